Source: an optimization exercise on an open RTL-to-GDS flow (aim: small area). Production flows keep margins and buffers that such runs may drop.
RTL that was checked went through simulation tests only; none was proved equivalent to the original.
Runs are listed by start time; runs that overlapped did not see each other's results, and the first one shown may already differ from the original design.
Not every run is shown, and edits may drop behaviour that the tests do not exercise.
The RTL of runs 6, 7, 17, 18, 26, 32 and 33 was laid out without a check of its function.
Power and IR drop assume default switching activity. No driver is modelled on the clock port, so clocking that relies on it looks cheaper here than on a real chip.

<file path="flow/design.v">
package bus_proto_pkg;
  localparam int data_w = 32;
  localparam int addr_w = 32;
  typedef enum logic {
    single_read  = 1'b0,
    single_write = 1'b1
  } trans_kind_t;
  typedef enum logic {
    ok  = 1'b0,
    err = 1'b1
  } ack_t;
  localparam logic [1:0] st_idle     = 2'd0;  
  localparam logic [1:0] st_request  = 2'd1;  
  localparam logic [1:0] st_response = 2'd2;  
  localparam logic [1:0] st_reply    = 2'd3;  
endpackage
package bus_map_pkg;
  localparam int slave_count  = 4;
  localparam int window_words = 8;
  localparam int offset_w     = $clog2(window_words);
  localparam int sel_w        = $clog2(slave_count);
  localparam int high_w       = 32 - sel_w - offset_w;  
  localparam int reg_count = slave_count - 1;
  localparam int rom_sel   = slave_count - 1;
  localparam logic [8*reg_count-1:0] reg_latency = {8'd5, 8'd2, 8'd0};  
  typedef union packed {
    logic [31:0] raw;  
    struct packed {
      logic [high_w-1:0]   high;    
      logic [sel_w-1:0]    sel;     
      logic [offset_w-1:0] offset;  
    } win;
  } bus_addr_u;
endpackage
`timescale 1ns/1ps
import bus_proto_pkg::*;
import bus_map_pkg::*;
module bus_router (
  input  logic                                                      ck,
  input  logic                                                      rst,
  output logic                                                      master_in_notify,
  input  logic                                                      master_in_sync,
  input  bus_proto_pkg::trans_kind_t                                master_in_trans,
  input  bus_map_pkg::bus_addr_u                                    master_in_addr,
  input  logic [bus_proto_pkg::data_w-1:0]                          master_in_data,
  output logic                                                      master_out_notify,
  input  logic                                                      master_out_sync,
  output bus_proto_pkg::ack_t                                       master_out_ack,
  output logic [bus_proto_pkg::data_w-1:0]                          master_out_data,
  output logic [bus_map_pkg::slave_count-1:0]                       slave_req_notify,
  input  logic [bus_map_pkg::slave_count-1:0]                       slave_req_sync,
  output bus_proto_pkg::trans_kind_t                                slave_req_trans,
  output logic [bus_map_pkg::offset_w-1:0]                          slave_req_offset,
  output logic [bus_proto_pkg::data_w-1:0]                          slave_req_data,
  output logic [bus_map_pkg::slave_count-1:0]                       slave_resp_notify,
  input  logic [bus_map_pkg::slave_count-1:0]                       slave_resp_sync,
  input  logic [bus_map_pkg::slave_count-1:0]                       slave_resp_ack,
  input  logic [bus_map_pkg::slave_count-1:0][bus_proto_pkg::data_w-1:0] slave_resp_data
);
  logic [1:0]          state;
  logic [1:0]          state_nxt;
  logic [sel_w-1:0]    sel_q;
  bus_proto_pkg::trans_kind_t         trans_q;
  logic [offset_w-1:0] offset_q;
  logic [data_w-1:0]   wdata_q;
  bus_proto_pkg::ack_t                ack_q;
  logic [data_w-1:0]   rdata_q;
  logic                accept;
  logic                unmapped;
  logic                resp_done;
  assign accept    = master_in_notify && master_in_sync;
  assign unmapped  = |master_in_addr.win.high;
  assign resp_done = (state == st_response) && slave_resp_sync[sel_q];
  always_comb begin
    state_nxt = state;
    case (state)
      st_idle: begin
        if (master_in_sync) begin
          state_nxt = unmapped ? st_reply : st_request;  
        end
      end
      st_request: begin
        if (slave_req_sync[sel_q]) begin
          state_nxt = st_response;
        end
      end
      st_response: begin
        if (slave_resp_sync[sel_q]) begin
          state_nxt = st_reply;
        end
      end
      st_reply: begin
        if (master_out_sync) begin
          state_nxt = st_idle;
        end
      end
      default: state_nxt = st_idle;
    endcase
  end
  always_ff @(posedge ck or posedge rst) begin
    if (rst) begin
      state <= st_idle;
      sel_q <= '0;
    end else begin
      state <= state_nxt;
      if (accept) begin
        sel_q <= master_in_addr.win.sel;
      end
    end
  end
  always_ff @(posedge ck) begin
    if (accept) begin
      trans_q  <= master_in_trans;
      offset_q <= master_in_addr.win.offset;
      wdata_q  <= (master_in_trans == single_write) ? master_in_data : '0;
      ack_q    <= ok;
      rdata_q  <= '0;
    end else if (resp_done) begin
      ack_q   <= bus_proto_pkg::ack_t'(slave_resp_ack[sel_q]);
      rdata_q <= (trans_q == single_read) ? slave_resp_data[sel_q] : '0;
    end
  end
  assign master_in_notify  = (state == st_idle);
  assign master_out_notify = (state == st_reply);
  assign master_out_ack    = ack_q;
  assign master_out_data   = rdata_q;
  assign slave_req_trans  = trans_q;
  assign slave_req_offset = offset_q;
  assign slave_req_data   = wdata_q;
  always_comb begin
    slave_req_notify  = '0;
    slave_resp_notify = '0;
    if (state == st_request) begin
      slave_req_notify[sel_q] = 1'b1;
    end
    if (state == st_response) begin
      slave_resp_notify[sel_q] = 1'b1;
    end
  end
endmodule
`timescale 1ns/1ps
import bus_proto_pkg::*;
import bus_map_pkg::*;
module reg_slave #(
  parameter int latency = 0
) (
  input  logic                             ck,
  input  logic                             rst,
  input  logic                             req_notify,
  output logic                             req_sync,
  input  bus_proto_pkg::trans_kind_t       req_trans,
  input  logic [bus_map_pkg::offset_w-1:0] req_offset,
  input  logic [bus_proto_pkg::data_w-1:0] req_data,
  input  logic                             resp_notify,
  output logic                             resp_sync,
  output bus_proto_pkg::ack_t              resp_ack,
  output logic [bus_proto_pkg::data_w-1:0] resp_data
);
  localparam int cnt_w = (latency > 0) ? $clog2(latency + 1) : 1;
  logic [data_w-1:0] mem [window_words];
  logic              busy;
  logic [cnt_w-1:0]  cnt;
  logic [data_w-1:0] rdata_q;
  assign req_sync  = req_notify && !busy;  
  assign resp_sync = busy && (cnt == '0);
  assign resp_ack  = ok;
  assign resp_data = rdata_q;
  always_ff @(posedge ck or posedge rst) begin
    if (rst) begin
      busy <= 1'b0;
      cnt  <= '0;
      for (int i = 0; i < window_words; i++) begin
        mem[i] <= '0;
      end
    end else begin
      if (req_sync) begin
        busy <= 1'b1;
        cnt  <= cnt_w'(latency);
        if (req_trans == single_write) begin
          mem[req_offset] <= req_data;
        end
      end else if (resp_sync && resp_notify) begin
        busy <= 1'b0;
      end else if (busy && (cnt != '0)) begin
        cnt <= cnt - 1'b1;  
      end
    end
  end
  always_ff @(posedge ck) begin
    if (req_sync) begin
      rdata_q <= (req_trans == single_read) ? mem[req_offset] : '0;
    end
  end
endmodule
`timescale 1ns/1ps
import bus_proto_pkg::*;
module rom_slave (
  input  logic                             ck,
  input  logic                             rst,
  input  logic                             req_notify,
  output logic                             req_sync,
  input  bus_proto_pkg::trans_kind_t       req_trans,
  input  logic [bus_map_pkg::offset_w-1:0] req_offset,
  input  logic [bus_proto_pkg::data_w-1:0] req_data,
  input  logic                             resp_notify,
  output logic                             resp_sync,
  output bus_proto_pkg::ack_t              resp_ack,
  output logic [bus_proto_pkg::data_w-1:0] resp_data
);
  localparam logic [8*32-1:0] rom_words = {  
    32'h8000_0000,
    32'h7fff_ffff,
    32'ha5a5_5a5a,
    32'h0f0f_0f0f,
    32'hffff_0000,
    32'h89ab_cdef,
    32'h1234_5678,
    32'h0000_0001
  };
  logic              busy;
  bus_proto_pkg::ack_t ack_q;
  logic [data_w-1:0] rdata_q;
  logic [8*data_w-1:0] rom_flat;
  assign rom_flat  = rom_words;
  assign req_sync  = req_notify && !busy;
  assign resp_sync = busy;  
  assign resp_ack  = ack_q;
  assign resp_data = rdata_q;
  always_ff @(posedge ck or posedge rst) begin
    if (rst) begin
      busy <= 1'b0;
    end else if (req_sync) begin
      busy <= 1'b1;
    end else if (resp_sync && resp_notify) begin
      busy <= 1'b0;
    end
  end
  always_ff @(posedge ck) begin
    if (req_sync) begin
      ack_q   <= (req_trans == single_write) ? err : ok;
      rdata_q <= (req_trans == single_read) ? rom_flat[data_w*req_offset +: data_w] : '0;
    end
  end
endmodule
`timescale 1ns/1ps
import bus_proto_pkg::*;
import bus_map_pkg::*;
module bus_subsystem (
  input  logic                             ck,
  input  logic                             rst,
  output logic                             master_in_notify,
  input  logic                             master_in_sync,
  input  logic                             master_in_trans,  
  input  logic [bus_proto_pkg::addr_w-1:0] master_in_addr,   
  input  logic [bus_proto_pkg::data_w-1:0] master_in_data,
  output logic                             master_out_notify,
  input  logic                             master_out_sync,
  output logic                             master_out_ack,   
  output logic [bus_proto_pkg::data_w-1:0] master_out_data
);
  logic [slave_count-1:0]             slave_req_notify;
  logic [slave_count-1:0]             slave_req_sync;
  bus_proto_pkg::trans_kind_t                        slave_req_trans;
  logic [offset_w-1:0]                slave_req_offset;
  logic [data_w-1:0]                  slave_req_data;
  logic [slave_count-1:0]             slave_resp_notify;
  logic [slave_count-1:0]             slave_resp_sync;
  logic [slave_count-1:0]             slave_resp_ack;
  logic [slave_count-1:0][data_w-1:0] slave_resp_data;
  bus_router router_i (
    .ck                (ck),
    .rst               (rst),
    .master_in_notify  (master_in_notify),
    .master_in_sync    (master_in_sync),
    .master_in_trans   (bus_proto_pkg::trans_kind_t'(master_in_trans)),
    .master_in_addr    (bus_map_pkg::bus_addr_u'(master_in_addr)),
    .master_in_data    (master_in_data),
    .master_out_notify (master_out_notify),
    .master_out_sync   (master_out_sync),
    .master_out_ack    (master_out_ack),
    .master_out_data   (master_out_data),
    .slave_req_notify  (slave_req_notify),
    .slave_req_sync    (slave_req_sync),
    .slave_req_trans   (slave_req_trans),
    .slave_req_offset  (slave_req_offset),
    .slave_req_data    (slave_req_data),
    .slave_resp_notify (slave_resp_notify),
    .slave_resp_sync   (slave_resp_sync),
    .slave_resp_ack    (slave_resp_ack),
    .slave_resp_data   (slave_resp_data)
  );
  for (genvar i = 0; i < reg_count; i++) begin : reg_win
    reg_slave #(
      .latency (int'(reg_latency[8*i +: 8]))
    ) reg_slave_i (
      .ck          (ck),
      .rst         (rst),
      .req_notify  (slave_req_notify[i]),
      .req_sync    (slave_req_sync[i]),
      .req_trans   (slave_req_trans),
      .req_offset  (slave_req_offset),
      .req_data    (slave_req_data),
      .resp_notify (slave_resp_notify[i]),
      .resp_sync   (slave_resp_sync[i]),
      .resp_ack    (slave_resp_ack[i]),
      .resp_data   (slave_resp_data[i])
    );
  end
  rom_slave rom_slave_i (
    .ck          (ck),
    .rst         (rst),
    .req_notify  (slave_req_notify[rom_sel]),
    .req_sync    (slave_req_sync[rom_sel]),
    .req_trans   (slave_req_trans),
    .req_offset  (slave_req_offset),
    .req_data    (slave_req_data),
    .resp_notify (slave_resp_notify[rom_sel]),
    .resp_sync   (slave_resp_sync[rom_sel]),
    .resp_ack    (slave_resp_ack[rom_sel]),
    .resp_data   (slave_resp_data[rom_sel])
  );
endmodule
</file>
<file path="flow/run.sh">
#!/bin/bash
# synth_recipe.tcl (not shown) runs the flow's synth.tcl, then flattens the netlist and writes it again
# the make line also repeats each setting of config.mk as NAME=value (left out here)
make -C /OpenROAD-flow-scripts/flow DESIGN_CONFIG=/design/flow/config.mk WORK_HOME=/design/flow/orfs CLKGATE_MAP_FILE= SYNTH_SCRIPT=/design/flow/synth_recipe.tcl finish
</file>
<file path="flow/config.mk">
export PLATFORM = sky130hd
export DESIGN_NAME = bus_subsystem
export DESIGN_NICKNAME = bus_subsystem
export VERILOG_FILES = /design/flow/design.v
export SDC_FILE = /design/flow/constraint.sdc
export NUM_CORES = 4
export LEC_CHECK = 0
export CAP_MARGIN = 20
export CORE_MARGIN = 2
export CORE_UTILIZATION = 40
export SLEW_MARGIN = 20
</file>
<file path="flow/constraint.sdc">
create_clock -name core_clock -period 4.0 [get_ports {ck}]
set_input_delay 0.8000 -clock core_clock [delete_from_list [all_inputs] [get_ports {ck}]]
set_output_delay 0.8000 -clock core_clock [all_outputs]
set_load 0.01 [all_outputs]
</file>
==> results.ini, run 1 <==
[min_path]
hold_path_class=flip-flop to flip-flop
worstHoldStart=router_i.rdata_q[13]$_SDFFE_PP0P_

[timing]
post-route-min-period_ns=3.22
hold_slack_ns=0.474
finalSetupTns_ns=0
rsz0062_at_grt=false
slew_headroom_pct=25.4
setup_ws_ns=0.778
fin_skew_ns=0.0298
finalSetupViolCount=0
slew_viol_final=0
hold_viol=0
fmax_mhz=310
period_share_pct=80.5
worst_pin_slew_ns=1.12

[final_layout]
final_area_um2=48900
drive_above_1_share_pct=35.6
area_delta_synth_final_pct=14.4
nFillCells=9402
num_antenna_cells=0
seqCellArea_um2=24900
nNetsFinal=3214
multi_input_area_um2=16400

[clock_network]
holdBufCountCts=0
cts_tree=done
cts_root_buf=clkbuf_16
cts_setup_buffers=0
clockBufferDepth=3
cts.clk_slew.worst_paths_ns=0.06
clkSinkCount=970
htreeDepth=3
cts_buffers=100
post_cts_resized=0
clock_latency_ns=0.68

[critical_path]
crit_chain=inv_1 > ha_4 > or3_4 > buf_12 > nor2_1 > a2111oi_0
crit_required_ns=4.37
criticalPathCategory=flip-flop to flip-flop
critPathSlowestCell=or3_4
worstReg2RegStart=router_i.offset_q[1]$_DFFE_PP_
critPathLaunch=router_i.offset_q[1]$_DFFE_PP_
critPathArrivalTime_ns=3.59
crit_path_max_fanout=54
worstSetupEndpointType=flip-flop
slowest_delay_ns=0.79
cp-start-kind=flip-flop

[floorplan]
die_height_um=331
design.core.area_um2=106000
initial_core_util_pct=40.5
ios=104
die_width_um=331
rows=119
die_area_um2=109000

[global_route]
grt_overflow=0
grt_pass1_wl_um=192000
grt_max_degree=154
antenna_found_initial=2
track_usage_pct=23.8
grt_pass1_vias=27347

[synth]
syn-cell-area_um2=42700
synth_cell_types=52
dominantRegCellSynth=dfrtp_1
synth_most_common_cell=mux2_2
ys_ff_latch=970
postSynthCellCount=3126
synthDominantCellAreaShare_pct=45.8
synth-warning-count=8
yosysTopAreaCell=dfrtp_1
synth_common_cells=794 x mux2_2, 782 x dfrtp_1, 164 x clkbuf_1
synthArstFlopShare_pct=80.6
postSynthAreaPerCell_um2=13.7
synthTopCellsByArea=dfrtp_1 46%, mux2_2 21%, edfxtp_1 11%, a22oi_1 2.2%, mux4_2 1.8%
syn_nets=3208
synth_edf_count=155
yosysSeqAreaShare_pct=58.2

[placement]
io_buffers=103
dp_hpwl_um=74600
place_worst_setup_slack_ns=0.874
postPlaceCellArea_um2=45400
place.gp.congestion=0.780

[drt]
wl_per_cell_um=28.1
routed_wl_um=130000
drtAntennaViolNets=0
drc=0
vias=27462
drtIter0Drc=2841
vias_per_cell=5.96
firstDrtPassIters=6

[run]
maxCapViolations=0

[pwr]
p_leak_nw=21.7
ir_drop_mv=0.409
power_density_nw_per_um2=602

[outcome]
outcome=timing/DRC/antenna clean

[metrics by stage]
step	power [mW]	util (%)	cells
detailed placement	19.8	43.0	4421
floorplan	17.6	-	3126
global route	30.7	46.3	4609
finish	29.4	46.3	4609
CTS	29.5	46.3	4609
global placement	19.7	43.0	4421
[registers in the layout, indices dropped and copies added, names as in the netlist]
| name | cells |
|---|---|
| reg_win.reg_slave_i.mem | 768 |
| reg_win.reg_slave_i.rdata_q | 96 |
| router_i.rdata_q | 32 |
| router_i.wdata_q | 32 |
| rom_slave_i.rdata_q | 22 |
| reg_win.reg_slave_i.cnt | 6 |
| reg_win.reg_slave_i.busy | 3 |
| router_i.offset_q | 3 |
| router_i.sel_q | 2 |
| router_i.state | 2 |
| rom_slave_i.ack_q | 1 |
| rom_slave_i.busy | 1 |
| router_i.ack_q | 1 |
| router_i.trans_q | 1 |
[worst paths after layout]
path	to	slack [ns]	cells after the start
min in group asynchronous	reg_win[1].reg_slave_i.mem[7][21]$_DFFE_PP0P_	0.50	2
max reg2reg	reg_win[2].reg_slave_i.rdata_q[10]$_SDFFCE_PP0P_	0.78	6
max in group asynchronous	reg_win[2].reg_slave_i.mem[3][2]$_DFFE_PP0P_	2.40	4
min	router_i.rdata_q[13]$_SDFFE_PP0P_	0.47	2
max	reg_win[2].reg_slave_i.rdata_q[10]$_SDFFCE_PP0P_	0.78	6
min reg2reg	router_i.rdata_q[13]$_SDFFE_PP0P_	0.47	2
[worst max-delay path: cells and delay by family (launching register included)]
kind,cells,cell delay (ns)
AO/OA/AOI/OAI,1,0.69
adder cells (fa/ha/maj),1,0.24
buffers and inverters,2,0.56
flip-flops,1,0.57
AND/OR/NAND/NOR,2,0.84
[routing by layer]
metal / wire [µm] / up-vias / track usage (%)
met3: 8520 / 172 / 3.82
li1: - / 11614 / -
met5: 0 / - / 0
met4: 2820 / 0 / 5.71
met2: 58700 / 952 / 36.8
met1: 59600 / 14724 / 35.2
[cells by family (layout without fill, tap and decap cells)]
family	Yosys count	after routing	synth area share (%)
muxes	884	884	24.2
buffers and inverters	329	421	3.69
and+or+nand+nor	441	441	5.36
xor gates and xnor gates	1	1	0.0205
adders and majority gates	13	13	0.381
AOI/OAI and AO/OA	488	488	8.13
DFF	970	970	58.2
[layout by cell type, fill, tap and decap left out, types with 34 or more instances in the layout]
master	n
a211oi_1	53
and2_1	37
a21oi_1	113
a221oi_1	61
buf_4	66
edfxtp_1	155
clkdlybuf4s50_1	103
nor2_1	84
a22oi_1	126
buf_12	38
mux2_1	52
a222oi_1	52
nand3_1	80
o21ai_0	59
nand2_1	109
clkbuf_16	103
mux2_2	794
mux4_2	34
dfrtp_1	780
[area by class of cell]
cell class / instances / share of cell area [%]
clock inverters: 39 / 0.886
flip-flops and latches: 970 / 50.9
clock buffers: 149 / 6.14
repair buffers: 207 / 4.68
inverters: 26 / 0.207
multi-input cells: 1827 / 33.6
well taps: 1391 / 3.56
[power breakdown]
group	switching, mW	internal [mW]
clock	4.00	5.71
combinational	3.26	2.84
sequential	1.45	12.2
total	8.71	20.7
==> run 2, diff against run 1 <==
==> flow/design.v (replaced) <==
`timescale 1ns/1ps
module bus_subsystem (
  input  logic        ck,
  input  logic        rst,
  output logic        master_in_notify,
  input  logic        master_in_sync,
  input  logic        master_in_trans,
  input  logic [31:0] master_in_addr,
  input  logic [31:0] master_in_data,
  output logic        master_out_notify,
  input  logic        master_out_sync,
  output logic        master_out_ack,
  output logic [31:0] master_out_data
);
  localparam logic [8*32-1:0] rom_words = {
    32'h8000_0000, 32'h7fff_ffff, 32'ha5a5_5a5a, 32'h0f0f_0f0f,
    32'hffff_0000, 32'h89ab_cdef, 32'h1234_5678, 32'h0000_0001
  };
  localparam logic [7:0] wport0 = 8'b0001_0001;
  localparam logic [7:0] wport1 = 8'b0001_0001;
  localparam logic [7:0] wport2 = 8'b0000_0001;
  localparam logic [7:0] rport0 = 8'b0101_0101;
  localparam logic [7:0] rport1 = 8'b0001_0001;
  localparam logic [7:0] rport2 = 8'b0001_0001;
  logic        in_n;     
  logic        out_n;    
  logic [2:0]  cnt;      
  logic [1:0]  win_q;
  logic [2:0]  off_q;
  logic        wr_q;
  logic        reg_q;    
  logic        ack_q;
  logic [2:0]  t;
  logic [31:0] r;
  logic        accept;
  logic        mapped;
  logic [1:0]  in_win;
  logic [2:0]  in_off;
  logic        busy;
  logic [2:0]  a;
  assign accept = in_n & master_in_sync;
  assign mapped = ~|master_in_addr[31:5];
  assign in_win = master_in_addr[4:3];
  assign in_off = master_in_addr[2:0];
  assign busy   = ~in_n & ~out_n;
  assign a      = off_q + t;   
  always_ff @(posedge ck or posedge rst) begin
    if (rst) begin
      in_n  <= 1'b1;
      out_n <= 1'b0;
      reg_q <= 1'b0;
      t     <= '0;
    end else begin
      t <= t + 3'd1;
      if (accept) begin
        in_n  <= 1'b0;
        out_n <= ~mapped;
        reg_q <= mapped & (in_win != 2'd3);
      end else if (out_n) begin
        if (master_out_sync) begin
          out_n <= 1'b0;
          in_n  <= 1'b1;
        end
      end else if (busy && cnt == '0) begin
        out_n <= 1'b1;
      end
    end
  end
  always_ff @(posedge ck) begin
    if (accept) begin
      case (in_win)
        2'd1:    cnt <= 3'd3;
        2'd2:    cnt <= 3'd6;
        default: cnt <= 3'd1;
      endcase
      win_q <= in_win;
      off_q <= in_off;
      wr_q  <= master_in_trans;
      ack_q <= master_in_trans & mapped & (in_win == 2'd3);
    end else begin
      cnt <= cnt - 3'd1;
    end
  end
  logic [31:0] m0 [8];
  logic [31:0] m1 [8];
  logic [31:0] m2 [8];
  logic [7:0]  v0, v1, v2;
  logic [7:0]  ws0, ws1, ws2;    
  logic [7:0]  rs0, rs1, rs2;    
  logic [31:0] cap;
  always_comb begin
    for (int p = 0; p < 8; p++) begin
      ws0[p] = wport0[p] && reg_q && wr_q && win_q == 2'd0 && a == 3'(p - 1);
      ws1[p] = wport1[p] && reg_q && wr_q && win_q == 2'd1 && a == 3'(p - 1);
      ws2[p] = wport2[p] && reg_q && wr_q && win_q == 2'd2 && a == 3'(p - 1);
      rs0[p] = rport0[p] && reg_q && !wr_q && win_q == 2'd0 && a == 3'(p) && v0[p];
      rs1[p] = rport1[p] && reg_q && !wr_q && win_q == 2'd1 && a == 3'(p) && v1[p];
      rs2[p] = rport2[p] && reg_q && !wr_q && win_q == 2'd2 && a == 3'(p) && v2[p];
    end
    cap = '0;
    for (int p = 0; p < 8; p++) begin
      if (rs0[p]) cap = cap | m0[p];
      if (rs1[p]) cap = cap | m1[p];
      if (rs2[p]) cap = cap | m2[p];
    end
  end
  always_ff @(posedge ck or posedge rst) begin
    if (rst) begin
      v0 <= '0;
      v1 <= '0;
      v2 <= '0;
    end else begin
      for (int p = 0; p < 8; p++) begin
        v0[p] <= ws0[p] | v0[(p + 7) % 8];
        v1[p] <= ws1[p] | v1[(p + 7) % 8];
        v2[p] <= ws2[p] | v2[(p + 7) % 8];
      end
    end
  end
  always_ff @(posedge ck) begin
    for (int p = 0; p < 8; p++) begin
      m0[p] <= ws0[p] ? r : m0[(p + 7) % 8];
      m1[p] <= ws1[p] ? r : m1[(p + 7) % 8];
      m2[p] <= ws2[p] ? r : m2[(p + 7) % 8];
    end
  end
  always_ff @(posedge ck) begin
    if (accept) begin
      if (master_in_trans) begin
        r <= master_in_data;
      end else if (mapped && in_win == 2'd3) begin
        r <= rom_words[32*in_off +: 32];
      end else begin
        r <= '0;
      end
    end else begin
      r <= r | cap;
    end
  end
  assign master_in_notify  = in_n;
  assign master_out_notify = out_n;
  assign master_out_ack    = ack_q;
  assign master_out_data   = wr_q ? '0 : r;
endmodule
==> run 2 against run 1 <==
Net effect:
- still clean
- register-to-register slack barely moved
- clock power decreased by 23%
- cell area fell by 44%
- wire length down 57%
- critical path depth rose by 2
- via count is 54% lower
- global-route usage fell by 5.0 points
- sequential power decreased by 34%
- clock-buffer cell count shrank 36
- worst hold slack got worse by 0.15 ns
- first-iteration DRC count fell by 63%
- critical path type unchanged
==> results.ini, run 2 <==
[synth]
synth_comb_area_leader=multiplexers
synthArstFlopShare_pct=3.57  ; -77 points
synth_most_common_cell=dfxtp_1
synthSimpleGateAreaFrac_pct=5.49  ; +0.13 points
synthDominantCellAreaShare_pct=71.0  ; +25 points
synth-warning-count=4  ; -4
synth_xor_area_share_pct=0.293  ; +0.27 points
yosysSeqAreaShare_pct=75.3  ; +17 points
yosysTopAreaCell=dfxtp_1
synth_fa_ha_area_share_pct=0.752  ; +0.37 points
synth_cell_types=63  ; +21%
synth.area.mux_share_pct=8.72  ; -15 points
postSynthCellCount=1581  ; -49%
synth_compound_area_share_pct=7.67  ; -0.46 points
postSynthAreaPerCell_um2=14.3  ; +4.8%
synth_edf_count=7  ; -95%
syn_nets=1663  ; -48%
synthTopCellsByArea=dfxtp_1 71%, mux2_2 5.3%, mux2_4 3.3%, dfrtp_1 3.2%, nand3_1 1.5%
syn-cell-area_um2=22600  ; -47%
synth_common_cells=803 x dfxtp_1, 106 x mux2_2, 68 x nand3_1
ys_ff_latch=840  ; -13%
dominantRegCellSynth=dfxtp_1

[drt]
wl_per_cell_um=21.7  ; -23%
drtIter0Drc=1039  ; -63%
drtAntennaViolNets=0  ; unchanged
routed_wl_um=55400  ; -57%
firstDrtPassIters=6  ; unchanged
drc=0  ; unchanged
vias=12587  ; -54%
vias_per_cell=4.94  ; -17%

[critical_path]
r2r_slack_ns=0.78  ; about the same
path_buf_inv=2  ; unchanged
worstSetupEndpointType=flip-flop
crit_path_max_fanout=15  ; -72%
worstReg2RegStart=t[0]$_DFF_PP0_
r2r-end=m0[0][5]$_DFF_P_
crit_required_ns=4.49  ; +0.12 ns
crit_chain=ha_1 > inv_1 > fa_1 > nand4b_1 > or2_1 > or3_2 > buf_4 > mux2_4
criticalPathCategory=flip-flop to flip-flop
critPathLaunch=t[0]$_DFF_PP0_
cpLargestDelayFamily=simple AND/OR/NAND/NOR gates
cp-start-kind=flip-flop
slowest_delay_ns=0.68  ; -0.11 ns
critPathArrivalTime_ns=3.71  ; +0.12 ns
reg2reg_depth=8  ; +2
critPathSlowestCell=or3_2

[timing]
worst_pin_slew_ns=1.05  ; -0.0685 ns
fin_skew_ns=0.0175  ; -0.0123 ns
finalSetupTns_ns=0  ; unchanged
slew_headroom_pct=30.0  ; +4.6 points
post-route-min-period_ns=3.22  ; -0.000299 ns
period_share_pct=80.5  ; about the same
fmax_mhz=310  ; about the same
slew_viol_final=0  ; unchanged
hold_viol=0  ; unchanged
rsz0062_at_grt=false
finalSetupViolCount=0  ; unchanged

[min_path]
hold_depth=0  ; -2
worstHoldStart=m1[1][25]$_DFF_P_
min_to=m1[2][25]$_DFF_P_
hold_path_class=flip-flop to flip-flop

[pwr]
power_density_nw_per_um2=647  ; +7.4%
clockPowerShare_pct=42.5  ; +9.5 points
switching_share_pct=23.2  ; -6.4 points
ir_drop_mv=0.385  ; -5.8%
power.net_switching_mw=4.09  ; -53%
combPwrFrac_pct=6.7  ; -14 points
pwr-share-seq_pct=50.8  ; +4.5 points
internal_power_mw=13.6  ; -35%
p_leak_nw=10.8  ; -50%

[global_route]
grt_max_degree=34  ; -78%
track_usage_pct=18.8  ; -5.0 points
grt_pass1_wl_um=82800  ; -57%
antenna_found_initial=1  ; -1
grt_pass1_vias=12979  ; -53%
grt_overflow=0  ; unchanged

[placement]
postPlaceCellArea_um2=24600  ; -46%
dp_hpwl_um=34800  ; -53%
place.gp.congestion=0.828  ; +6.2%
io_buffers=103  ; unchanged

[final_layout]
num_antenna_cells=0  ; unchanged
final_area_um2=27300  ; -44%
seqCellArea_um2=17000  ; -32%
nFillCells=4900  ; -48%
multi_input_area_um2=5230  ; -68%
final_common_cell=dfxtp_1
reg.largest.list=m0 x256, m1 x256, m2 x256
area_delta_synth_final_pct=20.5
drive_above_1_share_pct=19.8  ; -16 points
nNetsFinal=1812  ; -44%
final_cell_mix=803 x dfxtp_1, 106 x mux2_2, 102 x clkdlybuf4s50_1

[clock_network]
cts.clk_slew.worst_paths_ns=0.07  ; about the same
clockBufferDepth=3  ; unchanged
holdBufCountCts=0  ; unchanged
cts_tree=done
post_cts_resized=0  ; unchanged
cts_buffers=77  ; -23%
cts_setup_buffers=0  ; unchanged
htreeDepth=3  ; unchanged
cts_root_buf=clkbuf_16
clock_latency_ns=0.61  ; -0.07 ns
clkSinkCount=840  ; -13%

[outcome]
outcome=timing/DRC/antenna clean

[floorplan]
design.core.area_um2=56200  ; -47%
ios=104  ; unchanged
die_width_um=242  ; -27%
die_area_um2=58500  ; -47%
initial_core_util_pct=40.3  ; -0.17 points
die_height_um=242  ; -27%
rows=87  ; -27%

[run]
maxCapViolations=0  ; unchanged

[run 2: cell types whose count changed after synthesis, sizes merged, moves of 46 or more]
cell	before	now
nor2	109	35
mux2	846	156
nand2	109	45
a22oi	126	35
buf	139	34
edfxtp	155	7
a21oi	113	56
a211oi	53	7
clkbuf	164	43
dfrtp	782	29
o21ai	59	13
dfxtp	33	803
[run 2: cells by family (layout without fill, tap and decap cells)]
family | count (synthesis) | in the layout
DFF | 840 | 840
and+or+nand+nor | 239 | 239
AOI/OAI and AO/OA | 234 | 234
muxes | 159 | 159
buffers and inverters | 92 | 304
adders and majority gates | 13 | 13
xor gates and xnor gates | 4 | 4
[run 2: layout make-up]
type                    instances  area share [%]
clock buffers                 113            8.69
clock inverters                29            1.02
inverters                      15           0.206
multi-input cells             649            19.2
flip-flops and latches        840            62.4
well taps                     756            3.47
repair buffers                147            5.02
[run 2: per-stage QoR]
stage	cells	hold WS [ns]	util, %	setup WS, ns	total power [mW]
final	2549	0.320	48.6	0.779	17.6
after CTS	2549	0.318	48.6	0.791	17.8
after global routing	2549	0.322	48.6	0.665	18.2
after detailed placement	2407	0.312	43.9	0.822	10.3
after global placement	2407	0.310	43.9	0.808	10.3
after floorplan	1581	0.310	-	1.45	9.58
[run 2: routing by layer]
| metal | wire, µm | share of wire (%) | up-vias | GRT usage, % |
|---|---|---|---|---|
| met4 | 1150 | 2.1 | 0 | 5.21 |
| met1 | 26400 | 48 | 6264 | 26.8 |
| met3 | 3210 | 5.8 | 87 | 3.82 |
| met5 | 0 | 0 | - | 0 |
| met2 | 24600 | 44 | 406 | 29.0 |
| li1 | - | - | 5830 | - |
[run 2: power groups by stage]
stage / Combinational (mW) / Clock, mW / Sequential, mW
final: 1.18 / 7.50 / 8.96
after global routing: 1.27 / 7.95 / 8.99
after CTS: 1.19 / 7.60 / 8.96
after detailed placement: 1.18 / 0 / 9.14
after global placement: 1.16 / 0 / 9.13
after floorplan: 0.625 / 0 / 8.95
[run 2: how the worst max path moves through the flow]
stage,depth (start not counted),slack [ns],endpoint
floorplan,9,1.45,m0[0][10]$_DFF_P_
global placement,7,0.81,r[12]$_DFF_P_
detailed placement,8,0.82,m0[0][5]$_DFF_P_
CTS,8,0.79,m0[0][5]$_DFF_P_
global route,8,0.67,m0[0][5]$_DFF_P_
finish,8,0.78,m0[0][5]$_DFF_P_
==> run 3, diff against run 2 <==
--- a/flow/config.mk
+++ b/flow/config.mk
@@ -9,3 +9,6 @@
 export CORE_MARGIN = 2
 export CORE_UTILIZATION = 40
+export CTS_BUF_LIST = sky130_fd_sc_hd__clkbuf_8
+export CTS_CLUSTER_DIAMETER = 50
+export CTS_CLUSTER_SIZE = 18
 export SLEW_MARGIN = 20
==> run 3 against run 2 <==
Net effect:
- still clean on timing, DRC and antenna
- total power decreased by 20%
- clock-buffer cell count fell by 53
- global-route usage decreased by 0.45 points
- wire length down 2.0%
- critical path depth unchanged
- die area unchanged
- critical endpoint is now m0[0][10]$_DFF_P_
==> results.ini, run 3 <==
[final_layout]
reg.largest.list=m0 x256, m1 x256, m2 x256
area_delta_synth_final_pct=13.1
num_antenna_cells=0  ; unchanged
final_cell_mix=803 x dfxtp_1, 106 x mux2_2, 102 x clkdlybuf4s50_1
nNetsFinal=1791  ; -1.2%
final_common_cell=dfxtp_1
drive_above_1_share_pct=17.2  ; -2.6 points

[clock_network]
cts_root_buf=clkbuf_8
cts_buffers=56  ; -27%
cts.clk_slew.worst_paths_ns=0.11  ; +0.04 ns
clockBufferDepth=3  ; unchanged
clock_latency_ns=0.70  ; +0.09 ns
clkSinkCount=840  ; unchanged
holdBufCountCts=0  ; unchanged
cts_tree=done
post_cts_resized=0  ; unchanged
htreeDepth=2  ; -1
cts_setup_buffers=0  ; unchanged

[outcome]
outcome=timing/DRC/antenna clean

[drt]
drc=0  ; unchanged
vias=12407  ; -1.4%
vias_per_cell=4.99  ; +1.1%
firstDrtPassIters=6  ; unchanged
wl_per_cell_um=21.8  ; +0.47%
routed_wl_um=54300  ; -2.0%
drtIter0Drc=1001  ; -3.7%
drtAntennaViolNets=0  ; unchanged

[critical_path]
criticalPathCategory=flip-flop to flip-flop
crit_required_ns=4.57  ; +0.08 ns
crit_path_max_fanout=15  ; unchanged
cp-start-kind=flip-flop
worstReg2RegStart=off_q[0]$_DFFE_PP_
r2r_slack_ns=0.79  ; +0.02 ns
worstSetupEndpointType=flip-flop
critPathArrivalTime_ns=3.78  ; +0.07 ns
reg2reg_depth=8  ; unchanged
r2r-end=m0[0][10]$_DFF_P_

[timing]
post-route-min-period_ns=3.21  ; -0.0159 ns
fmax_mhz=312  ; +0.50%
fin_skew_ns=0.0298  ; +0.0122 ns
finalSetupTns_ns=0  ; unchanged
finalSetupViolCount=0  ; unchanged
period_share_pct=80.1  ; -0.40 points
worst_pin_slew_ns=0.971  ; -0.0788 ns
slew_viol_final=0  ; unchanged
hold_slack_ns=0.308  ; -0.0126 ns
hold_viol=0  ; unchanged
slew_headroom_pct=35.2  ; +5.3 points
rsz0062_at_grt=false

[pwr]
power_density_nw_per_um2=553  ; -14%
p_leak_nw=10.0  ; -7.4%
ir_drop_mv=0.331  ; -14%

[min_path]
min_to=m1[3][10]$_DFF_P_
hold_path_class=flip-flop to flip-flop
hold_depth=0  ; unchanged
worstHoldStart=m1[2][10]$_DFF_P_

[synth]
synth_most_common_cell=dfxtp_1
synth_edf_count=7  ; unchanged
syn-cell-area_um2=22600  ; unchanged
syn_nets=1663  ; unchanged
synthArstFlopShare_pct=3.57  ; unchanged
postSynthAreaPerCell_um2=14.3  ; unchanged
yosysSeqAreaShare_pct=75.3  ; unchanged
dominantRegCellSynth=dfxtp_1
synthDominantCellAreaShare_pct=71.0  ; unchanged
yosysTopAreaCell=dfxtp_1
synth_cell_types=63  ; unchanged
synth-warning-count=4  ; unchanged
postSynthCellCount=1581  ; unchanged
ys_ff_latch=840  ; unchanged
synthTopCellsByArea=dfxtp_1 71%, mux2_2 5.3%, mux2_4 3.3%, dfrtp_1 3.2%, nand3_1 1.5%
synth_common_cells=803 x dfxtp_1, 106 x mux2_2, 68 x nand3_1

[floorplan]
die_height_um=242  ; unchanged
ios=104  ; unchanged
die_width_um=242  ; unchanged
initial_core_util_pct=40.3  ; unchanged
design.core.area_um2=56200  ; unchanged
die_area_um2=58500  ; unchanged
rows=87  ; unchanged

[global_route]
grt_pass1_wl_um=80700  ; -2.6%
grt_pass1_vias=12645  ; -2.6%
grt_overflow=0  ; unchanged
antenna_found_initial=2  ; +1
grt_max_degree=34  ; unchanged
track_usage_pct=18.4  ; -0.45 points

[placement]
io_buffers=103  ; unchanged
dp_hpwl_um=34800  ; unchanged
place.gp.congestion=0.828  ; unchanged

[run]
maxCapViolations=0  ; unchanged

[run 3: cell counts after synthesis]
No cell type changed its count.
[run 3: kinds of logic after synthesis]
kind of cell,synth area share (%)
muxes,8.72
xor gates and xnor gates,0.293
buffers and inverters,1.82
and+or+nand+nor,5.49
DFF,75.3
adders and majority gates,0.752
AOI/OAI and AO/OA,7.67
[run 3: worst max-delay path, cell delays in order, from the launching register on]
cell and delay, ns:
edfxtp_1 0.39, ha_1 0.20, inv_1 0.07, fa_1 0.45
nand4b_1 0.27, or2_1 0.34, or3_2 0.68, buf_4 0.34
mux2_4 0.33
[run 3: worst max path at each step]
stage | start | endpoint | slack, ns | cells past startpoint
after detailed placement | t[0]$_DFF_PP0_ | m0[0][5]$_DFF_P_ | 0.82 | 8
after global placement | master_in_addr[0] | r[12]$_DFF_P_ | 0.81 | 7
after CTS | wr_q$_DFFE_PP_ | master_out_data[11] | 0.76 | 3
after global routing | off_q[0]$_DFFE_PP_ | m0[0][7]$_DFF_P_ | 0.69 | 8
final | off_q[0]$_DFFE_PP_ | m0[0][10]$_DFF_P_ | 0.79 | 8
after floorplan | t[0]$_DFF_PP0_ | m0[0][10]$_DFF_P_ | 1.45 | 9
[run 3: layout make-up]
class | instances | area [µm²]
Clock buffer | 60 | 826
Clock inverter | 19 | 154
Fill cell | 5063 | 30600
Inverter | 15 | 56.3
Multi-Input combinational cell | 649 | 5230
Sequential cell | 840 | 17000
Tap cell | 756 | 946
Timing Repair Buffer | 147 | 1370
[run 3: power breakdown]
| group | switching [mW] | internal [mW] |
|---|---|---|
| Sequential | 0.374 | 8.57 |
| Combinational | 0.608 | 0.577 |
| Clock | 2.57 | 1.46 |
[run 3: routing by layer]
layer,up-vias,part of all wire [%],GRT usage [%],wire (µm)
li1,5737,-,-,-
met1,6164,47,25.9,25600
met2,411,44,28.1,23600
met3,95,6.4,3.61,3470
met4,0,2.9,6.57,1600
met5,-,0,0,0
[run 3: through the flow]
| stage | instance area, µm² | setup WS [ns] | total power [mW] | std cells | utilization (%) |
|---|---|---|---|---|---|
| floorplan | 22600 | 1.45 | 9.58 | 1581 | - |
| global placement | 24600 | 0.808 | 10.3 | 2407 | 43.9 |
| detailed placement | 24600 | 0.822 | 10.3 | 2407 | 43.9 |
| CTS | 25600 | 0.763 | 14.3 | 2486 | 45.6 |
| global route | 25600 | 0.690 | 14.7 | 2486 | 45.6 |
| finish | 25600 | 0.795 | 14.2 | 2486 | 45.6 |
==> run 4, diff against run 3 <==
--- a/flow/config.mk
+++ b/flow/config.mk
@@ -9,5 +9,5 @@
 export CORE_MARGIN = 2
 export CORE_UTILIZATION = 40
-export CTS_BUF_LIST = sky130_fd_sc_hd__clkbuf_8
+export CTS_BUF_LIST = sky130_fd_sc_hd__clkbuf_4 sky130_fd_sc_hd__clkbuf_8 sky130_fd_sc_hd__clkbuf_16
 export CTS_CLUSTER_DIAMETER = 50
 export CTS_CLUSTER_SIZE = 18
==> run 4 against run 3 <==
Net effect:
- setup slack gained 0.00051 ns
- largest power group unchanged
- clock skew shrank 0.0092 ns
- wire length grew 0.95%
- via count up 0.44%
- critical path type unchanged
- die area stayed put
- first-iteration DRC count down 0.50%
- area after synthesis did not move
- worst hold slack better by 0.0016 ns
- sequential share of layout area is 1.7 points lower
- total power grew 11%
- combinational power hardly changed
- cell area increased by 2.6%
- highest routed layer unchanged
==> results.ini, run 4 <==
[min_path]
hold_path_class=flip-flop to flip-flop
worstHoldStart=m0[1][5]$_DFF_P_

[global_route]
track_usage_pct=18.5  ; +0.15 points
grt_pass1_wl_um=81300  ; +0.81%
antenna_found_initial=2  ; unchanged
grt_overflow=0  ; unchanged
grt_pass1_vias=12715  ; +0.55%
grt_max_degree=34  ; unchanged

[clock_network]
clockBufferDepth=3  ; unchanged
post_cts_resized=0  ; unchanged
clock_latency_ns=0.63  ; -0.07 ns
cts_setup_buffers=0  ; unchanged
cts_buffers=56  ; unchanged
cts_tree=done
clkSinkCount=840  ; unchanged
holdBufCountCts=0  ; unchanged
htreeDepth=2  ; unchanged
cts_root_buf=clkbuf_16
cts.clk_slew.worst_paths_ns=0.08  ; -0.03 ns

[timing]
period_share_pct=80.1  ; about the same
fin_skew_ns=0.0206  ; -0.00917 ns
slew_viol_final=0  ; unchanged
post-route-min-period_ns=3.20  ; -0.000510 ns
rsz0062_at_grt=false
fmax_mhz=312  ; about the same
finalSetupTns_ns=0  ; unchanged
finalSetupViolCount=0  ; unchanged
slew_headroom_pct=35.9  ; +0.69 points
hold_viol=0  ; unchanged
worst_pin_slew_ns=0.961  ; -0.0104 ns

[synth]
synth_most_common_cell=dfxtp_1
yosysSeqAreaShare_pct=75.3  ; unchanged
syn_nets=1663  ; unchanged
postSynthCellCount=1581  ; unchanged
synth_common_cells=803 x dfxtp_1, 106 x mux2_2, 68 x nand3_1
yosysTopAreaCell=dfxtp_1
ys_ff_latch=840  ; unchanged
synthArstFlopShare_pct=3.57  ; unchanged
postSynthAreaPerCell_um2=14.3  ; unchanged
synthDominantCellAreaShare_pct=71.0  ; unchanged
synth_edf_count=7  ; unchanged
synth-warning-count=4  ; unchanged
dominantRegCellSynth=dfxtp_1
synthTopCellsByArea=dfxtp_1 71%, mux2_2 5.3%, mux2_4 3.3%, dfrtp_1 3.2%, nand3_1 1.5%
syn-cell-area_um2=22600  ; unchanged
synth_cell_types=63  ; unchanged

[critical_path]
worstSetupEndpointType=flip-flop
worstReg2RegStart=t[0]$_DFF_PP0_
criticalPathCategory=flip-flop to flip-flop
crit_path_max_fanout=15  ; unchanged
crit_required_ns=4.51  ; -0.06 ns
critPathArrivalTime_ns=3.71  ; -0.07 ns
cp-start-kind=flip-flop
critPathLaunch=t[0]$_DFF_PP0_

[outcome]
outcome=timing/DRC/antenna clean

[floorplan]
design.core.area_um2=56200  ; unchanged
die_width_um=242  ; unchanged
die_area_um2=58500  ; unchanged
ios=104  ; unchanged
initial_core_util_pct=40.3  ; unchanged
rows=87  ; unchanged
die_height_um=242  ; unchanged

[pwr]
ir_drop_mv=0.371  ; +12%
clockPowerShare_pct=35.3  ; +6.8 points
power.net_switching_mw=3.75  ; +5.5%
power_density_nw_per_um2=596  ; +7.7%
internal_power_mw=11.9  ; +12%
pwr-share-seq_pct=57.1  ; -6.1 points
fin_total_pwr_mw=15.7  ; +11%
combPwrFrac_pct=7.6  ; -0.8 points
switching_share_pct=23.9  ; -1.1 points
p_leak_nw=10.3  ; +2.9%

[drt]
vias=12462  ; +0.44%
firstDrtPassIters=6  ; unchanged
vias_per_cell=5.01  ; +0.44%
wl_per_cell_um=22.0  ; +0.95%
drtAntennaViolNets=0  ; unchanged
drtIter0Drc=996  ; -0.50%
routed_wl_um=54800  ; +0.95%
drc=0  ; unchanged

[final_layout]
nNetsFinal=1791  ; unchanged
final_common_cell=dfxtp_1
area_delta_synth_final_pct=16.1
nFillCells=4978  ; -1.7%
final_cell_mix=803 x dfxtp_1, 106 x mux2_2, 102 x clkdlybuf4s50_1
num_antenna_cells=0  ; unchanged
reg.largest.list=m0 x256, m1 x256, m2 x256
drive_above_1_share_pct=17.6  ; +0.40 points
seqCellArea_um2=17000  ; unchanged
multi_input_area_um2=5230  ; unchanged

[placement]
place.gp.congestion=0.828  ; unchanged
io_buffers=103  ; unchanged
dp_hpwl_um=34800  ; unchanged

[run]
maxCapViolations=0  ; unchanged

## run 4: stage by stage
stage          cell area [µm²]  cells  setup slack (ns)  util [%]  hold slack, ns
2_1_floorplan            22600   1581              1.45         -           0.310
5_1_grt                  26300   2486             0.683      46.8           0.307
3_5_place_dp             24600   2407             0.822      43.9           0.312
6_report                 26300   2486             0.795      46.8           0.309
4_1_cts                  26300   2486             0.813      46.8           0.310
3_3_place_gp             24600   2407             0.808      43.9           0.310
## run 4: power groups by stage
stage	Combinational, mW	Sequential [mW]	Clock, mW
after floorplan	0.625	8.95	0
after global placement	1.16	9.13	0
after detailed placement	1.18	9.14	0
after CTS	1.19	8.94	5.65
after global routing	1.27	8.99	5.95
final	1.18	8.95	5.53
## run 4: cell type report
type / count / share of cell area (%)
tap: 756 / 3.60
clock inverter: 12 / 0.495
inverter: 15 / 0.214
clock buffer: 67 / 5.78
timing repair buffer: 147 / 5.21
sequential: 840 / 64.8
multi-input combinational: 649 / 19.9
## run 4: path summary, 6_finish.rpt
path | depth (start not counted) | endpoint | slack (ns)
max in group asynchronous | 3 | v0[1]$_DFF_PP0_ | 2.63
setup / recovery | 8 | m0[0][5]$_DFF_P_ | 0.80
hold reg to reg | 0 | m0[2][5]$_DFF_P_ | 0.31
hold / removal | 0 | m0[2][5]$_DFF_P_ | 0.31
setup reg to reg | 8 | m0[0][5]$_DFF_P_ | 0.80
min in group asynchronous | 2 | v1[1]$_DFF_PP0_ | 0.67
## run 4: per-layer routing
layer | global-route usage [%] | vias to the layer above | routed length, µm
met5 | 0 | - | 0
met4 | 5.46 | 0 | 1350
met3 | 4.13 | 91 | 3720
met2 | 28.5 | 415 | 24200
met1 | 26.0 | 6203 | 25500
li1 | - | 5753 | -
## run 4: kinds of logic (layout without fill, tap and decap cells)
logic type	Yosys count	count (layout)	synth area share [%]
compound gates	234	234	7.67
flops	840	840	75.3
xor+xnor	4	4	0.293
buf+inv	92	241	1.82
mux	159	159	8.72
fa+ha+maj	13	13	0.752
simple gates	239	239	5.49
## run 4: critical path: stages, from the launching register on
cell and delay [ns]:
dfrtp_1 0.40, ha_1 0.19, inv_1 0.07, fa_1 0.45, nand4b_1 0.27, or2_1 0.35, or3_2 0.69, buf_4 0.34
mux2_4 0.33
==> run 5, diff against run 4 <==
--- a/flow/config.mk
+++ b/flow/config.mk
@@ -9,6 +9,6 @@
 export CORE_MARGIN = 2
 export CORE_UTILIZATION = 40
-export CTS_BUF_LIST = sky130_fd_sc_hd__clkbuf_4 sky130_fd_sc_hd__clkbuf_8 sky130_fd_sc_hd__clkbuf_16
-export CTS_CLUSTER_DIAMETER = 50
-export CTS_CLUSTER_SIZE = 18
+export CTS_BUF_LIST = sky130_fd_sc_hd__clkbuf_16
+export CTS_CLUSTER_DIAMETER = 60
+export CTS_CLUSTER_SIZE = 30
 export SLEW_MARGIN = 20
==> run 5 against run 4 <==
Net effect:
- register-to-register slack about the same
- cell area shrank 1.2%
- still clean on timing, DRC and antenna
- combinational power hardly changed
- clock-buffer cell count is 25 lower
- utilization is 0.55 points lower
- largest power group unchanged
- setup slack improved by 0.0013 ns
==> results.ini, run 5 <==
[outcome]
outcome=timing/DRC/antenna clean

[synth]
synth_cell_types=63  ; unchanged
synth_most_common_cell=dfxtp_1
synth_edf_count=7  ; unchanged
postSynthAreaPerCell_um2=14.3  ; unchanged
yosysTopAreaCell=dfxtp_1
ys_ff_latch=840  ; unchanged
synthDominantCellAreaShare_pct=71.0  ; unchanged
synthTopCellsByArea=dfxtp_1 71%, mux2_2 5.3%, mux2_4 3.3%, dfrtp_1 3.2%, nand3_1 1.5%
syn-cell-area_um2=22600  ; unchanged
syn_nets=1663  ; unchanged
dominantRegCellSynth=dfxtp_1
yosysSeqAreaShare_pct=75.3  ; unchanged
synth-warning-count=4  ; unchanged
synth_common_cells=803 x dfxtp_1, 106 x mux2_2, 68 x nand3_1
postSynthCellCount=1581  ; unchanged
synthArstFlopShare_pct=3.57  ; unchanged

[pwr]
combPwrFrac_pct=7.9  ; +0.3 points
fin_total_pwr_mw=15.0  ; -4.2%
power_density_nw_per_um2=578  ; -3.0%
clockPowerShare_pct=32.5  ; -2.8 points
power.net_switching_mw=3.75  ; about the same
switching_share_pct=25.0  ; +1.1 points
p_leak_nw=10.2  ; -1.6%
internal_power_mw=11.3  ; -5.5%
pwr-share-seq_pct=59.6  ; +2.5 points
ir_drop_mv=0.405  ; +9.1%

[final_layout]
final_common_cell=dfxtp_1
num_antenna_cells=0  ; unchanged
nFillCells=5030  ; +1.0%
reg.largest.list=m0 x256, m1 x256, m2 x256
area_delta_synth_final_pct=14.7
final_cell_mix=803 x dfxtp_1, 106 x mux2_2, 102 x clkdlybuf4s50_1
drive_above_1_share_pct=16.8  ; -0.80 points
nNetsFinal=1775  ; -0.89%

[timing]
fmax_mhz=312  ; about the same
rsz0062_at_grt=false
hold_viol=0  ; unchanged
fin_skew_ns=0.0323  ; +0.0117 ns
finalSetupViolCount=0  ; unchanged
period_share_pct=80.1  ; about the same
slew_viol_final=0  ; unchanged
finalSetupTns_ns=0  ; unchanged
worst_pin_slew_ns=0.966  ; +0.00524 ns
hold_slack_ns=0.316  ; +0.00679 ns
slew_headroom_pct=35.6  ; -0.35 points
post-route-min-period_ns=3.20  ; -0.00125 ns

[floorplan]
die_height_um=242  ; unchanged
die_area_um2=58500  ; unchanged
initial_core_util_pct=40.3  ; unchanged
design.core.area_um2=56200  ; unchanged
rows=87  ; unchanged
die_width_um=242  ; unchanged
ios=104  ; unchanged

[drt]
wl_per_cell_um=21.8  ; -0.88%
vias=12277  ; -1.5%
vias_per_cell=4.96  ; -0.97%
drc=0  ; unchanged
drtAntennaViolNets=0  ; unchanged
firstDrtPassIters=6  ; unchanged
routed_wl_um=54000  ; -1.4%
drtIter0Drc=1062  ; +6.6%

[clock_network]
cts_root_buf=clkbuf_16
clockBufferDepth=3  ; unchanged
clkSinkCount=840  ; unchanged
cts.clk_slew.worst_paths_ns=0.10  ; +0.02 ns
cts_setup_buffers=0  ; unchanged
cts_tree=done
htreeDepth=2  ; unchanged
clock_latency_ns=0.61  ; -0.02 ns
post_cts_resized=0  ; unchanged
holdBufCountCts=0  ; unchanged
cts_buffers=40  ; -29%

[critical_path]
cp-start-kind=flip-flop
criticalPathCategory=flip-flop to flip-flop
crit_path_max_fanout=15  ; unchanged
worstSetupEndpointType=flip-flop
critPathArrivalTime_ns=3.69  ; -0.02 ns
crit_required_ns=4.49  ; -0.02 ns

[placement]
io_buffers=103  ; unchanged
dp_hpwl_um=34800  ; unchanged
place.gp.congestion=0.828  ; unchanged

[run]
maxCapViolations=0  ; unchanged

[min_path]
hold_path_class=flip-flop to flip-flop

[global_route]
grt_overflow=0  ; unchanged
antenna_found_initial=2  ; unchanged
grt_max_degree=34  ; unchanged
track_usage_pct=18.3  ; -0.22 points
grt_pass1_wl_um=80300  ; -1.3%
grt_pass1_vias=12435  ; -2.2%

==> run 5: cell counts after synthesis <==
Identical to the previous run, type by type.
==> run 5: path summary, 6_finish.rpt <==
check	slack, ns	end	cells past startpoint	from
worst max-delay path	0.80	m0[0][10]$_DFF_P_	8	t[0]$_DFF_PP0_
worst min-delay path	0.32	m2[2][31]$_DFF_P_	0	m2[1][31]$_DFF_P_
worst max register to register	0.80	m0[0][10]$_DFF_P_	8	t[0]$_DFF_PP0_
worst min register to register	0.32	m2[2][31]$_DFF_P_	0	m2[1][31]$_DFF_P_
max in group asynchronous	2.59	v0[6]$_DFF_PP0_	3	rst
min in group asynchronous	0.71	v1[4]$_DFF_PP0_	2	rst
==> run 5: through the flow <==
step                cell area, µm²  cells  util [%]  setup WS (ns)
floorplan                    22600   1581         -           1.45
global placement             24600   2407      43.9          0.808
detailed placement           24600   2407      43.9          0.822
CTS                          26000   2473      46.2          0.812
global route                 26000   2473      46.2          0.690
finish                       26000   2473      46.2          0.796
==> run 5: cells by family (layout without fill, tap and decap cells) <==
logic type / after synthesis / count (layout) / share of synthesized area (%)
DFF: 840 / 840 / 75.3
buffers and inverters: 92 / 228 / 1.82
xor gates and xnor gates: 4 / 4 / 0.293
AOI/OAI and AO/OA: 234 / 234 / 7.67
muxes: 159 / 159 / 8.72
and+or+nand+nor: 239 / 239 / 5.49
adders and majority gates: 13 / 13 / 0.752
==> run 5: cell type report <==
| cell class | count | area (µm²) | area share [%] |
|---|---|---|---|
| inverters | 15 | 56.3 | 0.217 |
| flip-flops and latches | 840 | 17000 | 65.6 |
| multi-input cells | 649 | 5230 | 20.1 |
| clock inverters | 24 | 289 | 1.11 |
| repair buffers | 147 | 1370 | 5.27 |
| well taps | 756 | 946 | 3.64 |
| clock buffers | 42 | 1050 | 4.05 |
==> run 5: worst max-delay path: stages, from the launching register on <==
cell,delay [ns]
dfrtp_1,0.41
ha_1,0.19
inv_1,0.07
fa_1,0.45
nand4b_1,0.27
or2_1,0.34
or3_2,0.68
buf_4,0.34
mux2_4,0.33
==> run 5: metal layers <==
layer  global-route usage [%]  vias to the layer above  wire, µm
li1                         -                     5726         -
met1                     26.2                     6088     25300
met2                     28.1                      396     23800
met3                     3.79                       67      3790
met4                     4.96                        0      1170
met5                        0                        -         0
==> run 5: power groups by stage <==
stage	Clock [mW]	Sequential, mW	Combinational (mW)
finish	4.88	8.95	1.18
global route	5.27	8.99	1.26
CTS	4.98	8.95	1.19
detailed placement	0	9.14	1.18
global placement	0	9.13	1.16
floorplan	0	8.95	0.625
==> run 6, diff against run 5 <==
--- a/flow/design.v
+++ b/flow/design.v
@@ -22,5 +22,5 @@
   localparam logic [7:0] rport0 = 8'b0101_0101;
   localparam logic [7:0] rport1 = 8'b0001_0001;
-  localparam logic [7:0] rport2 = 8'b0001_0001;
+  localparam logic [7:0] rport2 = 8'b0000_0001;
   logic        in_n;     
   logic        out_n;    
@@ -39,4 +39,6 @@
   logic        busy;
   logic [2:0]  a;
+  logic [2:0]  a_in;
+  logic        rd_in;
   assign accept = in_n & master_in_sync;
   assign mapped = ~|master_in_addr[31:5];
@@ -44,5 +46,7 @@
   assign in_off = master_in_addr[2:0];
   assign busy   = ~in_n & ~out_n;
-  assign a      = off_q + t;   
+  assign a      = off_q + t;      
+  assign a_in   = in_off + t;     
+  assign rd_in  = accept & ~master_in_trans & mapped;
   always_ff @(posedge ck or posedge rst) begin
     if (rst) begin
@@ -94,7 +98,13 @@
       ws1[p] = wport1[p] && reg_q && wr_q && win_q == 2'd1 && a == 3'(p - 1);
       ws2[p] = wport2[p] && reg_q && wr_q && win_q == 2'd2 && a == 3'(p - 1);
-      rs0[p] = rport0[p] && reg_q && !wr_q && win_q == 2'd0 && a == 3'(p) && v0[p];
-      rs1[p] = rport1[p] && reg_q && !wr_q && win_q == 2'd1 && a == 3'(p) && v1[p];
-      rs2[p] = rport2[p] && reg_q && !wr_q && win_q == 2'd2 && a == 3'(p) && v2[p];
+      if (accept) begin
+        rs0[p] = 1'b0;
+        rs1[p] = 1'b0;
+        rs2[p] = rport2[p] && rd_in && in_win == 2'd2 && a_in == 3'(p) && v2[p];
+      end else begin
+        rs0[p] = rport0[p] && reg_q && !wr_q && win_q == 2'd0 && a == 3'(p) && v0[p];
+        rs1[p] = rport1[p] && reg_q && !wr_q && win_q == 2'd1 && a == 3'(p) && v1[p];
+        rs2[p] = rport2[p] && reg_q && !wr_q && win_q == 2'd2 && a == 3'(p) && v2[p];
+      end
     end
     cap = '0;
@@ -132,5 +142,5 @@
         r <= rom_words[32*in_off +: 32];
       end else begin
-        r <= '0;
+        r <= cap;
       end
     end else begin
--- a/flow/config.mk
+++ b/flow/config.mk
@@ -8,7 +8,8 @@
 export CAP_MARGIN = 20
 export CORE_MARGIN = 2
-export CORE_UTILIZATION = 40
-export CTS_BUF_LIST = sky130_fd_sc_hd__clkbuf_16
-export CTS_CLUSTER_DIAMETER = 60
-export CTS_CLUSTER_SIZE = 30
+export CORE_UTILIZATION = 65
+export CTS_BUF_LIST = sky130_fd_sc_hd__clkbuf_8
+export CTS_CLUSTER_DIAMETER = 50
+export CTS_CLUSTER_SIZE = 18
+export PLACE_DENSITY = 0.75
 export SLEW_MARGIN = 20
==> run 6 against run 5 <==
Net effect:
- sequential share of layout area grew 1.4 points
- wire length shrank 7.1%
- total power shrank 6.2%
- cell count shrank 11%
- clock skew is essentially flat
- maximum frequency shrank 5.9%
- combinational power grew 5%
- setup slack lost 0.20 ns
- register-to-register slack lost 0.07 ns
- first-iteration DRC count shrank 17%
- critical path type is now flip-flop to output pin
- critical endpoint is now master_out_data[27]
==> results.ini, run 6 <==
[critical_path]
crit_path_max_fanout=26  ; +11
path_buf_inv=2  ; unchanged
cpLargestDelayFamily=buffers and inverters
critPathArrivalTime_ns=2.60  ; -1.09 ns
worstSetupEndpointType=output pin
crit_chain=buf_4 > nor2b_1 > clkdlybuf4s50_1
slowest_delay_ns=0.61  ; -0.07 ns
cp-start-kind=flip-flop
criticalPathCategory=flip-flop to output pin
critPathSlowestCell=edfxtp_1
crit_required_ns=3.20  ; -1.29 ns

[clock_network]
clock_latency_ns=0.69  ; +0.08 ns
clockBufferDepth=3  ; unchanged
clkSinkCount=840  ; unchanged
holdBufCountCts=0  ; unchanged
post_cts_resized=0  ; unchanged
cts_root_buf=clkbuf_8
cts_tree=done
cts_buffers=55  ; +38%
cts_setup_buffers=0  ; unchanged
cts.clk_slew.worst_paths_ns=0.11  ; about the same
htreeDepth=2  ; unchanged

[placement]
dp.cells=2131  ; -11%
io_buffers=103  ; unchanged
place.gp.congestion=0.851  ; +2.9%
dp_hpwl_um=31900  ; -8.4%

[synth]
postSynthAreaPerCell_um2=14.3  ; -0.12%
synthDominantCellAreaShare_pct=70.2  ; -0.76 points
syn-cell-area_um2=22900  ; +1.1%
yosysTopAreaCell=dfxtp_1
synthArstFlopShare_pct=3.57  ; unchanged
synthTopCellsByArea=dfxtp_1 70%, mux2_2 7.9%, dfrtp_1 3.2%, a21oi_1 1.0%, nand3_1 0.98%
synth_cell_types=85  ; +35%
synth-warning-count=4  ; unchanged
synth_most_common_cell=dfxtp_1
dominantRegCellSynth=dfxtp_1
postSynthCellCount=1600  ; +1.2%
yosysSeqAreaShare_pct=74.5  ; -0.80 points
ys_ff_latch=840  ; unchanged
syn_nets=1685  ; +1.3%
synth_edf_count=7  ; unchanged
synth_common_cells=803 x dfxtp_1, 160 x mux2_2, 46 x a21oi_1

[final_layout]
fin_cells=2209  ; -11%
nFillCells=2268  ; -55%
final_common_cell=dfxtp_1
final_cell_mix=803 x dfxtp_1, 160 x mux2_2, 102 x clkdlybuf4s50_1
drive_above_1_share_pct=17.3  ; +0.56 points
num_antenna_cells=0  ; unchanged
reg.largest.list=m0 x256, m1 x256, m2 x256
final_core_util_pct=73.5  ; +27 points
area_delta_synth_final_pct=11.2
nNetsFinal=1818  ; +2.4%

[drt]
firstDrtPassIters=5  ; -1
wl_per_cell_um=22.7  ; +4.0%
drtAntennaViolNets=0  ; unchanged
drtIter0Drc=879  ; -17%
vias=12482  ; +1.7%
vias_per_cell=5.65  ; +14%
drc=0  ; unchanged
routed_wl_um=50200  ; -7.1%

[timing]
slew_headroom_pct=34.4  ; -1.2 points
post-route-min-period_ns=3.40  ; +0.201 ns
rsz0062_at_grt=false
hold_slack_ns=0.318  ; +0.00176 ns
finalSetupTns_ns=0  ; unchanged
finalSetupViolCount=0  ; unchanged
fmax_mhz=294  ; -5.9%
slew_viol_final=0  ; unchanged
fin_skew_ns=0.0325  ; +0.000178 ns
period_share_pct=85.1  ; +5.0 points
hold_viol=0  ; unchanged
worst_pin_slew_ns=0.983  ; +0.0163 ns

[global_route]
track_usage_pct=27.9  ; +9.7 points
grt_pass1_vias=12792  ; +2.9%
grt_pass1_wl_um=76300  ; -4.9%
top_usage_layer=met2
antenna_found_initial=0  ; -2
use_met1_pct=40.3  ; +14 points
grt_overflow=0  ; unchanged
grt_use_met2_pct=43.6  ; +16 points
met3_usage_pct=4.68  ; +0.89 points
grt_max_degree=59  ; +74%

[floorplan]
ios=104  ; unchanged
rows=68  ; -22%
initial_core_util_pct=66.1  ; +26 points
design.core.area_um2=34600  ; -38%
die_width_um=192  ; -21%
die_height_um=192  ; -21%
die_area_um2=36700  ; -37%

[pwr]
ir_drop_mv=0.417  ; +3.0%
power_density_nw_per_um2=553  ; -4.2%
p_leak_nw=10.2  ; +0.61%

[run]
maxCapViolations=0  ; unchanged

[min_path]
hold_path_class=flip-flop to flip-flop

[outcome]
outcome=timing/DRC/antenna clean

run 6: cell types whose count changed after synthesis, sizes merged, moves of 13 or more:
| cell | delta |
|---|---|
| a221oi | -15 |
| a22oi | -13 |
| clkbuf | -20 |
| nand3 | -23 |
| nand4 | +13 |
| o21ai | +17 |
run 6: path summary, 6_finish.rpt:
kind                       cells past startpoint             start  slack, ns                   to
hold reg to reg                                0  m0[1][1]$_DFF_P_       0.32     m0[2][1]$_DFF_P_
hold / removal                                 0  m0[1][1]$_DFF_P_       0.32     m0[2][1]$_DFF_P_
setup / recovery                               3    wr_q$_DFFE_PP_       0.60  master_out_data[27]
max in group asynchronous                      3               rst       2.67      v0[0]$_DFF_PP0_
min in group asynchronous                      2               rst       0.65      v1[3]$_DFF_PP0_
setup reg to reg                              10    t[0]$_DFF_PP0_       0.73         r[9]$_DFF_P_
run 6: report_power, final:
| group | switching [mW] | internal (mW) | total [mW] |
|---|---|---|---|
| Combinational | 0.610 | 0.631 | 1.24 |
| Clock | 2.48 | 1.38 | 3.86 |
| Sequential | 0.395 | 8.58 | 8.98 |
| Total | 3.49 | 10.6 | 14.1 |
run 6: final cells by class:
class	count	area, µm²	share of cell area [%]
Timing Repair Buffer	143	1410	5.56
Sequential cell	840	17000	67.0
Multi-Input combinational cell	671	5410	21.3
Clock buffer	56	771	3.03
Clock inverter	22	155	0.610
Tap cell	455	569	2.24
Inverter	22	82.6	0.325
run 6: kinds of logic after synthesis:
kind of cell,synth area share [%]
flops,74.5
mux,8.18
fa+ha+maj,0.940
buf+inv,1.97
simple gates,6.62
xor+xnor,0.388
compound gates,7.45
run 6: metrics by stage:
stage	cell area [µm²]	setup slack [ns]	power [mW]
after CTS	25400	0.535	14.1
after global placement	24500	0.342	10.4
final	25400	0.596	14.1
after floorplan	22900	1.02	9.70
after global routing	25400	0.531	14.6
after detailed placement	24500	0.289	10.4
run 6: layer usage:
layer  wire length [µm]  vias up
met3               2880       91
met5                  0        -
met1              23500     6130
li1                   -     5841
met2              22600      420
met4               1240        0
==> run 7, diff against run 6 <==
--- a/flow/config.mk
+++ b/flow/config.mk
@@ -8,8 +8,7 @@
 export CAP_MARGIN = 20
 export CORE_MARGIN = 2
-export CORE_UTILIZATION = 65
+export CORE_UTILIZATION = 40
 export CTS_BUF_LIST = sky130_fd_sc_hd__clkbuf_8
-export CTS_CLUSTER_DIAMETER = 50
-export CTS_CLUSTER_SIZE = 18
-export PLACE_DENSITY = 0.75
+export CTS_CLUSTER_DIAMETER = 40
+export CTS_CLUSTER_SIZE = 22
 export SLEW_MARGIN = 20
==> run 7 against run 6 <==
Net effect:
- highest routed layer unchanged
- die area grew 61%
- synthesized cell count stayed put
- sequential power about the same
- critical path type is now flip-flop to flip-flop
- maximum frequency up 3.9%
- flip-flop and latch count is the same
- critical path depth grew 7
- total power is 18% higher
- still clean on timing, DRC and antenna
- clock skew decreased by 0.0022 ns
==> results.ini, run 7 <==
[outcome]
outcome=timing/DRC/antenna clean

[final_layout]
nFillCells=4862  ; +110%
area_delta_synth_final_pct=18.3
final_common_cell=dfxtp_1
final_core_util_pct=47.9  ; -26 points
fin_cells=2608  ; +18%
final_area_um2=27100  ; +6.4%
reg.largest.list=m0 x256, m1 x256, m2 x256
multi_input_area_um2=5420  ; +0.14%
nNetsFinal=1857  ; +2.1%
seqCellArea_um2=17000  ; unchanged
drive_above_1_share_pct=22.1  ; +4.8 points
final_cell_mix=803 x dfxtp_1, 160 x mux2_2, 102 x clkdlybuf4s50_1

[min_path]
hold_path_class=flip-flop to flip-flop
min_to=m2[7][21]$_DFF_P_
hold_depth=0  ; unchanged
worstHoldStart=m2[6][21]$_DFF_P_

[clock_network]
holdBufCountCts=0  ; unchanged
post_cts_resized=0  ; unchanged
clockBufferDepth=3  ; unchanged
cts_tree=done
clkSinkCount=840  ; unchanged
htreeDepth=3  ; +1
cts_buffers=92  ; +67%
clock_latency_ns=0.68  ; about the same
cts.clk_slew.worst_paths_ns=0.09  ; -0.02 ns
cts_root_buf=clkbuf_8
cts_setup_buffers=0  ; unchanged

[synth]
synth-warning-count=4  ; unchanged
synth_most_common_cell=dfxtp_1
syn-cell-area_um2=22900  ; unchanged
synthArstFlopShare_pct=3.57  ; unchanged
yosysSeqAreaShare_pct=74.5  ; unchanged
synth_common_cells=803 x dfxtp_1, 160 x mux2_2, 46 x a21oi_1
ys_ff_latch=840  ; unchanged
postSynthCellCount=1600  ; unchanged
dominantRegCellSynth=dfxtp_1
synthTopCellsByArea=dfxtp_1 70%, mux2_2 7.9%, dfrtp_1 3.2%, a21oi_1 1.0%, nand3_1 0.98%
synth_cell_types=85  ; unchanged
synth_edf_count=7  ; unchanged
syn_nets=1685  ; unchanged
synthDominantCellAreaShare_pct=70.2  ; unchanged
postSynthAreaPerCell_um2=14.3  ; unchanged
yosysTopAreaCell=dfxtp_1

[global_route]
grt_max_degree=41  ; -31%
grt_pass1_wl_um=81200  ; +6.4%
grt_pass1_vias=13061  ; +2.1%
antenna_found_initial=1  ; +1
track_usage_pct=18.3  ; -9.6 points
grt_overflow=0  ; unchanged

[critical_path]
criticalPathCategory=flip-flop to flip-flop
critPathArrivalTime_ns=3.86  ; +1.26 ns
worstReg2RegStart=t[0]$_DFF_PP0_
cp-start-kind=flip-flop
r2r_slack_ns=0.72  ; about the same
crit_path_max_fanout=17  ; -35%
reg2reg_depth=10  ; unchanged
crit_required_ns=4.58  ; +1.38 ns
r2r-end=r[20]$_DFF_P_
worstSetupEndpointType=flip-flop

[pwr]
power_density_nw_per_um2=612  ; +11%
ir_drop_mv=0.233  ; -44%
p_leak_nw=10.8  ; +5.8%

[floorplan]
design.core.area_um2=56500  ; +63%
initial_core_util_pct=40.5  ; -26 points
ios=104  ; unchanged
die_height_um=243  ; +27%
die_width_um=243  ; +27%
rows=87  ; +28%
die_area_um2=59100  ; +61%

[drt]
vias=12920  ; +3.5%
vias_per_cell=4.95  ; -12%
drtAntennaViolNets=0  ; unchanged
routed_wl_um=54200  ; +7.9%
wl_per_cell_um=20.8  ; -8.6%
drc=0  ; unchanged
drtIter0Drc=876  ; -0.34%
firstDrtPassIters=5  ; unchanged

[placement]
dp_hpwl_um=34600  ; +8.5%
place.gp.congestion=0.799  ; -6.2%
io_buffers=103  ; unchanged
dp.cells=2434  ; +14%
postPlaceCellArea_um2=24900  ; +1.5%

[timing]
finalSetupViolCount=0  ; unchanged
worst_pin_slew_ns=0.893  ; -0.0895 ns
hold_viol=0  ; unchanged
fin_skew_ns=0.0303  ; -0.00221 ns
period_share_pct=81.9  ; -3.2 points
fmax_mhz=305  ; +3.9%
finalSetupTns_ns=0  ; unchanged
rsz0062_at_grt=false
post-route-min-period_ns=3.28  ; -0.126 ns
slew_headroom_pct=40.0  ; +5.6 points
slew_viol_final=0  ; unchanged

[run]
maxCapViolations=0  ; unchanged

==> run 7: metal layers <==
metal	wire [µm]	track usage, %
met1	25800	26.1
met5	0	0
met3	3390	3.91
met4	1260	6.73
met2	23700	27.2
==> run 7: critical path, stage by stage (launching register included) <==
cell	delay, ns
dfrtp_1	0.42
ha_1	0.17
inv_1	0.05
fa_1	0.54
a21bo_2	0.33
nor3_4	0.42
and3_1	0.31
buf_4	0.34
a22o_1	0.23
a211oi_1	0.06
a221oi_1	0.30
==> run 7: per-stage QoR <==
step | total power, mW | hold slack, ns | worst slack [ns]
after floorplan | 9.70 | 0.310 | 1.02
after global placement | 10.4 | 0.310 | 0.102
after detailed placement | 10.5 | 0.312 | 0.281
after CTS | 16.7 | 0.311 | 0.747
after global routing | 17.2 | 0.311 | 0.616
final | 16.6 | 0.309 | 0.722
==> run 7: cells by family after synthesis <==
logic type	synth area share, %
buffers and inverters	1.97
and+or+nand+nor	6.62
DFF	74.5
xor gates and xnor gates	0.388
muxes	8.18
adders and majority gates	0.940
AOI/OAI and AO/OA	7.45
==> run 7: power breakdown <==
part	internal [mW]	switching, mW
Combinational	0.629	0.640
Sequential	8.58	0.413
Clock	2.86	3.44
==> run 7: worst max-delay path by stage <==
stage	endpoint	startpoint	depth (start not counted)	slack, ns
5_1_grt	r[14]$_DFF_P_	t[0]$_DFF_PP0_	10	0.62
4_1_cts	master_out_data[27]	wr_q$_DFFE_PP_	3	0.75
2_1_floorplan	r[29]$_DFF_P_	master_in_addr[0]	8	1.02
3_3_place_gp	r[12]$_DFF_P_	master_in_addr[0]	10	0.10
3_5_place_dp	r[14]$_DFF_P_	master_in_addr[0]	8	0.28
6_report	r[20]$_DFF_P_	t[0]$_DFF_PP0_	10	0.72
==> run 7: cell type report <==
type                       count  area share (%)
antenna                        1         0.00925
clock buffer                  96            4.88
clock inverter                77            3.14
inverter                      22           0.305
multi-input combinational    671            20.0
sequential                   840            62.9
tap                          756            3.49
timing repair buffer         145            5.19
==> run 8, diff against run 7 <==
--- a/flow/design.v
+++ b/flow/design.v
@@ -22,5 +22,5 @@
   localparam logic [7:0] rport0 = 8'b0101_0101;
   localparam logic [7:0] rport1 = 8'b0001_0001;
-  localparam logic [7:0] rport2 = 8'b0000_0001;
+  localparam logic [7:0] rport2 = 8'b0001_0001;
   logic        in_n;     
   logic        out_n;    
@@ -39,6 +39,4 @@
   logic        busy;
   logic [2:0]  a;
-  logic [2:0]  a_in;
-  logic        rd_in;
   assign accept = in_n & master_in_sync;
   assign mapped = ~|master_in_addr[31:5];
@@ -46,7 +44,5 @@
   assign in_off = master_in_addr[2:0];
   assign busy   = ~in_n & ~out_n;
-  assign a      = off_q + t;      
-  assign a_in   = in_off + t;     
-  assign rd_in  = accept & ~master_in_trans & mapped;
+  assign a      = off_q + t;   
   always_ff @(posedge ck or posedge rst) begin
     if (rst) begin
@@ -98,13 +94,7 @@
       ws1[p] = wport1[p] && reg_q && wr_q && win_q == 2'd1 && a == 3'(p - 1);
       ws2[p] = wport2[p] && reg_q && wr_q && win_q == 2'd2 && a == 3'(p - 1);
-      if (accept) begin
-        rs0[p] = 1'b0;
-        rs1[p] = 1'b0;
-        rs2[p] = rport2[p] && rd_in && in_win == 2'd2 && a_in == 3'(p) && v2[p];
-      end else begin
-        rs0[p] = rport0[p] && reg_q && !wr_q && win_q == 2'd0 && a == 3'(p) && v0[p];
-        rs1[p] = rport1[p] && reg_q && !wr_q && win_q == 2'd1 && a == 3'(p) && v1[p];
-        rs2[p] = rport2[p] && reg_q && !wr_q && win_q == 2'd2 && a == 3'(p) && v2[p];
-      end
+      rs0[p] = rport0[p] && reg_q && !wr_q && win_q == 2'd0 && a == 3'(p) && v0[p];
+      rs1[p] = rport1[p] && reg_q && !wr_q && win_q == 2'd1 && a == 3'(p) && v1[p];
+      rs2[p] = rport2[p] && reg_q && !wr_q && win_q == 2'd2 && a == 3'(p) && v2[p];
     end
     cap = '0;
@@ -142,5 +132,5 @@
         r <= rom_words[32*in_off +: 32];
       end else begin
-        r <= cap;
+        r <= '0;
       end
     end else begin
==> flow/flow/run.sh (new file) <==
#!/bin/bash
# The standard layout (standard.sh, unchanged synthesis, floorplan, power grid
# and routing), with three steps tuned for cell area:
#  - port buffers use the smallest buffer (every port still gets one),
#  - clock tree: clkbuf_8 sink clusters, no dummy loads,
#  - power recovery after global routing downsizes cells with spare slack.
# make's output goes to flow_make.log; ORFS's per-step logs stay in orfs/logs.
set -euo pipefail
bash standard.sh \
  "BUFFER_PORTS_ARGS=-buffer_cell sky130_fd_sc_hd__buf_1" \
  "CTS_ARGS=-sink_clustering_enable -repair_clock_nets -buf_list sky130_fd_sc_hd__clkbuf_8 -sink_clustering_size 18 -sink_clustering_max_diameter 50 -dont_use_dummy_load" \
  RECOVER_POWER=100 \
  finish > flow_make.log 2>&1
==> flow/standard.sh (new file) <==
#!/bin/bash
# synth_recipe.tcl (not shown) runs the flow's synth.tcl, then flattens the netlist and writes it again
# the make line also repeats each setting of config.mk as NAME=value (left out here)
make -C /OpenROAD-flow-scripts/flow DESIGN_CONFIG=/design/flow/config.mk WORK_HOME=/design/flow/orfs CLKGATE_MAP_FILE= SYNTH_SCRIPT=/design/flow/synth_recipe.tcl "${@:-finish}"
--- a/flow/config.mk
+++ b/flow/config.mk
@@ -9,6 +9,3 @@
 export CORE_MARGIN = 2
 export CORE_UTILIZATION = 40
-export CTS_BUF_LIST = sky130_fd_sc_hd__clkbuf_8
-export CTS_CLUSTER_DIAMETER = 40
-export CTS_CLUSTER_SIZE = 22
 export SLEW_MARGIN = 20
removed: flow/run.sh
==> run 8 against run 7 <==
Net effect:
- the layout now fails its checks (max-capacitance violations, max-slew violations)
- non-clock buffer count rose by 5
- first-iteration DRC count fell by 9.7%
- utilization fell by 4.3 points
- critical path depth fell by 1
- clock-buffer cell count fell by 40
- critical endpoint is now r[29]$_DFF_P_
==> results.ini, run 8 <==
[outcome]
outcome=complete, but fails checks
so_faults=max-capacitance violations, max-slew violations

[timing]
slew_viol_final=88  ; +88
fin_skew_ns=0.0590  ; +0.0287 ns
rsz0062_at_grt=false
hold_viol=0  ; unchanged
post-route-min-period_ns=3.56  ; +0.278 ns
slew_headroom_pct=-32.2  ; -72 points
worst_pin_slew_ns=1.98  ; +1.09 ns
finalSetupTns_ns=0  ; unchanged
period_share_pct=88.9  ; +6.9 points
finalSetupViolCount=0  ; unchanged
fmax_mhz=281  ; -7.8%

[global_route]
track_usage_pct=18.0  ; -0.27 points
grt_max_degree=35  ; -15%
grt_pass1_vias=12505  ; -4.3%
grt_overflow=0  ; unchanged
grt_pass1_wl_um=79500  ; -2.1%
antenna_found_initial=2  ; +1

[synth]
synth-warning-count=4  ; unchanged
yosysSeqAreaShare_pct=75.3  ; +0.80 points
synthSimpleGateAreaFrac_pct=5.49  ; -1.1 points
postSynthAreaPerCell_um2=14.3  ; +0.12%
synthTopCellsByArea=dfxtp_1 71%, mux2_2 5.3%, mux2_4 3.3%, dfrtp_1 3.2%, nand3_1 1.5%
syn_nets=1663  ; -1.3%
postSynthCellCount=1581  ; -1.2%
synth_most_common_cell=dfxtp_1
yosysTopAreaCell=dfxtp_1
synthDominantCellAreaShare_pct=71.0  ; +0.76 points
syn-cell-area_um2=22600  ; -1.1%
ys_ff_latch=840  ; unchanged
synth_xor_area_share_pct=0.293  ; -0.095 points
synth_fa_ha_area_share_pct=0.752  ; -0.19 points
synth_cell_types=63  ; -26%
dominantRegCellSynth=dfxtp_1
synth_comb_area_leader=multiplexers
synth.area.mux_share_pct=8.72  ; +0.54 points
synth_common_cells=803 x dfxtp_1, 106 x mux2_2, 68 x nand3_1
synth_edf_count=7  ; unchanged
synthArstFlopShare_pct=3.57  ; unchanged
synth_compound_area_share_pct=7.67  ; +0.22 points

[final_layout]
drive_above_1_share_pct=12.7  ; -9.4 points
final_cell_mix=803 x dfxtp_1, 106 x mux2_2, 99 x buf_1
reg.largest.list=m0 x256, m1 x256, m2 x256
nNetsFinal=1794  ; -3.4%
final_core_util_pct=43.6  ; -4.3 points
area_delta_synth_final_pct=8.28
final_common_cell=dfxtp_1
num_antenna_cells=0  ; -1

[critical_path]
crit_chain=ha_1 > inv_1 > fa_1 > xor3_1 > buf_4 > nand2_1 > clkbuf_1 > nor2_1 > o41a_1
cpLargestDelayFamily=buffers and inverters
worstReg2RegStart=t[0]$_DFF_PP0_
critPathSlowestCell=clkbuf_1
cp-start-kind=flip-flop
criticalPathCategory=flip-flop to flip-flop
r2r_slack_ns=0.44  ; -0.28 ns
crit_path_max_fanout=22  ; +5
path_buf_inv=3  ; +1
crit_required_ns=4.57  ; about the same
critPathArrivalTime_ns=4.12  ; +0.26 ns
critPathLaunch=t[0]$_DFF_PP0_
worstSetupEndpointType=flip-flop
slowest_delay_ns=0.65  ; +0.11 ns

[pwr]
ir_drop_mv=0.277  ; +19%
power_density_nw_per_um2=554  ; -9.5%
p_leak_nw=9.47  ; -12%

[drt]
vias=12300  ; -4.8%
drc=0  ; unchanged
wl_per_cell_um=21.6  ; +3.9%
routed_wl_um=53200  ; -1.7%
firstDrtPassIters=5  ; unchanged
vias_per_cell=4.99  ; +0.68%
drtIter0Drc=791  ; -9.7%
drtAntennaViolNets=0  ; unchanged

[floorplan]
rows=87  ; unchanged
die_width_um=242  ; -0.53%
initial_core_util_pct=40.3  ; -0.20 points
die_height_um=242  ; -0.53%
design.core.area_um2=56200  ; -0.58%
die_area_um2=58500  ; -1.1%
ios=104  ; unchanged

[clock_network]
cts.clk_slew.worst_paths_ns=0.11  ; +0.02 ns
clkSinkCount=840  ; unchanged
clockBufferDepth=3  ; unchanged
clock_latency_ns=0.69  ; about the same
cts_setup_buffers=0  ; unchanged
holdBufCountCts=0  ; unchanged
htreeDepth=2  ; -1
post_cts_resized=0  ; unchanged
cts_tree=done
cts_root_buf=clkbuf_8
cts_buffers=56  ; -39%

[placement]
place.gp.congestion=0.840  ; +5.1%
dp_hpwl_um=34800  ; +0.52%
io_buffers=103  ; unchanged

[run]
maxCapViolations=3  ; +3

[min_path]
hold_path_class=primary input to asynchronous set/reset pin

## run 8: path summary, 6_finish.rpt
check / to / cells past startpoint
max: r[29]$_DFF_P_ / 9
min: v1[4]$_DFF_PP0_ / 2
max reg2reg: r[29]$_DFF_P_ / 9
min reg2reg: m2[7][13]$_DFF_P_ / 0
max in group asynchronous: reg_q$_DFFE_PP0P_ / 3
min in group core_clock: m2[7][13]$_DFF_P_ / 0
## run 8: per-stage QoR
step / hold slack, ns / total power, mW / std cells / setup slack, ns / cell area (µm²)
2_1_floorplan: 0.310 / 9.58 / 1581 / 1.45 / 22600
3_3_place_gp: 0.309 / 10.1 / 2410 / 0.983 / 24000
3_5_place_dp: 0.312 / 10.1 / 2410 / 0.862 / 24000
4_1_cts: 0.00148 / 13.7 / 2466 / 0.812 / 24800
5_1_grt: 0.0193 / 14.1 / 2466 / 0.370 / 24500
6_report: 0.0489 / 13.6 / 2466 / 0.444 / 24500
## run 8: logic make-up after synthesis
group                      Yosys count
and+or+nand+nor                    239
adders and majority gates           13
DFF                                840
xor gates and xnor gates             4
buffers and inverters               92
AOI/OAI and AO/OA                  234
muxes                              159
## run 8: power by group
part | switching (mW) | leakage [nW] | internal [mW]
logic | 0.582 | 2.12 | 0.391
clock network | 2.41 | 0.403 | 1.26
registers | 0.365 | 6.95 | 8.57
total | 3.35 | 9.47 | 10.2
## run 8: per-layer routing
metal / wire (µm) / track usage (%)
met3: 3510 / 4.18
met4: 1480 / 5.83
met1: 24900 / 25.1
met5: 0 / 0
met2: 23300 / 27.8
## run 8: worst reg2reg max path, cell delays in order (launching register included)
cell and delay (ns):
dfrtp_1 0.40, ha_1 0.15, inv_1 0.05, fa_1 0.40, xor3_1 0.52, buf_4 0.38
nand2_1 0.37, clkbuf_1 0.65, nor2_1 0.11, o41a_1 0.41
## run 8: area by class of cell
cell class              count  area (µm²)
fillers                  5223       31700
repair buffers            150         669
inverters                  15        56.3
multi-input cells         649        5030
flip-flops and latches    840       17000
clock buffers              56         771
well taps                 756         946
==> run 9, diff against run 8 <==
==> flow/flow/run.sh (replaced) <==
#!/bin/bash
# The standard layout (standard.sh, unchanged synthesis, floorplan, power grid
# and routing), with two steps tuned for cell area:
#  - port buffers use the smallest buffer (every port still gets one),
#  - clock tree: clkbuf_8 sink clusters, no dummy loads,

# make's output goes to flow_make.log; ORFS's per-step logs stay in orfs/logs.
set -euo pipefail
bash standard.sh \
  "BUFFER_PORTS_ARGS=-buffer_cell sky130_fd_sc_hd__buf_1" \
  "CTS_ARGS=-sink_clustering_enable -repair_clock_nets -buf_list sky130_fd_sc_hd__clkbuf_8 -sink_clustering_size 18 -sink_clustering_max_diameter 50 -dont_use_dummy_load" \
  finish > flow_make.log 2>&1
==> run 9 against run 8 <==
Net effect:
- the run now finishes clean
- flip-flop and latch count is the same
- wire length grew 0.11%
- worst hold slack gained 0.0022 ns
- total power grew 0.19%
- area after synthesis is the same
- via count shrank 0.37%
- cell count is the same
- register-to-register slack gained 0.36 ns
- global-route usage is the same
- cell area grew 1.1%
- clock skew grew 0.0023 ns
- largest cell class unchanged
- largest power group unchanged
==> results.ini, run 9 <==
[synth]
synth_cell_types=63  ; unchanged
synthTopCellsByArea=dfxtp_1 71%, mux2_2 5.3%, mux2_4 3.3%, dfrtp_1 3.2%, nand3_1 1.5%
synth_common_cells=803 x dfxtp_1, 106 x mux2_2, 68 x nand3_1
ys_ff_latch=840  ; unchanged
synthSimpleGateAreaFrac_pct=5.49  ; unchanged
synth_edf_count=7  ; unchanged
dominantRegCellSynth=dfxtp_1
synth_xor_area_share_pct=0.293  ; unchanged
synthArstFlopShare_pct=3.57  ; unchanged
syn_nets=1663  ; unchanged
postSynthCellCount=1581  ; unchanged
yosysTopAreaCell=dfxtp_1
synth_fa_ha_area_share_pct=0.752  ; unchanged
synth_most_common_cell=dfxtp_1
synth.area.mux_share_pct=8.72  ; unchanged
synthDominantCellAreaShare_pct=71.0  ; unchanged
synth_comb_area_leader=multiplexers
synth_compound_area_share_pct=7.67  ; unchanged
synth-warning-count=4  ; unchanged
yosysSeqAreaShare_pct=75.3  ; unchanged
postSynthAreaPerCell_um2=14.3  ; unchanged
syn-cell-area_um2=22600  ; unchanged

[drt]
routed_wl_um=53300  ; +0.11%
drc=0  ; unchanged
drtAntennaViolNets=0  ; unchanged
firstDrtPassIters=5  ; unchanged
vias=12255  ; -0.37%
vias_per_cell=4.97  ; -0.37%
drtIter0Drc=800  ; +1.1%
wl_per_cell_um=21.6  ; +0.11%

[floorplan]
initial_core_util_pct=40.3  ; unchanged
die_width_um=242  ; unchanged
die_area_um2=58500  ; unchanged
design.core.area_um2=56200  ; unchanged
ios=104  ; unchanged
die_height_um=242  ; unchanged
rows=87  ; unchanged

[final_layout]
seqCellArea_um2=17000  ; unchanged
num_antenna_cells=0  ; unchanged
drive_above_1_share_pct=16.6  ; +3.9 points
final_area_um2=24800  ; +1.1%
multi_input_area_um2=5230  ; +3.8%
reg.largest.list=m0 x256, m1 x256, m2 x256
area_delta_synth_final_pct=9.44
final_common_cell=dfxtp_1
nFillCells=5171  ; -1.0%
nNetsFinal=1794  ; unchanged
final_cell_mix=803 x dfxtp_1, 106 x mux2_2, 102 x buf_1

[min_path]
hold_path_class=primary input to asynchronous set/reset pin

[clock_network]
cts_root_buf=clkbuf_8
post_cts_resized=0  ; unchanged
htreeDepth=2  ; unchanged
cts_tree=done
clkSinkCount=840  ; unchanged
cts_buffers=56  ; unchanged
clockBufferDepth=3  ; unchanged
cts.clk_slew.worst_paths_ns=0.11  ; about the same
clock_latency_ns=0.69  ; about the same
holdBufCountCts=0  ; unchanged
cts_setup_buffers=0  ; unchanged

[critical_path]
critPathLaunch=t[0]$_DFF_PP0_
crit_required_ns=4.58  ; about the same
crit_path_end=r[21]$_DFF_P_
critPathArrivalTime_ns=3.77  ; -0.35 ns
reg2reg_depth=9  ; unchanged
criticalPathCategory=flip-flop to flip-flop
crit_path_max_fanout=15  ; -32%
r2r-end=r[21]$_DFF_P_
worstSetupEndpointType=flip-flop
worstReg2RegStart=t[0]$_DFF_PP0_
cp-start-kind=flip-flop
r2r_slack_ns=0.81  ; +0.36 ns

[global_route]
grt_overflow=0  ; unchanged
grt_max_degree=35  ; unchanged
track_usage_pct=18.0  ; unchanged
grt_pass1_vias=12505  ; unchanged
antenna_found_initial=2  ; unchanged
grt_pass1_wl_um=79500  ; unchanged

[timing]
hold_slack_ns=0.0511  ; +0.00221 ns
slew_headroom_pct=33.3  ; +66 points
slew_viol_final=0  ; -100%
period_share_pct=79.8  ; -9.1 points
rsz0062_at_grt=false
finalSetupTns_ns=0  ; unchanged
setup_ws_ns=0.808  ; +0.364 ns
fin_skew_ns=0.0613  ; +0.00234 ns
fmax_mhz=313  ; +11%
post-route-min-period_ns=3.19  ; -0.364 ns
hold_viol=0  ; unchanged
finalSetupViolCount=0  ; unchanged
worst_pin_slew_ns=1.00  ; -0.983 ns

[placement]
io_buffers=103  ; unchanged
dp_hpwl_um=34800  ; unchanged
postPlaceCellArea_um2=24000  ; unchanged
place_worst_setup_slack_ns=0.862  ; unchanged
place.gp.congestion=0.840  ; unchanged

[pwr]
ir_drop_mv=0.277  ; about the same
p_leak_nw=9.67  ; +2.1%
fin_total_pwr_mw=13.6  ; +0.19%
power_density_nw_per_um2=549  ; -0.88%

[outcome]
outcome=timing/DRC/antenna clean

[run]
maxCapViolations=0  ; -3

run 9: logic make-up (layout without fill, tap and decap cells):
kind of cell	Yosys count	count (layout)
adder cells (fa/ha/maj)	13	13
multiplexers	159	159
flip-flops	840	840
XOR/XNOR	4	4
buffers and inverters	92	221
AO/OA/AOI/OAI	234	234
AND/OR/NAND/NOR	239	239
run 9: where the power goes:
group | switching [mW] | internal (mW)
Sequential | 0.380 | 8.57
Combinational | 0.585 | 0.405
Clock | 2.40 | 1.26
run 9: worst min path at each step:
stage / slack, ns / cells past startpoint / endpoint / from
after floorplan: 0.31 / 0 / m0[2][0]$_DFF_P_ / m0[1][0]$_DFF_P_
after global placement: 0.31 / 0 / m1[3][22]$_DFF_P_ / m1[2][22]$_DFF_P_
after detailed placement: 0.31 / 0 / m0[2][24]$_DFF_P_ / m0[1][24]$_DFF_P_
after CTS: 0.001 / 2 / v1[4]$_DFF_PP0_ / rst
after global routing: 0.02 / 2 / v1[4]$_DFF_PP0_ / rst
final: 0.05 / 2 / v1[4]$_DFF_PP0_ / rst
run 9: area by class of cell:
type / instances / area share, %
clock buffer: 56 / 3.11
inverter: 15 / 0.227
multi-input combinational: 649 / 21.1
sequential: 840 / 68.8
tap: 756 / 3.82
timing repair buffer: 150 / 2.99
run 9: critical path, cell delays in order (launching register included):
cell      delay, ns
dfrtp_1        0.40
ha_1           0.15
inv_1          0.05
fa_1           0.40
xor3_2         0.45
nor2_1         0.22
buf_4          0.16
and2_1         0.78
a221oi_1       0.22
a41oi_1        0.26
run 9: per-layer routing:
metal | vias up | part of all wire [%] | GRT usage (%)
li1 | 5715 | - | -
met1 | 6072 | 47 | 25.1
met2 | 374 | 44 | 27.8
met3 | 94 | 6.7 | 4.18
met4 | 0 | 2.8 | 5.83
met5 | - | 0 | 0
run 9: through the flow:
step                util [%]  cells
floorplan                  -   1581
global route            44.1   2466
global placement        42.7   2410
CTS                     44.1   2466
detailed placement      42.7   2410
finish                  44.1   2466
==> run 10, diff against run 9 <==
--- a/flow/design.v
+++ b/flow/design.v
@@ -44,5 +44,5 @@
   assign in_off = master_in_addr[2:0];
   assign busy   = ~in_n & ~out_n;
-  assign a      = off_q + t;   
+  assign a      = off_q + t;      
   always_ff @(posedge ck or posedge rst) begin
     if (rst) begin
@@ -87,14 +87,22 @@
   logic [7:0]  v0, v1, v2;
   logic [7:0]  ws0, ws1, ws2;    
+  logic [7:0]  wh0, wh1, wh2;    
+  logic [7:0]  wn0, wn1, wn2;    
+  logic        reg_n, wr_n;
+  logic [1:0]  win_n;
+  logic [2:0]  a_n;              
   logic [7:0]  rs0, rs1, rs2;    
+  logic [7:0]  rn0, rn1, rn2;    
+  logic [7:0]  vn0, vn1, vn2;    
+  logic        rd_n;
   logic [31:0] cap;
   always_comb begin
     for (int p = 0; p < 8; p++) begin
-      ws0[p] = wport0[p] && reg_q && wr_q && win_q == 2'd0 && a == 3'(p - 1);
-      ws1[p] = wport1[p] && reg_q && wr_q && win_q == 2'd1 && a == 3'(p - 1);
-      ws2[p] = wport2[p] && reg_q && wr_q && win_q == 2'd2 && a == 3'(p - 1);
-      rs0[p] = rport0[p] && reg_q && !wr_q && win_q == 2'd0 && a == 3'(p) && v0[p];
-      rs1[p] = rport1[p] && reg_q && !wr_q && win_q == 2'd1 && a == 3'(p) && v1[p];
-      rs2[p] = rport2[p] && reg_q && !wr_q && win_q == 2'd2 && a == 3'(p) && v2[p];
+      wn0[p] = wport0[p] && reg_n && wr_n && win_n == 2'd0 && a_n == 3'(p - 1);
+      wn1[p] = wport1[p] && reg_n && wr_n && win_n == 2'd1 && a_n == 3'(p - 1);
+      wn2[p] = wport2[p] && reg_n && wr_n && win_n == 2'd2 && a_n == 3'(p - 1);
+      rn0[p] = rport0[p] && rd_n && win_n == 2'd0 && a_n == 3'(p) && vn0[p];
+      rn1[p] = rport1[p] && rd_n && win_n == 2'd1 && a_n == 3'(p) && vn1[p];
+      rn2[p] = rport2[p] && rd_n && win_n == 2'd2 && a_n == 3'(p) && vn2[p];
     end
     cap = '0;
@@ -105,4 +113,38 @@
     end
   end
+  always_comb begin
+    for (int p = 0; p < 8; p++) begin
+      vn0[p] = ws0[p] | v0[(p + 7) % 8];
+      vn1[p] = ws1[p] | v1[(p + 7) % 8];
+      vn2[p] = ws2[p] | v2[(p + 7) % 8];
+    end
+  end
+  assign reg_n = accept ? (mapped & (in_win != 2'd3)) : reg_q;
+  assign wr_n  = accept ? master_in_trans : wr_q;
+  assign rd_n  = reg_n & ~wr_n;
+  assign win_n = accept ? in_win : win_q;
+  assign a_n   = (accept ? in_off : off_q) + t + 3'd1;
+  always_ff @(posedge ck or posedge rst) begin
+    if (rst) begin
+      ws0 <= '0;
+      ws1 <= '0;
+      ws2 <= '0;
+      rs0 <= '0;
+      rs1 <= '0;
+      rs2 <= '0;
+    end else begin
+      ws0 <= wn0;
+      ws1 <= wn1;
+      ws2 <= wn2;
+      rs0 <= rn0;
+      rs1 <= rn1;
+      rs2 <= rn2;
+    end
+  end
+  always_ff @(posedge ck) begin
+    wh0 <= ~wn0;
+    wh1 <= ~wn1;
+    wh2 <= ~wn2;
+  end
   always_ff @(posedge ck or posedge rst) begin
     if (rst) begin
@@ -111,16 +153,14 @@
       v2 <= '0;
     end else begin
-      for (int p = 0; p < 8; p++) begin
-        v0[p] <= ws0[p] | v0[(p + 7) % 8];
-        v1[p] <= ws1[p] | v1[(p + 7) % 8];
-        v2[p] <= ws2[p] | v2[(p + 7) % 8];
-      end
+      v0 <= vn0;
+      v1 <= vn1;
+      v2 <= vn2;
     end
   end
   always_ff @(posedge ck) begin
     for (int p = 0; p < 8; p++) begin
-      m0[p] <= ws0[p] ? r : m0[(p + 7) % 8];
-      m1[p] <= ws1[p] ? r : m1[(p + 7) % 8];
-      m2[p] <= ws2[p] ? r : m2[(p + 7) % 8];
+      m0[p] <= ({32{ws0[p]}} & r) | ({32{wh0[p]}} & m0[(p + 7) % 8]);
+      m1[p] <= ({32{ws1[p]}} & r) | ({32{wh1[p]}} & m1[(p + 7) % 8]);
+      m2[p] <= ({32{ws2[p]}} & r) | ({32{wh2[p]}} & m2[(p + 7) % 8]);
     end
   end
==> flow/flow/run.sh (replaced) <==
#!/bin/bash
# The standard layout (standard.sh, unchanged synthesis, floorplan, power grid
# and routing), with two steps tuned for cell area:
#  - port buffers use the smallest buffer (every port still gets one),
#  - clock tree: clkbuf_4 sink clusters, no dummy loads,

# make's output goes to flow_make.log; ORFS's per-step logs stay in orfs/logs.
set -euo pipefail
bash standard.sh \
  "BUFFER_PORTS_ARGS=-buffer_cell sky130_fd_sc_hd__buf_1" \
  "CTS_ARGS=-sink_clustering_enable -repair_clock_nets -buf_list sky130_fd_sc_hd__clkbuf_4 -sink_clustering_size 10 -sink_clustering_max_diameter 40 -dont_use_dummy_load" \
  finish > flow_make.log 2>&1
==> run 10 against run 9 <==
Net effect:
- still clean on timing, DRC and antenna
- area after synthesis is 3.0% lower
- clock power up 1%
- critical path depth decreased by 7
- cell count decreased by 3.4%
- critical path type is now flip-flop to output pin
==> results.ini, run 10 <==
[outcome]
outcome=timing/DRC/antenna clean

[timing]
period_share_pct=78.2  ; -1.6 points
fin_skew_ns=0.0821  ; +0.0207 ns
worst_pin_slew_ns=1.15  ; +0.152 ns
finalSetupTns_ns=0  ; unchanged
finalSetupViolCount=0  ; unchanged
slew_viol_final=0  ; unchanged
rsz0062_at_grt=false
hold_viol=0  ; unchanged
fmax_mhz=320  ; +2.1%
post-route-min-period_ns=3.13  ; -0.0654 ns
slew_headroom_pct=23.2  ; -10 points

[critical_path]
crit_path_max_fanout=33  ; +18
worstReg2RegStart=in_n$_DFFE_PP1P_
r2r-end=wh0[0]$_DFF_P_
worstSetupEndpointType=output pin
criticalPathCategory=flip-flop to output pin
cp-start-kind=flip-flop
critPathArrivalTime_ns=2.33  ; -1.44 ns
crit_required_ns=3.20  ; -1.38 ns
reg2reg_depth=9  ; unchanged
r2r_slack_ns=1.30  ; +0.49 ns

[clock_network]
cts_tree=done
post_cts_resized=0  ; unchanged
htreeDepth=3  ; +1
cts_setup_buffers=0  ; unchanged
cts_root_buf=clkbuf_4
cts.clk_slew.worst_paths_ns=0.10  ; about the same
clkSinkCount=858  ; +2.1%
clockBufferDepth=3  ; unchanged
holdBufCountCts=0  ; unchanged
cts_buffers=103  ; +84%
clock_latency_ns=0.87  ; +0.18 ns

[pwr]
internal_power_mw=10.5  ; +2.4%
clockPowerShare_pct=26.0  ; -0.9 points
power.net_switching_mw=3.80  ; +13%
power_density_nw_per_um2=598  ; +8.9%
ir_drop_mv=0.279  ; +1.0%
switching_share_pct=26.6  ; +1.9 points
fin_total_pwr_mw=14.3  ; +5.0%
combPwrFrac_pct=8.9  ; +1.6 points
pwr-share-seq_pct=65.1  ; -0.7 points
p_leak_nw=9.36  ; -3.2%

[synth]
syn-cell-area_um2=22000  ; -3.0%
synth-warning-count=4  ; unchanged
yosysTopAreaCell=dfxtp_1
synth_common_cells=814 x dfxtp_1, 168 x a22o_1, 75 x clkbuf_1
ys_ff_latch=858  ; +2.1%
postSynthAreaPerCell_um2=14.3  ; about the same
synthDominantCellAreaShare_pct=74.2  ; +3.2 points
synthArstFlopShare_pct=5.01  ; +1.4 points
synthTopCellsByArea=dfxtp_1 74%, a22o_1 6.7%, dfrtp_1 4.8%, a22oi_1 2.2%, a21oi_1 1.3%
syn_nets=1616  ; -2.8%
synth_cell_types=49  ; -22%
dominantRegCellSynth=dfxtp_1
yosysSeqAreaShare_pct=79.2  ; +4.0 points
synth_most_common_cell=dfxtp_1
postSynthCellCount=1534  ; -3.0%
synth_edf_count=1  ; -6

[global_route]
grt_max_degree=48  ; +37%
grt_pass1_vias=12791  ; +2.3%
grt_pass1_wl_um=81200  ; +2.2%
track_usage_pct=19.2  ; +1.2 points
grt_use_met2_pct=30.5  ; +2.7 points
met3_usage_pct=4.16  ; -0.012 points
top_usage_layer=met2
grt_overflow=0  ; unchanged
use_met1_pct=26.4  ; +1.3 points
antenna_found_initial=2  ; unchanged

[final_layout]
drive_above_1_share_pct=8.79  ; -7.8 points
reg.largest.list=m0 x256, m1 x256, m2 x256
final_cell_mix=809 x dfxtp_1, 168 x a22o_1, 103 x clkbuf_4
nNetsFinal=1767  ; -1.5%
final_common_cell=dfxtp_1
area_delta_synth_final_pct=8.75
final_core_util_pct=44.2  ; +0.089 points
nFillCells=4910  ; -5.0%

[drt]
wl_per_cell_um=22.7  ; +5.2%
drtIter0Drc=920  ; +15%
vias_per_cell=5.27  ; +6.0%
firstDrtPassIters=6  ; +1
drc=0  ; unchanged
vias=12541  ; +2.3%
routed_wl_um=54100  ; +1.6%
drtAntennaViolNets=0  ; unchanged

[placement]
dp_hpwl_um=31300  ; -9.8%
place.gp.congestion=0.778  ; -7.3%
io_buffers=103  ; unchanged

[floorplan]
die_height_um=238  ; -1.5%
die_area_um2=56800  ; -3.0%
initial_core_util_pct=40.6  ; +0.34 points
rows=85  ; -2.3%
die_width_um=238  ; -1.5%
design.core.area_um2=54000  ; -3.8%
ios=104  ; unchanged

[run]
maxCapViolations=0  ; unchanged

[min_path]
hold_path_class=primary input to asynchronous set/reset pin

-- run 10: per-layer routing --
metal  vias up  share of wire (%)
li1       5758                  -
met1      6271                 46
met2       426                 45
met3        86                6.3
met4         0                2.1
met5         -                  0
-- run 10: power by group through the flow --
stage | registers (mW) | clock network, mW | logic (mW)
2_1_floorplan | 9.21 | 0 | 0.881
3_3_place_gp | 9.49 | 0 | 1.27
3_5_place_dp | 9.48 | 0 | 1.29
4_1_cts | 9.29 | 3.82 | 1.29
5_1_grt | 9.34 | 4.19 | 1.41
6_report | 9.29 | 3.71 | 1.28
-- run 10: metrics by stage --
stage          hold WS (ns)  setup slack, ns  area [µm²]  instances
6_report             0.0789            0.873       23900       2381
3_3_place_gp          0.310            0.877       23100       2276
3_5_place_dp          0.312            0.799       23100       2276
4_1_cts              0.0107            0.718       23900       2379
5_1_grt              0.0782            0.724       23900       2381
2_1_floorplan         0.310            0.654       22000       1534
-- run 10: worst max-delay path, cell delays in order (launching register included) --
cell	delay, ns
dfxtp_2	1.03
nor2b_1	0.25
buf_1	0.20
-- run 10: worst max path at each step --
stage,to,startpoint,depth (start not counted)
after floorplan,wh2[0]$_DFF_P_,master_in_sync,12
after global placement,wh0[0]$_DFF_P_,master_in_sync,10
after detailed placement,wh0[0]$_DFF_P_,master_in_sync,10
after CTS,master_out_data[9],wr_q$_DFF_P_,2
after global routing,master_out_data[14],wr_q$_DFF_P_,2
final,master_out_data[14],wr_q$_DFF_P_,2
-- run 10: final cells by class --
class | count | area, µm² | area share [%]
sequential | 858 | 17400 | 72.9
multi-input combinational | 580 | 4180 | 17.5
tap | 696 | 871 | 3.65
clock buffer | 103 | 773 | 3.24
timing repair buffer | 129 | 596 | 2.49
inverter | 13 | 48.8 | 0.204
antenna | 2 | 5.00 | 0.0210
-- run 10: logic make-up (layout without fill, tap and decap cells) --
group           count (synthesis)  count (layout)  share of synthesized area, %
simple gates                  174             174                          4.19
compound gates                383             383                          13.6
flops                         858             858                          79.2
buf+inv                        96             245                          1.75
xor+xnor                        3               3                         0.120
fa+ha+maj                      13              13                         0.775
other cells                     0               2                             0
mux                             7               7                         0.319
==> run 11, diff against run 10 <==
==> flow/flow/run.sh (replaced) <==
#!/bin/bash
# The standard layout (standard.sh, unchanged synthesis, floorplan, power grid
# and routing), with two steps tuned for cell area:
#  - port buffers use the smallest buffer (every port still gets one),
#  - clock tree: clkbuf_8 sink clusters, no dummy loads,

# make's output goes to flow_make.log; ORFS's per-step logs stay in orfs/logs.
set -euo pipefail
bash standard.sh \
  "BUFFER_PORTS_ARGS=-buffer_cell sky130_fd_sc_hd__buf_1" \
  "CTS_ARGS=-sink_clustering_enable -repair_clock_nets -buf_list sky130_fd_sc_hd__clkbuf_8 -sink_clustering_size 18 -sink_clustering_max_diameter 50 -dont_use_dummy_load" \
  finish > flow_make.log 2>&1
==> run 11 against run 10 <==
Net effect:
- total power grew 0.42%
- cell area is essentially flat
- global-route usage shrank 0.26 points
- synthesized cell count is the same
- highest routed layer unchanged
==> results.ini, run 11 <==
[outcome]
outcome=timing/DRC/antenna clean

[clock_network]
cts_buffers=57  ; -45%
clkSinkCount=858  ; unchanged
clockBufferDepth=3  ; unchanged
cts_tree=done
post_cts_resized=0  ; unchanged
htreeDepth=2  ; -1
cts_setup_buffers=0  ; unchanged
cts.clk_slew.worst_paths_ns=0.11  ; about the same
holdBufCountCts=0  ; unchanged
clock_latency_ns=0.70  ; -0.17 ns
cts_root_buf=clkbuf_8

[critical_path]
worstSetupEndpointType=output pin
slowest_delay_ns=1.01  ; -0.02 ns
cp-start-kind=flip-flop
criticalPathCategory=flip-flop to output pin
crit_required_ns=3.20  ; about the same
critPathSlowestCell=dfxtp_2
crit_chain=nor2b_1 > buf_1
critPathArrivalTime_ns=2.16  ; -0.17 ns
crit_path_max_fanout=33  ; unchanged

[timing]
rsz0062_at_grt=false
setup_ws_ns=1.04  ; +0.170 ns
finalSetupViolCount=0  ; unchanged
worst_pin_slew_ns=1.17  ; +0.0144 ns
hold_viol=0  ; unchanged
slew_viol_final=0  ; unchanged
slew_headroom_pct=22.3  ; -0.96 points
fin_skew_ns=0.0565  ; -0.0255 ns
post-route-min-period_ns=2.96  ; -0.170 ns
period_share_pct=73.9  ; -4.2 points
finalSetupTns_ns=0  ; unchanged
fmax_mhz=338  ; +5.7%
hold_slack_ns=0.201  ; +0.122 ns

[drt]
vias=12283  ; -2.1%
drtAntennaViolNets=0  ; unchanged
routed_wl_um=54000  ; -0.26%
firstDrtPassIters=6  ; unchanged
vias_per_cell=5.26  ; about the same
drtIter0Drc=986  ; +7.2%
drc=0  ; unchanged
wl_per_cell_um=23.1  ; +1.8%

[placement]
place_worst_setup_slack_ns=0.799  ; unchanged
dp_hpwl_um=31300  ; unchanged
postPlaceCellArea_um2=23100  ; unchanged
io_buffers=103  ; unchanged
place.gp.congestion=0.778  ; unchanged

[synth]
ys_ff_latch=858  ; unchanged
syn_nets=1616  ; unchanged
synth_cell_types=49  ; unchanged
yosysSeqAreaShare_pct=79.2  ; unchanged
postSynthCellCount=1534  ; unchanged
synth_common_cells=814 x dfxtp_1, 168 x a22o_1, 75 x clkbuf_1
synthTopCellsByArea=dfxtp_1 74%, a22o_1 6.7%, dfrtp_1 4.8%, a22oi_1 2.2%, a21oi_1 1.3%
syn-cell-area_um2=22000  ; unchanged
synthArstFlopShare_pct=5.01  ; unchanged
synth-warning-count=4  ; unchanged
postSynthAreaPerCell_um2=14.3  ; unchanged
yosysTopAreaCell=dfxtp_1
synth_most_common_cell=dfxtp_1
synth_edf_count=1  ; unchanged
synthDominantCellAreaShare_pct=74.2  ; unchanged
dominantRegCellSynth=dfxtp_1

[floorplan]
initial_core_util_pct=40.6  ; unchanged
die_area_um2=56800  ; unchanged
ios=104  ; unchanged
die_width_um=238  ; unchanged
design.core.area_um2=54000  ; unchanged
rows=85  ; unchanged
die_height_um=238  ; unchanged

[global_route]
track_usage_pct=19.0  ; -0.26 points
grt_overflow=0  ; unchanged
antenna_found_initial=0  ; -2
grt_pass1_wl_um=80200  ; -1.3%
grt_pass1_vias=12377  ; -3.2%
grt_max_degree=48  ; unchanged

[final_layout]
reg.largest.list=m0 x256, m1 x256, m2 x256
final_cell_mix=809 x dfxtp_1, 168 x a22o_1, 102 x buf_1
drive_above_1_share_pct=6.23  ; -2.6 points
final_area_um2=23900  ; about the same
nNetsFinal=1721  ; -2.6%
area_delta_synth_final_pct=8.77  ; about the same
final_core_util_pct=44.2  ; about the same
final_common_cell=dfxtp_1
num_antenna_cells=0  ; -2

[run]
maxCapViolations=0  ; unchanged

[pwr]
power_density_nw_per_um2=600  ; +0.40%
ir_drop_mv=0.335  ; +20%
p_leak_nw=9.30  ; -0.68%

[min_path]
hold_path_class=primary input to asynchronous set/reset pin

## run 11: cell counts after synthesis
Identical to the previous run, type by type.
## run 11: metrics by stage
| stage | cells | power, mW |
|---|---|---|
| after global routing | 2333 | 14.9 |
| after CTS | 2333 | 14.4 |
| final | 2333 | 14.3 |
| after global placement | 2276 | 10.8 |
| after floorplan | 1534 | 10.1 |
| after detailed placement | 2276 | 10.8 |
## run 11: critical path, delay by kind of cell (launching register included)
kind	cells	cell delay, ns
DFF	1	1.01
buffers and inverters	1	0.20
and+or+nand+nor	1	0.27
## run 11: kinds of logic (layout without fill, tap and decap cells)
| group | count (synthesis) | in the layout | share of synthesized area [%] |
|---|---|---|---|
| buffers and inverters | 96 | 199 | 1.75 |
| adder cells (fa/ha/maj) | 13 | 13 | 0.775 |
| multiplexers | 7 | 7 | 0.319 |
| flip-flops | 858 | 858 | 79.2 |
| AND/OR/NAND/NOR | 174 | 174 | 4.19 |
| XOR/XNOR | 3 | 3 | 0.120 |
| AO/OA/AOI/OAI | 383 | 383 | 13.6 |
## run 11: cell type report
type / count / area, µm²
timing repair buffer: 129 / 596
multi-input combinational: 580 / 4180
clock buffer: 57 / 785
fill: 4912 / 30100
tap: 696 / 871
inverter: 13 / 48.8
sequential: 858 / 17400
## run 11: worst paths after layout
| check | start | endpoint | slack, ns | depth (start not counted) |
|---|---|---|---|---|
| max reg2reg | in_n$_DFFE_PP1P_ | wh1[0]$_DFF_P_ | 1.32 | 9 |
| min reg2reg | m0[5][26]$_DFF_P_ | m0[6][26]$_DFF_P_ | 0.29 | 0 |
| max in group asynchronous | rst | in_n$_DFFE_PP1P_ | 3.38 | 3 |
| max | wr_q$_DFF_P_ | master_out_data[9] | 1.04 | 2 |
| min | rst | v1[4]$_DFF_PP0_ | 0.20 | 3 |
| min in group core_clock | m0[5][26]$_DFF_P_ | m0[6][26]$_DFF_P_ | 0.29 | 0 |
## run 11: metal layers
| metal | GRT usage (%) | vias to the layer above | wire, µm |
|---|---|---|---|
| met5 | 0 | - | 0 |
| met4 | 5.55 | 0 | 1180 |
| met3 | 3.05 | 77 | 2710 |
| met2 | 30.4 | 340 | 24500 |
| met1 | 26.5 | 6237 | 25600 |
| li1 | - | 5629 | - |
## run 11: report_power, final
part	switching (mW)	internal [mW]	total (mW)	leakage, nW
Sequential	0.510	8.78	9.29	7.16
Combinational	0.767	0.512	1.28	1.72
Clock	2.49	1.28	3.76	0.410
==> run 12, diff against run 11 <==
--- a/flow/design.v
+++ b/flow/design.v
@@ -130,15 +130,14 @@
       ws1 <= '0;
       ws2 <= '0;
-      rs0 <= '0;
-      rs1 <= '0;
-      rs2 <= '0;
     end else begin
       ws0 <= wn0;
       ws1 <= wn1;
       ws2 <= wn2;
-      rs0 <= rn0;
-      rs1 <= rn1;
-      rs2 <= rn2;
     end
+  end
+  always_ff @(posedge ck) begin
+    rs0 <= rn0;
+    rs1 <= rn1;
+    rs2 <= rn2;
   end
   always_ff @(posedge ck) begin
==> flow/flow/run.sh (replaced) <==
#!/bin/bash
# The standard layout (standard.sh, unchanged synthesis, floorplan, power grid
# and routing), with two steps tuned for cell area:
#  - port buffers use the smallest buffer (every port still gets one),
#  - clock tree: clkbuf_16 sink clusters, no dummy loads,

# make's output goes to flow_make.log; ORFS's per-step logs stay in orfs/logs.
set -euo pipefail
bash standard.sh \
  "BUFFER_PORTS_ARGS=-buffer_cell sky130_fd_sc_hd__buf_1" \
  "CTS_ARGS=-sink_clustering_enable -repair_clock_nets -buf_list sky130_fd_sc_hd__clkbuf_16 -sink_clustering_size 30 -sink_clustering_max_diameter 50 -dont_use_dummy_load" \
  finish > flow_make.log 2>&1
==> run 12 against run 11 <==
Net effect:
- still clean
- cell area up 1.3%
- setup slack better by 0.049 ns
- via count down 1.3%
- maximum frequency up 1.7%
- non-clock buffer count down 3
- clock skew down 0.013 ns
- sequential share of layout area down 1.1 points
- register-to-register slack worse by 0.21 ns
- wire length down 3.3%
- sequential power about the same
- first-iteration DRC count up 13%
- highest routed layer unchanged
==> results.ini, run 12 <==
[global_route]
grt_pass1_vias=12145  ; -1.9%
track_usage_pct=18.2  ; -0.74 points
antenna_found_initial=0  ; unchanged
grt_pass1_wl_um=77100  ; -3.8%
grt_max_degree=48  ; unchanged
grt_overflow=0  ; unchanged

[drt]
firstDrtPassIters=5  ; -1
drtIter0Drc=1118  ; +13%
wl_per_cell_um=22.5  ; -2.7%
drc=0  ; unchanged
vias_per_cell=5.23  ; -0.67%
vias=12128  ; -1.3%
drtAntennaViolNets=0  ; unchanged
routed_wl_um=52200  ; -3.3%

[critical_path]
critPathLaunch=wr_q$_DFF_P_
worstSetupEndpointType=output pin
crit_path_end=master_out_data[14]
critPathArrivalTime_ns=2.11  ; -0.05 ns
crit_path_max_fanout=33  ; unchanged
cp-start-kind=flip-flop
r2r_slack_ns=1.11  ; -0.21 ns
worstReg2RegStart=in_n$_DFFE_PP1P_
criticalPathCategory=flip-flop to output pin
r2r-end=wh1[0]$_DFF_P_
reg2reg_depth=9  ; unchanged
crit_required_ns=3.20  ; about the same

[placement]
io_buffers=103  ; unchanged
place_worst_setup_slack_ns=0.657  ; -0.142 ns
place.gp.congestion=0.788  ; +1.3%
dp_hpwl_um=28900  ; -7.7%

[final_layout]
nFillCells=4844  ; -1.4%
seqCellArea_um2=17400  ; -0.23%
drive_above_1_share_pct=5.42  ; -0.81 points
num_antenna_cells=0  ; unchanged
final_common_cell=dfxtp_1
nNetsFinal=1707  ; -0.81%
final_cell_mix=816 x dfxtp_1, 168 x a22o_1, 102 x buf_1
multi_input_area_um2=4180  ; unchanged
area_delta_synth_final_pct=10.4
reg.largest.list=m0 x256, m1 x256, m2 x256

[timing]
fmax_mhz=344  ; +1.7%
period_share_pct=72.7  ; -1.2 points
hold_slack_ns=0.262  ; +0.0614 ns
fin_skew_ns=0.0433  ; -0.0132 ns
finalSetupViolCount=0  ; unchanged
finalSetupTns_ns=0  ; unchanged
setup_ws_ns=1.09  ; +0.0486 ns
slew_headroom_pct=22.6  ; +0.34 points
hold_viol=0  ; unchanged
rsz0062_at_grt=false
worst_pin_slew_ns=1.16  ; -0.00503 ns
post-route-min-period_ns=2.91  ; -0.0486 ns
slew_viol_final=0  ; unchanged

[clock_network]
cts_root_buf=clkbuf_16
cts_setup_buffers=0  ; unchanged
post_cts_resized=0  ; unchanged
clkSinkCount=858  ; unchanged
cts.clk_slew.worst_paths_ns=0.09  ; -0.02 ns
cts_buffers=46  ; -19%
cts_tree=done
holdBufCountCts=0  ; unchanged
clockBufferDepth=3  ; unchanged
htreeDepth=2  ; unchanged
clock_latency_ns=0.61  ; -0.09 ns

[floorplan]
rows=85  ; unchanged
initial_core_util_pct=40.6  ; -0.074 points
die_height_um=238  ; about the same
design.core.area_um2=54000  ; unchanged
die_width_um=238  ; about the same
die_area_um2=56700  ; -0.18%
ios=104  ; unchanged

[pwr]
ir_drop_mv=0.277  ; -17%
p_leak_nw=9.40  ; +1.1%
power_density_nw_per_um2=624  ; +4.1%
fin_total_pwr_mw=15.1  ; +5.4%

[min_path]
hold_path_class=primary input to asynchronous set/reset pin

[synth]
synth-warning-count=4  ; unchanged
yosysTopAreaCell=dfxtp_1
yosysSeqAreaShare_pct=79.2  ; about the same
postSynthAreaPerCell_um2=14.3  ; -0.18%
synth_edf_count=1  ; unchanged
postSynthCellCount=1534  ; unchanged
dominantRegCellSynth=dfxtp_1
synth_common_cells=822 x dfxtp_1, 168 x a22o_1, 75 x clkbuf_1
syn_nets=1616  ; unchanged
synthArstFlopShare_pct=4.08  ; -0.93 points
syn-cell-area_um2=21900  ; -0.18%
synthDominantCellAreaShare_pct=75.1  ; +0.87 points
ys_ff_latch=858  ; unchanged
synth_most_common_cell=dfxtp_1
synth_cell_types=49  ; unchanged
synthTopCellsByArea=dfxtp_1 75%, a22o_1 6.7%, dfrtp_1 3.9%, a22oi_1 2.2%, a21oi_1 1.3%

[run]
maxCapViolations=0  ; unchanged

[outcome]
outcome=timing/DRC/antenna clean

-- run 12: final cells by class --
cell class / count / area share, %
flip-flops and latches: 858 / 71.8
multi-input cells: 580 / 17.3
clock buffers: 46 / 4.76
well taps: 696 / 3.60
repair buffers: 126 / 2.42
inverters: 13 / 0.202
-- run 12: where the power goes --
group | switching (mW) | leakage, nW | internal [mW]
registers | 0.490 | 7.12 | 8.78
logic | 0.751 | 1.71 | 0.511
clock network | 2.53 | 0.567 | 2.05
total | 3.77 | 9.40 | 11.3
-- run 12: metal layers --
metal / GRT usage (%) / routed length [µm]
met3: 3.88 / 3480
met4: 5.25 / 1240
met5: 0 / 0
met2: 27.8 / 23000
met1: 26.1 / 24500
-- run 12: worst min-delay path by stage --
stage / start / end / cells after the start
floorplan: m0[1][0]$_DFF_P_ / m0[2][0]$_DFF_P_ / 0
global placement: m2[2][9]$_DFF_P_ / m2[3][9]$_DFF_P_ / 0
detailed placement: m1[2][15]$_DFF_P_ / m1[3][15]$_DFF_P_ / 0
CTS: rst / v2[7]$_DFF_PP0_ / 3
global route: m2[3][18]$_DFF_P_ / m2[4][18]$_DFF_P_ / 0
finish: rst / v1[7]$_DFF_PP0_ / 3
-- run 12: metrics by stage --
step                utilization, %  cell area, µm²  cells
global route                  44.8           24200   2319
global placement              42.7           23100   2273
finish                        44.8           24200   2319
CTS                           44.8           24200   2319
detailed placement            42.7           23100   2273
floorplan                        -           21900   1534
-- run 12: kinds of logic (layout without fill, tap and decap cells) --
| kind of cell | Yosys count | count (layout) | synth area share (%) |
|---|---|---|---|
| flip-flops | 858 | 858 | 79.2 |
| AO/OA/AOI/OAI | 383 | 383 | 13.6 |
| AND/OR/NAND/NOR | 174 | 174 | 4.20 |
| buffers and inverters | 96 | 185 | 1.75 |
| adder cells (fa/ha/maj) | 13 | 13 | 0.776 |
| multiplexers | 7 | 7 | 0.320 |
| XOR/XNOR | 3 | 3 | 0.120 |
-- run 12: worst max-delay path, stage by stage, from the launching register on --
cell and delay (ns):
dfxtp_2 1.05, nor2b_1 0.24, buf_1 0.20
==> run 13, diff against run 12 <==
==> flow/flow/run.sh (replaced) <==
#!/bin/bash
# The standard layout (standard.sh, unchanged synthesis, floorplan, power grid
# and routing), with two steps tuned for cell area:
#  - port buffers use the smallest buffer (every port still gets one),
#  - clock tree: clkbuf_8 sink clusters, no dummy loads,

# make's output goes to flow_make.log; ORFS's per-step logs stay in orfs/logs.
set -euo pipefail
bash standard.sh \
  "BUFFER_PORTS_ARGS=-buffer_cell sky130_fd_sc_hd__buf_1" \
  "CTS_ARGS=-sink_clustering_enable -repair_clock_nets -buf_list sky130_fd_sc_hd__clkbuf_8 -sink_clustering_size 28 -sink_clustering_max_diameter 40 -dont_use_dummy_load" \
  finish > flow_make.log 2>&1
==> run 13 against run 12 <==
Net effect:
- still clean
- sequential power about the same
- sequential share of layout area increased by 0.56 points
- cell area decreased by 0.78%
- clock skew increased by 0.013 ns
- area after synthesis unchanged
- via count increased by 0.78%
- synthesized cell count unchanged
- global-route usage increased by 0.18 points
- setup slack got worse by 0.027 ns
- critical path type is now flip-flop to flip-flop
- largest cell class unchanged
- highest routed layer unchanged
==> results.ini, run 13 <==
[outcome]
outcome=timing/DRC/antenna clean

[clock_network]
cts_tree=done
holdBufCountCts=0  ; unchanged
cts.clk_slew.worst_paths_ns=0.08  ; about the same
clock_latency_ns=0.65  ; +0.04 ns
clkSinkCount=858  ; unchanged
htreeDepth=3  ; +1
post_cts_resized=0  ; unchanged
clockBufferDepth=3  ; unchanged
cts_setup_buffers=0  ; unchanged
cts_root_buf=clkbuf_8
cts_buffers=70  ; +52%

[critical_path]
cp-start-kind=flip-flop
crit_required_ns=4.49  ; +1.29 ns
crit_path_max_fanout=12  ; -64%
worstSetupEndpointType=flip-flop
critPathArrivalTime_ns=3.42  ; +1.31 ns
criticalPathCategory=flip-flop to flip-flop
worstReg2RegStart=in_n$_DFFE_PP1P_
critPathLaunch=in_n$_DFFE_PP1P_

[drt]
drtIter0Drc=1227  ; +9.7%
vias_per_cell=5.22  ; -0.25%
firstDrtPassIters=6  ; +1
vias=12223  ; +0.78%
routed_wl_um=52200  ; about the same
drtAntennaViolNets=0  ; unchanged
wl_per_cell_um=22.3  ; -1.1%
drc=0  ; unchanged

[final_layout]
num_antenna_cells=0  ; unchanged
final_cell_mix=816 x dfxtp_1, 168 x a22o_1, 102 x buf_1
reg.largest.list=m0 x256, m1 x256, m2 x256
final_common_cell=dfxtp_1
drive_above_1_share_pct=6.80  ; +1.4 points
nFillCells=4883  ; +0.81%
nNetsFinal=1731  ; +1.4%
fin_cells=2343  ; +1.0%
area_delta_synth_final_pct=9.56

[synth]
synth_common_cells=822 x dfxtp_1, 168 x a22o_1, 75 x clkbuf_1
synthTopCellsByArea=dfxtp_1 75%, a22o_1 6.7%, dfrtp_1 3.9%, a22oi_1 2.2%, a21oi_1 1.3%
dominantRegCellSynth=dfxtp_1
ys_ff_latch=858  ; unchanged
synth_edf_count=1  ; unchanged
yosysSeqAreaShare_pct=79.2  ; unchanged
syn-cell-area_um2=21900  ; unchanged
yosysTopAreaCell=dfxtp_1
postSynthCellCount=1534  ; unchanged
synth-warning-count=4  ; unchanged
synth_cell_types=49  ; unchanged
postSynthAreaPerCell_um2=14.3  ; unchanged
syn_nets=1616  ; unchanged
synthDominantCellAreaShare_pct=75.1  ; unchanged
synth_most_common_cell=dfxtp_1
synthArstFlopShare_pct=4.08  ; unchanged

[floorplan]
design.core.area_um2=54000  ; unchanged
ios=104  ; unchanged
die_area_um2=56700  ; unchanged
die_height_um=238  ; unchanged
initial_core_util_pct=40.6  ; unchanged
die_width_um=238  ; unchanged
rows=85  ; unchanged

[timing]
slew_headroom_pct=22.3  ; -0.24 points
worst_pin_slew_ns=1.16  ; +0.00361 ns
finalSetupViolCount=0  ; unchanged
hold_viol=0  ; unchanged
finalSetupTns_ns=0  ; unchanged
rsz0062_at_grt=false
post-route-min-period_ns=2.94  ; +0.0274 ns
fin_skew_ns=0.0563  ; +0.0130 ns
slew_viol_final=0  ; unchanged
fmax_mhz=341  ; -0.93%
period_share_pct=73.4  ; +0.68 points

[pwr]
power_density_nw_per_um2=608  ; -2.7%
p_leak_nw=9.33  ; -0.68%
ir_drop_mv=0.267  ; -3.7%

[placement]
dp_hpwl_um=28900  ; unchanged
place.gp.congestion=0.788  ; unchanged
io_buffers=103  ; unchanged
dp.cells=2273  ; unchanged

[global_route]
antenna_found_initial=0  ; unchanged
grt_max_degree=48  ; unchanged
grt_pass1_wl_um=77600  ; +0.63%
grt_pass1_vias=12361  ; +1.8%
track_usage_pct=18.4  ; +0.18 points
grt_overflow=0  ; unchanged

[min_path]
hold_path_class=primary input to asynchronous set/reset pin

[run]
maxCapViolations=0  ; unchanged

run 13: cells by family after synthesis:
logic type	share of synthesized area, %
DFF	79.2
AOI/OAI and AO/OA	13.6
and+or+nand+nor	4.20
buffers and inverters	1.75
adders and majority gates	0.776
muxes	0.320
xor gates and xnor gates	0.120
run 13: report_power, final:
| group | switching [mW] | internal (mW) |
|---|---|---|
| Sequential | 0.484 | 8.78 |
| Clock | 2.49 | 1.57 |
| Combinational | 0.751 | 0.511 |
run 13: path summary, 6_finish.rpt:
path                                           to  cells after the start  slack [ns]
worst min-delay path               t[1]$_DFF_PP0_                      3        0.21
worst max-delay path               wh2[0]$_DFF_P_                      9        1.06
max in group asynchronous           ws2$_DFF_PP0_                      3        3.41
min in group core_clock         m1[7][26]$_DFF_P_                      0        0.28
worst max register to register     wh2[0]$_DFF_P_                      9        1.06
worst min register to register  m1[7][26]$_DFF_P_                      0        0.28
run 13: metal layers:
metal  routed length, µm  vias to the layer above  global-route usage (%)
met5                   0                        -                       0
met4                1610                        0                    6.63
met3                3470                      112                    4.18
met2               22900                      422                    27.9
met1               24200                     6043                    25.8
li1                    -                     5646                       -
run 13: per-stage QoR:
step                total power, mW  cell area (µm²)  hold slack [ns]  utilization [%]  setup slack [ns]
floorplan                      10.1            21900            0.310                -             0.654
global placement               10.7            23100            0.310             42.7             0.725
detailed placement             10.7            23100            0.312             42.7             0.657
CTS                            14.7            24000            0.187             44.5             0.913
global route                   15.2            24000            0.227             44.5             0.865
finish                         14.6            24000            0.213             44.5              1.06
run 13: layout make-up:
| class | instances | area, µm² | share of cell area (%) |
|---|---|---|---|
| well taps | 696 | 871 | 3.63 |
| inverters | 13 | 48.8 | 0.203 |
| multi-input cells | 580 | 4180 | 17.4 |
| clock buffers | 70 | 963 | 4.01 |
| flip-flops and latches | 858 | 17400 | 72.3 |
| repair buffers | 126 | 586 | 2.44 |
run 13: worst max-delay path: stages, from the launching register on:
cell	delay [ns]
dfstp_2	0.65
nand2_2	0.08
inv_1	0.30
mux2i_1	0.16
ha_1	0.21
fa_1	0.37
xnor2_1	0.22
nand3_1	0.13
and2_1	0.28
or3_1	0.38
==> run 14, diff against run 13 <==
--- a/flow/flow/run.sh
+++ b/flow/flow/run.sh
@@ -9,4 +9,4 @@
 bash standard.sh \
   "BUFFER_PORTS_ARGS=-buffer_cell sky130_fd_sc_hd__buf_1" \
-  "CTS_ARGS=-sink_clustering_enable -repair_clock_nets -buf_list sky130_fd_sc_hd__clkbuf_8 -sink_clustering_size 28 -sink_clustering_max_diameter 40 -dont_use_dummy_load" \
+  "CTS_ARGS=-sink_clustering_enable -repair_clock_nets -buf_list sky130_fd_sc_hd__clkbuf_8 -sink_clustering_size 24 -sink_clustering_max_diameter 40 -dont_use_dummy_load" \
   finish > flow_make.log 2>&1
==> run 14 against run 13 <==
Net effect:
- still clean on timing, DRC and antenna
- area after synthesis unchanged
- total power is the same
- wire length unchanged
- global-route usage did not move
- clock-buffer cell count did not move
- cell area unchanged
- clock power barely moved
- critical path type unchanged
==> results.ini, run 14 <==
[min_path]
hold_path_class=primary input to asynchronous set/reset pin

[final_layout]
nFillCells=4883  ; unchanged
final_common_cell=dfxtp_1
area_delta_synth_final_pct=9.56  ; unchanged
fin_cells=2343  ; unchanged
final_cell_mix=816 x dfxtp_1, 168 x a22o_1, 102 x buf_1
final_area_um2=24000  ; unchanged
drive_above_1_share_pct=6.80  ; unchanged
reg.largest.list=m0 x256, m1 x256, m2 x256
nNetsFinal=1731  ; unchanged
num_antenna_cells=0  ; unchanged

[global_route]
antenna_found_initial=0  ; unchanged
grt_pass1_vias=12361  ; unchanged
track_usage_pct=18.4  ; unchanged
grt_overflow=0  ; unchanged
grt_max_degree=48  ; unchanged
grt_pass1_wl_um=77600  ; unchanged

[drt]
vias=12223  ; unchanged
routed_wl_um=52200  ; unchanged
drtAntennaViolNets=0  ; unchanged
firstDrtPassIters=6  ; unchanged
drc=0  ; unchanged
wl_per_cell_um=22.3  ; unchanged
drtIter0Drc=1227  ; unchanged
vias_per_cell=5.22  ; unchanged

[clock_network]
cts.clk_slew.worst_paths_ns=0.08  ; about the same
clock_latency_ns=0.65  ; about the same
post_cts_resized=0  ; unchanged
cts_tree=done
cts_buffers=70  ; unchanged
clockBufferDepth=3  ; unchanged
cts_setup_buffers=0  ; unchanged
clkSinkCount=858  ; unchanged
holdBufCountCts=0  ; unchanged
cts_root_buf=clkbuf_8
htreeDepth=3  ; unchanged

[timing]
fmax_mhz=341  ; unchanged
post-route-min-period_ns=2.94  ; unchanged
rsz0062_at_grt=false
slew_viol_final=0  ; unchanged
fin_skew_ns=0.0563  ; unchanged
finalSetupTns_ns=0  ; unchanged
period_share_pct=73.4  ; unchanged
hold_viol=0  ; unchanged
finalSetupViolCount=0  ; unchanged
worst_pin_slew_ns=1.16  ; unchanged
slew_headroom_pct=22.3  ; unchanged

[synth]
synth_compound_area_share_pct=13.6  ; unchanged
synthTopCellsByArea=dfxtp_1 75%, a22o_1 6.7%, dfrtp_1 3.9%, a22oi_1 2.2%, a21oi_1 1.3%
syn_nets=1616  ; unchanged
synth_xor_area_share_pct=0.120  ; unchanged
synthArstFlopShare_pct=4.08  ; unchanged
postSynthCellCount=1534  ; unchanged
synth_fa_ha_area_share_pct=0.776  ; unchanged
yosysSeqAreaShare_pct=79.2  ; unchanged
synth_cell_types=49  ; unchanged
synthDominantCellAreaShare_pct=75.1  ; unchanged
yosysTopAreaCell=dfxtp_1
synth_edf_count=1  ; unchanged
synth-warning-count=4  ; unchanged
syn-cell-area_um2=21900  ; unchanged
synthSimpleGateAreaFrac_pct=4.20  ; unchanged
synth_most_common_cell=dfxtp_1
synth.area.mux_share_pct=0.320  ; unchanged
synth_common_cells=822 x dfxtp_1, 168 x a22o_1, 75 x clkbuf_1
ys_ff_latch=858  ; unchanged
dominantRegCellSynth=dfxtp_1
postSynthAreaPerCell_um2=14.3  ; unchanged
synth_comb_area_leader=compound AO/OA/AOI/OAI gates

[critical_path]
criticalPathCategory=flip-flop to flip-flop
critPathArrivalTime_ns=3.42  ; about the same
worstSetupEndpointType=flip-flop
slowest_delay_ns=0.65  ; about the same
worstReg2RegStart=in_n$_DFFE_PP1P_
cp-start-kind=flip-flop
critPathSlowestCell=dfstp_2
r2r_slack_ns=1.06  ; about the same
crit_chain=nand2_2 > inv_1 > mux2i_1 > ha_1 > fa_1 > xnor2_1 > nand3_1 > and2_1 > or3_1
crit_path_max_fanout=12  ; unchanged
crit_required_ns=4.49  ; about the same
r2r-end=wh2[0]$_DFF_P_
reg2reg_depth=9  ; unchanged

[floorplan]
die_area_um2=56700  ; unchanged
design.core.area_um2=54000  ; unchanged
ios=104  ; unchanged
die_height_um=238  ; unchanged
initial_core_util_pct=40.6  ; unchanged
die_width_um=238  ; unchanged
rows=85  ; unchanged

[outcome]
outcome=timing/DRC/antenna clean

[run]
maxCapViolations=0  ; unchanged

[placement]
io_buffers=103  ; unchanged
place.gp.congestion=0.788  ; unchanged
postPlaceCellArea_um2=23100  ; unchanged
dp_hpwl_um=28900  ; unchanged
dp.cells=2273  ; unchanged

[pwr]
ir_drop_mv=0.267  ; unchanged
p_leak_nw=9.33  ; unchanged
power_density_nw_per_um2=608  ; unchanged

==> run 14: cell counts after synthesis <==
No cell type changed its count.
==> run 14: cell type report <==
class	instances	area (µm²)	area share, %
Inverter	13	48.8	0.203
Clock buffer	70	963	4.01
Multi-Input combinational cell	580	4180	17.4
Sequential cell	858	17400	72.3
Timing Repair Buffer	126	586	2.44
Tap cell	696	871	3.63
==> run 14: kinds of logic (layout without fill, tap and decap cells) <==
group                    after synthesis  after routing
flip-flops                           858            858
AO/OA/AOI/OAI                        383            383
AND/OR/NAND/NOR                      174            174
buffers and inverters                 96            209
adder cells (fa/ha/maj)               13             13
multiplexers                           7              7
XOR/XNOR                               3              3
==> run 14: how the worst max path moves through the flow <==
stage                     start             endpoint  slack [ns]  depth (start not counted)
3_3_place_gp     master_in_sync       wh2[0]$_DFF_P_        0.73                         10
3_5_place_dp     master_in_sync       wh1[0]$_DFF_P_        0.66                         10
6_report       in_n$_DFFE_PP1P_       wh2[0]$_DFF_P_        1.06                          9
5_1_grt        in_n$_DFFE_PP1P_       wh2[0]$_DFF_P_        0.87                          9
4_1_cts            wr_q$_DFF_P_  master_out_data[14]        0.91                          2
2_1_floorplan    master_in_sync       wh2[0]$_DFF_P_        0.65                         12
==> run 14: stage by stage <==
step | utilization [%] | power [mW] | setup WS (ns) | hold slack [ns]
final | 44.5 | 14.6 | 1.06 | 0.213
after global routing | 44.5 | 15.2 | 0.865 | 0.227
after CTS | 44.5 | 14.7 | 0.913 | 0.187
after detailed placement | 42.7 | 10.7 | 0.657 | 0.312
after global placement | 42.7 | 10.7 | 0.725 | 0.310
after floorplan | - | 10.1 | 0.654 | 0.310
==> run 14: critical path, delay by kind of cell (launching register included) <==
family | cells | cell delay (ns)
AND/OR/NAND/NOR | 4 | 0.87
flip-flops | 1 | 0.65
adder cells (fa/ha/maj) | 2 | 0.58
buffers and inverters | 1 | 0.30
XOR/XNOR | 1 | 0.22
multiplexers | 1 | 0.16
==> run 14: layer usage <==
metal	GRT usage, %	up-vias	share of wire [%]
met5	0	-	0
met4	6.63	0	3.1
met3	4.18	112	6.6
met2	27.9	422	44
met1	25.8	6043	46
li1	-	5646	-
==> run 14: power by group <==
part	total (mW)	internal [mW]	switching (mW)
clock network	4.07	1.57	2.49
registers	9.27	8.78	0.484
logic	1.26	0.511	0.751
total	14.6	10.9	3.73
==> run 15, diff against run 14 <==
==> flow/flow/run.sh (replaced) <==
#!/bin/bash
# The standard layout (standard.sh: ORFS floorplan, power grid, placement,
# routing) with these changes for cell area:
#  - synthesis: the standard flow's script, but ABC maps for area (flow/synth.tcl),
#  - port buffers use the smallest buffer (every port still gets one),
#  - clock tree: clkbuf_8 sink clusters, no dummy loads.
# make's output goes to flow_make.log; ORFS's per-step logs stay in orfs/logs.
set -euo pipefail
here=$(pwd)
export AREA_ABC_SCRIPT=$here/flow/abc_area.script
bash standard.sh \
  "SYNTH_SCRIPT=$here/flow/synth.tcl" \
  "BUFFER_PORTS_ARGS=-buffer_cell sky130_fd_sc_hd__buf_1" \
  "CTS_ARGS=-sink_clustering_enable -repair_clock_nets -buf_list sky130_fd_sc_hd__clkbuf_8 -sink_clustering_size 18 -sink_clustering_max_diameter 50 -dont_use_dummy_load" \
  finish > flow_make.log 2>&1
==> flow/flow/abc_area.script (new file) <==
&get -n
&st
&dch -f
&nf -a -R 1000
&st
&dch -f
&nf -a -R 1000
&put
==> flow/flow/synth.tcl (new file) <==
# The standard flow's synthesis script (synth_recipe.tcl) with one change: ABC maps the
# combinational logic with an area-oriented script (abc_area.script beside
# this file) in place of ORFS's speed script. Everything else, flip-flop
# mapping included, is the standard synthesis, so the registers are the same.
proc synth {args} { yosys synth -nofsm -noshare {*}$args }
proc abc {args} {
  set i [lsearch -exact $args -script]
  if { $i >= 0 } { lset args [expr {$i + 1}] $::env(AREA_ABC_SCRIPT) }
  yosys abc {*}$args
}
source $::env(SCRIPTS_DIR)/synth.tcl
# left out here: clear keep_hierarchy, flatten, clean up, hide names made inside functions, write 1_2_yosys.v
==> run 15 against run 14 <==
Net effect:
- flip-flop and latch count is the same
- clock skew shrank 0.013 ns
- first-iteration DRC count shrank 8.7%
- register-to-register slack gained 0.06 ns
- clock-buffer cell count shrank 12
- cell count shrank 2.9%
==> results.ini, run 15 <==
[global_route]
grt_pass1_vias=12061  ; -2.4%
grt_pass1_wl_um=76900  ; -0.89%
antenna_found_initial=3  ; +3
grt_overflow=0  ; unchanged
grt_max_degree=36  ; -25%
track_usage_pct=18.4  ; +0.021 points

[placement]
dp.cells=2216  ; -2.5%
io_buffers=103  ; unchanged
dp_hpwl_um=28900  ; about the same
place.gp.congestion=0.779  ; -1.2%

[drt]
drtAntennaViolNets=0  ; unchanged
firstDrtPassIters=6  ; unchanged
vias_per_cell=5.21  ; -0.21%
routed_wl_um=51600  ; -1.1%
wl_per_cell_um=22.7  ; +1.8%
drc=0  ; unchanged
drtIter0Drc=1120  ; -8.7%
vias=11848  ; -3.1%

[synth]
ys_ff_latch=858  ; unchanged
synthDominantCellAreaShare_pct=77.2  ; +2.1 points
synth-warning-count=4  ; unchanged
synth_edf_count=1  ; unchanged
synth_cell_types=36  ; -27%
synthTopCellsByArea=dfxtp_1 77%, a22o_1 6.8%, dfrtp_1 4.0%, a222oi_1 2.8%, nand2_1 1.1%
postSynthCellCount=1405  ; -8.4%
synthArstFlopShare_pct=4.08  ; unchanged
postSynthAreaPerCell_um2=15.2  ; +6.2%
yosysSeqAreaShare_pct=81.4  ; +2.2 points
syn-cell-area_um2=21300  ; -2.7%
synth_most_common_cell=dfxtp_1
dominantRegCellSynth=dfxtp_1
yosysTopAreaCell=dfxtp_1
synth_common_cells=822 x dfxtp_1, 165 x a22o_1, 60 x nand2_1
syn_nets=1487  ; -8.0%

[clock_network]
post_cts_resized=0  ; unchanged
clock_latency_ns=0.68  ; +0.03 ns
clockBufferDepth=3  ; unchanged
clkSinkCount=858  ; unchanged
cts_root_buf=clkbuf_8
cts_buffers=58  ; -17%
cts_tree=done
htreeDepth=2  ; -1
cts.clk_slew.worst_paths_ns=0.10  ; +0.02 ns
cts_setup_buffers=0  ; unchanged
holdBufCountCts=0  ; unchanged

[run]
maxCapViolations=0  ; unchanged

[final_layout]
multi_input_area_um2=3880  ; -7.1%
reg.largest.list=m0 x256, m1 x256, m2 x256
fin_cells=2276  ; -2.9%
nFillCells=4638  ; -5.0%
drive_above_1_share_pct=6.18  ; -0.62 points
final_common_cell=dfxtp_1
seqCellArea_um2=17400  ; about the same
nNetsFinal=1670  ; -3.5%
final_cell_mix=808 x dfxtp_1, 165 x a22o_1, 103 x buf_1
area_delta_synth_final_pct=10.4

[pwr]
p_leak_nw=9.17  ; -1.8%
power_density_nw_per_um2=593  ; -2.3%
ir_drop_mv=0.270  ; +1.2%

[timing]
rsz0062_at_grt=false
hold_viol=0  ; unchanged
finalSetupViolCount=0  ; unchanged
period_share_pct=75.0  ; +1.6 points
slew_headroom_pct=18.6  ; -3.8 points
fmax_mhz=334  ; -2.1%
worst_pin_slew_ns=1.22  ; +0.0563 ns
slew_viol_final=0  ; unchanged
finalSetupTns_ns=0  ; unchanged
post-route-min-period_ns=3.00  ; +0.0627 ns
fin_skew_ns=0.0435  ; -0.0127 ns

[outcome]
outcome=timing/DRC/antenna clean

[critical_path]
r2r_slack_ns=1.12  ; +0.06 ns
cp-start-kind=primary input
worstSetupEndpointType=flip-flop
slowest_delay_ns=0.84  ; +0.19 ns
criticalPathCategory=primary input to flip-flop
worstReg2RegStart=in_n$_DFFE_PP1P_
r2r-end=wh2[0]$_DFF_P_
critPathLaunch=master_in_addr[6]
crit_chain=buf_1 > nor4_1 > nand4_1 > nor2_1 > nand2_1 > nor3_1 > o21ai_0 > nand2_1
crit_path_end=r[2]$_DFF_P_
critPathSlowestCell=nor3_1
crit_required_ns=4.61  ; +0.12 ns
crit_path_max_fanout=13  ; +1
critPathArrivalTime_ns=3.61  ; +0.19 ns
reg2reg_depth=9  ; unchanged
crit_top_cell=nand2_1

[min_path]
hold_path_class=primary input to asynchronous set/reset pin

[floorplan]
die_area_um2=55200  ; -2.7%
ios=104  ; unchanged
design.core.area_um2=52700  ; -2.5%
initial_core_util_pct=40.5  ; -0.082 points
die_width_um=235  ; -1.4%
rows=84  ; -1.2%
die_height_um=235  ; -1.4%

-- run 15: cell count changes after synthesis, moves of 27 or more --
cell | before | now
a21oi_1 | 58 | 16
a222oi_1 | 24 | 59
a22oi_1 | 64 | 11
clkbuf_1 | 75 | 0
o22ai_1 | 27 | 0
-- run 15: how the worst min path moves through the flow --
stage / startpoint / endpoint
2_1_floorplan: m0[1][0]$_DFF_P_ / m0[2][0]$_DFF_P_
3_3_place_gp: m2[6][31]$_DFF_P_ / m2[7][31]$_DFF_P_
3_5_place_dp: m2[6][1]$_DFF_P_ / m2[7][1]$_DFF_P_
4_1_cts: rst / v1[4]$_DFF_PP0_
5_1_grt: rst / v1[4]$_DFF_PP0_
6_report: rst / v1[4]$_DFF_PP0_
-- run 15: metrics by stage --
step	setup WS, ns	utilization, %	total power, mW	hold slack (ns)	cell area (µm²)
floorplan	0.274	-	9.88	0.310	21300
global placement	0.516	43.2	10.4	0.310	22700
detailed placement	0.458	43.2	10.4	0.312	22700
CTS	0.983	44.7	14.1	0.130	23500
global route	0.869	44.7	14.6	0.177	23500
finish	1.00	44.7	14.0	0.172	23500
-- run 15: cell type report --
class | instances | area share (%)
Timing Repair Buffer | 123 | 2.28
Tap cell | 688 | 3.66
Inverter | 22 | 0.351
Sequential cell | 858 | 73.8
Clock buffer | 58 | 3.39
Antenna cell | 2 | 0.0213
Multi-Input combinational cell | 525 | 16.5
-- run 15: critical path, delay by kind of cell --
kind,cells,cell delay [ns]
AND/OR/NAND/NOR,6,2.17
AO/OA/AOI/OAI,1,0.55
buffers and inverters,1,0.07
-- run 15: cell families (layout without fill, tap and decap cells) --
family,Yosys count,in the layout,synth area share (%)
and+or+nand+nor,178,178,4.09
xor gates and xnor gates,4,4,0.164
AOI/OAI and AO/OA,326,326,12.9
other,0,2,0
buffers and inverters,22,203,0.387
muxes,4,4,0.188
adders and majority gates,13,13,0.798
DFF,858,858,81.4
-- run 15: power by group --
group	switching, mW	leakage [nW]	internal (mW)
logic	0.647	1.64	0.438
clock network	2.44	0.417	1.30
registers	0.390	7.11	8.76
-- run 15: routing by layer --
metal  vias to the layer above  GRT usage [%]  share of wire [%]
li1                       5433              -                  -
met1                      5875           26.7                 47
met2                       435           27.8                 43
met3                       103           3.25                7.3
met4                         2           6.08                2.7
met5                         -              0              0.031
==> run 16, diff against run 15 <==
--- a/flow/flow/run.sh
+++ b/flow/flow/run.sh
@@ -12,4 +12,4 @@
   "SYNTH_SCRIPT=$here/flow/synth.tcl" \
   "BUFFER_PORTS_ARGS=-buffer_cell sky130_fd_sc_hd__buf_1" \
-  "CTS_ARGS=-sink_clustering_enable -repair_clock_nets -buf_list sky130_fd_sc_hd__clkbuf_8 -sink_clustering_size 18 -sink_clustering_max_diameter 50 -dont_use_dummy_load" \
+  "CTS_ARGS=-sink_clustering_enable -repair_clock_nets -buf_list sky130_fd_sc_hd__clkbuf_8 -sink_clustering_size 20 -sink_clustering_max_diameter 55 -dont_use_dummy_load" \
   finish > flow_make.log 2>&1
==> run 16 against run 15 <==
Net effect:
- still clean on timing, DRC and antenna
- critical path depth stayed put
- cell area fell by 0.42%
- clock-buffer cell count down 7
- via count grew 0.30%
- flip-flop and latch count did not move
==> results.ini, run 16 <==
[outcome]
outcome=timing/DRC/antenna clean

[placement]
dp_hpwl_um=28900  ; unchanged
io_buffers=103  ; unchanged
place.gp.congestion=0.779  ; unchanged
place_worst_setup_slack_ns=0.458  ; unchanged
dp.cells=2216  ; unchanged

[timing]
hold_viol=0  ; unchanged
slew_headroom_pct=19.0  ; +0.41 points
period_share_pct=74.2  ; -0.74 points
worst_pin_slew_ns=1.22  ; -0.00612 ns
slew_viol_final=0  ; unchanged
post-route-min-period_ns=2.97  ; -0.0295 ns
fin_skew_ns=0.0483  ; +0.00477 ns
setup_ws_ns=1.03  ; +0.0295 ns
fmax_mhz=337  ; +0.99%
finalSetupTns_ns=0  ; unchanged
rsz0062_at_grt=false
hold_slack_ns=0.177  ; +0.00497 ns
finalSetupViolCount=0  ; unchanged

[synth]
synth_most_common_cell=dfxtp_1
synthArstFlopShare_pct=4.08  ; unchanged
postSynthCellCount=1405  ; unchanged
synthDominantCellAreaShare_pct=77.2  ; unchanged
postSynthAreaPerCell_um2=15.2  ; unchanged
synth-warning-count=4  ; unchanged
ys_ff_latch=858  ; unchanged
synth_edf_count=1  ; unchanged
synth_common_cells=822 x dfxtp_1, 165 x a22o_1, 60 x nand2_1
syn_nets=1487  ; unchanged
dominantRegCellSynth=dfxtp_1
syn-cell-area_um2=21300  ; unchanged
synth_cell_types=36  ; unchanged
yosysTopAreaCell=dfxtp_1
synthTopCellsByArea=dfxtp_1 77%, a22o_1 6.8%, dfrtp_1 4.0%, a222oi_1 2.8%, nand2_1 1.1%
yosysSeqAreaShare_pct=81.4  ; unchanged

[final_layout]
final_common_cell=dfxtp_1
final_cell_mix=808 x dfxtp_1, 165 x a22o_1, 103 x buf_1
area_delta_synth_final_pct=9.98
multi_input_area_um2=3880  ; unchanged
seqCellArea_um2=17400  ; unchanged
final_core_util_pct=44.5  ; -0.19 points
nNetsFinal=1663  ; -0.42%
reg.largest.list=m0 x256, m1 x256, m2 x256
nFillCells=4642  ; +0.086%
fin_cells=2268  ; -0.35%
drive_above_1_share_pct=5.76  ; -0.42 points

[clock_network]
cts.clk_slew.worst_paths_ns=0.11  ; about the same
post_cts_resized=0  ; unchanged
cts_tree=done
clock_latency_ns=0.68  ; about the same
clockBufferDepth=3  ; unchanged
cts_buffers=51  ; -12%
holdBufCountCts=0  ; unchanged
htreeDepth=2  ; unchanged
cts_setup_buffers=0  ; unchanged
clkSinkCount=858  ; unchanged
cts_root_buf=clkbuf_8

[drt]
vias_per_cell=5.24  ; +0.66%
vias=11884  ; +0.30%
routed_wl_um=51600  ; about the same
firstDrtPassIters=6  ; unchanged
wl_per_cell_um=22.7  ; +0.29%
drtIter0Drc=1219  ; +8.8%
drtAntennaViolNets=0  ; unchanged
drc=0  ; unchanged

[critical_path]
crit_chain=buf_1 > nor4_1 > nand4_1 > nor2_1 > nand2_1 > nor3_1 > o21ai_0 > nand2_1
cp-start-kind=primary input
critPathArrivalTime_ns=3.55  ; -0.06 ns
slowest_delay_ns=0.80  ; -0.04 ns
critPathSlowestCell=nor3_1
crit_required_ns=4.59  ; -0.02 ns
worstSetupEndpointType=flip-flop
crit_top_cell=nand2_1
crit_path_max_fanout=13  ; unchanged
criticalPathCategory=primary input to flip-flop

[pwr]
p_leak_nw=9.12  ; -0.55%
power_density_nw_per_um2=588  ; -0.95%
ir_drop_mv=0.282  ; +4.5%

[global_route]
antenna_found_initial=3  ; unchanged
grt_max_degree=36  ; unchanged
grt_pass1_vias=11934  ; -1.1%
grt_overflow=0  ; unchanged
grt_pass1_wl_um=76700  ; -0.35%
track_usage_pct=18.4  ; -0.036 points

[floorplan]
die_height_um=235  ; unchanged
die_width_um=235  ; unchanged
rows=84  ; unchanged
design.core.area_um2=52700  ; unchanged
die_area_um2=55200  ; unchanged
initial_core_util_pct=40.5  ; unchanged
ios=104  ; unchanged

[run]
maxCapViolations=0  ; unchanged

[min_path]
hold_path_class=primary input to asynchronous set/reset pin

run 16: changes by cell type in the layout (fill, tap and decap cells not counted):
cell	previous run	this run
clkbuf_8	58	51
diode_2	2	1
run 16: final cells by class:
cell class	instances	area share, %
timing repair buffer	123	2.29
multi-input combinational	525	16.5
sequential	858	74.1
inverter	22	0.352
clock buffer	51	2.99
tap	688	3.67
antenna	1	0.0107
run 16: final timing paths:
path,startpoint,endpoint,slack (ns),cells after the start
min in group core_clock,m1[1][17]$_DFF_P_,m1[2][17]$_DFF_P_,0.30,0
hold reg to reg,m1[1][17]$_DFF_P_,m1[2][17]$_DFF_P_,0.30,0
setup reg to reg,in_n$_DFFE_PP1P_,wh2[0]$_DFF_P_,1.18,9
max in group asynchronous,rst,in_n$_DFFE_PP1P_,3.46,3
hold / removal,rst,v2[0]$_DFF_PP0_,0.18,3
setup / recovery,master_in_addr[6],r[2]$_DFF_P_,1.03,8
run 16: critical path: cells and delay by family:
family	cells	cell delay [ns]
simple gates	6	2.14
buf+inv	1	0.07
compound gates	1	0.55
run 16: cells by family after synthesis:
group | count (synthesis) | synth area share [%]
AOI/OAI and AO/OA | 326 | 12.9
xor gates and xnor gates | 4 | 0.164
adders and majority gates | 13 | 0.798
buffers and inverters | 22 | 0.387
DFF | 858 | 81.4
muxes | 4 | 0.188
and+or+nand+nor | 178 | 4.09
run 16: metrics by stage:
| step | instance area (µm²) | total power [mW] |
|---|---|---|
| finish | 23400 | 13.8 |
| global route | 23400 | 14.4 |
| CTS | 23400 | 13.9 |
| detailed placement | 22700 | 10.4 |
| global placement | 22700 | 10.4 |
| floorplan | 21300 | 9.88 |
run 16: power breakdown:
part	internal [mW]	switching, mW
clock	1.15	2.39
sequential	8.76	0.390
combinational	0.438	0.646
run 16: layer usage:
layer	GRT usage [%]	vias to the layer above	wire, µm
li1	-	5414	-
met1	26.5	5951	24000
met2	27.6	428	22400
met3	4.08	87	3890
met4	5.52	4	1310
met5	0	-	31
==> run 17, diff against run 16 <==
==> flow/design.v (replaced) <==
`timescale 1ns/1ps
module bus_subsystem (
  input  logic        ck,
  input  logic        rst,
  output logic        master_in_notify,
  input  logic        master_in_sync,
  input  logic        master_in_trans,
  input  logic [31:0] master_in_addr,
  input  logic [31:0] master_in_data,
  output logic        master_out_notify,
  input  logic        master_out_sync,
  output logic        master_out_ack,
  output logic [31:0] master_out_data
);
  localparam logic [8*32-1:0] rom_words = {
    32'h8000_0000, 32'h7fff_ffff, 32'ha5a5_5a5a, 32'h0f0f_0f0f,
    32'hffff_0000, 32'h89ab_cdef, 32'h1234_5678, 32'h0000_0001
  };
  localparam logic [7:0] wport0 = 8'b0001_0001;
  localparam logic [7:0] wport1 = 8'b0001_0001;
  localparam logic [7:0] wport2 = 8'b0000_0001;
  localparam logic [7:0] rport0 = 8'b0100_1001;
  localparam logic [7:0] rport1 = 8'b0001_0001;
  localparam logic [7:0] rport2 = 8'b0000_0001;
  logic        in_n;     
  logic        out_n;    
  logic [2:0]  cnt;      
  logic [1:0]  win_q;
  logic [2:0]  off_q;
  logic        wr_q;
  logic        reg_q;    
  logic        ack_q;
  logic [2:0]  t;
  logic [31:0] r;
  logic        accept;
  logic        mapped;
  logic [1:0]  in_win;
  logic [2:0]  in_off;
  logic        rd_in;    
  logic        busy;
  logic        in_n_n;   
  logic        out_n_n;  
  assign accept = in_n & master_in_sync;
  assign mapped = ~|master_in_addr[31:5];
  assign in_win = master_in_addr[4:3];
  assign in_off = master_in_addr[2:0];
  assign rd_in  = accept & ~master_in_trans & mapped;
  assign busy   = ~in_n & ~out_n;
  always_comb begin
    in_n_n  = in_n;
    out_n_n = out_n;
    if (accept) begin
      in_n_n  = 1'b0;
      out_n_n = ~mapped;
    end else if (out_n) begin
      if (master_out_sync) begin
        out_n_n = 1'b0;
        in_n_n  = 1'b1;
      end
    end else if (busy && cnt == '0) begin
      out_n_n = 1'b1;
    end
  end
  always_ff @(posedge ck or posedge rst) begin
    if (rst) begin
      in_n  <= 1'b1;
      out_n <= 1'b0;
      reg_q <= 1'b0;
      t     <= '0;
    end else begin
      t     <= t + 3'd1;
      in_n  <= in_n_n;
      out_n <= out_n_n;
      if (accept) begin
        reg_q <= mapped & (in_win != 2'd3);
      end
    end
  end
  always_ff @(posedge ck) begin
    if (accept) begin
      case (in_win)
        2'd1:    cnt <= 3'd3;
        2'd2:    cnt <= 3'd6;
        default: cnt <= 3'd1;
      endcase
      win_q <= in_win;
      off_q <= in_off;
      wr_q  <= master_in_trans;
      ack_q <= master_in_trans & mapped & (in_win == 2'd3);
    end else begin
      cnt <= cnt - 3'd1;
    end
  end
  logic [31:0] m0 [8];
  logic [31:0] m1 [8];
  logic [31:0] m2 [8];
  logic [7:0]  v0, v1, v2;       
  logic [7:0]  vn0, vn1, vn2;    
  logic [7:0]  ws0, ws1, ws2;    
  logic [7:0]  wh0, wh1, wh2;    
  logic [7:0]  wn0, wn1, wn2;    
  logic [7:0]  rs0, rs1, rs2;    
  logic [7:0]  rn0, rn1, rn2;    
  logic [7:0]  ra0, ra2;         
  logic        reg_n, wr_n, rd_n;
  logic [1:0]  win_n;
  logic [2:0]  a_n;              
  logic [2:0]  a_in;             
  logic        byp;              
  logic [31:0] cap;
  assign reg_n = accept ? (mapped & (in_win != 2'd3)) : reg_q;
  assign wr_n  = accept ? master_in_trans : wr_q;
  assign rd_n  = reg_n & ~wr_n & ~in_n_n;
  assign win_n = accept ? in_win : win_q;
  assign a_n   = (accept ? in_off : off_q) + t + 3'd1;
  assign a_in  = in_off + t;
  assign byp   = reg_q & wr_q & (win_q == 2'd0) & (off_q == in_off);
  always_comb begin
    for (int p = 0; p < 8; p++) begin
      vn0[p] = ws0[p] | v0[(p + 7) % 8];
      vn1[p] = ws1[p] | v1[(p + 7) % 8];
      vn2[p] = ws2[p] | v2[(p + 7) % 8];
      wn0[p] = wport0[p] && reg_n && wr_n && win_n == 2'd0 && a_n == 3'(p - 1);
      wn1[p] = wport1[p] && reg_n && wr_n && win_n == 2'd1 && a_n == 3'(p - 1);
      wn2[p] = wport2[p] && reg_n && wr_n && win_n == 2'd2 && a_n == 3'(p - 1);
      rn0[p] = rport0[p] && rd_n && win_n == 2'd0 && a_n == 3'(p) && vn0[p];
      rn1[p] = rport1[p] && rd_n && win_n == 2'd1 && a_n == 3'(p) && vn1[p];
      rn2[p] = rport2[p] && rd_n && win_n == 2'd2 && a_n == 3'(p) && vn2[p];
      ra0[p] = rport0[p] && rd_in && in_win == 2'd0 && a_in == 3'(p) && v0[p] && !byp;
      ra2[p] = rport2[p] && rd_in && in_win == 2'd2 && a_in == 3'(p) && v2[p];
    end
    cap = '0;
    for (int p = 0; p < 8; p++) begin
      if (rs0[p] | ra0[p]) cap = cap | m0[p];
      if (rs1[p])          cap = cap | m1[p];
      if (rs2[p] | ra2[p]) cap = cap | m2[p];
    end
  end
  always_ff @(posedge ck or posedge rst) begin
    if (rst) begin
      ws0 <= '0;
      ws1 <= '0;
      ws2 <= '0;
      rs0 <= '0;
      rs1 <= '0;
      rs2 <= '0;
      v0  <= '0;
      v1  <= '0;
      v2  <= '0;
    end else begin
      ws0 <= wn0;
      ws1 <= wn1;
      ws2 <= wn2;
      rs0 <= rn0;
      rs1 <= rn1;
      rs2 <= rn2;
      v0  <= vn0;
      v1  <= vn1;
      v2  <= vn2;
    end
  end
  always_ff @(posedge ck) begin
    wh0 <= ~wn0;
    wh1 <= ~wn1;
    wh2 <= ~wn2;
  end
  always_ff @(posedge ck) begin
    for (int p = 0; p < 8; p++) begin
      m0[p] <= ({32{ws0[p]}} & r) | ({32{wh0[p]}} & m0[(p + 7) % 8]);
      m1[p] <= ({32{ws1[p]}} & r) | ({32{wh1[p]}} & m1[(p + 7) % 8]);
      m2[p] <= ({32{ws2[p]}} & r) | ({32{wh2[p]}} & m2[(p + 7) % 8]);
    end
  end
  logic        hold;     
  logic        ld_d;     
  logic        ld_rom;   
  assign hold   = ~accept | (rd_in & (in_win == 2'd0) & byp);
  assign ld_d   = accept & master_in_trans;
  assign ld_rom = rd_in & (in_win == 2'd3);
  always_ff @(posedge ck) begin
    r <= ({32{hold}} & r) | ({32{ld_d}} & master_in_data) |
         ({32{ld_rom}} & rom_words[32*in_off +: 32]) | cap;
  end
  assign master_in_notify  = in_n;
  assign master_out_notify = out_n;
  assign master_out_ack    = ack_q;
  assign master_out_data   = wr_q ? '0 : r;
endmodule
==> run 17 against run 16 <==
Net effect:
- via count shrank 4.2%
- synthesized cell count fell by 1.4%
- register-to-register slack got worse by 0.23 ns
- flip-flop and latch count is 2 lower
- critical path depth up 3
- combinational power fell by 7%
- die area fell by 0.67%
- critical path type is now flip-flop to flip-flop
- clock power about the same
- total power shrank 0.93%
- still clean on timing, DRC and antenna
- maximum frequency down 2.7%
==> results.ini, run 17 <==
[timing]
hold_viol=0  ; unchanged
period_share_pct=76.3  ; +2.0 points
post-route-min-period_ns=3.05  ; +0.0819 ns
fin_skew_ns=0.0567  ; +0.00840 ns
slew_viol_final=0  ; unchanged
slew_headroom_pct=41.4  ; +22 points
finalSetupViolCount=0  ; unchanged
finalSetupTns_ns=0  ; unchanged
fmax_mhz=328  ; -2.7%
rsz0062_at_grt=false
worst_pin_slew_ns=0.879  ; -0.336 ns

[synth]
synth_xor_area_share_pct=0.372  ; +0.21 points
synth.area.mux_share_pct=0.142  ; -0.046 points
synthSimpleGateAreaFrac_pct=4.14  ; +0.052 points
synth_most_common_cell=dfxtp_1
postSynthCellCount=1385  ; -1.4%
synth_fa_ha_area_share_pct=1.02  ; +0.22 points
synth_comb_area_leader=compound AO/OA/AOI/OAI gates
ys_ff_latch=856  ; -0.23%
synth-warning-count=4  ; unchanged
synthArstFlopShare_pct=4.79  ; +0.71 points
synth_edf_count=1  ; unchanged
yosysSeqAreaShare_pct=81.9  ; +0.51 points
synth_common_cells=814 x dfxtp_1, 161 x a22o_1, 67 x nand2_1
syn-cell-area_um2=21200  ; -0.68%
synth_compound_area_share_pct=12.0  ; -0.96 points
postSynthAreaPerCell_um2=15.3  ; +0.75%
yosysTopAreaCell=dfxtp_1
syn_nets=1470  ; -1.1%
synth_cell_types=35  ; -2.8%
dominantRegCellSynth=dfxtp_1
synthDominantCellAreaShare_pct=77.0  ; -0.23 points
synthTopCellsByArea=dfxtp_1 77%, a22o_1 6.7%, dfrtp_1 4.7%, a222oi_1 2.1%, nand2_1 1.2%

[critical_path]
critPathArrivalTime_ns=3.60  ; +0.05 ns
worstReg2RegStart=in_n$_DFF_PP1_
worstSetupEndpointType=flip-flop
reg2reg_depth=11  ; +2
crit_path_max_fanout=11  ; -2
criticalPathCategory=flip-flop to flip-flop
r2r_slack_ns=0.95  ; -0.23 ns
r2r-end=rs2$_DFF_PP0_
crit_path_end=rs2$_DFF_PP0_
cp-start-kind=flip-flop
critPathLaunch=in_n$_DFF_PP1_
crit_required_ns=4.55  ; -0.04 ns

[drt]
vias=11379  ; -4.2%
drc=0  ; unchanged
routed_wl_um=44900  ; -13%
vias_per_cell=5.05  ; -3.7%
drtIter0Drc=939  ; -23%
firstDrtPassIters=6  ; unchanged
wl_per_cell_um=19.9  ; -12%
drtAntennaViolNets=0  ; unchanged

[global_route]
antenna_found_initial=0  ; -3
grt_overflow=0  ; unchanged
grt_pass1_wl_um=69000  ; -10%
grt_pass1_vias=11408  ; -4.4%
track_usage_pct=16.6  ; -1.8 points
grt_max_degree=42  ; +17%

[final_layout]
seqCellArea_um2=17400  ; -0.17%
final_common_cell=dfxtp_1
nNetsFinal=1653  ; -0.60%
multi_input_area_um2=3750  ; -3.4%
reg.largest.list=m0 x256, m1 x256, m2 x256
area_delta_synth_final_pct=10.4
final_core_util_pct=44.6  ; about the same
final_cell_mix=812 x dfxtp_1, 161 x a22o_1, 103 x buf_1
num_antenna_cells=0  ; -1
nFillCells=4623  ; -0.41%
final_area_um2=23400  ; -0.31%
drive_above_1_share_pct=5.30  ; -0.46 points

[floorplan]
die_height_um=234  ; -0.33%
design.core.area_um2=52400  ; -0.40%
rows=84  ; unchanged
die_area_um2=54800  ; -0.67%
die_width_um=234  ; -0.33%
ios=104  ; unchanged
initial_core_util_pct=40.4  ; -0.11 points

[placement]
place.gp.congestion=0.772  ; -0.87%
io_buffers=103  ; unchanged
postPlaceCellArea_um2=22700  ; -0.37%
dp_hpwl_um=26200  ; -9.4%

[pwr]
p_leak_nw=9.22  ; +1.1%
fin_total_pwr_mw=13.7  ; -0.93%
ir_drop_mv=0.229  ; -19%
power_density_nw_per_um2=584  ; -0.61%

[clock_network]
post_cts_resized=0  ; unchanged
cts_setup_buffers=0  ; unchanged
clockBufferDepth=3  ; unchanged
holdBufCountCts=0  ; unchanged
clkSinkCount=856  ; -0.23%
clock_latency_ns=0.66  ; -0.02 ns
cts_tree=done
cts.clk_slew.worst_paths_ns=0.11  ; about the same
htreeDepth=2  ; unchanged
cts_root_buf=clkbuf_8
cts_buffers=52  ; +2.0%

[outcome]
outcome=timing/DRC/antenna clean

[min_path]
hold_path_class=primary input to asynchronous set/reset pin

[run]
maxCapViolations=0  ; unchanged

-- run 17: how the worst min path moves through the flow --
stage                 startpoint                 to
6_report                     rst    v2[4]$_DFF_PP0_
4_1_cts                      rst    v2[4]$_DFF_PP0_
2_1_floorplan   m0[1][0]$_DFF_P_   m0[2][0]$_DFF_P_
5_1_grt                      rst    v1[2]$_DFF_PP0_
3_3_place_gp   m2[1][22]$_DFF_P_  m2[2][22]$_DFF_P_
3_5_place_dp    m2[1][2]$_DFF_P_   m2[2][2]$_DFF_P_
-- run 17: logic make-up (layout without fill, tap and decap cells) --
family          after synthesis  count (layout)
mux                           3               3
xor+xnor                      9               9
compound gates              302             302
simple gates                176             176
fa+ha+maj                    16              16
flops                       856             856
buf+inv                      23             204
-- run 17: critical path: stages, from the launching register on --
cell	delay (ns)
dfstp_2	0.58
nand2_1	0.23
clkinv_1	0.13
buf_4	0.21
nor2_1	0.06
a21o_1	0.18
ha_1	0.20
fa_1	0.37
xor2_1	0.16
xnor2_1	0.35
nand3_1	0.23
nor4_1	0.26
-- run 17: area by class of cell --
class                   count  area share (%)
clock buffers              52            3.06
inverters                  23           0.369
multi-input cells         506            16.0
flip-flops and latches    856            74.2
well taps                 688            3.68
repair buffers            129            2.60
-- run 17: metrics by stage --
stage / setup WS, ns / cells / hold WS (ns)
floorplan: 0.562 / 1385 / 0.310
global placement: 0.544 / 2202 / 0.310
detailed placement: 0.460 / 2202 / 0.312
CTS: 0.921 / 2254 / 0.172
global route: 0.603 / 2254 / 0.242
finish: 0.949 / 2254 / 0.214
-- run 17: layer usage --
layer | vias up | share of wire [%] | wire length, µm | global-route usage [%]
li1 | 5281 | - | - | -
met1 | 5688 | 49 | 22100 | 24.9
met2 | 344 | 43 | 19200 | 24.5
met3 | 66 | 6.0 | 2680 | 2.65
met4 | 0 | 2.1 | 955 | 5.14
met5 | - | 0 | 0 | 0
-- run 17: where the power goes --
group	switching, mW	leakage, nW	internal (mW)
sequential	0.374	7.14	8.74
clock	2.37	0.374	1.17
combinational	0.601	1.71	0.403
total	3.34	9.22	10.3
==> run 18, diff against run 17 <==
--- a/flow/design.v
+++ b/flow/design.v
@@ -32,4 +32,5 @@
   logic        ack_q;
   logic [2:0]  t;
+  logic [3:0]  c;        
   logic [31:0] r;
   logic        accept;
@@ -41,4 +42,5 @@
   logic        in_n_n;   
   logic        out_n_n;  
+  logic [3:0]  c_n;      
   assign accept = in_n & master_in_sync;
   assign mapped = ~|master_in_addr[31:5];
@@ -47,4 +49,5 @@
   assign rd_in  = accept & ~master_in_trans & mapped;
   assign busy   = ~in_n & ~out_n;
+  assign c_n    = c[3] ? c : c + 4'd1;
   always_comb begin
     in_n_n  = in_n;
@@ -68,6 +71,8 @@
       reg_q <= 1'b0;
       t     <= '0;
+      c     <= '0;
     end else begin
       t     <= t + 3'd1;
+      c     <= c_n;
       in_n  <= in_n_n;
       out_n <= out_n_n;
@@ -95,6 +100,4 @@
   logic [31:0] m1 [8];
   logic [31:0] m2 [8];
-  logic [7:0]  v0, v1, v2;       
-  logic [7:0]  vn0, vn1, vn2;    
   logic [7:0]  ws0, ws1, ws2;    
   logic [7:0]  wh0, wh1, wh2;    
@@ -118,15 +121,12 @@
   always_comb begin
     for (int p = 0; p < 8; p++) begin
-      vn0[p] = ws0[p] | v0[(p + 7) % 8];
-      vn1[p] = ws1[p] | v1[(p + 7) % 8];
-      vn2[p] = ws2[p] | v2[(p + 7) % 8];
       wn0[p] = wport0[p] && reg_n && wr_n && win_n == 2'd0 && a_n == 3'(p - 1);
       wn1[p] = wport1[p] && reg_n && wr_n && win_n == 2'd1 && a_n == 3'(p - 1);
       wn2[p] = wport2[p] && reg_n && wr_n && win_n == 2'd2 && a_n == 3'(p - 1);
-      rn0[p] = rport0[p] && rd_n && win_n == 2'd0 && a_n == 3'(p) && vn0[p];
-      rn1[p] = rport1[p] && rd_n && win_n == 2'd1 && a_n == 3'(p) && vn1[p];
-      rn2[p] = rport2[p] && rd_n && win_n == 2'd2 && a_n == 3'(p) && vn2[p];
-      ra0[p] = rport0[p] && rd_in && in_win == 2'd0 && a_in == 3'(p) && v0[p] && !byp;
-      ra2[p] = rport2[p] && rd_in && in_win == 2'd2 && a_in == 3'(p) && v2[p];
+      rn0[p] = rport0[p] && rd_n && win_n == 2'd0 && a_n == 3'(p) && c_n > 4'(p % 4);
+      rn1[p] = rport1[p] && rd_n && win_n == 2'd1 && a_n == 3'(p) && c_n > 4'(p % 4);
+      rn2[p] = rport2[p] && rd_n && win_n == 2'd2 && a_n == 3'(p) && c_n > 4'(p);
+      ra0[p] = rport0[p] && rd_in && in_win == 2'd0 && a_in == 3'(p) && c > 4'(p % 4) && !byp;
+      ra2[p] = rport2[p] && rd_in && in_win == 2'd2 && a_in == 3'(p) && c > 4'(p);
     end
     cap = '0;
@@ -142,32 +142,30 @@
       ws1 <= '0;
       ws2 <= '0;
+      wh0 <= '0;
+      wh1 <= '0;
+      wh2 <= '0;
       rs0 <= '0;
       rs1 <= '0;
       rs2 <= '0;
-      v0  <= '0;
-      v1  <= '0;
-      v2  <= '0;
     end else begin
       ws0 <= wn0;
       ws1 <= wn1;
       ws2 <= wn2;
+      wh0 <= ~wn0 & {8{c_n >= 4'd4}};
+      wh1 <= ~wn1 & {8{c_n >= 4'd4}};
+      wh2 <= ~wn2 & {8{c_n >= 4'd8}};
       rs0 <= rn0;
       rs1 <= rn1;
       rs2 <= rn2;
-      v0  <= vn0;
-      v1  <= vn1;
-      v2  <= vn2;
     end
   end
   always_ff @(posedge ck) begin
-    wh0 <= ~wn0;
-    wh1 <= ~wn1;
-    wh2 <= ~wn2;
-  end
-  always_ff @(posedge ck) begin
     for (int p = 0; p < 8; p++) begin
-      m0[p] <= ({32{ws0[p]}} & r) | ({32{wh0[p]}} & m0[(p + 7) % 8]);
-      m1[p] <= ({32{ws1[p]}} & r) | ({32{wh1[p]}} & m1[(p + 7) % 8]);
-      m2[p] <= ({32{ws2[p]}} & r) | ({32{wh2[p]}} & m2[(p + 7) % 8]);
+      if (wport0[p]) m0[p] <= ({32{ws0[p]}} & r) | ({32{wh0[p]}} & m0[(p + 7) % 8]);
+      else           m0[p] <= m0[(p + 7) % 8];
+      if (wport1[p]) m1[p] <= ({32{ws1[p]}} & r) | ({32{wh1[p]}} & m1[(p + 7) % 8]);
+      else           m1[p] <= m1[(p + 7) % 8];
+      if (wport2[p]) m2[p] <= ({32{ws2[p]}} & r) | ({32{wh2[p]}} & m2[(p + 7) % 8]);
+      else           m2[p] <= m2[(p + 7) % 8];
     end
   end
==> run 18 against run 17 <==
Net effect:
- still clean on timing, DRC and antenna
- worst hold slack lost 0.037 ns
- synthesized cell count shrank 0.65%
- global-route usage grew 0.17 points
- wire length shrank 0.21%
- critical path type unchanged
- highest routed layer unchanged
==> results.ini, run 18 <==
[clock_network]
htreeDepth=2  ; unchanged
post_cts_resized=0  ; unchanged
clkSinkCount=836  ; -2.3%
holdBufCountCts=0  ; unchanged
cts_root_buf=clkbuf_8
cts_tree=done
cts_buffers=52  ; unchanged
clockBufferDepth=3  ; unchanged
cts_setup_buffers=0  ; unchanged
clock_latency_ns=0.66  ; about the same
cts.clk_slew.worst_paths_ns=0.11  ; about the same

[critical_path]
criticalPathCategory=flip-flop to flip-flop
cp-start-kind=flip-flop
crit_path_max_fanout=11  ; unchanged
crit_required_ns=4.53  ; -0.02 ns
critPathArrivalTime_ns=3.54  ; -0.06 ns
worstSetupEndpointType=flip-flop

[timing]
finalSetupViolCount=0  ; unchanged
finalSetupTns_ns=0  ; unchanged
slew_headroom_pct=23.1  ; -18 points
post-route-min-period_ns=3.00  ; -0.0473 ns
rsz0062_at_grt=false
hold_slack_ns=0.177  ; -0.0367 ns
fin_skew_ns=0.0679  ; +0.0112 ns
fmax_mhz=333  ; +1.6%
period_share_pct=75.1  ; -1.2 points
worst_pin_slew_ns=1.15  ; +0.275 ns
setup_ws_ns=0.997  ; +0.0473 ns
hold_viol=0  ; unchanged
slew_viol_final=0  ; unchanged

[placement]
place.gp.congestion=0.776  ; +0.58%
place_worst_setup_slack_ns=0.465  ; +0.00459 ns
io_buffers=103  ; unchanged
dp_hpwl_um=26500  ; +1.3%
postPlaceCellArea_um2=22200  ; -1.9%

[drt]
firstDrtPassIters=6  ; unchanged
drtAntennaViolNets=0  ; unchanged
drtIter0Drc=889  ; -5.3%
vias=11249  ; -1.1%
routed_wl_um=44800  ; -0.21%
wl_per_cell_um=20.0  ; +0.54%
vias_per_cell=5.03  ; -0.39%
drc=0  ; unchanged

[synth]
postSynthCellCount=1376  ; -0.65%
postSynthAreaPerCell_um2=15.1  ; -1.3%
synthTopCellsByArea=dfxtp_1 78%, a22o_1 6.9%, dfrtp_1 3.0%, a222oi_1 2.2%, nand2_1 1.3%
yosysSeqAreaShare_pct=81.3  ; -0.69 points
syn_nets=1464  ; -0.41%
synthDominantCellAreaShare_pct=78.0  ; +1.0 points
synth_edf_count=1  ; unchanged
ys_ff_latch=836  ; -2.3%
syn-cell-area_um2=20800  ; -1.9%
synthArstFlopShare_pct=3.11  ; -1.7 points
synth_cell_types=39  ; +11%
synth_common_cells=809 x dfxtp_1, 163 x a22o_1, 73 x nand2_1
dominantRegCellSynth=dfxtp_1
synth-warning-count=4  ; unchanged
synth_most_common_cell=dfxtp_1
yosysTopAreaCell=dfxtp_1

[final_layout]
final_cell_mix=808 x dfxtp_1, 163 x a22o_1, 103 x buf_1
reg.largest.list=m0 x256, m1 x256, m2 x256
nNetsFinal=1646  ; -0.42%
drive_above_1_share_pct=5.21  ; -0.094 points
final_common_cell=dfxtp_1
final_area_um2=23000  ; -1.8%
area_delta_synth_final_pct=10.5

[run]
maxCapViolations=0  ; unchanged

[floorplan]
rows=83  ; -1.2%
die_area_um2=53800  ; -1.9%
initial_core_util_pct=40.5  ; +0.11 points
design.core.area_um2=51300  ; -2.2%
die_width_um=232  ; -0.95%
ios=104  ; unchanged
die_height_um=232  ; -0.95%

[pwr]
p_leak_nw=8.96  ; -2.8%
ir_drop_mv=0.236  ; +3.2%
power_density_nw_per_um2=582  ; -0.34%

[global_route]
antenna_found_initial=1  ; +1
grt_overflow=0  ; unchanged
track_usage_pct=16.8  ; +0.17 points
grt_pass1_wl_um=68600  ; -0.56%
grt_max_degree=34  ; -19%
grt_pass1_vias=11383  ; -0.22%

[min_path]
hold_path_class=primary input to asynchronous set/reset pin

[outcome]
outcome=timing/DRC/antenna clean

## run 18: cell types whose count changed after synthesis, moves of 3 or more
cell | before | now
nand2_1 | 67 | 73
a221oi_1 | 25 | 31
nor3_1 | 6 | 2
ha_1 | 14 | 17
dfxtp_1 | 814 | 809
nor2_1 | 14 | 27
nor3b_1 | 5 | 2
or2_0 | 5 | 0
a22oi_1 | 24 | 16
dfrtp_1 | 40 | 25
nand3_1 | 18 | 13
## run 18: worst paths after layout
| path | end | cells past startpoint | from | slack (ns) |
|---|---|---|---|---|
| max | wh1[4]$_DFF_PP0_ | 10 | in_n$_DFF_PP1_ | 1.0 |
| min | rs2$_DFF_PP0_ | 2 | rst | 0.18 |
| max reg2reg | wh1[4]$_DFF_PP0_ | 10 | in_n$_DFF_PP1_ | 1.0 |
| min reg2reg | m2[5][8]$_DFF_P_ | 0 | m2[4][8]$_DFF_P_ | 0.27 |
| max in group asynchronous | rs0[6]$_DFF_PP0_ | 2 | rst | 3.34 |
| min in group core_clock | m2[5][8]$_DFF_P_ | 0 | m2[4][8]$_DFF_P_ | 0.27 |
## run 18: kinds of logic after synthesis
kind of cell             Yosys count  share of synthesized area (%)
flip-flops                       836                           81.3
AO/OA/AOI/OAI                    305                           12.3
AND/OR/NAND/NOR                  180                           4.19
buffers and inverters             22                          0.398
adder cells (fa/ha/maj)           19                           1.22
XOR/XNOR                          11                          0.464
multiplexers                       3                          0.145
## run 18: layer usage
layer	track usage (%)	part of all wire, %	vias up
li1	-	-	5262
met1	23.9	48	5562
met2	25.5	43	346
met3	4.24	6.6	79
met4	4.17	2.0	0
met5	0	0	-
## run 18: stage by stage
stage / total power, mW / utilization (%) / instances
final: 13.4 / 44.7 / 2237
after global routing: 14.0 / 44.7 / 2236
after global placement: 10.1 / 43.3 / 2184
after CTS: 13.5 / 44.7 / 2236
after floorplan: 9.57 / - / 1376
after detailed placement: 10.1 / 43.3 / 2184
## run 18: where the power goes
| part | switching, mW | internal, mW |
|---|---|---|
| clock | 2.32 | 1.17 |
| combinational | 0.580 | 0.388 |
| sequential | 0.367 | 8.54 |
## run 18: cell type report
type / count / area [µm²]
tap: 680 / 851
fill: 4665 / 28300
sequential: 836 / 16900
multi-input combinational: 518 / 3820
clock buffer: 52 / 716
antenna: 1 / 2.50
timing repair buffer: 128 / 599
inverter: 22 / 82.6
## run 18: critical path: stages (launching register included)
cell	delay, ns
dfstp_2	0.40
nand2_1	0.27
clkinv_1	0.45
a21o_1	0.32
ha_1	0.19
fa_1	0.38
xor2_1	0.16
xnor2_1	0.34
nand2_1	0.16
nor2_1	0.16
nor2_1	0.05
==> run 19, diff against run 18 <==
--- a/flow/design.v
+++ b/flow/design.v
@@ -27,10 +27,10 @@
   logic [2:0]  cnt;      
   logic [1:0]  win_q;
-  logic [2:0]  off_q;
+  logic [2:0]  pos_q;    
   logic        wr_q;
   logic        reg_q;    
   logic        ack_q;
   logic [2:0]  t;
-  logic [3:0]  c;        
+  logic        done;     
   logic [31:0] r;
   logic        accept;
@@ -42,5 +42,6 @@
   logic        in_n_n;   
   logic        out_n_n;  
-  logic [3:0]  c_n;      
+  logic [2:0]  t_n;      
+  logic        done_n;   
   assign accept = in_n & master_in_sync;
   assign mapped = ~|master_in_addr[31:5];
@@ -49,5 +50,6 @@
   assign rd_in  = accept & ~master_in_trans & mapped;
   assign busy   = ~in_n & ~out_n;
-  assign c_n    = c[3] ? c : c + 4'd1;
+  assign t_n    = t + 3'd1;
+  assign done_n = done | (t == 3'd7);
   always_comb begin
     in_n_n  = in_n;
@@ -71,8 +73,8 @@
       reg_q <= 1'b0;
       t     <= '0;
-      c     <= '0;
+      done  <= 1'b0;
     end else begin
-      t     <= t + 3'd1;
-      c     <= c_n;
+      t     <= t_n;
+      done  <= done_n;
       in_n  <= in_n_n;
       out_n <= out_n_n;
@@ -90,5 +92,4 @@
       endcase
       win_q <= in_win;
-      off_q <= in_off;
       wr_q  <= master_in_trans;
       ack_q <= master_in_trans & mapped & (in_win == 2'd3);
@@ -109,4 +110,5 @@
   logic [1:0]  win_n;
   logic [2:0]  a_n;              
+  logic        sw01, sw2;        
   logic [2:0]  a_in;             
   logic        byp;              
@@ -116,7 +118,12 @@
   assign rd_n  = reg_n & ~wr_n & ~in_n_n;
   assign win_n = accept ? in_win : win_q;
-  assign a_n   = (accept ? in_off : off_q) + t + 3'd1;
   assign a_in  = in_off + t;
-  assign byp   = reg_q & wr_q & (win_q == 2'd0) & (off_q == in_off);
+  assign a_n   = (accept ? a_in : pos_q) + 3'd1;
+  assign byp   = reg_q & wr_q & (win_q == 2'd0) & (pos_q == a_in);
+  assign sw01  = ~done_n & ~t_n[2];
+  assign sw2   = ~done_n;
+  always_ff @(posedge ck) begin
+    pos_q <= a_n;
+  end
   always_comb begin
     for (int p = 0; p < 8; p++) begin
@@ -124,9 +131,9 @@
       wn1[p] = wport1[p] && reg_n && wr_n && win_n == 2'd1 && a_n == 3'(p - 1);
       wn2[p] = wport2[p] && reg_n && wr_n && win_n == 2'd2 && a_n == 3'(p - 1);
-      rn0[p] = rport0[p] && rd_n && win_n == 2'd0 && a_n == 3'(p) && c_n > 4'(p % 4);
-      rn1[p] = rport1[p] && rd_n && win_n == 2'd1 && a_n == 3'(p) && c_n > 4'(p % 4);
-      rn2[p] = rport2[p] && rd_n && win_n == 2'd2 && a_n == 3'(p) && c_n > 4'(p);
-      ra0[p] = rport0[p] && rd_in && in_win == 2'd0 && a_in == 3'(p) && c > 4'(p % 4) && !byp;
-      ra2[p] = rport2[p] && rd_in && in_win == 2'd2 && a_in == 3'(p) && c > 4'(p);
+      rn0[p] = rport0[p] && rd_n && win_n == 2'd0 && a_n == 3'(p) && (done_n || t_n > 3'(p % 4));
+      rn1[p] = rport1[p] && rd_n && win_n == 2'd1 && a_n == 3'(p) && (done_n || t_n > 3'(p % 4));
+      rn2[p] = rport2[p] && rd_n && win_n == 2'd2 && a_n == 3'(p) && (done_n || t_n > 3'(p));
+      ra0[p] = rport0[p] && rd_in && in_win == 2'd0 && a_in == 3'(p) && (done || t > 3'(p % 4)) && !byp;
+      ra2[p] = rport2[p] && rd_in && in_win == 2'd2 && a_in == 3'(p) && (done || t > 3'(p));
     end
     cap = '0;
@@ -152,7 +159,7 @@
       ws1 <= wn1;
       ws2 <= wn2;
-      wh0 <= ~wn0 & {8{c_n >= 4'd4}};
-      wh1 <= ~wn1 & {8{c_n >= 4'd4}};
-      wh2 <= ~wn2 & {8{c_n >= 4'd8}};
+      wh0 <= ~wn0 & {8{~sw01}};
+      wh1 <= ~wn1 & {8{~sw01}};
+      wh2 <= ~wn2 & {8{~sw2}};
       rs0 <= rn0;
       rs1 <= rn1;
==> run 19 against run 18 <==
Net effect:
- total power is essentially flat
- die area is 0.20% lower
- clock power is 1% lower
- clock-buffer cell count is 1 lower
- first-iteration DRC count up 14%
- synthesized cell count is 0.15% higher
- largest power group unchanged
==> results.ini, run 19 <==
[synth]
synthArstFlopShare_pct=2.76  ; -0.35 points
synth.area.mux_share_pct=0.151  ; +0.0063 points
postSynthCellCount=1378  ; +0.15%
synth_comb_area_leader=compound AO/OA/AOI/OAI gates
postSynthAreaPerCell_um2=15.0  ; -0.35%
synth_common_cells=809 x dfxtp_1, 160 x a22o_1, 66 x nand2_1
synth_edf_count=1  ; unchanged
synth_fa_ha_area_share_pct=1.48  ; +0.27 points
dominantRegCellSynth=dfxtp_1
synthDominantCellAreaShare_pct=78.1  ; +0.16 points
synth_compound_area_share_pct=12.1  ; -0.21 points
yosysTopAreaCell=dfxtp_1
synth_cell_types=38  ; -2.6%
syn-cell-area_um2=20700  ; -0.20%
synthSimpleGateAreaFrac_pct=4.48  ; +0.29 points
synth-warning-count=4  ; unchanged
synthTopCellsByArea=dfxtp_1 78%, a22o_1 6.8%, dfrtp_1 2.7%, a222oi_1 1.5%, ha_1 1.4%
yosysSeqAreaShare_pct=81.1  ; -0.20 points
synth_most_common_cell=dfxtp_1
ys_ff_latch=833  ; -0.36%
synth_xor_area_share_pct=0.254  ; -0.21 points
syn_nets=1471  ; +0.48%

[critical_path]
critPathSlowestCell=fa_1
crit_required_ns=4.59  ; +0.06 ns
r2r-end=r[24]$_DFF_P_
crit_chain=ha_1 > clkinv_1 > fa_1 > xnor2_1 > nor4_1 > nand3_1 > o21bai_1 > o21ai_4 > buf_12 > a22oi_1 > nand4_1 > a221o_1
critPathArrivalTime_ns=3.58  ; +0.04 ns
cpLargestDelayFamily=compound AO/OA/AOI/OAI gates
cp-start-kind=flip-flop
worstReg2RegStart=t[0]$_DFF_PP0_
criticalPathCategory=flip-flop to flip-flop
slowest_delay_ns=0.51  ; +0.06 ns
crit_path_max_fanout=21  ; +10
worstSetupEndpointType=flip-flop
worstSetupPathDepth=12  ; +2
r2r_slack_ns=1.00  ; about the same
path_buf_inv=2  ; +1
reg2reg_depth=12  ; +2

[timing]
worst_pin_slew_ns=0.853  ; -0.300 ns
slew_headroom_pct=42.8  ; +20 points
hold_slack_ns=0.198  ; +0.0209 ns
fin_skew_ns=0.0475  ; -0.0204 ns
hold_viol=0  ; unchanged
post-route-min-period_ns=3.00  ; -0.00553 ns
finalSetupViolCount=0  ; unchanged
fmax_mhz=334  ; +0.18%
period_share_pct=74.9  ; -0.14 points
finalSetupTns_ns=0  ; unchanged
rsz0062_at_grt=false
slew_viol_final=0  ; unchanged

[drt]
wl_per_cell_um=20.0  ; -0.29%
drtAntennaViolNets=0  ; unchanged
vias_per_cell=5.06  ; +0.67%
firstDrtPassIters=7  ; +1
routed_wl_um=44700  ; -0.33%
vias=11319  ; +0.62%
drtIter0Drc=1016  ; +14%
drc=0  ; unchanged

[placement]
postPlaceCellArea_um2=22200  ; -0.17%
place.gp.congestion=0.835  ; +7.6%
dp_hpwl_um=25400  ; -4.4%
io_buffers=103  ; unchanged

[clock_network]
cts_root_buf=clkbuf_8
cts_buffers=51  ; -1.9%
clockBufferDepth=3  ; unchanged
cts.clk_slew.worst_paths_ns=0.11  ; about the same
post_cts_resized=0  ; unchanged
htreeDepth=2  ; unchanged
clkSinkCount=833  ; -0.36%
holdBufCountCts=0  ; unchanged
cts_setup_buffers=0  ; unchanged
cts_tree=done
clock_latency_ns=0.65  ; about the same

[pwr]
fin_total_pwr_mw=13.4  ; about the same
ir_drop_mv=0.209  ; -12%
power_density_nw_per_um2=584  ; +0.25%
p_leak_nw=8.87  ; -1.0%

[global_route]
grt_pass1_vias=11235  ; -1.3%
track_usage_pct=16.6  ; -0.14 points
grt_overflow=0  ; unchanged
grt_max_degree=34  ; unchanged
antenna_found_initial=0  ; -1
grt_pass1_wl_um=68000  ; -0.87%

[final_layout]
drive_above_1_share_pct=5.08  ; -0.13 points
final_core_util_pct=44.6  ; -0.10 points
final_cell_mix=808 x dfxtp_1, 160 x a22o_1, 103 x buf_1
num_antenna_cells=0  ; -1
final_common_cell=dfxtp_1
nNetsFinal=1651  ; +0.30%
final_area_um2=22900  ; -0.23%
reg.largest.list=m0 x256, m1 x256, m2 x256
area_delta_synth_final_pct=10.5  ; about the same

[floorplan]
die_width_um=232  ; about the same
ios=104  ; unchanged
die_area_um2=53700  ; -0.20%
die_height_um=232  ; about the same
rows=83  ; unchanged
initial_core_util_pct=40.4  ; -0.083 points
design.core.area_um2=51300  ; unchanged

[min_path]
hold_path_class=primary input to asynchronous set/reset pin

[outcome]
outcome=timing/DRC/antenna clean

[run]
maxCapViolations=0  ; unchanged

## run 19: logic make-up after synthesis
group	after synthesis
buf+inv	25
mux	3
fa+ha+maj	24
compound gates	298
simple gates	189
flops	833
xor+xnor	6
## run 19: worst max-delay path by stage
stage / start / end / slack, ns
floorplan: master_in_addr[0] / r[10]$_DFF_P_ / 0.35
global route: t[0]$_DFF_PP0_ / r[24]$_DFF_P_ / 0.81
finish: t[0]$_DFF_PP0_ / r[24]$_DFF_P_ / 1.00
detailed placement: master_in_addr[0] / r[19]$_DFF_P_ / 0.52
CTS: t[0]$_DFF_PP0_ / r[24]$_DFF_P_ / 1.01
global placement: master_in_addr[0] / r[22]$_DFF_P_ / 0.58
## run 19: power breakdown
part	total [mW]	switching (mW)	internal, mW
combinational	1.03	0.609	0.421
clock	3.45	2.29	1.15
sequential	8.89	0.382	8.51
## run 19: layout make-up
class | instances | area, µm²
Fill cell | 4577 | 28400
Timing Repair Buffer | 127 | 604
Sequential cell | 833 | 16800
Multi-Input combinational cell | 520 | 3840
Inverter | 25 | 93.8
Clock buffer | 51 | 702
Tap cell | 680 | 851
## run 19: routing by layer
layer	vias up	wire (µm)	track usage, %
li1	5267	-	-
met1	5611	21800	24.8
met2	365	19100	24.7
met3	76	2780	2.77
met4	0	911	4.99
met5	-	0	0
## run 19: metrics by stage
step / setup slack [ns] / instances
4_1_cts: 1.01 / 2236
3_3_place_gp: 0.585 / 2185
2_1_floorplan: 0.350 / 1378
5_1_grt: 0.809 / 2236
3_5_place_dp: 0.520 / 2185
6_report: 1.00 / 2236
==> run 20, diff against run 19 <==
--- a/flow/config.mk
+++ b/flow/config.mk
@@ -8,4 +8,5 @@
 export CAP_MARGIN = 20
 export CORE_MARGIN = 2
-export CORE_UTILIZATION = 40
+export CORE_UTILIZATION = 60
+export PLACE_DENSITY = 0.7
 export SLEW_MARGIN = 20
==> run 20 against run 19 <==
Net effect:
- setup slack worse by 0.29 ns
- sequential power is essentially flat
- clock skew rose by 0.022 ns
- global-route usage grew 7.4 points
- clock-buffer cell count is 1 lower
- sequential share of layout area is 0.86 points higher
- utilization is 21 points higher
- highest routed layer unchanged
- clock power is 1% lower
- wire length decreased by 3.7%
- combinational power about the same
- critical path depth did not move
- cell count shrank 9.8%
==> results.ini, run 20 <==
[floorplan]
rows=68  ; -18%
die_area_um2=36100  ; -33%
design.core.area_um2=34300  ; -33%
ios=104  ; unchanged
initial_core_util_pct=60.5  ; +20 points
die_width_um=190  ; -18%
die_height_um=190  ; -18%

[clock_network]
htreeDepth=2  ; unchanged
post_cts_resized=0  ; unchanged
cts_setup_buffers=0  ; unchanged
clkSinkCount=833  ; unchanged
cts_buffers=50  ; -2.0%
clockBufferDepth=3  ; unchanged
holdBufCountCts=0  ; unchanged
cts_root_buf=clkbuf_8
cts_tree=done
clock_latency_ns=0.64  ; about the same
cts.clk_slew.worst_paths_ns=0.12  ; about the same

[placement]
place.gp.congestion=0.839  ; +0.47%
dp.cells=1966  ; -10%
postPlaceCellArea_um2=21900  ; -1.1%
place_worst_setup_slack_ns=0.0736  ; -0.446 ns
io_buffers=103  ; unchanged
dp_hpwl_um=25800  ; +1.8%

[synth]
yosysTopAreaCell=dfxtp_1
synth_comb_area_leader=compound AO/OA/AOI/OAI gates
synthArstFlopShare_pct=2.76  ; unchanged
postSynthCellCount=1378  ; unchanged
syn-cell-area_um2=20700  ; unchanged
postSynthAreaPerCell_um2=15.0  ; unchanged
synthDominantCellAreaShare_pct=78.1  ; unchanged
synthSimpleGateAreaFrac_pct=4.48  ; unchanged
synth_xor_area_share_pct=0.254  ; unchanged
dominantRegCellSynth=dfxtp_1
synth_cell_types=38  ; unchanged
yosysSeqAreaShare_pct=81.1  ; unchanged
synth_most_common_cell=dfxtp_1
syn_nets=1471  ; unchanged
synth_edf_count=1  ; unchanged
synth_common_cells=809 x dfxtp_1, 160 x a22o_1, 66 x nand2_1
ys_ff_latch=833  ; unchanged
synth.area.mux_share_pct=0.151  ; unchanged
synthTopCellsByArea=dfxtp_1 78%, a22o_1 6.8%, dfrtp_1 2.7%, a222oi_1 1.5%, ha_1 1.4%
synth_compound_area_share_pct=12.1  ; unchanged
synth_fa_ha_area_share_pct=1.48  ; unchanged
synth-warning-count=4  ; unchanged

[drt]
routed_wl_um=43000  ; -3.7%
drtAntennaViolNets=0  ; unchanged
wl_per_cell_um=21.3  ; +6.9%
drtIter0Drc=1092  ; +7.5%
vias_per_cell=5.62  ; +11%
firstDrtPassIters=7  ; unchanged
drc=0  ; unchanged
vias=11337  ; +0.16%

[final_layout]
area_delta_synth_final_pct=9.20
final_area_um2=22600  ; -1.1%
nNetsFinal=1656  ; +0.30%
final_core_util_pct=66.0  ; +21 points
fin_cells=2016  ; -9.8%
reg.largest.list=m0 x256, m1 x256, m2 x256
drive_above_1_share_pct=5.38  ; +0.30 points
final_common_cell=dfxtp_1
num_antenna_cells=0  ; unchanged
final_cell_mix=808 x dfxtp_1, 160 x a22o_1, 103 x buf_1
nFillCells=2499  ; -45%

[run]
maxCapViolations=0  ; unchanged

[timing]
slew_headroom_pct=29.0  ; -14 points
period_share_pct=82.2  ; +7.2 points
hold_viol=0  ; unchanged
fmax_mhz=304  ; -8.8%
slew_viol_final=0  ; unchanged
finalSetupViolCount=0  ; unchanged
setup_ws_ns=0.714  ; -0.288 ns
worst_pin_slew_ns=1.06  ; +0.208 ns
hold_slack_ns=0.208  ; +0.0101 ns
post-route-min-period_ns=3.29  ; +0.288 ns
fin_skew_ns=0.0699  ; +0.0223 ns
finalSetupTns_ns=0  ; unchanged
rsz0062_at_grt=false

[critical_path]
crit_chain=buf_1 > clkinv_1 > fa_1 > xnor2_1 > xnor2_1 > nand2_1 > nand3_1 > o21bai_1 > o21ai_4 > a22oi_1 > nand4_1 > a221o_1
critPathSlowestCell=o21ai_4
crit_required_ns=4.55  ; -0.04 ns
crit_path_max_fanout=27  ; +29%
slowest_delay_ns=0.85  ; +0.34 ns
worstReg2RegStart=t[0]$_DFF_PP0_
criticalPathCategory=primary input to flip-flop
crit_top_cell=xnor2_1
worstSetupEndpointType=flip-flop
cp-start-kind=primary input
critPathArrivalTime_ns=3.84  ; +0.26 ns
critPathLaunch=master_in_addr[1]

[min_path]
hold_path_class=primary input to asynchronous set/reset pin

[pwr]
ir_drop_mv=0.322  ; +54%
p_leak_nw=8.88  ; +0.16%
fin_total_pwr_mw=13.3  ; -0.53%
power_density_nw_per_um2=587  ; +0.62%

[global_route]
grt_overflow=0  ; unchanged
grt_pass1_wl_um=65900  ; -3.2%
grt_pass1_vias=11204  ; -0.28%
track_usage_pct=24.1  ; +7.4 points
antenna_found_initial=0  ; unchanged
grt_max_degree=34  ; unchanged

[outcome]
outcome=timing/DRC/antenna clean

==> run 20: logic make-up (layout without fill, tap and decap cells) <==
group           after synthesis  count (layout)
xor+xnor                      6               6
buf+inv                      25             208
fa+ha+maj                    24              24
simple gates                189             189
mux                           3               3
flops                       833             833
compound gates              298             298
==> run 20: cell type report <==
| class | count | area, µm² | area share (%) |
|---|---|---|---|
| multi-input combinational | 520 | 3840 | 17.0 |
| tap | 455 | 569 | 2.51 |
| timing repair buffer | 133 | 637 | 2.81 |
| sequential | 833 | 16800 | 74.2 |
| inverter | 25 | 93.8 | 0.415 |
| clock buffer | 50 | 688 | 3.04 |
==> run 20: per-layer routing <==
layer  routed length, µm  share of wire, %  global-route usage, %  vias up
li1                    -                 -                      -     5277
met1               20700                48                   36.5     5613
met2               18500                43                   35.7      383
met3                2980               6.9                   4.30       64
met4                 853               2.0                   6.59        0
met5                   0                 0                      0        -
==> run 20: worst max-delay path, delay by kind of cell <==
kind | cells | cell delay [ns]
adders and majority gates | 1 | 0.48
and+or+nand+nor | 3 | 0.40
xor gates and xnor gates | 2 | 0.35
AOI/OAI and AO/OA | 4 | 1.37
buffers and inverters | 2 | 0.41
==> run 20: worst paths after layout <==
kind	to	slack, ns	cells past startpoint
worst max-delay path	r[5]$_DFF_P_	0.71	12
worst min-delay path	ws0[0]$_DFF_PP0_	0.21	2
worst max register to register	r[5]$_DFF_P_	0.76	11
worst min register to register	m1[7][3]$_DFF_P_	0.27	0
max in group asynchronous	t[0]$_DFF_PP0_	3.32	2
min in group core_clock	m1[7][3]$_DFF_P_	0.27	0
==> run 20: report_power, final <==
part,total [mW],switching (mW),internal (mW)
combinational,1.02,0.595,0.420
clock,3.40,2.27,1.13
sequential,8.88,0.370,8.51
==> run 21, diff against run 20 <==
--- a/flow/config.mk
+++ b/flow/config.mk
@@ -8,5 +8,5 @@
 export CAP_MARGIN = 20
 export CORE_MARGIN = 2
-export CORE_UTILIZATION = 60
-export PLACE_DENSITY = 0.7
+export CORE_UTILIZATION = 40
+export GPL_TIMING_DRIVEN = 0
 export SLEW_MARGIN = 20
==> run 21 against run 20 <==
Net effect:
- total power up 0.95%
- cell count is 11% higher
- non-clock buffer count is 12 lower
- clock-buffer cell count up 2
- critical path type is now flip-flop to flip-flop
==> results.ini, run 21 <==
[synth]
synth_most_common_cell=dfxtp_1
syn-cell-area_um2=20700  ; unchanged
syn_nets=1471  ; unchanged
synthDominantCellAreaShare_pct=78.1  ; unchanged
ys_ff_latch=833  ; unchanged
synth_common_cells=809 x dfxtp_1, 160 x a22o_1, 66 x nand2_1
synthArstFlopShare_pct=2.76  ; unchanged
synth_edf_count=1  ; unchanged
dominantRegCellSynth=dfxtp_1
postSynthCellCount=1378  ; unchanged
postSynthAreaPerCell_um2=15.0  ; unchanged
synth_cell_types=38  ; unchanged
yosysSeqAreaShare_pct=81.1  ; unchanged
synth-warning-count=4  ; unchanged
synthTopCellsByArea=dfxtp_1 78%, a22o_1 6.8%, dfrtp_1 2.7%, a222oi_1 1.5%, ha_1 1.4%
yosysTopAreaCell=dfxtp_1

[clock_network]
post_cts_resized=0  ; unchanged
htreeDepth=2  ; unchanged
clockBufferDepth=3  ; unchanged
cts_root_buf=clkbuf_8
clock_latency_ns=0.65  ; about the same
cts_tree=done
cts.clk_slew.worst_paths_ns=0.11  ; about the same
cts_setup_buffers=0  ; unchanged
clkSinkCount=833  ; unchanged
holdBufCountCts=0  ; unchanged
cts_buffers=52  ; +4.0%

[final_layout]
area_delta_synth_final_pct=11.7
reg.largest.list=m0 x256, m1 x256, m2 x256
final_common_cell=dfxtp_1
final_core_util_pct=45.1  ; -21 points
drive_above_1_share_pct=5.80  ; +0.42 points
final_cell_mix=808 x dfxtp_1, 160 x a22o_1, 103 x buf_1
nNetsFinal=1646  ; -0.60%
final_area_um2=23200  ; +2.3%

[pwr]
ir_drop_mv=0.228  ; -29%
power_density_nw_per_um2=580  ; -1.3%
p_leak_nw=8.93  ; +0.50%
fin_total_pwr_mw=13.4  ; +0.95%

[run]
maxCapViolations=0  ; unchanged

[critical_path]
path_buf_inv=3  ; +1
r2r-end=r[26]$_DFF_P_
crit_path_max_fanout=13  ; -52%
critPathSlowestCell=nor4_1
worstSetupEndpointType=flip-flop
reg2reg_depth=10  ; -1
critPathArrivalTime_ns=4.29  ; +0.45 ns
critPathLaunch=in_n$_DFF_PP1_
crit_path_end=r[26]$_DFF_P_
crit_required_ns=4.61  ; +0.06 ns
r2r_slack_ns=0.32  ; -0.44 ns
crit_chain=nand2_1 > nor4_1 > and2_0 > clkinv_1 > o21ai_4 > buf_16 > buf_16 > a22oi_1 > nand4_1 > a221o_1
crit_top_cell=buf_16
slowest_delay_ns=1.02  ; +0.17 ns
worstReg2RegStart=in_n$_DFF_PP1_
worstSetupPathDepth=10  ; -2
cpLargestDelayFamily=simple AND/OR/NAND/NOR gates
criticalPathCategory=flip-flop to flip-flop
cp-start-kind=flip-flop

[floorplan]
die_area_um2=53700  ; +49%
ios=104  ; unchanged
die_height_um=232  ; +22%
initial_core_util_pct=40.4  ; -20 points
die_width_um=232  ; +22%
design.core.area_um2=51300  ; +50%
rows=83  ; +22%

[timing]
finalSetupTns_ns=0  ; unchanged
hold_slack_ns=0.188  ; -0.0203 ns
finalSetupViolCount=0  ; unchanged
slew_viol_final=0  ; unchanged
period_share_pct=91.9  ; +9.8 points
post-route-min-period_ns=3.68  ; +0.391 ns
slew_headroom_pct=25.3  ; -3.7 points
fmax_mhz=272  ; -11%
fin_skew_ns=0.0591  ; -0.0108 ns
hold_viol=0  ; unchanged
rsz0062_at_grt=false
worst_pin_slew_ns=1.11  ; +0.0488 ns

[drt]
drc=0  ; unchanged
vias_per_cell=5.09  ; -9.4%
firstDrtPassIters=6  ; -1
routed_wl_um=45800  ; +6.4%
wl_per_cell_um=20.5  ; -3.9%
drtAntennaViolNets=0  ; unchanged
vias=11367  ; +0.26%
drtIter0Drc=993  ; -9.1%

[global_route]
grt_overflow=0  ; unchanged
grt_pass1_vias=11383  ; +1.6%
grt_max_degree=35  ; +2.9%
grt_pass1_wl_um=69900  ; +6.1%
track_usage_pct=17.2  ; -6.9 points
antenna_found_initial=2  ; +2

[outcome]
outcome=timing/DRC/antenna clean

[placement]
dp_hpwl_um=27600  ; +6.9%
place.gp.congestion=0.812  ; -3.3%
postPlaceCellArea_um2=22400  ; +2.2%
io_buffers=103  ; unchanged

[min_path]
hold_path_class=primary input to asynchronous set/reset pin

==> run 21: worst min path at each step <==
stage | start | to | slack, ns | depth (start not counted)
global placement | m2[1][29]$_DFF_P_ | m2[2][29]$_DFF_P_ | 0.31 | 0
global route | rst | t[1]$_DFF_PP0_ | 0.21 | 2
floorplan | m0[1][0]$_DFF_P_ | m0[2][0]$_DFF_P_ | 0.31 | 0
CTS | rst | t[1]$_DFF_PP0_ | 0.16 | 2
detailed placement | m1[5][1]$_DFF_P_ | m1[6][1]$_DFF_P_ | 0.31 | 0
finish | rst | t[1]$_DFF_PP0_ | 0.19 | 2
==> run 21: final cells by class <==
| cell class | instances | area [µm²] |
|---|---|---|
| Timing Repair Buffer | 121 | 815 |
| Antenna cell | 1 | 2.50 |
| Inverter | 25 | 93.8 |
| Sequential cell | 833 | 16800 |
| Fill cell | 4612 | 28100 |
| Multi-Input combinational cell | 520 | 3850 |
| Tap cell | 680 | 851 |
| Clock buffer | 52 | 716 |
==> run 21: kinds of logic (layout without fill, tap and decap cells) <==
| family | Yosys count | after routing | synth area share (%) |
|---|---|---|---|
| XOR/XNOR | 6 | 6 | 0.254 |
| flip-flops | 833 | 833 | 81.1 |
| buffers and inverters | 25 | 198 | 0.453 |
| other | 0 | 1 | 0 |
| multiplexers | 3 | 3 | 0.151 |
| adder cells (fa/ha/maj) | 24 | 24 | 1.48 |
| AO/OA/AOI/OAI | 298 | 298 | 12.1 |
| AND/OR/NAND/NOR | 189 | 189 | 4.48 |
==> run 21: through the flow <==
step / std cells / setup slack [ns]
after floorplan: 1378 / 0.350
after global placement: 2161 / -2.53
after detailed placement: 2179 / -0.325
after CTS: 2231 / 0.364
after global routing: 2231 / 0.130
final: 2232 / 0.323
==> run 21: per-layer routing <==
layer	GRT usage, %	routed length (µm)	up-vias
li1	-	-	5252
met1	25.2	22200	5702
met2	25.7	19600	326
met3	3.19	2770	85
met4	5.41	1170	2
met5	0	11	-
==> run 21: power by group <==
group	leakage, nW	switching (mW)	internal (mW)	total [mW]
clock network	0.374	2.33	1.17	3.49
registers	6.80	0.428	8.51	8.94
logic	1.75	0.553	0.434	0.987
total	8.93	3.31	10.1	13.4
==> run 22, diff against run 21 <==
==> flow/flow/run.sh (replaced) <==
#!/bin/bash
# The standard layout (standard.sh: ORFS floorplan, power grid, placement,
# routing) with these changes for cell area:
#  - synthesis: the standard flow's script, but ABC maps for area (flow/synth.tcl),
#  - port buffers use the smallest buffer (every port still gets one),
#  - clock tree: clkbuf_16 sink clusters, no dummy loads.
# make's output goes to flow_make.log; ORFS's per-step logs stay in orfs/logs.
set -euo pipefail
here=$(pwd)
export AREA_ABC_SCRIPT=$here/flow/abc_area.script
bash standard.sh \
  "SYNTH_SCRIPT=$here/flow/synth.tcl" \
  "BUFFER_PORTS_ARGS=-buffer_cell sky130_fd_sc_hd__buf_1" \
  "CTS_ARGS=-sink_clustering_enable -repair_clock_nets -buf_list sky130_fd_sc_hd__clkbuf_16 -sink_clustering_size 32 -sink_clustering_max_diameter 80 -dont_use_dummy_load" \
  finish > flow_make.log 2>&1
--- a/flow/config.mk
+++ b/flow/config.mk
@@ -9,4 +9,3 @@
 export CORE_MARGIN = 2
 export CORE_UTILIZATION = 40
-export GPL_TIMING_DRIVEN = 0
 export SLEW_MARGIN = 20
==> run 22 against run 21 <==
Net effect:
- register-to-register slack gained 0.68 ns
- sequential power down 0.6%
- critical endpoint is now r[19]$_DFF_P_
- critical path depth rose by 2
- largest power group unchanged
- utilization fell by 0.40 points
- clock skew shrank 0.0058 ns
- via count shrank 1.6%
- critical path type unchanged
- sequential share of layout area increased by 0.57 points
- clock-buffer cell count decreased by 22
- cell count is 0.76% lower
- setup slack improved by 0.68 ns
==> results.ini, run 22 <==
[outcome]
outcome=timing/DRC/antenna clean

[synth]
postSynthAreaPerCell_um2=15.0  ; unchanged
dominantRegCellSynth=dfxtp_1
synth_edf_count=1  ; unchanged
postSynthCellCount=1378  ; unchanged
synth_cell_types=38  ; unchanged
synthSimpleGateAreaFrac_pct=4.48  ; unchanged
syn_nets=1471  ; unchanged
synth_most_common_cell=dfxtp_1
ys_ff_latch=833  ; unchanged
synth_fa_ha_area_share_pct=1.48  ; unchanged
synth-warning-count=4  ; unchanged
synthDominantCellAreaShare_pct=78.1  ; unchanged
syn-cell-area_um2=20700  ; unchanged
synthArstFlopShare_pct=2.76  ; unchanged
synthTopCellsByArea=dfxtp_1 78%, a22o_1 6.8%, dfrtp_1 2.7%, a222oi_1 1.5%, ha_1 1.4%
synth_xor_area_share_pct=0.254  ; unchanged
synth_common_cells=809 x dfxtp_1, 160 x a22o_1, 66 x nand2_1
yosysSeqAreaShare_pct=81.1  ; unchanged
synth_compound_area_share_pct=12.1  ; unchanged
synth_comb_area_leader=compound AO/OA/AOI/OAI gates
yosysTopAreaCell=dfxtp_1
synth.area.mux_share_pct=0.151  ; unchanged

[final_layout]
area_delta_synth_final_pct=10.7
final_common_cell=dfxtp_1
reg.largest.list=m0 x256, m1 x256, m2 x256
drive_above_1_share_pct=3.78  ; -2.0 points
final_cell_mix=808 x dfxtp_1, 160 x a22o_1, 103 x buf_1
nNetsFinal=1630  ; -0.97%
num_antenna_cells=0  ; -1

[timing]
slew_viol_final=0  ; unchanged
finalSetupViolCount=0  ; unchanged
hold_viol=0  ; unchanged
fmax_mhz=333  ; +22%
hold_slack_ns=0.219  ; +0.0320 ns
worst_pin_slew_ns=0.859  ; -0.251 ns
finalSetupTns_ns=0  ; unchanged
fin_skew_ns=0.0533  ; -0.00584 ns
post-route-min-period_ns=3.00  ; -0.675 ns
rsz0062_at_grt=false
slew_headroom_pct=42.4  ; +17 points
period_share_pct=75.0  ; -17 points

[critical_path]
crit_required_ns=4.54  ; -0.07 ns
critPathSlowestCell=fa_1
cp-start-kind=flip-flop
r2r-end=r[19]$_DFF_P_
criticalPathCategory=flip-flop to flip-flop
worstReg2RegStart=t[0]$_DFF_PP0_
critPathArrivalTime_ns=3.54  ; -0.75 ns
crit_path_max_fanout=21  ; +8
r2r_slack_ns=1.0  ; +0.68 ns
worstSetupEndpointType=flip-flop
slowest_delay_ns=0.51  ; -0.51 ns
reg2reg_depth=12  ; +2
crit_chain=ha_1 > clkinv_1 > fa_1 > xnor2_1 > nor4_1 > nand3_1 > o21bai_1 > o21ai_4 > buf_12 > a22oi_1 > nand4_1 > a221o_1

[run]
maxCapViolations=0  ; unchanged

[drt]
drtIter0Drc=958  ; -3.5%
drc=0  ; unchanged
drtAntennaViolNets=0  ; unchanged
firstDrtPassIters=6  ; unchanged
routed_wl_um=44200  ; -3.4%
vias_per_cell=5.05  ; -0.83%
vias=11187  ; -1.6%
wl_per_cell_um=20.0  ; -2.6%

[clock_network]
cts.clk_slew.worst_paths_ns=0.11  ; about the same
htreeDepth=1  ; -1
clock_latency_ns=0.61  ; -0.04 ns
cts_root_buf=clkbuf_16
clockBufferDepth=3  ; unchanged
cts_buffers=30  ; -42%
holdBufCountCts=0  ; unchanged
clkSinkCount=833  ; unchanged
post_cts_resized=0  ; unchanged
cts_setup_buffers=0  ; unchanged
cts_tree=done

[pwr]
p_leak_nw=8.87  ; -0.63%
power_density_nw_per_um2=589  ; +1.7%
ir_drop_mv=0.341  ; +50%

[global_route]
grt_max_degree=34  ; -2.9%
track_usage_pct=16.3  ; -0.89 points
grt_pass1_wl_um=67300  ; -3.6%
grt_overflow=0  ; unchanged
antenna_found_initial=0  ; -2
grt_pass1_vias=11097  ; -2.5%

[floorplan]
die_height_um=232  ; unchanged
rows=83  ; unchanged
die_area_um2=53700  ; unchanged
initial_core_util_pct=40.4  ; unchanged
design.core.area_um2=51300  ; unchanged
die_width_um=232  ; unchanged
ios=104  ; unchanged

[placement]
place.gp.congestion=0.835  ; +2.9%
io_buffers=103  ; unchanged
dp_hpwl_um=25400  ; -8.1%

[min_path]
hold_path_class=primary input to asynchronous set/reset pin

## run 22: cell counts after synthesis
No cell type changed its count.
## run 22: worst max path at each step
stage / start / to / slack [ns]
finish: t[0]$_DFF_PP0_ / r[19]$_DFF_P_ / 1.0
CTS: t[0]$_DFF_PP0_ / r[19]$_DFF_P_ / 1.01
global route: t[0]$_DFF_PP0_ / r[17]$_DFF_P_ / 0.82
detailed placement: master_in_addr[0] / r[19]$_DFF_P_ / 0.52
global placement: master_in_addr[0] / r[22]$_DFF_P_ / 0.58
floorplan: master_in_addr[0] / r[10]$_DFF_P_ / 0.35
## run 22: per-layer routing
metal | GRT usage (%) | part of all wire, %
met5 | 0 | 0
met4 | 4.07 | 1.7
met3 | 2.30 | 5.9
met2 | 24.8 | 43
met1 | 24.4 | 49
## run 22: area by class of cell
cell class | instances | area, µm²
multi-input combinational | 520 | 3840
inverter | 25 | 93.8
fill | 4579 | 28400
clock buffer | 30 | 751
timing repair buffer | 127 | 604
sequential | 833 | 16800
tap | 680 | 851
## run 22: kinds of logic after synthesis
logic type	after synthesis
flops	833
compound gates	298
simple gates	189
buf+inv	25
fa+ha+maj	24
xor+xnor	6
mux	3
## run 22: metrics by stage
step	instances	area (µm²)	util, %	total power [mW]	setup slack, ns
2_1_floorplan	1378	20700	-	9.58	0.350
3_3_place_gp	2185	22200	43.3	10.1	0.585
3_5_place_dp	2185	22200	43.3	10.1	0.520
4_1_cts	2215	22900	44.7	13.6	1.01
5_1_grt	2215	22900	44.7	14.1	0.817
6_report	2215	22900	44.7	13.5	0.998
## run 22: power breakdown
| group | switching, mW | leakage, nW | total (mW) | internal, mW |
|---|---|---|---|---|
| sequential | 0.384 | 6.81 | 8.89 | 8.51 |
| clock | 2.25 | 0.370 | 3.61 | 1.35 |
| combinational | 0.608 | 1.69 | 1.03 | 0.421 |
| total | 3.25 | 8.87 | 13.5 | 10.3 |
## run 22: worst max-delay path, delay by kind of cell (launching register included)
kind	cells	cell delay [ns]
AO/OA/AOI/OAI	4	0.90
XOR/XNOR	1	0.16
adder cells (fa/ha/maj)	2	0.69
buffers and inverters	2	0.33
flip-flops	1	0.44
AND/OR/NAND/NOR	3	0.44
==> run 23, diff against run 22 <==
==> flow/flow/run.sh (replaced) <==
#!/bin/bash
# The standard layout (standard.sh: ORFS floorplan, power grid, placement,
# routing) with these changes for cell area:
#  - synthesis: the standard flow's script, but ABC maps for area (flow/synth.tcl),
#  - port buffers use the smallest buffer (every port still gets one),
#  - clock tree: clkbuf_8 sink clusters, no dummy loads.
# make's output goes to flow_make.log; ORFS's per-step logs stay in orfs/logs.
set -euo pipefail
here=$(pwd)
export AREA_ABC_SCRIPT=$here/flow/abc_area.script
bash standard.sh \
  "SYNTH_SCRIPT=$here/flow/synth.tcl" \
  "BUFFER_PORTS_ARGS=-buffer_cell sky130_fd_sc_hd__buf_1" \
  "CTS_ARGS=-sink_clustering_enable -repair_clock_nets -buf_list sky130_fd_sc_hd__clkbuf_8 -sink_clustering_size 20 -sink_clustering_max_diameter 55 -dont_use_dummy_load" \
  finish > flow_make.log 2>&1
--- a/flow/config.mk
+++ b/flow/config.mk
@@ -6,6 +6,6 @@
 export NUM_CORES = 4
 export LEC_CHECK = 0
-export CAP_MARGIN = 20
+export CAP_MARGIN = 0
 export CORE_MARGIN = 2
 export CORE_UTILIZATION = 40
-export SLEW_MARGIN = 20
+export SLEW_MARGIN = 0
==> run 23 against run 22 <==
Net effect:
- area after synthesis is the same
- via count grew 1.2%
- die area is the same
==> results.ini, run 23 <==
[drt]
drc=0  ; unchanged
firstDrtPassIters=7  ; +1
drtAntennaViolNets=0  ; unchanged
wl_met1_um=21800  ; +0.72%
met3WireLength_um=2780  ; +5.8%
drtIter0Drc=1016  ; +6.1%
vias_per_cell=5.06  ; +0.23%
vias=11319  ; +1.2%
wl_met2_um=19100  ; -0.23%
routed_wl_um=44700  ; +0.92%
wl_per_cell_um=20.0  ; about the same
highest_layer=met4

[placement]
postPlaceCellArea_um2=22200  ; unchanged
place_worst_setup_slack_ns=0.520  ; unchanged
place.gp.congestion=0.835  ; unchanged
io_buffers=103  ; unchanged
dp_hpwl_um=25400  ; unchanged
dp.cells=2185  ; unchanged

[final_layout]
reg.largest.list=m0 x256, m1 x256, m2 x256
drive_above_1_share_pct=5.08  ; +1.3 points
final_area_um2=22900  ; -0.21%
final_cell_mix=808 x dfxtp_1, 160 x a22o_1, 103 x buf_1
nNetsFinal=1651  ; +1.3%
area_delta_synth_final_pct=10.5
num_antenna_cells=0  ; unchanged
final_common_cell=dfxtp_1
fin_cells=2236  ; +0.95%
final_core_util_pct=44.6  ; -0.095 points

[critical_path]
critPathArrivalTime_ns=3.58  ; +0.04 ns
cp-start-kind=flip-flop
reg2reg_depth=12  ; unchanged
worstSetupEndpointType=flip-flop
r2r-end=r[24]$_DFF_P_
path_buf_inv=2  ; unchanged
crit_chain=ha_1 > clkinv_1 > fa_1 > xnor2_1 > nor4_1 > nand3_1 > o21bai_1 > o21ai_4 > buf_12 > a22oi_1 > nand4_1 > a221o_1
criticalPathCategory=flip-flop to flip-flop
cpLargestDelayFamily=compound AO/OA/AOI/OAI gates
worstReg2RegStart=t[0]$_DFF_PP0_
crit_required_ns=4.59  ; +0.05 ns
r2r_slack_ns=1.00  ; about the same
slowest_delay_ns=0.51  ; about the same
critPathSlowestCell=fa_1
crit_path_max_fanout=21  ; unchanged

[pwr]
fin_total_pwr_mw=13.4  ; -1.2%
ir_drop_mv=0.209  ; -39%
p_leak_nw=8.87  ; about the same
power_density_nw_per_um2=584  ; -0.99%

[timing]
fmax_mhz=334  ; +0.13%
setup_ws_ns=1.00  ; +0.00381 ns
slew_headroom_pct=42.8  ; +0.38 points
slew_viol_final=0  ; unchanged
period_share_pct=74.9  ; -0.095 points
rsz0062_at_grt=false
hold_slack_ns=0.198  ; -0.0217 ns
worst_pin_slew_ns=0.853  ; -0.00573 ns
post-route-min-period_ns=3.00  ; -0.00381 ns
fin_skew_ns=0.0475  ; -0.00575 ns
finalSetupViolCount=0  ; unchanged
finalSetupTns_ns=0  ; unchanged
hold_viol=0  ; unchanged

[synth]
yosysSeqAreaShare_pct=81.1  ; unchanged
synth_edf_count=1  ; unchanged
synth_common_cells=809 x dfxtp_1, 160 x a22o_1, 66 x nand2_1
yosysTopAreaCell=dfxtp_1
synth-warning-count=4  ; unchanged
syn-cell-area_um2=20700  ; unchanged
synthTopCellsByArea=dfxtp_1 78%, a22o_1 6.8%, dfrtp_1 2.7%, a222oi_1 1.5%, ha_1 1.4%
ys_ff_latch=833  ; unchanged
synth_most_common_cell=dfxtp_1
dominantRegCellSynth=dfxtp_1
syn_nets=1471  ; unchanged
synth_cell_types=38  ; unchanged
synthDominantCellAreaShare_pct=78.1  ; unchanged
postSynthAreaPerCell_um2=15.0  ; unchanged
postSynthCellCount=1378  ; unchanged
synthArstFlopShare_pct=2.76  ; unchanged

[clock_network]
cts_root_buf=clkbuf_8
clkSinkCount=833  ; unchanged
cts_tree=done
cts_buffers=51  ; +70%
clockBufferDepth=3  ; unchanged
holdBufCountCts=0  ; unchanged
cts.clk_slew.worst_paths_ns=0.11  ; about the same
cts_setup_buffers=0  ; unchanged
htreeDepth=2  ; +1
clock_latency_ns=0.65  ; +0.04 ns
post_cts_resized=0  ; unchanged

[global_route]
grt_pass1_wl_um=68000  ; +1.0%
grt_overflow=0  ; unchanged
track_usage_pct=16.6  ; +0.33 points
grt_max_degree=34  ; unchanged
antenna_found_initial=0  ; unchanged
grt_pass1_vias=11235  ; +1.2%

[floorplan]
die_width_um=232  ; unchanged
die_height_um=232  ; unchanged
design.core.area_um2=51300  ; unchanged
ios=104  ; unchanged
die_area_um2=53700  ; unchanged
initial_core_util_pct=40.4  ; unchanged
rows=83  ; unchanged

[outcome]
outcome=timing/DRC/antenna clean

[run]
maxCapViolations=0  ; unchanged

[min_path]
hold_path_class=primary input to asynchronous set/reset pin

## run 23: how the worst max path moves through the flow
stage / startpoint / endpoint / slack, ns / depth (start not counted)
global placement: master_in_addr[0] / r[22]$_DFF_P_ / 0.58 / 13
CTS: t[0]$_DFF_PP0_ / r[24]$_DFF_P_ / 1.01 / 12
finish: t[0]$_DFF_PP0_ / r[24]$_DFF_P_ / 1.00 / 12
detailed placement: master_in_addr[0] / r[19]$_DFF_P_ / 0.52 / 13
global route: t[0]$_DFF_PP0_ / r[24]$_DFF_P_ / 0.81 / 12
floorplan: master_in_addr[0] / r[10]$_DFF_P_ / 0.35 / 11
## run 23: final cells by class
cell class	count	area (µm²)
repair buffers	127	604
multi-input cells	520	3840
fillers	4577	28400
inverters	25	93.8
flip-flops and latches	833	16800
clock buffers	51	702
well taps	680	851
## run 23: report_power, final
group	switching (mW)	internal, mW
sequential	0.382	8.51
combinational	0.609	0.421
clock	2.29	1.15
## run 23: layer usage
metal	global-route usage [%]	up-vias
li1	-	5267
met1	24.8	5611
met2	24.7	365
met3	2.77	76
met4	4.99	0
met5	0	-
## run 23: cell families (layout without fill, tap and decap cells)
logic type / count (synthesis) / in the layout / share of synthesized area (%)
buffers and inverters: 25 / 203 / 0.453
DFF: 833 / 833 / 81.1
adders and majority gates: 24 / 24 / 1.48
xor gates and xnor gates: 6 / 6 / 0.254
AOI/OAI and AO/OA: 298 / 298 / 12.1
and+or+nand+nor: 189 / 189 / 4.48
muxes: 3 / 3 / 0.151
## run 23: worst reg2reg max path, cell delays in order (launching register included)
cell	delay (ns)
dfrtp_1	0.44
ha_1	0.18
clkinv_1	0.07
fa_1	0.51
xnor2_1	0.16
nor4_1	0.17
nand3_1	0.16
o21bai_1	0.24
o21ai_4	0.47
buf_12	0.27
a22oi_1	0.09
nand4_1	0.11
a221o_1	0.11
==> run 24, diff against run 23 <==
--- a/flow/config.mk
+++ b/flow/config.mk
@@ -6,6 +6,6 @@
 export NUM_CORES = 4
 export LEC_CHECK = 0
-export CAP_MARGIN = 0
+export CAP_MARGIN = 10
 export CORE_MARGIN = 2
 export CORE_UTILIZATION = 40
-export SLEW_MARGIN = 0
+export SLEW_MARGIN = 10
==> run 24 against run 23 <==
Net effect:
- sequential power barely moved
- combinational power is essentially flat
- first-iteration DRC count did not move
- cell area did not move
- die area unchanged
- global-route usage unchanged
- synthesized cell count is the same
- critical path depth unchanged
- clock-buffer cell count stayed put
- largest cell class unchanged
- highest routed layer unchanged
==> results.ini, run 24 <==
[pwr]
ir_drop_mv=0.209  ; unchanged
p_leak_nw=8.87  ; unchanged
power_density_nw_per_um2=584  ; unchanged

[timing]
fmax_mhz=334  ; unchanged
fin_skew_ns=0.0475  ; unchanged
rsz0062_at_grt=false
finalSetupViolCount=0  ; unchanged
finalSetupTns_ns=0  ; unchanged
slew_headroom_pct=42.8  ; unchanged
hold_viol=0  ; unchanged
period_share_pct=74.9  ; unchanged
post-route-min-period_ns=3.00  ; unchanged
worst_pin_slew_ns=0.853  ; unchanged
slew_viol_final=0  ; unchanged

[placement]
postPlaceCellArea_um2=22200  ; unchanged
dp.cells=2185  ; unchanged
dp_hpwl_um=25400  ; unchanged
io_buffers=103  ; unchanged
place.gp.congestion=0.835  ; unchanged

[synth]
synth_fa_ha_area_share_pct=1.48  ; unchanged
postSynthAreaPerCell_um2=15.0  ; unchanged
synthSimpleGateAreaFrac_pct=4.48  ; unchanged
synth_edf_count=1  ; unchanged
ys_ff_latch=833  ; unchanged
synthTopCellsByArea=dfxtp_1 78%, a22o_1 6.8%, dfrtp_1 2.7%, a222oi_1 1.5%, ha_1 1.4%
yosysSeqAreaShare_pct=81.1  ; unchanged
postSynthCellCount=1378  ; unchanged
synth-warning-count=4  ; unchanged
synthDominantCellAreaShare_pct=78.1  ; unchanged
synth.area.mux_share_pct=0.151  ; unchanged
synth_comb_area_leader=compound AO/OA/AOI/OAI gates
synth_most_common_cell=dfxtp_1
yosysTopAreaCell=dfxtp_1
synth_xor_area_share_pct=0.254  ; unchanged
synthArstFlopShare_pct=2.76  ; unchanged
synth_common_cells=809 x dfxtp_1, 160 x a22o_1, 66 x nand2_1
syn-cell-area_um2=20700  ; unchanged
synth_compound_area_share_pct=12.1  ; unchanged
syn_nets=1471  ; unchanged
dominantRegCellSynth=dfxtp_1
synth_cell_types=38  ; unchanged

[critical_path]
reg2reg_depth=12  ; unchanged
crit_required_ns=4.59  ; about the same
worstReg2RegStart=t[0]$_DFF_PP0_
worstSetupEndpointType=flip-flop
crit_path_max_fanout=21  ; unchanged
criticalPathCategory=flip-flop to flip-flop
r2r-end=r[24]$_DFF_P_
cp-start-kind=flip-flop
r2r_slack_ns=1.00  ; about the same
critPathArrivalTime_ns=3.58  ; about the same

[drt]
firstDrtPassIters=7  ; unchanged
drtAntennaViolNets=0  ; unchanged
drc=0  ; unchanged
drtIter0Drc=1016  ; unchanged
wl_per_cell_um=20.0  ; unchanged
vias=11319  ; unchanged
vias_per_cell=5.06  ; unchanged
routed_wl_um=44700  ; unchanged

[clock_network]
cts_root_buf=clkbuf_8
clkSinkCount=833  ; unchanged
post_cts_resized=0  ; unchanged
cts_buffers=51  ; unchanged
cts.clk_slew.worst_paths_ns=0.11  ; about the same
cts_setup_buffers=0  ; unchanged
cts_tree=done
clockBufferDepth=3  ; unchanged
clock_latency_ns=0.65  ; about the same
holdBufCountCts=0  ; unchanged
htreeDepth=2  ; unchanged

[outcome]
outcome=timing/DRC/antenna clean

[final_layout]
drive_above_1_share_pct=5.08  ; unchanged
fin_cells=2236  ; unchanged
nFillCells=4577  ; unchanged
area_delta_synth_final_pct=10.5  ; unchanged
nNetsFinal=1651  ; unchanged
final_common_cell=dfxtp_1
final_cell_mix=808 x dfxtp_1, 160 x a22o_1, 103 x buf_1
reg.largest.list=m0 x256, m1 x256, m2 x256
final_area_um2=22900  ; unchanged
num_antenna_cells=0  ; unchanged

[global_route]
grt_max_degree=34  ; unchanged
grt_pass1_vias=11235  ; unchanged
grt_overflow=0  ; unchanged
antenna_found_initial=0  ; unchanged
track_usage_pct=16.6  ; unchanged
grt_pass1_wl_um=68000  ; unchanged

[run]
maxCapViolations=0  ; unchanged

[floorplan]
rows=83  ; unchanged
initial_core_util_pct=40.4  ; unchanged
design.core.area_um2=51300  ; unchanged
die_height_um=232  ; unchanged
ios=104  ; unchanged
die_width_um=232  ; unchanged
die_area_um2=53700  ; unchanged

[min_path]
hold_path_class=primary input to asynchronous set/reset pin

## run 24: cell counts after synthesis
No cell type changed its count.
## run 24: metal layers
layer / track usage [%] / wire length, µm
met1: 24.8 / 21800
met2: 24.7 / 19100
met3: 2.77 / 2780
met4: 4.99 / 911
met5: 0 / 0
## run 24: how the worst max path moves through the flow
| stage | start | end | slack, ns | cells past startpoint |
|---|---|---|---|---|
| 6_report | t[0]$_DFF_PP0_ | r[24]$_DFF_P_ | 1.00 | 12 |
| 5_1_grt | t[0]$_DFF_PP0_ | r[24]$_DFF_P_ | 0.81 | 12 |
| 4_1_cts | t[0]$_DFF_PP0_ | r[24]$_DFF_P_ | 1.01 | 12 |
| 3_5_place_dp | master_in_addr[0] | r[19]$_DFF_P_ | 0.52 | 13 |
| 3_3_place_gp | master_in_addr[0] | r[22]$_DFF_P_ | 0.58 | 13 |
| 2_1_floorplan | master_in_addr[0] | r[10]$_DFF_P_ | 0.35 | 11 |
## run 24: report_power, final
part	switching [mW]	total (mW)	internal (mW)
registers	0.382	8.89	8.51
logic	0.609	1.03	0.421
clock network	2.29	3.45	1.15
total	3.29	13.4	10.1
## run 24: per-stage QoR
step	utilization, %	setup slack [ns]	hold WS (ns)	total power [mW]
final	44.6	1.00	0.198	13.4
after detailed placement	43.3	0.520	0.312	10.1
after CTS	44.6	1.01	0.176	13.5
after global routing	44.6	0.809	0.215	13.9
after floorplan	-	0.350	0.310	9.58
after global placement	43.3	0.585	0.310	10.1
## run 24: cell families (layout without fill, tap and decap cells)
| group | Yosys count | after routing |
|---|---|---|
| AO/OA/AOI/OAI | 298 | 298 |
| XOR/XNOR | 6 | 6 |
| adder cells (fa/ha/maj) | 24 | 24 |
| buffers and inverters | 25 | 203 |
| flip-flops | 833 | 833 |
| multiplexers | 3 | 3 |
| AND/OR/NAND/NOR | 189 | 189 |
## run 24: worst max-delay path, cell delays in order (launching register included)
cell	delay [ns]
dfrtp_1	0.44
ha_1	0.18
clkinv_1	0.07
fa_1	0.51
xnor2_1	0.16
nor4_1	0.17
nand3_1	0.16
o21bai_1	0.24
o21ai_4	0.47
buf_12	0.26
a22oi_1	0.09
nand4_1	0.11
a221o_1	0.11
## run 24: cell type report
class | instances | area (µm²) | share of cell area, %
repair buffers | 127 | 604 | 2.64
well taps | 680 | 851 | 3.72
clock buffers | 51 | 702 | 3.07
inverters | 25 | 93.8 | 0.410
multi-input cells | 520 | 3840 | 16.8
flip-flops and latches | 833 | 16800 | 73.4
==> run 25, diff against run 24 <==
--- a/flow/flow/run.sh
+++ b/flow/flow/run.sh
@@ -2,5 +2,6 @@
 # The standard layout (standard.sh: ORFS floorplan, power grid, placement,
 # routing) with these changes for cell area:
-#  - synthesis: the standard flow's script, but ABC maps for area (flow/synth.tcl),
+#  - synthesis: the standard flow's script, but ABC maps for area (flow/synth.tcl) and
+#    small adders are left to ABC instead of half/full-adder cells,
 #  - port buffers use the smallest buffer (every port still gets one),
 #  - clock tree: clkbuf_8 sink clusters, no dummy loads.
@@ -11,4 +12,5 @@
 bash standard.sh \
   "SYNTH_SCRIPT=$here/flow/synth.tcl" \
+  "ADDER_MAP_FILE=" \
   "BUFFER_PORTS_ARGS=-buffer_cell sky130_fd_sc_hd__buf_1" \
   "CTS_ARGS=-sink_clustering_enable -repair_clock_nets -buf_list sky130_fd_sc_hd__clkbuf_8 -sink_clustering_size 20 -sink_clustering_max_diameter 55 -dont_use_dummy_load" \
==> flow/flow/abc_area.script (replaced) <==
&get -n
&st
&dch
&nf -a -R 1000 -F 20 -A 20
&put
--- a/flow/config.mk
+++ b/flow/config.mk
@@ -6,6 +6,6 @@
 export NUM_CORES = 4
 export LEC_CHECK = 0
-export CAP_MARGIN = 10
+export CAP_MARGIN = 20
 export CORE_MARGIN = 2
 export CORE_UTILIZATION = 40
-export SLEW_MARGIN = 10
+export SLEW_MARGIN = 20
==> run 25 against run 24 <==
Net effect:
- maximum frequency grew 8.1%
- global-route usage rose by 0.056 points
- worst hold slack worse by 0.0023 ns
- die area down 1.7%
- largest cell class unchanged
==> results.ini, run 25 <==
[drt]
firstDrtPassIters=7  ; unchanged
drtIter0Drc=909  ; -11%
vias_per_cell=5.04  ; -0.43%
wl_per_cell_um=20.0  ; +0.36%
drc=0  ; unchanged
vias=11023  ; -2.6%
drtAntennaViolNets=0  ; unchanged
routed_wl_um=43800  ; -1.8%

[timing]
hold_viol=0  ; unchanged
period_share_pct=69.3  ; -5.6 points
rsz0062_at_grt=false
finalSetupViolCount=0  ; unchanged
slew_headroom_pct=24.5  ; -18 points
post-route-min-period_ns=2.77  ; -0.225 ns
slew_viol_final=0  ; unchanged
fin_skew_ns=0.0657  ; +0.0181 ns
worst_pin_slew_ns=1.13  ; +0.280 ns
finalSetupTns_ns=0  ; unchanged
fmax_mhz=361  ; +8.1%

[global_route]
grt_pass1_vias=11153  ; -0.73%
track_usage_pct=16.7  ; +0.056 points
grt_overflow=0  ; unchanged
antenna_found_initial=0  ; unchanged
grt_pass1_wl_um=67600  ; -0.56%
grt_max_degree=34  ; unchanged

[floorplan]
design.core.area_um2=50300  ; -2.0%
ios=104  ; unchanged
die_width_um=230  ; -0.84%
initial_core_util_pct=40.5  ; +0.13 points
die_area_um2=52800  ; -1.7%
die_height_um=230  ; -0.84%
rows=82  ; -1.2%

[outcome]
outcome=timing/DRC/antenna clean

[placement]
dp_hpwl_um=25000  ; -1.3%
place.gp.congestion=0.764  ; -8.6%
io_buffers=103  ; unchanged
postPlaceCellArea_um2=21800  ; -1.8%

[final_layout]
final_area_um2=22500  ; -1.6%
num_antenna_cells=0  ; unchanged
nNetsFinal=1586  ; -3.9%
final_common_cell=dfxtp_1
final_cell_mix=808 x dfxtp_1, 160 x a22o_1, 103 x buf_1
reg.largest.list=m0 x256, m1 x256, m2 x256
area_delta_synth_final_pct=10.6
drive_above_1_share_pct=5.35  ; +0.27 points

[clock_network]
cts_root_buf=clkbuf_8
post_cts_resized=0  ; unchanged
cts_buffers=53  ; +3.9%
clock_latency_ns=0.67  ; +0.02 ns
clockBufferDepth=3  ; unchanged
htreeDepth=2  ; unchanged
cts_tree=done
clkSinkCount=833  ; unchanged
holdBufCountCts=0  ; unchanged
cts.clk_slew.worst_paths_ns=0.11  ; about the same
cts_setup_buffers=0  ; unchanged

[critical_path]
worstSetupEndpointType=flip-flop
criticalPathCategory=flip-flop to flip-flop
critPathArrivalTime_ns=3.29  ; -0.29 ns
r2r-end=wh1[0]$_DFF_PP0_
crit_required_ns=4.52  ; -0.07 ns
reg2reg_depth=8  ; -4
crit_path_max_fanout=13  ; -38%
worstReg2RegStart=in_n$_DFF_PP1_
cp-start-kind=flip-flop
r2r_slack_ns=1.23  ; +0.22 ns

[synth]
synth_edf_count=1  ; unchanged
synth_most_common_cell=dfxtp_1
yosysSeqAreaShare_pct=82.5  ; +1.4 points
syn_nets=1405  ; -4.5%
synthTopCellsByArea=dfxtp_1 79%, a22o_1 6.9%, a222oi_1 3.0%, dfrtp_1 2.7%, nand2_1 1.5%
synthArstFlopShare_pct=2.76  ; unchanged
postSynthAreaPerCell_um2=15.3  ; +1.4%
ys_ff_latch=833  ; unchanged
syn-cell-area_um2=20400  ; -1.7%
synth_common_cells=809 x dfxtp_1, 160 x a22o_1, 82 x nand2_1
postSynthCellCount=1336  ; -3.0%
dominantRegCellSynth=dfxtp_1
yosysTopAreaCell=dfxtp_1
synth-warning-count=4  ; unchanged
synth_cell_types=39  ; +2.6%
synthDominantCellAreaShare_pct=79.5  ; +1.3 points

[pwr]
ir_drop_mv=0.261  ; +25%
power_density_nw_per_um2=593  ; +1.6%
p_leak_nw=8.76  ; -1.3%

[min_path]
hold_path_class=primary input to asynchronous set/reset pin

[run]
maxCapViolations=0  ; unchanged

[run 25: cell types whose count changed after synthesis, moves of 4 or more]
cell and change:
nand4_1 -14, a221oi_1 +10, a221o_1 -14, nand3_1 -20
xor2_1 +4, a222oi_1 +30, nor4_1 -5, ha_1 -23
a22oi_1 -27, nand2_1 +16, nor3_1 +7, clkinv_1 -13
nor2_1 +4
[run 25: final cells by class]
type                       instances  area, µm²
tap                              672        841
fill                            4529      27700
clock buffer                      53        729
inverter                          12       45.0
multi-input combinational        491       3530
timing repair buffer             126        584
sequential                       833      16800
[run 25: stage by stage]
step | setup WS (ns) | hold WS (ns) | instances | total power, mW | utilization [%]
2_1_floorplan | 0.576 | 0.310 | 1336 | 9.53 | -
3_3_place_gp | 0.694 | 0.310 | 2134 | 10.0 | 43.4
3_5_place_dp | 0.672 | 0.312 | 2134 | 10.0 | 43.4
4_1_cts | 1.26 | 0.181 | 2187 | 13.5 | 44.8
5_1_grt | 0.954 | 0.216 | 2187 | 13.9 | 44.8
6_report | 1.23 | 0.195 | 2187 | 13.4 | 44.8
[run 25: how the worst max path moves through the flow]
stage                                   from          endpoint  slack [ns]  depth (start not counted)
after global placement    master_in_addr[10]     r[18]$_DFF_P_        0.69                         11
after detailed placement  master_in_addr[18]     r[20]$_DFF_P_        0.67                         11
final                         in_n$_DFF_PP1_  wh1[0]$_DFF_PP0_        1.23                          8
after global routing          in_n$_DFF_PP1_  wh1[0]$_DFF_PP0_        0.95                          8
after CTS                     t[1]$_DFF_PP0_      r[1]$_DFF_P_        1.26                          9
after floorplan           master_in_addr[14]      r[0]$_DFF_P_        0.58                          9
[run 25: layer usage]
layer	GRT usage (%)	share of wire, %	up-vias	routed length [µm]
met4	4.72	2.4	0	1030
met3	2.81	5.3	63	2340
li1	-	-	5149	-
met1	24.5	49	5495	21500
met5	0	0	-	0
met2	25.4	43	316	19000
[run 25: worst max-delay path: stages (launching register included)]
cell	delay (ns)
dfstp_2	0.38
nand2_1	0.27
clkinv_1	0.43
o21ai_0	0.61
nor2_1	0.15
xnor2_1	0.26
nand4b_1	0.23
nor3_1	0.27
nor2_1	0.07
[run 25: cell families after synthesis]
logic type | count (synthesis) | synth area share (%)
AND/OR/NAND/NOR | 180 | 4.14
AO/OA/AOI/OAI | 298 | 12.6
flip-flops | 833 | 82.5
XOR/XNOR | 12 | 0.516
buffers and inverters | 12 | 0.221
multiplexers | 1 | 0.0491
[run 25: power by group]
group          switching, mW  leakage [nW]  internal, mW
logic                  0.577          1.56         0.384
clock network           2.33         0.381          1.19
registers              0.371          6.81          8.51
total                   3.28          8.76          10.1
==> run 26, diff against run 25 <==
--- a/flow/design.v
+++ b/flow/design.v
@@ -113,4 +113,6 @@
   logic [2:0]  a_in;             
   logic        byp;              
+  logic [7:0]  at_in;            
+  logic [7:0]  at_n;             
   logic [31:0] cap;
   assign reg_n = accept ? (mapped & (in_win != 2'd3)) : reg_q;
@@ -120,5 +122,5 @@
   assign a_in  = in_off + t;
   assign a_n   = (accept ? a_in : pos_q) + 3'd1;
-  assign byp   = reg_q & wr_q & (win_q == 2'd0) & (pos_q == a_in);
+  assign byp   = reg_q & wr_q & (win_q == 2'd0) & (in_off == pos_q - t);
   assign sw01  = ~done_n & ~t_n[2];
   assign sw2   = ~done_n;
@@ -128,12 +130,18 @@
   always_comb begin
     for (int p = 0; p < 8; p++) begin
-      wn0[p] = wport0[p] && reg_n && wr_n && win_n == 2'd0 && a_n == 3'(p - 1);
-      wn1[p] = wport1[p] && reg_n && wr_n && win_n == 2'd1 && a_n == 3'(p - 1);
-      wn2[p] = wport2[p] && reg_n && wr_n && win_n == 2'd2 && a_n == 3'(p - 1);
-      rn0[p] = rport0[p] && rd_n && win_n == 2'd0 && a_n == 3'(p) && (done_n || t_n > 3'(p % 4));
-      rn1[p] = rport1[p] && rd_n && win_n == 2'd1 && a_n == 3'(p) && (done_n || t_n > 3'(p % 4));
-      rn2[p] = rport2[p] && rd_n && win_n == 2'd2 && a_n == 3'(p) && (done_n || t_n > 3'(p));
-      ra0[p] = rport0[p] && rd_in && in_win == 2'd0 && a_in == 3'(p) && (done || t > 3'(p % 4)) && !byp;
-      ra2[p] = rport2[p] && rd_in && in_win == 2'd2 && a_in == 3'(p) && (done || t > 3'(p));
+      at_in[p] = in_off == 3'(p) - t;
+      at_n[p]  = accept ? (in_off == 3'(p - 1) - t) : (pos_q == 3'(p - 1));
+    end
+  end
+  always_comb begin
+    for (int p = 0; p < 8; p++) begin
+      wn0[p] = wport0[p] && reg_n && wr_n && win_n == 2'd0 && at_n[(p + 7) % 8];
+      wn1[p] = wport1[p] && reg_n && wr_n && win_n == 2'd1 && at_n[(p + 7) % 8];
+      wn2[p] = wport2[p] && reg_n && wr_n && win_n == 2'd2 && at_n[(p + 7) % 8];
+      rn0[p] = rport0[p] && rd_n && win_n == 2'd0 && at_n[p] && (done_n || t_n > 3'(p % 4));
+      rn1[p] = rport1[p] && rd_n && win_n == 2'd1 && at_n[p] && (done_n || t_n > 3'(p % 4));
+      rn2[p] = rport2[p] && rd_n && win_n == 2'd2 && at_n[p] && (done_n || t_n > 3'(p));
+      ra0[p] = rport0[p] && rd_in && in_win == 2'd0 && at_in[p] && (done || t > 3'(p % 4)) && !byp;
+      ra2[p] = rport2[p] && rd_in && in_win == 2'd2 && at_in[p] && (done || t > 3'(p));
     end
     cap = '0;
==> run 26 against run 25 <==
Net effect:
- still clean
- setup slack lost 0.18 ns
- wire length grew 2.5%
- clock-buffer cell count shrank 2
- area after synthesis grew 0.82%
- critical endpoint is now r[15]$_DFF_P_
- highest routed layer unchanged
==> results.ini, run 26 <==
[synth]
ys_ff_latch=833  ; unchanged
syn_nets=1424  ; +1.4%
postSynthCellCount=1355  ; +1.4%
synth-warning-count=4  ; unchanged
synthTopCellsByArea=dfxtp_1 79%, a22o_1 6.9%, dfrtp_1 2.7%, a222oi_1 1.9%, nand2_1 1.2%
synthArstFlopShare_pct=2.76  ; unchanged
synthDominantCellAreaShare_pct=78.8  ; -0.64 points
synth_edf_count=1  ; unchanged
dominantRegCellSynth=dfxtp_1
synth_most_common_cell=dfxtp_1
syn-cell-area_um2=20500  ; +0.82%
yosysSeqAreaShare_pct=81.8  ; -0.67 points
postSynthAreaPerCell_um2=15.2  ; -0.60%
synth_common_cells=809 x dfxtp_1, 161 x a22o_1, 66 x nand2_1
yosysTopAreaCell=dfxtp_1
synth_cell_types=42  ; +7.7%

[pwr]
combPwrFrac_pct=8.1  ; +0.9 points
p_leak_nw=8.71  ; -0.57%
ir_drop_mv=0.290  ; +11%
power_density_nw_per_um2=594  ; +0.16%
internal_power_mw=10.1  ; +0.63%
switching_share_pct=24.8  ; +0.30 points
pwr-share-seq_pct=66.1  ; -0.3 points
clockPowerShare_pct=25.8  ; -0.6 points
power.net_switching_mw=3.35  ; +2.3%

[placement]
postPlaceCellArea_um2=22000  ; +1.0%
dp_hpwl_um=26100  ; +4.4%
dp.cells=2165  ; +1.5%
place.gp.congestion=0.806  ; +5.5%
io_buffers=103  ; unchanged

[timing]
hold_viol=0  ; unchanged
finalSetupTns_ns=0  ; unchanged
finalSetupViolCount=0  ; unchanged
post-route-min-period_ns=2.95  ; +0.176 ns
slew_headroom_pct=28.4  ; +4.0 points
rsz0062_at_grt=false
fmax_mhz=339  ; -6.0%
worst_pin_slew_ns=1.07  ; -0.0593 ns
fin_skew_ns=0.0558  ; -0.00990 ns
period_share_pct=73.7  ; +4.4 points
slew_viol_final=0  ; unchanged

[final_layout]
final_common_cell=dfxtp_1
fin_cells=2216  ; +1.3%
multi_input_area_um2=3720  ; +5.2%
nFillCells=4665  ; +3.0%
nNetsFinal=1607  ; +1.3%
num_antenna_cells=0  ; unchanged
reg.largest.list=m0 x256, m1 x256, m2 x256
drive_above_1_share_pct=5.34  ; -0.0080 points
final_area_um2=22700  ; +0.88%
final_cell_mix=808 x dfxtp_1, 161 x a22o_1, 103 x buf_1
area_delta_synth_final_pct=10.7  ; about the same
seqCellArea_um2=16800  ; about the same

[critical_path]
crit_path_max_fanout=25  ; +12
criticalPathCategory=flip-flop to flip-flop
reg2reg_depth=11  ; +3
cp-start-kind=flip-flop
critPathSlowestCell=dfstp_2
crit_required_ns=4.60  ; +0.08 ns
worstSetupEndpointType=flip-flop
worstReg2RegStart=in_n$_DFF_PP1_
r2r_slack_ns=1.05  ; -0.18 ns
slowest_delay_ns=0.57  ; -0.04 ns
critPathArrivalTime_ns=3.55  ; +0.26 ns
r2r-end=r[15]$_DFF_P_
crit_top_cell=buf_4
crit_chain=nand2_1 > buf_4 > nor4_1 > buf_4 > nor3b_1 > clkinv_1 > o21ai_4 > buf_12 > a22oi_1 > nand4_1 > a221o_1

[drt]
firstDrtPassIters=6  ; -1
vias=11219  ; +1.8%
drtAntennaViolNets=0  ; unchanged
routed_wl_um=44900  ; +2.5%
wl_per_cell_um=20.3  ; +1.2%
vias_per_cell=5.06  ; +0.45%
drtIter0Drc=885  ; -2.6%
drc=0  ; unchanged

[floorplan]
die_height_um=231  ; +0.40%
die_width_um=231  ; +0.40%
ios=104  ; unchanged
die_area_um2=53200  ; +0.80%
design.core.area_um2=51100  ; +1.6%
initial_core_util_pct=40.2  ; -0.33 points
rows=83  ; +1.2%

[clock_network]
cts_root_buf=clkbuf_8
cts.clk_slew.worst_paths_ns=0.12  ; about the same
post_cts_resized=0  ; unchanged
cts_setup_buffers=0  ; unchanged
cts_tree=done
holdBufCountCts=0  ; unchanged
cts_buffers=51  ; -3.8%
clockBufferDepth=3  ; unchanged
htreeDepth=2  ; unchanged
clock_latency_ns=0.66  ; about the same
clkSinkCount=833  ; unchanged

[min_path]
hold_path_class=primary input to asynchronous set/reset pin

[global_route]
track_usage_pct=17.0  ; +0.26 points
grt_max_degree=34  ; unchanged
antenna_found_initial=1  ; +1
grt_pass1_vias=11288  ; +1.2%
grt_overflow=0  ; unchanged
grt_pass1_wl_um=68400  ; +1.2%

[outcome]
outcome=timing/DRC/antenna clean

[run]
maxCapViolations=0  ; unchanged

## run 26: cell types whose count changed in the layout (fill, tap and decap cells not counted), sizes merged, moves of 4 or more
cell    delta
a22oi     +21
a222oi    -23
nand2     -16
xnor2     +10
a221o     +19
nand4     +20
buf        +4
nand3      +4
a221oi    -16
## run 26: power by group through the flow
stage / Combinational [mW] / Sequential, mW / Clock, mW
final: 1.10 / 8.93 / 3.48
after CTS: 1.12 / 8.92 / 3.59
after floorplan: 0.700 / 8.96 / 0
after detailed placement: 1.11 / 9.11 / 0
after global routing: 1.22 / 8.97 / 3.90
after global placement: 1.09 / 9.10 / 0
## run 26: layout make-up
| type | instances | share of cell area, % |
|---|---|---|
| Inverter | 9 | 0.149 |
| Timing Repair Buffer | 130 | 2.76 |
| Clock buffer | 51 | 3.09 |
| Sequential cell | 833 | 73.9 |
| Multi-Input combinational cell | 513 | 16.4 |
| Tap cell | 680 | 3.74 |
## run 26: cells by family (layout without fill, tap and decap cells)
family                 after synthesis  after routing  synth area share, %
AO/OA/AOI/OAI                      298            298                 12.4
XOR/XNOR                            22             22                0.938
buffers and inverters                9            190                0.164
flip-flops                         833            833                 81.8
multiplexers                         1              1               0.0487
AND/OR/NAND/NOR                    192            192                 4.67
## run 26: metrics by stage
stage                     power [mW]  setup slack (ns)  util, %  hold slack, ns
final                           13.5              1.05     44.5           0.172
after global routing            14.1             0.787     44.5           0.189
after global placement          10.2             0.573     43.1           0.310
after CTS                       13.6              1.02     44.5           0.146
after floorplan                 9.66             0.396        -           0.310
after detailed placement        10.2             0.508     43.1           0.312
## run 26: metal layers
metal | global-route usage (%) | vias to the layer above | part of all wire [%]
li1 | - | 5218 | -
met4 | 4.50 | 0 | 1.9
met5 | 0 | - | 0
met3 | 3.56 | 62 | 6.1
met1 | 24.9 | 5593 | 49
met2 | 25.3 | 346 | 43
## run 26: worst max-delay path by stage
stage	startpoint	to	slack [ns]	depth (start not counted)
after floorplan	master_in_addr[2]	r[11]$_DFF_P_	0.40	8
after global placement	master_in_addr[26]	r[7]$_DFF_P_	0.57	12
after detailed placement	master_in_addr[6]	r[23]$_DFF_P_	0.51	12
after CTS	in_n$_DFF_PP1_	r[15]$_DFF_P_	1.02	11
after global routing	in_n$_DFF_PP1_	r[15]$_DFF_P_	0.79	11
final	in_n$_DFF_PP1_	r[15]$_DFF_P_	1.05	11
## run 26: worst max-delay path, delay by kind of cell, from the launching register on
family	cells	cell delay, ns
AO/OA/AOI/OAI	3	0.56
buffers and inverters	4	0.83
flip-flops	1	0.57
AND/OR/NAND/NOR	4	0.96
==> run 27, diff against run 26 <==
--- a/flow/design.v
+++ b/flow/design.v
@@ -113,6 +113,4 @@
   logic [2:0]  a_in;             
   logic        byp;              
-  logic [7:0]  at_in;            
-  logic [7:0]  at_n;             
   logic [31:0] cap;
   assign reg_n = accept ? (mapped & (in_win != 2'd3)) : reg_q;
@@ -122,5 +120,5 @@
   assign a_in  = in_off + t;
   assign a_n   = (accept ? a_in : pos_q) + 3'd1;
-  assign byp   = reg_q & wr_q & (win_q == 2'd0) & (in_off == pos_q - t);
+  assign byp   = reg_q & wr_q & (win_q == 2'd0) & (pos_q == a_in);
   assign sw01  = ~done_n & ~t_n[2];
   assign sw2   = ~done_n;
@@ -130,18 +128,12 @@
   always_comb begin
     for (int p = 0; p < 8; p++) begin
-      at_in[p] = in_off == 3'(p) - t;
-      at_n[p]  = accept ? (in_off == 3'(p - 1) - t) : (pos_q == 3'(p - 1));
-    end
-  end
-  always_comb begin
-    for (int p = 0; p < 8; p++) begin
-      wn0[p] = wport0[p] && reg_n && wr_n && win_n == 2'd0 && at_n[(p + 7) % 8];
-      wn1[p] = wport1[p] && reg_n && wr_n && win_n == 2'd1 && at_n[(p + 7) % 8];
-      wn2[p] = wport2[p] && reg_n && wr_n && win_n == 2'd2 && at_n[(p + 7) % 8];
-      rn0[p] = rport0[p] && rd_n && win_n == 2'd0 && at_n[p] && (done_n || t_n > 3'(p % 4));
-      rn1[p] = rport1[p] && rd_n && win_n == 2'd1 && at_n[p] && (done_n || t_n > 3'(p % 4));
-      rn2[p] = rport2[p] && rd_n && win_n == 2'd2 && at_n[p] && (done_n || t_n > 3'(p));
-      ra0[p] = rport0[p] && rd_in && in_win == 2'd0 && at_in[p] && (done || t > 3'(p % 4)) && !byp;
-      ra2[p] = rport2[p] && rd_in && in_win == 2'd2 && at_in[p] && (done || t > 3'(p));
+      wn0[p] = wport0[p] && reg_n && wr_n && win_n == 2'd0 && a_n == 3'(p - 1);
+      wn1[p] = wport1[p] && reg_n && wr_n && win_n == 2'd1 && a_n == 3'(p - 1);
+      wn2[p] = wport2[p] && reg_n && wr_n && win_n == 2'd2 && a_n == 3'(p - 1);
+      rn0[p] = rport0[p] && rd_n && win_n == 2'd0 && a_n == 3'(p) && (done_n || t_n > 3'(p % 4));
+      rn1[p] = rport1[p] && rd_n && win_n == 2'd1 && a_n == 3'(p) && (done_n || t_n > 3'(p % 4));
+      rn2[p] = rport2[p] && rd_n && win_n == 2'd2 && a_n == 3'(p) && (done_n || t_n > 3'(p));
+      ra0[p] = rport0[p] && rd_in && in_win == 2'd0 && a_in == 3'(p) && (done || t > 3'(p % 4)) && !byp;
+      ra2[p] = rport2[p] && rd_in && in_win == 2'd2 && a_in == 3'(p) && (done || t > 3'(p));
     end
     cap = '0;
--- a/flow/flow/run.sh
+++ b/flow/flow/run.sh
@@ -14,4 +14,4 @@
   "ADDER_MAP_FILE=" \
   "BUFFER_PORTS_ARGS=-buffer_cell sky130_fd_sc_hd__buf_1" \
-  "CTS_ARGS=-sink_clustering_enable -repair_clock_nets -buf_list sky130_fd_sc_hd__clkbuf_8 -sink_clustering_size 20 -sink_clustering_max_diameter 55 -dont_use_dummy_load" \
+  "CTS_ARGS=-sink_clustering_enable -repair_clock_nets -buf_list sky130_fd_sc_hd__clkbuf_8 -sink_clustering_size 19 -sink_clustering_max_diameter 65 -dont_use_dummy_load" \
   finish > flow_make.log 2>&1
==> run 27 against run 26 <==
Net effect:
- critical path depth fell by 3
- critical path type unchanged
- largest power group unchanged
- critical endpoint is now wh1[0]$_DFF_PP0_
- area after synthesis fell by 0.81%
- sequential share of layout area rose by 0.75 points
- utilization rose by 0.28 points
- die area fell by 0.80%
- cell area fell by 0.99%
- non-clock buffer count fell by 4
- clock power barely moved
==> results.ini, run 27 <==
[outcome]
outcome=timing/DRC/antenna clean

[timing]
period_share_pct=70.9  ; -2.9 points
hold_slack_ns=0.185  ; +0.0133 ns
worst_pin_slew_ns=1.12  ; +0.0477 ns
finalSetupTns_ns=0  ; unchanged
hold_viol=0  ; unchanged
fin_skew_ns=0.0628  ; +0.00706 ns
finalSetupViolCount=0  ; unchanged
slew_viol_final=0  ; unchanged
post-route-min-period_ns=2.83  ; -0.115 ns
slew_headroom_pct=25.2  ; -3.2 points
rsz0062_at_grt=false
fmax_mhz=353  ; +4.1%

[synth]
synth_common_cells=809 x dfxtp_1, 160 x a22o_1, 82 x nand2_1
synthSimpleGateAreaFrac_pct=4.14  ; -0.52 points
postSynthCellCount=1336  ; -1.4%
synthDominantCellAreaShare_pct=79.5  ; +0.64 points
synthArstFlopShare_pct=2.76  ; unchanged
synth_comb_area_leader=compound AO/OA/AOI/OAI gates
yosysTopAreaCell=dfxtp_1
dominantRegCellSynth=dfxtp_1
synth-warning-count=4  ; unchanged
synth_most_common_cell=dfxtp_1
synth_compound_area_share_pct=12.6  ; +0.22 points
synth_fa_ha_area_share_pct=0  ; unchanged
syn-cell-area_um2=20400  ; -0.81%
ys_ff_latch=833  ; unchanged
syn_nets=1405  ; -1.3%
synth_xor_area_share_pct=0.516  ; -0.42 points
synth_edf_count=1  ; unchanged
synthTopCellsByArea=dfxtp_1 79%, a22o_1 6.9%, a222oi_1 3.0%, dfrtp_1 2.7%, nand2_1 1.5%
postSynthAreaPerCell_um2=15.3  ; +0.60%
yosysSeqAreaShare_pct=82.5  ; +0.67 points
synth.area.mux_share_pct=0.0491  ; +0.00040 points
synth_cell_types=39  ; -7.1%

[clock_network]
clkSinkCount=833  ; unchanged
cts_setup_buffers=0  ; unchanged
cts_buffers=51  ; unchanged
holdBufCountCts=0  ; unchanged
clock_latency_ns=0.67  ; about the same
cts.clk_slew.worst_paths_ns=0.11  ; about the same
post_cts_resized=0  ; unchanged
cts_root_buf=clkbuf_8
clockBufferDepth=3  ; unchanged
cts_tree=done
htreeDepth=2  ; unchanged

[global_route]
grt_max_degree=34  ; unchanged
grt_pass1_vias=11097  ; -1.7%
grt_overflow=0  ; unchanged
antenna_found_initial=0  ; -1
track_usage_pct=16.8  ; -0.20 points
grt_pass1_wl_um=67700  ; -1.0%

[drt]
vias_per_cell=5.05  ; -0.32%
routed_wl_um=43900  ; -2.4%
drtAntennaViolNets=0  ; unchanged
drtIter0Drc=946  ; +6.9%
drc=0  ; unchanged
wl_per_cell_um=20.1  ; -1.0%
firstDrtPassIters=5  ; -1
vias=11027  ; -1.7%

[pwr]
ir_drop_mv=0.267  ; -8.0%
fin_total_pwr_mw=13.3  ; -1.4%
power_density_nw_per_um2=591  ; -0.43%
p_leak_nw=8.74  ; +0.41%

[final_layout]
nNetsFinal=1584  ; -1.4%
final_core_util_pct=44.8  ; +0.28 points
final_common_cell=dfxtp_1
area_delta_synth_final_pct=10.5
num_antenna_cells=0  ; unchanged
drive_above_1_share_pct=5.22  ; -0.12 points
nFillCells=4543  ; -2.6%
final_cell_mix=808 x dfxtp_1, 160 x a22o_1, 103 x buf_1
reg.largest.list=m0 x256, m1 x256, m2 x256

[critical_path]
critPathArrivalTime_ns=3.37  ; -0.18 ns
worstReg2RegStart=in_n$_DFF_PP1_
criticalPathCategory=flip-flop to flip-flop
r2r-end=wh1[0]$_DFF_PP0_
reg2reg_depth=8  ; -3
crit_required_ns=4.53  ; -0.07 ns
r2r_slack_ns=1.17  ; +0.11 ns
cp-start-kind=flip-flop
worstSetupEndpointType=flip-flop
crit_path_max_fanout=13  ; -48%

[floorplan]
die_width_um=230  ; -0.40%
design.core.area_um2=50300  ; -1.6%
die_area_um2=52800  ; -0.80%
ios=104  ; unchanged
die_height_um=230  ; -0.40%
rows=82  ; -1.2%
initial_core_util_pct=40.5  ; +0.33 points

[min_path]
hold_path_class=primary input to asynchronous set/reset pin

[run]
maxCapViolations=0  ; unchanged

[placement]
dp_hpwl_um=25000  ; -4.2%
io_buffers=103  ; unchanged
place.gp.congestion=0.764  ; -5.2%

-- run 27: metrics by stage --
stage	setup slack (ns)	std cells	area, µm²
global route	0.896	2185	22500
detailed placement	0.672	2134	21800
floorplan	0.576	1336	20400
finish	1.17	2185	22500
CTS	1.21	2185	22500
global placement	0.694	2134	21800
-- run 27: how the worst max path moves through the flow --
stage | slack (ns) | from | to
after detailed placement | 0.67 | master_in_addr[18] | r[20]$_DFF_P_
after CTS | 1.21 | wr_q$_DFF_P_ | master_out_data[5]
after global routing | 0.90 | in_n$_DFF_PP1_ | wh1[0]$_DFF_PP0_
after floorplan | 0.58 | master_in_addr[14] | r[0]$_DFF_P_
after global placement | 0.69 | master_in_addr[10] | r[18]$_DFF_P_
final | 1.17 | in_n$_DFF_PP1_ | wh1[0]$_DFF_PP0_
-- run 27: kinds of logic (layout without fill, tap and decap cells) --
| logic type | count (synthesis) | in the layout |
|---|---|---|
| muxes | 1 | 1 |
| and+or+nand+nor | 180 | 180 |
| AOI/OAI and AO/OA | 298 | 298 |
| DFF | 833 | 833 |
| buffers and inverters | 12 | 189 |
| xor gates and xnor gates | 12 | 12 |
-- run 27: worst max-delay path, cell delays in order, from the launching register on --
cell,delay [ns]
dfstp_2,0.40
nand2_1,0.27
clkinv_1,0.43
o21ai_0,0.60
nor2_1,0.15
xnor2_1,0.26
nand4b_1,0.24
nor3_1,0.28
nor2_1,0.07
-- run 27: where the power goes --
part,switching [mW],internal [mW]
Clock,2.32,1.15
Combinational,0.575,0.385
Sequential,0.376,8.51
Total,3.27,10.0
-- run 27: cell type report --
type	count	area [µm²]	area share (%)
multi-input combinational	491	3530	15.7
sequential	833	16800	74.6
inverter	12	45.0	0.200
tap	672	841	3.73
timing repair buffer	126	584	2.60
clock buffer	51	702	3.12
-- run 27: routing by layer --
layer / share of wire, % / global-route usage [%] / up-vias
met5: 0 / 0 / -
met4: 2.1 / 4.44 / 0
met3: 6.1 / 3.06 / 55
met2: 43 / 25.4 / 325
met1: 49 / 24.6 / 5495
li1: - / - / 5152
==> run 28, diff against run 27 <==
--- a/flow/config.mk
+++ b/flow/config.mk
@@ -9,3 +9,4 @@
 export CORE_MARGIN = 2
 export CORE_UTILIZATION = 40
+export PLACE_DENSITY = 0.5
 export SLEW_MARGIN = 20
==> run 28 against run 27 <==
Net effect:
- still clean
- total power about the same
- setup slack worse by 0.19 ns
- sequential power about the same
- non-clock buffer count up 7
- sequential share of layout area down 0.24 points
- cell area up 0.32%
- wire length up 4.8%
- die area unchanged
- clock skew up 0.027 ns
- worst hold slack better by 0.014 ns
- synthesized cell count unchanged
- first-iteration DRC count down 5.2%
- critical path type unchanged
- largest cell class unchanged
==> results.ini, run 28 <==
[outcome]
outcome=timing/DRC/antenna clean

[drt]
drc=0  ; unchanged
firstDrtPassIters=9  ; +4
vias_per_cell=5.01  ; -0.72%
routed_wl_um=46000  ; +4.8%
drtIter0Drc=897  ; -5.2%
vias=10978  ; -0.44%
wl_per_cell_um=21.0  ; +4.5%
drtAntennaViolNets=0  ; unchanged

[floorplan]
design.core.area_um2=50300  ; unchanged
die_height_um=230  ; unchanged
die_area_um2=52800  ; unchanged
ios=104  ; unchanged
initial_core_util_pct=40.5  ; unchanged
die_width_um=230  ; unchanged
rows=82  ; unchanged

[critical_path]
critPathArrivalTime_ns=3.55  ; +0.18 ns
crit_path_max_fanout=16  ; +3
crit_required_ns=4.53  ; about the same
worstSetupEndpointType=flip-flop
cp-start-kind=flip-flop
reg2reg_depth=9  ; +1
path_buf_inv=1  ; unchanged
r2r-end=r[13]$_DFF_P_
crit_chain=xnor2_1 > o21ai_0 > xnor2_1 > xor2_1 > nand3_1 > a41o_1 > buf_12 > a222oi_1 > nand2_1
r2r_slack_ns=0.98  ; -0.19 ns
worstReg2RegStart=t[1]$_DFF_PP0_
cpLargestDelayFamily=compound AO/OA/AOI/OAI gates
criticalPathCategory=flip-flop to flip-flop
critPathSlowestCell=a41o_1
crit_top_cell=xnor2_1
slowest_delay_ns=0.54  ; -0.06 ns

[synth]
synth_edf_count=1  ; unchanged
postSynthCellCount=1336  ; unchanged
synth_most_common_cell=dfxtp_1
ys_ff_latch=833  ; unchanged
syn-cell-area_um2=20400  ; unchanged
synthArstFlopShare_pct=2.76  ; unchanged
synthDominantCellAreaShare_pct=79.5  ; unchanged
synth_common_cells=809 x dfxtp_1, 160 x a22o_1, 82 x nand2_1
synth_cell_types=39  ; unchanged
yosysTopAreaCell=dfxtp_1
synthTopCellsByArea=dfxtp_1 79%, a22o_1 6.9%, a222oi_1 3.0%, dfrtp_1 2.7%, nand2_1 1.5%
dominantRegCellSynth=dfxtp_1
postSynthAreaPerCell_um2=15.3  ; unchanged
synth-warning-count=4  ; unchanged
syn_nets=1405  ; unchanged
yosysSeqAreaShare_pct=82.5  ; unchanged

[timing]
finalSetupViolCount=0  ; unchanged
hold_viol=0  ; unchanged
fin_skew_ns=0.0903  ; +0.0275 ns
rsz0062_at_grt=false
fmax_mhz=331  ; -6.2%
slew_headroom_pct=32.5  ; +7.3 points
worst_pin_slew_ns=1.01  ; -0.109 ns
finalSetupTns_ns=0  ; unchanged
period_share_pct=75.5  ; +4.7 points
slew_viol_final=0  ; unchanged
post-route-min-period_ns=3.02  ; +0.186 ns

[clock_network]
post_cts_resized=0  ; unchanged
clkSinkCount=833  ; unchanged
htreeDepth=2  ; unchanged
clock_latency_ns=0.68  ; about the same
cts_buffers=50  ; -2.0%
clockBufferDepth=3  ; unchanged
cts_root_buf=clkbuf_8
cts_tree=done
holdBufCountCts=0  ; unchanged
cts.clk_slew.worst_paths_ns=0.12  ; about the same
cts_setup_buffers=0  ; unchanged

[final_layout]
final_common_cell=dfxtp_1
area_delta_synth_final_pct=10.8
num_antenna_cells=0  ; unchanged
drive_above_1_share_pct=5.60  ; +0.37 points
final_cell_mix=808 x dfxtp_1, 160 x a22o_1, 103 x buf_1
nNetsFinal=1590  ; +0.38%
final_core_util_pct=44.9  ; +0.14 points
reg.largest.list=m0 x256, m1 x256, m2 x256

[pwr]
power_density_nw_per_um2=589  ; -0.35%
ir_drop_mv=0.254  ; -4.7%
p_leak_nw=8.78  ; +0.46%

[global_route]
antenna_found_initial=0  ; unchanged
top_usage_layer=met2
track_usage_pct=17.5  ; +0.71 points
grt_pass1_vias=10973  ; -1.1%
grt_pass1_wl_um=69100  ; +2.1%
use_met1_pct=25.6  ; +0.97 points
grt_max_degree=34  ; unchanged
met3_usage_pct=3.08  ; +0.012 points
grt_overflow=0  ; unchanged
grt_use_met2_pct=26.2  ; +0.81 points

[min_path]
hold_path_class=primary input to asynchronous set/reset pin

[run]
maxCapViolations=0  ; unchanged

[placement]
dp_hpwl_um=27000  ; +7.8%
io_buffers=103  ; unchanged
place.gp.congestion=0.758  ; -0.71%

-- run 28: cell count changes in the layout (fill, tap and decap cells not counted), sizes merged --
cell,delta
buf,+7
clkbuf,-1
-- run 28: worst register-to-register path, cell delays in order, from the launching register on --
cell,delay (ns)
dfrtp_1,0.47
xnor2_1,0.30
o21ai_0,0.15
xnor2_1,0.40
xor2_1,0.19
nand3_1,0.21
a41o_1,0.54
buf_12,0.28
a222oi_1,0.27
nand2_1,0.09
-- run 28: logic make-up after synthesis --
family,Yosys count,synth area share (%)
and+or+nand+nor,180,4.14
buffers and inverters,12,0.221
muxes,1,0.0491
xor gates and xnor gates,12,0.516
AOI/OAI and AO/OA,298,12.6
DFF,833,82.5
-- run 28: layout make-up --
cell class / count / area [µm²]
Inverter: 12 / 45.0
Fill cell: 4569 / 27700
Timing Repair Buffer: 133 / 662
Clock buffer: 50 / 688
Tap cell: 672 / 841
Sequential cell: 833 / 16800
Multi-Input combinational cell: 491 / 3540
-- run 28: through the flow --
step                setup WS (ns)  area [µm²]  cells  power (mW)  hold WS, ns
finish                      0.979       22600   2191        13.3        0.200
global route                0.743       22600   2191        13.9        0.207
CTS                         0.997       22600   2191        13.5        0.172
detailed placement          0.410       21900   2141        10.1        0.312
global placement            0.458       21900   2141        10.1        0.310
floorplan                   0.576       20400   1336        9.53        0.310
-- run 28: routing by layer --
| metal | up-vias | wire, µm |
|---|---|---|
| met5 | - | 0 |
| li1 | 5162 | - |
| met3 | 69 | 2670 |
| met2 | 315 | 19900 |
| met1 | 5432 | 22300 |
| met4 | 0 | 1130 |
-- run 28: report_power, final --
part	internal (mW)	switching (mW)
Combinational	0.396	0.582
Sequential	8.51	0.368
Clock	1.13	2.33
Total	10.0	3.28
-- run 28: worst max path at each step --
stage,to,startpoint,slack [ns],cells after the start
floorplan,r[0]$_DFF_P_,master_in_addr[14],0.58,9
global placement,r[26]$_DFF_P_,master_in_addr[14],0.46,11
detailed placement,r[26]$_DFF_P_,master_in_addr[14],0.41,11
CTS,r[13]$_DFF_P_,t[1]$_DFF_PP0_,1.0,9
global route,r[21]$_DFF_P_,t[1]$_DFF_PP0_,0.74,9
finish,r[13]$_DFF_P_,t[1]$_DFF_PP0_,0.98,9
==> run 29, diff against run 28 <==
--- a/flow/config.mk
+++ b/flow/config.mk
@@ -8,5 +8,5 @@
 export CAP_MARGIN = 20
 export CORE_MARGIN = 2
-export CORE_UTILIZATION = 40
-export PLACE_DENSITY = 0.5
+export CORE_UTILIZATION = 50
+export PLACE_DENSITY = 0.65
 export SLEW_MARGIN = 20
==> run 29 against run 28 <==
Net effect:
- critical path depth decreased by 7
- clock power about the same
- maximum frequency increased by 5.3%
- area after synthesis unchanged
- clock skew decreased by 0.046 ns
- register-to-register slack improved by 0.16 ns
- via count increased by 0.60%
- flip-flop and latch count unchanged
- cell area decreased by 1.2%
- sequential power increased by 0.8%
- largest power group unchanged
==> results.ini, run 29 <==
[clock_network]
cts_tree=done
clockBufferDepth=3  ; unchanged
htreeDepth=2  ; unchanged
cts_setup_buffers=0  ; unchanged
post_cts_resized=0  ; unchanged
cts_buffers=50  ; unchanged
cts_root_buf=clkbuf_8
clock_latency_ns=0.63  ; -0.05 ns
cts.clk_slew.worst_paths_ns=0.10  ; -0.02 ns
holdBufCountCts=0  ; unchanged
clkSinkCount=833  ; unchanged

[critical_path]
crit_required_ns=3.20  ; -1.33 ns
critPathSlowestCell=dfxtp_2
worstReg2RegStart=in_n$_DFF_PP1_
crit_chain=nor2b_1 > buf_1
crit_path_max_fanout=34  ; +18
path_buf_inv=1  ; unchanged
critPathLaunch=wr_q$_DFF_P_
cp-start-kind=flip-flop
critPathArrivalTime_ns=2.07  ; -1.48 ns
r2r-end=rs0[6]$_DFF_PP0_
cpLargestDelayFamily=flip-flops
slowest_delay_ns=1.01  ; +0.47 ns
criticalPathCategory=flip-flop to output pin
r2r_slack_ns=1.14  ; +0.16 ns
worstSetupEndpointType=output pin
reg2reg_depth=9  ; unchanged

[drt]
routed_wl_um=43000  ; -6.4%
drtAntennaViolNets=0  ; unchanged
vias_per_cell=5.42  ; +8.1%
firstDrtPassIters=6  ; -3
drc=0  ; unchanged
vias=11044  ; +0.60%
wl_per_cell_um=21.1  ; +0.57%
drtIter0Drc=1128  ; +26%

[synth]
synthTopCellsByArea=dfxtp_1 79%, a22o_1 6.9%, a222oi_1 3.0%, dfrtp_1 2.7%, nand2_1 1.5%
yosysSeqAreaShare_pct=82.5  ; unchanged
dominantRegCellSynth=dfxtp_1
synth_cell_types=39  ; unchanged
synth_edf_count=1  ; unchanged
synth_most_common_cell=dfxtp_1
synthDominantCellAreaShare_pct=79.5  ; unchanged
synthArstFlopShare_pct=2.76  ; unchanged
synth-warning-count=4  ; unchanged
syn-cell-area_um2=20400  ; unchanged
yosysTopAreaCell=dfxtp_1
syn_nets=1405  ; unchanged
postSynthAreaPerCell_um2=15.3  ; unchanged
postSynthCellCount=1336  ; unchanged
ys_ff_latch=833  ; unchanged
synth_common_cells=809 x dfxtp_1, 160 x a22o_1, 82 x nand2_1

[placement]
place.gp.congestion=0.779  ; +2.7%
dp_hpwl_um=25000  ; -7.3%
io_buffers=103  ; unchanged

[floorplan]
die_height_um=206  ; -10%
die_width_um=206  ; -10%
design.core.area_um2=40000  ; -20%
rows=73  ; -11%
die_area_um2=42400  ; -20%
initial_core_util_pct=50.9  ; +10 points
ios=104  ; unchanged

[final_layout]
reg.largest.list=m0 x256, m1 x256, m2 x256
final_cell_mix=808 x dfxtp_1, 160 x a22o_1, 103 x buf_1
nFillCells=3281  ; -28%
drive_above_1_share_pct=5.15  ; -0.44 points
num_antenna_cells=0  ; unchanged
nNetsFinal=1585  ; -0.31%
final_common_cell=dfxtp_1
area_delta_synth_final_pct=9.44

[min_path]
hold_path_class=primary input to asynchronous set/reset pin

[timing]
fmax_mhz=349  ; +5.3%
finalSetupViolCount=0  ; unchanged
post-route-min-period_ns=2.87  ; -0.152 ns
fin_skew_ns=0.0438  ; -0.0465 ns
period_share_pct=71.7  ; -3.8 points
finalSetupTns_ns=0  ; unchanged
slew_headroom_pct=27.0  ; -5.5 points
slew_viol_final=0  ; unchanged
worst_pin_slew_ns=1.10  ; +0.0827 ns
hold_viol=0  ; unchanged
rsz0062_at_grt=false

[pwr]
internal_power_mw=10.0  ; -0.17%
clockPowerShare_pct=25.9  ; about the same
power_density_nw_per_um2=594  ; +0.84%
pwr-share-seq_pct=67.5  ; +0.8 points
switching_share_pct=24.4  ; -0.19 points
ir_drop_mv=0.335  ; +32%
p_leak_nw=8.74  ; -0.44%
combPwrFrac_pct=6.5  ; -0.8 points
power.net_switching_mw=3.24  ; -1.2%
fin_total_pwr_mw=13.3  ; -0.42%

[global_route]
grt_pass1_wl_um=65500  ; -5.2%
antenna_found_initial=0  ; unchanged
grt_max_degree=35  ; +2.9%
grt_overflow=0  ; unchanged
grt_pass1_vias=10885  ; -0.80%
track_usage_pct=20.6  ; +3.1 points

[outcome]
outcome=timing/DRC/antenna clean

[run]
maxCapViolations=0  ; unchanged

-- run 29: cell types whose count changed in the layout (fill, tap and decap cells not counted) --
| cell | change |
|---|---|
| buf_12 | -4 |
| o21ai_2 | +1 |
| o21ai_4 | -1 |
| dfrtp_2 | -1 |
| and3_2 | -1 |
| dfrtp_1 | +1 |
| and3_1 | +1 |
| buf_4 | -1 |
-- run 29: through the flow --
step,worst slack [ns],util (%),hold WS [ns],cell area [µm²],cells
after global routing,0.817,55.7,0.181,22300,2039
final,1.13,55.7,0.168,22300,2039
after floorplan,0.576,-,0.310,20400,1336
after global placement,0.605,54.0,0.310,21600,1989
after detailed placement,0.558,54.0,0.312,21600,1989
after CTS,1.03,55.7,0.130,22300,2039
-- run 29: worst max-delay path by stage --
stage	end	slack [ns]	cells past startpoint
after CTS	master_out_data[29]	1.03	2
after floorplan	r[0]$_DFF_P_	0.58	9
after global placement	r[31]$_DFF_P_	0.60	11
after detailed placement	r[31]$_DFF_P_	0.56	11
final	master_out_data[5]	1.13	2
after global routing	wh1[0]$_DFF_PP0_	0.82	8
-- run 29: power groups by stage --
| stage | clock network [mW] | registers, mW | logic, mW |
|---|---|---|---|
| 2_1_floorplan | 0 | 8.94 | 0.584 |
| 3_3_place_gp | 0 | 9.14 | 0.849 |
| 3_5_place_dp | 0 | 9.15 | 0.868 |
| 4_1_cts | 3.52 | 8.96 | 0.871 |
| 5_1_grt | 3.82 | 9.00 | 0.963 |
| 6_report | 3.44 | 8.95 | 0.865 |
-- run 29: worst reg2reg max path: stages, from the launching register on --
cell and delay [ns]:
dfstp_2 0.59, nand2_1 0.22, clkinv_1 0.31, nand2_1 0.13
o21ai_0 0.26, clkinv_1 0.12, or3_1 0.43, or2_0 0.27
nor4b_1 0.29, and2_0 0.19
-- run 29: routing by layer --
metal	track usage (%)	vias to the layer above	wire length, µm
met5	0	-	0
met4	5.26	0	668
met3	3.77	52	2660
met2	30.2	375	18600
met1	31.3	5462	21100
li1	-	5155	-
-- run 29: area by class of cell --
class | count | area, µm² | area share, %
inverters | 12 | 45.0 | 0.202
multi-input cells | 491 | 3530 | 15.8
well taps | 525 | 657 | 2.95
clock buffers | 50 | 688 | 3.09
flip-flops and latches | 833 | 16800 | 75.3
repair buffers | 128 | 574 | 2.58
-- run 29: logic make-up after synthesis --
group / count (synthesis) / share of synthesized area [%]
and+or+nand+nor: 180 / 4.14
AOI/OAI and AO/OA: 298 / 12.6
xor gates and xnor gates: 12 / 0.516
DFF: 833 / 82.5
buffers and inverters: 12 / 0.221
muxes: 1 / 0.0491
==> run 30, diff against run 29 <==
--- a/flow/flow/run.sh
+++ b/flow/flow/run.sh
@@ -14,4 +14,4 @@
   "ADDER_MAP_FILE=" \
   "BUFFER_PORTS_ARGS=-buffer_cell sky130_fd_sc_hd__buf_1" \
-  "CTS_ARGS=-sink_clustering_enable -repair_clock_nets -buf_list sky130_fd_sc_hd__clkbuf_8 -sink_clustering_size 19 -sink_clustering_max_diameter 65 -dont_use_dummy_load" \
+  "CTS_ARGS=-sink_clustering_enable -repair_clock_nets -buf_list sky130_fd_sc_hd__clkbuf_16 -sink_clustering_size 36 -sink_clustering_max_diameter 70 -dont_use_dummy_load" \
   finish > flow_make.log 2>&1
==> run 30 against run 29 <==
Net effect:
- register-to-register slack worse by 0.03 ns
- non-clock buffer count is the same
- cell area is 0.39% higher
- critical endpoint is now r[9]$_DFF_P_
- largest cell class unchanged
- largest power group unchanged
==> results.ini, run 30 <==
[timing]
worst_pin_slew_ns=1.08  ; -0.0147 ns
hold_viol=0  ; unchanged
slew_viol_final=0  ; unchanged
finalSetupViolCount=0  ; unchanged
fmax_mhz=346  ; -0.81%
finalSetupTns_ns=0  ; unchanged
period_share_pct=72.3  ; +0.58 points
rsz0062_at_grt=false
slew_headroom_pct=28.0  ; +0.98 points
setup_ws_ns=1.11  ; -0.0234 ns
fin_skew_ns=0.0434  ; -0.000438 ns
post-route-min-period_ns=2.89  ; +0.0234 ns
hold_slack_ns=0.205  ; +0.0369 ns

[final_layout]
seqCellArea_um2=16800  ; unchanged
nNetsFinal=1566  ; -1.2%
multi_input_area_um2=3530  ; unchanged
final_cell_mix=808 x dfxtp_1, 160 x a22o_1, 103 x buf_1
area_delta_synth_final_pct=9.87
reg.largest.list=m0 x256, m1 x256, m2 x256
nFillCells=3265  ; -0.49%
drive_above_1_share_pct=3.95  ; -1.2 points
num_antenna_cells=0  ; unchanged
final_common_cell=dfxtp_1

[drt]
drtAntennaViolNets=0  ; unchanged
vias=10971  ; -0.66%
firstDrtPassIters=6  ; unchanged
routed_wl_um=42400  ; -1.5%
wl_per_cell_um=21.0  ; -0.57%
drc=0  ; unchanged
drtIter0Drc=947  ; -16%
vias_per_cell=5.43  ; +0.27%

[floorplan]
initial_core_util_pct=50.9  ; unchanged
ios=104  ; unchanged
die_height_um=206  ; unchanged
design.core.area_um2=40000  ; unchanged
rows=73  ; unchanged
die_width_um=206  ; unchanged
die_area_um2=42400  ; unchanged

[global_route]
grt_max_degree=37  ; +5.7%
track_usage_pct=20.1  ; -0.47 points
grt_pass1_wl_um=64600  ; -1.4%
grt_overflow=0  ; unchanged
grt_pass1_vias=10659  ; -2.1%
antenna_found_initial=0  ; unchanged

[clock_network]
clockBufferDepth=3  ; unchanged
cts_root_buf=clkbuf_16
cts.clk_slew.worst_paths_ns=0.12  ; +0.02 ns
clkSinkCount=833  ; unchanged
cts_tree=done
clock_latency_ns=0.62  ; about the same
cts_buffers=31  ; -38%
post_cts_resized=0  ; unchanged
holdBufCountCts=0  ; unchanged
cts_setup_buffers=0  ; unchanged
htreeDepth=1  ; -1

[pwr]
power.net_switching_mw=3.18  ; -1.9%
pwr-share-seq_pct=66.5  ; -1.0 points
ir_drop_mv=0.383  ; +14%
internal_power_mw=10.3  ; +2.6%
switching_share_pct=23.6  ; -0.83 points
clockPowerShare_pct=27.0  ; +1.1 points
p_leak_nw=8.77  ; +0.26%
power_density_nw_per_um2=601  ; +1.1%
combPwrFrac_pct=6.5  ; about the same

[placement]
place.gp.congestion=0.779  ; unchanged
io_buffers=103  ; unchanged
place_worst_setup_slack_ns=0.558  ; unchanged
dp_hpwl_um=25000  ; unchanged

[critical_path]
critPathSlowestCell=dfxtp_2
worstSetupEndpointType=flip-flop
critPathArrivalTime_ns=3.37  ; +1.30 ns
criticalPathCategory=flip-flop to flip-flop
r2r_slack_ns=1.11  ; -0.03 ns
cp-start-kind=flip-flop
reg2reg_depth=7  ; -2
slowest_delay_ns=1.01  ; about the same
crit_required_ns=4.48  ; +1.28 ns
crit_path_max_fanout=34  ; unchanged
crit_chain=o2111ai_1 > a211oi_1 > nand3_1 > a31o_1 > buf_4 > a222oi_1 > nand2_1

[synth]
yosysSeqAreaShare_pct=82.5  ; unchanged
yosysTopAreaCell=dfxtp_1
synth_cell_types=39  ; unchanged
ys_ff_latch=833  ; unchanged
synth_common_cells=809 x dfxtp_1, 160 x a22o_1, 82 x nand2_1
synthTopCellsByArea=dfxtp_1 79%, a22o_1 6.9%, a222oi_1 3.0%, dfrtp_1 2.7%, nand2_1 1.5%
syn_nets=1405  ; unchanged
synth_edf_count=1  ; unchanged
synth_most_common_cell=dfxtp_1
postSynthCellCount=1336  ; unchanged
dominantRegCellSynth=dfxtp_1
syn-cell-area_um2=20400  ; unchanged
synth-warning-count=4  ; unchanged
synthDominantCellAreaShare_pct=79.5  ; unchanged
synthArstFlopShare_pct=2.76  ; unchanged
postSynthAreaPerCell_um2=15.3  ; unchanged

[run]
maxCapViolations=0  ; unchanged

[min_path]
hold_path_class=primary input to asynchronous set/reset pin

[outcome]
outcome=timing/DRC/antenna clean

[run 30: metrics by stage]
| stage | cells | cell area [µm²] | power [mW] | utilization, % |
|---|---|---|---|---|
| after floorplan | 1336 | 20400 | 9.53 | - |
| after global placement | 1989 | 21600 | 9.99 | 54.0 |
| after detailed placement | 1989 | 21600 | 10.0 | 54.0 |
| after CTS | 2020 | 22400 | 13.5 | 56.0 |
| after global routing | 2020 | 22400 | 14.0 | 56.0 |
| final | 2020 | 22400 | 13.5 | 56.0 |
[run 30: cell families (layout without fill, tap and decap cells)]
logic type	count (synthesis)	in the layout	synth area share, %
AND/OR/NAND/NOR	180	180	4.14
XOR/XNOR	12	12	0.516
flip-flops	833	833	82.5
AO/OA/AOI/OAI	298	298	12.6
multiplexers	1	1	0.0491
buffers and inverters	12	171	0.221
[run 30: metal layers]
metal	global-route usage (%)	routed length, µm	up-vias
met5	0	0	-
met4	4.11	784	0
met3	2.65	2390	71
met2	30.1	18400	329
met1	31.2	20800	5432
li1	-	-	5139
[run 30: area by class of cell]
class                           instances  share of cell area (%)
Sequential cell                       833                    75.1
Multi-Input combinational cell        491                    15.8
Clock buffer                           31                    3.46
Tap cell                              525                    2.93
Timing Repair Buffer                  128                    2.57
Inverter                               12                   0.201
[run 30: worst paths after layout]
kind	startpoint	to
setup / recovery	wr_q$_DFF_P_	r[9]$_DFF_P_
hold / removal	rst	t[1]$_DFF_PP0_
setup reg to reg	wr_q$_DFF_P_	r[9]$_DFF_P_
hold reg to reg	m2[3][11]$_DFF_P_	m2[4][11]$_DFF_P_
max in group asynchronous	rst	ws0[4]$_DFF_PP0_
min in group core_clock	m2[3][11]$_DFF_P_	m2[4][11]$_DFF_P_
[run 30: power by group through the flow]
| stage | Clock, mW | Combinational, mW | Sequential, mW |
|---|---|---|---|
| final | 3.63 | 0.870 | 8.95 |
| after global routing | 3.99 | 0.964 | 9.00 |
| after CTS | 3.71 | 0.873 | 8.96 |
| after detailed placement | 0 | 0.868 | 9.15 |
| after global placement | 0 | 0.849 | 9.14 |
| after floorplan | 0 | 0.584 | 8.94 |
[run 30: critical path: cells and delay by family, from the launching register on]
kind / cells / cell delay [ns]
buf+inv: 1 / 0.29
flops: 1 / 1.01
simple gates: 2 / 0.28
compound gates: 4 / 1.17
==> run 31, diff against run 30 <==
--- a/flow/flow/run.sh
+++ b/flow/flow/run.sh
@@ -14,4 +14,4 @@
   "ADDER_MAP_FILE=" \
   "BUFFER_PORTS_ARGS=-buffer_cell sky130_fd_sc_hd__buf_1" \
-  "CTS_ARGS=-sink_clustering_enable -repair_clock_nets -buf_list sky130_fd_sc_hd__clkbuf_16 -sink_clustering_size 36 -sink_clustering_max_diameter 70 -dont_use_dummy_load" \
+  "CTS_ARGS=-sink_clustering_enable -repair_clock_nets -buf_list {sky130_fd_sc_hd__clkbuf_8 sky130_fd_sc_hd__clkbuf_16} -sink_clustering_size 24 -sink_clustering_max_diameter 70 -dont_use_dummy_load" \
   finish > flow_make.log 2>&1
==> run 31 against run 30 <==
Net effect:
- wire length increased by 1.0%
- worst hold slack improved by 0.061 ns
- maximum frequency is 3.4% lower
- sequential power barely moved
- setup slack worse by 0.10 ns
- cell count rose by 0.50%
- sequential share of layout area down 0.83 points
- clock-buffer cell count is 10 higher
- critical path type is now primary input to flip-flop
- critical endpoint is now r[31]$_DFF_P_
- largest cell class unchanged
==> results.ini, run 31 <==
[outcome]
outcome=timing/DRC/antenna clean

[critical_path]
worstSetupPathDepth=11  ; +4
reg2reg_depth=7  ; unchanged
crit_top_cell=nand2_1
crit_chain=buf_1 > nor4_1 > and4_1 > nand4_1 > nor3_1 > nand3_1 > nor2_1 > o21ai_0 > nand2_1 > a221oi_1 > nand2_1
critPathSlowestCell=nor2_1
crit_required_ns=4.49  ; about the same
path_buf_inv=1  ; unchanged
worstSetupEndpointType=flip-flop
criticalPathCategory=primary input to flip-flop
critPathArrivalTime_ns=3.49  ; +0.12 ns
cp-start-kind=primary input
cpLargestDelayFamily=simple AND/OR/NAND/NOR gates
slowest_delay_ns=0.51  ; -0.50 ns
crit_path_max_fanout=7  ; -79%

[timing]
slew_viol_final=0  ; unchanged
hold_viol=0  ; unchanged
slew_headroom_pct=26.8  ; -1.2 points
period_share_pct=74.9  ; +2.6 points
rsz0062_at_grt=false
finalSetupViolCount=0  ; unchanged
fmax_mhz=334  ; -3.4%
worst_pin_slew_ns=1.10  ; +0.0175 ns
setup_ws_ns=1.01  ; -0.103 ns
fin_skew_ns=0.0493  ; +0.00590 ns
finalSetupTns_ns=0  ; unchanged
post-route-min-period_ns=2.99  ; +0.103 ns

[final_layout]
num_antenna_cells=0  ; unchanged
final_area_um2=22600  ; +1.1%
final_common_cell=dfxtp_1
drive_above_1_share_pct=4.58  ; +0.64 points
final_cell_mix=808 x dfxtp_1, 160 x a22o_1, 103 x buf_1
nNetsFinal=1576  ; +0.64%
reg.largest.list=m0 x256, m1 x256, m2 x256
nFillCells=3240  ; -0.77%
final_core_util_pct=56.6  ; +0.63 points
area_delta_synth_final_pct=11.1

[placement]
dp_hpwl_um=25000  ; unchanged
postPlaceCellArea_um2=21600  ; unchanged
place.gp.congestion=0.779  ; unchanged
place_worst_setup_slack_ns=0.558  ; unchanged
io_buffers=103  ; unchanged

[pwr]
switching_share_pct=23.4  ; -0.19 points
p_leak_nw=8.89  ; +1.4%
ir_drop_mv=0.332  ; -13%
internal_power_mw=10.7  ; +4.3%
power.net_switching_mw=3.28  ; +3.2%
pwr-share-seq_pct=63.9  ; -2.6 points
power_density_nw_per_um2=618  ; +2.9%
clockPowerShare_pct=29.9  ; +2.9 points
combPwrFrac_pct=6.2  ; -0.3 points

[drt]
wl_met1_um=21100  ; +1.5%
wl_met2_um=18400  ; -0.31%
drc=0  ; unchanged
wl_per_cell_um=21.1  ; +0.52%
routed_wl_um=42800  ; +1.0%
highest_layer=met4
met3WireLength_um=2400  ; +0.46%
drtAntennaViolNets=0  ; unchanged
firstDrtPassIters=6  ; unchanged
vias=10991  ; +0.18%
vias_per_cell=5.41  ; -0.31%
drtIter0Drc=1050  ; +11%

[synth]
synthTopCellsByArea=dfxtp_1 79%, a22o_1 6.9%, a222oi_1 3.0%, dfrtp_1 2.7%, nand2_1 1.5%
synth_compound_area_share_pct=12.6  ; unchanged
synthArstFlopShare_pct=2.76  ; unchanged
postSynthAreaPerCell_um2=15.3  ; unchanged
syn_nets=1405  ; unchanged
synth_cell_types=39  ; unchanged
synth_fa_ha_area_share_pct=0  ; unchanged
synth-warning-count=4  ; unchanged
postSynthCellCount=1336  ; unchanged
synth_comb_area_leader=compound AO/OA/AOI/OAI gates
dominantRegCellSynth=dfxtp_1
synth_edf_count=1  ; unchanged
yosysSeqAreaShare_pct=82.5  ; unchanged
synth.area.mux_share_pct=0.0491  ; unchanged
ys_ff_latch=833  ; unchanged
synthSimpleGateAreaFrac_pct=4.14  ; unchanged
synth_common_cells=809 x dfxtp_1, 160 x a22o_1, 82 x nand2_1
syn-cell-area_um2=20400  ; unchanged
synth_most_common_cell=dfxtp_1
yosysTopAreaCell=dfxtp_1
synth_xor_area_share_pct=0.516  ; unchanged
synthDominantCellAreaShare_pct=79.5  ; unchanged

[global_route]
antenna_found_initial=0  ; unchanged
track_usage_pct=20.4  ; +0.33 points
grt_pass1_wl_um=65300  ; +1.1%
grt_max_degree=35  ; -5.4%
grt_overflow=0  ; unchanged
grt_pass1_vias=10795  ; +1.3%

[floorplan]
ios=104  ; unchanged
die_height_um=206  ; unchanged
die_width_um=206  ; unchanged
rows=73  ; unchanged
die_area_um2=42400  ; unchanged
initial_core_util_pct=50.9  ; unchanged
design.core.area_um2=40000  ; unchanged

[clock_network]
post_cts_resized=0  ; unchanged
cts_buffers=41  ; +32%
cts_tree=done
cts.clk_slew.worst_paths_ns=0.09  ; -0.03 ns
htreeDepth=2  ; +1
cts_root_buf=clkbuf_16
clkSinkCount=833  ; unchanged
clockBufferDepth=3  ; unchanged
holdBufCountCts=0  ; unchanged
cts_setup_buffers=0  ; unchanged
clock_latency_ns=0.54  ; -0.08 ns

[run]
maxCapViolations=0  ; unchanged

[min_path]
hold_path_class=flip-flop to flip-flop
hold_depth=0

[run 31: path summary, 6_finish.rpt]
check | startpoint | to | slack (ns)
max | master_in_addr[10] | r[31]$_DFF_P_ | 1.01
min | m1[5][2]$_DFF_P_ | m1[6][2]$_DFF_P_ | 0.27
max reg2reg | wr_q$_DFF_P_ | r[1]$_DFF_P_ | 1.12
min reg2reg | m1[5][2]$_DFF_P_ | m1[6][2]$_DFF_P_ | 0.27
max in group asynchronous | rst | ws0[4]$_DFF_PP0_ | 3.33
min in group asynchronous | rst | out_n$_DFF_PP0_ | 0.28
[run 31: area by class of cell]
cell class	count	area, µm²	area share [%]
well taps	525	657	2.90
flip-flops and latches	833	16800	74.2
repair buffers	128	574	2.54
clock buffers	41	1030	4.53
multi-input cells	491	3530	15.6
inverters	12	45.0	0.199
[run 31: worst register-to-register path, cell delays in order (launching register included)]
cell	delay [ns]
dfxtp_2	1.00
o2111ai_1	0.31
a211oi_1	0.25
nand3_1	0.19
a31o_1	0.22
buf_4	0.29
a222oi_1	0.42
nand2_1	0.09
[run 31: logic make-up after synthesis]
kind of cell	after synthesis
and+or+nand+nor	180
AOI/OAI and AO/OA	298
buffers and inverters	12
muxes	1
xor gates and xnor gates	12
DFF	833
[run 31: stage by stage]
stage | hold slack, ns | power, mW | std cells
after floorplan | 0.310 | 9.53 | 1336
after global placement | 0.310 | 9.99 | 1989
after detailed placement | 0.312 | 10.0 | 1989
after CTS | 0.265 | 14.1 | 2030
after global routing | 0.264 | 14.5 | 2030
final | 0.266 | 14.0 | 2030
[run 31: layer usage]
layer | up-vias | GRT usage, %
met5 | - | 0
li1 | 5146 | -
met4 | 0 | 5.97
met1 | 5433 | 31.2
met2 | 337 | 30.3
met3 | 75 | 2.82
[run 31: power groups by stage]
stage	combinational (mW)	clock, mW	sequential (mW)
2_1_floorplan	0.584	0	8.94
3_3_place_gp	0.849	0	9.14
3_5_place_dp	0.868	0	9.15
4_1_cts	0.873	4.28	8.96
5_1_grt	0.961	4.58	9.00
6_report	0.868	4.18	8.95
==> run 32, diff against run 31 <==
--- a/flow/design.v
+++ b/flow/design.v
@@ -49,4 +49,5 @@
   assign in_off = master_in_addr[2:0];
   assign rd_in  = accept & ~master_in_trans & mapped;
+  assign rd_q   = reg_q & ~wr_q & ~in_n;
   assign busy   = ~in_n & ~out_n;
   assign t_n    = t + 3'd1;
@@ -103,10 +104,7 @@
   logic [7:0]  ws0, ws1, ws2;    
   logic [7:0]  wh0, wh1, wh2;    
-  logic [7:0]  wn0, wn1, wn2;    
   logic [7:0]  rs0, rs1, rs2;    
-  logic [7:0]  rn0, rn1, rn2;    
+  logic        rd_q;             
   logic [7:0]  ra0, ra2;         
-  logic        reg_n, wr_n, rd_n;
-  logic [1:0]  win_n;
   logic [2:0]  a_n;              
   logic        sw01, sw2;        
@@ -114,13 +112,9 @@
   logic        byp;              
   logic [31:0] cap;
-  assign reg_n = accept ? (mapped & (in_win != 2'd3)) : reg_q;
-  assign wr_n  = accept ? master_in_trans : wr_q;
-  assign rd_n  = reg_n & ~wr_n & ~in_n_n;
-  assign win_n = accept ? in_win : win_q;
   assign a_in  = in_off + t;
   assign a_n   = (accept ? a_in : pos_q) + 3'd1;
   assign byp   = reg_q & wr_q & (win_q == 2'd0) & (pos_q == a_in);
-  assign sw01  = ~done_n & ~t_n[2];
-  assign sw2   = ~done_n;
+  assign sw01  = ~done & ~t[2];
+  assign sw2   = ~done;
   always_ff @(posedge ck) begin
     pos_q <= a_n;
@@ -128,10 +122,13 @@
   always_comb begin
     for (int p = 0; p < 8; p++) begin
-      wn0[p] = wport0[p] && reg_n && wr_n && win_n == 2'd0 && a_n == 3'(p - 1);
-      wn1[p] = wport1[p] && reg_n && wr_n && win_n == 2'd1 && a_n == 3'(p - 1);
-      wn2[p] = wport2[p] && reg_n && wr_n && win_n == 2'd2 && a_n == 3'(p - 1);
-      rn0[p] = rport0[p] && rd_n && win_n == 2'd0 && a_n == 3'(p) && (done_n || t_n > 3'(p % 4));
-      rn1[p] = rport1[p] && rd_n && win_n == 2'd1 && a_n == 3'(p) && (done_n || t_n > 3'(p % 4));
-      rn2[p] = rport2[p] && rd_n && win_n == 2'd2 && a_n == 3'(p) && (done_n || t_n > 3'(p));
+      ws0[p] = wport0[p] && reg_q && wr_q && win_q == 2'd0 && pos_q == 3'(p - 1);
+      ws1[p] = wport1[p] && reg_q && wr_q && win_q == 2'd1 && pos_q == 3'(p - 1);
+      ws2[p] = wport2[p] && reg_q && wr_q && win_q == 2'd2 && pos_q == 3'(p - 1);
+      wh0[p] = !ws0[p] && !sw01;
+      wh1[p] = !ws1[p] && !sw01;
+      wh2[p] = !ws2[p] && !sw2;
+      rs0[p] = rport0[p] && rd_q && win_q == 2'd0 && pos_q == 3'(p) && (done || t > 3'(p % 4));
+      rs1[p] = rport1[p] && rd_q && win_q == 2'd1 && pos_q == 3'(p) && (done || t > 3'(p % 4));
+      rs2[p] = rport2[p] && rd_q && win_q == 2'd2 && pos_q == 3'(p) && (done || t > 3'(p));
       ra0[p] = rport0[p] && rd_in && in_win == 2'd0 && a_in == 3'(p) && (done || t > 3'(p % 4)) && !byp;
       ra2[p] = rport2[p] && rd_in && in_win == 2'd2 && a_in == 3'(p) && (done || t > 3'(p));
@@ -142,27 +139,4 @@
       if (rs1[p])          cap = cap | m1[p];
       if (rs2[p] | ra2[p]) cap = cap | m2[p];
-    end
-  end
-  always_ff @(posedge ck or posedge rst) begin
-    if (rst) begin
-      ws0 <= '0;
-      ws1 <= '0;
-      ws2 <= '0;
-      wh0 <= '0;
-      wh1 <= '0;
-      wh2 <= '0;
-      rs0 <= '0;
-      rs1 <= '0;
-      rs2 <= '0;
-    end else begin
-      ws0 <= wn0;
-      ws1 <= wn1;
-      ws2 <= wn2;
-      wh0 <= ~wn0 & {8{~sw01}};
-      wh1 <= ~wn1 & {8{~sw01}};
-      wh2 <= ~wn2 & {8{~sw2}};
-      rs0 <= rn0;
-      rs1 <= rn1;
-      rs2 <= rn2;
     end
   end
--- a/flow/flow/run.sh
+++ b/flow/flow/run.sh
@@ -14,4 +14,4 @@
   "ADDER_MAP_FILE=" \
   "BUFFER_PORTS_ARGS=-buffer_cell sky130_fd_sc_hd__buf_1" \
-  "CTS_ARGS=-sink_clustering_enable -repair_clock_nets -buf_list {sky130_fd_sc_hd__clkbuf_8 sky130_fd_sc_hd__clkbuf_16} -sink_clustering_size 24 -sink_clustering_max_diameter 70 -dont_use_dummy_load" \
+  "CTS_ARGS=-sink_clustering_enable -repair_clock_nets -buf_list sky130_fd_sc_hd__clkbuf_8 -sink_clustering_size 19 -sink_clustering_max_diameter 65 -dont_use_dummy_load" \
   finish > flow_make.log 2>&1
==> run 32 against run 31 <==
Net effect:
- still clean on timing, DRC and antenna
- cell count rose by 0.69%
- non-clock buffer count rose by 7
- sequential power fell by 2%
- sequential share of layout area fell by 0.65 points
- via count rose by 0.32%
- critical path depth rose by 3
- first-iteration DRC count fell by 30%
- largest cell class unchanged
- highest routed layer unchanged
==> results.ini, run 32 <==
[outcome]
outcome=timing/DRC/antenna clean

[final_layout]
num_antenna_cells=0  ; unchanged
drive_above_1_share_pct=6.52  ; +1.9 points
nFillCells=3277  ; +1.1%
final_common_cell=dfxtp_1
final_cell_mix=806 x dfxtp_1, 174 x a22o_1, 103 x buf_1
reg.largest.list=m0 x256, m1 x256, m2 x256
nNetsFinal=1590  ; +0.89%
multi_input_area_um2=3850  ; +8.9%
seqCellArea_um2=16400  ; -2.2%
area_delta_synth_final_pct=10.7
fin_cells=2044  ; +0.69%

[synth]
synthArstFlopShare_pct=0.857  ; -1.9 points
synth-warning-count=4  ; unchanged
synthDominantCellAreaShare_pct=80.0  ; +0.47 points
ys_ff_latch=817  ; -1.9%
yosysSeqAreaShare_pct=81.4  ; -1.0 points
synth_common_cells=806 x dfxtp_1, 174 x a22o_1, 39 x nand3_1
postSynthAreaPerCell_um2=15.1  ; -0.88%
yosysTopAreaCell=dfxtp_1
synth_most_common_cell=dfxtp_1
dominantRegCellSynth=dfxtp_1
synth_edf_count=4  ; +3
postSynthCellCount=1335  ; -0.075%
synthTopCellsByArea=dfxtp_1 80%, a22o_1 7.6%, a221o_1 1.4%, nor2b_1 1.0%, nand3_1 0.97%
syn-cell-area_um2=20200  ; -0.96%
synth_cell_types=42  ; +7.7%
syn_nets=1404  ; -0.071%

[placement]
place.gp.congestion=0.790  ; +1.4%
dp.cells=1993  ; +0.20%
io_buffers=103  ; unchanged
dp_hpwl_um=25500  ; +1.8%

[critical_path]
cp-start-kind=flip-flop
slowest_delay_ns=0.46  ; -0.05 ns
critPathArrivalTime_ns=3.94  ; +0.45 ns
crit_path_max_fanout=21  ; +14
critPathSlowestCell=dfrtp_1
crit_chain=xnor2_1 > o21ai_0 > xnor2_1 > xnor2_1 > nor4_1 > buf_4 > o32ai_4 > buf_4 > nand2_1 > a21bo_1 > a221o_1 > a21o_1 > a21oi_1 > nand3_1
crit_required_ns=4.51  ; +0.02 ns
worstSetupEndpointType=flip-flop
crit_top_cell=xnor2_1
criticalPathCategory=flip-flop to flip-flop

[timing]
slew_headroom_pct=31.8  ; +5.0 points
slew_viol_final=0  ; unchanged
hold_slack_ns=0.268  ; +0.00243 ns
hold_viol=0  ; unchanged
post-route-min-period_ns=3.43  ; +0.434 ns
fmax_mhz=292  ; -13%
fin_skew_ns=0.0500  ; +0.000741 ns
finalSetupTns_ns=0  ; unchanged
finalSetupViolCount=0  ; unchanged
period_share_pct=85.7  ; +11 points
rsz0062_at_grt=false
worst_pin_slew_ns=1.02  ; -0.0777 ns

[pwr]
p_leak_nw=8.67  ; -2.4%
power_density_nw_per_um2=577  ; -6.6%
ir_drop_mv=0.347  ; +4.4%
fin_total_pwr_mw=12.9  ; -7.9%

[drt]
wl_per_cell_um=21.4  ; +1.6%
vias_per_cell=5.39  ; -0.37%
drtIter0Drc=737  ; -30%
vias=11026  ; +0.32%
drtAntennaViolNets=0  ; unchanged
routed_wl_um=43800  ; +2.3%
drc=0  ; unchanged
firstDrtPassIters=6  ; unchanged

[floorplan]
initial_core_util_pct=50.7  ; -0.26 points
die_width_um=205  ; -0.47%
die_area_um2=42000  ; -0.94%
ios=104  ; unchanged
die_height_um=205  ; -0.47%
rows=73  ; unchanged
design.core.area_um2=39800  ; -0.46%

[global_route]
grt_max_degree=33  ; -5.7%
grt_overflow=0  ; unchanged
track_usage_pct=21.2  ; +0.75 points
grt_pass1_vias=11048  ; +2.3%
grt_pass1_wl_um=66700  ; +2.1%
antenna_found_initial=0  ; unchanged

[clock_network]
cts_root_buf=clkbuf_8
clkSinkCount=817  ; -1.9%
clockBufferDepth=3  ; unchanged
htreeDepth=2  ; unchanged
post_cts_resized=0  ; unchanged
cts_buffers=49  ; +20%
clock_latency_ns=0.64  ; +0.10 ns
cts.clk_slew.worst_paths_ns=0.11  ; +0.02 ns
cts_tree=done

[run]
maxCapViolations=0  ; unchanged

[min_path]
hold_path_class=flip-flop to flip-flop

-- run 32: cell count changes after synthesis, moves of 6 or more --
cell and delta:
a222oi_1 -44, nand2_1 -44, nand3_1 +31, a221o_1 +29, a22oi_1 +18, dfrtp_1 -16
a21oi_1 +15, a22o_1 +14, a221oi_1 -11, o21ai_0 -11, nor2_1 -10, a21o_1 +8
clkinv_1 +6
-- run 32: path summary, 6_finish.rpt --
kind	from	end	slack [ns]	cells past startpoint
max	t[1]$_DFF_PP0_	r[17]$_DFF_P_	0.57	14
min	m2[2][9]$_DFF_P_	m2[3][9]$_DFF_P_	0.27	0
max reg2reg	t[1]$_DFF_PP0_	r[17]$_DFF_P_	0.57	14
min reg2reg	m2[2][9]$_DFF_P_	m2[3][9]$_DFF_P_	0.27	0
max in group asynchronous	rst	in_n$_DFFE_PP1P_	3.18	3
min in group asynchronous	rst	out_n$_DFF_PP0_	0.58	3
-- run 32: cells by family after synthesis --
logic type                synth area share (%)
AOI/OAI and AO/OA                         13.2
xor gates and xnor gates                 0.608
and+or+nand+nor                           4.40
buffers and inverters                    0.335
DFF                                       81.4
-- run 32: per-layer routing --
metal	share of wire [%]	GRT usage (%)
met1	46	29.5
met2	47	34.3
met4	1.8	5.50
met5	0	0
met3	5.2	3.74
-- run 32: layout make-up --
| class | instances | area share [%] |
|---|---|---|
| sequential | 817 | 73.6 |
| multi-input combinational | 500 | 17.2 |
| clock buffer | 49 | 3.02 |
| tap | 525 | 2.94 |
| timing repair buffer | 135 | 2.93 |
| inverter | 18 | 0.303 |
-- run 32: repair_timing --
action	in CTS	in global routing
setup buffers	0	0
hold buffers	1	0
endpoints found under the hold margin	1	0
-- run 32: power by group --
part | leakage, nW | total, mW | internal, mW | switching [mW]
Clock | 0.352 | 3.38 | 1.11 | 2.27
Sequential | 6.62 | 8.76 | 8.35 | 0.410
Combinational | 1.70 | 0.757 | 0.345 | 0.412
Total | 8.67 | 12.9 | 9.80 | 3.09
-- run 32: critical path, delay by kind of cell, from the launching register on --
kind | cells | cell delay [ns]
AOI/OAI and AO/OA | 6 | 1.08
xor gates and xnor gates | 3 | 0.76
buffers and inverters | 2 | 0.52
and+or+nand+nor | 3 | 0.48
DFF | 1 | 0.46
-- run 32: metrics by stage --
stage | util [%] | instance area (µm²) | setup slack, ns
2_1_floorplan | - | 20200 | 0.154
3_3_place_gp | 54.3 | 21600 | 0.227
3_5_place_dp | 54.3 | 21600 | 0.122
4_1_cts | 56.0 | 22300 | 0.583
5_1_grt | 56.1 | 22300 | 0.290
6_report | 56.1 | 22300 | 0.571
==> run 33, diff against run 32 <==
--- a/flow/design.v
+++ b/flow/design.v
@@ -104,7 +104,10 @@
   logic [7:0]  ws0, ws1, ws2;    
   logic [7:0]  wh0, wh1, wh2;    
+  logic [7:0]  wn0, wn1, wn2;    
   logic [7:0]  rs0, rs1, rs2;    
   logic        rd_q;             
   logic [7:0]  ra0, ra2;         
+  logic        reg_n, wr_n;
+  logic [1:0]  win_n;
   logic [2:0]  a_n;              
   logic        sw01, sw2;        
@@ -112,9 +115,12 @@
   logic        byp;              
   logic [31:0] cap;
+  assign reg_n = accept ? (mapped & (in_win != 2'd3)) : reg_q;
+  assign wr_n  = accept ? master_in_trans : wr_q;
+  assign win_n = accept ? in_win : win_q;
   assign a_in  = in_off + t;
   assign a_n   = (accept ? a_in : pos_q) + 3'd1;
   assign byp   = reg_q & wr_q & (win_q == 2'd0) & (pos_q == a_in);
-  assign sw01  = ~done & ~t[2];
-  assign sw2   = ~done;
+  assign sw01  = ~done_n & ~t_n[2];
+  assign sw2   = ~done_n;
   always_ff @(posedge ck) begin
     pos_q <= a_n;
@@ -122,10 +128,7 @@
   always_comb begin
     for (int p = 0; p < 8; p++) begin
-      ws0[p] = wport0[p] && reg_q && wr_q && win_q == 2'd0 && pos_q == 3'(p - 1);
-      ws1[p] = wport1[p] && reg_q && wr_q && win_q == 2'd1 && pos_q == 3'(p - 1);
-      ws2[p] = wport2[p] && reg_q && wr_q && win_q == 2'd2 && pos_q == 3'(p - 1);
-      wh0[p] = !ws0[p] && !sw01;
-      wh1[p] = !ws1[p] && !sw01;
-      wh2[p] = !ws2[p] && !sw2;
+      wn0[p] = wport0[p] && reg_n && wr_n && win_n == 2'd0 && a_n == 3'(p - 1);
+      wn1[p] = wport1[p] && reg_n && wr_n && win_n == 2'd1 && a_n == 3'(p - 1);
+      wn2[p] = wport2[p] && reg_n && wr_n && win_n == 2'd2 && a_n == 3'(p - 1);
       rs0[p] = rport0[p] && rd_q && win_q == 2'd0 && pos_q == 3'(p) && (done || t > 3'(p % 4));
       rs1[p] = rport1[p] && rd_q && win_q == 2'd1 && pos_q == 3'(p) && (done || t > 3'(p % 4));
@@ -139,4 +142,21 @@
       if (rs1[p])          cap = cap | m1[p];
       if (rs2[p] | ra2[p]) cap = cap | m2[p];
+    end
+  end
+  always_ff @(posedge ck or posedge rst) begin
+    if (rst) begin
+      ws0 <= '0;
+      ws1 <= '0;
+      ws2 <= '0;
+      wh0 <= '0;
+      wh1 <= '0;
+      wh2 <= '0;
+    end else begin
+      ws0 <= wn0;
+      ws1 <= wn1;
+      ws2 <= wn2;
+      wh0 <= ~wn0 & {8{~sw01}};
+      wh1 <= ~wn1 & {8{~sw01}};
+      wh2 <= ~wn2 & {8{~sw2}};
     end
   end
==> run 33 against run 32 <==
Net effect:
- combinational power increased by about 20%
- cell count is 0.59% lower
- synthesized cell count shrank 0.75%
- largest cell class unchanged
- critical path depth decreased by 2
- clock power about the same
- cell area grew 0.24%
- wire length is 1.4% higher
- clock skew shrank 0.014 ns
- flip-flop and latch count rose by 10
- clock-buffer cell count did not move
- area after synthesis grew 0.86%
- utilization about the same
- highest routed layer unchanged
==> results.ini, run 33 <==
[outcome]
outcome=timing/DRC/antenna clean

[global_route]
grt_max_degree=33  ; unchanged
grt_use_met2_pct=31.9  ; -2.4 points
use_met1_pct=31.0  ; +1.5 points
grt_overflow=0  ; unchanged
met3_usage_pct=4.40  ; +0.66 points
antenna_found_initial=0  ; unchanged
grt_pass1_vias=11015  ; -0.30%
grt_pass1_wl_um=66600  ; -0.12%
track_usage_pct=21.2  ; +0.063 points
top_usage_layer=met2

[floorplan]
initial_core_util_pct=51.0  ; +0.32 points
rows=73  ; unchanged
die_height_um=206  ; +0.42%
design.core.area_um2=39900  ; +0.23%
die_area_um2=42300  ; +0.84%
die_width_um=206  ; +0.42%
ios=104  ; unchanged

[drt]
routed_wl_um=44400  ; +1.4%
drtIter0Drc=844  ; +15%
firstDrtPassIters=6  ; unchanged
wl_per_cell_um=21.8  ; +2.0%
vias=11161  ; +1.2%
drtAntennaViolNets=0  ; unchanged
vias_per_cell=5.49  ; +1.8%
drc=0  ; unchanged

[placement]
place.gp.congestion=0.822  ; +4.1%
dp_hpwl_um=25100  ; -1.3%
place_worst_setup_slack_ns=0.109  ; -0.0123 ns
io_buffers=103  ; unchanged

[timing]
slew_viol_final=0  ; unchanged
slew_headroom_pct=22.9  ; -8.9 points
hold_viol=0  ; unchanged
fmax_mhz=291  ; -0.14%
worst_pin_slew_ns=1.16  ; +0.136 ns
setup_ws_ns=0.566  ; -0.00490 ns
finalSetupViolCount=0  ; unchanged
period_share_pct=85.9  ; +0.12 points
fin_skew_ns=0.0364  ; -0.0136 ns
post-route-min-period_ns=3.43  ; +0.00490 ns
finalSetupTns_ns=0  ; unchanged
rsz0062_at_grt=false

[final_layout]
final_common_cell=dfxtp_1
nFillCells=3220  ; -1.7%
area_delta_synth_final_pct=9.98
num_antenna_cells=0  ; unchanged
reg.largest.list=m0 x256, m1 x256, m2 x256
seqCellArea_um2=16700  ; +1.3%
nNetsFinal=1578  ; -0.75%
drive_above_1_share_pct=5.91  ; -0.61 points
final_cell_mix=808 x dfxtp_1, 193 x a22o_1, 103 x buf_1
multi_input_area_um2=3750  ; -2.4%

[synth]
postSynthCellCount=1325  ; -0.75%
synth_cell_types=39  ; -7.1%
syn-cell-area_um2=20400  ; +0.86%
synth_most_common_cell=dfxtp_1
synth_edf_count=1  ; -3
dominantRegCellSynth=dfxtp_1
synthDominantCellAreaShare_pct=79.6  ; -0.38 points
synthTopCellsByArea=dfxtp_1 80%, a22o_1 8.3%, dfrtp_1 2.0%, a221o_1 1.6%, a221oi_1 1.4%
synth-warning-count=4  ; unchanged
synth_common_cells=809 x dfxtp_1, 193 x a22o_1, 35 x nand2_1
ys_ff_latch=827  ; +1.2%
yosysTopAreaCell=dfxtp_1
postSynthAreaPerCell_um2=15.4  ; +1.6%
syn_nets=1394  ; -0.71%
synthArstFlopShare_pct=2.06  ; +1.2 points
yosysSeqAreaShare_pct=81.8  ; +0.39 points

[critical_path]
criticalPathCategory=flip-flop to flip-flop
critPathSlowestCell=nor4_1
crit_chain=xor2_1 > nor2b_1 > a21oi_1 > xnor2_1 > xnor2_1 > nor4_1 > o32ai_4 > buf_4 > a22o_1 > a221o_1 > a221oi_1 > nand3_1
crit_path_max_fanout=32  ; +52%
path_buf_inv=1  ; -1
cp-start-kind=flip-flop
critPathArrivalTime_ns=3.95  ; about the same
cpLargestDelayFamily=compound AO/OA/AOI/OAI gates
crit_top_cell=xnor2_1
slowest_delay_ns=0.56  ; +0.10 ns
worstSetupEndpointType=flip-flop
crit_required_ns=4.52  ; about the same

[clock_network]
clock_latency_ns=0.67  ; +0.03 ns
clockBufferDepth=3  ; unchanged
holdBufCountCts=0  ; -1
cts.clk_slew.worst_paths_ns=0.11  ; about the same
post_cts_resized=0  ; unchanged
htreeDepth=2  ; unchanged
cts_root_buf=clkbuf_8
clkSinkCount=827  ; +1.2%
cts_setup_buffers=0  ; unchanged
cts_tree=done
cts_buffers=49  ; unchanged

[min_path]
hold_path_class=primary input to asynchronous set/reset pin

[pwr]
fin_total_pwr_mw=13.2  ; +2.1%
p_leak_nw=8.64  ; -0.42%
ir_drop_mv=0.337  ; -2.9%
power_density_nw_per_um2=588  ; +1.9%

[run]
maxCapViolations=0  ; unchanged

run 33: cell types whose count changed after synthesis, moves of 10 or more:
cell	change
clkinv_1	-12
a221oi_1	+14
a21oi_1	-16
a222oi_1	-12
dfrtp_1	+10
a22o_1	+19
run 33: cell families after synthesis:
logic type | share of synthesized area [%]
flip-flops | 81.8
XOR/XNOR | 0.602
AND/OR/NAND/NOR | 4.04
multiplexers | 0.104
buffers and inverters | 0.111
AO/OA/AOI/OAI | 13.3
run 33: per-layer routing:
layer / vias up / part of all wire [%]
li1: 5141 / -
met1: 5502 / 47
met2: 433 / 43
met3: 85 / 7.5
met4: 0 / 2.3
met5: - / 0
run 33: path summary, 6_finish.rpt:
path                                          end  cells past startpoint         startpoint  slack [ns]
min in group core_clock         m1[2][30]$_DFF_P_                      0  m1[1][30]$_DFF_P_        0.29
worst min-delay path                ws2$_DFF_PP0_                      2                rst        0.12
worst max register to register      r[16]$_DFF_P_                     12     t[1]$_DFF_PP0_        0.57
max in group asynchronous        in_n$_DFFE_PP1P_                      2                rst        3.53
worst max-delay path                r[16]$_DFF_P_                     12     t[1]$_DFF_PP0_        0.57
worst min register to register  m1[2][30]$_DFF_P_                      0  m1[1][30]$_DFF_P_        0.29
run 33: through the flow:
| step | hold WS [ns] | utilization [%] | cell area, µm² | instances |
|---|---|---|---|---|
| after floorplan | 0.310 | - | 20400 | 1325 |
| after global placement | 0.310 | 54.4 | 21700 | 1983 |
| after detailed placement | 0.312 | 54.4 | 21700 | 1983 |
| after CTS | 0.0897 | 56.1 | 22400 | 2032 |
| after global routing | 0.124 | 56.1 | 22400 | 2032 |
| final | 0.121 | 56.1 | 22400 | 2032 |
run 33: where the power goes:
group	total, mW	switching (mW)	internal (mW)	leakage [nW]
clock	3.38	2.27	1.11	0.352
combinational	0.908	0.526	0.383	1.56
sequential	8.88	0.422	8.45	6.73
total	13.2	3.22	9.94	8.64
run 33: area by class of cell:
type / count / share of cell area [%]
Tap cell: 525 / 2.93
Inverter: 6 / 0.101
Clock buffer: 49 / 3.01
Timing Repair Buffer: 133 / 2.79
Multi-Input combinational cell: 492 / 16.8
Sequential cell: 827 / 74.4
==> run 34, diff against run 33 <==
--- a/flow/design.v
+++ b/flow/design.v
@@ -49,5 +49,4 @@
   assign in_off = master_in_addr[2:0];
   assign rd_in  = accept & ~master_in_trans & mapped;
-  assign rd_q   = reg_q & ~wr_q & ~in_n;
   assign busy   = ~in_n & ~out_n;
   assign t_n    = t + 3'd1;
@@ -106,7 +105,7 @@
   logic [7:0]  wn0, wn1, wn2;    
   logic [7:0]  rs0, rs1, rs2;    
-  logic        rd_q;             
+  logic [7:0]  rn0, rn1, rn2;    
   logic [7:0]  ra0, ra2;         
-  logic        reg_n, wr_n;
+  logic        reg_n, wr_n, rd_n;
   logic [1:0]  win_n;
   logic [2:0]  a_n;              
@@ -117,4 +116,5 @@
   assign reg_n = accept ? (mapped & (in_win != 2'd3)) : reg_q;
   assign wr_n  = accept ? master_in_trans : wr_q;
+  assign rd_n  = reg_n & ~wr_n & ~in_n_n;
   assign win_n = accept ? in_win : win_q;
   assign a_in  = in_off + t;
@@ -131,7 +131,7 @@
       wn1[p] = wport1[p] && reg_n && wr_n && win_n == 2'd1 && a_n == 3'(p - 1);
       wn2[p] = wport2[p] && reg_n && wr_n && win_n == 2'd2 && a_n == 3'(p - 1);
-      rs0[p] = rport0[p] && rd_q && win_q == 2'd0 && pos_q == 3'(p) && (done || t > 3'(p % 4));
-      rs1[p] = rport1[p] && rd_q && win_q == 2'd1 && pos_q == 3'(p) && (done || t > 3'(p % 4));
-      rs2[p] = rport2[p] && rd_q && win_q == 2'd2 && pos_q == 3'(p) && (done || t > 3'(p));
+      rn0[p] = rport0[p] && rd_n && win_n == 2'd0 && a_n == 3'(p) && (done_n || t_n > 3'(p % 4));
+      rn1[p] = rport1[p] && rd_n && win_n == 2'd1 && a_n == 3'(p) && (done_n || t_n > 3'(p % 4));
+      rn2[p] = rport2[p] && rd_n && win_n == 2'd2 && a_n == 3'(p) && (done_n || t_n > 3'(p));
       ra0[p] = rport0[p] && rd_in && in_win == 2'd0 && a_in == 3'(p) && (done || t > 3'(p % 4)) && !byp;
       ra2[p] = rport2[p] && rd_in && in_win == 2'd2 && a_in == 3'(p) && (done || t > 3'(p));
@@ -152,4 +152,7 @@
       wh1 <= '0;
       wh2 <= '0;
+      rs0 <= '0;
+      rs1 <= '0;
+      rs2 <= '0;
     end else begin
       ws0 <= wn0;
@@ -159,4 +162,7 @@
       wh1 <= ~wn1 & {8{~sw01}};
       wh2 <= ~wn2 & {8{~sw2}};
+      rs0 <= rn0;
+      rs1 <= rn1;
+      rs2 <= rn2;
     end
   end
--- a/flow/config.mk
+++ b/flow/config.mk
@@ -8,5 +8,5 @@
 export CAP_MARGIN = 20
 export CORE_MARGIN = 2
-export CORE_UTILIZATION = 50
-export PLACE_DENSITY = 0.65
+export CORE_UTILIZATION = 45
+export PLACE_DENSITY = 0.6
 export SLEW_MARGIN = 20
==> run 34 against run 33 <==
Net effect:
- register-to-register slack gained 0.44 ns
- combinational power grew 6.3%
- highest routed layer unchanged
- first-iteration DRC count grew 30%
- critical endpoint is now r[29]$_DFF_P_
- maximum frequency grew 14%
- setup slack gained 0.42 ns
- critical path depth shrank 1
- total power grew 0.91%
- still clean
- worst hold slack gained 0.067 ns
- largest power group unchanged
==> results.ini, run 34 <==
[synth]
synth-warning-count=4  ; unchanged
synthDominantCellAreaShare_pct=79.5  ; -0.088 points
yosysTopAreaCell=dfxtp_1
synth_cell_types=39  ; unchanged
syn-cell-area_um2=20400  ; +0.11%
yosysSeqAreaShare_pct=82.5  ; +0.65 points
dominantRegCellSynth=dfxtp_1
synth_most_common_cell=dfxtp_1
postSynthAreaPerCell_um2=15.3  ; -0.71%
synth_edf_count=1  ; unchanged
synth_common_cells=809 x dfxtp_1, 160 x a22o_1, 82 x nand2_1
syn_nets=1405  ; +0.79%
synthArstFlopShare_pct=2.76  ; +0.71 points
synthTopCellsByArea=dfxtp_1 79%, a22o_1 6.9%, a222oi_1 3.0%, dfrtp_1 2.7%, nand2_1 1.5%
postSynthCellCount=1336  ; +0.83%
ys_ff_latch=833  ; +0.73%

[pwr]
p_leak_nw=8.74  ; +1.1%
power.net_switching_mw=3.26  ; +1.2%
pwr-share-seq_pct=66.7  ; -0.7 points
switching_share_pct=24.5  ; +0.070 points
fin_total_pwr_mw=13.3  ; +0.91%
clockPowerShare_pct=26.0  ; +0.3 points
combPwrFrac_pct=7.3  ; +0.4 points
power_density_nw_per_um2=593  ; +0.91%
internal_power_mw=10.0  ; +0.82%
ir_drop_mv=0.262  ; -22%

[drt]
vias=11085  ; -0.68%
drtIter0Drc=1097  ; +30%
drtAntennaViolNets=0  ; unchanged
routed_wl_um=44300  ; -0.27%
firstDrtPassIters=6  ; unchanged
vias_per_cell=5.27  ; -4.1%
drc=0  ; unchanged
wl_per_cell_um=21.0  ; -3.7%

[timing]
finalSetupViolCount=0  ; unchanged
hold_slack_ns=0.189  ; +0.0673 ns
hold_viol=0  ; unchanged
slew_headroom_pct=25.2  ; +2.3 points
slew_viol_final=0  ; unchanged
post-route-min-period_ns=3.02  ; -0.418 ns
fin_skew_ns=0.0617  ; +0.0253 ns
rsz0062_at_grt=false
worst_pin_slew_ns=1.12  ; -0.0343 ns
period_share_pct=75.4  ; -10 points
finalSetupTns_ns=0  ; unchanged
setup_ws_ns=0.983  ; +0.418 ns
fmax_mhz=332  ; +14%

[global_route]
antenna_found_initial=0  ; unchanged
grt_pass1_vias=11250  ; +2.1%
grt_use_met2_pct=29.3  ; -2.7 points
track_usage_pct=18.9  ; -2.3 points
grt_max_degree=34  ; +3.0%
grt_overflow=0  ; unchanged
grt_pass1_wl_um=67400  ; +1.2%
use_met1_pct=27.4  ; -3.6 points
top_usage_layer=met2
met3_usage_pct=2.80  ; -1.6 points

[final_layout]
fin_cells=2105  ; +3.6%
drive_above_1_share_pct=5.16  ; -0.75 points
final_core_util_pct=50.4  ; -5.7 points
num_antenna_cells=0  ; unchanged
multi_input_area_um2=3540  ; -5.7%
nNetsFinal=1584  ; +0.38%
reg.largest.list=m0 x256, m1 x256, m2 x256
final_common_cell=dfxtp_1
final_area_um2=22400  ; unchanged
nFillCells=3779  ; +17%
area_delta_synth_final_pct=9.86
seqCellArea_um2=16800  ; +0.90%
final_cell_mix=808 x dfxtp_1, 160 x a22o_1, 103 x buf_1

[clock_network]
clock_latency_ns=0.67  ; about the same
holdBufCountCts=0  ; unchanged
htreeDepth=2  ; unchanged
clkSinkCount=833  ; +0.73%
cts_root_buf=clkbuf_8
clockBufferDepth=3  ; unchanged
post_cts_resized=0  ; unchanged
cts_buffers=50  ; +2.0%
cts.clk_slew.worst_paths_ns=0.11  ; about the same
cts_setup_buffers=0  ; unchanged
cts_tree=done

[outcome]
outcome=timing/DRC/antenna clean

[run]
maxCapViolations=0  ; unchanged

[floorplan]
ios=104  ; unchanged
die_width_um=217  ; +5.4%
initial_core_util_pct=45.9  ; -5.1 points
rows=77  ; +5.5%
design.core.area_um2=44400  ; +11%
die_height_um=217  ; +5.4%
die_area_um2=47000  ; +11%

[critical_path]
cp-start-kind=primary input
critPathArrivalTime_ns=3.63  ; -0.32 ns
worstSetupEndpointType=flip-flop
crit_required_ns=4.61  ; +0.09 ns
r2r-end=r[29]$_DFF_P_
reg2reg_depth=8  ; -4
criticalPathCategory=primary input to flip-flop
r2r_slack_ns=1.01  ; +0.44 ns
worstReg2RegStart=in_n$_DFF_PP1_
crit_path_max_fanout=7  ; -78%

[placement]
place_worst_setup_slack_ns=0.525  ; +0.415 ns
io_buffers=103  ; unchanged
postPlaceCellArea_um2=21700  ; about the same
place.gp.congestion=0.762  ; -7.3%
dp_hpwl_um=25200  ; +0.31%
dp.cells=2055  ; +3.6%

[min_path]
hold_path_class=primary input to asynchronous set/reset pin

-- run 34: area by class of cell --
cell class | instances | area share (%)
multi-input cells | 491 | 15.8
clock buffers | 50 | 3.07
flip-flops and latches | 833 | 75.1
repair buffers | 127 | 2.53
inverters | 12 | 0.201
well taps | 592 | 3.31
-- run 34: logic make-up after synthesis --
| logic type | share of synthesized area (%) |
|---|---|
| flip-flops | 82.5 |
| AO/OA/AOI/OAI | 12.6 |
| AND/OR/NAND/NOR | 4.14 |
| XOR/XNOR | 0.516 |
| buffers and inverters | 0.221 |
| multiplexers | 0.0491 |
-- run 34: power by group through the flow --
stage | clock (mW) | combinational, mW | sequential, mW
2_1_floorplan | 0 | 0.584 | 8.94
3_3_place_gp | 0 | 0.959 | 9.04
5_1_grt | 3.87 | 1.08 | 8.91
3_5_place_dp | 0 | 0.978 | 9.05
6_report | 3.45 | 0.965 | 8.86
4_1_cts | 3.57 | 0.981 | 8.86
-- run 34: how the worst max path moves through the flow --
stage | slack [ns] | start | depth (start not counted) | to
after floorplan | 0.58 | master_in_addr[14] | 9 | r[0]$_DFF_P_
after global placement | 0.55 | master_in_addr[14] | 11 | r[29]$_DFF_P_
after detailed placement | 0.52 | master_in_addr[14] | 11 | r[29]$_DFF_P_
after CTS | 1.10 | in_n$_DFF_PP1_ | 8 | r[29]$_DFF_P_
after global routing | 0.83 | master_in_addr[14] | 11 | r[29]$_DFF_P_
final | 0.98 | master_in_addr[14] | 11 | r[29]$_DFF_P_
-- run 34: metal layers --
metal,up-vias,share of wire (%)
li1,5152,-
met1,5545,48
met2,325,45
met3,63,5.4
met4,0,2.4
met5,-,0
-- run 34: critical path, stage by stage --
cell	delay, ns
buf_1	0.07
nor4_1	0.28
and4_1	0.22
nand4_1	0.18
nor3_1	0.38
nand3_1	0.44
a21oi_1	0.45
o21ai_0	0.32
o21ai_0	0.32
a221oi_1	0.09
nand2_1	0.09
==> run 35, diff against run 34 <==
--- a/flow/config.mk
+++ b/flow/config.mk
@@ -8,5 +8,5 @@
 export CAP_MARGIN = 20
 export CORE_MARGIN = 2
-export CORE_UTILIZATION = 45
-export PLACE_DENSITY = 0.6
+export CORE_UTILIZATION = 55
+export PLACE_DENSITY = 0.7
 export SLEW_MARGIN = 20
==> run 35 against run 34 <==
Net effect:
- wire length decreased by 6.4%
- clock skew fell by 0.031 ns
- worst hold slack better by 0.020 ns
- sequential share of layout area up 0.60 points
- register-to-register slack improved by 0.14 ns
- synthesized cell count stayed put
- non-clock buffer count unchanged
- setup slack gained 0.16 ns
- critical path type unchanged
- critical endpoint is now r[27]$_DFF_P_
- highest routed layer unchanged
==> results.ini, run 35 <==
[outcome]
outcome=timing/DRC/antenna clean

[timing]
slew_headroom_pct=29.5  ; +4.3 points
worst_pin_slew_ns=1.06  ; -0.0651 ns
fmax_mhz=350  ; +5.5%
finalSetupTns_ns=0  ; unchanged
fin_skew_ns=0.0309  ; -0.0308 ns
hold_viol=0  ; unchanged
slew_viol_final=0  ; unchanged
period_share_pct=71.5  ; -4.0 points
post-route-min-period_ns=2.86  ; -0.158 ns
finalSetupViolCount=0  ; unchanged
rsz0062_at_grt=false

[synth]
synth_xor_area_share_pct=0.516  ; unchanged
ys_ff_latch=833  ; unchanged
synthSimpleGateAreaFrac_pct=4.14  ; unchanged
synth_compound_area_share_pct=12.6  ; unchanged
synth.area.mux_share_pct=0.0491  ; unchanged
yosysSeqAreaShare_pct=82.5  ; unchanged
synth_comb_area_leader=compound AO/OA/AOI/OAI gates
synth_fa_ha_area_share_pct=0  ; unchanged
syn_nets=1405  ; unchanged
synth_edf_count=1  ; unchanged
postSynthCellCount=1336  ; unchanged
synth_common_cells=809 x dfxtp_1, 160 x a22o_1, 82 x nand2_1
synth_cell_types=39  ; unchanged
synthDominantCellAreaShare_pct=79.5  ; unchanged
synth-warning-count=4  ; unchanged
yosysTopAreaCell=dfxtp_1
synthArstFlopShare_pct=2.76  ; unchanged
synthTopCellsByArea=dfxtp_1 79%, a22o_1 6.9%, a222oi_1 3.0%, dfrtp_1 2.7%, nand2_1 1.5%
synth_most_common_cell=dfxtp_1
postSynthAreaPerCell_um2=15.3  ; unchanged
syn-cell-area_um2=20400  ; unchanged
dominantRegCellSynth=dfxtp_1

[critical_path]
crit_required_ns=4.50  ; -0.11 ns
criticalPathCategory=primary input to flip-flop
crit_chain=buf_1 > xnor2_1 > xnor2_1 > nor2_1 > a211oi_1 > nand3_1 > a41o_1 > buf_4 > a222oi_1 > nand2_1
slowest_delay_ns=0.45  ; about the same
critPathArrivalTime_ns=3.35  ; -0.28 ns
critPathSlowestCell=buf_1
worstSetupEndpointType=flip-flop
crit_top_cell=xnor2_1
crit_path_max_fanout=32  ; +25
cp-start-kind=primary input

[run]
maxCapViolations=0  ; unchanged

[drt]
wl_per_cell_um=20.9  ; -0.52%
drc=0  ; unchanged
vias=10980  ; -0.95%
drtAntennaViolNets=0  ; unchanged
routed_wl_um=41400  ; -6.4%
drtIter0Drc=916  ; -16%
firstDrtPassIters=9  ; +3
vias_per_cell=5.55  ; +5.3%

[floorplan]
die_height_um=196  ; -9.4%
rows=70  ; -9.1%
ios=104  ; unchanged
initial_core_util_pct=55.8  ; +9.9 points
die_width_um=196  ; -9.4%
die_area_um2=38600  ; -18%
design.core.area_um2=36500  ; -18%

[clock_network]
cts_root_buf=clkbuf_8
cts_buffers=49  ; -2.0%
clockBufferDepth=3  ; unchanged
clkSinkCount=833  ; unchanged
cts_tree=done
cts.clk_slew.worst_paths_ns=0.11  ; about the same
post_cts_resized=0  ; unchanged
holdBufCountCts=0  ; unchanged
htreeDepth=2  ; unchanged
cts_setup_buffers=0  ; unchanged
clock_latency_ns=0.63  ; -0.04 ns

[placement]
place.gp.congestion=0.793  ; +4.0%
dp_hpwl_um=24000  ; -4.9%
io_buffers=103  ; unchanged
postPlaceCellArea_um2=21500  ; -0.76%
dp.cells=1931  ; -6.0%

[global_route]
grt_max_degree=35  ; +2.9%
grt_pass1_vias=10960  ; -2.6%
grt_pass1_wl_um=63900  ; -5.2%
antenna_found_initial=0  ; unchanged
track_usage_pct=21.6  ; +2.7 points
grt_overflow=0  ; unchanged

[pwr]
p_leak_nw=8.73  ; about the same
ir_drop_mv=0.335  ; +28%
power_density_nw_per_um2=594  ; +0.14%

[final_layout]
nFillCells=2813  ; -26%
final_common_cell=dfxtp_1
fin_cells=1980  ; -5.9%
area_delta_synth_final_pct=8.99
final_area_um2=22200  ; -0.79%
drive_above_1_share_pct=5.03  ; -0.13 points
final_cell_mix=808 x dfxtp_1, 160 x a22o_1, 103 x buf_1
num_antenna_cells=0  ; unchanged
reg.largest.list=m0 x256, m1 x256, m2 x256
final_core_util_pct=60.8  ; +10 points
nNetsFinal=1583  ; -0.063%

[min_path]
hold_path_class=primary input to asynchronous set/reset pin

-- run 35: cell counts after synthesis --
No cell type changed its count.
-- run 35: final timing paths --
| check | slack, ns | endpoint | start | cells after the start |
|---|---|---|---|---|
| max | 1.14 | r[27]$_DFF_P_ | master_in_addr[1] | 10 |
| min | 0.21 | wh0[0]$_DFF_PP0_ | rst | 2 |
| max reg2reg | 1.15 | r[27]$_DFF_P_ | wr_q$_DFF_P_ | 7 |
| min reg2reg | 0.32 | m1[2][28]$_DFF_P_ | m1[1][28]$_DFF_P_ | 0 |
| max in group asynchronous | 3.41 | reg_q$_DFF_PP0_ | rst | 2 |
| min in group core_clock | 0.32 | m1[2][28]$_DFF_P_ | m1[1][28]$_DFF_P_ | 0 |
-- run 35: worst max-delay path: cells and delay by family --
kind	cells	cell delay, ns
buf+inv	2	0.73
simple gates	3	0.37
xor+xnor	2	0.57
compound gates	3	0.87
-- run 35: per-stage QoR --
step	hold slack, ns	total power [mW]	setup slack [ns]
final	0.209	13.2	1.14
after global routing	0.233	13.7	0.885
after CTS	0.188	13.3	1.08
after detailed placement	0.312	9.99	0.533
after global placement	0.310	9.96	0.697
after floorplan	0.310	9.53	0.576
-- run 35: power breakdown --
group	switching [mW]	leakage [nW]	internal (mW)
Combinational	0.480	1.56	0.378
Sequential	0.441	6.81	8.51
Clock	2.28	0.352	1.11
Total	3.20	8.73	9.99
-- run 35: kinds of logic after synthesis --
kind of cell	Yosys count
mux	1
buf+inv	12
flops	833
compound gates	298
simple gates	180
xor+xnor	12
-- run 35: layer usage --
layer	share of wire, %	global-route usage [%]
met1	49	32.8
met2	43	32.0
met3	6.5	3.46
met4	2.3	6.23
met5	0	0
-- run 35: layout make-up --
| class | instances | area (µm²) | area share (%) |
|---|---|---|---|
| clock buffers | 49 | 674 | 3.04 |
| repair buffers | 127 | 567 | 2.55 |
| flip-flops and latches | 833 | 16800 | 75.7 |
| inverters | 12 | 45.0 | 0.203 |
| well taps | 468 | 586 | 2.64 |
| multi-input cells | 491 | 3530 | 15.9 |
==> run 36, diff against run 35 <==
--- a/flow/flow/run.sh
+++ b/flow/flow/run.sh
@@ -14,4 +14,4 @@
   "ADDER_MAP_FILE=" \
   "BUFFER_PORTS_ARGS=-buffer_cell sky130_fd_sc_hd__buf_1" \
-  "CTS_ARGS=-sink_clustering_enable -repair_clock_nets -buf_list sky130_fd_sc_hd__clkbuf_8 -sink_clustering_size 19 -sink_clustering_max_diameter 65 -dont_use_dummy_load" \
+  "CTS_ARGS=-sink_clustering_enable -repair_clock_nets -buf_list sky130_fd_sc_hd__clkbuf_8 -sink_clustering_size 18 -sink_clustering_max_diameter 70 -dont_use_dummy_load" \
   finish > flow_make.log 2>&1
==> run 36 against run 35 <==
Net effect:
- still clean on timing, DRC and antenna
- clock power increased by 3%
- maximum frequency increased by 0.55%
- first-iteration DRC count shrank 9.9%
- worst hold slack worse by 0.039 ns
- combinational power hardly changed
- register-to-register slack improved by 0.06 ns
- wire length grew 0.39%
- critical path type unchanged
- largest cell class unchanged
- largest power group unchanged
==> results.ini, run 36 <==
[timing]
finalSetupViolCount=0  ; unchanged
worst_pin_slew_ns=1.05  ; -0.00381 ns
slew_headroom_pct=29.8  ; +0.25 points
rsz0062_at_grt=false
hold_viol=0  ; unchanged
setup_ws_ns=1.16  ; +0.0156 ns
hold_slack_ns=0.169  ; -0.0392 ns
post-route-min-period_ns=2.84  ; -0.0156 ns
fin_skew_ns=0.0736  ; +0.0426 ns
slew_viol_final=0  ; unchanged
finalSetupTns_ns=0  ; unchanged
period_share_pct=71.1  ; -0.39 points
fmax_mhz=352  ; +0.55%

[drt]
drtAntennaViolNets=0  ; unchanged
wl_met2_um=17800  ; +1.1%
drc=0  ; unchanged
vias=11013  ; +0.30%
wl_per_cell_um=21.0  ; +0.23%
routed_wl_um=41600  ; +0.39%
wl_met1_um=20300  ; +0.55%
vias_per_cell=5.55  ; +0.15%
drtIter0Drc=825  ; -9.9%
firstDrtPassIters=6  ; -3
highest_layer=met4
met3WireLength_um=2490  ; -7.8%

[clock_network]
cts_setup_buffers=0  ; unchanged
holdBufCountCts=0  ; unchanged
clkSinkCount=833  ; unchanged
cts.clk_slew.worst_paths_ns=0.11  ; about the same
clock_latency_ns=0.67  ; +0.04 ns
htreeDepth=2  ; unchanged
post_cts_resized=0  ; unchanged
cts_tree=done
cts_buffers=52  ; +6.1%
clockBufferDepth=3  ; unchanged
cts_root_buf=clkbuf_8

[floorplan]
ios=104  ; unchanged
initial_core_util_pct=55.8  ; unchanged
design.core.area_um2=36500  ; unchanged
rows=70  ; unchanged
die_area_um2=38600  ; unchanged
die_height_um=196  ; unchanged
die_width_um=196  ; unchanged

[pwr]
power_density_nw_per_um2=597  ; +0.45%
ir_drop_mv=0.322  ; -4.0%
p_leak_nw=8.75  ; +0.25%

[outcome]
outcome=timing/DRC/antenna clean

[critical_path]
critPathArrivalTime_ns=3.43  ; +0.08 ns
critPathSlowestCell=a41o_1
slowest_delay_ns=0.55  ; +0.10 ns
criticalPathCategory=primary input to flip-flop
crit_chain=buf_1 > xnor2_1 > o21ai_0 > xnor2_1 > and3_1 > a41o_1 > buf_4 > nand2_1 > o2111ai_1 > a221oi_1 > nand2_1
crit_required_ns=4.59  ; +0.09 ns
cp-start-kind=primary input
path_buf_inv=2  ; unchanged
crit_path_max_fanout=11  ; -66%
worstSetupEndpointType=flip-flop
cpLargestDelayFamily=compound AO/OA/AOI/OAI gates

[final_layout]
reg.largest.list=m0 x256, m1 x256, m2 x256
final_common_cell=dfxtp_1
num_antenna_cells=0  ; unchanged
drive_above_1_share_pct=5.21  ; +0.19 points
final_core_util_pct=60.9  ; +0.11 points
final_cell_mix=808 x dfxtp_1, 160 x a22o_1, 103 x buf_1
area_delta_synth_final_pct=9.19
final_area_um2=22300  ; +0.19%
nNetsFinal=1586  ; +0.19%

[placement]
place_worst_setup_slack_ns=0.533  ; unchanged
dp_hpwl_um=24000  ; unchanged
io_buffers=103  ; unchanged
postPlaceCellArea_um2=21500  ; unchanged
place.gp.congestion=0.793  ; unchanged

[run]
maxCapViolations=0  ; unchanged

[global_route]
track_usage_pct=21.9  ; +0.34 points
grt_overflow=0  ; unchanged
grt_pass1_wl_um=64600  ; +1.0%
grt_max_degree=35  ; unchanged
antenna_found_initial=0  ; unchanged
grt_pass1_vias=11083  ; +1.1%

[min_path]
hold_path_class=primary input to asynchronous set/reset pin

[synth]
syn_nets=1405  ; unchanged
yosysTopAreaCell=dfxtp_1
synth_cell_types=39  ; unchanged
synth-warning-count=4  ; unchanged
synthArstFlopShare_pct=2.76  ; unchanged
synth_edf_count=1  ; unchanged
ys_ff_latch=833  ; unchanged
syn-cell-area_um2=20400  ; unchanged
synthDominantCellAreaShare_pct=79.5  ; unchanged
synthTopCellsByArea=dfxtp_1 79%, a22o_1 6.9%, a222oi_1 3.0%, dfrtp_1 2.7%, nand2_1 1.5%
dominantRegCellSynth=dfxtp_1
postSynthCellCount=1336  ; unchanged
yosysSeqAreaShare_pct=82.5  ; unchanged
postSynthAreaPerCell_um2=15.3  ; unchanged
synth_common_cells=809 x dfxtp_1, 160 x a22o_1, 82 x nand2_1
synth_most_common_cell=dfxtp_1

[run 36: final cells by class]
cell class | count | area [µm²]
flip-flops and latches | 833 | 16800
fillers | 2823 | 14300
multi-input cells | 491 | 3530
clock buffers | 52 | 716
well taps | 468 | 586
repair buffers | 127 | 567
inverters | 12 | 45.0
[run 36: cell families after synthesis]
logic type	count (synthesis)	share of synthesized area, %
compound gates	298	12.6
xor+xnor	12	0.516
buf+inv	12	0.221
flops	833	82.5
mux	1	0.0491
simple gates	180	4.14
[run 36: metrics by stage]
step	total power, mW	instances
final	13.3	1983
after global routing	13.8	1983
after CTS	13.4	1983
after detailed placement	9.99	1931
after global placement	9.96	1931
after floorplan	9.53	1336
[run 36: worst paths after layout]
check | from | end | slack [ns] | depth (start not counted)
hold / removal | rst | ws2$_DFF_PP0_ | 0.17 | 2
max in group asynchronous | rst | out_n$_DFF_PP0_ | 3.40 | 2
setup reg to reg | wr_q$_DFF_P_ | r[3]$_DFF_P_ | 1.21 | 7
setup / recovery | master_in_addr[1] | r[4]$_DFF_P_ | 1.16 | 11
hold reg to reg | m1[6][2]$_DFF_P_ | m1[7][2]$_DFF_P_ | 0.28 | 0
min in group core_clock | m1[6][2]$_DFF_P_ | m1[7][2]$_DFF_P_ | 0.28 | 0
[run 36: where the power goes]
part	total (mW)	switching (mW)	internal (mW)	leakage, nW
registers	8.95	0.440	8.51	6.81
logic	0.855	0.478	0.378	1.56
clock network	3.48	2.31	1.17	0.374
total	13.3	3.22	10.1	8.75
[run 36: per-layer routing]
layer  vias up  track usage [%]
met3        64             3.30
met1      5425             32.9
met4         0             7.66
met2       360             32.5
met5         -                0
li1       5164                -
[run 36: worst reg2reg max path, cell delays in order, from the launching register on]
cell	delay, ns
dfxtp_2	0.99
o2111ai_1	0.27
a211oi_1	0.27
nand3_1	0.20
a41o_1	0.27
buf_4	0.28
a222oi_1	0.38
nand2_1	0.09
==> run 37, diff against run 36 <==
--- a/flow/flow/run.sh
+++ b/flow/flow/run.sh
@@ -14,4 +14,4 @@
   "ADDER_MAP_FILE=" \
   "BUFFER_PORTS_ARGS=-buffer_cell sky130_fd_sc_hd__buf_1" \
-  "CTS_ARGS=-sink_clustering_enable -repair_clock_nets -buf_list sky130_fd_sc_hd__clkbuf_8 -sink_clustering_size 18 -sink_clustering_max_diameter 70 -dont_use_dummy_load" \
+  "CTS_ARGS=-sink_clustering_enable -repair_clock_nets -buf_list sky130_fd_sc_hd__clkbuf_8 -sink_clustering_size 20 -sink_clustering_max_diameter 65 -dont_use_dummy_load" \
   finish > flow_make.log 2>&1
==> run 37 against run 36 <==
Net effect:
- utilization fell by 0.19 points
- flip-flop and latch count did not move
- maximum frequency fell by 1.1%
- critical path type unchanged
- area after synthesis did not move
- non-clock buffer count did not move
==> results.ini, run 37 <==
[outcome]
outcome=timing/DRC/antenna clean

[synth]
postSynthAreaPerCell_um2=15.3  ; unchanged
synth_cell_types=39  ; unchanged
syn_nets=1405  ; unchanged
ys_ff_latch=833  ; unchanged
syn-cell-area_um2=20400  ; unchanged
yosysTopAreaCell=dfxtp_1
yosysSeqAreaShare_pct=82.5  ; unchanged
synthArstFlopShare_pct=2.76  ; unchanged
synthTopCellsByArea=dfxtp_1 79%, a22o_1 6.9%, a222oi_1 3.0%, dfrtp_1 2.7%, nand2_1 1.5%
synth_common_cells=809 x dfxtp_1, 160 x a22o_1, 82 x nand2_1
synth-warning-count=4  ; unchanged
dominantRegCellSynth=dfxtp_1
postSynthCellCount=1336  ; unchanged
synth_edf_count=1  ; unchanged
synthDominantCellAreaShare_pct=79.5  ; unchanged
synth_most_common_cell=dfxtp_1

[floorplan]
die_height_um=196  ; unchanged
ios=104  ; unchanged
die_width_um=196  ; unchanged
die_area_um2=38600  ; unchanged
design.core.area_um2=36500  ; unchanged
rows=70  ; unchanged
initial_core_util_pct=55.8  ; unchanged

[timing]
worst_pin_slew_ns=1.08  ; +0.0245 ns
hold_viol=0  ; unchanged
slew_viol_final=0  ; unchanged
fin_skew_ns=0.0270  ; -0.0465 ns
slew_headroom_pct=28.2  ; -1.6 points
post-route-min-period_ns=2.88  ; +0.0324 ns
hold_slack_ns=0.191  ; +0.0215 ns
rsz0062_at_grt=false
fmax_mhz=348  ; -1.1%
finalSetupViolCount=0  ; unchanged
finalSetupTns_ns=0  ; unchanged
period_share_pct=71.9  ; +0.81 points

[critical_path]
cp-start-kind=primary input
crit_required_ns=4.50  ; -0.09 ns
cpLargestDelayFamily=compound AO/OA/AOI/OAI gates
critPathArrivalTime_ns=3.38  ; -0.05 ns
crit_path_max_fanout=32  ; +21
criticalPathCategory=primary input to flip-flop
crit_chain=buf_1 > xnor2_1 > xnor2_1 > nor2_1 > a211oi_1 > nand3_1 > a31o_1 > buf_4 > a222oi_1 > nand2_1
slowest_delay_ns=0.46  ; -0.09 ns
worstSetupEndpointType=flip-flop
critPathSlowestCell=buf_1
reg2reg_depth=7  ; unchanged
worstSetupPathDepth=10  ; -1
crit_top_cell=xnor2_1
r2r_slack_ns=1.13  ; -0.08 ns
path_buf_inv=2  ; unchanged

[pwr]
fin_total_pwr_mw=13.1  ; -1.1%
p_leak_nw=8.72  ; -0.41%
ir_drop_mv=0.335  ; +4.0%
power_density_nw_per_um2=592  ; -0.84%

[global_route]
track_usage_pct=21.6  ; -0.35 points
grt_max_degree=35  ; unchanged
grt_pass1_wl_um=63800  ; -1.2%
grt_overflow=0  ; unchanged
grt_pass1_vias=10895  ; -1.7%
antenna_found_initial=0  ; unchanged

[final_layout]
seqCellArea_um2=16800  ; unchanged
final_cell_mix=808 x dfxtp_1, 160 x a22o_1, 103 x buf_1
final_common_cell=dfxtp_1
reg.largest.list=m0 x256, m1 x256, m2 x256
drive_above_1_share_pct=4.90  ; -0.31 points
num_antenna_cells=0  ; unchanged
nNetsFinal=1581  ; -0.32%
nFillCells=2807  ; -0.57%
final_core_util_pct=60.7  ; -0.19 points
area_delta_synth_final_pct=8.85
multi_input_area_um2=3530  ; unchanged

[clock_network]
post_cts_resized=0  ; unchanged
clkSinkCount=833  ; unchanged
clock_latency_ns=0.62  ; -0.05 ns
cts_tree=done
holdBufCountCts=0  ; unchanged
clockBufferDepth=3  ; unchanged
htreeDepth=2  ; unchanged
cts_buffers=47  ; -9.6%
cts_root_buf=clkbuf_8
cts.clk_slew.worst_paths_ns=0.12  ; about the same
cts_setup_buffers=0  ; unchanged

[drt]
routed_wl_um=41300  ; -0.61%
vias=10989  ; -0.22%
drc=0  ; unchanged
drtIter0Drc=892  ; +8.1%
firstDrtPassIters=7  ; +1
wl_per_cell_um=20.9  ; -0.36%
drtAntennaViolNets=0  ; unchanged
vias_per_cell=5.56  ; about the same

[placement]
io_buffers=103  ; unchanged
dp_hpwl_um=24000  ; unchanged
place.gp.congestion=0.793  ; unchanged

[min_path]
hold_path_class=primary input to asynchronous set/reset pin

[run]
maxCapViolations=0  ; unchanged

run 37: cell counts after synthesis:
No cell type changed its count.
run 37: cells by family (layout without fill, tap and decap cells):
group / Yosys count / in the layout / share of synthesized area [%]
AO/OA/AOI/OAI: 298 / 298 / 12.6
XOR/XNOR: 12 / 12 / 0.516
buffers and inverters: 12 / 186 / 0.221
flip-flops: 833 / 833 / 82.5
multiplexers: 1 / 1 / 0.0491
AND/OR/NAND/NOR: 180 / 180 / 4.14
run 37: report_power, final:
| group | leakage, nW | switching, mW | internal [mW] | total (mW) |
|---|---|---|---|---|
| Combinational | 1.56 | 0.478 | 0.378 | 0.856 |
| Clock | 0.338 | 2.26 | 1.07 | 3.32 |
| Sequential | 6.81 | 0.440 | 8.51 | 8.95 |
run 37: layout make-up:
cell class	instances	area share (%)
Sequential cell	833	75.8
Inverter	12	0.203
Timing Repair Buffer	127	2.56
Clock buffer	47	2.92
Multi-Input combinational cell	491	15.9
Tap cell	468	2.64
run 37: layer usage:
metal / up-vias / part of all wire, % / GRT usage [%]
li1: 5152 / - / -
met1: 5375 / 48 / 33.0
met2: 408 / 43 / 31.9
met3: 54 / 6.9 / 3.23
met4: 0 / 2.3 / 6.09
met5: - / 0 / 0
run 37: per-stage QoR:
stage                     instance area (µm²)  worst slack (ns)  std cells
after floorplan                         20400             0.576       1336
after global placement                  21500             0.697       1931
after detailed placement                21500             0.533       1931
after CTS                               22200              1.08       1978
after global routing                    22200             0.884       1978
final                                   22200              1.12       1978
run 37: final timing paths:
kind | to | startpoint
max | r[10]$_DFF_P_ | master_in_addr[1]
min | out_n$_DFF_PP0_ | rst
max reg2reg | r[10]$_DFF_P_ | wr_q$_DFF_P_
min reg2reg | m2[5][16]$_DFF_P_ | m2[4][16]$_DFF_P_
max in group asynchronous | done$_DFF_PP0_ | rst
min in group core_clock | m2[5][16]$_DFF_P_ | m2[4][16]$_DFF_P_

port drivers added, routing unchanged:
Ports are ideal in the flow. The routed layouts listed here were re-timed in OpenROAD. Step 1 assumes that a clkbuf_16 drives the clock port and a buf_2 every other input. Step 2 adds t to the input delays and takes it off the output delays; t is the mean of the earliest and latest rising clock arrival at the registers after step 1. Input paths then give back, and output paths get back, about the clock's delay inside the block. Slacks: ideal ports / drivers / drivers and shift; pairs: ideal ports / drivers.
run	t (ns)	setup slack, ns	worst setup path after step 2	clock arrival spread, ns
run 1	0.740	0.778 / 0.778 / 0.778	register to register	0.035 / 0.034
run 2	0.663	0.779 / 0.779 / 0.713	input to register	0.019 / 0.018
run 3	0.732	0.795 / 0.775 / 0.780	input to register	0.052 / 0.052
run 4	0.677	0.795 / 0.795 / 0.737	input to register	0.027 / 0.026
run 5	0.647	0.796 / 0.796 / 0.775	input to register	0.036 / 0.036
run 6	0.724	0.596 / 0.542 / 0.272	input to register	0.033 / 0.032
run 7	0.724	0.722 / 0.722 / 0.268	input to register	0.040 / 0.041
run 8	0.714	0.444 / 0.444 / 0.444	register to register	0.062 / 0.063
run 9	0.714	0.808 / 0.808 / 0.808	register to register	0.065 / 0.065
run 10	0.864	0.873 / 0.819 / 0.810	input to register	0.117 / 0.117
run 11	0.724	1.043 / 0.989 / 0.813	input to register	0.057 / 0.057
run 12	0.646	1.092 / 1.035 / 0.624	input to register	0.059 / 0.060
run 13	0.685	1.064 / 1.022 / 0.605	input to register	0.077 / 0.077
run 14	0.685	1.064 / 1.022 / 0.605	input to register	0.077 / 0.077
run 15	0.713	1.002 / 1.016 / 0.327	input to register	0.056 / 0.057
run 16	0.712	1.031 / 1.012 / 0.355	input to register	0.055 / 0.054
run 17	0.682	0.949 / 0.949 / 0.482	input to register	0.064 / 0.065
run 18	0.687	0.997 / 0.997 / 0.513	input to register	0.090 / 0.090
run 19	0.681	1.002 / 1.002 / 0.509	input to register	0.051 / 0.050
run 20	0.654	0.714 / 0.738 / 0.084	input to register	0.070 / 0.070
run 21	0.687	0.323 / 0.323 / -0.325	input to register	0.084 / 0.084
run 22	0.639	0.998 / 0.998 / 0.499	input to register	0.053 / 0.054
run 23	0.681	1.002 / 1.002 / 0.509	input to register	0.051 / 0.050
run 24	0.681	1.002 / 1.002 / 0.509	input to register	0.051 / 0.050
run 25	0.684	1.227 / 1.227 / 0.651	input to register	0.081 / 0.081
run 26	0.684	1.051 / 1.051 / 0.548	input to register	0.060 / 0.060
run 27	0.690	1.166 / 1.166 / 0.656	input to register	0.066 / 0.066
run 28	0.690	0.979 / 0.979 / 0.489	input to register	0.091 / 0.091
run 29	0.672	1.131 / 1.081 / 0.511	input to register	0.075 / 0.074
run 30	0.648	1.108 / 1.093 / 0.491	input to register	0.046 / 0.046
run 31	0.583	1.005 / 1.043 / 0.460	input to register	0.072 / 0.073
run 32	0.678	0.571 / 0.571 / 0.136	input to register	0.079 / 0.079
run 33	0.695	0.566 / 0.566 / 0.100	input to register	0.040 / 0.041
run 34	0.693	0.983 / 1.009 / 0.320	input to register	0.063 / 0.062
run 35	0.659	1.142 / 1.129 / 0.510	input to register	0.040 / 0.041
run 36	0.680	1.157 / 1.160 / 0.505	input to register	0.077 / 0.076
run 37	0.651	1.125 / 1.116 / 0.500	input to register	0.029 / 0.028
With both steps, setup timing fails in run 21, where it was met with ideal ports. The setup slack of run 16, which loses most, moves by -0.019 ns with the drivers and by -0.676 ns with both steps.
